Context: an optimization exercise on an open-source flow, tuned for small area and a short achievable clock period. The choices shown serve that exercise and are no tape-out recipe. RTL that was checked went through simulation tests only; none was proved equivalent to the original. The runs stand in the order in which they began. Some may have run side by side, so a run need not build on the results above it, and the first need not be the original design. The series may have gaps, and a smaller design here may also do less where the tests do not look. Only the layout flow was run in runs 1, 2, 7, 8, 16, 21 to 23, 25, 27 and 32; the RTL was not checked for function there. Power is estimated from default activity; no workload was simulated.

==> design/flow/design.v <==
package lhc_pkg;
  localparam int unsigned LIMIT_REGS = 7;
  localparam int unsigned CFG_IDX_W  = 3;
  localparam int unsigned CFG_DATA_W = 16;
  localparam int unsigned DUR_W      = 16;
  localparam int unsigned CNT_W      = 20;
  localparam int unsigned IDX_W      = 4;
  localparam logic [LIMIT_REGS*DUR_W-1:0] LIMIT_RESET = {
    16'd50000, 16'd20000, 16'd10000, 16'd5000,
    16'd2500, 16'd1000, 16'd500
  };
  localparam int unsigned IN_BEAT_W  = 3 + DUR_W;
  localparam int unsigned OUT_BEAT_W = IDX_W + CNT_W + 1;
  localparam int unsigned NUM_RESULTS = 14;
  localparam logic [2:0] CMD_RECORD   = 3'd0;
  localparam logic [2:0] CMD_TIMEOUT  = 3'd1;
  localparam logic [2:0] CMD_USER     = 3'd2;
  localparam logic [2:0] CMD_OVERFLOW = 3'd3;
  localparam logic [2:0] CMD_SNAPSHOT = 3'd4;
endpackage
module lhc_ctrl (
  input  logic       clk_i,
  input  logic       rst_ni,
  input  logic       in_valid_i,
  input  logic [2:0] command_i,
  output logic       in_stall_o,
  output logic       accept_o,
  input  logic       out_stall_i,
  output logic       out_valid_o,
  output logic       load_o,
  output logic [lhc_pkg::IDX_W-1:0] load_idx_o,
  output logic [lhc_pkg::IDX_W-1:0] out_idx_o,
  output logic       out_last_o
);
  logic dump_q, first_q, out_valid_q, last_q;
  logic [lhc_pkg::IDX_W-1:0] idx_q;
  logic snap, load, is_last;
  assign in_stall_o = dump_q;
  assign accept_o   = in_valid_i & ~dump_q;
  assign snap       = accept_o & (command_i == lhc_pkg::CMD_SNAPSHOT);
  assign load       = dump_q & (~out_valid_q | ~out_stall_i);
  assign is_last    = ~first_q & (idx_q == lhc_pkg::IDX_W'(lhc_pkg::NUM_RESULTS - 2));
  assign load_idx_o = first_q ? '0 : idx_q + 1'b1;
  assign load_o     = load;
  always_ff @(posedge clk_i or negedge rst_ni) begin
    if (!rst_ni) begin
      dump_q      <= 1'b0;
      first_q     <= 1'b0;
      out_valid_q <= 1'b0;
    end else begin
      dump_q      <= snap | (dump_q & ~(load & is_last));
      first_q     <= snap | (first_q & ~load);
      out_valid_q <= load | (out_valid_q & out_stall_i);
    end
  end
  always_ff @(posedge clk_i) begin
    if (load) begin
      idx_q  <= load_idx_o;
      last_q <= is_last;
    end
  end
  assign out_valid_o = out_valid_q;
  assign out_idx_o   = idx_q;
  assign out_last_o  = last_q;
endmodule
module lhc_dp (
  input  logic                  clk_i,
  input  logic                  rst_ni,
  input  logic                  cfg_we_i,
  input  logic [lhc_pkg::CFG_IDX_W-1:0]  cfg_index_i,
  input  logic [lhc_pkg::CFG_DATA_W-1:0] cfg_wdata_i,
  input  logic                  accept_i,
  input  logic [2:0]            command_i,
  input  logic [lhc_pkg::DUR_W-1:0] duration_i,
  input  logic                  load_i,
  input  logic [lhc_pkg::IDX_W-1:0] load_idx_i,
  output logic [lhc_pkg::CNT_W-1:0] out_value_o
);
  localparam int unsigned DUR_W = lhc_pkg::DUR_W;
  localparam int unsigned CNT_W = lhc_pkg::CNT_W;
  localparam int unsigned NLIM  = lhc_pkg::LIMIT_REGS;
  logic             rec_q, tmo_q, usr_q, ovf_q;
  logic [DUR_W-1:0] dur_q;
  logic             cwe_q;
  logic [2:0]       cidx_q;
  logic [DUR_W-1:0] cdat_q;
  always_ff @(posedge clk_i or negedge rst_ni) begin
    if (!rst_ni) begin
      rec_q <= 1'b0;
      tmo_q <= 1'b0;
      usr_q <= 1'b0;
      ovf_q <= 1'b0;
      cwe_q <= 1'b0;
    end else begin
      rec_q <= accept_i & (command_i == lhc_pkg::CMD_RECORD);
      tmo_q <= accept_i & (command_i == lhc_pkg::CMD_TIMEOUT);
      usr_q <= accept_i & (command_i == lhc_pkg::CMD_USER);
      ovf_q <= accept_i & (command_i == lhc_pkg::CMD_OVERFLOW);
      cwe_q <= cfg_we_i & (cfg_index_i != 3'd7);
    end
  end
  always_ff @(posedge clk_i) begin
    dur_q  <= duration_i;
    cidx_q <= cfg_index_i;
    cdat_q <= cfg_wdata_i;
  end
  logic [DUR_W-1:0] limit_q [NLIM];
  always_ff @(posedge clk_i or negedge rst_ni) begin
    if (!rst_ni) begin
      for (int i = 0; i < NLIM; i++) begin
        limit_q[i] <= lhc_pkg::LIMIT_RESET[i*DUR_W +: DUR_W];
      end
    end else if (cwe_q) begin
      limit_q[cidx_q] <= cdat_q;
    end
  end
  logic [CNT_W-1:0] sample_q, total_q, timeout_q, user_q, ovfc_q;
  logic [DUR_W-1:0] peak_q;
  always_ff @(posedge clk_i or negedge rst_ni) begin
    if (!rst_ni) begin
      sample_q  <= '0;
      total_q   <= '0;
      peak_q    <= '0;
      timeout_q <= '0;
      user_q    <= '0;
      ovfc_q    <= '0;
    end else begin
      if (rec_q) begin
        sample_q <= sample_q + 1'b1;
        total_q  <= total_q + CNT_W'(dur_q);
        if (dur_q > peak_q) peak_q <= dur_q;
      end
      if (tmo_q) timeout_q <= timeout_q + 1'b1;
      if (usr_q) user_q    <= user_q + 1'b1;
      if (ovf_q) ovfc_q    <= ovfc_q + 1'b1;
    end
  end
  logic [NLIM-1:0] le_q;
  logic            brec_q;
  logic [7:0]      bin_hit;
  logic [CNT_W-1:0] bin_q [8];
  always_ff @(posedge clk_i) begin
    for (int i = 0; i < NLIM; i++) le_q[i] <= (dur_q <= limit_q[i]);
  end
  always_ff @(posedge clk_i or negedge rst_ni) begin
    if (!rst_ni) brec_q <= 1'b0;
    else         brec_q <= rec_q;
  end
  always_comb begin
    logic none;
    none = 1'b1;
    for (int i = 0; i < NLIM; i++) begin
      bin_hit[i] = brec_q & none & le_q[i];
      none       = none & ~le_q[i];
    end
    bin_hit[7] = brec_q & none;
  end
  always_ff @(posedge clk_i or negedge rst_ni) begin
    if (!rst_ni) begin
      for (int i = 0; i < 8; i++) bin_q[i] <= '0;
    end else begin
      for (int i = 0; i < 8; i++) begin
        if (bin_hit[i]) bin_q[i] <= bin_q[i] + 1'b1;
      end
    end
  end
  logic [CNT_W-1:0] snap_val;
  always_comb begin
    case (load_idx_i)
      4'd0:    snap_val = sample_q;
      4'd1:    snap_val = total_q;
      4'd2:    snap_val = CNT_W'(peak_q);
      4'd3:    snap_val = bin_q[0];
      4'd4:    snap_val = bin_q[1];
      4'd5:    snap_val = bin_q[2];
      4'd6:    snap_val = bin_q[3];
      4'd7:    snap_val = bin_q[4];
      4'd8:    snap_val = bin_q[5];
      4'd9:    snap_val = bin_q[6];
      4'd10:   snap_val = bin_q[7];
      4'd11:   snap_val = timeout_q;
      4'd12:   snap_val = user_q;
      default: snap_val = ovfc_q;
    endcase
  end
  always_ff @(posedge clk_i) begin
    if (load_i) out_value_o <= snap_val;
  end
endmodule
module latency_histogram_counters_top (
  input  logic                  clk_i,
  input  logic                  rst_ni,
  input  logic                  cfg_we_i,
  input  logic [lhc_pkg::CFG_IDX_W-1:0]  cfg_index_i,
  input  logic [lhc_pkg::CFG_DATA_W-1:0] cfg_wdata_i,
  input  logic                  in_valid_i,
  output logic                  in_stall_o,
  input  logic [lhc_pkg::IN_BEAT_W-1:0]  in_beat_i,
  output logic                  out_valid_o,
  input  logic                  out_stall_i,
  output logic [lhc_pkg::OUT_BEAT_W-1:0] out_beat_o
);
  logic accept, load, last;
  logic [lhc_pkg::IDX_W-1:0] load_idx, out_idx;
  logic [lhc_pkg::CNT_W-1:0] out_value;
  lhc_ctrl u_ctrl (
    .clk_i       (clk_i),
    .rst_ni      (rst_ni),
    .in_valid_i  (in_valid_i),
    .command_i   (in_beat_i[18:16]),
    .in_stall_o  (in_stall_o),
    .accept_o    (accept),
    .out_stall_i (out_stall_i),
    .out_valid_o (out_valid_o),
    .load_o      (load),
    .load_idx_o  (load_idx),
    .out_idx_o   (out_idx),
    .out_last_o  (last)
  );
  lhc_dp u_dp (
    .clk_i       (clk_i),
    .rst_ni      (rst_ni),
    .cfg_we_i    (cfg_we_i),
    .cfg_index_i (cfg_index_i),
    .cfg_wdata_i (cfg_wdata_i),
    .accept_i    (accept),
    .command_i   (in_beat_i[18:16]),
    .duration_i  (in_beat_i[15:0]),
    .load_i      (load),
    .load_idx_i  (load_idx),
    .out_value_o (out_value)
  );
  assign out_beat_o = {out_idx, out_value, last};
endmodule
==> design/flow/run.sh <==
#!/bin/bash
# synth_recipe.tcl (not shown) runs the flow's synth.tcl, then flattens the netlist and writes it again
# the make line also repeats each setting of config.mk as NAME=value (left out here)
make -C /OpenROAD-flow-scripts/flow DESIGN_CONFIG=/design/flow/config.mk WORK_HOME=/design/flow/orfs CLKGATE_MAP_FILE= SYNTH_SCRIPT=/design/flow/synth_recipe.tcl finish
==> design/flow/config.mk <==
export PLATFORM = sky130hd
export DESIGN_NAME = latency_histogram_counters_top
export DESIGN_NICKNAME = latency_histogram_counters_top
export VERILOG_FILES = /design/flow/design.v
export SDC_FILE = /design/flow/constraint.sdc
export NUM_CORES = 4
export LEC_CHECK = 0
export CAP_MARGIN = 20
export CORE_MARGIN = 2
export CORE_UTILIZATION = 40
export SLEW_MARGIN = 20
==> design/flow/constraint.sdc <==
create_clock -name core_clock -period 6.0 [get_ports {clk_i}]
set_input_delay 1.2000 -clock core_clock [delete_from_list [all_inputs] [get_ports {clk_i}]]
set_output_delay 1.2000 -clock core_clock [all_outputs]
set_load 0.01 [all_outputs]
==> results of run 1 <==
synthesized netlist by cell type, types with 9 or more instances:
cell	instances	area share (%)
a21oi_1	64	1.3
a211oi_1	11	0.34
inv_1	142	2.2
a22oi_1	48	1.5
buf_4	9	0.28
a222oi_1	14	0.57
and4_1	15	0.54
dfstp_2	38	4.1
nor2_1	123	1.9
and2_1	15	0.38
a22o_1	9	0.32
ha_1	158	8.1
o21ai_0	115	2.3
dfrtp_1	359	37
clkbuf_1	31	0.47
nand3_1	99	2.0
o21a_1	31	0.95
buf_2	25	0.51
nor3_1	39	0.80
dfxtp_1	42	3.4
nand4_1	87	2.2
and3_1	52	1.3
nand2b_1	11	0.28
mux2_2	100	4.6
a21o_1	28	0.86
edfxtp_1	25	3.1
nor2b_1	16	0.41
xor2_1	69	2.5
a2111oi_0	12	0.43
a221oi_1	10	0.36
o211ai_1	9	0.28
nand2_1	225	3.4
a31oi_1	13	0.33
xnor2_1	174	6.2
mux2i_1	13	0.53
how the worst min path moves through the flow:
stage          slack (ns)  cells past startpoint                       endpoint
6_report             0.44                      1   u_dp.bin_q[3][1]$_DFFE_PN0P_
5_1_grt              0.44                      1   u_dp.bin_q[2][5]$_DFFE_PN0P_
4_1_cts              0.47                      1  u_dp.bin_q[6][19]$_DFFE_PN0P_
3_5_place_dp         0.46                      1  u_dp.bin_q[7][19]$_DFFE_PN0P_
3_3_place_gp         0.46                      1  u_dp.bin_q[6][19]$_DFFE_PN0P_
2_1_floorplan        0.35                      0          u_dp.brec_q$_DFF_PN0_
cell families (layout without fill, tap and decap cells):
logic type | after synthesis | after routing | synth area share (%)
multiplexers | 115 | 115 | 5.31
AO/OA/AOI/OAI | 431 | 431 | 12.0
other | 0 | 1 | 0
XOR/XNOR | 243 | 243 | 8.69
AND/OR/NAND/NOR | 729 | 729 | 15.0
flip-flops | 464 | 464 | 47.2
buffers and inverters | 218 | 337 | 3.64
adder cells (fa/ha/maj) | 159 | 159 | 8.15
through the flow:
stage	instances	total power [mW]	util (%)	cell area (µm²)	hold WS (ns)
floorplan	2359	6.39	-	24500	0.352
global placement	3160	7.65	43.1	26100	0.459
detailed placement	3160	7.73	43.1	26100	0.462
CTS	3259	11.2	46.2	27900	0.474
global route	3260	11.8	46.2	28000	0.439
finish	3261	11.2	46.2	28000	0.442
registers in the layout (all words and copies together) (netlist names), 3 cells and up:
register / count
u_dp.ovfc_q: 20
u_dp.le_q: 7
u_dp.cidx_q: 3
u_dp.sample_q: 20
u_dp.dur_q: 16
u_dp.out_value_o: 20
u_dp.total_q: 20
u_dp.user_q: 20
u_dp.bin_q: 160
u_ctrl.idx_q: 4
u_dp.timeout_q: 20
u_dp.limit_q: 112
u_dp.peak_q: 16
u_dp.cdat_q: 16
power by group:
group	switching [mW]	leakage, nW	internal, mW
clock	1.41	0.930	2.04
sequential	0.594	5.80	3.71
combinational	2.08	5.61	1.36
total	4.08	12.3	7.12
routing by layer:
layer  vias to the layer above  wire length, µm
met1                      9379            33900
met3                       157             4960
li1                       8610                -
met4                         0             3040
met2                       562            34400
met5                         -                0
placed cells by master (no fill, tap or decap), types with 14 or more instances in the layout:
cell / n
dfrtp_1: 359
nand2_1: 225
xnor2_1: 174
ha_1: 158
inv_1: 142
nor2_1: 123
o21ai_0: 115
mux2_2: 100
nand3_1: 99
nand4_1: 87
xor2_1: 69
clkdlybuf4s50_1: 68
a21oi_1: 64
clkbuf_16: 56
and3_1: 52
a22oi_1: 48
dfxtp_1: 42
dfstp_2: 38
nor3_1: 37
o21a_1: 31
a21o_1: 28
edfxtp_1: 25
buf_4: 22
nor2b_1: 16
and2_1: 15
and4_1: 15
a222oi_1: 14
final cells by class:
type	instances	area share, %
inverters	144	1.93
clock inverters	22	1.02
repair buffers	94	3.32
multi-input cells	1677	43.1
diodes	1	0.00895
well taps	782	3.50
clock buffers	77	5.72
flip-flops and latches	464	41.4
worst max-delay path, delay by kind of cell (launching register included):
kind / cells / cell delay, ns
DFF: 1 / 0.88
buffers and inverters: 5 / 1.09
adders and majority gates: 1 / 0.33
and+or+nand+nor: 3 / 0.80
AOI/OAI and AO/OA: 3 / 0.91
==> impl_metrics.csv, run 1 <==
group,metric,value,unit
synth,synth-edff-count,25,
route,firstDrtPassIters,8,
floorplanning,fp.dieW,252,µm
synth,synth_flop_cell,"dfrtp_1",
cells_and_area,num-fill-cells,5548,
timing,worst_pin_slew,1.09,ns
global_route,grt_use_met2,37.6,%
timing,fin_setup_tns,0,ns
placement,port_buffers,69,
worst_setup_path,worstRegToRegCells,12,
timing,clock.fmax,233,MHz
worst_setup_path,path_cells,"clkinv_1 > buf_4 > ha_1 > buf_4 > nand2b_1 > buf_4 > inv_1 > nand3_1 > o21ai_1 > a222oi_1 > o211ai_1 > or3_1",
placement,hpwlAfterDp,55.9,mm
timing,rsz0062_at_grt,"no",
synth,synth-seq-cells,464,
synth,syn-instance-count,2359,
placement,globalplace.congestion,0.995,
floorplanning,start_util,40.5,%
worst_setup_path,cp-endpoint,"u_dp.out_value_o[5]$_DFFE_PP_",
worst_setup_path,critPathMaxStageDelay,0.88,ns
route,wire_per_inst,23.4,µm
timing,fin_crit_sh,71.6,%
global_route,busiest_layer,"met2",
floorplanning,core,60500,µm²
cells_and_area,finish.net_count,2636,
synth,async_reset_ff_share,85.6,%
worst_setup_path,worstSetupStartpointType,"register",
cells_and_area,drive_gt1_share,11.3,%
timing,setup_slack,1.71,ns
worst_setup_path,crit_top_cell,"buf_4",
synth,synth_area,24500,µm²
pwr,ir_worst_vdd,215,µV
clock_network,cts_tree,"done",
timing,slew_headroom,27.3,%
cells_and_area,ff_latch_area,11600,µm²
worst_setup_path,cp.arrival,4.65,ns
status,status,"timing/DRC/antenna clean",
floorplanning,io_pins,70,
global_route,first_global_vias,18500,
clock_network,cts.htree.levels,2,
timing,finalClockSkew,0.0340,ns
route,via_per_inst,5.74,
synth,syn_area_per_cell,10.4,µm²
clock_network,cts_buffer_depth,3,
clock_network,insertion_delay,0.63,ns
route,drt_iter0_markers,1667,
route,post-route-drc-count,0,
timing,fin_crit,4.29,ns
clock_network,cts-hold-fix-buffers,0,
placement,post-place-ws,1.82,ns
cells_and_area,multi_input_area,12100,µm²
global_route,grtUsageMet1,33.3,%
clock_network,clk_pin_slew_worst_paths,0.06,ns
worst_setup_path,regToRegSetupSlack,1.71,ns
clock_network,cts_inserted_buffers,53,
route,antenna_left,0,
global_route,grt_max_degree,120,
synth,synth_nets,2561,
global_route,grt_usage,24.1,%
global_route,grtUsageMet3,4.12,%
pwr,power_density,401,nW/µm²
worst_setup_path,critPathMaxFanout,22,
worst_setup_path,critPathKind,"reg -> reg",
worst_setup_path,timing.rr.start,"u_ctrl.idx_q[0]$_DFFE_PP_",
worst_setup_path,startpoint,"u_ctrl.idx_q[0]$_DFFE_PP_",
worst_setup_path,cp-end-kind,"register",
clock_network,post_cts_resized,0,
global_route,antenna_found_initial,1,
global_route,grt_pass1_wl,116,mm
synth,synth_warnings,4,
synth,yosysSeqAreaShare,47.2,%
timing,final_hold_viol_count,0,
floorplanning,die-area,63300,µm²
global_route,grt_overflow,0,
timing,finalSetupViolations,0,
floorplanning,fp.dieH,252,µm
hold_path,hold_class,"in -> async",
floorplanning,rows,90,
cells_and_area,syn_to_final_growth,14.1,%
route,vias,18700,
job,maxCapViolCount,0,
worst_setup_path,worst_ep_required_time,6.35,ns
synth,synth.distinct_cells,87,
route,wl,76.2,mm
pwr,leakagePower,12.3,nW
clock_network,clockRootBuffer,"clkbuf_16",
clock_network,cts_setup_buffers,0,
worst_setup_path,slowest_stage,"edfxtp_1",
timing,slew_viol_final,0,
worst_setup_path,rr_endpoint,"u_dp.out_value_o[5]$_DFFE_PP_",
clock_network,cts.sinks,464,
==> run 2: changes to the inputs <==
--- a/design/flow/config.mk
+++ b/design/flow/config.mk
@@ -7,2 +7,3 @@
 export LEC_CHECK = 0
+export ABC_CLOCK_PERIOD_IN_PS = 2300
 export CAP_MARGIN = 20
@@ -10,2 +11,3 @@
 export CORE_UTILIZATION = 40
+export SETUP_SLACK_MARGIN = 3.7
 export SLEW_MARGIN = 20
==> run 2 against run 1 <==
Still clean. Flip-flop and latch count unchanged. Clock skew increased by 0.024 ns. First-iteration DRC count rose by 6.2%. Final cell count grew 4.4%. Power is 17% higher. Synthesized cell count unchanged. Synthesized area stayed put. Sequential power is 0.9% lower. Worst setup slack improved by 1.6 ns. Critical path type unchanged. Largest cell class unchanged.
==> impl_metrics.csv, run 2 <==
group,metric,value,unit
cells_and_area,fin_cells,3405,
floorplanning,io_pins,70,
pwr,leakagePower,13.5,nW
worst_setup_path,critPathMaxFanout,11,
cells_and_area,largestRegisters,"u_dp.bin_q x160, u_dp.limit_q x112",
worst_setup_path,slowest_stage,"edfxtp_1",
synth,syn_area_per_cell,10.4,µm²
clock_network,cts.htree.levels,2,
cells_and_area,final_common_cell,"dfrtp_1",
worst_setup_path,timing.rr.start,"u_ctrl.idx_q[1]$_DFFE_PP_",
synth,synth-edff-count,25,
cells_and_area,layout_common_cells,"dfrtp_1 (348), nand2_1 (220), xnor2_1 (171)",
clock_network,cts_tree,"done",
worst_setup_path,path_delay_family,"compound AO/OA/AOI/OAI gates",
route,vias,19900,
worst_setup_path,critPathMaxStageDelay,0.43,ns
worst_setup_path,critPathBufInv,5,
cells_and_area,top_register,"u_dp.bin_q",
floorplanning,start_util,40.5,%
route,via_per_inst,5.83,
pwr,power_density,430,nW/µm²
timing,fin_crit,2.73,ns
floorplanning,fp.dieH,252,µm
timing,slew_viol_final,0,
worst_setup_path,worstSetupStartpointType,"register",
timing,slew_headroom,33.8,%
timing,worst_pin_slew,0.988,ns
cells_and_area,finish.net_count,2780,
floorplanning,fp.dieW,252,µm
worst_setup_path,worst-path-stages,11,
worst_setup_path,worst_ep_required_time,6.37,ns
timing,fin_setup_tns,0,ns
placement,dp_cells,3155,
pwr,ir_worst_vdd,340,µV
placement,dpl_cell_area,26100,µm²
placement,hpwlAfterDp,57.2,mm
synth,yosysTopAreaCellShare,36.7,%
cells_and_area,largest_register_ff_count,160,
worst_setup_path,path_cells,"buf_4 > inv_2 > ha_4 > buf_12 > o21ai_2 > buf_6 > a21oi_1 > buf_6 > a211oi_2 > nand4_1 > o32a_1",
timing,final_hold_viol_count,0,
timing,fin_crit_sh,45.5,%
cells_and_area,syn_to_final_growth,24.5,%
worst_setup_path,worstRegToRegCells,11,
floorplanning,core,60500,µm²
synth,synthTopCellsByCount,"dfrtp_1 (359), nand2_1 (225), xnor2_1 (174)",
route,antenna_left,0,
timing,clock.fmax,367,MHz
clock_network,cts_buffer_depth,3,
cells_and_area,ff_latch_area,11600,µm²
timing,rsz0062_at_grt,"yes",
synth,synth_nets,2561,
synth,yosys.area.top_type,"dfrtp_1",
status,status,"timing/DRC/antenna clean",
route,wire_per_inst,24.4,µm
route,wl,82.9,mm
worst_setup_path,regToRegSetupSlack,3.27,ns
synth,synth_area,24500,µm²
synth,synth_top_cells_by_area,"dfrtp_1 (37%), ha_1 (8.1%), xnor2_1 (6.2%)",
worst_setup_path,cp.arrival,3.10,ns
clock_network,clockRootBuffer,"clkbuf_16",
hold_path,holdPathStages,1,
synth,synth_warnings,4,
global_route,grt_pass1_wl,124,mm
clock_network,cts.sinks,464,
cells_and_area,fin_area,30500,µm²
job,maxCapViolCount,0,
worst_setup_path,rr_endpoint,"u_dp.out_value_o[6]$_DFFE_PP_",
global_route,first_global_vias,19500,
synth,synth_flop_cell,"dfrtp_1",
global_route,grt_max_degree,130,
synth,synth.distinct_cells,87,
synth,yosysSeqAreaShare,47.2,%
timing,setup_slack,3.27,ns
clock_network,cts-hold-fix-buffers,0,
floorplanning,rows,90,
timing,finalSetupViolations,0,
clock_network,clk_pin_slew_worst_paths,0.06,ns
global_route,antenna_found_initial,0,
cells_and_area,drive_gt1_share,23.6,%
global_route,grt_usage,26.1,%
synth,synthMostInstantiatedCell,"dfrtp_1",
synth,syn-instance-count,2359,
worst_setup_path,critPathKind,"reg -> reg",
synth,synth-seq-cells,464,
worst_setup_path,cp-endpoint,"u_dp.out_value_o[6]$_DFFE_PP_",
placement,post-place-ws,2.60,ns
cells_and_area,multi_input_area,13200,µm²
route,drt_iter0_markers,1771,
worst_setup_path,startpoint,"u_ctrl.idx_q[1]$_DFFE_PP_",
floorplanning,die-area,63300,µm²
cells_and_area,antenna_cells,0,
placement,port_buffers,69,
cells_and_area,num-fill-cells,5433,
clock_network,insertion_delay,0.63,ns
route,post-route-drc-count,0,
route,firstDrtPassIters,7,
clock_network,cts_inserted_buffers,54,
global_route,grt_overflow,0,
timing,finalClockSkew,0.0581,ns
worst_setup_path,crit_top_cell,"buf_6",
worst_setup_path,cp-end-kind,"register",
synth,async_reset_ff_share,85.6,%
placement,globalplace.congestion,0.973,
hold_path,hold_class,"reg -> reg",
## run 2: cell counts after synthesis
No cell type changed its count.
## run 2: power by group
| group | switching, mW | leakage, nW | internal, mW |
|---|---|---|---|
| registers | 0.548 | 5.79 | 3.72 |
| logic | 2.92 | 6.75 | 2.42 |
| clock network | 1.39 | 0.935 | 2.13 |
| total | 4.87 | 13.5 | 8.27 |
## run 2: cell families after synthesis
kind of cell | count (synthesis) | synth area share (%)
compound gates | 431 | 12.0
xor+xnor | 243 | 8.69
fa+ha+maj | 159 | 8.15
buf+inv | 218 | 3.64
flops | 464 | 47.2
mux | 115 | 5.31
simple gates | 729 | 15.0
## run 2: final cells by class
class,count,share of cell area (%)
Clock buffer,75,4.98
Clock inverter,26,1.28
Inverter,144,1.84
Multi-Input combinational cell,1680,43.2
Sequential cell,464,38.1
Tap cell,782,3.21
Timing Repair Buffer,234,7.42
## run 2: metrics by stage
step | power (mW) | utilization (%) | hold WS, ns
5_1_grt | 13.7 | 50.5 | 0.495
3_3_place_gp | 7.74 | 43.2 | 0.465
4_1_cts | 12.6 | 49.3 | 0.480
2_1_floorplan | 6.51 | - | 0.352
3_5_place_dp | 7.82 | 43.2 | 0.469
6_report | 13.1 | 50.5 | 0.474
## run 2: worst reg2reg max path: stages (launching register included)
cell and delay, ns:
edfxtp_1 0.43, buf_4 0.18, inv_2 0.06, ha_4 0.23
buf_12 0.16, o21ai_2 0.14, buf_6 0.17, a21oi_1 0.07
buf_6 0.18, a211oi_2 0.16, nand4_1 0.25, o32a_1 0.43
## run 2: per-layer routing
metal	share of wire [%]	wire (µm)	up-vias	global-route usage, %
met1	44	36300	9981	36.0
met4	5.4	4480	0	12.2
li1	-	-	8918	-
met2	45	37000	751	40.6
met3	6.3	5250	205	3.52
met5	0	0	-	0
## run 2: repair_timing
item,in CTS,in global routing
setup endpoints to repair,136,119
hold endpoints to repair,0,0
pin swaps,60,47
setup buffers,110,29
cloned,9,0
resized for setup,299,115
## run 2: worst min path at each step
stage	from	endpoint	slack [ns]
after floorplan	u_dp.rec_q$_DFF_PN0_	u_dp.brec_q$_DFF_PN0_	0.35
after global placement	u_dp.timeout_q[19]$_DFFE_PN0P_	u_dp.timeout_q[19]$_DFFE_PN0P_	0.46
after detailed placement	u_dp.timeout_q[19]$_DFFE_PN0P_	u_dp.timeout_q[19]$_DFFE_PN0P_	0.47
after CTS	u_dp.timeout_q[19]$_DFFE_PN0P_	u_dp.timeout_q[19]$_DFFE_PN0P_	0.48
after global routing	u_dp.timeout_q[19]$_DFFE_PN0P_	u_dp.timeout_q[19]$_DFFE_PN0P_	0.50
final	u_dp.timeout_q[19]$_DFFE_PN0P_	u_dp.timeout_q[19]$_DFFE_PN0P_	0.47
==> run 3: changes to the inputs <==
--- a/design/flow/design.v
+++ b/design/flow/design.v
@@ -34,4 +34,5 @@
 );
-  logic dump_q, first_q, out_valid_q, last_q;
-  logic [lhc_pkg::IDX_W-1:0] idx_q;
+  localparam logic [lhc_pkg::IDX_W-1:0] LAST_IDX = lhc_pkg::IDX_W'(lhc_pkg::NUM_RESULTS - 1);
+  logic dump_q, out_valid_q, last_q;
+  logic [lhc_pkg::IDX_W-1:0] idx_q, oidx_q;
   logic snap, load, is_last;
@@ -41,5 +42,3 @@
   assign load       = dump_q & (~out_valid_q | ~out_stall_i);
-  assign is_last    = ~first_q & (idx_q == lhc_pkg::IDX_W'(lhc_pkg::NUM_RESULTS - 2));
-  assign load_idx_o = first_q ? '0 : idx_q + 1'b1;
-  assign load_o     = load;
+  assign is_last    = (idx_q == LAST_IDX);
   always_ff @(posedge clk_i or negedge rst_ni) begin
@@ -47,8 +46,8 @@
       dump_q      <= 1'b0;
-      first_q     <= 1'b0;
       out_valid_q <= 1'b0;
+      idx_q       <= '0;
     end else begin
       dump_q      <= snap | (dump_q & ~(load & is_last));
-      first_q     <= snap | (first_q & ~load);
       out_valid_q <= load | (out_valid_q & out_stall_i);
+      if (load) idx_q <= is_last ? '0 : idx_q + 1'b1;
     end
@@ -57,3 +56,3 @@
     if (load) begin
-      idx_q  <= load_idx_o;
+      oidx_q <= idx_q;
       last_q <= is_last;
@@ -61,4 +60,6 @@
   end
+  assign load_o      = load;
+  assign load_idx_o  = idx_q;
   assign out_valid_o = out_valid_q;
-  assign out_idx_o   = idx_q;
+  assign out_idx_o   = oidx_q;
   assign out_last_o  = last_q;
@@ -81,27 +82,2 @@
   localparam int unsigned NLIM  = lhc_pkg::LIMIT_REGS;
-  logic             rec_q, tmo_q, usr_q, ovf_q;
-  logic [DUR_W-1:0] dur_q;
-  logic             cwe_q;
-  logic [2:0]       cidx_q;
-  logic [DUR_W-1:0] cdat_q;
-  always_ff @(posedge clk_i or negedge rst_ni) begin
-    if (!rst_ni) begin
-      rec_q <= 1'b0;
-      tmo_q <= 1'b0;
-      usr_q <= 1'b0;
-      ovf_q <= 1'b0;
-      cwe_q <= 1'b0;
-    end else begin
-      rec_q <= accept_i & (command_i == lhc_pkg::CMD_RECORD);
-      tmo_q <= accept_i & (command_i == lhc_pkg::CMD_TIMEOUT);
-      usr_q <= accept_i & (command_i == lhc_pkg::CMD_USER);
-      ovf_q <= accept_i & (command_i == lhc_pkg::CMD_OVERFLOW);
-      cwe_q <= cfg_we_i & (cfg_index_i != 3'd7);
-    end
-  end
-  always_ff @(posedge clk_i) begin
-    dur_q  <= duration_i;
-    cidx_q <= cfg_index_i;
-    cdat_q <= cfg_wdata_i;
-  end
   logic [DUR_W-1:0] limit_q [NLIM];
@@ -112,13 +88,9 @@
       end
-    end else if (cwe_q) begin
-      limit_q[cidx_q] <= cdat_q;
-    end
-  end
-  logic [CNT_W-1:0] sample_q, total_q, timeout_q, user_q, ovfc_q;
-  logic [DUR_W-1:0] peak_q;
-  always_ff @(posedge clk_i or negedge rst_ni) begin
-    if (!rst_ni) begin
-      sample_q  <= '0;
-      total_q   <= '0;
-      peak_q    <= '0;
+    end else if (cfg_we_i && (cfg_index_i != 3'd7)) begin
+      limit_q[cfg_index_i] <= cfg_wdata_i;
+    end
+  end
+  logic [CNT_W-1:0] timeout_q, user_q, ovfc_q;
+  always_ff @(posedge clk_i or negedge rst_ni) begin
+    if (!rst_ni) begin
       timeout_q <= '0;
@@ -126,2 +98,38 @@
       ovfc_q    <= '0;
+    end else if (accept_i) begin
+      if (command_i == lhc_pkg::CMD_TIMEOUT)  timeout_q <= timeout_q + 1'b1;
+      if (command_i == lhc_pkg::CMD_USER)     user_q    <= user_q + 1'b1;
+      if (command_i == lhc_pkg::CMD_OVERFLOW) ovfc_q    <= ovfc_q + 1'b1;
+    end
+  end
+  logic             rec_q;
+  logic [DUR_W-1:0] dur_q;
+  logic [NLIM-1:0]  le_q;
+  always_ff @(posedge clk_i or negedge rst_ni) begin
+    if (!rst_ni) rec_q <= 1'b0;
+    else         rec_q <= accept_i & (command_i == lhc_pkg::CMD_RECORD);
+  end
+  always_ff @(posedge clk_i) begin
+    dur_q <= duration_i;
+    for (int i = 0; i < NLIM; i++) le_q[i] <= (duration_i <= limit_q[i]);
+  end
+  logic [CNT_W-1:0] sample_q, total_q;
+  logic [DUR_W-1:0] peak_q;
+  logic [7:0]       bin_hit;
+  logic [CNT_W-1:0] bin_q [8];
+  always_comb begin
+    logic none;
+    none = 1'b1;
+    for (int i = 0; i < NLIM; i++) begin
+      bin_hit[i] = rec_q & none & le_q[i];
+      none       = none & ~le_q[i];
+    end
+    bin_hit[7] = rec_q & none;
+  end
+  always_ff @(posedge clk_i or negedge rst_ni) begin
+    if (!rst_ni) begin
+      sample_q <= '0;
+      total_q  <= '0;
+      peak_q   <= '0;
+      for (int i = 0; i < 8; i++) bin_q[i] <= '0;
     end else begin
@@ -132,31 +140,2 @@
       end
-      if (tmo_q) timeout_q <= timeout_q + 1'b1;
-      if (usr_q) user_q    <= user_q + 1'b1;
-      if (ovf_q) ovfc_q    <= ovfc_q + 1'b1;
-    end
-  end
-  logic [NLIM-1:0] le_q;
-  logic            brec_q;
-  logic [7:0]      bin_hit;
-  logic [CNT_W-1:0] bin_q [8];
-  always_ff @(posedge clk_i) begin
-    for (int i = 0; i < NLIM; i++) le_q[i] <= (dur_q <= limit_q[i]);
-  end
-  always_ff @(posedge clk_i or negedge rst_ni) begin
-    if (!rst_ni) brec_q <= 1'b0;
-    else         brec_q <= rec_q;
-  end
-  always_comb begin
-    logic none;
-    none = 1'b1;
-    for (int i = 0; i < NLIM; i++) begin
-      bin_hit[i] = brec_q & none & le_q[i];
-      none       = none & ~le_q[i];
-    end
-    bin_hit[7] = brec_q & none;
-  end
-  always_ff @(posedge clk_i or negedge rst_ni) begin
-    if (!rst_ni) begin
-      for (int i = 0; i < 8; i++) bin_q[i] <= '0;
-    end else begin
       for (int i = 0; i < 8; i++) begin
--- a/design/flow/config.mk
+++ b/design/flow/config.mk
@@ -7,3 +7,2 @@
 export LEC_CHECK = 0
-export ABC_CLOCK_PERIOD_IN_PS = 2300
 export CAP_MARGIN = 20
@@ -11,3 +10,3 @@
 export CORE_UTILIZATION = 40
-export SETUP_SLACK_MARGIN = 3.7
+export SETUP_SLACK_MARGIN = 3.9
 export SLEW_MARGIN = 20
==> run 3 against run 2 <==
Still clean. Clock skew fell by 0.013 ns. Final cell count barely moved. Combinational power fell by 11%. Count of clock-buffer cells in the layout rose by 1. Via count rose by 0.15%. Utilization rose by 3.7 points. Flip-flop and latch count fell by 21.
==> impl_metrics.csv, run 3 <==
group,metric,value,unit
clock_network,cts_inserted_buffers,50,
cells_and_area,antenna_cells,0,
route,firstDrtPassIters,5,
timing,worst_pin_slew,0.858,ns
route,wl,83.4,mm
synth,yosys.area.top_type,"dfrtp_1",
synth,synth_area,23600,µm²
job,maxCapViolCount,0,
global_route,grt_pass1_wl,122,mm
synth,async_reset_ff_share,89.2,%
placement,dpl_cell_area,25500,µm²
floorplanning,rows,89,
global_route,antenna_found_initial,2,
synth,synthTopCellsByCount,"dfrtp_1 (357), nand2_1 (223), xnor2_1 (170)",
timing,finalSetupViolations,0,
placement,hpwlAfterDp,56.1,mm
timing,rsz0062_at_grt,"yes",
floorplanning,start_util,40.2,%
worst_setup_path,regToRegSetupSlack,3.53,ns
cells_and_area,largest_register_ff_count,160,
clock_network,cts.sinks,443,
timing,fin_setup_tns,0,ns
worst_setup_path,cp.arrival,3.02,ns
cells_and_area,largestRegisters,"u_dp.bin_q x160, u_dp.limit_q x112",
timing,finalClockSkew,0.0453,ns
synth,synth-edff-count,25,
floorplanning,io_pins,70,
synth,synth_warnings,4,
global_route,grt_usage,26.9,%
timing,final_hold_viol_count,0,
clock_network,cts.htree.levels,2,
route,wire_per_inst,24.5,µm
timing,slew_viol_final,0,
clock_network,cts_tree,"done",
floorplanning,die-area,60900,µm²
synth,syn-instance-count,2283,
synth,synth_nets,2483,
clock_network,clk_pin_slew_worst_paths,0.06,ns
status,status,"timing/DRC/antenna clean",
worst_setup_path,startpoint,"u_dp.rec_q$_DFF_PN0_",
placement,globalplace.congestion,1.01,
floorplanning,fp.dieW,247,µm
cells_and_area,final_common_cell,"dfrtp_1",
global_route,first_global_vias,19400,
hold_path,worstHoldStart,"u_dp.bin_q[3][19]$_DFFE_PN0P_",
placement,port_buffers,69,
cells_and_area,finish.net_count,2793,
clock_network,clockRootBuffer,"clkbuf_16",
route,antenna_left,0,
pwr,power,11.9,mW
synth,syn_area_per_cell,10.3,µm²
synth,synth_flop_cell,"dfrtp_1",
cells_and_area,fin_area,31800,µm²
cells_and_area,num-fill-cells,4950,
hold_path,hold_class,"reg -> reg",
worst_setup_path,timing.rr.start,"u_dp.rec_q$_DFF_PN0_",
floorplanning,core,58700,µm²
clock_network,insertion_delay,0.62,ns
pwr,ir_worst_vdd,290,µV
synth,yosysSeqAreaShare,47.2,%
cells_and_area,syn_to_final_growth,34.8,%
worst_setup_path,cp-end-kind,"register",
global_route,grt_max_degree,105,
worst_setup_path,worst_ep_required_time,6.54,ns
synth,synth-seq-cells,443,
global_route,grt_overflow,0,
synth,synth_top_cells_by_area,"dfrtp_1 (38%), ha_1 (8.3%), xnor2_1 (6.3%)",
cells_and_area,drive_gt1_share,34.4,%
cells_and_area,top_register,"u_dp.bin_q",
cells_and_area,multi_input_area,14200,µm²
timing,fin_crit,2.47,ns
cells_and_area,ff_latch_area,11200,µm²
floorplanning,fp.dieH,247,µm
route,via_per_inst,5.84,
route,post-route-drc-count,0,
synth,synthMostInstantiatedCell,"dfrtp_1",
synth,yosysTopAreaCellShare,37.9,%
route,drt_iter0_markers,1849,
worst_setup_path,critPathMaxFanout,8,
pwr,power_density,374,nW/µm²
route,vias,19900,
synth,synth.distinct_cells,79,
cells_and_area,layout_common_cells,"dfrtp_1 (342), nand2_1 (190), xnor2_1 (158)",
timing,fin_crit_sh,41.2,%
worst_setup_path,critPathKind,"reg -> reg",
pwr,leakagePower,14.0,nW
timing,slew_headroom,42.8,%
timing,clock.fmax,404,MHz
worst_setup_path,worstSetupStartpointType,"register",
clock_network,cts_buffer_depth,3,
==> run 3: cell count changes in the layout (fill, tap and decap cells not counted), moves of 19 or more <==
cell	before	now
nor2_4	4	43
a22oi_1	39	19
nand2_1	220	190
nor2_1	117	77
clkdlybuf4s50_1	41	17
o21a_1	31	5
ha_1	144	123
a21oi_1	50	69
nand3_1	93	46
nand3_2	5	29
buf_4	118	149
nor2_2	4	23
buf_6	34	66
nand2_2	3	23
==> run 3: kinds of logic (layout without fill, tap and decap cells) <==
kind of cell	Yosys count	count (layout)	share of synthesized area (%)
and+or+nand+nor	690	692	14.5
AOI/OAI and AO/OA	414	415	11.5
adders and majority gates	157	157	8.36
buffers and inverters	214	562	3.46
DFF	443	443	47.2
xor gates and xnor gates	239	239	8.87
muxes	126	126	6.00
==> run 3: routing by layer <==
metal	global-route usage [%]	up-vias	routed length (µm)
met3	3.78	279	5620
met5	0	-	11
li1	-	8794	-
met4	15.1	2	5790
met1	33.6	9979	32400
met2	44.9	831	39600
==> run 3: layout make-up <==
cell class              instances  share of cell area [%]
multi-input cells            1629                    44.5
clock inverters                17                   0.622
clock buffers                  76                    4.72
repair buffers                322                    10.1
well taps                     773                    3.04
flip-flops and latches        443                    35.1
inverters                     147                    1.82
==> run 3: critical path, stage by stage, from the launching register on <==
cell and delay (ns):
dfrtp_2 0.38, buf_12 0.15, or4b_4 0.54, nor4b_4 0.23, buf_4 0.19, and4_4 0.25
nand3_4 0.21, buf_4 0.22, nor2_2 0.09, xnor2_1 0.12
==> run 3: through the flow <==
step / std cells / setup WS (ns) / hold slack (ns) / util [%]
finish: 3407 / 3.53 / 0.471 / 54.2
CTS: 3300 / 3.56 / 0.470 / 50.5
floorplan: 2283 / 3.05 / 0.423 / -
detailed placement: 3080 / 2.13 / 0.463 / 43.5
global placement: 3080 / 2.18 / 0.459 / 43.5
global route: 3407 / 3.45 / 0.490 / 54.2
==> run 3: power by group <==
group / leakage (nW) / internal [mW] / total (mW) / switching [mW]
clock: 0.839 / 1.89 / 3.20 / 1.31
sequential: 5.58 / 3.54 / 3.94 / 0.395
combinational: 7.61 / 2.12 / 4.75 / 2.63
==> run 3: what timing repair did <==
action / in CTS / in global routing
setup endpoints to repair: 396 / 261
gates resized for setup: 535 / 282
hold endpoints to repair: 0 / 0
pin swaps: 136 / 163
hold buffers: 0 / 0
setup buffers: 117 / 105
cloned: 10 / 2
==> run 3: path summary, 6_finish.rpt <==
path,end,cells past startpoint
min in group asynchronous,u_dp.bin_q[1][19]$_DFFE_PN0P_,1
min reg2reg,u_dp.bin_q[3][19]$_DFFE_PN0P_,1
max,u_dp.bin_q[5][9]$_DFFE_PN0P_,9
max reg2reg,u_dp.bin_q[5][9]$_DFFE_PN0P_,9
max in group asynchronous,u_dp.limit_q[1][12]$_DFFE_PN0P_,2
min,u_dp.bin_q[3][19]$_DFFE_PN0P_,1
==> run 4: changes to the inputs <==
--- a/design/flow/config.mk
+++ b/design/flow/config.mk
@@ -10,3 +10,3 @@
 export CORE_UTILIZATION = 40
-export SETUP_SLACK_MARGIN = 3.9
+export SETUP_SLACK_MARGIN = 3.3
 export SLEW_MARGIN = 20
==> run 4 against run 3 <==
Synthesized area stayed put. Hold slack gained 0.013 ns. Power fell by 11%. Global-route usage decreased by 2.0 points. Register-to-register slack got worse by 0.25 ns. Combinational power down 34%. Utilization down 7.1 points. Clock skew down 0.0031 ns. Still clean. Die area unchanged. Wire length is 9.3% lower.
==> impl_metrics.csv, run 4 <==
group,metric,value,unit
synth,async_reset_ff_share,89.2,%
synth,synthTopCellsByCount,"dfrtp_1 (357), nand2_1 (223), xnor2_1 (170)",
route,wire_per_inst,23.6,µm
floorplanning,start_util,40.2,%
worst_setup_path,cp.arrival,3.11,ns
cells_and_area,top_register,"u_dp.bin_q",
worst_setup_path,worst_ep_required_time,6.39,ns
floorplanning,rows,89,
global_route,grt_max_degree,136,
global_route,first_global_vias,18200,
placement,globalplace.congestion,0.976,
route,antenna_left,0,
timing,hold_slack,0.484,ns
route,vias,18200,
worst_setup_path,worstRegToRegCells,6,
route,firstDrtPassIters,6,
synth,synth_area,23600,µm²
floorplanning,io_pins,70,
cells_and_area,fin_area,27600,µm²
worst_setup_path,slowest_stage,"nor2_1",
cells_and_area,antenna_cells,0,
synth,synth_nets,2483,
global_route,grt_overflow,0,
route,via_per_inst,5.67,
worst_setup_path,critPathBufInv,1,
pwr,ir_worst_vdd,245,µV
cells_and_area,drive_gt1_share,14.0,%
synth,synthMostInstantiatedCell,"dfrtp_1",
synth,syn-instance-count,2283,
clock_network,cts.htree.levels,2,
synth,syn_area_per_cell,10.3,µm²
timing,rsz0062_at_grt,"yes",
global_route,grt_pass1_wl,114,mm
pwr,power,10.6,mW
worst_setup_path,critPathMaxStageDelay,0.59,ns
floorplanning,fp.dieH,247,µm
worst_setup_path,startpoint,"u_ctrl.idx_q[3]$_DFFE_PN0P_",
clock_network,clockRootBuffer,"clkbuf_16",
cells_and_area,largestRegisters,"u_dp.bin_q x160, u_dp.limit_q x112",
cells_and_area,final_common_cell,"dfrtp_1",
timing,worst_pin_slew,0.917,ns
pwr,power_density,386,nW/µm²
worst_setup_path,cp-end-kind,"register",
clock_network,cts_buffer_depth,3,
cells_and_area,finish.net_count,2590,
timing,finalClockSkew,0.0422,ns
floorplanning,fp.dieW,247,µm
worst_setup_path,critPathMaxFanout,10,
hold_path,holdPathStages,1,
synth,synth-seq-cells,443,
placement,port_buffers,69,
job,maxCapViolCount,0,
worst_setup_path,regToRegSetupSlack,3.28,ns
timing,finalSetupViolations,0,
cells_and_area,largest_register_ff_count,160,
pwr,leakagePower,12.3,nW
worst_setup_path,timing.rr.start,"u_ctrl.idx_q[3]$_DFFE_PN0P_",
hold_path,hold_class,"reg -> reg",
synth,yosysTopAreaCellShare,37.9,%
worst_setup_path,path_cells,"clkinvlp_4 > nor2_1 > a22oi_1 > o32ai_1 > a221oi_2 > a31oi_1",
clock_network,cts_tree,"done",
clock_network,insertion_delay,0.62,ns
clock_network,cts.sinks,443,
synth,synth_warnings,4,
worst_setup_path,worst-path-stages,6,
worst_setup_path,path_delay_family,"compound AO/OA/AOI/OAI gates",
route,drt_iter0_markers,1414,
synth,synth-edff-count,25,
global_route,antenna_found_initial,0,
global_route,grt_usage,24.9,%
synth,yosysSeqAreaShare,47.2,%
placement,hpwlAfterDp,56.5,mm
worst_setup_path,rr_endpoint,"u_dp.out_value_o[3]$_DFFE_PP_",
cells_and_area,fin_util,47.0,%
route,post-route-drc-count,0,
synth,synth_top_cells_by_area,"dfrtp_1 (38%), ha_1 (8.3%), xnor2_1 (6.3%)",
timing,clock.fmax,367,MHz
route,wl,75.6,mm
timing,final_hold_viol_count,0,
synth,synth_flop_cell,"dfrtp_1",
timing,fin_crit_sh,45.4,%
timing,fin_crit,2.72,ns
placement,dpl_cell_area,25200,µm²
timing,fin_setup_tns,0,ns
timing,slew_headroom,38.4,%
clock_network,clk_pin_slew_worst_paths,0.06,ns
clock_network,cts_inserted_buffers,51,
synth,yosys.area.top_type,"dfrtp_1",
synth,synth.distinct_cells,79,
timing,slew_viol_final,0,
worst_setup_path,worstSetupStartpointType,"register",
worst_setup_path,critPathKind,"reg -> reg",
worst_setup_path,cp-endpoint,"u_dp.out_value_o[3]$_DFFE_PP_",
cells_and_area,syn_to_final_growth,17.0,%
status,status,"timing/DRC/antenna clean",
cells_and_area,layout_common_cells,"dfrtp_1 (353), nand2_1 (222), xnor2_1 (170)",
floorplanning,die-area,60900,µm²
floorplanning,core,58700,µm²
[run 4: layout make-up]
cell class	instances	area [µm²]
clock buffers	68	1470
clock inverters	27	415
fillers	5373	31100
inverters	147	569
multi-input cells	1626	11800
flip-flops and latches	443	11200
well taps	773	967
repair buffers	121	1170
[run 4: per-stage QoR]
| stage | setup WS, ns | std cells |
|---|---|---|
| floorplan | 3.05 | 2283 |
| global placement | 2.13 | 3075 |
| detailed placement | 2.04 | 3075 |
| CTS | 3.20 | 3195 |
| global route | 3.15 | 3205 |
| finish | 3.28 | 3205 |
[run 4: logic make-up (layout without fill, tap and decap cells)]
logic type,after synthesis,in the layout,synth area share [%]
AND/OR/NAND/NOR,690,690,14.5
flip-flops,443,443,47.2
AO/OA/AOI/OAI,414,414,11.5
XOR/XNOR,239,239,8.87
buffers and inverters,214,363,3.46
adder cells (fa/ha/maj),157,157,8.36
multiplexers,126,126,6.00
[run 4: per-layer routing]
metal,part of all wire (%),vias to the layer above,global-route usage [%]
met2,48,544,41.9
met4,4.2,0,9.67
li1,-,8400,-
met3,5.3,157,3.49
met5,0,-,0
met1,43,9071,32.5
[run 4: timing repair]
action	CTS	global route
hold buffers	0	0
gates resized for setup	59	42
setup buffers	25	10
setup endpoints to repair	147	76
pin swaps	10	2
endpoints found under the hold margin	0	0
[run 4: where the power goes]
part	total (mW)	internal [mW]	switching (mW)	leakage [nW]
Clock	3.48	2.16	1.32	0.929
Sequential	4.01	3.54	0.475	5.59
Combinational	3.15	1.21	1.94	5.78
Total	10.6	6.90	3.74	12.3
[run 4: how the worst min path moves through the flow]
stage,startpoint,end
floorplan,u_ctrl.idx_q[1]$_DFFE_PN0P_,u_ctrl.oidx_q[1]$_DFFE_PP_
detailed placement,u_dp.bin_q[1][19]$_DFFE_PN0P_,u_dp.bin_q[1][19]$_DFFE_PN0P_
CTS,u_dp.bin_q[1][19]$_DFFE_PN0P_,u_dp.bin_q[1][19]$_DFFE_PN0P_
global placement,u_dp.bin_q[1][19]$_DFFE_PN0P_,u_dp.bin_q[1][19]$_DFFE_PN0P_
global route,u_dp.bin_q[1][19]$_DFFE_PN0P_,u_dp.bin_q[1][19]$_DFFE_PN0P_
finish,u_dp.bin_q[1][19]$_DFFE_PN0P_,u_dp.bin_q[1][19]$_DFFE_PN0P_
==> run 5: changes to the inputs <==
--- a/design/flow/config.mk
+++ b/design/flow/config.mk
@@ -10,3 +10,3 @@
 export CORE_UTILIZATION = 40
-export SETUP_SLACK_MARGIN = 3.3
+export SETUP_SLACK_MARGIN = 3.6
 export SLEW_MARGIN = 20
==> run 5 against run 4 <==
Clock power down 5%. Worst setup slack gained 0.16 ns. Wire length is 2.2% higher. Critical path type unchanged. Global-route usage rose by 0.36 points. Still clean on timing, DRC and antenna. Hold slack lost 0.0082 ns. Design area up 3.2%. Synthesized area stayed put. Largest power group unchanged. Critical path depth up 4. Fmax rose by 6.4%.
==> impl_metrics.csv, run 5 <==
group,metric,value,unit
synth,synth.distinct_cells,79,
route,antenna_left,0,
synth,synth_area,23600,µm²
synth,yosysSeqAreaShare,47.2,%
placement,globalplace.congestion,1.01,
placement,port_buffers,69,
worst_setup_path,rr_endpoint,"u_dp.bin_q[5][16]$_DFFE_PN0P_",
cells_and_area,drive_gt1_share,20.8,%
placement,dp_cells,3079,
global_route,grtUsageMet1,32.3,%
timing,fin_crit,2.56,ns
synth,yosysTopAreaCellShare,37.9,%
synth,synth_top_cells_by_area,"dfrtp_1 (38%), ha_1 (8.3%), xnor2_1 (6.3%)",
timing,slew_headroom,42.8,%
route,drt_iter0_markers,1298,
timing,rsz0062_at_grt,"yes",
timing,finalSetupViolations,0,
synth,synth_flop_cell,"dfrtp_1",
timing,clock.fmax,391,MHz
worst_setup_path,regToRegSetupSlack,3.44,ns
global_route,grt_max_degree,142,
floorplanning,core,58700,µm²
synth,synthMostInstantiatedCell,"dfrtp_1",
route,vias,18600,
global_route,busiest_layer,"met2",
worst_setup_path,startpoint,"u_dp.rec_q$_DFF_PN0_",
synth,synthTopCellsByCount,"dfrtp_1 (357), nand2_1 (223), xnor2_1 (170)",
clock_network,clockRootBuffer,"clkbuf_16",
global_route,first_global_vias,18400,
worst_setup_path,critPathBufInv,4,
worst_setup_path,cp-end-kind,"register",
global_route,antenna_found_initial,0,
worst_setup_path,worst_ep_required_time,6.52,ns
worst_setup_path,critPathKind,"reg -> reg",
pwr,ir_worst_vdd,263,µV
pwr,leakagePower,12.6,nW
route,via_per_inst,5.71,
placement,hpwlAfterDp,56.1,mm
floorplanning,start_util,40.2,%
timing,slew_viol_final,0,
clock_network,cts_inserted_buffers,51,
clock_network,cts.sinks,443,
clock_network,cts_buffer_depth,3,
synth,synth-edff-count,25,
worst_setup_path,critPathMaxFanout,6,
route,firstDrtPassIters,6,
synth,async_reset_ff_share,89.2,%
worst_setup_path,worst-path-stages,10,
route,wl,77.3,mm
floorplanning,fp.dieH,247,µm
timing,fin_setup_tns,0,ns
cells_and_area,top_register,"u_dp.bin_q",
job,maxCapViolCount,0,
worst_setup_path,path_cells,"buf_12 > or4b_4 > buf_6 > nor4b_4 > buf_4 > and4_4 > buf_12 > nand4_4 > nor2_2 > xor2_1",
clock_network,cts.htree.levels,2,
worst_setup_path,crit_top_cell,"buf_12",
worst_setup_path,worstSetupStartpointType,"register",
global_route,grt_usage,25.3,%
cells_and_area,antenna_cells,0,
floorplanning,fp.dieW,247,µm
route,post-route-drc-count,0,
worst_setup_path,worstRegToRegCells,10,
floorplanning,die-area,60900,µm²
synth,syn-instance-count,2283,
synth,yosys.area.top_type,"dfrtp_1",
cells_and_area,layout_common_cells,"dfrtp_1 (352), nand2_1 (214), xnor2_1 (167)",
cells_and_area,syn_to_final_growth,20.7,%
cells_and_area,fin_area,28500,µm²
worst_setup_path,cp.arrival,3.08,ns
worst_setup_path,timing.rr.start,"u_dp.rec_q$_DFF_PN0_",
global_route,grtUsageMet3,3.98,%
synth,synth_nets,2483,
status,status,"timing/DRC/antenna clean",
floorplanning,io_pins,70,
worst_setup_path,slowest_stage,"or4b_4",
cells_and_area,largestRegisters,"u_dp.bin_q x160, u_dp.limit_q x112",
cells_and_area,num-fill-cells,5321,
worst_setup_path,critPathMaxStageDelay,0.50,ns
cells_and_area,fin_cells,3262,
timing,final_hold_viol_count,0,
clock_network,insertion_delay,0.62,ns
cells_and_area,final_common_cell,"dfrtp_1",
placement,dpl_cell_area,25300,µm²
cells_and_area,finish.net_count,2646,
global_route,grt_use_met2,42.0,%
global_route,grt_pass1_wl,115,mm
worst_setup_path,path_delay_family,"simple AND/OR/NAND/NOR gates",
timing,fin_crit_sh,42.7,%
global_route,grt_overflow,0,
route,wire_per_inst,23.7,µm
synth,synth_warnings,4,
hold_path,hold_class,"reg -> reg",
pwr,power_density,379,nW/µm²
clock_network,cts_tree,"done",
cells_and_area,largest_register_ff_count,160,
floorplanning,rows,89,
timing,worst_pin_slew,0.849,ns
clock_network,clk_pin_slew_worst_paths,0.06,ns
synth,synth-seq-cells,443,
worst_setup_path,cp-endpoint,"u_dp.bin_q[5][16]$_DFFE_PN0P_",
timing,finalClockSkew,0.0211,ns
synth,syn_area_per_cell,10.3,µm²
==> run 5: cell count changes in the layout (fill, tap and decap cells not counted), sizes merged, moves of 4 or more <==
cell           change
buf               +88
dlymetal6s2s      -16
dlygate4sd2       -14
clkdlybuf4s50     -11
clkbuf             +9
bufinv             -4
clkdlybuf4s15      +4
inv                +4
==> run 5: final cells by class <==
cell class,instances,area [µm²],area share (%)
sequential,443,11200,39.2
clock buffer,73,1460,5.13
timing repair buffer,177,1580,5.53
inverter,147,576,2.02
tap,773,967,3.40
multi-input combinational,1626,12400,43.7
clock inverter,23,303,1.06
==> run 5: layer usage <==
metal / up-vias / part of all wire [%]
li1: 8512 / -
met1: 9313 / 42
met2: 609 / 47
met3: 192 / 5.5
met4: 0 / 5.2
met5: - / 0
==> run 5: stage by stage <==
stage / setup slack (ns) / total power, mW / util (%) / hold WS, ns
after floorplan: 3.05 / 5.71 / - / 0.423
after global placement: 2.26 / 6.96 / 43.1 / 0.459
after detailed placement: 2.21 / 7.04 / 43.1 / 0.466
after CTS: 3.45 / 10.6 / 47.4 / 0.474
after global routing: 3.37 / 11.3 / 48.5 / 0.481
final: 3.44 / 10.8 / 48.5 / 0.476
==> run 5: worst min-delay path by stage <==
| stage | depth (start not counted) | from | to | slack [ns] |
|---|---|---|---|---|
| after floorplan | 0 | u_ctrl.idx_q[1]$_DFFE_PN0P_ | u_ctrl.oidx_q[1]$_DFFE_PP_ | 0.42 |
| after global placement | 1 | u_dp.bin_q[1][19]$_DFFE_PN0P_ | u_dp.bin_q[1][19]$_DFFE_PN0P_ | 0.46 |
| after detailed placement | 1 | u_dp.bin_q[3][19]$_DFFE_PN0P_ | u_dp.bin_q[3][19]$_DFFE_PN0P_ | 0.47 |
| after CTS | 1 | u_dp.bin_q[3][19]$_DFFE_PN0P_ | u_dp.bin_q[3][19]$_DFFE_PN0P_ | 0.47 |
| after global routing | 1 | u_dp.bin_q[3][19]$_DFFE_PN0P_ | u_dp.bin_q[3][19]$_DFFE_PN0P_ | 0.48 |
| final | 1 | u_dp.bin_q[1][19]$_DFFE_PN0P_ | u_dp.bin_q[1][19]$_DFFE_PN0P_ | 0.48 |
==> run 5: repair_timing <==
action | in CTS | in global routing
cloned | 1 | 1
resized for setup | 268 | 111
pin swaps | 31 | 35
setup endpoints to repair | 267 | 118
setup buffers | 45 | 40
hold buffers | 0 | 0
==> run 5: power by group <==
part	total [mW]	internal [mW]	switching (mW)
sequential	3.95	3.54	0.414
clock	3.30	1.96	1.34
combinational	3.54	1.38	2.15
total	10.8	6.88	3.91
==> run 5: logic make-up (layout without fill, tap and decap cells) <==
family,after synthesis,in the layout,share of synthesized area [%]
flops,443,443,47.2
fa+ha+maj,157,157,8.36
compound gates,414,414,11.5
simple gates,690,690,14.5
buf+inv,214,420,3.46
xor+xnor,239,239,8.87
mux,126,126,6.00
==> run 5: worst reg2reg max path, stage by stage, from the launching register on <==
cell and delay, ns:
dfrtp_2 0.37, buf_12 0.13, or4b_4 0.52, buf_6 0.14
nor4b_4 0.20, buf_4 0.19, and4_4 0.26, buf_12 0.12
nand4_4 0.20, nor2_2 0.18, xor2_1 0.17
==> run 6: changes to the inputs <==
--- a/design/flow/config.mk
+++ b/design/flow/config.mk
@@ -10,2 +10,5 @@
 export CORE_UTILIZATION = 40
+export CTS_BUF_LIST = sky130_fd_sc_hd__clkbuf_16
+export CTS_CLUSTER_DIAMETER = 80
+export CTS_CLUSTER_SIZE = 30
 export SETUP_SLACK_MARGIN = 3.6
==> run 6 against run 5 <==
Final cell count down 1.3%. Critical path type unchanged. Largest cell class unchanged. Sequential power about the same. Critical endpoint is now u_dp.out_value_o[5]$_DFFE_PP_. Sequential share of layout area up 0.92 points. Global-route usage down 0.41 points. Count of clock-buffer cells in the layout down 42. Still clean on timing, DRC and antenna.
==> impl_metrics.csv, run 6 <==
group,metric,value,unit
placement,dpl_cell_area,25300,µm²
route,firstDrtPassIters,6,
placement,post-place-ws,2.21,ns
timing,slew_viol_final,0,
floorplanning,rows,89,
clock_network,cts.htree.levels,1,
timing,fin_setup_tns,0,ns
worst_setup_path,slowest_stage,"a222oi_1",
placement,dp_cells,3079,
timing,fin_crit_sh,42.5,%
clock_network,cts_tree,"done",
clock_network,cts_inserted_buffers,30,
timing,final_hold_viol_count,0,
synth,synth-seq-cells,443,
floorplanning,core,58700,µm²
synth,synth.distinct_cells,79,
route,via_per_inst,5.72,
cells_and_area,final_common_cell,"dfrtp_1",
route,antenna_left,0,
pwr,ir_worst_vdd,347,µV
floorplanning,start_util,40.2,%
timing,finalClockSkew,0.0333,ns
worst_setup_path,worstRegToRegCells,7,
worst_setup_path,cp.arrival,2.93,ns
synth,synth_nets,2483,
synth,synth_area,23600,µm²
clock_network,clockRootBuffer,"clkbuf_16",
global_route,antenna_found_initial,0,
synth,async_reset_ff_share,89.2,%
clock_network,cts.sinks,443,
global_route,grt_usage,24.9,%
worst_setup_path,critPathMaxFanout,13,
timing,setup_slack,3.45,ns
job,maxCapViolCount,0,
global_route,first_global_vias,18200,
synth,syn_area_per_cell,10.3,µm²
cells_and_area,finish.net_count,2623,
placement,globalplace.congestion,1.01,
cells_and_area,layout_common_cells,"dfrtp_1 (352), nand2_1 (216), xnor2_1 (168)",
synth,synth_warnings,4,
worst_setup_path,cp-end-kind,"register",
global_route,grt_pass1_wl,114,mm
timing,fin_crit,2.55,ns
worst_setup_path,path_cells,"buf_4 > buf_12 > mux2_2 > a222oi_1 > o31ai_2 > a221oi_2 > a21oi_1",
floorplanning,die-area,60900,µm²
cells_and_area,antenna_cells,0,
synth,yosysSeqAreaShare,47.2,%
timing,clock.fmax,392,MHz
synth,synth-edff-count,25,
placement,hpwlAfterDp,56.1,mm
route,drt_iter0_markers,1462,
route,wire_per_inst,23.7,µm
route,wl,76.4,mm
worst_setup_path,worstSetupStartpointType,"register",
synth,synthMostInstantiatedCell,"dfrtp_1",
timing,worst_pin_slew,0.852,ns
worst_setup_path,critPathBufInv,2,
cells_and_area,largestRegisters,"u_dp.bin_q x160, u_dp.limit_q x112",
cells_and_area,largest_register_ff_count,160,
timing,slew_headroom,42.7,%
clock_network,cts_buffer_depth,3,
cells_and_area,fin_area,27800,µm²
global_route,grt_overflow,0,
floorplanning,io_pins,70,
synth,syn-instance-count,2283,
hold_path,hold_class,"reg -> reg",
synth,synthTopCellsByCount,"dfrtp_1 (357), nand2_1 (223), xnor2_1 (170)",
floorplanning,fp.dieH,247,µm
floorplanning,fp.dieW,247,µm
synth,yosysTopAreaCellShare,37.9,%
synth,yosys.area.top_type,"dfrtp_1",
timing,finalSetupViolations,0,
worst_setup_path,path_delay_family,"compound AO/OA/AOI/OAI gates",
cells_and_area,syn_to_final_growth,18.0,%
cells_and_area,fin_cells,3220,
hold_path,holdPathStages,1,
clock_network,insertion_delay,0.64,ns
synth,synth_top_cells_by_area,"dfrtp_1 (38%), ha_1 (8.3%), xnor2_1 (6.3%)",
pwr,leakagePower,12.3,nW
synth,synth_flop_cell,"dfrtp_1",
placement,port_buffers,69,
cells_and_area,drive_gt1_share,19.7,%
pwr,power_density,359,nW/µm²
route,post-route-drc-count,0,
route,vias,18400,
global_route,grt_max_degree,142,
status,status,"timing/DRC/antenna clean",
worst_setup_path,critPathMaxStageDelay,0.54,ns
cells_and_area,top_register,"u_dp.bin_q",
worst_setup_path,worst-path-stages,7,
clock_network,clk_pin_slew_worst_paths,0.11,ns
worst_setup_path,critPathKind,"reg -> reg",
timing,rsz0062_at_grt,"yes",
worst_setup_path,worst_ep_required_time,6.38,ns
run 6: final timing paths:
check	slack, ns	startpoint	end
setup / recovery	3.45	u_ctrl.idx_q[2]$_DFFE_PN0P_	u_dp.out_value_o[5]$_DFFE_PP_
setup reg to reg	3.45	u_ctrl.idx_q[2]$_DFFE_PN0P_	u_dp.out_value_o[5]$_DFFE_PP_
hold / removal	0.48	u_dp.bin_q[3][19]$_DFFE_PN0P_	u_dp.bin_q[3][19]$_DFFE_PN0P_
min in group asynchronous	0.54	rst_ni	u_dp.sample_q[9]$_DFFE_PN0P_
max in group asynchronous	4.13	rst_ni	u_dp.limit_q[1][13]$_DFFE_PN0P_
hold reg to reg	0.48	u_dp.bin_q[3][19]$_DFFE_PN0P_	u_dp.bin_q[3][19]$_DFFE_PN0P_
run 6: area by class of cell:
type	count	area, µm²
Fill cell	5392	30900
Multi-Input combinational cell	1626	12400
Sequential cell	443	11200
Timing Repair Buffer	175	1570
Tap cell	773	967
Clock buffer	31	776
Inverter	147	573
Clock inverter	25	400
run 6: cell families (layout without fill, tap and decap cells):
logic type / after synthesis / in the layout / synth area share [%]
AO/OA/AOI/OAI: 414 / 414 / 11.5
AND/OR/NAND/NOR: 690 / 690 / 14.5
XOR/XNOR: 239 / 239 / 8.87
buffers and inverters: 214 / 378 / 3.46
multiplexers: 126 / 126 / 6.00
flip-flops: 443 / 443 / 47.2
adder cells (fa/ha/maj): 157 / 157 / 8.36
run 6: stage by stage:
stage | total power, mW | hold WS (ns) | utilization [%]
floorplan | 5.71 | 0.423 | -
global placement | 6.96 | 0.459 | 43.1
detailed placement | 7.04 | 0.466 | 43.1
CTS | 9.72 | 0.480 | 46.2
global route | 10.4 | 0.487 | 47.4
finish | 9.98 | 0.482 | 47.4
run 6: power by group:
group | internal (mW) | leakage [nW] | switching [mW]
logic | 1.41 | 6.11 | 2.18
clock network | 1.08 | 0.565 | 1.36
registers | 3.53 | 5.59 | 0.413
run 6: what timing repair did:
action                     in CTS  in global routing
gates cloned                    1                  2
pin swaps                      26                 30
setup buffers                  44                 38
setup endpoints to repair     262                107
hold buffers                    0                  0
gates resized for setup       255                102
run 6: metal layers:
metal  vias up  part of all wire, %  global-route usage [%]
met5         -                    0                       0
met4         0                  5.3                    10.8
met3       179                  5.4                    3.20
met2       586                   48                    41.9
met1      9210                   42                    32.0
li1       8432                    -                       -
==> run 7: changes to the inputs <==
--- a/design/flow/design.v
+++ b/design/flow/design.v
@@ -82,2 +82,31 @@
   localparam int unsigned NLIM  = lhc_pkg::LIMIT_REGS;
+  function automatic logic [CNT_W-1:0] cnt_inc(input logic [CNT_W-1:0] q, input logic en);
+    logic [CNT_W-1:0] ones;
+    ones[0] = 1'b1;
+    for (int i = 1; i < CNT_W; i++) ones[i] = ones[i-1] & q[i-1];
+    cnt_inc = q ^ ({CNT_W{en}} & ones);
+  endfunction
+  logic             rec_a, tmo_a, usr_a, ovf_a, cwe_a;
+  logic [DUR_W-1:0] dur_a, cdat_a;
+  logic [2:0]       cidx_a;
+  always_ff @(posedge clk_i or negedge rst_ni) begin
+    if (!rst_ni) begin
+      rec_a <= 1'b0;
+      tmo_a <= 1'b0;
+      usr_a <= 1'b0;
+      ovf_a <= 1'b0;
+      cwe_a <= 1'b0;
+    end else begin
+      rec_a <= accept_i & (command_i == lhc_pkg::CMD_RECORD);
+      tmo_a <= accept_i & (command_i == lhc_pkg::CMD_TIMEOUT);
+      usr_a <= accept_i & (command_i == lhc_pkg::CMD_USER);
+      ovf_a <= accept_i & (command_i == lhc_pkg::CMD_OVERFLOW);
+      cwe_a <= cfg_we_i & (cfg_index_i != 3'd7);
+    end
+  end
+  always_ff @(posedge clk_i) begin
+    dur_a  <= duration_i;
+    cidx_a <= cfg_index_i;
+    cdat_a <= cfg_wdata_i;
+  end
   logic [DUR_W-1:0] limit_q [NLIM];
@@ -88,9 +117,28 @@
       end
-    end else if (cfg_we_i && (cfg_index_i != 3'd7)) begin
-      limit_q[cfg_index_i] <= cfg_wdata_i;
-    end
-  end
-  logic [CNT_W-1:0] timeout_q, user_q, ovfc_q;
-  always_ff @(posedge clk_i or negedge rst_ni) begin
-    if (!rst_ni) begin
+    end else if (cwe_a) begin
+      limit_q[cidx_a] <= cdat_a;
+    end
+  end
+  logic [7:0] hit, hit_b;
+  always_comb begin
+    logic none;
+    none = rec_a;
+    for (int i = 0; i < NLIM; i++) begin
+      hit[i] = none & (dur_a <= limit_q[i]);
+      none   = none & ~(dur_a <= limit_q[i]);
+    end
+    hit[7] = none;
+  end
+  always_ff @(posedge clk_i or negedge rst_ni) begin
+    if (!rst_ni) hit_b <= '0;
+    else         hit_b <= hit;
+  end
+  logic [CNT_W-1:0] sample_q, total_q, timeout_q, user_q, ovfc_q;
+  logic [DUR_W-1:0] peak_q;
+  logic [CNT_W-1:0] bin_q [8];
+  always_ff @(posedge clk_i or negedge rst_ni) begin
+    if (!rst_ni) begin
+      sample_q  <= '0;
+      total_q   <= '0;
+      peak_q    <= '0;
       timeout_q <= '0;
@@ -98,46 +146,12 @@
       ovfc_q    <= '0;
-    end else if (accept_i) begin
-      if (command_i == lhc_pkg::CMD_TIMEOUT)  timeout_q <= timeout_q + 1'b1;
-      if (command_i == lhc_pkg::CMD_USER)     user_q    <= user_q + 1'b1;
-      if (command_i == lhc_pkg::CMD_OVERFLOW) ovfc_q    <= ovfc_q + 1'b1;
-    end
-  end
-  logic             rec_q;
-  logic [DUR_W-1:0] dur_q;
-  logic [NLIM-1:0]  le_q;
-  always_ff @(posedge clk_i or negedge rst_ni) begin
-    if (!rst_ni) rec_q <= 1'b0;
-    else         rec_q <= accept_i & (command_i == lhc_pkg::CMD_RECORD);
-  end
-  always_ff @(posedge clk_i) begin
-    dur_q <= duration_i;
-    for (int i = 0; i < NLIM; i++) le_q[i] <= (duration_i <= limit_q[i]);
-  end
-  logic [CNT_W-1:0] sample_q, total_q;
-  logic [DUR_W-1:0] peak_q;
-  logic [7:0]       bin_hit;
-  logic [CNT_W-1:0] bin_q [8];
-  always_comb begin
-    logic none;
-    none = 1'b1;
-    for (int i = 0; i < NLIM; i++) begin
-      bin_hit[i] = rec_q & none & le_q[i];
-      none       = none & ~le_q[i];
-    end
-    bin_hit[7] = rec_q & none;
-  end
-  always_ff @(posedge clk_i or negedge rst_ni) begin
-    if (!rst_ni) begin
-      sample_q <= '0;
-      total_q  <= '0;
-      peak_q   <= '0;
       for (int i = 0; i < 8; i++) bin_q[i] <= '0;
     end else begin
-      if (rec_q) begin
-        sample_q <= sample_q + 1'b1;
-        total_q  <= total_q + CNT_W'(dur_q);
-        if (dur_q > peak_q) peak_q <= dur_q;
-      end
-      for (int i = 0; i < 8; i++) begin
-        if (bin_hit[i]) bin_q[i] <= bin_q[i] + 1'b1;
+      sample_q  <= cnt_inc(sample_q, rec_a);
+      timeout_q <= cnt_inc(timeout_q, tmo_a);
+      user_q    <= cnt_inc(user_q, usr_a);
+      ovfc_q    <= cnt_inc(ovfc_q, ovf_a);
+      for (int i = 0; i < 8; i++) bin_q[i] <= cnt_inc(bin_q[i], hit_b[i]);
+      if (rec_a) begin
+        total_q <= total_q + CNT_W'(dur_a);
+        if (dur_a > peak_q) peak_q <= dur_a;
       end
==> run 7 against run 6 <==
Sequential power increased by 4%. Utilization increased by 0.41 points. Final cell count decreased by 6.9%. Design area decreased by 3.1%. Register-to-register slack about the same. Largest power group unchanged. Highest routed layer unchanged.
==> impl_metrics.csv, run 7 <==
group,metric,value,unit
job,maxCapViolCount,0,
synth,yosysSeqAreaShare,51.3,%
clock_network,cts_inserted_buffers,28,
timing,rsz0062_at_grt,"yes",
cells_and_area,top_register,"u_dp.bin_q",
timing,slew_viol_final,0,
pwr,leakagePower,12.6,nW
worst_setup_path,worstRegToRegCells,10,
route,post-route-drc-count,0,
synth,synth_nets,2241,
clock_network,cts-hold-fix-buffers,0,
clock_network,cts_buffer_depth,3,
worst_setup_path,worst-path-stages,10,
worst_setup_path,timing.rr.start,"u_dp.total_q[5]$_DFFE_PN0P_",
cells_and_area,antenna_cells,0,
route,maxUsedRoutingLayer,"met4",
cells_and_area,layout_common_cells,"dfrtp_1 (352), nand2_1 (189), xnor2_1 (150)",
synth,synth.distinct_cells,67,
route,wire_per_inst,21.5,µm
placement,hpwlAfterDp,45.3,mm
synth,synthTopCellsByCount,"dfrtp_1 (369), nand2_1 (192), ha_1 (156)",
worst_setup_path,critPathBufInv,1,
worst_setup_path,rr_endpoint,"u_dp.total_q[16]$_DFFE_PN0P_",
clock_network,clk_pin_slew_worst_paths,0.10,ns
synth,yosysTopAreaCellShare,40.5,%
route,wl,64.3,mm
pwr,power_switching,3.12,mW
route,drt_iter0_markers,1296,
synth,synth-edff-count,25,
hold_path,whs_endpoint,"u_dp.bin_q[7][19]$_DFF_PN0_",
pwr,power_frac_comb,29.7,%
clock_network,clockRootBuffer,"clkbuf_16",
worst_setup_path,path_cells,"ha_4 > a21o_1 > or3_1 > o211ai_1 > buf_4 > a31oi_4 > o311a_1 > o21ai_2 > a21boi_2 > xor2_1",
floorplanning,fp.dieW,243,µm
hold_path,hold_class,"reg -> reg",
timing,finalSetupViolations,0,
floorplanning,start_util,40.4,%
synth,yosys.area.top_type,"dfrtp_1",
hold_path,holdPathStages,1,
synth,synth_area,22800,µm²
cells_and_area,largest_register_ff_count,160,
pwr,clkPwrFrac,24.9,%
synth,async_reset_ff_share,87.2,%
cells_and_area,largestRegisters,"u_dp.bin_q x160, u_dp.limit_q x112",
timing,finalClockSkew,0.0261,ns
worst_setup_path,worst_ep_required_time,6.48,ns
cells_and_area,drive_gt1_share,22.2,%
route,met2WireLength,32.2,mm
cells_and_area,final_common_cell,"dfrtp_1",
pwr,switching_share,34.7,%
pwr,seqPwrFrac,45.5,%
hold_path,worstHoldStart,"u_dp.bin_q[7][19]$_DFF_PN0_",
timing,fin_crit_sh,42.3,%
cells_and_area,syn_to_final_growth,18.4,%
synth,synth_warnings,4,
timing,setup_slack,3.46,ns
cells_and_area,fin_cells,2999,
worst_setup_path,path_delay_family,"compound AO/OA/AOI/OAI gates",
clock_network,cts.htree.levels,1,
worst_setup_path,critPathKind,"reg -> reg",
floorplanning,fp.dieH,243,µm
global_route,grt_pass1_wl,98.8,mm
pwr,p_int,5.87,mW
floorplanning,core,56400,µm²
synth,syn_area_per_cell,11.2,µm²
pwr,power_density,334,nW/µm²
global_route,antenna_found_initial,0,
route,antenna_left,0,
worst_setup_path,critPathMaxFanout,3,
synth,syn-instance-count,2041,
floorplanning,rows,87,
pwr,ir_worst_vdd,274,µV
timing,final_hold_viol_count,0,
cells_and_area,num-fill-cells,5160,
placement,globalplace.congestion,0.894,
floorplanning,io_pins,70,
global_route,first_global_vias,16700,
placement,dpl_cell_area,24500,µm²
timing,slew_headroom,35.9,%
worst_setup_path,worstSetupStartpointType,"register",
route,firstDrtPassIters,6,
placement,post-place-ws,2.73,ns
cells_and_area,fin_area,27000,µm²
global_route,grt_max_degree,144,
clock_network,cts_tree,"done",
status,status,"timing/DRC/antenna clean",
route,met3RoutedLength,2.93,mm
worst_setup_path,critPathMaxStageDelay,0.44,ns
clock_network,cts.sinks,467,
placement,port_buffers,69,
worst_setup_path,cp-end-kind,"register",
worst_setup_path,regToRegSetupSlack,3.46,ns
timing,clock.fmax,394,MHz
route,via_per_inst,5.47,
synth,synthMostInstantiatedCell,"dfrtp_1",
worst_setup_path,cp.arrival,3.02,ns
timing,hold_slack,0.482,ns
timing,fin_setup_tns,0,ns
clock_network,insertion_delay,0.62,ns
timing,worst_pin_slew,0.962,ns
synth,synth_flop_cell,"dfrtp_1",
cells_and_area,finish.net_count,2421,
floorplanning,die-area,58900,µm²
global_route,grt_usage,21.6,%
timing,fin_crit,2.54,ns
route,vias,16400,
placement,dp_cells,2842,
synth,synth-seq-cells,467,
route,wl_met1,26.3,mm
global_route,grt_overflow,0,
synth,synth_top_cells_by_area,"dfrtp_1 (41%), ha_1 (8.6%), xnor2_1 (5.8%)",
worst_setup_path,slowest_stage,"dfrtp_1",
## run 7: cell count changes after synthesis, moves of 23 or more
cell / delta
mux2i_1: -24
xor2_1: +23
nor3_1: -23
a21oi_1: -40
nor2_1: -64
nand2_1: -31
mux2_2: -23
nand4_1: -47
a221oi_1: +27
## run 7: metal layers
metal  global-route usage, %  up-vias
met4                    7.98        0
met3                    2.34      144
met2                    38.5      446
li1                        -     7589
met5                       0        -
met1                    27.0     8234
## run 7: power by group through the flow
stage	clock, mW	combinational (mW)	sequential [mW]
finish	2.24	2.67	4.09
detailed placement	0	2.18	4.23
global route	2.41	2.92	4.13
CTS	2.29	2.48	4.08
global placement	0	2.12	4.22
floorplan	0	1.42	3.98
## run 7: final cells by class
type / count / area (µm²) / share of cell area, %
well taps: 756 / 946 / 3.51
clock inverters: 23 / 260 / 0.965
inverters: 143 / 541 / 2.00
clock buffers: 29 / 726 / 2.69
flip-flops and latches: 467 / 11800 / 43.6
multi-input cells: 1381 / 11000 / 40.9
repair buffers: 200 / 1710 / 6.33
## run 7: timing repair
item	CTS	global route
setup buffers	64	38
pin swaps	22	38
setup endpoints to repair	122	66
cloned	1	1
gates resized for setup	251	77
## run 7: how the worst max path moves through the flow
stage,startpoint,to,slack (ns)
CTS,u_dp.total_q[3]$_DFFE_PN0P_,u_dp.total_q[16]$_DFFE_PN0P_,3.49
floorplan,u_dp.dur_a[15]$_DFF_P_,u_dp.peak_q[11]$_DFFE_PN0P_,3.61
global placement,u_ctrl.idx_q[1]$_DFFE_PN0P_,u_dp.out_value_o[4]$_DFFE_PP_,2.70
detailed placement,out_stall_i,u_ctrl.idx_q[3]$_DFFE_PN0P_,2.73
finish,u_dp.total_q[5]$_DFFE_PN0P_,u_dp.total_q[16]$_DFFE_PN0P_,3.46
global route,u_dp.total_q[5]$_DFFE_PN0P_,u_dp.total_q[16]$_DFFE_PN0P_,3.38
## run 7: cell families (layout without fill, tap and decap cells)
group,Yosys count,in the layout,share of synthesized area [%]
xor+xnor,243,243,9.34
flops,467,467,51.3
mux,85,85,4.17
buf+inv,193,395,3.23
fa+ha+maj,157,157,8.66
simple gates,523,523,11.9
compound gates,373,373,11.4
## run 7: through the flow
step	utilization, %	power [mW]
global placement	43.4	6.34
global route	47.8	9.46
detailed placement	43.5	6.41
CTS	46.7	8.85
finish	47.8	8.99
floorplan	-	5.39
==> run 8: changes to the inputs <==
--- a/design/flow/config.mk
+++ b/design/flow/config.mk
@@ -10,5 +10,2 @@
 export CORE_UTILIZATION = 40
-export CTS_BUF_LIST = sky130_fd_sc_hd__clkbuf_16
-export CTS_CLUSTER_DIAMETER = 80
-export CTS_CLUSTER_SIZE = 30
 export SETUP_SLACK_MARGIN = 3.6
==> run 8 against run 7 <==
Die area stayed put. Clock power is about 40% higher. Fmax is 0.19% higher. Worst setup slack better by 0.0048 ns. Largest cell class unchanged.
==> impl_metrics.csv, run 8 <==
group,metric,value,unit
status,status,"timing/DRC/antenna clean",
worst_setup_path,timing.rr.start,"u_dp.peak_q[0]$_DFFE_PN0P_",
synth,synthAdderAreaFrac,8.66,%
synth,yosys.area.top_type,"dfrtp_1",
worst_setup_path,path_cells,"ha_1 > nor2b_4 > o21a_1 > o21a_1 > o211ai_1 > a21oi_1 > a211o_1 > a21oi_4 > buf_6 > buf_12 > mux2_4",
worst_setup_path,worstRegToRegCells,11,
global_route,antenna_found_initial,0,
clock_network,insertion_delay,0.61,ns
timing,slew_viol_final,0,
clock_network,cts.htree.levels,2,
worst_setup_path,cp.arrival,3.01,ns
synth,synth_xor_area_share,9.34,%
cells_and_area,fin_area,27700,µm²
clock_network,clockRootBuffer,"clkbuf_16",
synth,synth.distinct_cells,67,
cells_and_area,largest_register_ff_count,160,
timing,finalSetupViolations,0,
synth,synth_warnings,4,
synth,synthTopCellsByCount,"dfrtp_1 (369), nand2_1 (192), ha_1 (156)",
timing,rsz0062_at_grt,"yes",
timing,finalClockSkew,0.0190,ns
global_route,grt_pass1_wl,100,mm
floorplanning,die-area,58900,µm²
global_route,grtUsageMet3,3.11,%
timing,slew_headroom,31.9,%
worst_setup_path,cp-end-kind,"register",
route,vias,16600,
cells_and_area,largestRegisters,"u_dp.bin_q x160, u_dp.limit_q x112",
placement,port_buffers,69,
pwr,clkPwrFrac,31.6,%
placement,dpl_cell_area,24500,µm²
pwr,power_frac_comb,27.1,%
clock_network,cts_inserted_buffers,51,
synth,synth-edff-count,25,
clock_network,cts.sinks,467,
placement,globalplace.congestion,0.894,
floorplanning,start_util,40.4,%
floorplanning,fp.dieH,243,µm
clock_network,cts_buffer_depth,3,
route,antenna_left,0,
global_route,grtUsageMet1,27.2,%
worst_setup_path,worstSetupStartpointType,"register",
worst_setup_path,worst_ep_required_time,6.47,ns
worst_setup_path,startpoint,"u_dp.peak_q[0]$_DFFE_PN0P_",
timing,fin_crit,2.53,ns
synth,yosysSeqAreaShare,51.3,%
cells_and_area,syn_to_final_growth,21.7,%
global_route,grt_max_degree,144,
floorplanning,fp.dieW,243,µm
worst_setup_path,regToRegSetupSlack,3.47,ns
synth,synthSimpleGateAreaFrac,11.9,%
synth,syn-instance-count,2041,
cells_and_area,drive_gt1_share,23.4,%
worst_setup_path,crit_top_cell,"o21a_1",
cells_and_area,layout_common_cells,"dfrtp_1 (351), nand2_1 (188), xnor2_1 (150)",
pwr,leakagePower,12.9,nW
clock_network,clk_pin_slew_worst_paths,0.06,ns
synth,synth_nets,2241,
worst_setup_path,cp-endpoint,"u_dp.peak_q[5]$_DFFE_PN0P_",
hold_path,hold_class,"reg -> reg",
worst_setup_path,critPathKind,"reg -> reg",
timing,fin_crit_sh,42.2,%
synth,synth_flop_cell,"dfrtp_1",
synth,synthMostInstantiatedCell,"dfrtp_1",
global_route,busiest_layer,"met2",
floorplanning,io_pins,70,
pwr,switching_share,32.7,%
synth,async_reset_ff_share,87.2,%
synth,synth-compound-area-share,11.4,%
route,firstDrtPassIters,6,
synth,synth-seq-cells,467,
pwr,seqPwrFrac,41.3,%
hold_path,worstHoldStart,"u_dp.bin_q[7][19]$_DFF_PN0_",
job,maxCapViolCount,0,
pwr,p_int,6.68,mW
cells_and_area,fin_util,49.1,%
synth,synthMuxAreaShare,4.17,%
route,via_per_inst,5.47,
floorplanning,rows,87,
worst_setup_path,slowest_stage,"dfrtp_1",
timing,clock.fmax,395,MHz
route,drt_iter0_markers,1351,
pwr,power_switching,3.25,mW
placement,hpwlAfterDp,45.3,mm
worst_setup_path,rr_endpoint,"u_dp.peak_q[5]$_DFFE_PN0P_",
synth,synth_comb_area_leader,"simple AND/OR/NAND/NOR gates",
timing,worst_pin_slew,1.02,ns
placement,dp_cells,2842,
synth,syn_area_per_cell,11.2,µm²
global_route,first_global_vias,17000,
cells_and_area,antenna_cells,0,
synth,synth_area,22800,µm²
floorplanning,core,56400,µm²
timing,fin_setup_tns,0,ns
cells_and_area,fin_cells,3039,
route,wire_per_inst,21.4,µm
clock_network,cts_tree,"done",
global_route,grt_usage,22.0,%
cells_and_area,top_register,"u_dp.bin_q",
worst_setup_path,critPathMaxStageDelay,0.52,ns
route,wl,65.1,mm
pwr,ir_worst_vdd,275,µV
synth,yosysTopAreaCellShare,40.5,%
clock_network,cts-hold-fix-buffers,0,
global_route,grt_overflow,0,
synth,synth_top_cells_by_area,"dfrtp_1 (41%), ha_1 (8.6%), xnor2_1 (5.8%)",
cells_and_area,finish.net_count,2440,
timing,final_hold_viol_count,0,
route,post-route-drc-count,0,
global_route,grt_use_met2,38.8,%
worst_setup_path,critPathMaxFanout,7,
pwr,power_density,359,nW/µm²
cells_and_area,final_common_cell,"dfrtp_1",
[run 8: cell count changes in the layout (fill, tap and decap cells not counted), moves of 3 or more]
cell	previous run	this run
clkbuf_16	30	51
clkbuf_8	0	16
clkbuf_1	0	15
clkinv_2	2	7
inv_6	5	0
buf_4	112	108
ha_1	148	145
ha_4	7	10
inv_8	3	0
[run 8: per-stage QoR]
| step | power (mW) | setup WS (ns) | hold WS (ns) |
|---|---|---|---|
| after global routing | 10.4 | 3.41 | 0.485 |
| after floorplan | 5.39 | 3.61 | 0.423 |
| final | 9.94 | 3.47 | 0.475 |
| after global placement | 6.34 | 2.70 | 0.465 |
| after detailed placement | 6.41 | 2.73 | 0.464 |
| after CTS | 9.84 | 3.50 | 0.476 |
[run 8: cell families (layout without fill, tap and decap cells)]
| family | Yosys count | in the layout |
|---|---|---|
| AOI/OAI and AO/OA | 373 | 373 |
| xor gates and xnor gates | 243 | 243 |
| adders and majority gates | 157 | 157 |
| buffers and inverters | 193 | 435 |
| DFF | 467 | 467 |
| muxes | 85 | 85 |
| and+or+nand+nor | 523 | 523 |
[run 8: cell type report]
class | instances | area [µm²]
clock buffer | 82 | 1550
clock inverter | 14 | 129
fill | 5085 | 28700
inverter | 143 | 541
multi-input combinational | 1381 | 11100
sequential | 467 | 11800
tap | 756 | 946
timing repair buffer | 196 | 1670
[run 8: layer usage]
layer / wire length, µm / share of wire, %
met2: 32900 / 51
met4: 2410 / 3.7
met1: 26800 / 41
met5: 0 / 0
met3: 2860 / 4.4
[run 8: worst min path at each step]
stage	endpoint	cells past startpoint
4_1_cts	u_dp.bin_q[7][19]$_DFF_PN0_	1
6_report	u_dp.bin_q[7][19]$_DFF_PN0_	1
2_1_floorplan	u_ctrl.oidx_q[3]$_DFFE_PP_	0
5_1_grt	u_dp.user_q[19]$_DFF_PN0_	1
3_5_place_dp	u_dp.bin_q[7][19]$_DFF_PN0_	1
3_3_place_gp	u_dp.bin_q[3][19]$_DFF_PN0_	1
[run 8: power groups by stage]
stage	combinational [mW]	clock, mW	sequential [mW]
2_1_floorplan	1.42	0	3.98
3_3_place_gp	2.12	0	4.22
3_5_place_dp	2.18	0	4.23
4_1_cts	2.53	3.21	4.10
5_1_grt	2.93	3.35	4.15
6_report	2.69	3.14	4.11
[run 8: timing repair]
item / in CTS / in global routing
setup endpoints to repair: 121 / 65
gates cloned: 2 / 0
setup buffers: 64 / 34
pin swaps: 28 / 43
gates resized for setup: 267 / 80
[run 8: worst max-delay path, delay by kind of cell (launching register included)]
kind / cells / cell delay, ns
adder cells (fa/ha/maj): 1 / 0.26
buffers and inverters: 2 / 0.25
AND/OR/NAND/NOR: 1 / 0.05
multiplexers: 1 / 0.30
flip-flops: 1 / 0.52
AO/OA/AOI/OAI: 6 / 1.04
==> run 9: changes to the inputs <==
--- a/design/flow/design.v
+++ b/design/flow/design.v
@@ -54,4 +54,7 @@
   end
-  always_ff @(posedge clk_i) begin
-    if (load) begin
+  always_ff @(posedge clk_i or negedge rst_ni) begin
+    if (!rst_ni) begin
+      oidx_q <= '0;
+      last_q <= 1'b0;
+    end else if (load) begin
       oidx_q <= idx_q;
@@ -82,2 +85,3 @@
   localparam int unsigned NLIM  = lhc_pkg::LIMIT_REGS;
+  localparam int unsigned TLO_W = CNT_W / 2;
   function automatic logic [CNT_W-1:0] cnt_inc(input logic [CNT_W-1:0] q, input logic en);
@@ -135,5 +139,10 @@
   end
-  logic [CNT_W-1:0] sample_q, total_q, timeout_q, user_q, ovfc_q;
+  logic [CNT_W-1:0] sample_q, timeout_q, user_q, ovfc_q;
+  logic [TLO_W-1:0] tot_lo_q;
+  logic [CNT_W-TLO_W-1:0] tot_hi_q;
+  logic             tot_cy_q;
+  logic [TLO_W:0]   tot_lo_sum;
   logic [DUR_W-1:0] peak_q;
   logic [CNT_W-1:0] bin_q [8];
+  assign tot_lo_sum = {1'b0, tot_lo_q} + (rec_a ? (TLO_W+1)'(dur_a[TLO_W-1:0]) : '0);
   always_ff @(posedge clk_i or negedge rst_ni) begin
@@ -141,3 +150,5 @@
       sample_q  <= '0;
-      total_q   <= '0;
+      tot_lo_q  <= '0;
+      tot_hi_q  <= '0;
+      tot_cy_q  <= 1'b0;
       peak_q    <= '0;
@@ -153,6 +164,6 @@
       for (int i = 0; i < 8; i++) bin_q[i] <= cnt_inc(bin_q[i], hit_b[i]);
-      if (rec_a) begin
-        total_q <= total_q + CNT_W'(dur_a);
-        if (dur_a > peak_q) peak_q <= dur_a;
-      end
+      {tot_cy_q, tot_lo_q} <= tot_lo_sum;
+      tot_hi_q <= tot_hi_q + (rec_a ? (CNT_W-TLO_W)'(dur_a[DUR_W-1:TLO_W]) : '0)
+                           + (CNT_W-TLO_W)'(tot_cy_q);
+      if (rec_a && (dur_a > peak_q)) peak_q <= dur_a;
     end
@@ -163,3 +174,3 @@
       4'd0:    snap_val = sample_q;
-      4'd1:    snap_val = total_q;
+      4'd1:    snap_val = {tot_hi_q, tot_lo_q};
       4'd2:    snap_val = CNT_W'(peak_q);
@@ -178,4 +189,5 @@
   end
-  always_ff @(posedge clk_i) begin
-    if (load_i) out_value_o <= snap_val;
+  always_ff @(posedge clk_i or negedge rst_ni) begin
+    if (!rst_ni)     out_value_o <= '0;
+    else if (load_i) out_value_o <= snap_val;
   end
--- a/design/flow/config.mk
+++ b/design/flow/config.mk
@@ -10,3 +10,6 @@
 export CORE_UTILIZATION = 40
-export SETUP_SLACK_MARGIN = 3.6
+export CTS_BUF_LIST = sky130_fd_sc_hd__clkbuf_16
+export CTS_CLUSTER_DIAMETER = 80
+export CTS_CLUSTER_SIZE = 30
+export SETUP_SLACK_MARGIN = 3.8
 export SLEW_MARGIN = 20
==> run 9 against run 8 <==
Worst setup slack improved by 0.13 ns. Synthesized area up 1.5%. First-iteration DRC count decreased by 5.6%. Die area increased by 1.4%. Wire length down 5.9%. Combinational power decreased by 13%. Non-clock buffer count down 13. Critical endpoint is now out_beat_o[15].
==> impl_metrics.csv, run 9 <==
group,metric,value,unit
synth,yosysTopAreaCellShare,42.8,%
clock_network,cts_buffer_depth,3,
status,status,"timing/DRC/antenna clean",
synth,yosys.area.top_type,"dfrtp_1",
worst_setup_path,path_cells,"buf_2",
timing,final_hold_viol_count,0,
cells_and_area,layout_common_cells,"dfrtp_1 (389), nand2_1 (213), inv_1 (160)",
floorplanning,start_util,40.3,%
timing,worst_pin_slew,1.03,ns
cells_and_area,largest_register_ff_count,160,
global_route,antenna_found_initial,0,
timing,setup_slack,3.60,ns
cells_and_area,syn_to_final_growth,17.6,%
pwr,switching_share,34.4,%
synth,syn-instance-count,2142,
hold_path,hold_class,"reg -> reg",
worst_setup_path,cp.arrival,1.20,ns
global_route,grt_overflow,0,
global_route,grt_usage,20.5,%
clock_network,cts_tree,"done",
cells_and_area,largestRegisters,"u_dp.bin_q x160, u_dp.limit_q x112",
floorplanning,rows,88,
timing,clock.fmax,416,MHz
worst_setup_path,timing.rr.start,"u_dp.rec_a$_DFF_PN0_",
worst_setup_path,critPathBufInv,1,
worst_setup_path,regToRegSetupSlack,3.71,ns
route,via_per_inst,5.41,
clock_network,clk_pin_slew_worst_paths,0.10,ns
global_route,grt_pass1_wl,96.5,mm
synth,async_reset_ff_share,92.5,%
placement,globalplace.congestion,0.877,
cells_and_area,final_common_cell,"dfrtp_1",
worst_setup_path,worstRegToRegCells,10,
clock_network,cts.sinks,468,
worst_setup_path,path_delay_family,"flip-flops",
synth,synth_flop_cell,"dfrtp_1",
placement,post-place-ws,2.79,ns
route,post-route-drc-count,0,
cells_and_area,top_register,"u_dp.bin_q",
synth,synth-edff-count,0,
timing,slew_viol_final,0,
worst_setup_path,critPathMaxFanout,2,
synth,synth_warnings,4,
floorplanning,io_pins,70,
clock_network,cts_inserted_buffers,29,
cells_and_area,drive_gt1_share,19.6,%
worst_setup_path,worstSetupStartpointType,"register",
pwr,clkPwrFrac,25.7,%
placement,port_buffers,69,
worst_setup_path,cp-end-kind,"output pin",
route,antenna_left,0,
clock_network,clockRootBuffer,"clkbuf_16",
pwr,ir_worst_vdd,248,µV
timing,fin_crit,2.40,ns
cells_and_area,antenna_cells,0,
global_route,first_global_vias,16900,
timing,finalSetupViolations,0,
worst_setup_path,worst_ep_required_time,4.80,ns
timing,fin_crit_sh,40.1,%
placement,hpwlAfterDp,42.3,mm
pwr,power_switching,2.94,mW
clock_network,cts.htree.levels,1,
synth,synth-seq-cells,468,
synth,syn_area_per_cell,10.8,µm²
hold_path,worstHoldStart,"u_dp.bin_q[6][19]$_DFF_PN0_",
worst_setup_path,slowest_stage,"dfrtp_1",
hold_path,whs_endpoint,"u_dp.bin_q[6][19]$_DFF_PN0_",
route,vias,16700,
timing,finalClockSkew,0.0437,ns
route,firstDrtPassIters,5,
worst_setup_path,critPathMaxStageDelay,0.43,ns
cells_and_area,finish.net_count,2499,
synth,yosysSeqAreaShare,50.1,%
global_route,grt_max_degree,144,
pwr,p_int,5.61,mW
route,drt_iter0_markers,1275,
hold_path,holdPathStages,1,
timing,slew_headroom,31.3,%
floorplanning,fp.dieH,244,µm
synth,synth_nets,2343,
synth,synthTopCellsByCount,"dfrtp_1 (395), nand2_1 (220), inv_1 (167)",
floorplanning,core,57400,µm²
job,maxCapViolCount,0,
timing,fin_setup_tns,0,ns
synth,synthMostInstantiatedCell,"dfrtp_1",
synth,synth_area,23100,µm²
pwr,seqPwrFrac,46.8,%
synth,synth.distinct_cells,75,
worst_setup_path,critPathKind,"reg -> out",
synth,synth_top_cells_by_area,"dfrtp_1 (43%), ha_1 (8.4%), xnor2_1 (6.0%)",
route,wire_per_inst,19.8,µm
pwr,power_frac_comb,27.5,%
pwr,power_density,315,nW/µm²
timing,rsz0062_at_grt,"yes",
clock_network,cts-hold-fix-buffers,0,
floorplanning,fp.dieW,244,µm
pwr,leakagePower,12.6,nW
worst_setup_path,rr_endpoint,"u_dp.tot_hi_q[7]$_DFF_PN0_",
clock_network,insertion_delay,0.62,ns
floorplanning,die-area,59700,µm²
route,wl,61.2,mm
==> run 9: changes by cell type in the layout (fill, tap and decap cells not counted), moves of 25 or more <==
| cell | change |
|---|---|
| a22oi_1 | +64 |
| nand3_1 | +34 |
| nand2_1 | +25 |
| nand4_1 | +36 |
| dfrtp_1 | +38 |
| edfxtp_1 | -25 |
| a221oi_1 | -26 |
==> run 9: worst register-to-register path, cell delays in order (launching register included) <==
cell,delay (ns)
dfrtp_2,0.44
buf_12,0.16
buf_6,0.13
and2_4,0.15
ha_4,0.23
nor2b_2,0.15
o21ai_2,0.16
a21boi_2,0.08
o21a_1,0.25
o311ai_2,0.30
xnor2_1,0.11
==> run 9: timing repair <==
item,in CTS,in global routing
setup buffers,55,36
endpoints found under the setup margin,99,110
gates resized for setup,207,74
gates cloned,2,0
pin swaps,37,30
==> run 9: power by group through the flow <==
stage	clock, mW	sequential, mW	combinational [mW]
after floorplan	0	3.92	1.25
after global placement	0	4.07	1.86
after detailed placement	0	4.09	1.92
after CTS	2.25	4.02	2.12
after global routing	2.36	4.05	2.61
final	2.20	4.00	2.35
==> run 9: final cells by class <==
type	instances	area (µm²)
inverters	167	633
clock inverters	24	254
multi-input cells	1449	11400
fillers	5204	30200
well taps	765	957
repair buffers	183	1600
flip-flops and latches	468	11600
clock buffers	29	726
==> run 9: worst max path at each step <==
stage	start	to	slack [ns]	depth (start not counted)
6_report	u_dp.out_value_o[14]$_DFFE_PN0P_	out_beat_o[15]	3.60	1
5_1_grt	u_dp.out_value_o[19]$_DFFE_PN0P_	out_beat_o[20]	3.57	1
4_1_cts	u_ctrl.dump_q$_DFF_PN0_	in_stall_o	3.46	1
3_5_place_dp	out_stall_i	u_ctrl.idx_q[2]$_DFFE_PN0P_	2.79	6
3_3_place_gp	out_stall_i	u_ctrl.idx_q[2]$_DFFE_PN0P_	2.81	6
2_1_floorplan	u_dp.rec_a$_DFF_PN0_	u_dp.tot_lo_q[9]$_DFF_PN0_	3.75	10
==> run 9: metal layers <==
metal	track usage (%)	vias to the layer above	routed length, µm
met1	28.3	8389	27600
met3	2.71	84	2950
met2	34.2	365	29100
met4	5.43	0	1570
met5	0	-	0
li1	-	7857	-
==> run 9: cells by family (layout without fill, tap and decap cells) <==
family | after synthesis | count (layout) | synth area share [%]
muxes | 73 | 73 | 3.53
buffers and inverters | 225 | 403 | 3.77
DFF | 468 | 468 | 50.1
AOI/OAI and AO/OA | 362 | 362 | 10.4
adders and majority gates | 158 | 158 | 8.65
and+or+nand+nor | 614 | 614 | 14.4
xor gates and xnor gates | 242 | 242 | 9.17
==> run 9: stage by stage <==
| stage | std cells | instance area [µm²] | utilization, % | hold WS [ns] | power [mW] |
|---|---|---|---|---|---|
| 6_report | 3085 | 27200 | 47.4 | 0.476 | 8.55 |
| 3_5_place_dp | 2938 | 24800 | 43.3 | 0.462 | 6.01 |
| 3_3_place_gp | 2938 | 24800 | 43.3 | 0.459 | 5.93 |
| 4_1_cts | 3048 | 26600 | 46.4 | 0.478 | 8.38 |
| 5_1_grt | 3085 | 27200 | 47.4 | 0.489 | 9.02 |
| 2_1_floorplan | 2142 | 23200 | - | 0.441 | 5.17 |
==> run 10: changes to the inputs <==
--- a/design/flow/config.mk
+++ b/design/flow/config.mk
@@ -13,3 +13,3 @@
 export CTS_CLUSTER_SIZE = 30
-export SETUP_SLACK_MARGIN = 3.8
+export SETUP_SLACK_MARGIN = 3.6
 export SLEW_MARGIN = 20
==> run 10 against run 9 <==
Still clean. Global-route usage down 0.26 points. Utilization down 1.7 points. Clock skew down 0.021 ns. Critical path depth unchanged. Synthesized cell count unchanged. Clock power up 4%. Power down 2.6%. Count of clock-buffer cells in the layout unchanged. Fmax down 0.68%. Sequential share of layout area up 1.5 points. Critical endpoint unchanged. Largest cell class unchanged.
==> impl_metrics.csv, run 10 <==
group,metric,value,unit
worst_setup_path,cp.arrival,1.22,ns
clock_network,insertion_delay,0.62,ns
worst_setup_path,path_cells,"buf_2",
cells_and_area,ff_latch_area,11600,µm²
clock_network,clk_pin_slew_worst_paths,0.12,ns
clock_network,cts.htree.levels,1,
pwr,p_int,5.47,mW
timing,fin_crit_sh,40.3,%
timing,setup_slack,3.58,ns
cells_and_area,final_common_cell,"dfrtp_1",
global_route,antenna_found_initial,0,
cells_and_area,antenna_cells,0,
worst_setup_path,worstSetupStartpointType,"register",
worst_setup_path,path_delay_family,"flip-flops",
synth,synth-seq-cells,468,
worst_setup_path,critPathMaxFanout,2,
floorplanning,io_pins,70,
worst_setup_path,cp-end-kind,"output pin",
worst_setup_path,startpoint,"u_dp.out_value_o[14]$_DFFE_PN0P_",
route,firstDrtPassIters,5,
cells_and_area,multi_input_area,11000,µm²
cells_and_area,largestRegisters,"u_dp.bin_q x160, u_dp.limit_q x112",
timing,rsz0062_at_grt,"yes",
worst_setup_path,critPathKind,"reg -> out",
pwr,clkPwrFrac,27.5,%
pwr,switching_share,34.3,%
global_route,first_global_vias,16400,
placement,hpwlAfterDp,41.9,mm
synth,yosys.area.top_type,"dfrtp_1",
route,drt_iter0_markers,1188,
placement,port_buffers,69,
pwr,power_frac_comb,24.2,%
cells_and_area,layout_common_cells,"dfrtp_1 (389), nand2_1 (219), inv_1 (164)",
clock_network,cts.sinks,468,
timing,slew_headroom,30.4,%
timing,clock.fmax,413,MHz
worst_setup_path,worst_ep_required_time,4.80,ns
pwr,seqPwrFrac,48.3,%
synth,synth_flop_cell,"dfrtp_1",
timing,fin_crit,2.42,ns
worst_setup_path,timing.rr.start,"u_dp.rec_a$_DFF_PN0_",
hold_path,hold_class,"reg -> reg",
synth,synth_warnings,4,
cells_and_area,finish.net_count,2438,
clock_network,cts-hold-fix-buffers,0,
synth,synth-edff-count,0,
synth,synth_top_cells_by_area,"dfrtp_1 (43%), ha_1 (8.4%), xnor2_1 (6.0%)",
pwr,leakagePower,12.1,nW
timing,finalClockSkew,0.0224,ns
global_route,grt_max_degree,154,
timing,final_hold_viol_count,0,
route,vias,16400,
synth,synthMostInstantiatedCell,"dfrtp_1",
cells_and_area,fin_area,26200,µm²
timing,finalSetupViolations,0,
cells_and_area,num-fill-cells,5306,
floorplanning,fp.dieH,244,µm
floorplanning,core,57400,µm²
timing,hold_slack,0.479,ns
synth,synth.distinct_cells,75,
route,via_per_inst,5.41,
pwr,power_density,318,nW/µm²
floorplanning,rows,88,
cells_and_area,largest_register_ff_count,160,
route,wl,59.9,mm
worst_setup_path,slowest_stage,"dfrtp_1",
clock_network,cts_inserted_buffers,29,
route,wire_per_inst,19.8,µm
route,post-route-drc-count,0,
global_route,grt_overflow,0,
floorplanning,fp.dieW,244,µm
timing,worst_pin_slew,1.04,ns
floorplanning,die-area,59700,µm²
global_route,grt_pass1_wl,94.8,mm
global_route,grt_usage,20.3,%
pwr,power_switching,2.86,mW
status,status,"timing/DRC/antenna clean",
synth,syn_area_per_cell,10.8,µm²
worst_setup_path,critPathMaxStageDelay,0.44,ns
synth,yosysSeqAreaShare,50.1,%
synth,async_reset_ff_share,92.5,%
clock_network,cts_tree,"done",
clock_network,cts_buffer_depth,3,
floorplanning,start_util,40.3,%
worst_setup_path,critPathBufInv,1,
placement,dpl_cell_area,24700,µm²
route,antenna_left,0,
timing,slew_viol_final,0,
synth,syn-instance-count,2142,
cells_and_area,top_register,"u_dp.bin_q",
placement,globalplace.congestion,0.858,
synth,synth_area,23100,µm²
timing,fin_setup_tns,0,ns
synth,synth_nets,2343,
synth,yosysTopAreaCellShare,42.8,%
pwr,ir_worst_vdd,235,µV
cells_and_area,fin_util,45.7,%
cells_and_area,drive_gt1_share,15.3,%
clock_network,clockRootBuffer,"clkbuf_16",
job,maxCapViolCount,0,
synth,synthTopCellsByCount,"dfrtp_1 (395), nand2_1 (220), inv_1 (167)",
cells_and_area,syn_to_final_growth,13.4,%
hold_path,worstHoldStart,"u_dp.bin_q[4][19]$_DFF_PN0_",
placement,post-place-ws,2.80,ns
run 10: cell types whose count changed in the layout (fill, tap and decap cells not counted), moves of 5 or more:
cell     previous run  this run
buf_6              14         7
dfxtp_4            10         3
mux2_4             15         0
ha_4               14         3
buf_4              91        46
buf_12              7         2
dfxtp_2             6        13
mux2_2             53        68
ha_1              140       152
nand2_1           213       219
run 10: timing repair:
| action | CTS | global route |
|---|---|---|
| setup buffers | 22 | 13 |
| resized for setup | 155 | 37 |
| setup endpoints to repair | 88 | 52 |
| pin swaps | 9 | 15 |
run 10: final timing paths:
| kind | to | slack [ns] | cells after the start |
|---|---|---|---|
| max | out_beat_o[15] | 3.58 | 1 |
| min | u_dp.bin_q[4][19]$_DFF_PN0_ | 0.48 | 1 |
| max reg2reg | u_dp.tot_hi_q[8]$_DFF_PN0_ | 3.62 | 10 |
| min reg2reg | u_dp.bin_q[4][19]$_DFF_PN0_ | 0.48 | 1 |
| max in group asynchronous | u_dp.limit_q[4][14]$_DFFE_PN0P_ | 4.02 | 2 |
| min in group asynchronous | u_dp.user_q[1]$_DFF_PN0_ | 0.61 | 1 |
run 10: per-layer routing:
metal | wire [µm] | vias to the layer above | track usage, %
li1 | - | 7724 | -
met1 | 26600 | 8182 | 27.8
met2 | 28600 | 382 | 33.9
met3 | 3000 | 80 | 2.57
met4 | 1650 | 0 | 5.31
met5 | 0 | - | 0
run 10: kinds of logic (layout without fill, tap and decap cells):
kind of cell             count (synthesis)  count (layout)  share of synthesized area (%)
AND/OR/NAND/NOR                        614             614                           14.4
adder cells (fa/ha/maj)                158             158                           8.65
multiplexers                            73              73                           3.53
buffers and inverters                  225             342                           3.77
AO/OA/AOI/OAI                          362             362                           10.4
XOR/XNOR                               242             242                           9.17
flip-flops                             468             468                           50.1
run 10: per-stage QoR:
stage	instances	total power, mW
detailed placement	2935	5.99
finish	3024	8.33
floorplan	2142	5.15
global placement	2935	5.93
global route	3024	8.82
CTS	3010	8.31
run 10: layout make-up:
class	count	share of cell area (%)
timing repair buffer	122	3.87
multi-input combinational	1449	41.8
clock inverter	24	1.17
tap	765	3.65
sequential	468	44.3
clock buffer	29	2.77
inverter	167	2.41
run 10: power by group through the flow:
stage               clock, mW  combinational (mW)  sequential, mW
finish                   2.29                2.01            4.02
global route             2.47                2.26            4.09
CTS                      2.35                1.94            4.03
detailed placement          0                1.90            4.09
global placement            0                1.85            4.08
floorplan                   0                1.24            3.91
==> run 11: changes to the inputs <==
==> design/flow/flow/run.sh (new file) <==
#!/bin/bash
# Own flow: the standard layout, except that synthesis maps the logic with
# an area-recovering ABC script (flow/abc_speed.script). Registers, their names
# and cell types come out as in the standard synthesis (they are mapped before
# ABC runs). Each step's full output goes to a log file in this folder.
set -euo pipefail
W=$PWD
mkdir -p "$W/scripts_abc"
cp -r "$FLOW_HOME/scripts/." "$W/scripts_abc/"
cp "$W/flow/abc_speed.script" "$W/scripts_abc/abc_speed.script"
bash standard.sh SCRIPTS_DIR="$W/scripts_abc" synth > "$W/synth.log" 2>&1
bash standard.sh finish > "$W/layout.log" 2>&1
==> design/flow/flow/abc_speed.script (new file) <==
&get -n
&st
&dch
&nf -R 1000
&put
==> design/flow/standard.sh (new file) <==
#!/bin/bash
# synth_recipe.tcl (not shown) runs the flow's synth.tcl, then flattens the netlist and writes it again
# the make line also repeats each setting of config.mk as NAME=value (left out here)
make -C /OpenROAD-flow-scripts/flow DESIGN_CONFIG=/design/flow/config.mk WORK_HOME=/design/flow/orfs CLKGATE_MAP_FILE= SYNTH_SCRIPT=/design/flow/synth_recipe.tcl "${@:-finish}"
removed: design/flow/run.sh
==> run 11 against run 10 <==
Hold slack got worse by 0.013 ns. Global-route usage decreased by 1.3 points. Synthesized cell count decreased by 3.8%. Critical path depth increased by 13. Combinational power increased by 6%. Flip-flop and latch count unchanged. Largest power group unchanged. Highest routed layer unchanged.
==> impl_metrics.csv, run 11 <==
group,metric,value,unit
synth,synth_area,21600,µm²
timing,slew_headroom,41.7,%
synth,syn-instance-count,2060,
worst_setup_path,startpoint,"u_dp.limit_q[1][3]$_DFFE_PN1P_",
route,via_per_inst,5.40,
synth,synthMostInstantiatedCell,"dfrtp_1",
global_route,grt_usage,18.9,%
synth,yosysSeqAreaShare,53.5,%
floorplanning,start_util,40.3,%
floorplanning,core,53700,µm²
clock_network,cts-hold-fix-buffers,0,
cells_and_area,ff_latch_area,11600,µm²
synth,syn_area_per_cell,10.5,µm²
cells_and_area,largest_register_ff_count,160,
clock_network,cts_tree,"done",
route,firstDrtPassIters,5,
cells_and_area,final_common_cell,"dfrtp_1",
cells_and_area,largestRegisters,"u_dp.bin_q x160, u_dp.limit_q x112",
cells_and_area,top_register,"u_dp.bin_q",
worst_setup_path,critPathMaxStageDelay,0.55,ns
cells_and_area,layout_common_cells,"dfrtp_1 (390), nand2_1 (225), nor2_1 (155)",
timing,clock.fmax,329,MHz
clock_network,cts_inserted_buffers,29,
floorplanning,die-area,56000,µm²
cells_and_area,fin_util,48.6,%
cells_and_area,antenna_cells,0,
clock_network,insertion_delay,0.62,ns
timing,final_hold_viol_count,0,
timing,fin_crit_sh,50.7,%
floorplanning,io_pins,70,
synth,synth_top_cells_by_area,"dfrtp_1 (46%), ha_1 (9.0%), dfstp_2 (4.6%)",
timing,finalSetupViolations,0,
worst_setup_path,timing.rr.start,"u_dp.limit_q[1][3]$_DFFE_PN1P_",
route,post-route-drc-count,0,
global_route,grt_max_degree,113,
timing,fin_crit,3.04,ns
worst_setup_path,path_cells,"inv_4 > ha_4 > nand2_4 > o21ai_2 > nand3_2 > a21oi_2 > a211oi_2 > o311ai_2 > nand3_1 > nand2_1 > a21boi_4 > nand4_1 > or4_1 > and3b_1",
synth,synth_warnings,4,
worst_setup_path,slowest_stage,"dfstp_2",
worst_setup_path,worst_ep_required_time,6.54,ns
timing,slew_viol_final,0,
clock_network,clockRootBuffer,"clkbuf_16",
worst_setup_path,cp.arrival,3.58,ns
clock_network,cts_buffer_depth,3,
clock_network,clk_pin_slew_worst_paths,0.09,ns
worst_setup_path,cp-end-kind,"register",
timing,rsz0062_at_grt,"yes",
synth,synthTopCellsByCount,"dfrtp_1 (395), nand2_1 (232), nor2_1 (172)",
global_route,grt_pass1_wl,86.2,mm
job,maxCapViolCount,0,
worst_setup_path,regToRegSetupSlack,2.96,ns
cells_and_area,finish.net_count,2493,
cells_and_area,num-fill-cells,4882,
timing,worst_pin_slew,0.874,ns
synth,synth-edff-count,0,
synth,yosysTopAreaCellShare,45.7,%
hold_path,worstHoldStart,"u_dp.limit_q[3][9]$_DFFE_PN1P_",
pwr,power_density,320,nW/µm²
placement,dpl_cell_area,23500,µm²
cells_and_area,syn_to_final_growth,20.5,%
pwr,leakagePower,12.0,nW
timing,finalClockSkew,0.0328,ns
cells_and_area,drive_gt1_share,18.0,%
timing,fin_setup_tns,0,ns
synth,synth_flop_cell,"dfrtp_1",
floorplanning,fp.dieH,237,µm
placement,port_buffers,69,
worst_setup_path,worstSetupStartpointType,"register",
placement,hpwlAfterDp,35.9,mm
clock_network,cts.sinks,468,
status,status,"timing/DRC/antenna clean",
worst_setup_path,critPathMaxFanout,2,
worst_setup_path,critPathKind,"reg -> reg",
synth,synth_nets,2261,
clock_network,cts.htree.levels,1,
worst_setup_path,worstRegToRegCells,14,
hold_path,hold_class,"reg -> reg",
synth,synth.distinct_cells,48,
route,wire_per_inst,17.7,µm
placement,globalplace.congestion,0.828,
synth,yosys.area.top_type,"dfrtp_1",
global_route,antenna_found_initial,0,
cells_and_area,fin_area,26100,µm²
floorplanning,fp.dieW,237,µm
worst_setup_path,rr_endpoint,"u_dp.hit_b[7]$_DFF_PN0_",
synth,async_reset_ff_share,92.5,%
route,vias,16300,
route,drt_iter0_markers,1160,
worst_setup_path,cp-endpoint,"u_dp.hit_b[7]$_DFF_PN0_",
global_route,grt_overflow,0,
pwr,ir_worst_vdd,231,µV
synth,synth-seq-cells,468,
route,wl,53.3,mm
cells_and_area,multi_input_area,10400,µm²
route,antenna_left,0,
floorplanning,rows,85,
global_route,first_global_vias,16500,
run 11: changes by cell type after synthesis, moves of 32 or more:
| cell | before | now |
|---|---|---|
| inv_1 | 167 | 0 |
| clkinv_1 | 0 | 155 |
| nor2_1 | 55 | 172 |
| a21oi_1 | 50 | 147 |
| mux2_2 | 68 | 0 |
| xnor2_1 | 158 | 108 |
| a22oi_1 | 91 | 50 |
| clkbuf_1 | 40 | 0 |
| a222oi_1 | 4 | 40 |
| nand3_1 | 97 | 65 |
run 11: through the flow:
step | setup WS [ns] | hold WS (ns) | instances | power [mW]
6_report | 2.96 | 0.467 | 3011 | 8.34
2_1_floorplan | 3.31 | 0.441 | 2060 | 5.02
3_5_place_dp | 2.63 | 0.456 | 2845 | 5.86
3_3_place_gp | 2.72 | 0.450 | 2845 | 5.78
5_1_grt | 2.83 | 0.489 | 3011 | 8.83
4_1_cts | 3.05 | 0.469 | 2964 | 8.26
run 11: layout make-up:
class / instances / area share (%)
Inverter: 155 / 2.25
Timing Repair Buffer: 197 / 6.32
Clock inverter: 25 / 1.07
Tap cell: 696 / 3.34
Sequential cell: 468 / 44.5
Clock buffer: 29 / 2.78
Multi-Input combinational cell: 1441 / 39.7
run 11: cell families after synthesis:
kind of cell    synth area share [%]
buf+inv                         2.72
xor+xnor                        8.09
fa+ha+maj                       9.24
flops                           53.5
simple gates                    13.6
compound gates                  12.4
mux                            0.364
run 11: worst min path at each step:
stage,to,slack (ns),cells past startpoint
2_1_floorplan,u_dp.tot_hi_q[9]$_DFF_PN0_,0.44,1
3_3_place_gp,u_dp.limit_q[6][6]$_DFFE_PN1P_,0.45,2
3_5_place_dp,u_dp.limit_q[3][9]$_DFFE_PN1P_,0.46,2
4_1_cts,u_dp.limit_q[3][9]$_DFFE_PN1P_,0.47,2
5_1_grt,u_dp.limit_q[6][4]$_DFFE_PN1P_,0.49,2
6_report,u_dp.limit_q[3][9]$_DFFE_PN1P_,0.47,2
run 11: critical path, delay by kind of cell (launching register included):
kind	cells	cell delay [ns]
simple gates	7	1.24
compound gates	5	0.89
flops	1	0.55
fa+ha+maj	1	0.27
buf+inv	1	0.04
run 11: routing by layer:
metal,up-vias,global-route usage (%),share of wire (%)
met1,8157,24.7,44
met5,-,0,0
met3,69,1.92,3.4
li1,7756,-,-
met4,0,4.24,2.2
met2,281,34.0,51
run 11: power by group:
part           total (mW)  internal, mW  switching [mW]
logic                2.13         0.874            1.26
clock network        2.22         0.993            1.22
registers            3.99          3.61           0.381
run 11: repair_timing:
action | in CTS | in global routing
setup buffers | 60 | 47
pin swaps | 42 | 60
setup endpoints to repair | 148 | 98
gates resized for setup | 276 | 79
endpoints found under the hold margin | 0 | 0
cloned | 5 | 0
==> run 12: changes to the inputs <==
==> design/flow/run.sh (new file) <==
#!/bin/bash
# synth_recipe.tcl (not shown) runs the flow's synth.tcl, then flattens the netlist and writes it again
# the make line also repeats each setting of config.mk as NAME=value (left out here)
make -C /OpenROAD-flow-scripts/flow DESIGN_CONFIG=/design/flow/config.mk WORK_HOME=/design/flow/orfs CLKGATE_MAP_FILE= SYNTH_SCRIPT=/design/flow/synth_recipe.tcl finish
--- a/design/flow/config.mk
+++ b/design/flow/config.mk
@@ -9,7 +9,7 @@
 export CORE_MARGIN = 2
-export CORE_UTILIZATION = 40
+export CORE_UTILIZATION = 50
 export CTS_BUF_LIST = sky130_fd_sc_hd__clkbuf_16
-export CTS_CLUSTER_DIAMETER = 80
-export CTS_CLUSTER_SIZE = 30
-export SETUP_SLACK_MARGIN = 3.6
+export CTS_CLUSTER_DIAMETER = 60
+export CTS_CLUSTER_SIZE = 25
+export SETUP_SLACK_MARGIN = 3.7
 export SLEW_MARGIN = 20
removed: design/flow/flow/run.sh
removed: design/flow/flow/abc_speed.script
removed: design/flow/standard.sh
==> run 12 against run 11 <==
Critical path depth decreased by 13. Non-clock buffer count decreased by 36. Wire length increased by 15%. Clock power increased by 27%. Utilization increased by 11 points. Clock skew decreased by 0.015 ns. Still clean. Power increased by 7.6%. Worst setup slack improved by 0.65 ns. Flip-flop and latch count unchanged. Via count increased by 1.6%. Critical endpoint is now out_beat_o[19].
==> impl_metrics.csv, run 12 <==
group,metric,value,unit
clock_network,cts_buffer_depth,3,
clock_network,cts.sinks,468,
synth,synth_top_cells_by_area,"dfrtp_1 (43%), ha_1 (8.4%), xnor2_1 (6.0%)",
timing,rsz0062_at_grt,"yes",
cells_and_area,top_register,"u_dp.bin_q",
global_route,grt_overflow,0,
synth,synth_flop_cell,"dfrtp_1",
synth,synth-edff-count,0,
timing,fin_crit,2.39,ns
pwr,leakagePower,12.6,nW
worst_setup_path,path_delay_family,"flip-flops",
worst_setup_path,critPathMaxStageDelay,0.44,ns
timing,clock.fmax,419,MHz
synth,synth-seq-cells,468,
route,vias,16500,
hold_path,hold_class,"reg -> reg",
clock_network,clockRootBuffer,"clkbuf_16",
synth,synthTopCellsByCount,"dfrtp_1 (395), nand2_1 (220), inv_1 (167)",
timing,slew_headroom,36.0,%
worst_setup_path,worst_ep_required_time,4.80,ns
route,wire_per_inst,21.0,µm
worst_setup_path,cp-end-kind,"output pin",
global_route,first_global_vias,16500,
route,post-route-drc-count,0,
worst_setup_path,startpoint,"u_dp.out_value_o[18]$_DFFE_PN0P_",
floorplanning,rows,78,
timing,final_hold_viol_count,0,
worst_setup_path,cp-endpoint,"out_beat_o[19]",
cells_and_area,finish.net_count,2490,
global_route,antenna_found_initial,0,
placement,port_buffers,69,
timing,fin_crit_sh,39.8,%
route,wl,61.5,mm
worst_setup_path,worstSetupStartpointType,"register",
clock_network,cts_tree,"done",
synth,syn-instance-count,2142,
timing,hold_slack,0.474,ns
pwr,ir_worst_vdd,292,µV
worst_setup_path,critPathBufInv,1,
synth,synth_warnings,4,
pwr,power,8.97,mW
timing,finalClockSkew,0.0179,ns
cells_and_area,final_common_cell,"dfrtp_1",
synth,syn_area_per_cell,10.8,µm²
cells_and_area,largestRegisters,"u_dp.bin_q x160, u_dp.limit_q x112",
worst_setup_path,worstRegToRegCells,7,
synth,synth_area,23100,µm²
cells_and_area,antenna_cells,0,
worst_setup_path,critPathKind,"reg -> out",
cells_and_area,fin_util,59.4,%
worst_setup_path,regToRegSetupSlack,3.67,ns
cells_and_area,fin_area,27000,µm²
timing,worst_pin_slew,0.960,ns
synth,yosys.area.top_type,"dfrtp_1",
worst_setup_path,rr_endpoint,"u_dp.hit_b[6]$_DFF_PN0_",
global_route,grt_max_degree,112,
floorplanning,start_util,50.8,%
placement,hpwlAfterDp,42.6,mm
placement,globalplace.congestion,0.859,
timing,finalSetupViolations,0,
floorplanning,fp.dieW,219,µm
pwr,power_density,332,nW/µm²
worst_setup_path,critPathMaxFanout,2,
worst_setup_path,timing.rr.start,"u_dp.limit_q[4][10]$_DFFE_PN1P_",
worst_setup_path,worst-path-stages,1,
floorplanning,die-area,48000,µm²
clock_network,clk_pin_slew_worst_paths,0.07,ns
cells_and_area,layout_common_cells,"dfrtp_1 (389), nand2_1 (216), inv_1 (163)",
floorplanning,fp.dieH,219,µm
floorplanning,core,45500,µm²
route,via_per_inst,5.66,
global_route,grt_usage,26.3,%
clock_network,cts.htree.levels,2,
job,maxCapViolCount,0,
timing,slew_viol_final,0,
clock_network,insertion_delay,0.59,ns
synth,yosysTopAreaCellShare,42.8,%
synth,async_reset_ff_share,92.5,%
route,antenna_left,0,
placement,dpl_cell_area,24600,µm²
timing,fin_setup_tns,0,ns
synth,synth.distinct_cells,75,
worst_setup_path,path_cells,"buf_2",
synth,yosysSeqAreaShare,50.1,%
clock_network,cts_inserted_buffers,42,
cells_and_area,largest_register_ff_count,160,
cells_and_area,drive_gt1_share,18.6,%
synth,synth_nets,2343,
cells_and_area,syn_to_final_growth,16.8,%
route,drt_iter0_markers,1269,
worst_setup_path,slowest_stage,"dfrtp_1",
worst_setup_path,cp.arrival,1.19,ns
status,status,"timing/DRC/antenna clean",
synth,synthMostInstantiatedCell,"dfrtp_1",
route,firstDrtPassIters,5,
floorplanning,io_pins,70,
clock_network,cts-hold-fix-buffers,0,
global_route,grt_pass1_wl,96.1,mm
==> run 12: metrics by stage <==
step	std cells	setup slack, ns
floorplan	2142	3.71
global placement	2773	2.81
detailed placement	2774	2.77
CTS	2895	3.58
global route	2923	3.57
finish	2923	3.61
==> run 12: power by group <==
| group | leakage (nW) | internal, mW | total (mW) | switching [mW] |
|---|---|---|---|---|
| combinational | 5.91 | 0.920 | 2.13 | 1.21 |
| clock | 0.700 | 1.50 | 2.81 | 1.31 |
| sequential | 5.98 | 3.61 | 4.03 | 0.423 |
| total | 12.6 | 6.03 | 8.97 | 2.95 |
==> run 12: area by class of cell <==
| type | instances | area, µm² |
|---|---|---|
| Clock buffer | 44 | 1100 |
| Timing Repair Buffer | 161 | 1420 |
| Multi-Input combinational cell | 1449 | 11200 |
| Tap cell | 600 | 751 |
| Inverter | 167 | 631 |
| Fill cell | 3868 | 18500 |
| Sequential cell | 468 | 11600 |
| Clock inverter | 34 | 303 |
==> run 12: worst min path at each step <==
stage | startpoint | end | slack, ns | cells past startpoint
2_1_floorplan | u_dp.timeout_q[19]$_DFF_PN0_ | u_dp.timeout_q[19]$_DFF_PN0_ | 0.44 | 1
3_3_place_gp | u_dp.bin_q[0][19]$_DFF_PN0_ | u_dp.bin_q[0][19]$_DFF_PN0_ | 0.46 | 1
3_5_place_dp | u_dp.user_q[19]$_DFF_PN0_ | u_dp.user_q[19]$_DFF_PN0_ | 0.46 | 1
4_1_cts | u_dp.user_q[19]$_DFF_PN0_ | u_dp.user_q[19]$_DFF_PN0_ | 0.48 | 1
5_1_grt | u_dp.bin_q[0][19]$_DFF_PN0_ | u_dp.bin_q[0][19]$_DFF_PN0_ | 0.49 | 1
6_report | u_dp.bin_q[4][19]$_DFF_PN0_ | u_dp.bin_q[4][19]$_DFF_PN0_ | 0.47 | 1
==> run 12: repair_timing <==
item,CTS,global route
pin swaps,28,27
setup buffers,41,25
setup endpoints to repair,93,130
gates cloned,2,1
resized for setup,197,42
==> run 12: logic make-up after synthesis <==
family                   after synthesis  share of synthesized area [%]
AO/OA/AOI/OAI                        362                           10.4
XOR/XNOR                             242                           9.17
adder cells (fa/ha/maj)              158                           8.65
buffers and inverters                225                           3.77
flip-flops                           468                           50.1
multiplexers                          73                           3.53
AND/OR/NAND/NOR                      614                           14.4
==> run 12: routing by layer <==
layer  wire length, µm  vias up  GRT usage, %
li1                  -     7840             -
met1             27000     8255          34.9
met2             29500      352          43.3
met3              3050       84          4.88
met4              2020        0          9.21
met5                 0        -             0
==> run 13: changes to the inputs <==
==> design/flow/flow/run.sh (new file) <==
#!/bin/bash
# Own flow: the standard layout with two changes.
#  1. Synthesis is the standard one, except that ABC stops after technology
#     mapping (flow/abc_speed.script is ORFS's abc_speed.script without its
#     final buffering and gate-sizing commands); OpenROAD's repair sizes gates
#     later with placement information. Registers are mapped before ABC runs,
#     so their names and cell types are the standard synthesis's.
#  2. Ports are buffered with buf_2 cells instead of the delay buffers that
#     port buffering otherwise picks.
# Each step's full output goes to a log file of its own in this folder.
set -euo pipefail
W=$PWD
mkdir -p "$W/scripts_abc"
cp -r "$FLOW_HOME/scripts/." "$W/scripts_abc/"
cp "$W/flow/abc_speed.script" "$W/scripts_abc/abc_speed.script"
bash standard.sh SCRIPTS_DIR="$W/scripts_abc" synth > "$W/synth.log" 2>&1
bash standard.sh "BUFFER_PORTS_ARGS=-buffer_cell sky130_fd_sc_hd__buf_2" finish > "$W/layout.log" 2>&1
==> design/flow/flow/abc_speed.script (new file) <==
&get -n
&st
&dch
&nf
&st
&syn2
&if -g -K 6
&synch2
&nf
&st
&syn2
&if -g -K 6
&synch2
&nf
&st
&syn2
&if -g -K 6
&synch2
&nf
&st
&syn2
&if -g -K 6
&synch2
&nf
&st
&syn2
&if -g -K 6
&synch2
&nf
&put
==> design/flow/standard.sh (new file) <==
#!/bin/bash
# synth_recipe.tcl (not shown) runs the flow's synth.tcl, then flattens the netlist and writes it again
# the make line also repeats each setting of config.mk as NAME=value (left out here)
make -C /OpenROAD-flow-scripts/flow DESIGN_CONFIG=/design/flow/config.mk WORK_HOME=/design/flow/orfs CLKGATE_MAP_FILE= SYNTH_SCRIPT=/design/flow/synth_recipe.tcl "${@:-finish}"
--- a/design/flow/config.mk
+++ b/design/flow/config.mk
@@ -9,7 +9,7 @@
 export CORE_MARGIN = 2
-export CORE_UTILIZATION = 50
+export CORE_UTILIZATION = 40
 export CTS_BUF_LIST = sky130_fd_sc_hd__clkbuf_16
-export CTS_CLUSTER_DIAMETER = 60
-export CTS_CLUSTER_SIZE = 25
-export SETUP_SLACK_MARGIN = 3.7
+export CTS_CLUSTER_DIAMETER = 80
+export CTS_CLUSTER_SIZE = 30
+export SETUP_SLACK_MARGIN = 3.6
 export SLEW_MARGIN = 20
removed: design/flow/run.sh
==> run 13 against run 12 <==
Clock skew grew 0.0048 ns. Die area increased by 22%. Wire length is 2.6% higher. Synthesized area fell by 2.1%. Sequential power hardly changed. Fmax down 1.9%. Flip-flop and latch count stayed put. Highest routed layer unchanged. Combinational power shrank 5%. Global-route usage fell by 4.8 points. Power fell by 7.4%. Clock power is 21% lower. Largest power group unchanged.
==> impl_metrics.csv, run 13 <==
group,metric,value,unit
route,firstDrtPassIters,5,
placement,post-place-ws,2.91,ns
synth,yosysTopAreaCellShare,43.7,%
synth,synth-seq-cells,468,
pwr,leakagePower,11.5,nW
hold_path,hold_class,"reg -> reg",
clock_network,cts.sinks,468,
synth,yosysSeqAreaShare,51.2,%
global_route,grt_overflow,0,
cells_and_area,multi_input_area,10800,µm²
global_route,grt_pass1_wl,98.0,mm
timing,finalSetupViolations,0,
hold_path,worstHoldStart,"u_dp.bin_q[4][19]$_DFF_PN0_",
cells_and_area,finish.net_count,2441,
route,post-route-drc-count,0,
route,drt_iter0_markers,1296,
hold_path,holdPathStages,1,
timing,final_hold_viol_count,0,
timing,setup_slack,3.57,ns
clock_network,clk_pin_slew_worst_paths,0.10,ns
worst_setup_path,path_delay_family,"simple AND/OR/NAND/NOR gates",
worst_setup_path,slowest_stage,"dfstp_2",
clock_network,cts.htree.levels,1,
floorplanning,rows,87,
synth,synth_warnings,4,
cells_and_area,layout_common_cells,"dfrtp_1 (386), nand2_1 (217), clkinv_1 (165)",
synth,synth_area,22600,µm²
worst_setup_path,critPathBufInv,2,
worst_setup_path,regToRegSetupSlack,3.57,ns
pwr,power_density,321,nW/µm²
pwr,ir_worst_vdd,247,µV
timing,finalClockSkew,0.0227,ns
cells_and_area,syn_to_final_growth,14.3,%
synth,synth_top_cells_by_area,"dfrtp_1 (44%), ha_1 (8.6%), xnor2_1 (6.1%)",
clock_network,cts_inserted_buffers,28,
cells_and_area,top_register,"u_dp.bin_q",
clock_network,insertion_delay,0.61,ns
placement,port_buffers,69,
floorplanning,fp.dieH,242,µm
placement,globalplace.congestion,0.944,
job,maxCapViolCount,0,
worst_setup_path,worst_ep_required_time,6.51,ns
synth,syn_area_per_cell,10.8,µm²
cells_and_area,antenna_cells,0,
worst_setup_path,timing.rr.start,"u_dp.limit_q[1][9]$_DFFE_PN1P_",
route,antenna_left,0,
synth,synth_nets,2286,
clock_network,clockRootBuffer,"clkbuf_16",
clock_network,cts_buffer_depth,3,
hold_path,whs_endpoint,"u_dp.bin_q[4][19]$_DFF_PN0_",
worst_setup_path,critPathMaxFanout,5,
cells_and_area,largest_register_ff_count,160,
global_route,first_global_vias,16600,
timing,fin_crit_sh,40.6,%
synth,synth-edff-count,0,
timing,slew_headroom,45.7,%
global_route,antenna_found_initial,0,
floorplanning,io_pins,70,
worst_setup_path,worstRegToRegCells,9,
route,via_per_inst,5.51,
global_route,grt_max_degree,122,
worst_setup_path,worstSetupStartpointType,"register",
floorplanning,core,56200,µm²
worst_setup_path,cp-end-kind,"register",
cells_and_area,ff_latch_area,11600,µm²
timing,fin_setup_tns,0,ns
worst_setup_path,critPathMaxStageDelay,0.53,ns
placement,dp_cells,2932,
synth,synth_flop_cell,"dfrtp_1",
timing,worst_pin_slew,0.814,ns
global_route,grt_usage,21.5,%
worst_setup_path,rr_endpoint,"u_dp.hit_b[5]$_DFF_PN0_",
synth,synth.distinct_cells,56,
floorplanning,die-area,58500,µm²
worst_setup_path,critPathKind,"reg -> reg",
synth,async_reset_ff_share,92.5,%
timing,rsz0062_at_grt,"yes",
status,status,"timing/DRC/antenna clean",
cells_and_area,largestRegisters,"u_dp.bin_q x160, u_dp.limit_q x112",
route,vias,16600,
timing,fin_crit,2.43,ns
cells_and_area,drive_gt1_share,13.4,%
route,wl,63.1,mm
synth,synthMostInstantiatedCell,"dfrtp_1",
placement,hpwlAfterDp,45.4,mm
timing,slew_viol_final,0,
floorplanning,start_util,40.3,%
worst_setup_path,path_cells,"inv_2 > ha_4 > nand4_1 > nor4_2 > o21ai_1 > a31oi_2 > buf_4 > nand4_1 > nor4b_2",
cells_and_area,final_common_cell,"dfrtp_1",
timing,clock.fmax,411,MHz
synth,syn-instance-count,2085,
cells_and_area,fin_cells,3017,
synth,synthTopCellsByCount,"dfrtp_1 (395), nand2_1 (220), clkinv_1 (167)",
clock_network,cts_tree,"done",
clock_network,cts-hold-fix-buffers,0,
cells_and_area,num-fill-cells,5272,
route,wire_per_inst,20.9,µm
synth,yosys.area.top_type,"dfrtp_1",
worst_setup_path,cp.arrival,2.94,ns
worst_setup_path,crit_top_cell,"nand4_1",
floorplanning,fp.dieW,242,µm
==> run 13: cell types whose count changed in the layout (fill, tap and decap cells not counted), moves of 7 or more <==
cell and change:
and2_0 +18, and2_1 -15, buf_2 +43, buf_4 -28, clkbuf_16 -15, clkdlybuf4s50_1 -41, clkinv_1 +161, clkinv_2 -8
inv_1 -160, mux2_1 +68, mux2_2 -68, nand4_1 +10, nand4_4 -7
==> run 13: through the flow <==
step | utilization, % | hold WS (ns) | cell area (µm²) | power, mW
after global routing | 46.0 | 0.499 | 25800 | 8.75
after floorplan | - | 0.441 | 22700 | 5.10
after global placement | 43.1 | 0.460 | 24200 | 5.91
after detailed placement | 43.1 | 0.459 | 24200 | 5.98
final | 46.0 | 0.476 | 25800 | 8.31
after CTS | 45.6 | 0.477 | 25600 | 8.27
==> run 13: area by class of cell <==
type                            count  share of cell area, %
Sequential cell                   468                   45.0
Multi-Input combinational cell   1449                   41.8
Timing Repair Buffer              126                   3.29
Clock buffer                       30                   2.90
Tap cell                          756                   3.66
Inverter                          167                   2.45
Clock inverter                     21                  0.920
==> run 13: worst max path at each step <==
stage	startpoint	to	slack [ns]	cells past startpoint
6_report	u_dp.limit_q[1][9]$_DFFE_PN1P_	u_dp.hit_b[5]$_DFF_PN0_	3.57	9
5_1_grt	u_dp.limit_q[1][9]$_DFFE_PN1P_	u_dp.hit_b[6]$_DFF_PN0_	3.41	9
4_1_cts	u_dp.out_value_o[7]$_DFFE_PN0P_	out_beat_o[8]	3.57	1
3_5_place_dp	u_dp.rec_a$_DFF_PN0_	u_dp.tot_lo_q[8]$_DFF_PN0_	2.91	10
3_3_place_gp	u_ctrl.idx_q[0]$_DFFE_PN0P_	u_dp.out_value_o[12]$_DFFE_PN0P_	2.95	7
2_1_floorplan	u_dp.cidx_a[1]$_DFF_P_	u_dp.limit_q[1][0]$_DFFE_PN0P_	3.47	3
==> run 13: routing by layer <==
| metal | up-vias | wire (µm) | GRT usage [%] |
|---|---|---|---|
| li1 | 7729 | - | - |
| met2 | 441 | 30000 | 35.9 |
| met5 | - | 0 | 0 |
| met4 | 0 | 2610 | 7.73 |
| met1 | 8319 | 27100 | 28.5 |
| met3 | 121 | 3390 | 3.20 |
==> run 13: worst register-to-register path: stages (launching register included) <==
cell	delay, ns
dfstp_2	0.53
inv_2	0.04
ha_4	0.26
nand4_1	0.16
nor4_2	0.34
o21ai_1	0.14
a31oi_2	0.17
buf_4	0.17
nand4_1	0.24
nor4b_2	0.29
==> run 13: cells by family after synthesis <==
kind of cell,count (synthesis),synth area share [%]
xor gates and xnor gates,242,9.37
DFF,468,51.2
muxes,73,3.61
buffers and inverters,168,2.80
and+or+nand+nor,614,13.6
AOI/OAI and AO/OA,362,10.6
adders and majority gates,158,8.84
==> run 13: report_power, final <==
group          total, mW  internal [mW]  switching [mW]
clock network       2.23           1.04            1.19
logic               2.03          0.807            1.22
registers           4.05           3.61           0.443
total               8.31           5.46            2.85
==> run 13: repair_timing <==
action / 4_1_cts / 5_1_grt
hold endpoints to repair: 0 / 0
pin swaps: 20 / 18
cloned: 0 / 0
resized for setup: 79 / 35
setup buffers: 20 / 13
endpoints found under the setup margin: 91 / 56
==> run 14: changes to the inputs <==
==> design/flow/flow/run.sh (replaced) <==
#!/bin/bash
# Own flow: the standard layout (standard synthesis included), except that
# the input and output ports are buffered with buf_2 cells instead of the
# delay-buffer cells port buffering otherwise picks. Each step's full output
# goes to a log file of its own in this folder.
set -euo pipefail
W=$PWD
bash standard.sh synth > "$W/synth.log" 2>&1
bash standard.sh "BUFFER_PORTS_ARGS=-buffer_cell sky130_fd_sc_hd__buf_2" finish > "$W/layout.log" 2>&1
--- a/design/flow/config.mk
+++ b/design/flow/config.mk
@@ -7,3 +7,3 @@
 export LEC_CHECK = 0
-export CAP_MARGIN = 20
+export CAP_MARGIN = 5
 export CORE_MARGIN = 2
@@ -14,2 +14,2 @@
 export SETUP_SLACK_MARGIN = 3.6
-export SLEW_MARGIN = 20
+export SLEW_MARGIN = 5
removed: design/flow/flow/abc_speed.script
==> run 14 against run 13 <==
Global-route usage decreased by 1.3 points. Largest power group unchanged. Synthesized cell count rose by 2.7%. Hold slack about the same. Count of clock-buffer cells in the layout down 1. Utilization shrank 0.85 points. Still clean on timing, DRC and antenna. Non-clock buffer count fell by 10. Via count down 1.5%. Sequential share of layout area decreased by 0.17 points. Flip-flop and latch count did not move. Register-to-register slack improved by 0.06 ns. Largest cell class unchanged.
==> impl_metrics.csv, run 14 <==
group,metric,value,unit
job,maxCapViolCount,0,
route,post-route-drc-count,0,
cells_and_area,fin_util,45.2,%
hold_path,hold_class,"reg -> reg",
cells_and_area,num-fill-cells,5356,
worst_setup_path,critPathBufInv,1,
clock_network,cts_buffer_depth,3,
cells_and_area,syn_to_final_growth,12.1,%
clock_network,clk_pin_slew_worst_paths,0.12,ns
global_route,grt_max_degree,128,
route,wl,60.0,mm
timing,rsz0062_at_grt,"yes",
placement,port_buffers,69,
cells_and_area,finish.net_count,2432,
pwr,ir_worst_vdd,248,µV
synth,async_reset_ff_share,92.5,%
cells_and_area,multi_input_area,10900,µm²
worst_setup_path,worst-path-stages,1,
floorplanning,core,57400,µm²
synth,synth-edff-count,0,
global_route,grt_usage,20.2,%
worst_setup_path,worstSetupStartpointType,"register",
floorplanning,die-area,59700,µm²
pwr,leakagePower,12.1,nW
cells_and_area,final_common_cell,"dfrtp_1",
worst_setup_path,regToRegSetupSlack,3.63,ns
pwr,power,8.28,mW
cells_and_area,layout_common_cells,"dfrtp_1 (389), nand2_1 (219), inv_1 (165)",
timing,fin_crit_sh,40.4,%
clock_network,cts-hold-fix-buffers,0,
worst_setup_path,critPathMaxStageDelay,0.45,ns
synth,synth_area,23100,µm²
timing,final_hold_viol_count,0,
status,status,"timing/DRC/antenna clean",
cells_and_area,top_register,"u_dp.bin_q",
cells_and_area,largestRegisters,"u_dp.bin_q x160, u_dp.limit_q x112",
pwr,power_density,320,nW/µm²
timing,clock.fmax,412,MHz
synth,synth_warnings,4,
timing,fin_crit,2.43,ns
placement,post-place-ws,3.07,ns
clock_network,clockRootBuffer,"clkbuf_16",
timing,setup_slack,3.57,ns
global_route,first_global_vias,16500,
synth,yosys.area.top_type,"dfrtp_1",
worst_setup_path,worst_ep_required_time,4.80,ns
synth,synth_nets,2343,
clock_network,cts.htree.levels,1,
timing,finalSetupViolations,0,
worst_setup_path,critPathKind,"reg -> out",
worst_setup_path,cp-end-kind,"output pin",
worst_setup_path,cp.arrival,1.23,ns
route,firstDrtPassIters,6,
clock_network,insertion_delay,0.61,ns
worst_setup_path,timing.rr.start,"u_dp.limit_q[2][7]$_DFFE_PN1P_",
timing,fin_setup_tns,0,ns
floorplanning,start_util,40.3,%
global_route,grt_overflow,0,
synth,yosysSeqAreaShare,50.1,%
route,antenna_left,0,
worst_setup_path,path_delay_family,"flip-flops",
floorplanning,rows,88,
worst_setup_path,path_cells,"buf_6",
synth,synth_flop_cell,"dfrtp_1",
synth,yosysTopAreaCellShare,42.8,%
synth,synthTopCellsByCount,"dfrtp_1 (395), nand2_1 (220), inv_1 (167)",
synth,syn_area_per_cell,10.8,µm²
worst_setup_path,critPathMaxFanout,2,
route,wire_per_inst,19.9,µm
clock_network,cts_inserted_buffers,29,
timing,slew_viol_final,0,
hold_path,holdPathStages,1,
cells_and_area,ff_latch_area,11600,µm²
synth,synth_top_cells_by_area,"dfrtp_1 (43%), ha_1 (8.4%), xnor2_1 (6.0%)",
cells_and_area,drive_gt1_share,16.8,%
synth,syn-instance-count,2142,
route,vias,16400,
cells_and_area,antenna_cells,0,
synth,synth.distinct_cells,75,
hold_path,worstHoldStart,"u_dp.bin_q[0][19]$_DFF_PN0_",
floorplanning,io_pins,70,
floorplanning,fp.dieW,244,µm
worst_setup_path,worstRegToRegCells,8,
placement,hpwlAfterDp,42.8,mm
timing,finalClockSkew,0.0316,ns
worst_setup_path,rr_endpoint,"u_dp.hit_b[4]$_DFF_PN0_",
placement,globalplace.congestion,0.920,
synth,synth-seq-cells,468,
clock_network,cts_tree,"done",
placement,dpl_cell_area,24400,µm²
synth,synthMostInstantiatedCell,"dfrtp_1",
hold_path,whs_endpoint,"u_dp.bin_q[0][19]$_DFF_PN0_",
timing,worst_pin_slew,1.11,ns
timing,slew_headroom,25.6,%
route,via_per_inst,5.42,
cells_and_area,fin_area,25900,µm²
global_route,antenna_found_initial,0,
clock_network,cts.sinks,468,
route,drt_iter0_markers,1204,
floorplanning,fp.dieH,244,µm
worst_setup_path,slowest_stage,"dfrtp_1",
cells_and_area,largest_register_ff_count,160,
global_route,grt_pass1_wl,94.4,mm
==> run 14: cell count changes in the layout (fill, tap and decap cells not counted), moves of 7 or more <==
cell | previous run | this run
clkinv_1 | 165 | 1
inv_1 | 3 | 165
mux2_1 | 68 | 0
mux2_2 | 0 | 68
and2_1 | 1 | 21
and2_0 | 18 | 0
nand4_1 | 79 | 69
nand4_4 | 0 | 7
==> run 14: how the worst max path moves through the flow <==
| stage | from | endpoint | slack [ns] |
|---|---|---|---|
| CTS | u_ctrl.dump_q$_DFF_PN0_ | in_stall_o | 3.51 |
| global placement | out_stall_i | u_ctrl.dump_q$_DFF_PN0_ | 3.10 |
| global route | u_dp.out_value_o[19]$_DFFE_PN0P_ | out_beat_o[20] | 3.53 |
| finish | u_dp.out_value_o[19]$_DFFE_PN0P_ | out_beat_o[20] | 3.57 |
| floorplan | u_dp.rec_a$_DFF_PN0_ | u_dp.tot_hi_q[8]$_DFF_PN0_ | 3.60 |
| detailed placement | u_dp.dur_a[7]$_DFF_P_ | u_dp.peak_q[15]$_DFFE_PN0P_ | 3.07 |
==> run 14: layer usage <==
| metal | up-vias | track usage (%) | share of wire [%] |
|---|---|---|---|
| li1 | 7705 | - | - |
| met1 | 8183 | 27.0 | 44 |
| met2 | 396 | 34.2 | 48 |
| met3 | 82 | 3.12 | 5.3 |
| met4 | 0 | 5.13 | 2.6 |
| met5 | - | 0 | 0 |
==> run 14: stage by stage <==
step                hold WS, ns  cells
floorplan                 0.441   2142
global placement          0.456   2937
detailed placement        0.460   2937
CTS                       0.476   3001
global route              0.485   3019
finish                    0.476   3019
==> run 14: logic make-up (layout without fill, tap and decap cells) <==
| kind of cell | count (synthesis) | count (layout) | share of synthesized area (%) |
|---|---|---|---|
| AO/OA/AOI/OAI | 362 | 362 | 10.4 |
| XOR/XNOR | 242 | 242 | 9.17 |
| adder cells (fa/ha/maj) | 158 | 158 | 8.65 |
| buffers and inverters | 225 | 337 | 3.77 |
| flip-flops | 468 | 468 | 50.1 |
| multiplexers | 73 | 73 | 3.53 |
| AND/OR/NAND/NOR | 614 | 614 | 14.4 |
==> run 14: area by class of cell <==
cell class,instances,area share [%]
inverters,167,2.42
flip-flops and latches,468,44.8
multi-input cells,1449,42.2
clock inverters,25,1.13
clock buffers,29,2.80
well taps,765,3.69
repair buffers,116,2.94
==> run 14: what timing repair did <==
item	CTS	global route
setup buffers	10	18
pin swaps	8	24
endpoints found under the setup margin	66	51
gates resized for setup	46	35
==> run 14: where the power goes <==
group	switching, mW	internal, mW
Combinational	1.17	0.818
Sequential	0.424	3.61
Clock	1.29	0.978
==> run 15: changes to the inputs <==
--- a/design/flow/config.mk
+++ b/design/flow/config.mk
@@ -7,3 +7,3 @@
 export LEC_CHECK = 0
-export CAP_MARGIN = 5
+export CAP_MARGIN = 20
 export CORE_MARGIN = 2
@@ -14,2 +14,2 @@
 export SETUP_SLACK_MARGIN = 3.6
-export SLEW_MARGIN = 5
+export SLEW_MARGIN = 20
==> run 15 against run 14 <==
Worst setup slack lost 0.00058 ns. Final cell count hardly changed. Global-route usage did not move. Still clean. Hold slack worse by 0.0017 ns.
==> impl_metrics.csv, run 15 <==
group,metric,value,unit
placement,dp_cells,2937,
synth,synth_nets,2343,
synth,yosysSeqAreaShare,50.1,%
synth,synth_warnings,4,
worst_setup_path,path_delay_family,"flip-flops",
placement,globalplace.congestion,0.920,
route,via_per_inst,5.42,
global_route,first_global_vias,16500,
synth,yosysTopAreaCellShare,42.8,%
synth,yosys.area.top_type,"dfrtp_1",
placement,port_buffers,69,
worst_setup_path,critPathBufInv,1,
clock_network,clk_pin_slew_worst_paths,0.12,ns
clock_network,cts_tree,"done",
status,status,"timing/DRC/antenna clean",
floorplanning,start_util,40.3,%
synth,syn-instance-count,2142,
pwr,power_density,319,nW/µm²
synth,synth-seq-cells,468,
cells_and_area,ff_latch_area,11600,µm²
pwr,p_int,5.39,mW
worst_setup_path,path_cells,"buf_6",
synth,synth_flop_cell,"dfrtp_1",
timing,fin_crit,2.43,ns
timing,fin_crit_sh,40.4,%
floorplanning,die-area,59700,µm²
synth,synth_top_cells_by_area,"dfrtp_1 (43%), ha_1 (8.4%), xnor2_1 (6.0%)",
cells_and_area,top_register,"u_dp.bin_q",
synth,async_reset_ff_share,92.5,%
route,vias,16400,
clock_network,clockRootBuffer,"clkbuf_16",
floorplanning,fp.dieW,244,µm
route,wire_per_inst,19.9,µm
timing,finalClockSkew,0.0334,ns
cells_and_area,num-fill-cells,5360,
global_route,grt_pass1_wl,94.4,mm
floorplanning,fp.dieH,244,µm
placement,post-place-ws,3.07,ns
pwr,power_frac_comb,23.9,%
synth,synth-edff-count,0,
worst_setup_path,critPathKind,"reg -> out",
pwr,leakagePower,12.0,nW
route,drt_iter0_markers,1288,
pwr,power_switching,2.87,mW
synth,syn_area_per_cell,10.8,µm²
cells_and_area,drive_gt1_share,16.7,%
route,antenna_left,0,
clock_network,cts.sinks,468,
route,post-route-drc-count,0,
worst_setup_path,worstSetupStartpointType,"register",
pwr,power,8.26,mW
cells_and_area,fin_cells,3017,
clock_network,cts.htree.levels,1,
timing,fin_setup_tns,0,ns
worst_setup_path,cp-end-kind,"output pin",
timing,rsz0062_at_grt,"yes",
worst_setup_path,timing.rr.start,"u_dp.limit_q[2][7]$_DFFE_PN1P_",
worst_setup_path,startpoint,"u_dp.out_value_o[19]$_DFFE_PN0P_",
pwr,switching_share,34.7,%
timing,finalSetupViolations,0,
route,firstDrtPassIters,6,
placement,dpl_cell_area,24400,µm²
clock_network,cts_inserted_buffers,29,
floorplanning,io_pins,70,
worst_setup_path,critPathMaxFanout,2,
clock_network,cts-hold-fix-buffers,0,
worst_setup_path,cp.arrival,1.23,ns
cells_and_area,finish.net_count,2430,
placement,hpwlAfterDp,42.8,mm
global_route,grt_max_degree,128,
timing,setup_slack,3.57,ns
timing,slew_headroom,31.2,%
cells_and_area,antenna_cells,0,
global_route,grt_usage,20.2,%
global_route,antenna_found_initial,0,
synth,synth.distinct_cells,75,
cells_and_area,largest_register_ff_count,160,
cells_and_area,fin_area,25900,µm²
synth,synth_area,23100,µm²
worst_setup_path,worst_ep_required_time,4.80,ns
pwr,clkPwrFrac,27.3,%
worst_setup_path,slowest_stage,"dfrtp_1",
synth,synthMostInstantiatedCell,"dfrtp_1",
timing,slew_viol_final,0,
pwr,seqPwrFrac,48.8,%
pwr,ir_worst_vdd,247,µV
cells_and_area,final_common_cell,"dfrtp_1",
floorplanning,core,57400,µm²
cells_and_area,multi_input_area,10900,µm²
timing,worst_pin_slew,1.03,ns
worst_setup_path,critPathMaxStageDelay,0.45,ns
clock_network,insertion_delay,0.61,ns
synth,synthTopCellsByCount,"dfrtp_1 (395), nand2_1 (220), inv_1 (167)",
cells_and_area,syn_to_final_growth,12.0,%
global_route,grt_overflow,0,
route,wl,59.9,mm
job,maxCapViolCount,0,
cells_and_area,largestRegisters,"u_dp.bin_q x160, u_dp.limit_q x112",
clock_network,cts_buffer_depth,3,
timing,clock.fmax,412,MHz
cells_and_area,layout_common_cells,"dfrtp_1 (389), nand2_1 (218), inv_1 (165)",
hold_path,hold_class,"reg -> reg",
floorplanning,rows,88,
timing,final_hold_viol_count,0,
hold_path,worstHoldStart,"u_dp.bin_q[0][19]$_DFF_PN0_",
==> run 15: worst reg2reg max path, stage by stage, from the launching register on <==
cell	delay, ns
dfstp_2	0.53
inv_1	0.05
ha_1	0.33
a2111o_1	0.45
o32ai_2	0.33
a21oi_2	0.14
nand4_1	0.22
buf_4	0.16
nor3_2	0.03
==> run 15: path summary, 6_finish.rpt <==
kind	to	slack (ns)	depth (start not counted)
worst min register to register	u_dp.bin_q[0][19]$_DFF_PN0_	0.47	1
worst max register to register	u_dp.hit_b[4]$_DFF_PN0_	3.64	8
worst max-delay path	out_beat_o[20]	3.57	1
max in group asynchronous	u_dp.limit_q[4][12]$_DFFE_PN0P_	4.07	2
worst min-delay path	u_dp.bin_q[0][19]$_DFF_PN0_	0.47	1
min in group asynchronous	u_dp.timeout_q[0]$_DFF_PN0_	0.60	1
==> run 15: kinds of logic (layout without fill, tap and decap cells) <==
logic type      after synthesis  after routing  synth area share (%)
fa+ha+maj                   158            158                  8.65
compound gates              362            362                  10.4
buf+inv                     225            335                  3.77
xor+xnor                    242            242                  9.17
flops                       468            468                  50.1
mux                          73             73                  3.53
simple gates                614            614                  14.4
==> run 15: cell type report <==
class / count / area share, %
Sequential cell: 468 / 44.9
Tap cell: 765 / 3.70
Clock buffer: 29 / 2.80
Timing Repair Buffer: 114 / 2.89
Clock inverter: 25 / 1.13
Inverter: 167 / 2.42
Multi-Input combinational cell: 1449 / 42.2
==> run 15: timing repair <==
item | 4_1_cts | 5_1_grt
pin swaps | 8 | 23
resized for setup | 46 | 34
setup buffers | 10 | 16
hold endpoints to repair | 0 | 0
setup endpoints to repair | 66 | 51
==> run 15: power by group through the flow <==
stage,sequential [mW],clock [mW],combinational (mW)
finish,4.03,2.26,1.97
global route,4.09,2.43,2.20
CTS,4.04,2.31,1.89
detailed placement,4.09,0,1.84
global placement,4.07,0,1.77
floorplan,3.91,0,1.24
==> run 15: per-stage QoR <==
step	hold slack (ns)	utilization, %
after global placement	0.456	42.5
final	0.474	45.1
after floorplan	0.441	-
after detailed placement	0.460	42.5
after CTS	0.476	44.7
after global routing	0.485	45.1
==> run 15: metal layers <==
layer  wire length, µm  global-route usage, %
met3              3180                   3.12
met2             28900                   34.2
met1             26300                   27.0
met5                 0                      0
met4              1560                   5.13
==> run 16: changes to the inputs <==
--- a/design/flow/design.v
+++ b/design/flow/design.v
@@ -86,2 +86,4 @@
   localparam int unsigned TLO_W = CNT_W / 2;
+  localparam int unsigned SEG_W = 10;
+  localparam int unsigned NSLOW = 11;
   function automatic logic [CNT_W-1:0] cnt_inc(input logic [CNT_W-1:0] q, input logic en);
@@ -91,2 +93,14 @@
     cnt_inc = q ^ ({CNT_W{en}} & ones);
+  endfunction
+  function automatic logic [SEG_W:0] seg_inc(input logic [SEG_W-1:0] q, input logic cin, input int w);
+    logic t;
+    seg_inc = '0;
+    t = cin;
+    for (int i = 0; i < SEG_W; i++) begin
+      if (i < w) begin
+        seg_inc[i] = q[i] ^ t;
+        t = t & q[i];
+      end
+    end
+    seg_inc[SEG_W] = t;
   endfunction
@@ -140,2 +154,5 @@
   logic [CNT_W-1:0] sample_q, timeout_q, user_q, ovfc_q;
+  logic [NSLOW-1:0] slow_en;
+  logic [CNT_W-1:0] slow_q [NSLOW];
+  logic             slow_cy_q [NSLOW];
   logic [TLO_W-1:0] tot_lo_q;
@@ -154,12 +171,15 @@
       peak_q    <= '0;
-      timeout_q <= '0;
-      user_q    <= '0;
-      ovfc_q    <= '0;
-      for (int i = 0; i < 8; i++) bin_q[i] <= '0;
+      for (int k = 0; k < NSLOW; k++) begin
+        slow_q[k]    <= '0;
+        slow_cy_q[k] <= 1'b0;
+      end
     end else begin
       sample_q  <= cnt_inc(sample_q, rec_a);
-      timeout_q <= cnt_inc(timeout_q, tmo_a);
-      user_q    <= cnt_inc(user_q, usr_a);
-      ovfc_q    <= cnt_inc(ovfc_q, ovf_a);
-      for (int i = 0; i < 8; i++) bin_q[i] <= cnt_inc(bin_q[i], hit_b[i]);
+      for (int k = 0; k < NSLOW; k++) begin
+        logic [SEG_W:0] s0, s1;
+        s0 = seg_inc(slow_q[k][9:0], slow_en[k], 10);
+        s1 = seg_inc(slow_q[k][19:10], slow_cy_q[k], 10);
+        slow_q[k]    <= {s1[9:0], s0[9:0]};
+        slow_cy_q[k] <= s0[SEG_W];
+      end
       {tot_cy_q, tot_lo_q} <= tot_lo_sum;
@@ -169,2 +189,9 @@
     end
+  end
+  assign slow_en = {ovf_a, usr_a, tmo_a, hit_b};
+  always_comb begin
+    for (int i = 0; i < 8; i++) bin_q[i] = slow_q[i];
+    timeout_q = slow_q[8];
+    user_q    = slow_q[9];
+    ovfc_q    = slow_q[10];
   end
==> run 16 against run 15 <==
Still clean. Final cell count shrank 8.9%. Power rose by 2.3%. Wire length shrank 3.5%.
==> impl_metrics.csv, run 16 <==
group,metric,value,unit
pwr,switching_share,34.3,%
worst_setup_path,rr_endpoint,"u_dp.hit_b[2]$_DFF_PN0_",
synth,synth_area,22600,µm²
timing,slew_headroom,33.1,%
clock_network,cts_buffer_depth,3,
synth,syn-instance-count,1867,
clock_network,clockRootBuffer,"clkbuf_16",
floorplanning,start_util,40.3,%
cells_and_area,final_common_cell,"dfrtp_1",
global_route,grt_usage,19.6,%
placement,port_buffers,69,
pwr,clkPwrFrac,25.7,%
cells_and_area,finish.net_count,2370,
cells_and_area,layout_common_cells,"dfrtp_1 (399), ha_1 (181), inv_1 (145)",
worst_setup_path,cp.arrival,2.89,ns
placement,hpwlAfterDp,40.9,mm
timing,final_hold_viol_count,0,
pwr,leakagePower,12.7,nW
route,vias,14900,
worst_setup_path,worstSetupStartpointType,"register",
timing,rsz0062_at_grt,"yes",
synth,synth_top_cells_by_area,"dfrtp_1 (45%), ha_1 (20%), dfstp_2 (4.4%)",
synth,async_reset_ff_share,92.7,%
floorplanning,core,56200,µm²
cells_and_area,fin_cells,2748,
synth,synth_warnings,6,
hold_path,whs_endpoint,"u_dp.out_value_o[9]$_DFFE_PN0P_",
floorplanning,io_pins,70,
clock_network,insertion_delay,0.61,ns
synth,syn_area_per_cell,12.1,µm²
global_route,grt_overflow,0,
hold_path,worstHoldStart,"u_dp.out_value_o[9]$_DFFE_PN0P_",
global_route,grt_max_degree,134,
worst_setup_path,path_cells,"inv_1 > ha_4 > nand4_1 > or4_1 > o22ai_1 > a31oi_1 > buf_4 > nor3b_1",
pwr,ir_worst_vdd,266,µV
timing,finalClockSkew,0.0202,ns
worst_setup_path,worst_ep_required_time,6.48,ns
global_route,first_global_vias,15500,
worst_setup_path,regToRegSetupSlack,3.59,ns
placement,globalplace.congestion,0.866,
pwr,p_int,5.55,mW
cells_and_area,largestRegisters,"u_dp.slow_q x220, u_dp.limit_q x112",
synth,synthMostInstantiatedCell,"dfrtp_1",
synth,synthTopCellsByCount,"dfrtp_1 (406), ha_1 (353), nand2_1 (146)",
route,antenna_left,0,
synth,synth-edff-count,0,
synth,yosysSeqAreaShare,52.4,%
timing,clock.fmax,415,MHz
synth,synth_flop_cell,"dfrtp_1",
pwr,power_switching,2.90,mW
pwr,seqPwrFrac,48.9,%
hold_path,hold_class,"reg -> reg",
clock_network,clk_pin_slew_worst_paths,0.11,ns
worst_setup_path,critPathKind,"reg -> reg",
synth,synth-seq-cells,479,
timing,finalSetupViolations,0,
pwr,power_frac_comb,25.4,%
timing,fin_setup_tns,0,ns
floorplanning,fp.dieH,242,µm
floorplanning,fp.dieW,242,µm
job,maxCapViolCount,0,
cells_and_area,antenna_cells,0,
synth,yosysTopAreaCellShare,44.9,%
global_route,antenna_found_initial,1,
synth,synth_nets,2266,
timing,worst_pin_slew,0.998,ns
cells_and_area,largest_register_ff_count,220,
clock_network,cts.sinks,479,
pwr,power,8.45,mW
pwr,power_density,320,nW/µm²
route,wire_per_inst,21.1,µm
timing,setup_slack,3.59,ns
route,post-route-drc-count,0,
placement,dp_cells,2651,
hold_path,holdPathStages,2,
route,drt_iter0_markers,999,
clock_network,cts_tree,"done",
synth,yosys.area.top_type,"dfrtp_1",
worst_setup_path,critPathMaxFanout,2,
timing,fin_crit,2.41,ns
clock_network,cts.htree.levels,1,
worst_setup_path,slowest_stage,"dfstp_2",
worst_setup_path,critPathMaxStageDelay,0.53,ns
route,firstDrtPassIters,7,
timing,hold_slack,0.476,ns
floorplanning,rows,87,
route,wl,57.9,mm
global_route,grt_pass1_wl,89.8,mm
timing,fin_crit_sh,40.2,%
status,status,"timing/DRC/antenna clean",
route,via_per_inst,5.41,
timing,slew_viol_final,0,
cells_and_area,syn_to_final_growth,17.0,%
floorplanning,die-area,58500,µm²
clock_network,cts_inserted_buffers,27,
cells_and_area,drive_gt1_share,27.1,%
worst_setup_path,cp-end-kind,"register",
worst_setup_path,worstRegToRegCells,8,
worst_setup_path,timing.rr.start,"u_dp.limit_q[2][11]$_DFFE_PN1P_",
synth,synth.distinct_cells,77,
placement,post-place-ws,3.05,ns
cells_and_area,top_register,"u_dp.slow_q",
[run 16: cell types whose count changed after synthesis, sizes merged, moves of 44 or more]
cell / previous run / this run
ha: 155 / 353
xnor2: 158 / 23
nand4: 79 / 35
nand2: 220 / 146
nand3: 98 / 28
xor2: 84 / 21
[run 16: how the worst max path moves through the flow]
| stage | startpoint | endpoint | cells past startpoint |
|---|---|---|---|
| 6_report | u_dp.limit_q[2][11]$_DFFE_PN1P_ | u_dp.hit_b[2]$_DFF_PN0_ | 8 |
| 3_5_place_dp | u_dp.dur_a[9]$_DFF_P_ | u_dp.peak_q[11]$_DFFE_PN0P_ | 7 |
| 4_1_cts | u_dp.out_value_o[11]$_DFFE_PN0P_ | out_beat_o[12] | 1 |
| 5_1_grt | u_dp.limit_q[1][9]$_DFFE_PN1P_ | u_dp.hit_b[6]$_DFF_PN0_ | 9 |
| 2_1_floorplan | u_dp.slow_q[5][0]$_DFF_PN0_ | u_dp.slow_q[5][9]$_DFF_PN0_ | 10 |
| 3_3_place_gp | u_dp.dur_a[9]$_DFF_P_ | u_dp.peak_q[9]$_DFFE_PN0P_ | 7 |
[run 16: worst max-delay path: cells and delay by family, from the launching register on]
kind / cells / cell delay, ns
flops: 1 / 0.53
compound gates: 2 / 0.23
fa+ha+maj: 1 / 0.28
simple gates: 3 / 1.01
buf+inv: 2 / 0.24
[run 16: logic make-up after synthesis]
logic type	count (synthesis)	share of synthesized area, %
simple gates	349	8.11
mux	71	3.52
buf+inv	203	3.65
compound gates	365	10.8
xor+xnor	44	1.70
flops	479	52.4
fa+ha+maj	356	19.8
[run 16: per-stage QoR]
step,instance area (µm²),utilization [%]
after floorplan,22700,-
after global placement,23900,42.6
after detailed placement,23900,42.6
after CTS,25800,46.0
after global routing,26500,47.1
final,26500,47.1
[run 16: power by group through the flow]
stage | combinational [mW] | clock (mW) | sequential (mW)
6_report | 2.15 | 2.17 | 4.13
3_5_place_dp | 1.94 | 0 | 4.20
5_1_grt | 2.39 | 2.35 | 4.19
2_1_floorplan | 1.36 | 0 | 3.99
3_3_place_gp | 1.88 | 0 | 4.18
4_1_cts | 2.04 | 2.23 | 4.13
[run 16: layout make-up]
class	count	area, µm²
clock buffer	27	676
clock inverter	23	278
fill	5111	29700
inverter	145	548
multi-input combinational	1185	11200
sequential	479	11900
tap	756	946
timing repair buffer	133	938
[run 16: what timing repair did]
item / CTS / global route
gates resized for setup: 186 / 89
endpoints found under the setup margin: 113 / 89
pin swaps: 31 / 35
hold buffers: 0 / 0
setup buffers: 21 / 24
gates cloned: 0 / 1
[run 16: metal layers]
metal	vias to the layer above	wire, µm	global-route usage [%]
met1	7524	25900	26.7
met2	324	28100	32.9
li1	6919	-	-
met3	84	2490	2.55
met4	2	1370	5.70
met5	-	13	0
==> run 17: changes to the inputs <==
--- a/design/flow/design.v
+++ b/design/flow/design.v
@@ -86,3 +86,3 @@
   localparam int unsigned TLO_W = CNT_W / 2;
-  localparam int unsigned SEG_W = 10;
+  localparam int unsigned SEG_W = 7;
   localparam int unsigned NSLOW = 11;
@@ -156,3 +156,3 @@
   logic [CNT_W-1:0] slow_q [NSLOW];
-  logic             slow_cy_q [NSLOW];
+  logic [1:0]       slow_cy_q [NSLOW];
   logic [TLO_W-1:0] tot_lo_q;
@@ -173,3 +173,3 @@
         slow_q[k]    <= '0;
-        slow_cy_q[k] <= 1'b0;
+        slow_cy_q[k] <= '0;
       end
@@ -178,7 +178,8 @@
       for (int k = 0; k < NSLOW; k++) begin
-        logic [SEG_W:0] s0, s1;
-        s0 = seg_inc(slow_q[k][9:0], slow_en[k], 10);
-        s1 = seg_inc(slow_q[k][19:10], slow_cy_q[k], 10);
-        slow_q[k]    <= {s1[9:0], s0[9:0]};
-        slow_cy_q[k] <= s0[SEG_W];
+        logic [SEG_W:0] s0, s1, s2;
+        s0 = seg_inc(slow_q[k][6:0], slow_en[k], 7);
+        s1 = seg_inc(slow_q[k][13:7], slow_cy_q[k][0], 7);
+        s2 = seg_inc({1'b0, slow_q[k][19:14]}, slow_cy_q[k][1], 6);
+        slow_q[k]    <= {s2[5:0], s1[6:0], s0[6:0]};
+        slow_cy_q[k] <= {s1[SEG_W], s0[SEG_W]};
       end
==> run 17 against run 16 <==
Still clean. Combinational power fell by 6%. Synthesized cell count rose by 1.0%. First-iteration DRC count fell by 1.9%. Global-route usage rose by 0.14 points. Die area rose by 0.85%. Highest routed layer unchanged.
==> impl_metrics.csv, run 17 <==
group,metric,value,unit
timing,fin_crit,2.41,ns
synth,synth_flop_cell,"dfrtp_1",
route,wl,58.1,mm
pwr,p_int,5.64,mW
clock_network,cts-hold-fix-buffers,0,
synth,yosysTopAreaCellShare,45.7,%
route,wire_per_inst,21.1,µm
route,via_per_inst,5.42,
worst_setup_path,slowest_stage,"dfrtp_2",
cells_and_area,final_common_cell,"dfrtp_1",
global_route,grt_pass1_wl,90.2,mm
pwr,power_switching,2.94,mW
timing,worst_pin_slew,1.14,ns
worst_setup_path,worst_ep_required_time,4.80,ns
synth,synthTopCellsByCount,"dfrtp_1 (417), ha_1 (353), nand2_1 (152)",
clock_network,cts_tree,"done",
cells_and_area,syn_to_final_growth,12.6,%
job,maxCapViolCount,0,
timing,fin_setup_tns,0,ns
synth,synth_nets,2285,
worst_setup_path,timing.rr.start,"u_dp.rec_a$_DFF_PN0_",
global_route,grt_overflow,0,
pwr,power_density,334,nW/µm²
floorplanning,core,56400,µm²
pwr,power,8.58,mW
worst_setup_path,critPathKind,"reg -> out",
worst_setup_path,rr_endpoint,"u_dp.tot_lo_q[9]$_DFF_PN0_",
timing,finalClockSkew,0.0403,ns
floorplanning,io_pins,70,
cells_and_area,largestRegisters,"u_dp.slow_q x220, u_dp.limit_q x112, u_dp.slow_cy_q x22",
worst_setup_path,critPathBufInv,1,
global_route,first_global_vias,15200,
floorplanning,fp.dieW,243,µm
synth,synth_top_cells_by_area,"dfrtp_1 (46%), ha_1 (19%), dfstp_2 (4.4%)",
timing,clock.fmax,415,MHz
status,status,"timing/DRC/antenna clean",
timing,final_hold_viol_count,0,
worst_setup_path,critPathMaxFanout,2,
route,antenna_left,0,
synth,synth.distinct_cells,70,
global_route,antenna_found_initial,2,
synth,yosysSeqAreaShare,53.2,%
worst_setup_path,cp.arrival,1.21,ns
placement,port_buffers,69,
route,vias,14900,
floorplanning,die-area,59000,µm²
worst_setup_path,worstSetupStartpointType,"register",
placement,globalplace.congestion,0.873,
cells_and_area,fin_area,25700,µm²
route,post-route-drc-count,0,
worst_setup_path,cp-end-kind,"output pin",
hold_path,hold_class,"reg -> reg",
cells_and_area,finish.net_count,2377,
timing,rsz0062_at_grt,"yes",
clock_network,clockRootBuffer,"clkbuf_16",
pwr,leakagePower,13.4,nW
global_route,grt_max_degree,152,
worst_setup_path,critPathMaxStageDelay,0.46,ns
floorplanning,fp.dieH,243,µm
placement,hpwlAfterDp,41.8,mm
pwr,seqPwrFrac,48.6,%
pwr,power_frac_comb,23.5,%
synth,synth-edff-count,0,
worst_setup_path,path_delay_family,"flip-flops",
hold_path,worstHoldStart,"u_dp.slow_cy_q[5][1]$_DFF_PN0_",
worst_setup_path,regToRegSetupSlack,3.66,ns
hold_path,whs_endpoint,"u_dp.slow_q[5][14]$_DFF_PN0_",
placement,dpl_cell_area,24200,µm²
global_route,grt_usage,19.8,%
clock_network,cts.sinks,490,
worst_setup_path,startpoint,"u_ctrl.dump_q$_DFF_PN0_",
cells_and_area,top_register,"u_dp.slow_q",
synth,synthMostInstantiatedCell,"dfrtp_1",
hold_path,holdPathStages,1,
synth,yosys.area.top_type,"dfrtp_1",
synth,syn_area_per_cell,12.1,µm²
clock_network,clk_pin_slew_worst_paths,0.11,ns
pwr,switching_share,34.3,%
cells_and_area,largest_register_ff_count,220,
timing,slew_viol_final,0,
floorplanning,start_util,40.5,%
synth,synth_area,22800,µm²
cells_and_area,drive_gt1_share,17.6,%
clock_network,cts.htree.levels,1,
timing,slew_headroom,23.9,%
clock_network,insertion_delay,0.62,ns
pwr,ir_worst_vdd,283,µV
route,firstDrtPassIters,5,
synth,syn-instance-count,1886,
route,drt_iter0_markers,980,
floorplanning,rows,87,
synth,async_reset_ff_share,92.9,%
worst_setup_path,path_cells,"buf_6",
synth,synth-seq-cells,490,
cells_and_area,layout_common_cells,"dfrtp_1 (409), ha_1 (350), nand2_1 (150)",
clock_network,cts_buffer_depth,3,
pwr,clkPwrFrac,27.9,%
timing,finalSetupViolations,0,
worst_setup_path,worstRegToRegCells,8,
clock_network,cts_inserted_buffers,28,
timing,fin_crit_sh,40.1,%
synth,synth_warnings,6,
-- run 17: cell types whose count changed after synthesis, moves of 5 or more --
| cell | previous run | this run |
|---|---|---|
| a22oi_1 | 85 | 103 |
| dfrtp_1 | 406 | 417 |
| a221oi_1 | 19 | 12 |
| nand2_1 | 146 | 152 |
| nor3_1 | 8 | 14 |
| buf_4 | 6 | 1 |
| nor4_1 | 4 | 9 |
-- run 17: how the worst max path moves through the flow --
| stage | to | depth (start not counted) | slack [ns] |
|---|---|---|---|
| global placement | u_dp.tot_hi_q[9]$_DFF_PN0_ | 8 | 3.14 |
| global route | out_beat_o[2] | 1 | 3.55 |
| detailed placement | u_dp.peak_q[11]$_DFFE_PN0P_ | 7 | 3.08 |
| CTS | out_beat_o[2] | 1 | 3.54 |
| floorplan | u_dp.tot_lo_q[9]$_DFF_PN0_ | 11 | 3.61 |
| finish | in_stall_o | 1 | 3.59 |
-- run 17: cell type report --
cell class                 instances  area, µm²
tap                              756        946
clock inverter                    23        365
timing repair buffer             119        791
sequential                       490      12200
inverter                         146        552
antenna                            1       2.50
multi-input combinational       1193      10100
clock buffer                      29        726
fill                            5159      30700
-- run 17: timing repair --
item | CTS | global route
endpoints found under the setup margin | 63 | 53
gates resized for setup | 35 | 36
setup buffers | 14 | 12
pin swaps | 4 | 8
cloned | 0 | 0
-- run 17: per-stage QoR --
| step | util, % | hold WS (ns) | std cells | setup WS [ns] |
|---|---|---|---|---|
| 3_3_place_gp | 42.8 | 0.450 | 2677 | 3.14 |
| 2_1_floorplan | - | 0.442 | 1886 | 3.61 |
| 4_1_cts | 45.2 | 0.450 | 2744 | 3.54 |
| 6_report | 45.6 | 0.444 | 2757 | 3.59 |
| 3_5_place_dp | 42.9 | 0.456 | 2678 | 3.08 |
| 5_1_grt | 45.5 | 0.474 | 2756 | 3.55 |
-- run 17: cells by family after synthesis --
group / after synthesis / share of synthesized area, %
flip-flops: 490 / 53.2
adder cells (fa/ha/maj): 356 / 19.6
AND/OR/NAND/NOR: 360 / 7.95
multiplexers: 72 / 3.54
AO/OA/AOI/OAI: 361 / 10.5
buffers and inverters: 203 / 3.52
XOR/XNOR: 44 / 1.69
-- run 17: power by group through the flow --
stage	sequential, mW	clock [mW]	combinational [mW]
2_1_floorplan	4.04	0	1.22
3_3_place_gp	4.21	0	1.84
3_5_place_dp	4.23	0	1.89
4_1_cts	4.16	2.45	1.97
5_1_grt	4.22	2.59	2.24
6_report	4.16	2.39	2.02
-- run 17: per-layer routing --
| metal | GRT usage, % | part of all wire [%] | vias up |
|---|---|---|---|
| met5 | 0 | 0.024 | - |
| met4 | 5.02 | 2.8 | 2 |
| met3 | 2.85 | 4.6 | 88 |
| met2 | 33.7 | 49 | 360 |
| met1 | 26.5 | 44 | 7554 |
| li1 | - | - | 6937 |
==> run 18: changes to the inputs <==
--- a/design/flow/config.mk
+++ b/design/flow/config.mk
@@ -13,3 +13,3 @@
 export CTS_CLUSTER_SIZE = 30
-export SETUP_SLACK_MARGIN = 3.6
+export SETUP_SLACK_MARGIN = 3.45
 export SLEW_MARGIN = 20
==> run 18 against run 17 <==
Largest cell class unchanged. Combinational power fell by 4%. Hold slack improved by 0.033 ns. First-iteration DRC count fell by 3.1%. Clock skew fell by 0.010 ns. Critical path depth rose by 5. Synthesized cell count did not move. Still clean. Sequential share of layout area rose by 0.59 points. Flip-flop and latch count did not move. Global-route usage fell by 0.20 points. Clock power fell by 8%. Utilization fell by 0.61 points.
==> impl_metrics.csv, run 18 <==
group,metric,value,unit
synth,syn_area_per_cell,12.1,µm²
synth,synth.distinct_cells,70,
worst_setup_path,timing.rr.start,"u_ctrl.idx_q[1]$_DFFE_PN0P_",
route,drt_iter0_markers,950,
timing,finalClockSkew,0.0300,ns
synth,synth_comb_area_leader,"adder cells",
cells_and_area,top_register,"u_dp.slow_q",
floorplanning,die-area,59000,µm²
floorplanning,fp.dieH,243,µm
synth,synthMuxAreaShare,3.54,%
hold_path,hold_class,"reg -> reg",
cells_and_area,finish.net_count,2365,
route,antenna_left,0,
timing,fin_setup_tns,0,ns
placement,port_buffers,69,
clock_network,cts_tree,"done",
global_route,first_global_vias,15100,
worst_setup_path,regToRegSetupSlack,3.53,ns
job,maxCapViolCount,0,
pwr,power,8.30,mW
cells_and_area,drive_gt1_share,15.8,%
timing,final_hold_viol_count,0,
timing,fin_crit,2.47,ns
synth,synth_xor_area_share,1.69,%
synth,synth_top_cells_by_area,"dfrtp_1 (46%), ha_1 (19%), dfstp_2 (4.4%)",
pwr,ir_worst_vdd,215,µV
floorplanning,io_pins,70,
synth,synthTopCellsByCount,"dfrtp_1 (417), ha_1 (353), nand2_1 (152)",
timing,hold_slack,0.477,ns
clock_network,clockRootBuffer,"clkbuf_16",
global_route,grt_pass1_wl,89.3,mm
synth,synthSimpleGateAreaFrac,7.95,%
timing,finalSetupViolations,0,
cells_and_area,antenna_cells,0,
worst_setup_path,worstRegToRegCells,6,
route,wl,57.1,mm
cells_and_area,largestRegisters,"u_dp.slow_q x220, u_dp.limit_q x112, u_dp.slow_cy_q x22",
synth,synth_flop_cell,"dfrtp_1",
pwr,leakagePower,13.2,nW
clock_network,cts.sinks,490,
clock_network,insertion_delay,0.61,ns
hold_path,whs_endpoint,"u_dp.slow_q[1][19]$_DFF_PN0_",
timing,rsz0062_at_grt,"yes",
clock_network,cts.htree.levels,1,
global_route,grt_usage,19.6,%
floorplanning,fp.dieW,243,µm
synth,async_reset_ff_share,92.9,%
timing,slew_headroom,27.7,%
cells_and_area,largest_register_ff_count,220,
global_route,antenna_found_initial,0,
cells_and_area,syn_to_final_growth,11.1,%
cells_and_area,final_common_cell,"dfrtp_1",
placement,hpwlAfterDp,41.3,mm
synth,yosys.area.top_type,"dfrtp_1",
timing,clock.fmax,406,MHz
synth,synth_area,22800,µm²
pwr,power_density,328,nW/µm²
synth,synth_warnings,6,
floorplanning,rows,87,
floorplanning,core,56400,µm²
synth,synth-seq-cells,490,
clock_network,cts_buffer_depth,3,
global_route,grt_overflow,0,
global_route,grt_max_degree,153,
timing,fin_crit_sh,41.1,%
synth,synth-edff-count,0,
status,status,"timing/DRC/antenna clean",
synth,synth_nets,2285,
worst_setup_path,cp-end-kind,"register",
worst_setup_path,worstSetupStartpointType,"register",
hold_path,holdPathStages,1,
synth,yosysSeqAreaShare,53.2,%
timing,slew_viol_final,0,
clock_network,cts-hold-fix-buffers,0,
worst_setup_path,cp.arrival,2.96,ns
timing,worst_pin_slew,1.08,ns
hold_path,worstHoldStart,"u_dp.slow_q[1][19]$_DFF_PN0_",
placement,globalplace.congestion,0.866,
worst_setup_path,critPathKind,"reg -> reg",
worst_setup_path,worst_ep_required_time,6.50,ns
cells_and_area,layout_common_cells,"dfrtp_1 (411), ha_1 (353), nand2_1 (151)",
clock_network,cts_inserted_buffers,27,
worst_setup_path,critPathMaxFanout,16,
synth,synth-compound-area-share,10.5,%
clock_network,clk_pin_slew_worst_paths,0.10,ns
route,post-route-drc-count,0,
synth,yosysTopAreaCellShare,45.7,%
route,via_per_inst,5.40,
route,vias,14800,
synth,syn-instance-count,1886,
route,firstDrtPassIters,7,
synth,synthMostInstantiatedCell,"dfrtp_1",
synth,synthAdderAreaFrac,19.6,%
route,wire_per_inst,20.8,µm
floorplanning,start_util,40.5,%
worst_setup_path,rr_endpoint,"u_dp.out_value_o[18]$_DFFE_PN0P_",
run 18: worst max-delay path, stage by stage, from the launching register on:
cell	delay, ns
dfrtp_2	0.58
or2_2	0.40
nor3b_2	0.10
buf_4	0.22
a221oi_1	0.57
a31oi_1	0.19
mux2_2	0.29
run 18: repair_timing:
action | in CTS | in global routing
setup buffers | 11 | 2
pin swaps | 2 | 2
setup endpoints to repair | 51 | 25
gates resized for setup | 23 | 12
run 18: logic make-up after synthesis:
group | Yosys count
AO/OA/AOI/OAI | 361
AND/OR/NAND/NOR | 360
flip-flops | 490
adder cells (fa/ha/maj) | 356
multiplexers | 72
XOR/XNOR | 44
buffers and inverters | 203
run 18: area by class of cell:
type / count / area, µm²
sequential: 490 / 12200
clock buffer: 27 / 676
tap: 756 / 946
multi-input combinational: 1193 / 10000
fill: 5169 / 31000
inverter: 146 / 552
clock inverter: 22 / 288
timing repair buffer: 108 / 698
run 18: metrics by stage:
stage | area (µm²) | setup WS (ns) | utilization, % | instances
global route | 25300 | 3.40 | 44.9 | 2742
detailed placement | 24200 | 2.97 | 42.9 | 2680
CTS | 25300 | 3.46 | 44.9 | 2740
floorplan | 22800 | 3.45 | - | 1886
finish | 25300 | 3.53 | 44.9 | 2742
global placement | 24200 | 3.11 | 42.9 | 2680
run 18: power by group:
group	total [mW]	switching (mW)	internal [mW]
Combinational	1.94	1.17	0.773
Clock	2.20	1.25	0.952
Sequential	4.16	0.405	3.75
run 18: how the worst max path moves through the flow:
stage                                startpoint                               end  cells past startpoint
finish              u_ctrl.idx_q[1]$_DFFE_PN0P_  u_dp.out_value_o[18]$_DFFE_PN0P_                      6
global route               u_dp.rec_a$_DFF_PN0_        u_dp.tot_hi_q[8]$_DFF_PN0_                     10
CTS                        u_dp.rec_a$_DFF_PN0_        u_dp.tot_hi_q[8]$_DFF_PN0_                     10
detailed placement        u_dp.dur_a[7]$_DFF_P_       u_dp.peak_q[10]$_DFFE_PN0P_                      7
global placement          u_dp.dur_a[7]$_DFF_P_        u_dp.peak_q[9]$_DFFE_PN0P_                      7
floorplan                  u_dp.rec_a$_DFF_PN0_           u_dp.tot_cy_q$_DFF_PN0_                     12
run 18: routing by layer:
metal	up-vias	routed length (µm)	GRT usage, %
met4	0	1470	4.78
met3	73	2540	2.95
met1	7501	25000	25.6
met5	-	0	0
li1	6920	-	-
met2	322	28100	34.1
==> run 19: changes to the inputs <==
--- a/design/flow/flow/run.sh
+++ b/design/flow/flow/run.sh
@@ -8,2 +8,2 @@
 bash standard.sh synth > "$W/synth.log" 2>&1
-bash standard.sh "BUFFER_PORTS_ARGS=-buffer_cell sky130_fd_sc_hd__buf_2" finish > "$W/layout.log" 2>&1
+bash standard.sh "BUFFER_PORTS_ARGS=-buffer_cell sky130_fd_sc_hd__buf_2" RECOVER_POWER=100 finish > "$W/layout.log" 2>&1
--- a/design/flow/config.mk
+++ b/design/flow/config.mk
@@ -13,3 +13,3 @@
 export CTS_CLUSTER_SIZE = 30
-export SETUP_SLACK_MARGIN = 3.45
+export SETUP_SLACK_MARGIN = 3.6
 export SLEW_MARGIN = 20
==> run 19 against run 18 <==
The layout now fails its checks (max-capacitance violations, max-slew violations). Critical endpoint is now u_dp.limit_q[6][11]$_DFFE_PN0P_. Critical path type is now in -> async. Register-to-register slack got worse by 0.78 ns. Clock power increased by 9%. Synthesized area unchanged. Worst setup slack got worse by 0.99 ns.
==> impl_metrics.csv, run 19 <==
group,metric,value,unit
worst_setup_path,cp.arrival,4.08,ns
route,wire_per_inst,21.1,µm
worst_setup_path,critPathMaxStageDelay,1.95,ns
synth,async_reset_ff_share,92.9,%
synth,synth.distinct_cells,70,
cells_and_area,drive_gt1_share,14.1,%
global_route,antenna_found_initial,2,
worst_setup_path,critPathMaxFanout,151,
timing,fin_crit_sh,57.6,%
route,wl,58.1,mm
pwr,ir_worst_vdd,281,µV
synth,syn-instance-count,1886,
synth,synth_top_cells_by_area,"dfrtp_1 (46%), ha_1 (19%), dfstp_2 (4.4%)",
global_route,grt_pass1_wl,90.2,mm
synth,synth_warnings,6,
floorplanning,fp.dieH,243,µm
synth,syn_area_per_cell,12.1,µm²
cells_and_area,largestRegisters,"u_dp.slow_q x220, u_dp.limit_q x112, u_dp.slow_cy_q x22",
cells_and_area,final_common_cell,"dfrtp_1",
timing,rsz0062_at_grt,"yes",
synth,synth-edff-count,0,
worst_setup_path,slowest_stage,"clkbuf_2",
timing,fin_crit,3.46,ns
cells_and_area,syn_to_final_growth,11.5,%
cells_and_area,largest_register_ff_count,220,
pwr,leakagePower,13.1,nW
worst_setup_path,cp-end-kind,"asynchronous set/reset pin",
clock_network,cts_inserted_buffers,28,
pwr,power,8.53,mW
worst_setup_path,path_cells,"clkbuf_2 > buf_12",
synth,synth-seq-cells,490,
cells_and_area,finish.net_count,2377,
route,antenna_left,0,
floorplanning,start_util,40.5,%
global_route,first_global_vias,15200,
synth,synthTopCellsByCount,"dfrtp_1 (417), ha_1 (353), nand2_1 (152)",
status,check.faults,"max-capacitance violations, max-slew violations",
worst_setup_path,path_delay_family,"buffers and inverters",
clock_network,clk_pin_slew_worst_paths,0.11,ns
timing,finalSetupViolations,0,
synth,yosysSeqAreaShare,53.2,%
placement,globalplace.congestion,0.873,
route,drt_iter0_markers,1008,
floorplanning,die-area,59000,µm²
timing,slew_viol_final,141,
placement,hpwlAfterDp,41.8,mm
cells_and_area,top_register,"u_dp.slow_q",
timing,slew_headroom,-92.4,%
clock_network,cts_tree,"done",
worst_setup_path,worst_ep_required_time,6.62,ns
timing,fin_setup_tns,0,ns
floorplanning,fp.dieW,243,µm
cells_and_area,layout_common_cells,"dfrtp_1 (412), ha_1 (350), nand2_1 (151)",
synth,synthMostInstantiatedCell,"dfrtp_1",
clock_network,insertion_delay,0.62,ns
synth,synth_nets,2285,
route,vias,14900,
global_route,grt_max_degree,152,
hold_path,hold_class,"reg -> reg",
clock_network,cts.sinks,490,
synth,yosys.area.top_type,"dfrtp_1",
timing,worst_pin_slew,2.89,ns
route,via_per_inst,5.40,
synth,yosysTopAreaCellShare,45.7,%
worst_setup_path,critPathKind,"in -> async",
worst_setup_path,worstSetupStartpointType,"input pin",
timing,finalClockSkew,0.0376,ns
clock_network,cts.htree.levels,1,
timing,clock.fmax,289,MHz
synth,synth_area,22800,µm²
route,post-route-drc-count,0,
status,status,"complete, but fails checks",
floorplanning,io_pins,70,
clock_network,cts_buffer_depth,3,
worst_setup_path,critPathBufInv,2,
global_route,grt_overflow,0,
pwr,power_density,335,nW/µm²
job,maxCapViolCount,2,
global_route,grt_usage,19.8,%
synth,synth_flop_cell,"dfrtp_1",
timing,final_hold_viol_count,0,
floorplanning,rows,87,
floorplanning,core,56400,µm²
cells_and_area,num-fill-cells,5211,
route,firstDrtPassIters,5,
clock_network,clockRootBuffer,"clkbuf_16",
placement,port_buffers,69,
run 19: cell counts after synthesis:
No cell type changed its count.
run 19: metal layers:
layer / vias up / track usage (%) / part of all wire, %
li1: 6947 / - / -
met1: 7547 / 26.5 / 44
met2: 321 / 33.7 / 49
met3: 78 / 2.85 / 4.4
met4: 0 / 5.02 / 2.6
met5: - / 0 / 0
run 19: final timing paths:
| path | startpoint | end | slack [ns] | depth (start not counted) |
|---|---|---|---|---|
| max in group core_clock | u_dp.rec_a$_DFF_PN0_ | u_dp.sample_q[19]$_DFF_PN0_ | 2.75 | 8 |
| min in group asynchronous | rst_ni | u_ctrl.idx_q[2]$_DFFE_PN0P_ | 1.46 | 1 |
| worst min-delay path | u_dp.slow_cy_q[5][1]$_DFF_PN0_ | u_dp.slow_q[5][14]$_DFF_PN0_ | 0.45 | 1 |
| worst min register to register | u_dp.slow_cy_q[5][1]$_DFF_PN0_ | u_dp.slow_q[5][14]$_DFF_PN0_ | 0.45 | 1 |
| worst max-delay path | rst_ni | u_dp.limit_q[6][11]$_DFFE_PN0P_ | 2.54 | 2 |
| worst max register to register | u_dp.rec_a$_DFF_PN0_ | u_dp.sample_q[19]$_DFF_PN0_ | 2.75 | 8 |
run 19: kinds of logic (layout without fill, tap and decap cells):
family,count (synthesis),in the layout,share of synthesized area (%)
muxes,72,72,3.54
and+or+nand+nor,360,360,7.95
DFF,490,490,53.2
AOI/OAI and AO/OA,361,361,10.5
buffers and inverters,203,317,3.52
other,0,1,0
xor gates and xnor gates,44,44,1.69
adders and majority gates,356,356,19.6
run 19: cell type report:
class	count	area, µm²	area share, %
Antenna cell	1	2.50	0.00983
Clock buffer	29	726	2.85
Clock inverter	23	365	1.44
Inverter	146	552	2.17
Multi-Input combinational cell	1193	10000	39.4
Sequential cell	490	12200	47.8
Tap cell	756	946	3.72
Timing Repair Buffer	119	669	2.63
run 19: metrics by stage:
step           cells  hold WS, ns  util (%)  worst slack, ns  cell area (µm²)
2_1_floorplan   1886        0.442         -             3.61            22800
3_3_place_gp    2677        0.450      42.8             3.14            24200
3_5_place_dp    2678        0.456      42.9             3.08            24200
4_1_cts         2744        0.450      45.2             3.54            25500
5_1_grt         2756        0.474      45.1             1.98            25400
6_report        2757        0.448      45.1             2.54            25400
run 19: repair_timing:
item                                    CTS  global route
hold buffers                              0             0
pin swaps                                 4             8
endpoints found under the hold margin     0             0
gates resized for setup                  35            36
setup buffers                            14            12
endpoints found under the setup margin   63            53
run 19: where the power goes:
part | switching, mW | internal [mW]
Sequential | 0.411 | 3.75
Clock | 1.32 | 1.07
Combinational | 1.19 | 0.787
==> run 20: changes to the inputs <==
--- a/design/flow/flow/run.sh
+++ b/design/flow/flow/run.sh
@@ -8,2 +8,2 @@
 bash standard.sh synth > "$W/synth.log" 2>&1
-bash standard.sh "BUFFER_PORTS_ARGS=-buffer_cell sky130_fd_sc_hd__buf_2" RECOVER_POWER=100 finish > "$W/layout.log" 2>&1
+bash standard.sh "BUFFER_PORTS_ARGS=-buffer_cell sky130_fd_sc_hd__buf_2" finish > "$W/layout.log" 2>&1
--- a/design/flow/config.mk
+++ b/design/flow/config.mk
@@ -13,3 +13,3 @@
 export CTS_CLUSTER_SIZE = 30
-export SETUP_SLACK_MARGIN = 3.6
+export SETUP_SLACK_MARGIN = 3.7
 export SLEW_MARGIN = 20
==> run 20 against run 19 <==
Now clean on timing, DRC and antenna. Hold slack better by 0.027 ns. Final cell count up 1.5%. Clock power about the same. Sequential share of layout area down 1.4 points. Register-to-register slack improved by 0.92 ns. Synthesized cell count did not move. Power grew 2.3%. Critical path type is now reg -> out. Critical endpoint is now out_beat_o[12]. Largest cell class unchanged. Highest routed layer unchanged.
==> impl_metrics.csv, run 20 <==
group,metric,value,unit
pwr,leakagePower,13.6,nW
clock_network,cts_tree,"done",
timing,rsz0062_at_grt,"yes",
worst_setup_path,path_delay_family,"flip-flops",
worst_setup_path,critPathKind,"reg -> out",
cells_and_area,syn_to_final_growth,15.1,%
pwr,power_switching,2.99,mW
timing,finalClockSkew,0.0331,ns
global_route,grt_pass1_wl,90.9,mm
cells_and_area,layout_common_cells,"dfrtp_1 (409), ha_1 (344), nand2_1 (148)",
timing,final_hold_viol_count,0,
timing,worst_pin_slew,1.02,ns
worst_setup_path,path_cells,"buf_2",
synth,synth_nets,2285,
pwr,clkPwrFrac,27.2,%
global_route,grt_usage,19.8,%
pwr,power_density,332,nW/µm²
worst_setup_path,slowest_stage,"dfrtp_1",
route,firstDrtPassIters,5,
worst_setup_path,critPathMaxFanout,2,
synth,synth_warnings,6,
floorplanning,fp.dieH,243,µm
hold_path,hold_class,"reg -> reg",
route,wl,58.4,mm
pwr,p_int,5.73,mW
hold_path,whs_endpoint,"u_dp.slow_q[10][0]$_DFF_PN0_",
clock_network,cts.sinks,490,
cells_and_area,num-fill-cells,5230,
placement,dp_cells,2679,
route,wire_per_inst,20.9,µm
synth,yosysSeqAreaShare,53.2,%
synth,synth_flop_cell,"dfrtp_1",
pwr,seqPwrFrac,47.5,%
route,via_per_inst,5.40,
synth,synthTopCellsByCount,"dfrtp_1 (417), ha_1 (353), nand2_1 (152)",
pwr,switching_share,34.3,%
cells_and_area,drive_gt1_share,21.1,%
job,maxCapViolCount,0,
timing,slew_headroom,31.8,%
synth,yosys.area.top_type,"dfrtp_1",
worst_setup_path,rr_endpoint,"u_dp.hit_b[7]$_DFF_PN0_",
timing,clock.fmax,414,MHz
clock_network,cts.htree.levels,1,
synth,synth-seq-cells,490,
clock_network,clockRootBuffer,"clkbuf_16",
timing,setup_slack,3.59,ns
cells_and_area,final_common_cell,"dfrtp_1",
synth,yosysTopAreaCellShare,45.7,%
pwr,power_frac_comb,25.3,%
cells_and_area,top_register,"u_dp.slow_q",
timing,fin_crit_sh,40.2,%
clock_network,cts_inserted_buffers,29,
synth,synth_top_cells_by_area,"dfrtp_1 (46%), ha_1 (19%), dfstp_2 (4.4%)",
worst_setup_path,worstRegToRegCells,9,
synth,synth-edff-count,0,
cells_and_area,largestRegisters,"u_dp.slow_q x220, u_dp.limit_q x112, u_dp.slow_cy_q x22",
cells_and_area,fin_cells,2799,
cells_and_area,largest_register_ff_count,220,
worst_setup_path,cp-end-kind,"output pin",
synth,synthMostInstantiatedCell,"dfrtp_1",
floorplanning,io_pins,70,
timing,hold_slack,0.475,ns
synth,syn-instance-count,1886,
cells_and_area,antenna_cells,0,
route,antenna_left,0,
route,vias,15100,
placement,port_buffers,69,
placement,post-place-ws,2.94,ns
hold_path,holdPathStages,1,
clock_network,clk_pin_slew_worst_paths,0.10,ns
synth,async_reset_ff_share,92.9,%
pwr,ir_worst_vdd,252,µV
placement,hpwlAfterDp,41.0,mm
timing,slew_viol_final,0,
hold_path,worstHoldStart,"u_dp.ovf_a$_DFF_PN0_",
synth,synth.distinct_cells,70,
global_route,grt_overflow,0,
clock_network,cts_buffer_depth,3,
worst_setup_path,worstSetupStartpointType,"register",
global_route,antenna_found_initial,0,
worst_setup_path,cp.arrival,1.21,ns
synth,synth_area,22800,µm²
clock_network,cts-hold-fix-buffers,0,
cells_and_area,fin_util,46.6,%
cells_and_area,finish.net_count,2419,
floorplanning,core,56400,µm²
timing,finalSetupViolations,0,
floorplanning,start_util,40.5,%
clock_network,insertion_delay,0.63,ns
timing,fin_setup_tns,0,ns
floorplanning,fp.dieW,243,µm
route,post-route-drc-count,0,
global_route,first_global_vias,15700,
worst_setup_path,critPathMaxStageDelay,0.43,ns
placement,globalplace.congestion,0.841,
worst_setup_path,timing.rr.start,"u_dp.limit_q[2][7]$_DFFE_PN1P_",
worst_setup_path,critPathBufInv,1,
worst_setup_path,regToRegSetupSlack,3.67,ns
route,drt_iter0_markers,1027,
global_route,grt_max_degree,139,
status,status,"timing/DRC/antenna clean",
timing,fin_crit,2.41,ns
floorplanning,rows,87,
floorplanning,die-area,59000,µm²
synth,syn_area_per_cell,12.1,µm²
worst_setup_path,worst_ep_required_time,4.80,ns
## run 20: cell counts after synthesis
Identical to the previous run, type by type.
## run 20: worst max-delay path by stage
| stage | startpoint | endpoint | slack (ns) | depth (start not counted) |
|---|---|---|---|---|
| after global routing | u_dp.out_value_o[0]$_DFFE_PN0P_ | out_beat_o[1] | 3.55 | 1 |
| after global placement | u_dp.dur_a[9]$_DFF_P_ | u_dp.peak_q[10]$_DFFE_PN0P_ | 3.09 | 7 |
| after floorplan | u_dp.rec_a$_DFF_PN0_ | u_dp.tot_cy_q$_DFF_PN0_ | 3.70 | 12 |
| final | u_dp.out_value_o[11]$_DFFE_PN0P_ | out_beat_o[12] | 3.59 | 1 |
| after CTS | u_dp.out_value_o[0]$_DFFE_PN0P_ | out_beat_o[1] | 3.55 | 1 |
| after detailed placement | u_dp.dur_a[7]$_DFF_P_ | u_dp.peak_q[4]$_DFFE_PN0P_ | 2.94 | 7 |
## run 20: final cells by class
type,count,area [µm²],area share [%]
clock buffer,29,726,2.76
clock inverter,25,375,1.43
inverter,146,552,2.10
multi-input combinational,1193,10300,39.3
sequential,490,12200,46.4
tap,756,946,3.60
timing repair buffer,160,1140,4.34
## run 20: what timing repair did
| action | in CTS | in global routing |
|---|---|---|
| gates resized for setup | 58 | 65 |
| endpoints found under the hold margin | 0 | 0 |
| gates cloned | 0 | 0 |
| endpoints found under the setup margin | 87 | 78 |
| pin swaps | 11 | 27 |
| setup buffers | 34 | 31 |
## run 20: metal layers
| metal | global-route usage (%) | share of wire (%) |
|---|---|---|
| met5 | 0 | 0 |
| met3 | 2.75 | 4.1 |
| met1 | 26.1 | 44 |
| met2 | 33.8 | 48 |
| met4 | 6.39 | 3.3 |
## run 20: logic make-up after synthesis
logic type	synth area share [%]
fa+ha+maj	19.6
buf+inv	3.52
compound gates	10.5
flops	53.2
mux	3.54
xor+xnor	1.69
simple gates	7.95
## run 20: metrics by stage
stage | power [mW] | instance area [µm²]
detailed placement | 6.10 | 24200
finish | 8.73 | 26300
CTS | 8.63 | 25700
global route | 9.22 | 26300
global placement | 6.03 | 24200
floorplan | 5.26 | 22900
## run 20: power groups by stage
stage	Sequential [mW]	Combinational, mW	Clock, mW
after CTS	4.14	2.05	2.44
after detailed placement	4.21	1.90	0
after floorplan	4.04	1.22	0
after global placement	4.19	1.84	0
final	4.14	2.21	2.38
after global routing	4.20	2.45	2.58
==> run 21: changes to the inputs <==
--- a/design/flow/design.v
+++ b/design/flow/design.v
@@ -129,10 +129,19 @@
   end
-  logic [DUR_W-1:0] limit_q [NLIM];
-  always_ff @(posedge clk_i or negedge rst_ni) begin
-    if (!rst_ni) begin
-      for (int i = 0; i < NLIM; i++) begin
-        limit_q[i] <= lhc_pkg::LIMIT_RESET[i*DUR_W +: DUR_W];
-      end
+  logic [DUR_W-1:0] lim_q [NLIM];
+  logic [NLIM-1:0]  dflt_q;
+  always_ff @(posedge clk_i or negedge rst_ni) begin
+    if (!rst_ni) begin
+      dflt_q <= '1;
     end else if (cwe_a) begin
-      limit_q[cidx_a] <= cdat_a;
+      dflt_q[cidx_a] <= 1'b0;
+    end
+  end
+  always_ff @(posedge clk_i) begin
+    if (cwe_a) lim_q[cidx_a] <= cdat_a;
+  end
+  logic [NLIM-1:0] le;
+  always_comb begin
+    for (int i = 0; i < NLIM; i++) begin
+      le[i] = dflt_q[i] ? (dur_a <= lhc_pkg::LIMIT_RESET[i*DUR_W +: DUR_W])
+                        : (dur_a <= lim_q[i]);
     end
@@ -144,4 +153,4 @@
     for (int i = 0; i < NLIM; i++) begin
-      hit[i] = none & (dur_a <= limit_q[i]);
-      none   = none & ~(dur_a <= limit_q[i]);
+      hit[i] = none & le[i];
+      none   = none & ~le[i];
     end
--- a/design/flow/config.mk
+++ b/design/flow/config.mk
@@ -13,3 +13,3 @@
 export CTS_CLUSTER_SIZE = 30
-export SETUP_SLACK_MARGIN = 3.7
+export SETUP_SLACK_MARGIN = 3.6
 export SLEW_MARGIN = 20
==> run 21 against run 20 <==
Still clean on timing, DRC and antenna. Power down 10%. Register-to-register slack worse by 0.097 ns. Critical path depth increased by 8. Sequential share of layout area is 3.9 points higher. Final cell count decreased by 5.5%. Synthesized cell count is 6.6% lower. Critical path type is now reg -> reg. Highest routed layer unchanged.
==> impl_metrics.csv, run 21 <==
group,metric,value,unit
cells_and_area,top_register,"u_dp.slow_q",
clock_network,cts.htree.levels,1,
hold_path,hold_class,"in -> async",
route,vias,14100,
clock_network,cts_inserted_buffers,27,
clock_network,cts_buffer_depth,3,
clock_network,clk_pin_slew_worst_paths,0.11,ns
placement,dp_cells,2564,
route,wl,55.0,mm
synth,synth_top_cells_by_area,"dfrtp_1 (38%), ha_1 (20%), edfxtp_1 (15%)",
timing,fin_crit,2.43,ns
synth,synthTopCellsByCount,"ha_1 (357), dfrtp_1 (343), inv_1 (146)",
worst_setup_path,timing.rr.start,"u_dp.rec_a$_DFF_PN0_",
global_route,antenna_found_initial,0,
synth,syn-instance-count,1762,
route,via_per_inst,5.34,
worst_setup_path,cp-end-kind,"register",
floorplanning,fp.dieH,242,µm
cells_and_area,syn_to_final_growth,13.0,%
job,maxCapViolCount,0,
cells_and_area,final_common_cell,"ha_1",
timing,rsz0062_at_grt,"yes",
timing,setup_slack,3.57,ns
floorplanning,fp.dieW,242,µm
pwr,ir_worst_vdd,211,µV
synth,synth-seq-cells,497,
synth,yosys.area.top_type,"dfrtp_1",
synth,yosysSeqAreaShare,56.6,%
worst_setup_path,critPathKind,"reg -> reg",
worst_setup_path,worstSetupStartpointType,"register",
placement,globalplace.congestion,0.934,
status,status,"timing/DRC/antenna clean",
pwr,power,7.82,mW
floorplanning,core,56200,µm²
cells_and_area,layout_common_cells,"ha_1 (349), dfrtp_1 (337), inv_1 (141)",
global_route,grt_usage,18.8,%
synth,syn_area_per_cell,12.9,µm²
cells_and_area,finish.net_count,2272,
timing,finalClockSkew,0.0347,ns
global_route,grt_pass1_wl,86.0,mm
timing,worst_pin_slew,1.01,ns
synth,synth_nets,2165,
worst_setup_path,rr_endpoint,"u_dp.tot_lo_q[9]$_DFF_PN0_",
synth,synth_warnings,5,
floorplanning,rows,87,
route,wire_per_inst,20.8,µm
pwr,power_density,305,nW/µm²
synth,synth-edff-count,112,
timing,fin_setup_tns,0,ns
clock_network,cts_tree,"done",
cells_and_area,antenna_cells,0,
synth,yosysTopAreaCellShare,37.9,%
route,antenna_left,0,
global_route,grt_max_degree,131,
synth,async_reset_ff_share,70.4,%
global_route,first_global_vias,14600,
clock_network,cts-hold-fix-buffers,0,
placement,port_buffers,69,
synth,synth_flop_cell,"dfrtp_1",
route,post-route-drc-count,0,
global_route,grt_overflow,0,
placement,hpwlAfterDp,39.6,mm
timing,finalSetupViolations,0,
floorplanning,io_pins,70,
clock_network,clockRootBuffer,"clkbuf_16",
route,drt_iter0_markers,853,
timing,fin_crit_sh,40.5,%
timing,slew_viol_final,0,
timing,slew_headroom,32.7,%
placement,post-place-ws,2.81,ns
cells_and_area,largest_register_ff_count,220,
worst_setup_path,worstRegToRegCells,9,
timing,hold_slack,0.439,ns
timing,clock.fmax,412,MHz
cells_and_area,fin_cells,2646,
clock_network,insertion_delay,0.61,ns
timing,final_hold_viol_count,0,
cells_and_area,num-fill-cells,5078,
route,firstDrtPassIters,5,
floorplanning,start_util,40.4,%
worst_setup_path,worst_ep_required_time,6.54,ns
clock_network,cts.sinks,497,
synth,synth.distinct_cells,69,
synth,synthMostInstantiatedCell,"ha_1",
pwr,leakagePower,13.0,nW
worst_setup_path,cp.arrival,2.96,ns
cells_and_area,drive_gt1_share,14.8,%
synth,synth_area,22700,µm²
worst_setup_path,regToRegSetupSlack,3.57,ns
floorplanning,die-area,58600,µm²
worst_setup_path,critPathMaxFanout,5,
cells_and_area,largestRegisters,"u_dp.slow_q x220, u_dp.lim_q x112, u_dp.slow_cy_q x22",
==> run 21: cell count changes in the layout (fill, tap and decap cells not counted), moves of 22 or more <==
cell and change:
o21ai_0 -51, buf_4 -29, dfstp_2 -31, a22oi_1 -27, mux2_2 -53, a221oi_1 +22
edfxtp_1 +112, nor2_1 +22, nand2_1 -60, dfrtp_1 -72
==> run 21: worst max-delay path: stages, from the launching register on <==
cell	delay [ns]
dfrtp_4	0.55
buf_4	0.18
and2_1	0.19
ha_4	0.27
nand2_1	0.08
o21ai_2	0.08
or4_4	0.52
a41o_1	0.22
a21oi_2	0.14
xnor2_1	0.12
==> run 21: how the worst max path moves through the flow <==
stage / from / endpoint / slack [ns] / depth (start not counted)
2_1_floorplan: u_dp.rec_a$_DFF_PN0_ / u_dp.tot_lo_q[9]$_DFF_PN0_ / 3.57 / 11
3_3_place_gp: u_dp.dur_a[14]$_DFF_P_ / u_dp.hit_b[7]$_DFF_PN0_ / 2.85 / 8
3_5_place_dp: u_dp.dur_a[14]$_DFF_P_ / u_dp.hit_b[7]$_DFF_PN0_ / 2.81 / 8
4_1_cts: u_dp.rec_a$_DFF_PN0_ / u_dp.tot_lo_q[9]$_DFF_PN0_ / 3.52 / 9
5_1_grt: u_dp.rec_a$_DFF_PN0_ / u_dp.tot_lo_q[9]$_DFF_PN0_ / 3.50 / 9
6_report: u_dp.rec_a$_DFF_PN0_ / u_dp.tot_lo_q[9]$_DFF_PN0_ / 3.57 / 9
==> run 21: layer usage <==
layer / track usage [%] / vias up / wire (µm)
met5: 0 / - / 0
met4: 5.56 / 0 / 1660
met3: 1.98 / 78 / 1860
met2: 30.7 / 252 / 25600
met1: 26.6 / 7138 / 26000
li1: - / 6654 / -
==> run 21: logic make-up (layout without fill, tap and decap cells) <==
logic type,Yosys count,after routing,share of synthesized area [%]
buffers and inverters,190,318,3.33
xor gates and xnor gates,46,46,1.78
adders and majority gates,360,360,20.0
AOI/OAI and AO/OA,315,315,9.84
DFF,497,497,56.6
and+or+nand+nor,334,334,7.55
muxes,20,20,0.966
==> run 21: repair_timing <==
action,4_1_cts,5_1_grt
setup endpoints to repair,62,48
gates resized for setup,49,40
setup buffers,18,13
pin swaps,7,23
==> run 21: layout make-up <==
type,count,area (µm²),area share [%]
multi-input combinational,1075,9390,36.6
clock buffer,27,676,2.64
timing repair buffer,122,833,3.25
clock inverter,23,333,1.30
inverter,146,552,2.15
tap,756,946,3.69
sequential,497,12900,50.3
==> run 21: stage by stage <==
| stage | utilization [%] | cell area (µm²) |
|---|---|---|
| final | 45.6 | 25600 |
| after detailed placement | 42.8 | 24000 |
| after floorplan | - | 22800 |
| after global routing | 45.6 | 25600 |
| after CTS | 45.1 | 25300 |
| after global placement | 42.8 | 24000 |
==> run 21: report_power, final <==
part           switching [mW]  internal (mW)
registers               0.331           3.74
logic                   0.893          0.571
clock network            1.28           1.00
total                    2.51           5.31
==> run 22: changes to the inputs <==
--- a/design/flow/design.v
+++ b/design/flow/design.v
@@ -124,4 +124,7 @@
   end
+  always_ff @(posedge clk_i or negedge rst_ni) begin
+    if (!rst_ni) dur_a <= '0;
+    else         dur_a <= (accept_i && (command_i == lhc_pkg::CMD_RECORD)) ? duration_i : '0;
+  end
   always_ff @(posedge clk_i) begin
-    dur_a  <= duration_i;
     cidx_a <= cfg_index_i;
@@ -172,3 +175,3 @@
   logic [CNT_W-1:0] bin_q [8];
-  assign tot_lo_sum = {1'b0, tot_lo_q} + (rec_a ? (TLO_W+1)'(dur_a[TLO_W-1:0]) : '0);
+  assign tot_lo_sum = {1'b0, tot_lo_q} + (TLO_W+1)'(dur_a[TLO_W-1:0]);
   always_ff @(posedge clk_i or negedge rst_ni) begin
@@ -195,5 +198,5 @@
       {tot_cy_q, tot_lo_q} <= tot_lo_sum;
-      tot_hi_q <= tot_hi_q + (rec_a ? (CNT_W-TLO_W)'(dur_a[DUR_W-1:TLO_W]) : '0)
+      tot_hi_q <= tot_hi_q + (CNT_W-TLO_W)'(dur_a[DUR_W-1:TLO_W])
                            + (CNT_W-TLO_W)'(tot_cy_q);
-      if (rec_a && (dur_a > peak_q)) peak_q <= dur_a;
+      if (dur_a > peak_q) peak_q <= dur_a;
     end
==> run 22 against run 21 <==
Clock power decreased by 2%. Clock skew up 0.012 ns. Highest routed layer unchanged. Largest cell class unchanged. Fmax down 6.5%. Largest power group unchanged.
==> impl_metrics.csv, run 22 <==
group,metric,value,unit
synth,synthMostInstantiatedCell,"dfrtp_1",
timing,finalSetupViolations,0,
synth,synth.distinct_cells,68,
worst_setup_path,worst_ep_required_time,6.50,ns
route,wl,57.2,mm
floorplanning,start_util,40.4,%
worst_setup_path,regToRegSetupSlack,3.40,ns
route,vias,14500,
floorplanning,rows,87,
synth,synth_nets,2183,
floorplanning,die-area,58800,µm²
global_route,first_global_vias,14800,
floorplanning,core,56300,µm²
synth,synth-edff-count,112,
synth,syn-instance-count,1780,
worst_setup_path,path_cells,"buf_6 > ha_4 > nand4_1 > or4_4 > or3_4 > nand3_4 > nor2_4 > and4_4 > nor4bb_4",
clock_network,cts_inserted_buffers,27,
timing,finalClockSkew,0.0466,ns
worst_setup_path,cp.arrival,3.09,ns
timing,slew_headroom,30.5,%
cells_and_area,final_common_cell,"ha_1",
global_route,grt_pass1_wl,88.1,mm
synth,synth_top_cells_by_area,"dfrtp_1 (39%), ha_1 (20%), edfxtp_1 (15%)",
global_route,antenna_found_initial,1,
timing,rsz0062_at_grt,"yes",
clock_network,clk_pin_slew_worst_paths,0.11,ns
synth,async_reset_ff_share,73.6,%
placement,hpwlAfterDp,40.7,mm
route,wire_per_inst,21.0,µm
pwr,leakagePower,13.7,nW
synth,synth_warnings,5,
cells_and_area,multi_input_area,9670,µm²
worst_setup_path,critPathMaxStageDelay,0.54,ns
clock_network,clockRootBuffer,"clkbuf_16",
synth,synth-seq-cells,497,
pwr,power_density,300,nW/µm²
worst_setup_path,cp-end-kind,"register",
floorplanning,fp.dieW,242,µm
synth,synthTopCellsByCount,"dfrtp_1 (359), ha_1 (357), inv_1 (158)",
timing,fin_crit,2.60,ns
worst_setup_path,critPathKind,"reg -> reg",
timing,slew_viol_final,0,
cells_and_area,num-fill-cells,5081,
placement,port_buffers,69,
clock_network,cts_buffer_depth,3,
hold_path,hold_class,"reg -> reg",
global_route,grt_max_degree,119,
cells_and_area,antenna_cells,0,
clock_network,cts_tree,"done",
synth,yosys.area.top_type,"dfrtp_1",
timing,fin_crit_sh,43.3,%
clock_network,cts.htree.levels,1,
timing,clock.fmax,385,MHz
synth,yosysTopAreaCellShare,39.5,%
cells_and_area,largest_register_ff_count,220,
cells_and_area,syn_to_final_growth,16.3,%
floorplanning,io_pins,70,
synth,yosysSeqAreaShare,56.8,%
worst_setup_path,critPathMaxFanout,4,
timing,fin_setup_tns,0,ns
cells_and_area,ff_latch_area,13000,µm²
floorplanning,fp.dieH,242,µm
worst_setup_path,critPathBufInv,1,
global_route,grt_overflow,0,
timing,final_hold_viol_count,0,
placement,globalplace.congestion,0.862,
synth,syn_area_per_cell,12.8,µm²
pwr,ir_worst_vdd,297,µV
cells_and_area,finish.net_count,2349,
clock_network,insertion_delay,0.63,ns
worst_setup_path,slowest_stage,"dfrtp_4",
synth,synth_area,22700,µm²
cells_and_area,largestRegisters,"u_dp.slow_q x220, u_dp.lim_q x112, u_dp.slow_cy_q x22",
clock_network,cts.sinks,497,
route,antenna_left,0,
synth,synth_flop_cell,"dfrtp_1",
status,status,"timing/DRC/antenna clean",
worst_setup_path,worstSetupStartpointType,"register",
route,via_per_inst,5.33,
route,drt_iter0_markers,1109,
global_route,grt_usage,19.4,%
cells_and_area,layout_common_cells,"ha_1 (342), dfrtp_1 (337), inv_1 (157)",
worst_setup_path,path_delay_family,"simple AND/OR/NAND/NOR gates",
route,post-route-drc-count,0,
job,maxCapViolCount,0,
timing,worst_pin_slew,1.04,ns
cells_and_area,top_register,"u_dp.slow_q",
cells_and_area,drive_gt1_share,17.7,%
route,firstDrtPassIters,5,
timing,hold_slack,0.471,ns
==> run 22: what timing repair did <==
action | in CTS | in global routing
setup buffers | 45 | 36
pin swaps | 21 | 17
hold buffers | 0 | 0
setup endpoints to repair | 62 | 54
resized for setup | 70 | 72
gates cloned | 0 | 0
==> run 22: report_power, final <==
part	leakage [nW]	internal, mW	switching, mW
Clock	0.486	0.963	1.28
Sequential	6.15	3.69	0.245
Combinational	7.07	0.749	0.992
==> run 22: through the flow <==
stage | total power [mW] | cells | cell area (µm²) | util (%) | setup WS [ns]
finish | 7.93 | 2723 | 26400 | 47.0 | 3.40
CTS | 7.80 | 2687 | 25800 | 45.9 | 3.42
detailed placement | 5.93 | 2592 | 24200 | 42.9 | 2.85
global route | 8.31 | 2723 | 26400 | 47.0 | 3.28
floorplan | 4.78 | 1780 | 22800 | - | 3.59
global placement | 5.34 | 2592 | 24200 | 42.9 | 2.89
==> run 22: final timing paths <==
path | start | end | depth (start not counted)
worst min-delay path | u_dp.slow_q[5][19]$_DFF_PN0_ | u_dp.slow_q[5][19]$_DFF_PN0_ | 1
worst min register to register | u_dp.slow_q[5][19]$_DFF_PN0_ | u_dp.slow_q[5][19]$_DFF_PN0_ | 1
max in group asynchronous | rst_ni | u_dp.dur_a[14]$_DFF_PN0_ | 2
worst max register to register | u_dp.dur_a[8]$_DFF_PN0_ | u_dp.hit_b[6]$_DFF_PN0_ | 9
worst max-delay path | u_dp.dur_a[8]$_DFF_PN0_ | u_dp.hit_b[6]$_DFF_PN0_ | 9
min in group asynchronous | rst_ni | u_dp.slow_q[3][17]$_DFF_PN0_ | 1
==> run 22: layout make-up <==
class	instances	area share, %
clock buffer	27	2.55
timing repair buffer	175	4.83
inverter	158	2.26
sequential	497	49.0
tap	756	3.58
multi-input combinational	1087	36.6
clock inverter	23	1.21
==> run 22: metal layers <==
metal | GRT usage, % | vias up | share of wire, %
met5 | 0 | - | 0
met4 | 5.17 | 0 | 2.7
met3 | 2.01 | 71 | 3.5
met2 | 32.1 | 270 | 48
met1 | 27.2 | 7398 | 46
li1 | - | 6788 | -
==> run 22: worst register-to-register path, stage by stage, from the launching register on <==
cell	delay, ns
dfrtp_4	0.54
buf_6	0.14
ha_4	0.25
nand4_1	0.16
or4_4	0.51
or3_4	0.37
nand3_4	0.12
nor2_4	0.05
and4_4	0.21
nor4bb_4	0.14
==> run 22: cells by family (layout without fill, tap and decap cells) <==
logic type      count (synthesis)  in the layout  synth area share (%)
xor+xnor                       45             45                  1.73
fa+ha+maj                     360            360                  19.9
mux                            21             21                 0.990
simple gates                  333            333                  7.36
buf+inv                       196            383                  3.36
flops                         497            497                  56.8
compound gates                328            328                  9.90
==> run 23: changes to the inputs <==
--- a/design/flow/design.v
+++ b/design/flow/design.v
@@ -188,3 +188,3 @@
     end else begin
-      sample_q  <= cnt_inc(sample_q, rec_a);
+      sample_q  <= cnt_inc(sample_q, accept_i & (command_i == lhc_pkg::CMD_RECORD));
       for (int k = 0; k < NSLOW; k++) begin
==> run 23 against run 22 <==
Still clean. Count of clock-buffer cells in the layout grew 2. Synthesized cell count down 1.9%. Worst setup slack worse by 0.015 ns. Clock power rose by 2%. Flip-flop and latch count is the same. First-iteration DRC count is 5.1% lower. Final cell count decreased by 0.59%. Sequential share of layout area fell by 0.065 points. Register-to-register slack hardly changed. Utilization up 0.16 points. Critical path depth unchanged. Clock skew fell by 0.029 ns. Critical path type unchanged. Largest power group unchanged. Highest routed layer unchanged.
==> impl_metrics.csv, run 23 <==
group,metric,value,unit
clock_network,cts_buffer_depth,3,
floorplanning,start_util,40.4,%
cells_and_area,top_register,"u_dp.slow_q",
timing,final_hold_viol_count,0,
floorplanning,fp.dieH,242,µm
worst_setup_path,cp-end-kind,"register",
timing,finalClockSkew,0.0173,ns
worst_setup_path,worstRegToRegCells,9,
placement,port_buffers,69,
clock_network,cts_tree,"done",
timing,worst_pin_slew,1.03,ns
route,vias,14500,
worst_setup_path,cp.arrival,3.14,ns
timing,rsz0062_at_grt,"yes",
clock_network,clockRootBuffer,"clkbuf_16",
cells_and_area,drive_gt1_share,18.8,%
clock_network,cts-hold-fix-buffers,0,
timing,setup_slack,3.39,ns
worst_setup_path,worstSetupStartpointType,"register",
timing,fin_setup_tns,0,ns
worst_setup_path,rr_endpoint,"u_dp.hit_b[6]$_DFF_PN0_",
clock_network,cts.htree.levels,1,
worst_setup_path,regToRegSetupSlack,3.39,ns
placement,hpwlAfterDp,40.3,mm
clock_network,cts_inserted_buffers,28,
timing,slew_viol_final,0,
synth,synth.distinct_cells,68,
synth,syn-instance-count,1746,
cells_and_area,largestRegisters,"u_dp.slow_q x220, u_dp.lim_q x112, u_dp.slow_cy_q x22",
cells_and_area,multi_input_area,9530,µm²
pwr,power,9.07,mW
pwr,ir_worst_vdd,365,µV
placement,post-place-ws,2.80,ns
job,maxCapViolCount,0,
synth,synth-seq-cells,497,
cells_and_area,final_common_cell,"ha_1",
cells_and_area,antenna_cells,0,
worst_setup_path,critPathKind,"reg -> reg",
global_route,antenna_found_initial,4,
synth,synth_flop_cell,"dfrtp_1",
synth,synthMostInstantiatedCell,"dfrtp_1",
worst_setup_path,critPathMaxFanout,6,
cells_and_area,ff_latch_area,13000,µm²
global_route,grt_pass1_wl,88.3,mm
synth,yosysSeqAreaShare,56.9,%
pwr,power_density,343,nW/µm²
route,firstDrtPassIters,5,
cells_and_area,finish.net_count,2333,
worst_setup_path,startpoint,"u_dp.dur_a[15]$_DFF_PN0_",
worst_setup_path,critPathMaxStageDelay,0.55,ns
worst_setup_path,cp-endpoint,"u_dp.hit_b[6]$_DFF_PN0_",
cells_and_area,largest_register_ff_count,220,
timing,slew_headroom,30.9,%
hold_path,worstHoldStart,"u_dp.slow_q[3][19]$_DFF_PN0_",
worst_setup_path,slowest_stage,"dfrtp_4",
synth,yosys.area.top_type,"dfrtp_1",
global_route,grt_max_degree,130,
status,status,"timing/DRC/antenna clean",
cells_and_area,layout_common_cells,"ha_1 (344), dfrtp_1 (340), inv_1 (150)",
global_route,grt_usage,19.5,%
synth,syn_area_per_cell,13.0,µm²
synth,yosysTopAreaCellShare,39.6,%
floorplanning,fp.dieW,242,µm
global_route,first_global_vias,15000,
floorplanning,io_pins,70,
route,drt_iter0_markers,1052,
route,antenna_left,0,
synth,synth_area,22700,µm²
timing,fin_crit_sh,43.5,%
route,wl,57.8,mm
synth,synth_top_cells_by_area,"dfrtp_1 (40%), ha_1 (20%), edfxtp_1 (15%)",
timing,finalSetupViolations,0,
synth,synth-edff-count,112,
pwr,leakagePower,13.9,nW
timing,fin_crit,2.61,ns
clock_network,cts.sinks,497,
worst_setup_path,worst_ep_required_time,6.53,ns
synth,async_reset_ff_share,73.6,%
clock_network,clk_pin_slew_worst_paths,0.09,ns
synth,synthTopCellsByCount,"dfrtp_1 (359), ha_1 (356), inv_1 (152)",
cells_and_area,syn_to_final_growth,16.8,%
route,via_per_inst,5.37,
floorplanning,core,56200,µm²
timing,hold_slack,0.472,ns
cells_and_area,num-fill-cells,5066,
timing,clock.fmax,383,MHz
placement,globalplace.congestion,0.922,
route,post-route-drc-count,0,
global_route,grt_overflow,0,
hold_path,hold_class,"reg -> reg",
clock_network,insertion_delay,0.61,ns
synth,synth_warnings,5,
route,wire_per_inst,21.3,µm
synth,synth_nets,2148,
floorplanning,die-area,58600,µm²
floorplanning,rows,87,
worst_setup_path,path_cells,"ha_1 > nand4_1 > buf_4 > a21oi_1 > nor4_4 > nor4_2 > buf_4 > nand4_1 > nor3_1",
worst_setup_path,timing.rr.start,"u_dp.dur_a[15]$_DFF_PN0_",
run 23: logic make-up after synthesis:
| family | count (synthesis) | synth area share, % |
|---|---|---|
| mux | 19 | 1.05 |
| flops | 497 | 56.9 |
| compound gates | 322 | 10.1 |
| fa+ha+maj | 359 | 19.9 |
| simple gates | 310 | 6.96 |
| buf+inv | 193 | 3.27 |
| xor+xnor | 46 | 1.78 |
run 23: report_power, final:
| group | leakage, nW | switching (mW) | internal (mW) | total [mW] |
|---|---|---|---|---|
| clock network | 0.497 | 1.22 | 1.07 | 2.29 |
| registers | 6.14 | 0.294 | 3.74 | 4.03 |
| logic | 7.21 | 1.44 | 1.32 | 2.76 |
run 23: worst min-delay path by stage:
stage / slack, ns / to / depth (start not counted)
floorplan: 0.43 / u_dp.dflt_q[1]$_DFFE_PN1P_ / 2
global placement: 0.45 / u_dp.slow_q[4][14]$_DFF_PN0_ / 1
detailed placement: 0.45 / u_dp.slow_q[1][7]$_DFF_PN0_ / 1
CTS: 0.48 / u_dp.slow_q[10][19]$_DFF_PN0_ / 1
global route: 0.49 / u_dp.slow_q[3][19]$_DFF_PN0_ / 1
finish: 0.47 / u_dp.slow_q[3][19]$_DFF_PN0_ / 1
run 23: critical path: cells and delay by family, from the launching register on:
family	cells	cell delay, ns
DFF	1	0.55
adders and majority gates	1	0.32
and+or+nand+nor	5	0.92
buffers and inverters	2	0.38
AOI/OAI and AO/OA	1	0.36
run 23: routing by layer:
metal  global-route usage [%]  vias up  part of all wire, %
met5                        0        -                    0
met4                     5.79        0                  3.3
met3                     2.01      100                  4.2
met2                     33.6      347                   49
met1                     26.1     7344                   44
li1                         -     6755                    -
run 23: cell type report:
class / instances / share of cell area (%)
multi-input combinational: 1056 / 36.0
clock inverter: 21 / 1.11
inverter: 152 / 2.18
clock buffer: 29 / 2.74
tap: 756 / 3.57
timing repair buffer: 196 / 5.48
sequential: 497 / 48.9
run 23: what timing repair did:
| action | 4_1_cts | 5_1_grt |
|---|---|---|
| pin swaps | 18 | 27 |
| resized for setup | 59 | 50 |
| endpoints found under the hold margin | 0 | 0 |
| cloned | 1 | 1 |
| setup buffers | 60 | 42 |
| setup endpoints to repair | 59 | 58 |
run 23: through the flow:
| stage | cell area [µm²] | utilization, % | instances |
|---|---|---|---|
| finish | 26500 | 47.2 | 2707 |
| floorplan | 22800 | - | 1746 |
| CTS | 25800 | 46.0 | 2662 |
| global placement | 24100 | 43.0 | 2551 |
| detailed placement | 24100 | 43.0 | 2551 |
| global route | 26500 | 47.2 | 2707 |
==> run 24: changes to the inputs <==
--- a/design/flow/design.v
+++ b/design/flow/design.v
@@ -124,7 +124,4 @@
   end
-  always_ff @(posedge clk_i or negedge rst_ni) begin
-    if (!rst_ni) dur_a <= '0;
-    else         dur_a <= (accept_i && (command_i == lhc_pkg::CMD_RECORD)) ? duration_i : '0;
-  end
   always_ff @(posedge clk_i) begin
+    dur_a  <= duration_i;
     cidx_a <= cfg_index_i;
@@ -132,19 +129,10 @@
   end
-  logic [DUR_W-1:0] lim_q [NLIM];
-  logic [NLIM-1:0]  dflt_q;
-  always_ff @(posedge clk_i or negedge rst_ni) begin
-    if (!rst_ni) begin
-      dflt_q <= '1;
+  logic [DUR_W-1:0] limit_q [NLIM];
+  always_ff @(posedge clk_i or negedge rst_ni) begin
+    if (!rst_ni) begin
+      for (int i = 0; i < NLIM; i++) begin
+        limit_q[i] <= lhc_pkg::LIMIT_RESET[i*DUR_W +: DUR_W];
+      end
     end else if (cwe_a) begin
-      dflt_q[cidx_a] <= 1'b0;
-    end
-  end
-  always_ff @(posedge clk_i) begin
-    if (cwe_a) lim_q[cidx_a] <= cdat_a;
-  end
-  logic [NLIM-1:0] le;
-  always_comb begin
-    for (int i = 0; i < NLIM; i++) begin
-      le[i] = dflt_q[i] ? (dur_a <= lhc_pkg::LIMIT_RESET[i*DUR_W +: DUR_W])
-                        : (dur_a <= lim_q[i]);
+      limit_q[cidx_a] <= cdat_a;
     end
@@ -156,4 +144,4 @@
     for (int i = 0; i < NLIM; i++) begin
-      hit[i] = none & le[i];
-      none   = none & ~le[i];
+      hit[i] = none & (dur_a <= limit_q[i]);
+      none   = none & ~(dur_a <= limit_q[i]);
     end
@@ -175,3 +163,3 @@
   logic [CNT_W-1:0] bin_q [8];
-  assign tot_lo_sum = {1'b0, tot_lo_q} + (TLO_W+1)'(dur_a[TLO_W-1:0]);
+  assign tot_lo_sum = {1'b0, tot_lo_q} + (rec_a ? (TLO_W+1)'(dur_a[TLO_W-1:0]) : '0);
   always_ff @(posedge clk_i or negedge rst_ni) begin
@@ -188,3 +176,3 @@
     end else begin
-      sample_q  <= cnt_inc(sample_q, accept_i & (command_i == lhc_pkg::CMD_RECORD));
+      sample_q  <= cnt_inc(sample_q, rec_a);
       for (int k = 0; k < NSLOW; k++) begin
@@ -198,5 +186,5 @@
       {tot_cy_q, tot_lo_q} <= tot_lo_sum;
-      tot_hi_q <= tot_hi_q + (CNT_W-TLO_W)'(dur_a[DUR_W-1:TLO_W])
+      tot_hi_q <= tot_hi_q + (rec_a ? (CNT_W-TLO_W)'(dur_a[DUR_W-1:TLO_W]) : '0)
                            + (CNT_W-TLO_W)'(tot_cy_q);
-      if (dur_a > peak_q) peak_q <= dur_a;
+      if (rec_a && (dur_a > peak_q)) peak_q <= dur_a;
     end
==> design/flow/flow/run.sh (replaced) <==
#!/bin/bash
# Own flow: the standard layout with two changes.
#  1. Synthesis is the standard synthesis script (synth_recipe_mix.tcl is
#     synth_recipe.tcl plus a wrapper around ORFS's final abc call): the logic
#     cone that feeds the snapshot output value register is mapped with an
#     area-recovering ABC script (abc_area_nf.script), the rest with ORFS's
#     standard ABC script. Flip-flops are mapped before that call, so the
#     registers, their names and cell types are the standard synthesis's.
#  2. Ports are buffered with buf_2 cells instead of the delay buffers that
#     port buffering otherwise picks.
# Each step's full output goes to a log file of its own in this folder.
set -euo pipefail
W=$PWD
bash standard.sh "SYNTH_SCRIPT=$W/flow/synth_recipe_mix.tcl" \
  "MIX_AREA_SCRIPT=$W/flow/abc_area_nf.script" synth > "$W/synth.log" 2>&1
bash standard.sh "BUFFER_PORTS_ARGS=-buffer_cell sky130_fd_sc_hd__buf_2" finish > "$W/layout.log" 2>&1
==> design/flow/flow/abc_area_nf.script (new file) <==
&get -n
&st
&dch
&nf -R 1000
&put
==> design/flow/flow/synth_recipe_mix.tcl (new file) <==
proc synth {args} { yosys synth -nofsm -noshare {*}$args }
# The final technology mapping (ORFS's synth.tcl calls abc once, after the
# flip-flops are mapped): the cone feeding the snapshot output value register
# is mapped first with an area-recovering ABC script, the rest as standard.
proc abc {args} {
  set i [lsearch -exact $args -script]
  set area_args [lreplace $args [expr {$i + 1}] [expr {$i + 1}] $::env(MIX_AREA_SCRIPT)]
  set stop {}
  foreach t {dfrtp_1 dfrtp_2 dfrtp_4 dfstp_1 dfstp_2 dfstp_4 dfxtp_1 dfxtp_2 dfxtp_4 edfxtp_1} {
    lappend stop "sky130_fd_sc_hd__$t"
  }
  yosys select -set rdd c:*out_value_o* %ci1:+[join $stop ,]\[D\] c:*out_value_o* %d
  yosys select -set rdcone @rdd %ci*:-[join $stop ,]
  yosys select -set rdgates @rdcone t:\$_* %i
  yosys tee -o $::env(REPORTS_DIR)/mix_cone.txt select -count @rdgates
  yosys abc {*}$area_args @rdgates
  yosys abc {*}$args
}
source $::env(SCRIPTS_DIR)/synth.tcl
# left out here: clear keep_hierarchy, flatten, clean up, hide names made inside functions, write 1_2_yosys.v
==> run 24 against run 23 <==
Sequential share of layout area decreased by 1.5 points. Global-route usage decreased by 1.8 points. Fmax up 10%. Design area is 3.2% lower. Via count barely moved.
==> impl_metrics.csv, run 24 <==
group,metric,value,unit
floorplanning,start_util,40.3,%
clock_network,insertion_delay,0.61,ns
pwr,leakagePower,13.3,nW
worst_setup_path,critPathMaxStageDelay,0.42,ns
timing,slew_headroom,30.9,%
cells_and_area,final_common_cell,"dfrtp_1",
synth,synthMostInstantiatedCell,"dfrtp_1",
synth,yosys.area.top_type,"dfrtp_1",
synth,synth.distinct_cells,69,
synth,synth_warnings,6,
synth,yosysSeqAreaShare,53.6,%
worst_setup_path,regToRegSetupSlack,3.65,ns
placement,hpwlAfterDp,38.0,mm
route,firstDrtPassIters,7,
route,wl,51.8,mm
clock_network,cts.htree.levels,1,
floorplanning,die-area,58500,µm²
timing,worst_pin_slew,1.03,ns
route,vias,14600,
placement,port_buffers,69,
synth,synth_flop_cell,"dfrtp_1",
worst_setup_path,path_cells,"buf_2",
placement,globalplace.congestion,0.827,
cells_and_area,syn_to_final_growth,13.4,%
synth,synth_area,22600,µm²
timing,fin_crit_sh,39.5,%
placement,dpl_cell_area,24100,µm²
synth,synth_nets,2233,
synth,synthTopCellsByCount,"dfrtp_1 (417), ha_1 (353), nand2_1 (148)",
global_route,grt_overflow,0,
worst_setup_path,cp.arrival,1.17,ns
cells_and_area,antenna_cells,0,
global_route,busiest_layer,"met2",
synth,yosysTopAreaCellShare,46.1,%
pwr,power_density,324,nW/µm²
worst_setup_path,slowest_stage,"dfrtp_1",
global_route,grt_use_met2,31.0,%
route,antenna_left,0,
timing,finalSetupViolations,0,
worst_setup_path,path_delay_family,"flip-flops",
global_route,first_global_vias,15000,
timing,clock.fmax,422,MHz
worst_setup_path,worst_ep_required_time,4.80,ns
synth,async_reset_ff_share,92.9,%
clock_network,clockRootBuffer,"clkbuf_16",
floorplanning,io_pins,70,
route,drt_iter0_markers,771,
worst_setup_path,critPathMaxFanout,2,
global_route,grtUsageMet1,23.5,%
hold_path,hold_class,"reg -> reg",
timing,fin_crit,2.37,ns
floorplanning,rows,87,
cells_and_area,largestRegisters,"u_dp.slow_q x220, u_dp.limit_q x112, u_dp.slow_cy_q x22",
clock_network,cts_tree,"done",
synth,syn_area_per_cell,12.3,µm²
worst_setup_path,critPathBufInv,1,
timing,fin_setup_tns,0,ns
route,via_per_inst,5.33,
global_route,grtUsageMet3,2.14,%
pwr,power,8.30,mW
cells_and_area,top_register,"u_dp.slow_q",
global_route,grt_usage,17.8,%
timing,final_hold_viol_count,0,
route,post-route-drc-count,0,
worst_setup_path,worstSetupStartpointType,"register",
global_route,grt_max_degree,120,
worst_setup_path,cp-end-kind,"output pin",
synth,syn-instance-count,1834,
clock_network,cts.sinks,490,
pwr,ir_worst_vdd,264,µV
route,wire_per_inst,19.0,µm
clock_network,cts_buffer_depth,3,
timing,slew_viol_final,0,
worst_setup_path,critPathKind,"reg -> out",
cells_and_area,num-fill-cells,5180,
timing,finalClockSkew,0.0277,ns
synth,synth-edff-count,0,
timing,hold_slack,0.472,ns
synth,synth-seq-cells,490,
placement,dp_cells,2657,
floorplanning,fp.dieH,242,µm
cells_and_area,layout_common_cells,"dfrtp_1 (411), ha_1 (352), nand2_1 (145)",
cells_and_area,drive_gt1_share,19.0,%
floorplanning,fp.dieW,242,µm
global_route,antenna_found_initial,0,
timing,rsz0062_at_grt,"yes",
status,status,"timing/DRC/antenna clean",
clock_network,clk_pin_slew_worst_paths,0.10,ns
cells_and_area,fin_area,25600,µm²
cells_and_area,finish.net_count,2352,
cells_and_area,fin_cells,2729,
global_route,grt_pass1_wl,82.8,mm
synth,synth_top_cells_by_area,"dfrtp_1 (46%), ha_1 (20%), dfstp_2 (4.4%)",
floorplanning,core,56200,µm²
job,maxCapViolCount,0,
cells_and_area,largest_register_ff_count,220,
clock_network,cts_inserted_buffers,27,
==> run 24: cell count changes after synthesis, moves of 16 or more <==
cell | previous run | this run
a222oi_1 | 4 | 20
a22oi_1 | 90 | 44
and3_1 | 34 | 3
clkbuf_1 | 34 | 17
dfrtp_1 | 359 | 417
dfstp_2 | 7 | 38
dfxtp_1 | 19 | 35
edfxtp_1 | 112 | 0
mux2_2 | 6 | 62
nand2_1 | 81 | 148
nor2_1 | 53 | 36
o21ai_0 | 49 | 102
==> run 24: final timing paths <==
| check | startpoint | to | cells past startpoint |
|---|---|---|---|
| max | u_dp.out_value_o[6]$_DFFE_PN0P_ | out_beat_o[7] | 1 |
| min | u_dp.slow_cy_q[4][0]$_DFF_PN0_ | u_dp.slow_q[4][7]$_DFF_PN0_ | 1 |
| max reg2reg | u_dp.limit_q[6][9]$_DFFE_PN1P_ | u_dp.hit_b[7]$_DFF_PN0_ | 7 |
| min in group asynchronous | rst_ni | u_dp.slow_q[8][19]$_DFF_PN0_ | 1 |
| max in group asynchronous | rst_ni | u_dp.limit_q[3][4]$_DFFE_PN0P_ | 2 |
| min reg2reg | u_dp.slow_cy_q[4][0]$_DFF_PN0_ | u_dp.slow_q[4][7]$_DFF_PN0_ | 1 |
==> run 24: logic make-up after synthesis <==
group / share of synthesized area [%]
buffers and inverters: 2.92
xor gates and xnor gates: 1.74
muxes: 3.79
DFF: 53.6
and+or+nand+nor: 7.32
AOI/OAI and AO/OA: 10.8
adders and majority gates: 19.8
==> run 24: cell type report <==
| cell class | instances | area [µm²] | area share [%] |
|---|---|---|---|
| sequential | 490 | 12200 | 47.5 |
| inverter | 149 | 567 | 2.21 |
| multi-input combinational | 1174 | 10200 | 39.8 |
| clock inverter | 22 | 283 | 1.10 |
| clock buffer | 27 | 676 | 2.63 |
| tap | 756 | 946 | 3.69 |
| timing repair buffer | 111 | 787 | 3.07 |
==> run 24: layer usage <==
metal | wire length, µm | share of wire, %
met3 | 1800 | 3.5
met5 | 0 | 0
met2 | 26000 | 50
met4 | 1390 | 2.7
met1 | 22600 | 44
==> run 24: stage by stage <==
step                worst slack (ns)  util [%]
floorplan                       3.60         -
global placement                3.09      42.9
detailed placement              3.08      42.9
CTS                             3.57      45.1
global route                    3.57      45.7
finish                          3.63      45.7
==> run 24: report_power, final <==
group / switching, mW / total, mW / internal [mW]
sequential: 0.382 / 4.14 / 3.76
combinational: 1.15 / 1.98 / 0.833
clock: 1.21 / 2.18 / 0.978
total: 2.73 / 8.30 / 5.57
==> run 24: repair_timing <==
action,CTS,global route
cloned,1,1
pin swaps,3,10
endpoints found under the hold margin,0,0
hold buffers,0,0
setup endpoints to repair,57,81
gates resized for setup,51,46
setup buffers,13,7
==> run 25: changes to the inputs <==
--- a/design/flow/design.v
+++ b/design/flow/design.v
@@ -129,10 +129,19 @@
   end
-  logic [DUR_W-1:0] limit_q [NLIM];
-  always_ff @(posedge clk_i or negedge rst_ni) begin
-    if (!rst_ni) begin
-      for (int i = 0; i < NLIM; i++) begin
-        limit_q[i] <= lhc_pkg::LIMIT_RESET[i*DUR_W +: DUR_W];
-      end
+  logic [DUR_W-1:0] lim_q [NLIM];
+  logic [NLIM-1:0]  dflt_q;
+  always_ff @(posedge clk_i or negedge rst_ni) begin
+    if (!rst_ni) begin
+      dflt_q <= '1;
     end else if (cwe_a) begin
-      limit_q[cidx_a] <= cdat_a;
+      dflt_q[cidx_a] <= 1'b0;
+    end
+  end
+  always_ff @(posedge clk_i) begin
+    if (cwe_a) lim_q[cidx_a] <= cdat_a;
+  end
+  logic [NLIM-1:0] le;
+  always_comb begin
+    for (int i = 0; i < NLIM; i++) begin
+      le[i] = dflt_q[i] ? (dur_a <= lhc_pkg::LIMIT_RESET[i*DUR_W +: DUR_W])
+                        : (dur_a <= lim_q[i]);
     end
@@ -144,4 +153,4 @@
     for (int i = 0; i < NLIM; i++) begin
-      hit[i] = none & (dur_a <= limit_q[i]);
-      none   = none & ~(dur_a <= limit_q[i]);
+      hit[i] = none & le[i];
+      none   = none & ~le[i];
     end
==> run 25 against run 24 <==
Highest routed layer unchanged. Largest power group unchanged. Global-route usage hardly changed. Clock skew is 0.019 ns higher. Via count is 3.4% lower. Still clean on timing, DRC and antenna. Count of clock-buffer cells in the layout is 2 higher. Design area is 2.0% higher.
==> impl_metrics.csv, run 25 <==
group,metric,value,unit
clock_network,cts_buffer_depth,3,
synth,synthTopCellsByCount,"ha_1 (357), dfrtp_1 (343), inv_1 (150)",
pwr,power_frac_comb,19.4,%
timing,worst_pin_slew,1.10,ns
worst_setup_path,critPathKind,"reg -> reg",
cells_and_area,largest_register_ff_count,220,
floorplanning,start_util,40.6,%
cells_and_area,drive_gt1_share,18.4,%
route,wire_per_inst,19.2,µm
synth,synth_area,22400,µm²
worst_setup_path,worst_ep_required_time,6.50,ns
timing,final_hold_viol_count,0,
floorplanning,die-area,58000,µm²
global_route,grt_max_degree,125,
synth,yosysTopAreaCellShare,38.2,%
pwr,switching_share,31.1,%
route,wl,51.1,mm
synth,yosys.area.top_type,"dfrtp_1",
synth,synth_nets,2111,
placement,globalplace.congestion,0.881,
timing,slew_headroom,26.7,%
pwr,power_switching,2.44,mW
worst_setup_path,cp-end-kind,"register",
cells_and_area,antenna_cells,0,
synth,synth_top_cells_by_area,"dfrtp_1 (38%), ha_1 (20%), edfxtp_1 (15%)",
synth,async_reset_ff_share,70.4,%
synth,syn-instance-count,1708,
timing,slew_viol_final,0,
synth,synth.distinct_cells,71,
cells_and_area,final_common_cell,"ha_1",
floorplanning,io_pins,70,
pwr,power_density,300,nW/µm²
status,status,"timing/DRC/antenna clean",
timing,clock.fmax,424,MHz
placement,port_buffers,69,
clock_network,cts.htree.levels,1,
pwr,leakagePower,13.3,nW
timing,fin_crit,2.36,ns
route,antenna_left,0,
floorplanning,fp.dieH,241,µm
placement,post-place-ws,3.06,ns
synth,syn_area_per_cell,13.1,µm²
cells_and_area,largestRegisters,"u_dp.slow_q x220, u_dp.lim_q x112, u_dp.slow_cy_q x22",
clock_network,insertion_delay,0.61,ns
worst_setup_path,worstSetupStartpointType,"register",
synth,synth-seq-cells,497,
cells_and_area,top_register,"u_dp.slow_q",
timing,finalSetupViolations,0,
synth,synth-edff-count,112,
pwr,clkPwrFrac,29.4,%
timing,finalClockSkew,0.0463,ns
synth,synth_flop_cell,"dfrtp_1",
synth,yosysSeqAreaShare,57.2,%
placement,hpwlAfterDp,37.2,mm
cells_and_area,layout_common_cells,"ha_1 (349), dfrtp_1 (333), inv_1 (146)",
timing,fin_setup_tns,0,ns
worst_setup_path,critPathMaxFanout,8,
clock_network,cts_inserted_buffers,28,
route,post-route-drc-count,0,
job,maxCapViolCount,0,
global_route,first_global_vias,14400,
route,via_per_inst,5.29,
floorplanning,core,55300,µm²
pwr,seqPwrFrac,51.2,%
cells_and_area,num-fill-cells,4974,
cells_and_area,finish.net_count,2292,
hold_path,hold_class,"reg -> reg",
global_route,grt_pass1_wl,79.7,mm
clock_network,cts_tree,"done",
timing,rsz0062_at_grt,"yes",
cells_and_area,syn_to_final_growth,16.5,%
pwr,p_int,5.40,mW
floorplanning,fp.dieW,241,µm
clock_network,cts.sinks,497,
timing,setup_slack,3.64,ns
clock_network,clockRootBuffer,"clkbuf_16",
route,drt_iter0_markers,1035,
worst_setup_path,cp.arrival,2.86,ns
route,vias,14100,
global_route,grt_usage,17.7,%
floorplanning,rows,86,
synth,synth_warnings,5,
global_route,antenna_found_initial,0,
timing,fin_crit_sh,39.3,%
synth,synthMostInstantiatedCell,"ha_1",
clock_network,clk_pin_slew_worst_paths,0.10,ns
pwr,ir_worst_vdd,218,µV
route,firstDrtPassIters,7,
global_route,grt_overflow,0,
run 25: stage by stage:
| stage | hold slack (ns) | cells | utilization [%] | cell area [µm²] | total power, mW |
|---|---|---|---|---|---|
| 3_3_place_gp | 0.447 | 2535 | 43.3 | 24000 | 5.31 |
| 5_1_grt | 0.478 | 2659 | 47.3 | 26200 | 8.28 |
| 3_5_place_dp | 0.453 | 2535 | 43.3 | 24000 | 5.37 |
| 6_report | 0.470 | 2659 | 47.3 | 26200 | 7.84 |
| 4_1_cts | 0.473 | 2602 | 45.8 | 25300 | 7.73 |
| 2_1_floorplan | 0.433 | 1708 | - | 22500 | 4.81 |
run 25: cell families (layout without fill, tap and decap cells):
family / Yosys count / count (layout) / share of synthesized area, %
AND/OR/NAND/NOR: 308 / 308 / 6.87
AO/OA/AOI/OAI: 314 / 314 / 9.99
flip-flops: 497 / 497 / 57.2
XOR/XNOR: 47 / 47 / 1.83
adder cells (fa/ha/maj): 360 / 360 / 20.2
buffers and inverters: 161 / 364 / 2.75
multiplexers: 21 / 21 / 1.22
run 25: power groups by stage:
stage | registers, mW | logic, mW | clock network, mW
floorplan | 4.01 | 0.797 | 0
global placement | 4.07 | 1.24 | 0
detailed placement | 4.09 | 1.28 | 0
CTS | 4.02 | 1.33 | 2.39
global route | 4.06 | 1.70 | 2.52
finish | 4.02 | 1.52 | 2.30
run 25: worst max-delay path, stage by stage (launching register included):
cell and delay, ns:
dfxtp_4 0.39, clkinvlp_4 0.15, ha_1 0.20, nand2b_1 0.15
a21oi_2 0.12, o21ai_1 0.08, a21oi_2 0.15, o21ai_2 0.09
a221oi_4 0.35, clkbuf_16 0.24, mux2_2 0.33
run 25: worst paths after layout:
path                                                     start                           end  slack, ns  cells past startpoint
worst max register to register           u_dp.dur_a[0]$_DFF_P_    u_dp.peak_q[2]$_DFFE_PN0P_       3.64                     10
worst min register to register  u_dp.slow_cy_q[7][0]$_DFF_PN0_   u_dp.slow_q[7][7]$_DFF_PN0_       0.47                      1
min in group asynchronous                               rst_ni  u_dp.slow_q[9][19]$_DFF_PN0_       0.66                      1
max in group asynchronous                               rst_ni          u_dp.rec_a$_DFF_PN0_       4.18                      2
worst max-delay path                     u_dp.dur_a[0]$_DFF_P_    u_dp.peak_q[2]$_DFFE_PN0P_       3.64                     10
worst min-delay path            u_dp.slow_cy_q[7][0]$_DFF_PN0_   u_dp.slow_q[7][7]$_DFF_PN0_       0.47                      1
run 25: timing repair:
action                                 in CTS  in global routing
setup endpoints to repair                  55                 52
cloned                                      1                  1
gates resized for setup                    58                 67
pin swaps                                  16                 26
setup buffers                              14                 55
endpoints found under the hold margin       0                  0
hold buffers                                0                  0
run 25: per-layer routing:
layer | track usage, % | part of all wire [%] | vias to the layer above | wire (µm)
met5 | 0 | 0 | - | 0
met1 | 22.8 | 44 | 7067 | 22400
met2 | 31.7 | 51 | 244 | 25900
met4 | 5.13 | 2.5 | 0 | 1250
met3 | 1.81 | 3.2 | 71 | 1630
li1 | - | - | 6677 | -
run 25: cell type report:
class	instances	area, µm²	share of cell area, %
multi-input cells	1050	9500	36.3
inverters	154	588	2.25
well taps	748	936	3.58
clock buffers	29	726	2.78
flip-flops and latches	497	12900	49.3
clock inverters	23	339	1.30
repair buffers	158	1160	4.45
==> run 26: changes to the inputs <==
--- a/design/flow/design.v
+++ b/design/flow/design.v
@@ -129,19 +129,10 @@
   end
-  logic [DUR_W-1:0] lim_q [NLIM];
-  logic [NLIM-1:0]  dflt_q;
-  always_ff @(posedge clk_i or negedge rst_ni) begin
-    if (!rst_ni) begin
-      dflt_q <= '1;
+  logic [DUR_W-1:0] limit_q [NLIM];
+  always_ff @(posedge clk_i or negedge rst_ni) begin
+    if (!rst_ni) begin
+      for (int i = 0; i < NLIM; i++) begin
+        limit_q[i] <= lhc_pkg::LIMIT_RESET[i*DUR_W +: DUR_W];
+      end
     end else if (cwe_a) begin
-      dflt_q[cidx_a] <= 1'b0;
-    end
-  end
-  always_ff @(posedge clk_i) begin
-    if (cwe_a) lim_q[cidx_a] <= cdat_a;
-  end
-  logic [NLIM-1:0] le;
-  always_comb begin
-    for (int i = 0; i < NLIM; i++) begin
-      le[i] = dflt_q[i] ? (dur_a <= lhc_pkg::LIMIT_RESET[i*DUR_W +: DUR_W])
-                        : (dur_a <= lim_q[i]);
+      limit_q[cidx_a] <= cdat_a;
     end
@@ -153,4 +144,4 @@
     for (int i = 0; i < NLIM; i++) begin
-      hit[i] = none & le[i];
-      none   = none & ~le[i];
+      hit[i] = none & (dur_a <= limit_q[i]);
+      none   = none & ~(dur_a <= limit_q[i]);
     end
--- a/design/flow/config.mk
+++ b/design/flow/config.mk
@@ -15 +15,2 @@
 export SLEW_MARGIN = 20
+export TNS_END_PERCENT = 10
==> run 26 against run 25 <==
Fmax down 3.1%. First-iteration DRC count down 25%. Count of clock-buffer cells in the layout increased by 2. Power rose by 7.8%. Clock skew shrank 0.016 ns. Via count rose by 3.6%. Non-clock buffer count shrank 55. Global-route usage up 0.15 points. Die area grew 0.79%. Sequential power increased by 3%. Sequential share of layout area down 1.9 points. Utilization shrank 1.7 points.
==> impl_metrics.csv, run 26 <==
group,metric,value,unit
clock_network,cts-hold-fix-buffers,0,
synth,yosys.area.top_type,"dfrtp_1",
worst_setup_path,cp.arrival,1.23,ns
timing,rsz0062_at_grt,"yes",
floorplanning,start_util,40.3,%
floorplanning,fp.dieW,242,µm
placement,globalplace.congestion,0.851,
route,via_per_inst,5.34,
timing,worst_pin_slew,1.08,ns
global_route,grt_usage,17.9,%
synth,yosysSeqAreaShare,53.6,%
route,wire_per_inst,19.2,µm
clock_network,cts.sinks,490,
timing,fin_setup_tns,0,ns
worst_setup_path,worstSetupStartpointType,"register",
clock_network,cts_buffer_depth,3,
cells_and_area,num-fill-cells,5197,
synth,synth_area,22600,µm²
pwr,switching_share,33.3,%
synth,yosysTopAreaCellShare,46.1,%
synth,synth-edff-count,0,
cells_and_area,top_register,"u_dp.slow_q",
cells_and_area,finish.net_count,2347,
pwr,power_switching,2.82,mW
synth,synth_top_cells_by_area,"dfrtp_1 (46%), ha_1 (20%), dfstp_2 (4.4%)",
cells_and_area,largest_register_ff_count,220,
worst_setup_path,path_delay_family,"flip-flops",
pwr,clkPwrFrac,28.1,%
synth,synthMostInstantiatedCell,"dfrtp_1",
worst_setup_path,critPathKind,"reg -> out",
timing,fin_crit_sh,40.6,%
route,vias,14600,
cells_and_area,layout_common_cells,"dfrtp_1 (412), ha_1 (352), nand2_1 (147)",
clock_network,cts_tree,"done",
worst_setup_path,path_cells,"buf_2",
synth,synth_warnings,6,
floorplanning,io_pins,70,
worst_setup_path,critPathMaxFanout,6,
pwr,p_int,5.63,mW
synth,async_reset_ff_share,92.9,%
route,antenna_left,0,
synth,synth-seq-cells,490,
pwr,power_density,330,nW/µm²
worst_setup_path,slowest_stage,"dfrtp_1",
pwr,ir_worst_vdd,208,µV
cells_and_area,ff_latch_area,12200,µm²
timing,finalClockSkew,0.0301,ns
clock_network,cts_inserted_buffers,30,
status,status,"timing/DRC/antenna clean",
timing,slew_viol_final,0,
floorplanning,die-area,58500,µm²
cells_and_area,multi_input_area,10100,µm²
route,firstDrtPassIters,7,
global_route,grt_max_degree,113,
global_route,antenna_found_initial,0,
clock_network,insertion_delay,0.62,ns
worst_setup_path,cp-end-kind,"output pin",
timing,slew_headroom,27.8,%
synth,synthTopCellsByCount,"dfrtp_1 (417), ha_1 (353), nand2_1 (148)",
route,post-route-drc-count,0,
timing,fin_crit,2.43,ns
floorplanning,core,56200,µm²
cells_and_area,largestRegisters,"u_dp.slow_q x220, u_dp.limit_q x112, u_dp.slow_cy_q x22",
worst_setup_path,critPathMaxStageDelay,0.46,ns
cells_and_area,fin_util,45.6,%
cells_and_area,final_common_cell,"dfrtp_1",
job,maxCapViolCount,0,
pwr,power_frac_comb,23.0,%
timing,clock.fmax,411,MHz
worst_setup_path,critPathBufInv,1,
clock_network,clk_pin_slew_worst_paths,0.10,ns
floorplanning,fp.dieH,242,µm
worst_setup_path,worst_ep_required_time,4.80,ns
placement,hpwlAfterDp,38.3,mm
cells_and_area,syn_to_final_growth,13.2,%
pwr,seqPwrFrac,48.9,%
pwr,power,8.45,mW
global_route,first_global_vias,14900,
timing,finalSetupViolations,0,
synth,synth_flop_cell,"dfrtp_1",
hold_path,hold_class,"reg -> reg",
floorplanning,rows,87,
synth,syn-instance-count,1834,
cells_and_area,drive_gt1_share,17.9,%
synth,synth_nets,2233,
route,drt_iter0_markers,773,
global_route,grt_pass1_wl,83.2,mm
synth,syn_area_per_cell,12.3,µm²
clock_network,clockRootBuffer,"clkbuf_16",
global_route,grt_overflow,0,
timing,final_hold_viol_count,0,
placement,port_buffers,69,
route,wl,52.3,mm
clock_network,cts.htree.levels,1,
cells_and_area,antenna_cells,0,
pwr,leakagePower,13.3,nW
synth,synth.distinct_cells,69,
-- run 26: changes by cell type after synthesis, sizes merged, moves of 5 or more --
cell and change:
dfrtp +74, edfxtp -112, o21ai +55, nor2 -14
and3 -5, mux2 +52, nand2 +54, dfstp +31
a21oi -10, nand3 -6, clkbuf +12, inv -5
-- run 26: area by class of cell --
class / instances / share of cell area (%)
sequential: 490 / 47.5
tap: 756 / 3.69
clock buffer: 31 / 3.03
clock inverter: 24 / 1.30
inverter: 149 / 2.20
timing repair buffer: 103 / 2.77
multi-input combinational: 1174 / 39.5
-- run 26: path summary, 6_finish.rpt --
kind,slack (ns),to,from,cells after the start
max,3.57,in_stall_o,u_ctrl.dump_q$_DFF_PN0_,1
min,0.46,u_dp.slow_q[3][7]$_DFF_PN0_,u_dp.slow_cy_q[3][0]$_DFF_PN0_,1
max reg2reg,3.63,u_dp.hit_b[7]$_DFF_PN0_,u_dp.limit_q[6][9]$_DFFE_PN1P_,7
min reg2reg,0.46,u_dp.slow_q[3][7]$_DFF_PN0_,u_dp.slow_cy_q[3][0]$_DFF_PN0_,1
max in group asynchronous,4.17,u_dp.slow_q[8][0]$_DFF_PN0_,rst_ni,2
min in group asynchronous,0.61,u_dp.slow_q[10][18]$_DFF_PN0_,rst_ni,1
-- run 26: cells by family (layout without fill, tap and decap cells) --
group	Yosys count	count (layout)	share of synthesized area [%]
fa+ha+maj	356	356	19.8
mux	73	73	3.79
flops	490	490	53.6
xor+xnor	45	45	1.74
simple gates	342	343	7.32
compound gates	357	357	10.8
buf+inv	171	307	2.92
-- run 26: what timing repair did --
action | 4_1_cts | 5_1_grt
resized for setup | 25 | 43
gates cloned | 1 | 1
setup buffers | 4 | 9
pin swaps | 3 | 3
setup endpoints to repair | 67 | 77
-- run 26: power groups by stage --
stage          registers, mW  clock network [mW]  logic, mW
2_1_floorplan           4.06                   0       1.21
3_3_place_gp            4.19                   0       1.75
3_5_place_dp            4.20                   0       1.81
4_1_cts                 4.14                2.44       1.88
5_1_grt                 4.18                2.57       2.19
6_report                4.13                2.37       1.94
-- run 26: layer usage --
| layer | vias to the layer above | track usage [%] | part of all wire, % | routed length [µm] |
|---|---|---|---|---|
| met5 | - | 0 | 0 | 0 |
| met4 | 0 | 5.10 | 3.0 | 1570 |
| met3 | 95 | 2.22 | 3.2 | 1650 |
| met2 | 229 | 31.1 | 50 | 26000 |
| met1 | 7354 | 23.5 | 44 | 23000 |
| li1 | 6881 | - | - | - |
-- run 26: stage by stage --
step                      setup WS, ns  instance area (µm²)  hold WS, ns  instances
after floorplan                   3.55                22600        0.437       1834
after global placement            3.14                24100        0.447       2655
after detailed placement          3.11                24100        0.457       2656
after CTS                         3.45                25300        0.456       2716
after global routing              3.48                25600        0.463       2727
final                             3.57                25600        0.459       2727
==> run 27: changes to the inputs <==
--- a/design/flow/design.v
+++ b/design/flow/design.v
@@ -106,5 +106,15 @@
   endfunction
-  logic             rec_a, tmo_a, usr_a, ovf_a, cwe_a;
-  logic [DUR_W-1:0] dur_a, cdat_a;
-  logic [2:0]       cidx_a;
+  logic [DUR_W-1:0] limit_q [NLIM];
+  always_ff @(posedge clk_i or negedge rst_ni) begin
+    if (!rst_ni) begin
+      for (int i = 0; i < NLIM; i++) begin
+        limit_q[i] <= lhc_pkg::LIMIT_RESET[i*DUR_W +: DUR_W];
+      end
+    end else if (cfg_we_i && (cfg_index_i != 3'd7)) begin
+      limit_q[cfg_index_i] <= cfg_wdata_i;
+    end
+  end
+  logic             rec_a, tmo_a, usr_a, ovf_a;
+  logic [DUR_W-1:0] dur_a;
+  logic [NLIM-1:0]  le_a;
   always_ff @(posedge clk_i or negedge rst_ni) begin
@@ -115,3 +125,2 @@
       ovf_a <= 1'b0;
-      cwe_a <= 1'b0;
     end else begin
@@ -121,3 +130,2 @@
       ovf_a <= accept_i & (command_i == lhc_pkg::CMD_OVERFLOW);
-      cwe_a <= cfg_we_i & (cfg_index_i != 3'd7);
     end
@@ -125,15 +133,4 @@
   always_ff @(posedge clk_i) begin
-    dur_a  <= duration_i;
-    cidx_a <= cfg_index_i;
-    cdat_a <= cfg_wdata_i;
-  end
-  logic [DUR_W-1:0] limit_q [NLIM];
-  always_ff @(posedge clk_i or negedge rst_ni) begin
-    if (!rst_ni) begin
-      for (int i = 0; i < NLIM; i++) begin
-        limit_q[i] <= lhc_pkg::LIMIT_RESET[i*DUR_W +: DUR_W];
-      end
-    end else if (cwe_a) begin
-      limit_q[cidx_a] <= cdat_a;
-    end
+    dur_a <= duration_i;
+    for (int i = 0; i < NLIM; i++) le_a[i] <= (duration_i <= limit_q[i]);
   end
@@ -144,4 +141,4 @@
     for (int i = 0; i < NLIM; i++) begin
-      hit[i] = none & (dur_a <= limit_q[i]);
-      none   = none & ~(dur_a <= limit_q[i]);
+      hit[i] = none & le_a[i];
+      none   = none & ~le_a[i];
     end
--- a/design/flow/config.mk
+++ b/design/flow/config.mk
@@ -15,2 +15 @@
 export SLEW_MARGIN = 20
-export TNS_END_PERCENT = 10
==> run 27 against run 26 <==
Critical path type is now in -> reg. Non-clock buffer count rose by 4. Die area fell by 1.1%. Combinational power rose by 6%. Design area fell by 1.3%.
==> impl_metrics.csv, run 27 <==
group,metric,value,unit
cells_and_area,num-fill-cells,5051,
synth,yosysSeqAreaShare,53.0,%
synth,synth_flop_cell,"dfrtp_1",
synth,synthSimpleGateAreaFrac,7.54,%
pwr,power_switching,2.75,mW
clock_network,cts_buffer_depth,3,
global_route,grt_usage,17.4,%
cells_and_area,finish.net_count,2339,
worst_setup_path,regToRegSetupSlack,3.71,ns
global_route,grtUsageMet1,23.7,%
cells_and_area,largest_register_ff_count,220,
timing,clock.fmax,419,MHz
placement,globalplace.congestion,0.869,
route,wire_per_inst,18.1,µm
cells_and_area,fin_cells,2710,
timing,finalSetupViolations,0,
placement,dp_cells,2636,
cells_and_area,largestRegisters,"u_dp.slow_q x220, u_dp.limit_q x112, u_dp.slow_cy_q x22",
synth,syn-instance-count,1826,
clock_network,cts-hold-fix-buffers,0,
pwr,clkPwrFrac,27.1,%
status,status,"timing/DRC/antenna clean",
synth,synth.distinct_cells,57,
clock_network,clk_pin_slew_worst_paths,0.09,ns
synth,synth-seq-cells,477,
cells_and_area,syn_to_final_growth,13.0,%
synth,synth_nets,2225,
global_route,grt_pass1_wl,80.0,mm
route,drt_iter0_markers,731,
synth,synthTopCellsByCount,"dfrtp_1 (416), ha_1 (353), inv_1 (152)",
synth,synthMostInstantiatedCell,"dfrtp_1",
clock_network,cts_tree,"done",
pwr,switching_share,33.2,%
global_route,first_global_vias,15000,
synth,syn_area_per_cell,12.3,µm²
global_route,grtUsageMet3,1.63,%
synth,synth_comb_area_leader,"adder cells",
placement,hpwlAfterDp,35.8,mm
cells_and_area,multi_input_area,10100,µm²
global_route,antenna_found_initial,0,
timing,fin_crit_sh,39.8,%
synth,synthAdderAreaFrac,20.0,%
pwr,ir_worst_vdd,216,µV
global_route,grt_overflow,0,
worst_setup_path,worstSetupStartpointType,"input pin",
timing,finalClockSkew,0.0318,ns
floorplanning,io_pins,70,
synth,synth-compound-area-share,10.7,%
timing,worst_pin_slew,0.992,ns
floorplanning,core,55200,µm²
worst_setup_path,cp-end-kind,"register",
floorplanning,die-area,57900,µm²
cells_and_area,antenna_cells,0,
route,vias,14300,
clock_network,insertion_delay,0.61,ns
worst_setup_path,timing.rr.start,"u_dp.peak_q[10]$_DFFE_PN0P_",
synth,synth_top_cells_by_area,"dfrtp_1 (47%), ha_1 (20%), dfstp_2 (4.5%)",
synth,synth_warnings,6,
hold_path,holdPathStages,1,
pwr,p_int,5.54,mW
pwr,power_frac_comb,24.9,%
floorplanning,rows,86,
timing,setup_slack,3.61,ns
synth,synth-edff-count,0,
route,via_per_inst,5.26,
synth,async_reset_ff_share,95.2,%
global_route,busiest_layer,"met2",
floorplanning,start_util,40.5,%
cells_and_area,drive_gt1_share,16.7,%
synth,synthMuxAreaShare,3.84,%
timing,slew_headroom,33.6,%
worst_setup_path,critPathMaxFanout,8,
timing,fin_setup_tns,0,ns
synth,yosysTopAreaCellShare,46.5,%
worst_setup_path,cp.arrival,2.85,ns
worst_setup_path,rr_endpoint,"u_dp.peak_q[3]$_DFFE_PN0P_",
global_route,grt_use_met2,30.0,%
route,firstDrtPassIters,5,
clock_network,cts.htree.levels,1,
hold_path,whs_endpoint,"u_dp.hit_b[3]$_DFF_PN0_",
floorplanning,fp.dieH,241,µm
placement,post-place-ws,2.83,ns
pwr,power,8.29,mW
pwr,power_density,328,nW/µm²
route,post-route-drc-count,0,
timing,fin_crit,2.39,ns
cells_and_area,layout_common_cells,"dfrtp_1 (411), ha_1 (353), inv_1 (155)",
clock_network,clockRootBuffer,"clkbuf_16",
route,wl,49.2,mm
worst_setup_path,worstRegToRegCells,8,
global_route,grt_max_degree,180,
synth,synth_xor_area_share,1.72,%
timing,final_hold_viol_count,0,
floorplanning,fp.dieW,241,µm
route,antenna_left,0,
job,maxCapViolCount,0,
worst_setup_path,critPathKind,"in -> reg",
synth,yosys.area.top_type,"dfrtp_1",
placement,port_buffers,69,
cells_and_area,top_register,"u_dp.slow_q",
cells_and_area,ff_latch_area,11900,µm²
timing,rsz0062_at_grt,"yes",
hold_path,worstHoldStart,"u_dp.le_a[2]$_DFF_P_",
hold_path,hold_class,"reg -> reg",
worst_setup_path,worst_ep_required_time,6.46,ns
timing,slew_viol_final,0,
pwr,leakagePower,13.3,nW
synth,synth_area,22400,µm²
pwr,seqPwrFrac,48.0,%
clock_network,cts.sinks,477,
cells_and_area,final_common_cell,"dfrtp_1",
clock_network,cts_inserted_buffers,28,
[run 27: worst max path at each step]
stage                            start                            to  slack [ns]  cells after the start
2_1_floorplan              out_stall_i  u_ctrl.oidx_q[2]$_DFFE_PN0P_        3.61                      5
3_3_place_gp             in_beat_i[13]          u_dp.le_a[0]$_DFF_P_        2.77                      7
3_5_place_dp             in_beat_i[13]          u_dp.le_a[0]$_DFF_P_        2.83                      7
4_1_cts        u_ctrl.dump_q$_DFF_PN0_                    in_stall_o        3.60                      1
5_1_grt           u_dp.rec_a$_DFF_PN0_    u_dp.tot_lo_q[8]$_DFF_PN0_        3.58                     10
6_report                 in_beat_i[13]          u_dp.le_a[0]$_DFF_P_        3.61                      7
[run 27: layer usage]
layer | share of wire, % | vias to the layer above
li1 | - | 6855
met1 | 47 | 7178
met2 | 49 | 171
met3 | 2.3 | 60
met4 | 2.2 | 0
met5 | 0 | -
[run 27: final cells by class]
| class | count | share of cell area, % |
|---|---|---|
| clock inverters | 23 | 1.14 |
| multi-input cells | 1170 | 40.1 |
| inverters | 156 | 2.32 |
| clock buffers | 29 | 2.87 |
| well taps | 748 | 3.70 |
| repair buffers | 107 | 2.87 |
| flip-flops and latches | 477 | 47.0 |
[run 27: worst max-delay path: stages]
cell and delay [ns]:
buf_2 0.20, ha_1 0.34, nand4_1 0.15, nor3_2 0.33
o21ai_0 0.21, o211ai_1 0.24, o22ai_1 0.16
[run 27: power groups by stage]
stage          registers [mW]  clock network [mW]  logic, mW
6_report                 3.98                2.24       2.06
4_1_cts                  3.99                2.32       1.95
3_5_place_dp             4.05                   0       1.86
2_1_floorplan            3.97                   0       1.19
3_3_place_gp             4.03                   0       1.79
5_1_grt                  4.03                2.43       2.33
[run 27: what timing repair did]
action | CTS | global route
setup buffers | 4 | 15
endpoints found under the setup margin | 41 | 30
resized for setup | 29 | 21
gates cloned | 1 | 0
pin swaps | 3 | 2
[run 27: logic make-up (layout without fill, tap and decap cells)]
family / count (synthesis) / after routing
compound gates: 351 / 351
xor+xnor: 44 / 44
fa+ha+maj: 356 / 356
buf+inv: 180 / 315
flops: 477 / 477
mux: 73 / 73
simple gates: 345 / 346
[run 27: metrics by stage]
step | util [%] | cell area [µm²] | hold slack [ns]
after global routing | 45.8 | 25300 | 0.469
after floorplan | - | 22400 | 0.384
after global placement | 43.1 | 23800 | 0.418
final | 45.8 | 25300 | 0.436
after CTS | 45.3 | 25000 | 0.440
after detailed placement | 43.1 | 23800 | 0.426
==> run 28: changes to the inputs <==
--- a/design/flow/design.v
+++ b/design/flow/design.v
@@ -106,15 +106,5 @@
   endfunction
-  logic [DUR_W-1:0] limit_q [NLIM];
-  always_ff @(posedge clk_i or negedge rst_ni) begin
-    if (!rst_ni) begin
-      for (int i = 0; i < NLIM; i++) begin
-        limit_q[i] <= lhc_pkg::LIMIT_RESET[i*DUR_W +: DUR_W];
-      end
-    end else if (cfg_we_i && (cfg_index_i != 3'd7)) begin
-      limit_q[cfg_index_i] <= cfg_wdata_i;
-    end
-  end
-  logic             rec_a, tmo_a, usr_a, ovf_a;
-  logic [DUR_W-1:0] dur_a;
-  logic [NLIM-1:0]  le_a;
+  logic             rec_a, tmo_a, usr_a, ovf_a, cwe_a;
+  logic [DUR_W-1:0] dur_a, cdat_a;
+  logic [2:0]       cidx_a;
   always_ff @(posedge clk_i or negedge rst_ni) begin
@@ -125,2 +115,3 @@
       ovf_a <= 1'b0;
+      cwe_a <= 1'b0;
     end else begin
@@ -130,2 +121,3 @@
       ovf_a <= accept_i & (command_i == lhc_pkg::CMD_OVERFLOW);
+      cwe_a <= cfg_we_i & (cfg_index_i != 3'd7);
     end
@@ -133,4 +125,15 @@
   always_ff @(posedge clk_i) begin
-    dur_a <= duration_i;
-    for (int i = 0; i < NLIM; i++) le_a[i] <= (duration_i <= limit_q[i]);
+    dur_a  <= duration_i;
+    cidx_a <= cfg_index_i;
+    cdat_a <= cfg_wdata_i;
+  end
+  logic [DUR_W-1:0] limit_q [NLIM];
+  always_ff @(posedge clk_i or negedge rst_ni) begin
+    if (!rst_ni) begin
+      for (int i = 0; i < NLIM; i++) begin
+        limit_q[i] <= lhc_pkg::LIMIT_RESET[i*DUR_W +: DUR_W];
+      end
+    end else if (cwe_a) begin
+      limit_q[cidx_a] <= cdat_a;
+    end
   end
@@ -141,4 +144,4 @@
     for (int i = 0; i < NLIM; i++) begin
-      hit[i] = none & le_a[i];
-      none   = none & ~le_a[i];
+      hit[i] = none & (dur_a <= limit_q[i]);
+      none   = none & ~(dur_a <= limit_q[i]);
     end
--- a/design/flow/config.mk
+++ b/design/flow/config.mk
@@ -9,3 +9,3 @@
 export CORE_MARGIN = 2
-export CORE_UTILIZATION = 40
+export CORE_UTILIZATION = 45
 export CTS_BUF_LIST = sky130_fd_sc_hd__clkbuf_16
==> run 28 against run 27 <==
Critical path depth down 6. Clock power increased by 8%. Final cell count is 1.9% lower. Register-to-register slack got worse by 0.07 ns. Largest power group unchanged. Die area decreased by 10%. Synthesized area rose by 1.1%. Global-route usage up 2.3 points. Still clean. Sequential power grew 3%. Count of clock-buffer cells in the layout up 2.
==> impl_metrics.csv, run 28 <==
group,metric,value,unit
global_route,grt_usage,19.7,%
synth,synth_nets,2233,
route,post-route-drc-count,0,
floorplanning,core,49900,µm²
worst_setup_path,critPathBufInv,1,
timing,setup_slack,3.63,ns
global_route,antenna_found_initial,0,
global_route,grt_pass1_wl,81.8,mm
synth,synthTopCellsByCount,"dfrtp_1 (417), ha_1 (353), nand2_1 (148)",
route,wire_per_inst,19.1,µm
global_route,grt_max_degree,137,
synth,synthMostInstantiatedCell,"dfrtp_1",
cells_and_area,syn_to_final_growth,13.6,%
synth,synth-edff-count,0,
cells_and_area,final_common_cell,"dfrtp_1",
clock_network,clockRootBuffer,"clkbuf_16",
timing,clock.fmax,423,MHz
floorplanning,fp.dieW,228,µm
clock_network,cts_buffer_depth,3,
route,vias,14300,
timing,rsz0062_at_grt,"yes",
clock_network,cts.sinks,490,
route,drt_iter0_markers,977,
placement,globalplace.congestion,0.874,
route,wl,50.8,mm
route,firstDrtPassIters,5,
hold_path,hold_class,"reg -> reg",
synth,yosysTopAreaCellShare,46.1,%
clock_network,cts.htree.levels,1,
cells_and_area,ff_latch_area,12200,µm²
global_route,first_global_vias,15000,
synth,syn_area_per_cell,12.3,µm²
pwr,ir_worst_vdd,334,µV
worst_setup_path,cp-end-kind,"output pin",
timing,worst_pin_slew,1.02,ns
placement,dp_cells,2571,
cells_and_area,finish.net_count,2362,
worst_setup_path,cp.arrival,1.17,ns
cells_and_area,drive_gt1_share,18.8,%
cells_and_area,fin_cells,2659,
timing,slew_viol_final,0,
floorplanning,fp.dieH,228,µm
timing,finalClockSkew,0.0392,ns
synth,synth_top_cells_by_area,"dfrtp_1 (46%), ha_1 (20%), dfstp_2 (4.4%)",
placement,port_buffers,69,
timing,finalSetupViolations,0,
clock_network,insertion_delay,0.62,ns
route,antenna_left,0,
timing,slew_headroom,31.5,%
synth,syn-instance-count,1834,
clock_network,cts-hold-fix-buffers,0,
worst_setup_path,critPathMaxStageDelay,0.42,ns
cells_and_area,num-fill-cells,4374,
worst_setup_path,path_delay_family,"flip-flops",
cells_and_area,top_register,"u_dp.slow_q",
placement,hpwlAfterDp,37.0,mm
worst_setup_path,worstSetupStartpointType,"register",
synth,synth_area,22600,µm²
cells_and_area,layout_common_cells,"dfrtp_1 (411), ha_1 (353), nand2_1 (144), inv_1 (144), o21ai_0 (98)",
floorplanning,rows,82,
route,via_per_inst,5.38,
pwr,leakagePower,13.4,nW
synth,synth.distinct_cells,69,
status,status,"timing/DRC/antenna clean",
synth,async_reset_ff_share,92.9,%
clock_network,cts_tree,"done",
floorplanning,io_pins,70,
synth,yosysSeqAreaShare,53.6,%
cells_and_area,antenna_cells,0,
worst_setup_path,worst_ep_required_time,4.80,ns
worst_setup_path,path_cells,"buf_2",
cells_and_area,multi_input_area,10200,µm²
synth,synth_flop_cell,"dfrtp_1",
timing,fin_setup_tns,0,ns
job,maxCapViolCount,0,
worst_setup_path,slowest_stage,"dfrtp_1",
clock_network,cts_inserted_buffers,30,
timing,fin_crit_sh,39.4,%
pwr,power,8.55,mW
global_route,grt_overflow,0,
synth,synth_warnings,6,
floorplanning,start_util,45.4,%
clock_network,clk_pin_slew_worst_paths,0.10,ns
synth,yosys.area.top_type,"dfrtp_1",
timing,fin_crit,2.37,ns
cells_and_area,largestRegisters,"u_dp.slow_q x220, u_dp.limit_q x112, u_dp.slow_cy_q x22",
placement,post-place-ws,3.15,ns
timing,final_hold_viol_count,0,
worst_setup_path,critPathKind,"reg -> out",
cells_and_area,largest_register_ff_count,220,
floorplanning,die-area,52100,µm²
pwr,power_density,333,nW/µm²
worst_setup_path,critPathMaxFanout,2,
synth,synth-seq-cells,490,
==> run 28: cell type report <==
cell class | instances | share of cell area [%]
Clock inverter | 25 | 1.46
Sequential cell | 490 | 47.4
Timing Repair Buffer | 118 | 3.05
Clock buffer | 31 | 3.02
Inverter | 149 | 2.19
Tap cell | 672 | 3.27
Multi-Input combinational cell | 1174 | 39.7
==> run 28: logic make-up after synthesis <==
group | after synthesis | share of synthesized area (%)
muxes | 73 | 3.79
DFF | 490 | 53.6
xor gates and xnor gates | 45 | 1.74
and+or+nand+nor | 342 | 7.32
adders and majority gates | 356 | 19.8
buffers and inverters | 171 | 2.92
AOI/OAI and AO/OA | 357 | 10.8
==> run 28: worst paths after layout <==
check                                               end  depth (start not counted)                              from  slack (ns)
min in group asynchronous  u_dp.slow_q[8][18]$_DFF_PN0_                          1                            rst_ni        0.64
max reg2reg                  u_dp.tot_lo_q[9]$_DFF_PN0_                          9              u_dp.rec_a$_DFF_PN0_        3.64
min reg2reg                u_dp.slow_q[3][14]$_DFF_PN0_                          1    u_dp.slow_cy_q[3][1]$_DFF_PN0_        0.47
max                                      out_beat_o[18]                          1  u_dp.out_value_o[17]$_DFFE_PN0P_        3.63
max in group asynchronous   u_dp.slow_q[7][1]$_DFF_PN0_                          2                            rst_ni        3.97
min                        u_dp.slow_q[3][14]$_DFF_PN0_                          1    u_dp.slow_cy_q[3][1]$_DFF_PN0_        0.47
==> run 28: power by group <==
| group | switching [mW] | leakage [nW] | total [mW] | internal (mW) |
|---|---|---|---|---|
| clock | 1.33 | 0.542 | 2.42 | 1.09 |
| combinational | 1.16 | 6.60 | 2.03 | 0.872 |
| sequential | 0.348 | 6.29 | 4.11 | 3.76 |
| total | 2.84 | 13.4 | 8.55 | 5.72 |
==> run 28: metrics by stage <==
| stage | hold slack (ns) | area (µm²) | utilization (%) |
|---|---|---|---|
| after detailed placement | 0.454 | 24000 | 48.1 |
| after global placement | 0.450 | 24000 | 48.0 |
| after global routing | 0.490 | 25700 | 51.5 |
| after CTS | 0.474 | 25300 | 50.8 |
| after floorplan | 0.437 | 22700 | - |
| final | 0.465 | 25700 | 51.5 |
==> run 28: what timing repair did <==
| action | 4_1_cts | 5_1_grt |
|---|---|---|
| gates resized for setup | 36 | 45 |
| setup buffers | 7 | 23 |
| pin swaps | 1 | 10 |
| hold endpoints to repair | 0 | 0 |
| cloned | 0 | 1 |
| setup endpoints to repair | 57 | 56 |
==> run 28: metal layers <==
layer / up-vias / track usage [%] / part of all wire [%]
met5: - / 0 / 0
met4: 0 / 5.88 / 2.5
met3: 64 / 1.75 / 2.8
met2: 190 / 34.2 / 50
met1: 7142 / 26.3 / 45
li1: 6906 / - / -
==> run 29: changes to the inputs <==
--- a/design/flow/config.mk
+++ b/design/flow/config.mk
@@ -9,3 +9,3 @@
 export CORE_MARGIN = 2
-export CORE_UTILIZATION = 45
+export CORE_UTILIZATION = 40
 export CTS_BUF_LIST = sky130_fd_sc_hd__clkbuf_16
@@ -13,3 +13,3 @@
 export CTS_CLUSTER_SIZE = 30
-export SETUP_SLACK_MARGIN = 3.6
+export SETUP_SLACK_MARGIN = 3.65
 export SLEW_MARGIN = 20
==> run 29 against run 28 <==
Utilization fell by 5.3 points. Final cell count grew 4.1%. Critical path type unchanged. Via count grew 2.8%.
==> impl_metrics.csv, run 29 <==
group,metric,value,unit
synth,synthTopCellsByCount,"dfrtp_1 (417), ha_1 (353), nand2_1 (148)",
synth,yosysSeqAreaShare,53.6,%
clock_network,clockRootBuffer,"clkbuf_16",
timing,clock.fmax,419,MHz
global_route,grt_usage,18.1,%
floorplanning,rows,87,
route,vias,14700,
route,met3RoutedLength,1.57,mm
global_route,grt_overflow,0,
cells_and_area,top_register,"u_dp.slow_q",
timing,rsz0062_at_grt,"yes",
timing,fin_crit_sh,39.8,%
cells_and_area,drive_gt1_share,20.4,%
floorplanning,io_pins,70,
floorplanning,start_util,40.3,%
route,wl,53.1,mm
job,maxCapViolCount,0,
worst_setup_path,cp.arrival,1.19,ns
pwr,leakagePower,13.5,nW
synth,synth_area,22600,µm²
synth,syn-instance-count,1834,
timing,finalSetupViolations,0,
timing,fin_crit,2.39,ns
cells_and_area,fin_util,46.3,%
route,firstDrtPassIters,7,
floorplanning,fp.dieW,242,µm
worst_setup_path,path_cells,"buf_2",
pwr,ir_worst_vdd,230,µV
pwr,power_density,326,nW/µm²
worst_setup_path,critPathMaxFanout,2,
hold_path,hold_class,"reg -> reg",
timing,worst_pin_slew,0.959,ns
floorplanning,fp.dieH,242,µm
synth,yosys.area.top_type,"dfrtp_1",
synth,synth_nets,2233,
timing,slew_headroom,36.1,%
synth,async_reset_ff_share,92.9,%
synth,synthMostInstantiatedCell,"dfrtp_1",
cells_and_area,largestRegisters,"u_dp.slow_q x220, u_dp.limit_q x112, u_dp.slow_cy_q x22",
floorplanning,die-area,58500,µm²
synth,synth_flop_cell,"dfrtp_1",
worst_setup_path,slowest_stage,"dfrtp_1",
pwr,clkPwrFrac,26.0,%
floorplanning,core,56200,µm²
synth,synth_top_cells_by_area,"dfrtp_1 (46%), ha_1 (20%), dfstp_2 (4.4%)",
worst_setup_path,critPathBufInv,1,
global_route,grt_max_degree,118,
synth,synth-seq-cells,490,
cells_and_area,final_common_cell,"dfrtp_1",
pwr,power_frac_comb,25.1,%
clock_network,clk_pin_slew_worst_paths,0.11,ns
route,wl_met1,23.7,mm
cells_and_area,syn_to_final_growth,14.9,%
global_route,first_global_vias,15400,
route,wire_per_inst,19.2,µm
placement,dp_cells,2660,
clock_network,cts_buffer_depth,3,
global_route,antenna_found_initial,0,
clock_network,cts_inserted_buffers,27,
cells_and_area,num-fill-cells,5181,
worst_setup_path,cp-end-kind,"output pin",
route,antenna_left,0,
worst_setup_path,critPathMaxStageDelay,0.43,ns
global_route,grt_pass1_wl,84.7,mm
cells_and_area,fin_cells,2768,
synth,yosysTopAreaCellShare,46.1,%
synth,synth-edff-count,0,
worst_setup_path,worst_ep_required_time,4.80,ns
pwr,power_switching,2.82,mW
cells_and_area,antenna_cells,0,
cells_and_area,layout_common_cells,"dfrtp_1 (410), ha_1 (350), nand2_1 (145)",
route,via_per_inst,5.31,
pwr,seqPwrFrac,49.0,%
worst_setup_path,path_delay_family,"flip-flops",
placement,port_buffers,69,
cells_and_area,largest_register_ff_count,220,
clock_network,cts_tree,"done",
placement,globalplace.congestion,0.823,
status,status,"timing/DRC/antenna clean",
clock_network,cts.sinks,490,
route,post-route-drc-count,0,
synth,synth_warnings,6,
route,drt_iter0_markers,988,
worst_setup_path,worstSetupStartpointType,"register",
timing,slew_viol_final,0,
route,met2WireLength,26.7,mm
pwr,p_int,5.65,mW
timing,finalClockSkew,0.0317,ns
timing,final_hold_viol_count,0,
synth,syn_area_per_cell,12.3,µm²
placement,hpwlAfterDp,38.4,mm
clock_network,insertion_delay,0.61,ns
clock_network,cts.htree.levels,1,
pwr,switching_share,33.3,%
synth,synth.distinct_cells,69,
timing,fin_setup_tns,0,ns
worst_setup_path,critPathKind,"reg -> out",
route,maxUsedRoutingLayer,"met4",
cells_and_area,finish.net_count,2391,
-- run 29: cell counts after synthesis --
Identical to the previous run, type by type.
-- run 29: cell type report --
type	instances	area (µm²)	area share, %
Clock buffer	27	676	2.60
Multi-Input combinational cell	1173	10200	39.2
Inverter	149	567	2.18
Clock inverter	22	280	1.08
Tap cell	756	946	3.64
Timing Repair Buffer	151	1170	4.49
Sequential cell	490	12200	46.8
-- run 29: kinds of logic (layout without fill, tap and decap cells) --
family | count (synthesis) | in the layout | share of synthesized area, %
xor gates and xnor gates | 45 | 45 | 1.74
muxes | 73 | 73 | 3.79
and+or+nand+nor | 342 | 342 | 7.32
AOI/OAI and AO/OA | 357 | 357 | 10.8
buffers and inverters | 171 | 349 | 2.92
DFF | 490 | 490 | 53.6
adders and majority gates | 356 | 356 | 19.8
-- run 29: final timing paths --
kind,slack (ns),cells after the start,endpoint,start
max,3.61,1,out_beat_o[10],u_dp.out_value_o[9]$_DFFE_PN0P_
min,0.46,1,u_dp.slow_q[2][7]$_DFF_PN0_,u_dp.slow_cy_q[2][0]$_DFF_PN0_
max reg2reg,3.65,7,u_dp.hit_b[7]$_DFF_PN0_,u_dp.limit_q[6][9]$_DFFE_PN1P_
min reg2reg,0.46,1,u_dp.slow_q[2][7]$_DFF_PN0_,u_dp.slow_cy_q[2][0]$_DFF_PN0_
max in group asynchronous,3.98,2,u_dp.slow_q[7][7]$_DFF_PN0_,rst_ni
min in group asynchronous,0.66,1,u_dp.slow_q[3][18]$_DFF_PN0_,rst_ni
-- run 29: repair_timing --
action | CTS | global route
hold endpoints to repair | 0 | 0
cloned | 1 | 1
gates resized for setup | 52 | 53
hold buffers | 0 | 0
setup buffers | 24 | 30
setup endpoints to repair | 79 | 124
pin swaps | 10 | 21
-- run 29: metrics by stage --
step | hold slack, ns | power (mW) | area (µm²) | setup WS (ns)
final | 0.459 | 8.47 | 26000 | 3.61
after global routing | 0.470 | 8.97 | 26000 | 3.52
after CTS | 0.462 | 8.37 | 25500 | 3.57
after detailed placement | 0.453 | 6.05 | 24100 | 3.14
after global placement | 0.450 | 5.96 | 24100 | 3.21
after floorplan | 0.437 | 5.27 | 22700 | 3.65
-- run 29: power groups by stage --
stage	registers (mW)	logic [mW]	clock network, mW
2_1_floorplan	4.06	1.21	0
5_1_grt	4.20	2.38	2.39
6_report	4.15	2.12	2.20
4_1_cts	4.16	1.95	2.27
3_5_place_dp	4.22	1.83	0
3_3_place_gp	4.19	1.77	0
-- run 29: metal layers --
layer  vias to the layer above  GRT usage (%)
met5                         -              0
met4                         0           4.18
met3                        72           1.96
met2                       205           32.2
met1                      7462           23.9
li1                       6961              -
==> run 30: changes to the inputs <==
--- a/design/flow/config.mk
+++ b/design/flow/config.mk
@@ -11,5 +11,5 @@
 export CTS_BUF_LIST = sky130_fd_sc_hd__clkbuf_16
-export CTS_CLUSTER_DIAMETER = 80
+export CTS_CLUSTER_DIAMETER = 100
 export CTS_CLUSTER_SIZE = 30
-export SETUP_SLACK_MARGIN = 3.65
+export SETUP_SLACK_MARGIN = 3.6
 export SLEW_MARGIN = 20
==> run 30 against run 29 <==
Largest cell class unchanged. Flip-flop and latch count unchanged. Via count down 2.2%. Hold slack better by 0.017 ns. Synthesized cell count unchanged. Critical endpoint is now u_dp.tot_lo_q[9]$_DFF_PN0_. Synthesized area unchanged. Combinational power down 6%. First-iteration DRC count down 19%.
==> impl_metrics.csv, run 30 <==
group,metric,value,unit
synth,syn-instance-count,1834,
synth,syn_area_per_cell,12.3,µm²
cells_and_area,top_register,"u_dp.slow_q",
route,vias,14400,
cells_and_area,antenna_cells,0,
timing,finalSetupViolations,0,
timing,final_hold_viol_count,0,
timing,fin_crit_sh,39.2,%
status,status,"timing/DRC/antenna clean",
floorplanning,core,56200,µm²
worst_setup_path,worstSetupStartpointType,"register",
clock_network,clk_pin_slew_worst_paths,0.11,ns
global_route,antenna_found_initial,0,
placement,port_buffers,69,
clock_network,cts_inserted_buffers,21,
cells_and_area,fin_area,25300,µm²
floorplanning,rows,87,
timing,fin_setup_tns,0,ns
synth,synth-seq-cells,490,
worst_setup_path,worst_ep_required_time,6.47,ns
synth,synth-edff-count,0,
route,via_per_inst,5.31,
placement,globalplace.congestion,0.827,
placement,dpl_cell_area,24100,µm²
worst_setup_path,critPathMaxFanout,12,
cells_and_area,num-fill-cells,5225,
floorplanning,io_pins,70,
clock_network,cts_tree,"done",
route,firstDrtPassIters,7,
floorplanning,fp.dieH,242,µm
floorplanning,die-area,58500,µm²
global_route,first_global_vias,14900,
job,maxCapViolCount,0,
cells_and_area,layout_common_cells,"dfrtp_1 (411), ha_1 (351), inv_1 (147)",
synth,synth_nets,2233,
global_route,grt_overflow,0,
global_route,grt_max_degree,120,
synth,async_reset_ff_share,92.9,%
cells_and_area,fin_cells,2710,
synth,yosysSeqAreaShare,53.6,%
synth,yosys.area.top_type,"dfrtp_1",
floorplanning,fp.dieW,242,µm
timing,fin_crit,2.35,ns
timing,worst_pin_slew,1.04,ns
cells_and_area,largest_register_ff_count,220,
clock_network,cts.htree.levels,1,
pwr,power_density,310,nW/µm²
timing,slew_headroom,30.6,%
worst_setup_path,crit_top_cell,"a21o_1",
synth,synth_top_cells_by_area,"dfrtp_1 (46%), ha_1 (20%), dfstp_2 (4.4%)",
clock_network,insertion_delay,0.57,ns
timing,slew_viol_final,0,
worst_setup_path,path_cells,"buf_12 > nand2_1 > inv_1 > ha_1 > a21o_1 > a21oi_2 > o21ai_1 > or4_4 > a21o_1 > o311ai_1",
cells_and_area,final_common_cell,"dfrtp_1",
synth,synth_flop_cell,"dfrtp_1",
cells_and_area,largestRegisters,"u_dp.slow_q x220, u_dp.limit_q x112, u_dp.slow_cy_q x22",
worst_setup_path,critPathKind,"reg -> reg",
cells_and_area,syn_to_final_growth,11.7,%
hold_path,hold_class,"reg -> reg",
synth,synth_area,22600,µm²
worst_setup_path,path_delay_family,"compound AO/OA/AOI/OAI gates",
global_route,grt_usage,17.7,%
floorplanning,start_util,40.3,%
placement,dp_cells,2657,
timing,clock.fmax,426,MHz
cells_and_area,ff_latch_area,12200,µm²
route,wl,51.8,mm
cells_and_area,multi_input_area,10200,µm²
clock_network,cts_buffer_depth,3,
global_route,grt_pass1_wl,82.5,mm
route,wire_per_inst,19.1,µm
worst_setup_path,critPathMaxStageDelay,0.44,ns
synth,synth.distinct_cells,69,
route,post-route-drc-count,0,
worst_setup_path,cp-end-kind,"register",
cells_and_area,drive_gt1_share,17.9,%
worst_setup_path,slowest_stage,"dfrtp_2",
synth,yosysTopAreaCellShare,46.1,%
clock_network,clockRootBuffer,"clkbuf_16",
synth,synth_warnings,6,
timing,rsz0062_at_grt,"yes",
clock_network,cts-hold-fix-buffers,0,
synth,synthTopCellsByCount,"dfrtp_1 (417), ha_1 (353), nand2_1 (148)",
placement,hpwlAfterDp,38.0,mm
clock_network,cts.sinks,490,
pwr,leakagePower,13.1,nW
worst_setup_path,critPathBufInv,2,
synth,synthMostInstantiatedCell,"dfrtp_1",
route,antenna_left,0,
pwr,ir_worst_vdd,265,µV
pwr,power,7.85,mW
worst_setup_path,cp.arrival,2.82,ns
timing,finalClockSkew,0.0194,ns
cells_and_area,finish.net_count,2345,
route,drt_iter0_markers,800,
-- run 30: cell count changes in the layout (fill, tap and decap cells not counted), moves of 5 or more --
cell | previous run | this run
inv_1 | 142 | 147
inv_12 | 5 | 0
clkbuf_16 | 28 | 22
a22oi_1 | 41 | 33
a22oi_2 | 3 | 11
buf_4 | 70 | 31
buf_2 | 58 | 67
buf_6 | 14 | 4
-- run 30: area by class of cell --
type	count	share of cell area, %
Sequential cell	490	48.2
Inverter	149	2.24
Multi-Input combinational cell	1174	40.4
Tap cell	756	3.74
Timing Repair Buffer	110	3.06
Clock inverter	10	0.337
Clock buffer	21	2.08
-- run 30: cell families (layout without fill, tap and decap cells) --
logic type / Yosys count / count (layout) / share of synthesized area (%)
compound gates: 357 / 357 / 10.8
xor+xnor: 45 / 45 / 1.74
fa+ha+maj: 356 / 356 / 19.8
buf+inv: 171 / 290 / 2.92
flops: 490 / 490 / 53.6
mux: 73 / 73 / 3.79
simple gates: 342 / 343 / 7.32
-- run 30: where the power goes --
group | internal (mW) | switching, mW | total, mW | leakage [nW]
combinational | 0.837 | 1.16 | 2.00 | 6.55
sequential | 3.76 | 0.365 | 4.12 | 6.29
clock | 0.666 | 1.06 | 1.72 | 0.308
total | 5.26 | 2.58 | 7.85 | 13.1
-- run 30: worst reg2reg max path, cell delays in order, from the launching register on --
cell,delay [ns]
dfrtp_2,0.44
buf_12,0.15
nand2_1,0.13
inv_1,0.06
ha_1,0.29
a21o_1,0.19
a21oi_2,0.17
o21ai_1,0.12
or4_4,0.44
a21o_1,0.19
o311ai_1,0.09
-- run 30: path summary, 6_finish.rpt --
kind | from | endpoint | slack [ns] | cells after the start
min | u_dp.slow_cy_q[4][0]$_DFF_PN0_ | u_dp.slow_q[4][7]$_DFF_PN0_ | 0.48 | 1
max | u_dp.rec_a$_DFF_PN0_ | u_dp.tot_lo_q[9]$_DFF_PN0_ | 3.65 | 10
min reg2reg | u_dp.slow_cy_q[4][0]$_DFF_PN0_ | u_dp.slow_q[4][7]$_DFF_PN0_ | 0.48 | 1
max in group asynchronous | rst_ni | u_dp.rec_a$_DFF_PN0_ | 4.10 | 2
min in group asynchronous | rst_ni | u_dp.slow_q[8][19]$_DFF_PN0_ | 0.66 | 1
max reg2reg | u_dp.rec_a$_DFF_PN0_ | u_dp.tot_lo_q[9]$_DFF_PN0_ | 3.65 | 10
-- run 30: what timing repair did --
action	4_1_cts	5_1_grt
setup buffers	12	7
cloned	1	1
setup endpoints to repair	54	87
resized for setup	50	43
pin swaps	3	18
-- run 30: layer usage --
layer | track usage (%) | part of all wire [%]
met5 | 0 | 0
met3 | 2.59 | 3.8
met2 | 30.8 | 50
met4 | 4.32 | 2.5
met1 | 23.2 | 44
-- run 30: stage by stage --
stage	worst slack, ns	utilization [%]	hold slack (ns)
4_1_cts	3.57	44.5	0.481
2_1_floorplan	3.60	-	0.437
5_1_grt	3.51	45.0	0.499
3_3_place_gp	3.09	42.9	0.446
6_report	3.65	45.0	0.476
3_5_place_dp	3.08	42.9	0.455
==> run 31: changes to the inputs <==
--- a/design/flow/flow/run.sh
+++ b/design/flow/flow/run.sh
@@ -8,3 +8,3 @@
 #     registers, their names and cell types are the standard synthesis's.
-#  2. Ports are buffered with buf_2 cells instead of the delay buffers that
+#  2. Ports are buffered with buf_4 cells instead of the delay buffers that
 #     port buffering otherwise picks.
@@ -15,2 +15,2 @@
   "MIX_AREA_SCRIPT=$W/flow/abc_area_nf.script" synth > "$W/synth.log" 2>&1
-bash standard.sh "BUFFER_PORTS_ARGS=-buffer_cell sky130_fd_sc_hd__buf_2" finish > "$W/layout.log" 2>&1
+bash standard.sh "BUFFER_PORTS_ARGS=-buffer_cell sky130_fd_sc_hd__buf_4" finish > "$W/layout.log" 2>&1
==> run 31 against run 30 <==
First-iteration DRC count up 17%. Sequential share of layout area is 0.63 points lower. Clock skew increased by 0.029 ns. Global-route usage up 0.20 points. Final cell count is 0.66% higher. Wire length is 1.2% higher. Utilization grew 0.60 points. Combinational power is 4% higher. Largest cell class unchanged.
==> impl_metrics.csv, run 31 <==
group,metric,value,unit
route,vias,14600,
timing,finalSetupViolations,0,
cells_and_area,drive_gt1_share,18.2,%
worst_setup_path,cp.arrival,1.17,ns
cells_and_area,finish.net_count,2355,
timing,fin_setup_tns,0,ns
synth,synth_warnings,6,
worst_setup_path,critPathMaxStageDelay,0.44,ns
global_route,grt_usage,17.9,%
floorplanning,fp.dieH,242,µm
clock_network,clockRootBuffer,"clkbuf_16",
placement,hpwlAfterDp,38.1,mm
pwr,power_density,314,nW/µm²
synth,synth_nets,2233,
global_route,antenna_found_initial,0,
global_route,first_global_vias,15200,
floorplanning,io_pins,70,
timing,fin_crit,2.37,ns
route,post-route-drc-count,0,
floorplanning,start_util,40.3,%
status,status,"timing/DRC/antenna clean",
placement,port_buffers,69,
job,maxCapViolCount,0,
global_route,grt_overflow,0,
timing,fin_crit_sh,39.5,%
worst_setup_path,worst_ep_required_time,4.80,ns
synth,synth_flop_cell,"dfrtp_1",
placement,dp_cells,2656,
route,firstDrtPassIters,8,
synth,syn_area_per_cell,12.3,µm²
cells_and_area,fin_cells,2728,
cells_and_area,top_register,"u_dp.slow_q",
cells_and_area,layout_common_cells,"dfrtp_1 (410), ha_1 (352), inv_1 (152)",
clock_network,cts-hold-fix-buffers,0,
cells_and_area,largestRegisters,"u_dp.slow_q x220, u_dp.limit_q x112, u_dp.slow_cy_q x22",
hold_path,worstHoldStart,"u_dp.slow_cy_q[5][0]$_DFF_PN0_",
synth,synth_top_cells_by_area,"dfrtp_1 (46%), ha_1 (20%), dfstp_2 (4.4%)",
worst_setup_path,timing.rr.start,"u_dp.limit_q[1][9]$_DFFE_PN1P_",
placement,post-place-ws,3.10,ns
global_route,grt_pass1_wl,83.4,mm
synth,synth-seq-cells,490,
clock_network,cts_inserted_buffers,22,
pwr,ir_worst_vdd,194,µV
route,antenna_left,0,
worst_setup_path,path_cells,"buf_6",
timing,final_hold_viol_count,0,
clock_network,cts.htree.levels,1,
worst_setup_path,slowest_stage,"dfrtp_1",
placement,globalplace.congestion,0.843,
hold_path,hold_class,"reg -> reg",
worst_setup_path,critPathBufInv,1,
timing,finalClockSkew,0.0483,ns
synth,synth.distinct_cells,69,
cells_and_area,syn_to_final_growth,13.2,%
worst_setup_path,cp-end-kind,"output pin",
synth,synthTopCellsByCount,"dfrtp_1 (417), ha_1 (353), nand2_1 (148)",
worst_setup_path,startpoint,"u_dp.out_value_o[16]$_DFFE_PN0P_",
worst_setup_path,worstSetupStartpointType,"register",
synth,synthMostInstantiatedCell,"dfrtp_1",
timing,setup_slack,3.63,ns
worst_setup_path,critPathKind,"reg -> out",
timing,slew_headroom,28.6,%
floorplanning,core,56200,µm²
synth,syn-instance-count,1834,
pwr,power,8.04,mW
route,drt_iter0_markers,934,
floorplanning,die-area,58500,µm²
synth,yosysSeqAreaShare,53.6,%
cells_and_area,antenna_cells,0,
synth,yosys.area.top_type,"dfrtp_1",
cells_and_area,largest_register_ff_count,220,
route,wire_per_inst,19.2,µm
clock_network,insertion_delay,0.59,ns
timing,rsz0062_at_grt,"yes",
worst_setup_path,critPathMaxFanout,2,
pwr,leakagePower,13.3,nW
route,via_per_inst,5.35,
global_route,grt_max_degree,158,
clock_network,cts_tree,"done",
synth,yosysTopAreaCellShare,46.1,%
synth,synth-edff-count,0,
clock_network,cts_buffer_depth,3,
clock_network,cts.sinks,490,
timing,slew_viol_final,0,
cells_and_area,final_common_cell,"dfrtp_1",
synth,async_reset_ff_share,92.9,%
timing,clock.fmax,422,MHz
worst_setup_path,path_delay_family,"flip-flops",
clock_network,clk_pin_slew_worst_paths,0.11,ns
floorplanning,rows,87,
timing,worst_pin_slew,1.07,ns
synth,synth_area,22600,µm²
floorplanning,fp.dieW,242,µm
route,wl,52.4,mm
run 31: repair_timing:
item	in CTS	in global routing
setup buffers	12	17
gates cloned	1	1
resized for setup	48	47
pin swaps	2	11
endpoints found under the setup margin	58	60
run 31: cell families after synthesis:
| group | share of synthesized area (%) |
|---|---|
| buffers and inverters | 2.92 |
| adders and majority gates | 19.8 |
| and+or+nand+nor | 7.32 |
| AOI/OAI and AO/OA | 10.8 |
| muxes | 3.79 |
| xor gates and xnor gates | 1.74 |
| DFF | 53.6 |
run 31: final timing paths:
kind / end / slack, ns / cells past startpoint
max in group asynchronous: u_dp.limit_q[3][4]$_DFFE_PN0P_ / 4.15 / 2
min reg2reg: u_dp.slow_q[5][7]$_DFF_PN0_ / 0.48 / 1
min in group asynchronous: u_dp.slow_q[5][19]$_DFF_PN0_ / 0.55 / 1
min: u_dp.slow_q[5][7]$_DFF_PN0_ / 0.48 / 1
max reg2reg: u_dp.hit_b[5]$_DFF_PN0_ / 3.69 / 8
max: out_beat_o[17] / 3.63 / 1
run 31: stage by stage:
stage	cell area (µm²)	utilization, %	hold WS, ns
global route	25600	45.6	0.485
global placement	24300	43.2	0.449
detailed placement	24300	43.2	0.454
finish	25600	45.6	0.475
CTS	25300	45.0	0.481
floorplan	22700	-	0.437
run 31: final cells by class:
class	instances	area, µm²
inverters	149	563
well taps	756	946
flip-flops and latches	490	12200
clock buffers	23	576
clock inverters	17	143
repair buffers	119	1030
fillers	5123	30600
multi-input cells	1174	10200
run 31: power by group:
part | internal (mW) | total (mW) | switching, mW
combinational | 0.904 | 2.08 | 1.18
sequential | 3.76 | 4.12 | 0.359
clock | 0.737 | 1.84 | 1.10
total | 5.40 | 8.04 | 2.64
run 31: routing by layer:
metal  vias to the layer above  part of all wire, %  routed length [µm]  global-route usage (%)
met1                      7382                   44               23000                    23.4
met4                         0                  2.4                1230                    4.05
li1                       6904                    -                   -                       -
met3                        65                  3.3                1730                    2.18
met2                       238                   50               26400                    31.7
met5                         -                    0                   0                       0
==> run 32: changes to the inputs <==
--- a/design/flow/design.v
+++ b/design/flow/design.v
@@ -85,3 +85,3 @@
   localparam int unsigned NLIM  = lhc_pkg::LIMIT_REGS;
-  localparam int unsigned TLO_W = CNT_W / 2;
+  localparam int unsigned TLO_W = 8;
   localparam int unsigned SEG_W = 7;
--- a/design/flow/flow/run.sh
+++ b/design/flow/flow/run.sh
@@ -8,3 +8,3 @@
 #     registers, their names and cell types are the standard synthesis's.
-#  2. Ports are buffered with buf_4 cells instead of the delay buffers that
+#  2. Ports are buffered with buf_2 cells instead of the delay buffers that
 #     port buffering otherwise picks.
@@ -15,2 +15,2 @@
   "MIX_AREA_SCRIPT=$W/flow/abc_area_nf.script" synth > "$W/synth.log" 2>&1
-bash standard.sh "BUFFER_PORTS_ARGS=-buffer_cell sky130_fd_sc_hd__buf_4" finish > "$W/layout.log" 2>&1
+bash standard.sh "BUFFER_PORTS_ARGS=-buffer_cell sky130_fd_sc_hd__buf_2" finish > "$W/layout.log" 2>&1
==> run 32 against run 31 <==
Flip-flop and latch count did not move. Wire length fell by 1.2%. Register-to-register slack got worse by 0.14 ns. Global-route usage rose by 0.46 points. Largest cell class unchanged. Final cell count fell by 0.70%. First-iteration DRC count rose by 0.86%. Still clean on timing, DRC and antenna. Via count fell by 2.5%. Combinational power fell by 2%. Largest power group unchanged. Sequential power barely moved. Worst setup slack got worse by 0.077 ns.
==> impl_metrics.csv, run 32 <==
group,metric,value,unit
status,status,"timing/DRC/antenna clean",
job,maxCapViolCount,0,
floorplanning,start_util,40.6,%
floorplanning,rows,86,
pwr,switching_share,32.9,%
floorplanning,core,55300,µm²
cells_and_area,top_register,"u_dp.slow_q",
synth,yosys.area.top_type,"dfrtp_1",
placement,globalplace.congestion,0.849,
hold_path,hold_class,"reg -> reg",
synth,synth_nets,2217,
synth,synth.distinct_cells,59,
cells_and_area,finish.net_count,2351,
timing,fin_setup_tns,0,ns
route,wire_per_inst,19.1,µm
timing,fin_crit_sh,40.8,%
timing,clock.fmax,409,MHz
route,firstDrtPassIters,8,
worst_setup_path,critPathMaxFanout,9,
synth,yosysSeqAreaShare,54.1,%
synth,syn-instance-count,1818,
clock_network,cts_tree,"done",
cells_and_area,multi_input_area,10100,µm²
pwr,power,8.05,mW
clock_network,cts.htree.levels,1,
global_route,grt_overflow,0,
clock_network,cts_inserted_buffers,23,
cells_and_area,antenna_cells,0,
timing,fin_crit,2.45,ns
cells_and_area,drive_gt1_share,18.9,%
timing,rsz0062_at_grt,"yes",
floorplanning,io_pins,70,
global_route,first_global_vias,14900,
pwr,seqPwrFrac,50.9,%
pwr,power_switching,2.65,mW
route,post-route-drc-count,0,
pwr,ir_worst_vdd,261,µV
floorplanning,fp.dieH,241,µm
clock_network,clockRootBuffer,"clkbuf_16",
synth,synth-edff-count,0,
worst_setup_path,cp.arrival,2.94,ns
floorplanning,fp.dieW,241,µm
cells_and_area,ff_latch_area,12200,µm²
cells_and_area,final_common_cell,"dfrtp_1",
cells_and_area,fin_util,45.9,%
cells_and_area,num-fill-cells,5084,
cells_and_area,syn_to_final_growth,13.0,%
cells_and_area,largest_register_ff_count,220,
clock_network,cts-hold-fix-buffers,0,
global_route,grt_pass1_wl,82.9,mm
synth,async_reset_ff_share,92.9,%
route,vias,14200,
worst_setup_path,critPathKind,"reg -> reg",
pwr,p_int,5.40,mW
synth,synthTopCellsByCount,"dfrtp_1 (417), ha_1 (353), nand2_1 (142)",
synth,yosysTopAreaCellShare,46.5,%
placement,port_buffers,69,
synth,synth_top_cells_by_area,"dfrtp_1 (46%), ha_1 (20%), dfstp_2 (4.4%)",
global_route,antenna_found_initial,0,
global_route,grt_max_degree,127,
floorplanning,die-area,58000,µm²
clock_network,cts_buffer_depth,3,
pwr,power_frac_comb,25.2,%
synth,synth_flop_cell,"dfrtp_1",
pwr,power_density,317,nW/µm²
route,via_per_inst,5.25,
clock_network,clk_pin_slew_worst_paths,0.11,ns
timing,slew_headroom,45.7,%
timing,final_hold_viol_count,0,
placement,hpwlAfterDp,37.7,mm
synth,synth_area,22400,µm²
timing,slew_viol_final,0,
route,wl,51.7,mm
route,antenna_left,0,
clock_network,insertion_delay,0.59,ns
worst_setup_path,worst_ep_required_time,6.50,ns
pwr,leakagePower,13.3,nW
pwr,clkPwrFrac,23.9,%
timing,worst_pin_slew,0.815,ns
cells_and_area,layout_common_cells,"dfrtp_1 (411), ha_1 (350), inv_1 (137)",
synth,synthMostInstantiatedCell,"dfrtp_1",
clock_network,cts.sinks,490,
synth,synth_warnings,6,
worst_setup_path,worstSetupStartpointType,"register",
timing,finalClockSkew,0.0202,ns
route,drt_iter0_markers,942,
worst_setup_path,cp-end-kind,"register",
global_route,grt_usage,18.4,%
synth,syn_area_per_cell,12.3,µm²
synth,synth-seq-cells,490,
timing,finalSetupViolations,0,
cells_and_area,largestRegisters,"u_dp.slow_q x220, u_dp.limit_q x112, u_dp.slow_cy_q x22",
## run 32: cell types whose count changed after synthesis, sizes merged, moves of 4 or more
cell / previous run / this run
a211oi: 16 / 10
a211o: 5 / 1
a21oi: 55 / 64
nor2: 37 / 45
nand2: 148 / 142
inv: 145 / 139
## run 32: final timing paths
check / startpoint / to / slack (ns) / depth (start not counted)
setup / recovery: u_dp.dur_a[9]$_DFF_P_ / u_dp.hit_b[5]$_DFF_PN0_ / 3.55 / 7
hold / removal: u_dp.slow_cy_q[0][1]$_DFF_PN0_ / u_dp.slow_q[0][14]$_DFF_PN0_ / 0.47 / 1
setup reg to reg: u_dp.dur_a[9]$_DFF_P_ / u_dp.hit_b[5]$_DFF_PN0_ / 3.55 / 7
hold reg to reg: u_dp.slow_cy_q[0][1]$_DFF_PN0_ / u_dp.slow_q[0][14]$_DFF_PN0_ / 0.47 / 1
max in group asynchronous: rst_ni / u_dp.limit_q[4][11]$_DFFE_PN0P_ / 4.07 / 2
min in group asynchronous: rst_ni / u_dp.slow_q[8][19]$_DFF_PN0_ / 0.66 / 1
## run 32: cell families after synthesis
kind of cell	Yosys count	share of synthesized area, %
compound gates	347	10.4
buf+inv	165	2.81
mux	72	3.74
flops	490	54.1
fa+ha+maj	356	19.9
simple gates	343	7.27
xor+xnor	45	1.76
## run 32: power groups by stage
stage | clock [mW] | combinational, mW | sequential [mW]
floorplan | 0 | 1.17 | 4.06
global placement | 0 | 1.75 | 4.15
detailed placement | 0 | 1.80 | 4.17
CTS | 1.99 | 1.88 | 4.11
global route | 2.11 | 2.31 | 4.16
finish | 1.92 | 2.03 | 4.10
## run 32: layout make-up
cell class,count,share of cell area (%)
Sequential cell,490,48.0
Multi-Input combinational cell,1163,39.8
Tap cell,748,3.69
Timing Repair Buffer,131,3.45
Clock buffer,23,2.27
Inverter,143,2.15
Clock inverter,11,0.636
## run 32: layer usage
metal / track usage (%) / vias up / part of all wire [%]
met5: 0 / - / 0
met4: 5.29 / 0 / 2.9
met3: 2.29 / 78 / 3.1
met2: 31.7 / 206 / 50
met1: 24.3 / 7124 / 44
li1: - / 6814 / -
## run 32: what timing repair did
action | in CTS | in global routing
pin swaps | 3 | 14
gates resized for setup | 48 | 55
cloned | 0 | 1
endpoints found under the setup margin | 56 | 49
setup buffers | 10 | 27
## run 32: per-stage QoR
| step | setup WS, ns | hold WS [ns] | cell area [µm²] | cells |
|---|---|---|---|---|
| after floorplan | 3.60 | 0.437 | 22500 | 1818 |
| after global placement | 3.09 | 0.450 | 23900 | 2635 |
| after detailed placement | 3.09 | 0.453 | 23900 | 2636 |
| after CTS | 3.60 | 0.476 | 24900 | 2680 |
| after global routing | 3.42 | 0.488 | 25400 | 2709 |
| final | 3.55 | 0.472 | 25400 | 2709 |
## run 32: worst max-delay path: stages (launching register included)
cell and delay (ns):
dfxtp_4 0.42, buf_4 0.16, ha_1 0.29, nand4_1 0.12, nor2_2 0.18, nand4_1 0.16, o311ai_1 0.68, nor3b_2 0.35
==> run 33: changes to the inputs <==
--- a/design/flow/design.v
+++ b/design/flow/design.v
@@ -85,3 +85,3 @@
   localparam int unsigned NLIM  = lhc_pkg::LIMIT_REGS;
-  localparam int unsigned TLO_W = 8;
+  localparam int unsigned TLO_W = CNT_W / 2;
   localparam int unsigned SEG_W = 7;
--- a/design/flow/config.mk
+++ b/design/flow/config.mk
@@ -13,2 +13,3 @@
 export CTS_CLUSTER_SIZE = 30
+export PLACE_DENSITY = 0.7
 export SETUP_SLACK_MARGIN = 3.6
==> run 33 against run 32 <==
Clock skew is 0.00081 ns lower. Flip-flop and latch count stayed put. Clock power is 11% lower. Sequential share of layout area is 0.26 points higher. Worst setup slack better by 0.10 ns. Final cell count is 0.33% higher. Utilization is 0.99 points lower. Still clean. Sequential power hardly changed. Non-clock buffer count is 18 lower. Critical path type is now reg -> out. Hold slack better by 0.0031 ns. Global-route usage is 0.75 points lower. Fmax is 4.5% higher.
==> impl_metrics.csv, run 33 <==
group,metric,value,unit
placement,port_buffers,69,
worst_setup_path,cp.arrival,1.14,ns
job,maxCapViolCount,0,
pwr,power_density,309,nW/µm²
worst_setup_path,critPathBufInv,1,
route,drt_iter0_markers,849,
clock_network,cts_buffer_depth,3,
synth,synth-edff-count,0,
route,antenna_left,0,
synth,synth_flop_cell,"dfrtp_1",
floorplanning,rows,87,
synth,yosys.area.top_type,"dfrtp_1",
timing,final_hold_viol_count,0,
synth,synth_top_cells_by_area,"dfrtp_1 (46%), ha_1 (20%), dfstp_2 (4.4%)",
cells_and_area,antenna_cells,0,
cells_and_area,largestRegisters,"u_dp.slow_q x220, u_dp.limit_q x112, u_dp.slow_cy_q x22",
synth,synth_comb_area_leader,"adder cells",
cells_and_area,top_register,"u_dp.slow_q",
synth,synth-compound-area-share,10.8,%
cells_and_area,largest_register_ff_count,220,
route,via_per_inst,5.37,
clock_network,insertion_delay,0.57,ns
cells_and_area,finish.net_count,2347,
floorplanning,io_pins,70,
floorplanning,die-area,58500,µm²
worst_setup_path,path_delay_family,"flip-flops",
clock_network,clk_pin_slew_worst_paths,0.11,ns
worst_setup_path,critPathMaxStageDelay,0.42,ns
synth,synthTopCellsByCount,"dfrtp_1 (417), ha_1 (353), nand2_1 (148)",
timing,clock.fmax,427,MHz
timing,hold_slack,0.475,ns
cells_and_area,syn_to_final_growth,11.4,%
synth,synth-seq-cells,490,
clock_network,cts.htree.levels,1,
floorplanning,start_util,40.3,%
synth,syn-instance-count,1834,
cells_and_area,drive_gt1_share,17.2,%
worst_setup_path,critPathMaxFanout,2,
cells_and_area,final_common_cell,"dfrtp_1",
timing,worst_pin_slew,0.960,ns
global_route,first_global_vias,15300,
cells_and_area,layout_common_cells,"dfrtp_1 (409), ha_1 (353), inv_1 (155)",
timing,rsz0062_at_grt,"yes",
clock_network,cts.sinks,490,
synth,synth_xor_area_share,1.74,%
global_route,antenna_found_initial,5,
synth,synthAdderAreaFrac,19.8,%
placement,hpwlAfterDp,37.8,mm
synth,yosysTopAreaCellShare,46.1,%
synth,syn_area_per_cell,12.3,µm²
timing,slew_headroom,35.7,%
status,status,"timing/DRC/antenna clean",
route,firstDrtPassIters,5,
floorplanning,fp.dieH,242,µm
synth,synth_area,22600,µm²
global_route,grt_max_degree,135,
worst_setup_path,critPathKind,"reg -> out",
synth,synth_warnings,6,
synth,async_reset_ff_share,92.9,%
global_route,grt_usage,17.6,%
clock_network,clockRootBuffer,"clkbuf_16",
clock_network,cts_inserted_buffers,20,
clock_network,cts-hold-fix-buffers,0,
global_route,grt_pass1_wl,83.0,mm
timing,finalClockSkew,0.0194,ns
route,post-route-drc-count,0,
synth,synth.distinct_cells,69,
synth,synthMostInstantiatedCell,"dfrtp_1",
cells_and_area,num-fill-cells,5163,
timing,fin_setup_tns,0,ns
cells_and_area,ff_latch_area,12200,µm²
synth,synth_nets,2233,
timing,fin_crit,2.34,ns
timing,slew_viol_final,0,
worst_setup_path,cp-end-kind,"output pin",
floorplanning,fp.dieW,242,µm
pwr,ir_worst_vdd,214,µV
worst_setup_path,worstSetupStartpointType,"register",
pwr,leakagePower,13.2,nW
route,wire_per_inst,18.9,µm
synth,synthMuxAreaShare,3.79,%
route,wl,51.4,mm
route,vias,14600,
synth,yosysSeqAreaShare,53.6,%
worst_setup_path,path_cells,"buf_2",
clock_network,cts_tree,"done",
timing,fin_crit_sh,39.0,%
timing,finalSetupViolations,0,
global_route,grt_overflow,0,
cells_and_area,multi_input_area,10100,µm²
hold_path,hold_class,"reg -> reg",
worst_setup_path,worst_ep_required_time,4.80,ns
synth,synthSimpleGateAreaFrac,7.32,%
floorplanning,core,56200,µm²
worst_setup_path,slowest_stage,"dfrtp_1",
placement,globalplace.congestion,0.836,
-- run 33: cell types whose count changed in the layout (fill, tap and decap cells not counted), moves of 6 or more --
cell      delta
a21oi_1      -7
nor2_1       -7
a211oi_1     +7
a22oi_2      +8
a22oi_1      -9
inv_1       +18
buf_4       -21
nand2_1     +10
dfxtp_2      +6
dfxtp_4      -6
-- run 33: path summary, 6_finish.rpt --
| kind | from | to | slack, ns | depth (start not counted) |
|---|---|---|---|---|
| worst max-delay path | u_dp.out_value_o[9]$_DFFE_PN0P_ | out_beat_o[10] | 3.66 | 1 |
| worst min-delay path | u_dp.slow_q[10][19]$_DFF_PN0_ | u_dp.slow_q[10][19]$_DFF_PN0_ | 0.47 | 1 |
| worst max register to register | u_dp.rec_a$_DFF_PN0_ | u_dp.tot_lo_q[4]$_DFF_PN0_ | 3.68 | 14 |
| worst min register to register | u_dp.slow_q[10][19]$_DFF_PN0_ | u_dp.slow_q[10][19]$_DFF_PN0_ | 0.47 | 1 |
| max in group asynchronous | rst_ni | u_ctrl.idx_q[2]$_DFFE_PN0P_ | 4.01 | 2 |
| min in group asynchronous | rst_ni | u_dp.slow_q[4][19]$_DFF_PN0_ | 0.66 | 1 |
-- run 33: layer usage --
layer | vias up | GRT usage [%] | routed length, µm
li1 | 6860 | - | -
met1 | 7366 | 22.6 | 22300
met2 | 276 | 31.1 | 25600
met3 | 100 | 2.19 | 1840
met5 | - | 0 | 8
met4 | 2 | 5.25 | 1640
-- run 33: worst register-to-register path: stages, from the launching register on --
cell and delay, ns:
dfrtp_2 0.44, buf_12 0.15, and2_1 0.15, ha_1 0.22, inv_1 0.08, fa_2 0.20
nor2b_1 0.05, o21ai_2 0.18, a21boi_2 0.09, buf_4 0.13, buf_4 0.12, buf_4 0.12
buf_4 0.12, buf_4 0.12, nor2_1 0.10
-- run 33: area by class of cell --
| type | instances | share of cell area [%] |
|---|---|---|
| clock inverter | 16 | 0.432 |
| clock buffer | 20 | 1.99 |
| inverter | 149 | 2.25 |
| tap | 756 | 3.75 |
| sequential | 490 | 48.3 |
| multi-input combinational | 1174 | 40.2 |
| timing repair buffer | 113 | 3.11 |
-- run 33: per-stage QoR --
stage / power [mW] / instances / setup WS, ns / area (µm²) / util [%]
after floorplan: 5.27 / 1834 / 3.60 / 22700 / -
after global placement: 5.90 / 2657 / 3.18 / 24100 / 42.9
after global routing: 8.25 / 2718 / 3.55 / 25200 / 44.9
after CTS: 7.77 / 2706 / 3.61 / 24900 / 44.4
after detailed placement: 6.00 / 2657 / 3.14 / 24100 / 42.9
final: 7.79 / 2718 / 3.66 / 25200 / 44.9
-- run 33: logic make-up after synthesis --
kind of cell / Yosys count
AO/OA/AOI/OAI: 357
flip-flops: 490
multiplexers: 73
adder cells (fa/ha/maj): 356
XOR/XNOR: 45
buffers and inverters: 171
AND/OR/NAND/NOR: 342
-- run 33: repair_timing --
action | in CTS | in global routing
endpoints found under the setup margin | 53 | 47
resized for setup | 37 | 41
endpoints found under the hold margin | 0 | 0
setup buffers | 11 | 10
cloned | 2 | 0
pin swaps | 5 | 6
-- run 33: where the power goes --
| part | switching (mW) | internal [mW] | total [mW] |
|---|---|---|---|
| combinational | 1.15 | 0.811 | 1.96 |
| sequential | 0.373 | 3.76 | 4.13 |
| clock | 1.03 | 0.672 | 1.70 |
| total | 2.55 | 5.24 | 7.79 |
==> run 34: changes to the inputs <==
--- a/design/flow/config.mk
+++ b/design/flow/config.mk
@@ -11,5 +11,5 @@
 export CTS_BUF_LIST = sky130_fd_sc_hd__clkbuf_16
-export CTS_CLUSTER_DIAMETER = 100
-export CTS_CLUSTER_SIZE = 30
-export PLACE_DENSITY = 0.7
+export CTS_CLUSTER_DIAMETER = 80
+export CTS_CLUSTER_SIZE = 25
+export PLACE_DENSITY = 0.8
 export SETUP_SLACK_MARGIN = 3.6
==> run 34 against run 33 <==
Die area unchanged. Largest power group unchanged. Critical path depth up 7. Critical endpoint is now u_dp.tot_cy_q$_DFF_PN0_. Critical path type is now reg -> reg. Register-to-register slack worse by 0.08 ns.
==> impl_metrics.csv, run 34 <==
group,metric,value,unit
cells_and_area,syn_to_final_growth,11.6,%
placement,dp_cells,2657,
synth,yosysTopAreaCellShare,46.1,%
synth,yosys.area.top_type,"dfrtp_1",
hold_path,hold_class,"reg -> reg",
placement,globalplace.congestion,0.881,
timing,fin_crit_sh,40.0,%
timing,slew_viol_final,0,
floorplanning,fp.dieW,242,µm
synth,synth_top_cells_by_area,"dfrtp_1 (46%), ha_1 (20%), dfstp_2 (4.4%)",
worst_setup_path,worst_ep_required_time,6.49,ns
route,via_per_inst,5.47,
cells_and_area,finish.net_count,2352,
route,drt_iter0_markers,1187,
clock_network,clockRootBuffer,"clkbuf_16",
placement,port_buffers,69,
global_route,grt_pass1_wl,82.9,mm
worst_setup_path,cp-end-kind,"register",
synth,synthTopCellsByCount,"dfrtp_1 (417), ha_1 (353), nand2_1 (148)",
route,antenna_left,0,
worst_setup_path,critPathKind,"reg -> reg",
pwr,ir_worst_vdd,224,µV
timing,clock.fmax,416,MHz
worst_setup_path,path_cells,"and2_1 > ha_1 > nor2b_1 > o21ai_1 > a21boi_1 > o21ai_0 > a21oi_2 > a31o_2",
route,firstDrtPassIters,8,
clock_network,cts.htree.levels,1,
clock_network,cts_inserted_buffers,25,
cells_and_area,fin_area,25300,µm²
pwr,leakagePower,13.2,nW
synth,synth-edff-count,0,
global_route,grt_usage,17.5,%
global_route,grt_overflow,0,
worst_setup_path,worstSetupStartpointType,"register",
timing,fin_setup_tns,0,ns
global_route,grt_max_degree,146,
floorplanning,io_pins,70,
synth,async_reset_ff_share,92.9,%
clock_network,cts_buffer_depth,3,
floorplanning,rows,87,
cells_and_area,antenna_cells,0,
clock_network,clk_pin_slew_worst_paths,0.10,ns
route,vias,14900,
cells_and_area,layout_common_cells,"dfrtp_1 (409), ha_1 (351), inv_1 (150)",
clock_network,cts.sinks,490,
timing,rsz0062_at_grt,"yes",
worst_setup_path,cp.arrival,2.89,ns
timing,fin_crit,2.40,ns
timing,finalSetupViolations,0,
synth,syn-instance-count,1834,
cells_and_area,top_register,"u_dp.slow_q",
clock_network,cts_tree,"done",
pwr,power,7.99,mW
floorplanning,die-area,58500,µm²
placement,hpwlAfterDp,37.8,mm
synth,synth_flop_cell,"dfrtp_1",
cells_and_area,fin_util,45.0,%
cells_and_area,fin_cells,2721,
synth,synth.distinct_cells,69,
cells_and_area,drive_gt1_share,17.3,%
route,wire_per_inst,18.9,µm
timing,final_hold_viol_count,0,
route,wl,51.4,mm
worst_setup_path,slowest_stage,"dfxtp_1",
synth,yosysSeqAreaShare,53.6,%
job,maxCapViolCount,0,
cells_and_area,largestRegisters,"u_dp.slow_q x220, u_dp.limit_q x112, u_dp.slow_cy_q x22",
global_route,antenna_found_initial,1,
timing,slew_headroom,32.5,%
floorplanning,start_util,40.3,%
synth,synth_warnings,6,
clock_network,insertion_delay,0.60,ns
floorplanning,core,56200,µm²
synth,synth-seq-cells,490,
placement,dpl_cell_area,24100,µm²
synth,syn_area_per_cell,12.3,µm²
global_route,first_global_vias,15900,
pwr,power_density,317,nW/µm²
synth,synth_area,22600,µm²
worst_setup_path,critPathMaxStageDelay,0.62,ns
floorplanning,fp.dieH,242,µm
timing,finalClockSkew,0.0270,ns
cells_and_area,largest_register_ff_count,220,
route,post-route-drc-count,0,
synth,synth_nets,2233,
timing,worst_pin_slew,1.01,ns
clock_network,cts-hold-fix-buffers,0,
worst_setup_path,critPathMaxFanout,10,
synth,synthMostInstantiatedCell,"dfrtp_1",
status,status,"timing/DRC/antenna clean",
cells_and_area,final_common_cell,"dfrtp_1",
-- run 34: kinds of logic after synthesis --
kind of cell	after synthesis	share of synthesized area [%]
XOR/XNOR	45	1.74
multiplexers	73	3.79
AND/OR/NAND/NOR	342	7.32
adder cells (fa/ha/maj)	356	19.8
AO/OA/AOI/OAI	357	10.8
flip-flops	490	53.6
buffers and inverters	171	2.92
-- run 34: metrics by stage --
step	hold WS, ns	setup slack, ns
after floorplan	0.437	3.60
after global placement	0.448	3.18
after detailed placement	0.457	3.13
after CTS	0.479	3.60
after global routing	0.488	3.50
final	0.475	3.60
-- run 34: worst max-delay path, delay by kind of cell, from the launching register on --
kind,cells,cell delay [ns]
compound gates,5,1.03
flops,1,0.62
fa+ha+maj,1,0.27
simple gates,2,0.37
-- run 34: report_power, final --
group / leakage, nW / switching (mW) / internal, mW / total (mW)
combinational: 6.54 / 1.16 / 0.826 / 1.99
sequential: 6.28 / 0.381 / 3.76 / 4.14
clock: 0.377 / 1.08 / 0.782 / 1.87
-- run 34: what timing repair did --
| item | in CTS | in global routing |
|---|---|---|
| pin swaps | 4 | 13 |
| setup endpoints to repair | 51 | 48 |
| gates resized for setup | 27 | 43 |
| setup buffers | 8 | 15 |
| hold endpoints to repair | 0 | 0 |
| cloned | 1 | 0 |
-- run 34: cell type report --
| class | instances | area, µm² |
|---|---|---|
| Clock buffer | 25 | 626 |
| Clock inverter | 14 | 104 |
| Fill cell | 5016 | 30900 |
| Inverter | 149 | 563 |
| Multi-Input combinational cell | 1173 | 10100 |
| Sequential cell | 490 | 12200 |
| Tap cell | 756 | 946 |
| Timing Repair Buffer | 114 | 779 |
-- run 34: final timing paths --
kind / slack [ns] / depth (start not counted) / start / endpoint
max: 3.60 / 8 / u_dp.dur_a[2]$_DFF_P_ / u_dp.tot_cy_q$_DFF_PN0_
min: 0.48 / 1 / u_dp.slow_q[4][19]$_DFF_PN0_ / u_dp.slow_q[4][19]$_DFF_PN0_
max reg2reg: 3.60 / 8 / u_dp.dur_a[2]$_DFF_P_ / u_dp.tot_cy_q$_DFF_PN0_
min reg2reg: 0.48 / 1 / u_dp.slow_q[4][19]$_DFF_PN0_ / u_dp.slow_q[4][19]$_DFF_PN0_
max in group asynchronous: 3.98 / 2 / rst_ni / u_dp.rec_a$_DFF_PN0_
min in group asynchronous: 0.64 / 1 / rst_ni / u_dp.slow_q[3][18]$_DFF_PN0_
-- run 34: metal layers --
metal / routed length [µm] / GRT usage (%)
met4: 2250 / 6.83
met1: 20700 / 21.5
met2: 26100 / 30.9
met5: 0 / 0
met3: 2330 / 2.73
==> run 35: changes to the inputs <==
--- a/design/flow/config.mk
+++ b/design/flow/config.mk
@@ -12,4 +12,4 @@
 export CTS_CLUSTER_DIAMETER = 80
-export CTS_CLUSTER_SIZE = 25
-export PLACE_DENSITY = 0.8
+export CTS_CLUSTER_SIZE = 30
+export PLACE_DENSITY = 0.7
 export SETUP_SLACK_MARGIN = 3.6
==> run 35 against run 34 <==
Wire length is 0.40% higher. Still clean on timing, DRC and antenna. Fmax is 2.4% higher. Register-to-register slack better by 0.07 ns. Die area did not move. Worst setup slack better by 0.056 ns. Highest routed layer is now met5. Flip-flop and latch count did not move.
==> impl_metrics.csv, run 35 <==
group,metric,value,unit
status,status,"timing/DRC/antenna clean",
synth,yosysTopAreaCellShare,46.1,%
job,maxCapViolCount,0,
pwr,clkPwrFrac,24.3,%
timing,setup_slack,3.65,ns
cells_and_area,multi_input_area,10100,µm²
timing,clock.fmax,426,MHz
clock_network,cts_tree,"done",
cells_and_area,top_register,"u_dp.slow_q",
worst_setup_path,cp.arrival,1.15,ns
cells_and_area,syn_to_final_growth,12.3,%
worst_setup_path,worst-path-stages,1,
timing,slew_viol_final,0,
worst_setup_path,critPathMaxFanout,2,
synth,synth_top_cells_by_area,"dfrtp_1 (46%), ha_1 (20%), dfstp_2 (4.4%)",
clock_network,insertion_delay,0.58,ns
worst_setup_path,worstSetupStartpointType,"register",
placement,post-place-ws,3.14,ns
synth,yosys.area.top_type,"dfrtp_1",
worst_setup_path,worst_ep_required_time,4.80,ns
cells_and_area,finish.net_count,2350,
clock_network,cts.sinks,490,
route,via_per_inst,5.41,
cells_and_area,largest_register_ff_count,220,
synth,synthMostInstantiatedCell,"dfrtp_1",
cells_and_area,largestRegisters,"u_dp.slow_q x220, u_dp.limit_q x112, u_dp.slow_cy_q x22",
route,firstDrtPassIters,6,
clock_network,cts_buffer_depth,3,
cells_and_area,ff_latch_area,12200,µm²
worst_setup_path,rr_endpoint,"u_dp.hit_b[1]$_DFF_PN0_",
timing,worst_pin_slew,1.06,ns
synth,syn_area_per_cell,12.3,µm²
floorplanning,start_util,40.3,%
worst_setup_path,critPathBufInv,1,
worst_setup_path,startpoint,"u_dp.out_value_o[10]$_DFFE_PN0P_",
worst_setup_path,cp-endpoint,"out_beat_o[11]",
route,drt_iter0_markers,983,
route,antenna_left,0,
synth,async_reset_ff_share,92.9,%
pwr,power_frac_comb,24.6,%
worst_setup_path,path_cells,"buf_2",
timing,fin_crit,2.35,ns
cells_and_area,drive_gt1_share,17.9,%
floorplanning,rows,87,
worst_setup_path,regToRegSetupSlack,3.67,ns
global_route,grt_pass1_wl,83.1,mm
synth,synth_nets,2233,
worst_setup_path,critPathMaxStageDelay,0.42,ns
route,wire_per_inst,19.0,µm
pwr,power_density,318,nW/µm²
placement,hpwlAfterDp,37.8,mm
synth,synth_flop_cell,"dfrtp_1",
route,post-route-drc-count,0,
synth,yosysSeqAreaShare,53.6,%
route,vias,14700,
worst_setup_path,slowest_stage,"dfrtp_1",
floorplanning,fp.dieW,242,µm
synth,synth-edff-count,0,
clock_network,cts-hold-fix-buffers,0,
clock_network,cts_inserted_buffers,23,
timing,final_hold_viol_count,0,
floorplanning,core,56200,µm²
synth,syn-instance-count,1834,
timing,slew_headroom,29.1,%
timing,finalSetupViolations,0,
pwr,seqPwrFrac,51.2,%
hold_path,hold_class,"reg -> reg",
timing,fin_crit_sh,39.1,%
cells_and_area,layout_common_cells,"dfrtp_1 (410), ha_1 (353), inv_1 (145)",
route,wl,51.6,mm
timing,fin_setup_tns,0,ns
global_route,antenna_found_initial,5,
worst_setup_path,timing.rr.start,"u_dp.limit_q[1][9]$_DFFE_PN1P_",
pwr,ir_worst_vdd,269,µV
worst_setup_path,worstRegToRegCells,7,
pwr,power,8.07,mW
synth,synth-seq-cells,490,
clock_network,clk_pin_slew_worst_paths,0.11,ns
pwr,leakagePower,13.2,nW
synth,synthTopCellsByCount,"dfrtp_1 (417), ha_1 (353), nand2_1 (148)",
floorplanning,die-area,58500,µm²
global_route,grt_max_degree,135,
global_route,grt_overflow,0,
cells_and_area,num-fill-cells,5139,
cells_and_area,antenna_cells,0,
pwr,p_int,5.44,mW
synth,synth.distinct_cells,69,
worst_setup_path,cp-end-kind,"output pin",
cells_and_area,final_common_cell,"dfrtp_1",
floorplanning,io_pins,70,
pwr,switching_share,32.6,%
global_route,grt_usage,17.7,%
synth,synth_warnings,6,
timing,rsz0062_at_grt,"yes",
worst_setup_path,critPathKind,"reg -> out",
clock_network,cts.htree.levels,1,
global_route,first_global_vias,15300,
placement,port_buffers,69,
synth,synth_area,22600,µm²
timing,finalClockSkew,0.0227,ns
placement,globalplace.congestion,0.836,
floorplanning,fp.dieH,242,µm
clock_network,clockRootBuffer,"clkbuf_16",
pwr,power_switching,2.63,mW
worst_setup_path,path_delay_family,"flip-flops",
## run 35: cell counts after synthesis
Identical to the previous run, type by type.
## run 35: per-layer routing
metal	track usage, %	routed length, µm
met3	2.15	1930
met5	0	10
met4	5.32	1840
met2	31.0	25600
met1	22.8	22200
## run 35: what timing repair did
action,4_1_cts,5_1_grt
gates resized for setup,39,42
pin swaps,5,6
cloned,2,0
setup buffers,12,10
setup endpoints to repair,52,53
## run 35: metrics by stage
| stage | std cells | util (%) | hold WS, ns | instance area [µm²] |
|---|---|---|---|---|
| global route | 2719 | 45.2 | 0.478 | 25400 |
| global placement | 2657 | 42.9 | 0.447 | 24100 |
| CTS | 2708 | 44.7 | 0.474 | 25100 |
| finish | 2719 | 45.2 | 0.469 | 25400 |
| detailed placement | 2657 | 42.9 | 0.454 | 24100 |
| floorplan | 1834 | - | 0.437 | 22700 |
## run 35: cell families after synthesis
kind of cell | after synthesis | synth area share, %
AND/OR/NAND/NOR | 342 | 7.32
buffers and inverters | 171 | 2.92
XOR/XNOR | 45 | 1.74
adder cells (fa/ha/maj) | 356 | 19.8
flip-flops | 490 | 53.6
AO/OA/AOI/OAI | 357 | 10.8
multiplexers | 73 | 3.79
## run 35: how the worst min path moves through the flow
stage	startpoint	to	slack (ns)	depth (start not counted)
floorplan	u_dp.slow_q[9][19]$_DFF_PN0_	u_dp.slow_q[9][19]$_DFF_PN0_	0.44	1
global placement	u_dp.slow_cy_q[4][0]$_DFF_PN0_	u_dp.slow_q[4][7]$_DFF_PN0_	0.45	1
detailed placement	u_dp.slow_q[5][19]$_DFF_PN0_	u_dp.slow_q[5][19]$_DFF_PN0_	0.45	1
CTS	u_dp.slow_q[1][19]$_DFF_PN0_	u_dp.slow_q[1][19]$_DFF_PN0_	0.47	1
global route	u_dp.slow_cy_q[1][0]$_DFF_PN0_	u_dp.slow_q[1][7]$_DFF_PN0_	0.48	1
finish	u_dp.slow_cy_q[1][0]$_DFF_PN0_	u_dp.slow_q[1][7]$_DFF_PN0_	0.47	1
## run 35: cell type report
| cell class | instances | share of cell area [%] |
|---|---|---|
| clock buffers | 24 | 2.36 |
| clock inverters | 13 | 0.724 |
| inverters | 149 | 2.23 |
| multi-input cells | 1174 | 39.9 |
| flip-flops and latches | 490 | 47.9 |
| well taps | 756 | 3.72 |
| repair buffers | 113 | 3.12 |
## run 35: power by group through the flow
stage	combinational (mW)	clock, mW	sequential, mW
final	1.98	1.96	4.13
after global routing	2.23	2.14	4.18
after floorplan	1.21	0	4.06
after global placement	1.73	0	4.18
after detailed placement	1.80	0	4.20
after CTS	1.89	2.01	4.14
==> run 36: changes to the inputs <==
--- a/design/flow/config.mk
+++ b/design/flow/config.mk
@@ -13,3 +13,3 @@
 export CTS_CLUSTER_SIZE = 30
-export PLACE_DENSITY = 0.7
+export PLACE_DENSITY = 0.75
 export SETUP_SLACK_MARGIN = 3.6
==> run 36 against run 35 <==
Clock skew is 0.0052 ns higher. Still clean. Wire length hardly changed. First-iteration DRC count is 13% lower. Synthesized area stayed put. Count of clock-buffer cells in the layout is 3 lower. Highest routed layer is now met4. Final cell count is 0.33% lower. Combinational power is 3% higher. Via count is 0.25% higher. Non-clock buffer count is 5 lower. Critical path depth is 6 higher.
==> impl_metrics.csv, run 36 <==
group,metric,value,unit
synth,synth.distinct_cells,69,
cells_and_area,largest_register_ff_count,220,
worst_setup_path,regToRegSetupSlack,3.62,ns
synth,synth-edff-count,0,
synth,async_reset_ff_share,92.9,%
clock_network,cts_buffer_depth,3,
worst_setup_path,worstSetupStartpointType,"register",
worst_setup_path,critPathBufInv,1,
synth,synth_xor_area_share,1.74,%
clock_network,cts.sinks,490,
timing,finalClockSkew,0.0279,ns
global_route,grt_use_met2,30.6,%
worst_setup_path,slowest_stage,"dfstp_2",
worst_setup_path,path_cells,"inv_1 > ha_1 > and3_1 > a221o_1 > a221oi_2 > nor2_1 > nor3_1",
worst_setup_path,timing.rr.start,"u_dp.limit_q[1][9]$_DFFE_PN1P_",
worst_setup_path,worstRegToRegCells,7,
placement,port_buffers,69,
cells_and_area,multi_input_area,10100,µm²
route,antenna_left,0,
global_route,grtUsageMet1,22.9,%
worst_setup_path,startpoint,"u_dp.limit_q[1][9]$_DFFE_PN1P_",
route,via_per_inst,5.44,
synth,syn-instance-count,1834,
job,maxCapViolCount,0,
synth,yosysSeqAreaShare,53.6,%
worst_setup_path,path_delay_family,"simple AND/OR/NAND/NOR gates",
timing,clock.fmax,420,MHz
global_route,grt_usage,17.6,%
global_route,grt_pass1_wl,82.9,mm
timing,fin_crit_sh,39.7,%
status,status,"timing/DRC/antenna clean",
floorplanning,die-area,58500,µm²
hold_path,holdPathStages,1,
route,wl,51.6,mm
worst_setup_path,rr_endpoint,"u_dp.hit_b[1]$_DFF_PN0_",
cells_and_area,drive_gt1_share,16.8,%
worst_setup_path,critPathMaxFanout,2,
worst_setup_path,critPathKind,"reg -> reg",
worst_setup_path,worst-path-stages,7,
cells_and_area,final_common_cell,"dfrtp_1",
cells_and_area,finish.net_count,2344,
global_route,grt_max_degree,151,
clock_network,insertion_delay,0.58,ns
synth,synth_nets,2233,
route,wire_per_inst,19.1,µm
synth,synthMostInstantiatedCell,"dfrtp_1",
cells_and_area,num-fill-cells,5049,
global_route,grt_overflow,0,
synth,synth-compound-area-share,10.8,%
floorplanning,io_pins,70,
timing,slew_headroom,31.0,%
synth,yosys.area.top_type,"dfrtp_1",
route,firstDrtPassIters,5,
route,vias,14700,
placement,hpwlAfterDp,37.8,mm
worst_setup_path,worst_ep_required_time,6.42,ns
global_route,grtUsageMet3,2.64,%
timing,finalSetupViolations,0,
clock_network,clockRootBuffer,"clkbuf_16",
worst_setup_path,cp-end-kind,"register",
synth,synth_area,22600,µm²
cells_and_area,layout_common_cells,"dfrtp_1 (410), ha_1 (353), inv_1 (149)",
synth,synth_warnings,6,
clock_network,cts_inserted_buffers,21,
worst_setup_path,cp-endpoint,"u_dp.hit_b[1]$_DFF_PN0_",
synth,synthTopCellsByCount,"dfrtp_1 (417), ha_1 (353), nand2_1 (148)",
timing,fin_setup_tns,0,ns
clock_network,clk_pin_slew_worst_paths,0.11,ns
synth,synth_flop_cell,"dfrtp_1",
timing,fin_crit,2.38,ns
synth,synthAdderAreaFrac,19.8,%
floorplanning,start_util,40.3,%
timing,worst_pin_slew,1.03,ns
timing,slew_viol_final,0,
cells_and_area,syn_to_final_growth,11.0,%
cells_and_area,top_register,"u_dp.slow_q",
clock_network,cts_tree,"done",
synth,yosysTopAreaCellShare,46.1,%
worst_setup_path,critPathMaxStageDelay,0.53,ns
clock_network,cts.htree.levels,1,
synth,syn_area_per_cell,12.3,µm²
route,drt_iter0_markers,856,
cells_and_area,antenna_cells,0,
floorplanning,fp.dieH,242,µm
worst_setup_path,cp.arrival,2.80,ns
placement,globalplace.congestion,0.861,
pwr,ir_worst_vdd,253,µV
floorplanning,core,56200,µm²
pwr,leakagePower,13.1,nW
route,post-route-drc-count,0,
global_route,busiest_layer,"met2",
synth,synth_comb_area_leader,"adder cells",
synth,synth-seq-cells,490,
pwr,power,7.88,mW
pwr,power_density,314,nW/µm²
timing,final_hold_viol_count,0,
timing,rsz0062_at_grt,"yes",
cells_and_area,largestRegisters,"u_dp.slow_q x220, u_dp.limit_q x112, u_dp.slow_cy_q x22",
hold_path,hold_class,"reg -> reg",
floorplanning,rows,87,
global_route,first_global_vias,15500,
clock_network,cts-hold-fix-buffers,0,
cells_and_area,ff_latch_area,12200,µm²
synth,synth_top_cells_by_area,"dfrtp_1 (46%), ha_1 (20%), dfstp_2 (4.4%)",
global_route,antenna_found_initial,0,
cells_and_area,fin_area,25100,µm²
floorplanning,fp.dieW,242,µm
synth,synthMuxAreaShare,3.79,%
placement,dpl_cell_area,24100,µm²
synth,synthSimpleGateAreaFrac,7.32,%
run 36: cell count changes in the layout (fill, tap and decap cells not counted), sizes merged:
cell,delta
clkbuf,-3
bufbuf,-1
inv,+2
clkinv,+1
bufinv,-2
buf,-4
clkinvlp,-3
nor3,+1
run 36: timing repair:
action	4_1_cts	5_1_grt
endpoints found under the setup margin	56	49
resized for setup	24	46
setup buffers	10	8
cloned	2	0
pin swaps	2	6
run 36: area by class of cell:
class                   count  share of cell area (%)
well taps                 756                    3.77
flip-flops and latches    490                    48.4
clock buffers              21                    2.09
clock inverters            11                   0.344
multi-input cells        1175                    40.3
inverters                 149                    2.23
repair buffers            108                    2.82
run 36: cells by family after synthesis:
family                   count (synthesis)
flip-flops                             490
AO/OA/AOI/OAI                          357
adder cells (fa/ha/maj)                356
AND/OR/NAND/NOR                        342
buffers and inverters                  171
multiplexers                            73
XOR/XNOR                                45
run 36: how the worst min path moves through the flow:
stage / end / slack, ns / startpoint
global route: u_dp.slow_q[10][19]$_DFF_PN0_ / 0.50 / u_dp.slow_q[10][19]$_DFF_PN0_
CTS: u_dp.slow_q[6][7]$_DFF_PN0_ / 0.48 / u_dp.slow_cy_q[6][0]$_DFF_PN0_
detailed placement: u_dp.slow_q[5][14]$_DFF_PN0_ / 0.46 / u_dp.slow_cy_q[5][1]$_DFF_PN0_
global placement: u_dp.slow_q[10][0]$_DFF_PN0_ / 0.45 / u_dp.ovf_a$_DFF_PN0_
floorplan: u_dp.slow_q[9][19]$_DFF_PN0_ / 0.44 / u_dp.slow_q[9][19]$_DFF_PN0_
finish: u_dp.slow_q[6][7]$_DFF_PN0_ / 0.47 / u_dp.slow_cy_q[6][0]$_DFF_PN0_
run 36: power breakdown:
group / switching [mW] / leakage, nW / internal, mW
Clock: 1.05 / 0.314 / 0.665
Combinational: 1.20 / 6.54 / 0.846
Sequential: 0.366 / 6.28 / 3.76
Total: 2.61 / 13.1 / 5.27
run 36: stage by stage:
stage	hold slack (ns)	instances	setup slack, ns	util (%)
finish	0.473	2710	3.62	44.7
global route	0.497	2710	3.52	44.7
CTS	0.476	2701	3.60	44.3
detailed placement	0.456	2657	3.18	42.9
global placement	0.448	2657	3.23	42.9
floorplan	0.437	1834	3.60	-
run 36: routing by layer:
metal	share of wire, %	up-vias
li1	-	6844
met1	43	7492
met2	50	330
met3	4.7	76
met4	2.5	0
met5	0	-

[afterwards: timing with drivers on the ports]
Ports are ideal in the flow. The routed layouts listed here were re-timed in OpenROAD.
Step 1, drivers: a clkbuf_16 drives clk_i and a buf_2 each remaining input, both assumed.
Step 2 adds t to the input delays and takes it off the output delays; t is the mean of the earliest and latest rising clock arrival at the registers after step 1. Input paths then give back, and output paths get back, about the clock's delay inside the block.
a / b / c = ideal ports / drivers / drivers and shift; a / b = the first two.
run	shift t [ns]	setup slack, ns	pins driven straight from the clock port
run 1	0.673	1.706 / 1.706 / 1.706	1
run 2	0.665	3.272 / 3.272 / 3.163	1
run 3	0.653	3.526 / 3.526 / 2.957	1
run 4	0.652	3.277 / 3.277 / 2.671	1
run 5	0.664	3.440 / 3.440 / 2.914	1
run 6	0.677	3.451 / 3.451 / 2.913	1
run 7	0.659	3.463 / 3.463 / 3.188	1
run 8	0.655	3.468 / 3.468 / 3.139	1
run 9	0.654	3.597 / 3.541 / 3.344	1
run 10	0.665	3.580 / 3.524 / 3.173	1
run 11	0.659	2.960 / 2.960 / 2.960	1
run 12	0.638	3.611 / 3.556 / 3.314	1
run 13	0.655	3.565 / 3.528 / 3.452	1
run 14	0.656	3.574 / 3.520 / 3.151	1
run 15	0.656	3.573 / 3.519 / 3.135	1
run 16	0.662	3.588 / 3.549 / 3.227	1
run 17	0.659	3.591 / 3.536 / 3.229	1
run 18	0.653	3.535 / 3.535 / 3.205	1
run 19	0.658	2.541 / 2.579 / 1.921	1
run 20	0.680	3.586 / 3.522 / 3.404	1
run 21	0.648	3.573 / 3.555 / 3.257	1
run 22	0.661	3.404 / 3.404 / 3.245	1
run 23	0.659	3.389 / 3.389 / 3.076	1
run 24	0.649	3.633 / 3.574 / 3.204	1
run 25	0.642	3.642 / 3.588 / 3.257	1
run 26	0.663	3.566 / 3.512 / 3.086	1
run 27	0.653	3.611 / 3.587 / 2.995	1
run 28	0.659	3.634 / 3.574 / 3.230	1
run 29	0.647	3.615 / 3.562 / 3.293	1
run 30	0.621	3.650 / 3.595 / 3.224	1
run 31	0.619	3.631 / 3.574 / 3.129	1
run 32	0.633	3.554 / 3.554 / 3.250	1
run 33	0.614	3.658 / 3.605 / 3.261	1
run 34	0.633	3.597 / 3.597 / 3.246	1
run 35	0.625	3.653 / 3.596 / 3.277	1
run 36	0.619	3.621 / 3.583 / 3.169	1
The setup slack of run 19, which loses most, moves by +0.038 ns with the drivers and by -0.620 ns with both steps. The worst setup slack also covers recovery checks on asynchronous resets.
